Context: an optimization exercise on an open-source flow, tuned for small area, a short achievable clock period and few clock cycles. The choices shown serve that exercise and are no tape-out recipe. At most, simulation tests tie the RTL to the original design; equivalence was not proved. Runs are listed by start time; runs that overlapped did not see each other's results, and the first one shown may already differ from the original design. Not every run is shown, and edits may drop behaviour that the tests do not exercise. No functional check of the RTL was part of runs 2 to 5.

### flow/design.v
package srdz_pkg;
    localparam int DATA_W = 16;
    localparam int DEAD_W = 15;
    localparam logic [DEAD_W-1:0] DEAD_RESET = 15'd9830;
    localparam logic [DATA_W-1:0] OUT_NEG_LIMIT = 16'h8000;
endpackage
module stick_radial_dead_zone #(
    parameter int SAMPLE_BITS = 16
) (
    input  logic                            aclk,
    input  logic                            aresetn,
    input  logic                            cfg_we,
    input  logic [srdz_pkg::DEAD_W-1:0]     cfg_wdata,    
    input  logic                            s_tvalid,
    output logic                            s_tready,
    input  logic [2*srdz_pkg::DATA_W-1:0]   s_tdata,      
    output logic                            m_tvalid,
    input  logic                            m_tready,
    output logic [2*srdz_pkg::DATA_W-1:0]   m_tdata,      
    output logic [0:0]                      m_tuser       
);
    localparam int W  = SAMPLE_BITS;
    localparam int Q  = W - 1;
    localparam int NW = 2 * W;
    localparam int DW = srdz_pkg::DATA_W;
    localparam int CW = (W > srdz_pkg::DEAD_W) ? W : srdz_pkg::DEAD_W;
    localparam logic [W-1:0] FULL = {1'b0, {Q{1'b1}}};
    typedef struct packed {
        logic [W-1:0] ax;
        logic [W-1:0] ay;
        logic         xn;
        logic         yn;
    } side_t;
    typedef struct packed {
        logic [W-1:0] ax;
        logic [W-1:0] ay;
        logic [W-1:0] mag;
        logic         xn;
        logic         yn;
        logic         dz;
        logic         zero;
        logic         sat;
        logic         satx;
        logic         saty;
    } ctl_t;
    localparam int SIDE_W = 2 * W + 2;
    localparam int CTL_W  = 3 * W + 7;
    logic [srdz_pkg::DEAD_W-1:0] dead_reg;
    logic en;
    logic skid_v_reg;
    logic m_v_reg;
    logic [DW-1:0] m_x_reg, m_y_reg, skid_x_reg, skid_y_reg;
    logic m_dz_reg, skid_dz_reg;
    logic [W-1:0] xs, ys;
    logic a_v_reg;
    side_t a_side_reg;
    logic b_v_reg;
    logic [NW-1:0] b_sqx_reg, b_sqy_reg;
    side_t b_side_reg;
    logic [W:0] sq_v_reg;
    logic [W:0][NW-1:0] sq_n_reg;
    logic [W:0][NW-1:0] sq_res_reg;
    logic [W:0][SIDE_W-1:0] sq_side_reg;
    logic [W:1][NW-1:0] sq_n_next;
    logic [W:1][NW-1:0] sq_res_next;
    logic d_v_reg;
    logic [W-1:0] mag;
    logic [W-1:0] d_diff_reg;
    logic [Q-1:0] d_den_reg;
    ctl_t d_ctl_reg;
    logic [Q:0] dv_v_reg;
    logic [Q:0][NW-1:0] dv_r_reg;
    logic [Q:0][Q-1:0] dv_q_reg;
    logic [Q:0][Q-1:0] dv_den_reg;
    logic [Q:0][CTL_W-1:0] dv_ctl_reg;
    logic [Q:1][NW-1:0] dv_r_next;
    logic [Q:1][Q-1:0] dv_q_next;
    logic f_v_reg;
    logic [Q-1:0] f_scaled_reg;
    ctl_t f_ctl_reg;
    logic g_v_reg;
    logic [NW-1:0] g_px_reg, g_py_reg;
    ctl_t g_ctl_reg;
    ctl_t g_ctl_sat;
    logic [Q:0] xd_v_reg;
    logic [Q:0][NW-1:0] xd_rx_reg;
    logic [Q:0][NW-1:0] xd_ry_reg;
    logic [Q:0][Q-1:0] xd_qx_reg;
    logic [Q:0][Q-1:0] xd_qy_reg;
    logic [Q:0][CTL_W-1:0] xd_ctl_reg;
    logic [Q:1][NW-1:0] xd_rx_next;
    logic [Q:1][NW-1:0] xd_ry_next;
    logic [Q:1][Q-1:0] xd_qx_next;
    logic [Q:1][Q-1:0] xd_qy_next;
    logic i_v_reg;
    logic [DW-1:0] i_x_reg, i_y_reg;
    logic i_dz_reg;
    logic [Q-1:0] fin_x, fin_y;
    side_t sq_last;
    ctl_t  dv_last;
    ctl_t  xd_last;
    ctl_t  xd_tmp;
    logic [Q:0][W-1:0] xd_mag;
    logic [DW-1:0] ext_x, ext_y;
    function automatic logic [NW-1:0] sq_bit(input integer k);
        sq_bit = NW'(1) << (2 * (W - 1 - k));
    endfunction
    assign en       = !skid_v_reg;
    assign s_tready = en;
    assign m_tvalid = m_v_reg;
    assign m_tdata  = {m_y_reg, m_x_reg};
    assign m_tuser  = m_dz_reg;
    assign xs  = s_tdata[W-1:0];
    assign ys  = s_tdata[DW+W-1:DW];
    assign mag = sq_res_reg[W][W-1:0];
    assign sq_last = sq_side_reg[W];
    assign dv_last = dv_ctl_reg[Q];
    assign xd_last = xd_ctl_reg[Q];
    always_comb begin
        for (int j = 0; j <= Q; j++) begin
            xd_tmp    = xd_ctl_reg[j];
            xd_mag[j] = xd_tmp.mag;
        end
    end
    always_ff @(posedge aclk) begin
        if (!aresetn) begin
            dead_reg <= srdz_pkg::DEAD_RESET;
        end else if (cfg_we) begin
            dead_reg <= cfg_wdata;
        end
    end
    always_comb begin
        for (int k = 0; k < W; k++) begin
            sq_n_next[k+1]   = sq_n_reg[k];
            sq_res_next[k+1] = sq_res_reg[k] >> 1;
            if (sq_n_reg[k] >= sq_res_reg[k] + sq_bit(k)) begin
                sq_n_next[k+1]   = sq_n_reg[k] - (sq_res_reg[k] + sq_bit(k));
                sq_res_next[k+1] = (sq_res_reg[k] >> 1) + sq_bit(k);
            end
        end
    end
    always_comb begin
        for (int j = 0; j < Q; j++) begin
            dv_r_next[j+1] = dv_r_reg[j];
            dv_q_next[j+1] = dv_q_reg[j];
            if (dv_r_reg[j] >= (NW'(dv_den_reg[j]) << (Q - 1 - j))) begin
                dv_r_next[j+1] = dv_r_reg[j] - (NW'(dv_den_reg[j]) << (Q - 1 - j));
                dv_q_next[j+1] = dv_q_reg[j] | (Q'(1) << (Q - 1 - j));
            end
        end
    end
    always_comb begin
        g_ctl_sat      = g_ctl_reg;
        g_ctl_sat.satx = g_px_reg >= (NW'(g_ctl_reg.mag) << Q);
        g_ctl_sat.saty = g_py_reg >= (NW'(g_ctl_reg.mag) << Q);
    end
    always_comb begin
        for (int j = 0; j < Q; j++) begin
            xd_rx_next[j+1] = xd_rx_reg[j];
            xd_qx_next[j+1] = xd_qx_reg[j];
            xd_ry_next[j+1] = xd_ry_reg[j];
            xd_qy_next[j+1] = xd_qy_reg[j];
            if (xd_rx_reg[j] >= (NW'(xd_mag[j]) << (Q - 1 - j))) begin
                xd_rx_next[j+1] = xd_rx_reg[j] - (NW'(xd_mag[j]) << (Q - 1 - j));
                xd_qx_next[j+1] = xd_qx_reg[j] | (Q'(1) << (Q - 1 - j));
            end
            if (xd_ry_reg[j] >= (NW'(xd_mag[j]) << (Q - 1 - j))) begin
                xd_ry_next[j+1] = xd_ry_reg[j] - (NW'(xd_mag[j]) << (Q - 1 - j));
                xd_qy_next[j+1] = xd_qy_reg[j] | (Q'(1) << (Q - 1 - j));
            end
        end
    end
    always_comb begin
        fin_x = xd_last.satx ? FULL[Q-1:0] : xd_qx_reg[Q];
        fin_y = xd_last.saty ? FULL[Q-1:0] : xd_qy_reg[Q];
        ext_x = DW'(fin_x);
        ext_y = DW'(fin_y);
    end
    always_ff @(posedge aclk) begin
        if (!aresetn) begin
            a_v_reg <= 1'b0;
            b_v_reg <= 1'b0;
            d_v_reg <= 1'b0;
            f_v_reg <= 1'b0;
            g_v_reg <= 1'b0;
            i_v_reg <= 1'b0;
            for (int k = 0; k <= W; k++) begin
                sq_v_reg[k] <= 1'b0;
            end
            for (int j = 0; j <= Q; j++) begin
                dv_v_reg[j] <= 1'b0;
                xd_v_reg[j] <= 1'b0;
            end
        end else if (en) begin
            a_v_reg     <= s_tvalid;
            b_v_reg     <= a_v_reg;
            sq_v_reg[0] <= b_v_reg;
            for (int k = 0; k < W; k++) begin
                sq_v_reg[k+1] <= sq_v_reg[k];
            end
            d_v_reg     <= sq_v_reg[W];
            dv_v_reg[0] <= d_v_reg;
            for (int j = 0; j < Q; j++) begin
                dv_v_reg[j+1] <= dv_v_reg[j];
                xd_v_reg[j+1] <= xd_v_reg[j];
            end
            f_v_reg     <= dv_v_reg[Q];
            g_v_reg     <= f_v_reg;
            xd_v_reg[0] <= g_v_reg;
            i_v_reg     <= xd_v_reg[Q];
        end
    end
    always_ff @(posedge aclk) begin
        if (en) begin
            a_side_reg.xn <= xs[W-1];
            a_side_reg.yn <= ys[W-1];
            a_side_reg.ax <= xs[W-1] ? (~xs + W'(1)) : xs;
            a_side_reg.ay <= ys[W-1] ? (~ys + W'(1)) : ys;
            b_sqx_reg  <= NW'(a_side_reg.ax) * NW'(a_side_reg.ax);
            b_sqy_reg  <= NW'(a_side_reg.ay) * NW'(a_side_reg.ay);
            b_side_reg <= a_side_reg;
            sq_n_reg[0]    <= b_sqx_reg + b_sqy_reg;
            sq_res_reg[0]  <= '0;
            sq_side_reg[0] <= b_side_reg;
            for (int k = 0; k < W; k++) begin
                sq_n_reg[k+1]    <= sq_n_next[k+1];
                sq_res_reg[k+1]  <= sq_res_next[k+1];
                sq_side_reg[k+1] <= sq_side_reg[k];
            end
            d_ctl_reg.ax   <= sq_last.ax;
            d_ctl_reg.ay   <= sq_last.ay;
            d_ctl_reg.xn   <= sq_last.xn;
            d_ctl_reg.yn   <= sq_last.yn;
            d_ctl_reg.mag  <= mag;
            d_ctl_reg.dz   <= CW'(mag) < CW'(dead_reg);
            d_ctl_reg.zero <= (mag == '0);
            d_ctl_reg.sat  <= (mag >= FULL);
            d_ctl_reg.satx <= 1'b0;
            d_ctl_reg.saty <= 1'b0;
            d_diff_reg     <= W'(CW'(mag) - CW'(dead_reg));
            d_den_reg      <= Q'(CW'(FULL) - CW'(dead_reg));
            dv_r_reg[0]   <= (NW'(d_diff_reg) << Q) - NW'(d_diff_reg);
            dv_q_reg[0]   <= '0;
            dv_den_reg[0] <= d_den_reg;
            dv_ctl_reg[0] <= d_ctl_reg;
            for (int j = 0; j < Q; j++) begin
                dv_r_reg[j+1]   <= dv_r_next[j+1];
                dv_q_reg[j+1]   <= dv_q_next[j+1];
                dv_den_reg[j+1] <= dv_den_reg[j];
                dv_ctl_reg[j+1] <= dv_ctl_reg[j];
            end
            f_scaled_reg <= dv_last.sat ? FULL[Q-1:0] : dv_q_reg[Q];
            f_ctl_reg    <= dv_ctl_reg[Q];
            g_px_reg  <= NW'(f_ctl_reg.ax) * NW'(f_scaled_reg);
            g_py_reg  <= NW'(f_ctl_reg.ay) * NW'(f_scaled_reg);
            g_ctl_reg <= f_ctl_reg;
            xd_rx_reg[0]  <= g_px_reg;
            xd_ry_reg[0]  <= g_py_reg;
            xd_qx_reg[0]  <= '0;
            xd_qy_reg[0]  <= '0;
            xd_ctl_reg[0] <= g_ctl_sat;
            for (int j = 0; j < Q; j++) begin
                xd_rx_reg[j+1]  <= xd_rx_next[j+1];
                xd_ry_reg[j+1]  <= xd_ry_next[j+1];
                xd_qx_reg[j+1]  <= xd_qx_next[j+1];
                xd_qy_reg[j+1]  <= xd_qy_next[j+1];
                xd_ctl_reg[j+1] <= xd_ctl_reg[j];
            end
            i_dz_reg <= xd_last.dz;
            if (xd_last.dz || xd_last.zero) begin
                i_x_reg <= '0;
                i_y_reg <= '0;
            end else begin
                i_x_reg <= xd_last.xn ? (~ext_x + DW'(1)) : ext_x;
                i_y_reg <= xd_last.yn ? (~ext_y + DW'(1)) : ext_y;
            end
        end
    end
    always_ff @(posedge aclk) begin
        if (!aresetn) begin
            m_v_reg    <= 1'b0;
            skid_v_reg <= 1'b0;
        end else if (!m_v_reg || m_tready) begin
            if (skid_v_reg) begin
                m_v_reg    <= 1'b1;
                skid_v_reg <= 1'b0;
            end else begin
                m_v_reg <= i_v_reg;
            end
        end else if (i_v_reg) begin
            skid_v_reg <= 1'b1;
        end
    end
    always_ff @(posedge aclk) begin
        if (!m_v_reg || m_tready) begin
            if (skid_v_reg) begin
                m_x_reg  <= skid_x_reg;
                m_y_reg  <= skid_y_reg;
                m_dz_reg <= skid_dz_reg;
            end else begin
                m_x_reg  <= i_x_reg;
                m_y_reg  <= i_y_reg;
                m_dz_reg <= i_dz_reg;
            end
        end else if (en) begin
            skid_x_reg  <= i_x_reg;
            skid_y_reg  <= i_y_reg;
            skid_dz_reg <= i_dz_reg;
        end
    end
endmodule
### flow/run.sh
#!/bin/bash
# synth_recipe.tcl (not shown) runs the flow's synth.tcl, then flattens the netlist and writes it again
# the make line also repeats each setting of config.mk as NAME=value (left out here)
make -C /OpenROAD-flow-scripts/flow DESIGN_CONFIG=/design/flow/config.mk WORK_HOME=/design/flow/orfs CLKGATE_MAP_FILE= SYNTH_SCRIPT=/design/flow/synth_recipe.tcl finish
### flow/config.mk
export PLATFORM = sky130hd
export DESIGN_NAME = stick_radial_dead_zone
export DESIGN_NICKNAME = stick_radial_dead_zone
export VERILOG_FILES = /design/flow/design.v
export SDC_FILE = /design/flow/constraint.sdc
export NUM_CORES = 4
export LEC_CHECK = 0
export CAP_MARGIN = 20
export CORE_MARGIN = 2
export CORE_UTILIZATION = 40
export SLEW_MARGIN = 20
### flow/constraint.sdc
create_clock -name core_clock -period 8.0 [get_ports {aclk}]
set_input_delay 1.6000 -clock core_clock [delete_from_list [all_inputs] [get_ports {aclk}]]
set_output_delay 1.6000 -clock core_clock [all_outputs]
set_load 0.01 [all_outputs]
==> results of run 1 <==
==> worst max-delay path, delay by kind of cell (launching register included) <==
family | cells | cell delay (ns)
compound gates | 6 | 1.63
fa+ha+maj | 7 | 3.39
buf+inv | 4 | 0.21
flops | 1 | 0.62
simple gates | 4 | 1.13
==> per-stage QoR <==
step | hold WS (ns) | util
finish | 0.3572 | 0.4478
global route | 0.3716 | 0.4478
CTS | 0.3482 | 0.4477
detailed placement | 0.4045 | 0.4192
global placement | 0.4000 | 0.4192
floorplan | 0.4003 | -
==> layout make-up <==
| type | count | area, um^2 |
|---|---|---|
| Timing Repair Buffer | 228 | 2171 |
| Clock inverter | 321 | 3453 |
| Multi-Input combinational cell | 11340 | 88140 |
| Fill cell | 55030 | 337100 |
| Antenna cell | 5 | 12.51 |
| Tap cell | 8092 | 10120 |
| Sequential cell | 4965 | 148400 |
| Inverter | 1902 | 7143 |
| Clock buffer | 625 | 13940 |
==> logic make-up (layout without fill, tap and decap cells) <==
kind of cell / Yosys count / after routing
flops: 4965 / 4965
simple gates: 4718 / 4718
compound gates: 3046 / 3046
buf+inv: 2278 / 3076
fa+ha+maj: 2054 / 2054
xor+xnor: 1249 / 1249
mux: 268 / 268
other cells: 0 / 5
==> synthesized netlist by cell type (all sizes together), types with 115 or more instances <==
library cell,number,share of area
a211oi,122,0.0037
a21o,353,0.011
a21oi,851,0.017
and2,415,0.011
clkbuf,358,0.0055
edfxtp,4893,0.60
fa,727,0.059
ha,1327,0.068
inv,1899,0.029
mux2,165,0.0076
nand2,1300,0.020
nand2b,196,0.0050
nand3,253,0.0052
nand4,141,0.0036
nor2,966,0.015
nor2b,258,0.0066
nor3,373,0.0076
nor4,215,0.0055
o21a,178,0.0055
o21ai,783,0.016
o31ai,115,0.0035
or3,136,0.0035
xnor2,725,0.026
xor2,524,0.019
==> path summary, 6_finish.rpt <==
path | to | slack [ns] | cells after the start | start
worst max register to register | g_px_reg[29] | 0.89 | 21 | f_ctl_reg[49]
worst max-delay path | g_px_reg[29] | 0.89 | 21 | f_ctl_reg[49]
worst min-delay path | g_ctl_reg[19] | 0.36 | 0 | f_ctl_reg[19]
worst min register to register | g_ctl_reg[19] | 0.36 | 0 | f_ctl_reg[19]
==> routing by layer <==
| layer | part of all wire | track usage | up-vias |
|---|---|---|---|
| li1 | - | - | 67890 |
| met1 | 0.42 | 0.2039 | 68780 |
| met2 | 0.51 | 0.2902 | 2521 |
| met3 | 0.036 | 0.01896 | 786 |
| met4 | 0.036 | 0.05588 | 2 |
| met5 | 0.000025 | 0 | - |
==> cells in the final DEF (no fill, tap or decap), types with 524 or more instances in the layout <==
| cell | n |
|---|---|
| edfxtp_1 | 4893 |
| nor2_1 | 965 |
| o21ai_0 | 771 |
| a21oi_1 | 849 |
| nand2_1 | 1300 |
| clkbuf_16 | 543 |
| inv_1 | 1897 |
| xor2_1 | 524 |
| fa_1 | 727 |
| ha_1 | 1327 |
| xnor2_1 | 725 |
==> reports/qor.yml, run 1 <==
placed_design:
  dp_cells: 26520
  numPortBuffers: 86
  dp_hpwl_mm: 375.4
  dp_slack_ns: 0.8825
  globalplace.congestion: 0.8713
  placed_cell_area_mm2: 0.2559
yosys:
  syn_area_mm2: 0.2449
  synth_comb_area_leader: "adder cells"
  netlist_instances: 18580
  yosys_register_bits: 4965
  yosys_warnings: 1
  synth_area_per_cell_um2: 13.18
  synth.distinct_cells: 91
  synthMuxAreaShare: 0.01180
  async_reset_ff_frac: 0
  synth-xor-area-share: 0.04468
  synthAdderAreaFrac: 0.1272
  yosys.area_share.simple: 0.09681
  synth_top_flop_cell: "edfxtp_1"
  synth_edf_count: 4893
  syn_nets: 20680
  yosysSeqAreaShare: 0.6059
  synth_compound_area_frac: 0.07856
cts:
  numCtsBuffers: 534
  hold_buffers: 0
  h-tree-depth: 6
  clock_path_buffers: 4
  clock_sinks: 4965
  cts_root_buf: "clkbuf_16"
  clk_latency_ns: 1.08
  cts_tree: "built"
  cts_resized: 0
  cts.clk_slew.worst_paths_ns: 0.06
  post-cts-setup-buffers: 0
die:
  io_pins: 87
  die_h_um: 786.4
  die_w_um: 786.4
  dieArea_mm2: 0.6184
  core_area_mm2: 0.6105
  rows: 287
  start_util: 0.4011
finish:
  drive_gt1_frac: 0.06400
  final_area_mm2: 0.2734
  finalNonFillerCells: 27470
  largest_reg_flops: 848
  area_delta_synth_final_pct: 11.64
  fin_nets: 21070
critical_path:
  worstPathRequired_ns: 8.90
  endpoint_kind: "register"
  crit_arrival_ns: 8.01
  path_cells: "and2_1, fa_1, inv_1, fa_1, inv_1, fa_1, fa_1, fa_1, inv_1, fa_1, inv_1, ha_1, a21oi_1, o211ai_1, nor3_1, a21oi_1, o41ai_1, o21ai_0, a21boi_0, or4b_2, nand4_1"
  crit_top_cell: "fa_1"
  path_max_fanout: 15
  startpoint_type: "register"
  worst_path_largest_cell_delay_ns: 0.62
  slowest_stage: "edfxtp_1"
  path_class: "register to register"
sta:
  setup_tns_ns: 0
  setup_viol: 0
  max_freq_ghz: 0.1407
  period_share: 0.8887
  finalHoldViolCount: 0
  timing.final.max_slew_violations: 0
  clock_skew_ns: 0.08271
  worst-slew-pin-transition_ns: 1.095
  period_minus_slack_ns: 7.110
  relSlewSlack: 0.2512
  fin_ws_ns: 0.8903
  rsz0062_at_grt: "no"
route:
  drc_errors: 0
  vias: 140000
  ant_nets: 0
  via_per_inst: 5.095
  avgRoutedWirePerCell_um: 18.60
  wl_mm: 511.1
  drtPass1Iterations: 7
  drtIter0Drc: 9659
flow_run:
  drv_cap: 0
grt:
  first_global_vias: 140500
  overflow: 0
  grtUsageTotal: 0.1624
  grt_max_degree: 184
  grt_pass1_wl_mm: 797.3
  antenna_found_initial: 10
min_path:
  hold_class: "register to register"
run_status:
  status: "no timing/DRC/antenna violations"
Testbench counts, summed over its fixed seeds: cycles 12,448.
Power of run 1 is not shown: the default activity estimate is doubtful for this run.
==> run 2: too many edits to list; what changed since run 1 <==
flow/design.v: 311 -> 4998 lines; modules unchanged: 0
  stick_radial_dead_zone: edited, 305 -> 2176 lines, shown in part
  srdz_sumsq: new, 1513 lines, not shown
  srdz_mulabs: new, 1303 lines, not shown
==> module stick_radial_dead_zone, changes in run 2, first 55 of 2395 lines <==
@@ -13,109 +13,19 @@
     output logic [2*srdz_pkg::DATA_W-1:0]   m_tdata,      
     output logic [0:0]                      m_tuser       
 );
-    localparam int W  = SAMPLE_BITS;
-    localparam int Q  = W - 1;
-    localparam int NW = 2 * W;
-    localparam int DW = srdz_pkg::DATA_W;
-    localparam int CW = (W > srdz_pkg::DEAD_W) ? W : srdz_pkg::DEAD_W;
-    localparam logic [W-1:0] FULL = {1'b0, {Q{1'b1}}};
-    typedef struct packed {
-        logic [W-1:0] ax;
-        logic [W-1:0] ay;
-        logic         xn;
-        logic         yn;
-    } side_t;
-    typedef struct packed {
-        logic [W-1:0] ax;
-        logic [W-1:0] ay;
-        logic [W-1:0] mag;
-        logic         xn;
-        logic         yn;
-        logic         dz;
-        logic         zero;
-        logic         sat;
-        logic         satx;
-        logic         saty;
-    } ctl_t;
-    localparam int SIDE_W = 2 * W + 2;
-    localparam int CTL_W  = 3 * W + 7;
-    logic [srdz_pkg::DEAD_W-1:0] dead_reg;
+    logic [14:0] dead_reg;
+    logic [15:0] nden;           
+    logic        dead_full;      
     logic en;
     logic skid_v_reg;
     logic m_v_reg;
-    logic [DW-1:0] m_x_reg, m_y_reg, skid_x_reg, skid_y_reg;
+    logic [15:0] m_x_reg, m_y_reg, skid_x_reg, skid_y_reg;
     logic m_dz_reg, skid_dz_reg;
-    logic [W-1:0] xs, ys;
-    logic a_v_reg;
-    side_t a_side_reg;
-    logic b_v_reg;
-    logic [NW-1:0] b_sqx_reg, b_sqy_reg;
-    side_t b_side_reg;
-    logic [W:0] sq_v_reg;
-    logic [W:0][NW-1:0] sq_n_reg;
-    logic [W:0][NW-1:0] sq_res_reg;
-    logic [W:0][SIDE_W-1:0] sq_side_reg;
-    logic [W:1][NW-1:0] sq_n_next;
-    logic [W:1][NW-1:0] sq_res_next;
-    logic d_v_reg;
-    logic [W-1:0] mag;
-    logic [W-1:0] d_diff_reg;
--- a/flow/config.mk
+++ b/flow/config.mk
@@ -5,6 +5,7 @@
 export SDC_FILE = /design/flow/constraint.sdc
 export NUM_CORES = 4
 export LEC_CHECK = 0
+export ABC_AREA = 1
 export CAP_MARGIN = 20
 export CORE_MARGIN = 2
 export CORE_UTILIZATION = 40
==> reports/qor.yml, run 2 <==
critical_path:
  slowest_stage: "inv_1"  # was edfxtp_1
  rrSetupSlack_ns: 1.31  # was 0.89 ns
  endpoint_kind: "register"  # unchanged
  worstPathRequired_ns: 8.57  # was 8.90 ns
  path_max_fanout: 29  # was 15
  r2r_cells: 30  # was 21
  startpoint_type: "register"  # unchanged
  worst_path_largest_cell_delay_ns: 0.82  # was 0.62 ns
  crit_arrival_ns: 7.26  # was 8.01 ns
  path_class: "register to register"  # unchanged
  r2r_end: "m_x_reg[12]"  # was g_px_reg[29]
  r2r-start: "p23_mag[12]"  # was f_ctl_reg[49]
sta:
  fin_ws_ns: 1.310  # was 0.8903 ns
  period_share: 0.8362  # was 0.8887
  period_minus_slack_ns: 6.690  # was 7.110 ns
  finalHoldViolCount: 0  # unchanged
  whs_ns: 0.3299  # was 0.3572 ns
  max_freq_ghz: 0.1495  # was 0.1407 GHz
  relSlewSlack: 0.2488  # was 0.2512
  setup_viol: 0  # unchanged
  worst-slew-pin-transition_ns: 1.121  # was 1.095 ns
  setup_tns_ns: 0  # unchanged
  rsz0062_at_grt: "no"  # unchanged
  clock_skew_ns: 0.1249  # was 0.08271 ns
  timing.final.max_slew_violations: 0  # unchanged
grt:
  grt_max_degree: 195  # was 184
  grt_pass1_wl_mm: 474.1  # was 797.3 mm
  first_global_vias: 85000  # was 140500
  grtUsageTotal: 0.1845  # was 0.1624
  overflow: 0  # unchanged
  antenna_found_initial: 5  # was 10
finish:
  fin_nets: 14430  # was 21070
  drive_gt1_frac: 0.05799  # was 0.06400
  final_common_cell: "nand2_1"  # was edfxtp_1
  area_delta_synth_final_pct: 10.34  # was 11.64%
  largest_reg_flops: 31  # was 848
  finish.utilization: 0.4432  # was 0.4478
  nFillCells: 30110  # was 55030
  layout_common_cells: "nand2_1 (2344), edfxtp_1 (1938), inv_1 (1546)"  # was edfxtp_1 (4893), inv_1 (1897), ha_1 (1327)
  seqCellArea_mm2: 0.05968  # was 0.1484 mm^2
  multi_input_area_mm2: 0.06083  # was 0.08814 mm^2
yosys:
  yosys_register_bits: 2012  # was 4965
  ys_top_cells_by_count: "nand2_1 (2344), edfxtp_1 (1938), inv_1 (1546)"  # was edfxtp_1 (4893), inv_1 (1898), ha_1 (1327)
  syn_nets: 14280  # was 20680
  yosysTopAreaCellShare: 0.4563  # was 0.6001
  synth_top_flop_cell: "edfxtp_1"  # unchanged
  syn_area_mm2: 0.1275  # was 0.2449 mm^2
  yosysSeqAreaShare: 0.4680  # was 0.6059
  synth.distinct_cells: 72  # was 91
  synthTopCellsByArea: "edfxtp_1 (46%), ha_1 (10%), fa_1 (9.5%)"  # was edfxtp_1 (60%), ha_1 (6.8%), fa_1 (5.9%)
  yosysMostFrequentCell: "nand2_1"  # was edfxtp_1
  async_reset_ff_frac: 0  # unchanged
  netlist_instances: 12570  # was 18580
  synth_edf_count: 1938  # was 4893
  synth_area_per_cell_um2: 10.14  # was 13.18 um^2
  yosys_warnings: 1  # unchanged
  yosysTopAreaCell: "edfxtp_1"  # unchanged
placed_design:
  globalplace.congestion: 0.8946  # was 0.8713
  dp_hpwl_mm: 226.8  # was 375.4 mm
  dp_slack_ns: 1.416  # was 0.8825 ns
  numPortBuffers: 86  # unchanged
die:
  dieArea_mm2: 0.3234  # was 0.6184 mm^2
  core_area_mm2: 0.3175  # was 0.6105 mm^2
  io_pins: 87  # unchanged
  rows: 207  # was 287
  die_w_um: 568.6  # was 786.4 um
  die_h_um: 568.6  # was 786.4 um
  start_util: 0.4016  # was 0.4011
cts:
  clock_path_buffers: 4  # unchanged
  cts_resized: 0  # unchanged
  cts_tree: "built"  # unchanged
  hold_buffers: 0  # unchanged
  clk_latency_ns: 0.93  # was 1.08 ns
  h-tree-depth: 4  # was 6
  cts_root_buf: "clkbuf_16"  # unchanged
  clock_sinks: 2012  # was 4965
  post-cts-setup-buffers: 0  # unchanged
  cts.clk_slew.worst_paths_ns: 0.07  # was 0.06 ns
  numCtsBuffers: 221  # was 534
min_path:
  hp-start: "nden[11]"  # was f_ctl_reg[19]
  hold_class: "register to register"  # unchanged
  hold_end: "nden_s7[11]"  # was g_ctl_reg[19]
  hold_depth: 0  # unchanged
route:
  avgRoutedWirePerCell_um: 17.52  # was 18.60 um
  drtPass1Iterations: 6  # was 7
  ant_nets: 0  # unchanged
  wl_mm: 299.3  # was 511.1 mm
  via_per_inst: 5.055  # was 5.095
  drc_errors: 0  # unchanged
  vias: 86340  # was 140000
  drtIter0Drc: 5972  # was 9659
flow_run:
  drv_cap: 0  # unchanged
run_status:
  status: "no timing/DRC/antenna violations"  # unchanged
-- run 2: cell types whose count changed in the layout (fill, tap and decap cells not counted), sizes merged, moves of 258 or more --
cell	before	now
nor3	373	91
xnor2	725	265
nor2b	258	0
ha	1327	1048
nand3	253	701
nand2	1300	2401
edfxtp	4893	1938
clkbuf	625	259
inv	1923	1582
and2	415	9
a21o	353	53
-- run 2: how the worst max path moves through the flow --
| stage | start | to | slack (ns) | cells past startpoint |
|---|---|---|---|---|
| 2_1_floorplan | skid_v_reg | s_tready | 0.87 | 3 |
| 3_3_place_gp | p23_mag[14] | m_x_reg[12] | 1.41 | 31 |
| 3_5_place_dp | p23_mag[14] | m_x_reg[12] | 1.42 | 31 |
| 4_1_cts | p23_mag[14] | m_x_reg[12] | 1.34 | 31 |
| 5_1_grt | p20_mag[1] | p21_YA9[0] | 0.61 | 30 |
| 6_report | p23_mag[12] | m_x_reg[12] | 1.31 | 30 |
-- run 2: kinds of logic after synthesis --
kind of cell | synth area share
DFF | 0.4680
AOI/OAI and AO/OA | 0.08313
xor gates and xnor gates | 0.04621
adders and majority gates | 0.1978
muxes | 0.0007064
and+or+nand+nor | 0.1481
buffers and inverters | 0.05610
-- run 2: per-layer routing --
| layer | track usage | vias to the layer above | part of all wire |
|---|---|---|---|
| met5 | 0 | - | 0.000043 |
| met2 | 0.3181 | 1935 | 0.48 |
| met4 | 0.06462 | 2 | 0.038 |
| met3 | 0.02235 | 548 | 0.045 |
| li1 | - | 42890 | - |
| met1 | 0.2388 | 40970 | 0.43 |
-- run 2: area by class of cell --
cell class,instances,share of cell area
Tap cell,4180,0.03717
Antenna cell,2,0.00003557
Sequential cell,2012,0.4241
Clock buffer,259,0.04143
Multi-Input combinational cell,8722,0.4323
Inverter,1574,0.04208
Clock inverter,138,0.01039
Timing Repair Buffer,194,0.01247
-- run 2: worst max-delay path: cells and delay by family, from the launching register on --
| kind | cells | cell delay [ns] |
|---|---|---|
| flops | 1 | 0.37 |
| fa+ha+maj | 3 | 0.83 |
| buf+inv | 5 | 1.24 |
| simple gates | 10 | 1.61 |
| compound gates | 12 | 2.36 |
-- run 2: through the flow --
step | instances | cell area [um^2]
finish | 17080 | 140700
global route | 17080 | 140700
CTS | 17080 | 140700
detailed placement | 16680 | 133400
global placement | 16680 | 133400
floorplan | 12570 | 127500
Power of run 2 is left out: the tool's default activity adds up to more than one toggle a clock period on the data nets, which glitch-free logic cannot reach.
==> run 3, diff against run 2 <==
--- a/flow/design.v
+++ b/flow/design.v
@@ -123,38 +123,15 @@
         assign w_S14 = s_sum[29:28];
         assign w_S15 = s_sum[31:30];
     end
-    logic w_r1;
-    logic [1:0] w_R1;
-    if (1) begin : g_sqrt0
-        logic [3:0] rt, tr, df;
-        logic ge;
-        assign rt = {1'b0, w_S15};
-        assign tr = 4'b0001;
-        assign df = rt - tr;
-        assign ge = !df[3];
-        assign w_r1 = ge;
-        assign w_R1 = ge ? df[1:0] : rt[1:0];
-    end
-    logic [1:0] w_r2;
-    logic [2:0] w_R2;
-    if (1) begin : g_sqrt1
-        logic [4:0] rt, tr, df;
-        logic ge;
-        assign rt = {1'b0, w_R1, w_S14};
-        assign tr = {1'b0, w_r1, 2'b01};
-        assign df = rt - tr;
-        assign ge = !df[4];
-        assign w_r2 = {w_r1, ge};
-        assign w_R2 = ge ? df[2:0] : rt[2:0];
-    end
     logic v2;
-    logic [2:0] p2_R2;
     logic [1:0] p2_S0;
     logic [1:0] p2_S1;
     logic [1:0] p2_S10;
     logic [1:0] p2_S11;
     logic [1:0] p2_S12;
     logic [1:0] p2_S13;
+    logic [1:0] p2_S14;
+    logic [1:0] p2_S15;
     logic [1:0] p2_S2;
     logic [1:0] p2_S3;
     logic [1:0] p2_S4;
@@ -163,7 +140,6 @@
     logic [1:0] p2_S7;
     logic [1:0] p2_S8;
     logic [1:0] p2_S9;
-    logic [1:0] p2_r2;
     logic [15:0] p2_x;
     logic p2_xs;
     logic [15:0] p2_y;
@@ -174,13 +150,14 @@
     end
     always_ff @(posedge aclk) begin
         if (en) begin
-            p2_R2 <= w_R2;
             p2_S0 <= w_S0;
             p2_S1 <= w_S1;
             p2_S10 <= w_S10;
             p2_S11 <= w_S11;
             p2_S12 <= w_S12;
             p2_S13 <= w_S13;
+            p2_S14 <= w_S14;
+            p2_S15 <= w_S15;
             p2_S2 <= w_S2;
             p2_S3 <= w_S3;
             p2_S4 <= w_S4;
@@ -189,23 +166,46 @@
             p2_S7 <= w_S7;
             p2_S8 <= w_S8;
             p2_S9 <= w_S9;
-            p2_r2 <= w_r2;
             p2_x <= p1_x;
             p2_xs <= p1_xs;
             p2_y <= p1_y;
             p2_ys <= p1_ys;
         end
     end
+    logic w_r1;
+    logic [1:0] w_R1;
+    if (1) begin : g_sqrt0
+        logic [3:0] rt, tr, df;
+        logic ge;
+        assign rt = {1'b0, p2_S15};
+        assign tr = 4'b0001;
+        assign df = rt - tr;
+        assign ge = !df[3];
+        assign w_r1 = ge;
+        assign w_R1 = ge ? df[1:0] : rt[1:0];
+    end
+    logic [1:0] w_r2;
+    logic [2:0] w_R2;
+    if (1) begin : g_sqrt1
+        logic [4:0] rt, tr, df;
+        logic ge;
+        assign rt = {1'b0, w_R1, p2_S14};
+        assign tr = {1'b0, w_r1, 2'b01};
+        assign df = rt - tr;
+        assign ge = !df[4];
+        assign w_r2 = {w_r1, ge};
+        assign w_R2 = ge ? df[2:0] : rt[2:0];
+    end
     logic [2:0] w_r3;
     logic [3:0] w_R3;
     if (1) begin : g_sqrt2
         logic [5:0] rt, tr, df;
         logic ge;
-        assign rt = {1'b0, p2_R2, p2_S13};
-        assign tr = {1'b0, p2_r2, 2'b01};
+        assign rt = {1'b0, w_R2, p2_S13};
+        assign tr = {1'b0, w_r2, 2'b01};
         assign df = rt - tr;
         assign ge = !df[5];
-        assign w_r3 = {p2_r2, ge};
+        assign w_r3 = {w_r2, ge};
         assign w_R3 = ge ? df[3:0] : rt[3:0];
     end
     logic [3:0] w_r4;
@@ -232,22 +232,11 @@
         assign w_r5 = {w_r4, ge};
         assign w_R5 = ge ? df[5:0] : rt[5:0];
     end
-    logic [5:0] w_r6;
-    logic [6:0] w_R6;
-    if (1) begin : g_sqrt5
-        logic [8:0] rt, tr, df;
-        logic ge;
-        assign rt = {1'b0, w_R5, p2_S10};
-        assign tr = {1'b0, w_r5, 2'b01};
-        assign df = rt - tr;
-        assign ge = !df[8];
-        assign w_r6 = {w_r5, ge};
-        assign w_R6 = ge ? df[6:0] : rt[6:0];
-    end
     logic v3;
-    logic [6:0] p3_R6;
+    logic [5:0] p3_R5;
     logic [1:0] p3_S0;
     logic [1:0] p3_S1;
+    logic [1:0] p3_S10;
     logic [1:0] p3_S2;
     logic [1:0] p3_S3;
     logic [1:0] p3_S4;
@@ -256,7 +245,7 @@
     logic [1:0] p3_S7;
     logic [1:0] p3_S8;
     logic [1:0] p3_S9;
-    logic [5:0] p3_r6;
+    logic [4:0] p3_r5;
     logic [15:0] p3_x;
     logic p3_xs;
     logic [15:0] p3_y;
@@ -267,9 +256,10 @@
     end
     always_ff @(posedge aclk) begin
         if (en) begin
-            p3_R6 <= w_R6;
+            p3_R5 <= w_R5;
             p3_S0 <= p2_S0;
             p3_S1 <= p2_S1;
+            p3_S10 <= p2_S10;
             p3_S2 <= p2_S2;
             p3_S3 <= p2_S3;
             p3_S4 <= p2_S4;
@@ -278,23 +268,35 @@
             p3_S7 <= p2_S7;
             p3_S8 <= p2_S8;
             p3_S9 <= p2_S9;
-            p3_r6 <= w_r6;
+            p3_r5 <= w_r5;
             p3_x <= p2_x;
             p3_xs <= p2_xs;
             p3_y <= p2_y;
             p3_ys <= p2_ys;
         end
     end
+    logic [5:0] w_r6;
+    logic [6:0] w_R6;
+    if (1) begin : g_sqrt5
+        logic [8:0] rt, tr, df;
+        logic ge;
+        assign rt = {1'b0, p3_R5, p3_S10};
+        assign tr = {1'b0, p3_r5, 2'b01};
+        assign df = rt - tr;
+        assign ge = !df[8];
+        assign w_r6 = {p3_r5, ge};
+        assign w_R6 = ge ? df[6:0] : rt[6:0];
+    end
     logic [6:0] w_r7;
     logic [7:0] w_R7;
     if (1) begin : g_sqrt6
         logic [9:0] rt, tr, df;
         logic ge;
-        assign rt = {1'b0, p3_R6, p3_S9};
-        assign tr = {1'b0, p3_r6, 2'b01};
+        assign rt = {1'b0, w_R6, p3_S9};
+        assign tr = {1'b0, w_r6, 2'b01};
         assign df = rt - tr;
         assign ge = !df[9];
-        assign w_r7 = {p3_r6, ge};
+        assign w_r7 = {w_r6, ge};
         assign w_R7 = ge ? df[7:0] : rt[7:0];
     end
     logic [7:0] w_r8;
@@ -615,15 +617,24 @@
         assign w_s13 = df[16];
         assign w_A2 = df[16] ? df[14:0] : rt[14:0];
     end
+    logic w_s12;
+    logic [14:0] w_A3;
+    if (1) begin : g_d1_2
+        logic [15:0] rt;
+        logic [16:0] df;
+        assign rt = {w_A2, p7_L12};
+        assign df = {1'b0, rt} + {1'b0, nden_s7};
+        assign w_s12 = df[16];
+        assign w_A3 = df[16] ? df[14:0] : rt[14:0];
+    end
     logic [15:0] nden_s8;
     always_ff @(posedge aclk) nden_s8 <= nden;
     logic v8;
-    logic [14:0] p8_A2;
+    logic [14:0] p8_A3;
     logic p8_L0;
     logic p8_L1;
     logic p8_L10;
     logic p8_L11;
-    logic p8_L12;
     logic p8_L2;
     logic p8_L3;
     logic p8_L4;
@@ -635,6 +646,7 @@
     logic p8_dz;
     logic p8_f0;
     logic [15:0] p8_mag;
+    logic p8_s12;
     logic p8_s13;
     logic p8_s14;
     logic p8_sat;
@@ -648,12 +660,11 @@
     end
     always_ff @(posedge aclk) begin
         if (en) begin
-            p8_A2 <= w_A2;
+            p8_A3 <= w_A3;
             p8_L0 <= p7_L0;
             p8_L1 <= p7_L1;
             p8_L10 <= p7_L10;
             p8_L11 <= p7_L11;
-            p8_L12 <= p7_L12;
             p8_L2 <= p7_L2;
             p8_L3 <= p7_L3;
             p8_L4 <= p7_L4;
@@ -665,6 +676,7 @@
             p8_dz <= p7_dz;
             p8_f0 <= p7_f0;
             p8_mag <= p7_mag;
+            p8_s12 <= w_s12;
             p8_s13 <= w_s13;
             p8_s14 <= w_s14;
             p8_sat <= p7_sat;
@@ -674,33 +686,42 @@
             p8_ys <= p7_ys;
         end
     end
-    logic w_s12;
-    logic [14:0] w_A3;
-    if (1) begin : g_d1_2
-        logic [15:0] rt;
-        logic [16:0] df;
-        assign rt = {p8_A2, p8_L12};
-        assign df = {1'b0, rt} + {1'b0, nden_s8};
-        assign w_s12 = df[16];
-        assign w_A3 = df[16] ? df[14:0] : rt[14:0];
-    end
     logic w_s11;
     logic [14:0] w_A4;
     if (1) begin : g_d1_3
         logic [15:0] rt;
         logic [16:0] df;
-        assign rt = {w_A3, p8_L11};
+        assign rt = {p8_A3, p8_L11};
         assign df = {1'b0, rt} + {1'b0, nden_s8};
         assign w_s11 = df[16];
         assign w_A4 = df[16] ? df[14:0] : rt[14:0];
     end
+    logic w_s10;
+    logic [14:0] w_A5;
+    if (1) begin : g_d1_4
+        logic [15:0] rt;
+        logic [16:0] df;
+        assign rt = {w_A4, p8_L10};
+        assign df = {1'b0, rt} + {1'b0, nden_s8};
+        assign w_s10 = df[16];
+        assign w_A5 = df[16] ? df[14:0] : rt[14:0];
+    end
+    logic w_s9;
+    logic [14:0] w_A6;
+    if (1) begin : g_d1_5
+        logic [15:0] rt;
+        logic [16:0] df;
+        assign rt = {w_A5, p8_L9};
+        assign df = {1'b0, rt} + {1'b0, nden_s8};
+        assign w_s9 = df[16];
+        assign w_A6 = df[16] ? df[14:0] : rt[14:0];
+    end
     logic [15:0] nden_s9;
     always_ff @(posedge aclk) nden_s9 <= nden;
     logic v9;
-    logic [14:0] p9_A4;
+    logic [14:0] p9_A6;
     logic p9_L0;
     logic p9_L1;
-    logic p9_L10;
     logic p9_L2;
     logic p9_L3;
     logic p9_L4;
@@ -708,14 +729,15 @@
     logic p9_L6;
     logic p9_L7;
     logic p9_L8;
-    logic p9_L9;
     logic p9_dz;
     logic p9_f0;
     logic [15:0] p9_mag;
+    logic p9_s10;
     logic p9_s11;
     logic p9_s12;
     logic p9_s13;
     logic p9_s14;
+    logic p9_s9;
     logic p9_sat;
     logic [15:0] p9_x;
     logic p9_xs;
@@ -727,10 +749,9 @@
     end
     always_ff @(posedge aclk) begin
         if (en) begin
-            p9_A4 <= w_A4;
+            p9_A6 <= w_A6;
             p9_L0 <= p8_L0;
             p9_L1 <= p8_L1;
-            p9_L10 <= p8_L10;
             p9_L2 <= p8_L2;
             p9_L3 <= p8_L3;
             p9_L4 <= p8_L4;
@@ -738,14 +759,15 @@
             p9_L6 <= p8_L6;
             p9_L7 <= p8_L7;
             p9_L8 <= p8_L8;
-            p9_L9 <= p8_L9;
             p9_dz <= p8_dz;
             p9_f0 <= p8_f0;
             p9_mag <= p8_mag;
+            p9_s10 <= w_s10;
             p9_s11 <= w_s11;
-            p9_s12 <= w_s12;
+            p9_s12 <= p8_s12;
             p9_s13 <= p8_s13;
             p9_s14 <= p8_s14;
+            p9_s9 <= w_s9;
             p9_sat <= p8_sat;
             p9_x <= p8_x;
             p9_xs <= p8_xs;
@@ -753,39 +775,46 @@
             p9_ys <= p8_ys;
         end
     end
-    logic w_s10;
-    logic [14:0] w_A5;
-    if (1) begin : g_d1_4
+    logic w_s8;
+    logic [14:0] w_A7;
+    if (1) begin : g_d1_6
         logic [15:0] rt;
         logic [16:0] df;
-        assign rt = {p9_A4, p9_L10};
+        assign rt = {p9_A6, p9_L8};
         assign df = {1'b0, rt} + {1'b0, nden_s9};
-        assign w_s10 = df[16];
-        assign w_A5 = df[16] ? df[14:0] : rt[14:0];
+        assign w_s8 = df[16];
+        assign w_A7 = df[16] ? df[14:0] : rt[14:0];
     end
-    logic w_s9;
-    logic [14:0] w_A6;
-    if (1) begin : g_d1_5
+    logic w_s7;
+    logic [14:0] w_A8;
+    if (1) begin : g_d1_7
         logic [15:0] rt;
         logic [16:0] df;
-        assign rt = {w_A5, p9_L9};
+        assign rt = {w_A7, p9_L7};
         assign df = {1'b0, rt} + {1'b0, nden_s9};
-        assign w_s9 = df[16];
-        assign w_A6 = df[16] ? df[14:0] : rt[14:0];
+        assign w_s7 = df[16];
+        assign w_A8 = df[16] ? df[14:0] : rt[14:0];
+    end
+    logic w_s6;
+    logic [14:0] w_A9;
+    if (1) begin : g_d1_8
+        logic [15:0] rt;
+        logic [16:0] df;
+        assign rt = {w_A8, p9_L6};
+        assign df = {1'b0, rt} + {1'b0, nden_s9};
+        assign w_s6 = df[16];
+        assign w_A9 = df[16] ? df[14:0] : rt[14:0];
     end
     logic [15:0] nden_s10;
     always_ff @(posedge aclk) nden_s10 <= nden;
     logic v10;
-    logic [14:0] p10_A6;
+    logic [14:0] p10_A9;
     logic p10_L0;
     logic p10_L1;
     logic p10_L2;
     logic p10_L3;
     logic p10_L4;
     logic p10_L5;
-    logic p10_L6;
-    logic p10_L7;
-    logic p10_L8;
     logic p10_dz;
     logic p10_f0;
     logic [15:0] p10_mag;
@@ -794,6 +823,9 @@
     logic p10_s12;
     logic p10_s13;
     logic p10_s14;
+    logic p10_s6;
+    logic p10_s7;
+    logic p10_s8;
     logic p10_s9;
     logic p10_sat;
     logic [15:0] p10_x;
@@ -806,25 +838,25 @@
     end
     always_ff @(posedge aclk) begin
         if (en) begin
-            p10_A6 <= w_A6;
+            p10_A9 <= w_A9;
             p10_L0 <= p9_L0;
             p10_L1 <= p9_L1;
             p10_L2 <= p9_L2;
             p10_L3 <= p9_L3;
             p10_L4 <= p9_L4;
             p10_L5 <= p9_L5;
-            p10_L6 <= p9_L6;
-            p10_L7 <= p9_L7;
-            p10_L8 <= p9_L8;
             p10_dz <= p9_dz;
             p10_f0 <= p9_f0;
             p10_mag <= p9_mag;
-            p10_s10 <= w_s10;
+            p10_s10 <= p9_s10;
             p10_s11 <= p9_s11;
             p10_s12 <= p9_s12;
             p10_s13 <= p9_s13;
             p10_s14 <= p9_s14;
-            p10_s9 <= w_s9;
+            p10_s6 <= w_s6;
+            p10_s7 <= w_s7;
+            p10_s8 <= w_s8;
+            p10_s9 <= p9_s9;
             p10_sat <= p9_sat;
             p10_x <= p9_x;
             p10_xs <= p9_xs;
@@ -832,37 +864,43 @@
             p10_ys <= p9_ys;
         end
     end
-    logic w_s8;
-    logic [14:0] w_A7;
-    if (1) begin : g_d1_6
+    logic w_s5;
+    logic [14:0] w_A10;
+    if (1) begin : g_d1_9
         logic [15:0] rt;
         logic [16:0] df;
-        assign rt = {p10_A6, p10_L8};
+        assign rt = {p10_A9, p10_L5};
         assign df = {1'b0, rt} + {1'b0, nden_s10};
-        assign w_s8 = df[16];
-        assign w_A7 = df[16] ? df[14:0] : rt[14:0];
+        assign w_s5 = df[16];
+        assign w_A10 = df[16] ? df[14:0] : rt[14:0];
     end
-    logic w_s7;
-    logic [14:0] w_A8;
-    if (1) begin : g_d1_7
+    logic w_s4;
+    logic [14:0] w_A11;
+    if (1) begin : g_d1_10
         logic [15:0] rt;
         logic [16:0] df;
-        assign rt = {w_A7, p10_L7};
+        assign rt = {w_A10, p10_L4};
         assign df = {1'b0, rt} + {1'b0, nden_s10};
-        assign w_s7 = df[16];
-        assign w_A8 = df[16] ? df[14:0] : rt[14:0];
+        assign w_s4 = df[16];
+        assign w_A11 = df[16] ? df[14:0] : rt[14:0];
+    end
+    logic w_s3;
+    logic [14:0] w_A12;
+    if (1) begin : g_d1_11
+        logic [15:0] rt;
+        logic [16:0] df;
+        assign rt = {w_A11, p10_L3};
+        assign df = {1'b0, rt} + {1'b0, nden_s10};
+        assign w_s3 = df[16];
+        assign w_A12 = df[16] ? df[14:0] : rt[14:0];
     end
     logic [15:0] nden_s11;
     always_ff @(posedge aclk) nden_s11 <= nden;
     logic v11;
-    logic [14:0] p11_A8;
+    logic [14:0] p11_A12;
     logic p11_L0;
     logic p11_L1;
     logic p11_L2;
-    logic p11_L3;
-    logic p11_L4;
-    logic p11_L5;
-    logic p11_L6;
     logic p11_dz;
     logic p11_f0;
     logic [15:0] p11_mag;
@@ -871,6 +909,10 @@
     logic p11_s12;
     logic p11_s13;
     logic p11_s14;
+    logic p11_s3;
+    logic p11_s4;
+    logic p11_s5;
+    logic p11_s6;
     logic p11_s7;
     logic p11_s8;
     logic p11_s9;
@@ -885,14 +927,10 @@
     end
     always_ff @(posedge aclk) begin
         if (en) begin
-            p11_A8 <= w_A8;
+            p11_A12 <= w_A12;
             p11_L0 <= p10_L0;
             p11_L1 <= p10_L1;
             p11_L2 <= p10_L2;
-            p11_L3 <= p10_L3;
-            p11_L4 <= p10_L4;
-            p11_L5 <= p10_L5;
-            p11_L6 <= p10_L6;
             p11_dz <= p10_dz;
             p11_f0 <= p10_f0;
             p11_mag <= p10_mag;
@@ -901,8 +939,12 @@
             p11_s12 <= p10_s12;
             p11_s13 <= p10_s13;
             p11_s14 <= p10_s14;
-            p11_s7 <= w_s7;
-            p11_s8 <= w_s8;
+            p11_s3 <= w_s3;
+            p11_s4 <= w_s4;
+            p11_s5 <= w_s5;
+            p11_s6 <= p10_s6;
+            p11_s7 <= p10_s7;
+            p11_s8 <= p10_s8;
             p11_s9 <= p10_s9;
             p11_sat <= p10_sat;
             p11_x <= p10_x;
@@ -911,43 +953,48 @@
             p11_ys <= p10_ys;
         end
     end
-    logic w_s6;
-    logic [14:0] w_A9;
-    if (1) begin : g_d1_8
+    logic w_s2;
+    logic [14:0] w_A13;
+    if (1) begin : g_d1_12
         logic [15:0] rt;
         logic [16:0] df;
-        assign rt = {p11_A8, p11_L6};
+        assign rt = {p11_A12, p11_L2};
         assign df = {1'b0, rt} + {1'b0, nden_s11};
-        assign w_s6 = df[16];
-        assign w_A9 = df[16] ? df[14:0] : rt[14:0];
+        assign w_s2 = df[16];
+        assign w_A13 = df[16] ? df[14:0] : rt[14:0];
     end
-    logic w_s5;
-    logic [14:0] w_A10;
-    if (1) begin : g_d1_9
+    logic w_s1;
+    logic [14:0] w_A14;
+    if (1) begin : g_d1_13
         logic [15:0] rt;
         logic [16:0] df;
-        assign rt = {w_A9, p11_L5};
+        assign rt = {w_A13, p11_L1};
         assign df = {1'b0, rt} + {1'b0, nden_s11};
-        assign w_s5 = df[16];
-        assign w_A10 = df[16] ? df[14:0] : rt[14:0];
+        assign w_s1 = df[16];
+        assign w_A14 = df[16] ? df[14:0] : rt[14:0];
+    end
+    logic w_s0;
+    if (1) begin : g_d1_14
+        logic [15:0] rt;
+        logic [16:0] df;
+        assign rt = {w_A14, p11_L0};
+        assign df = {1'b0, rt} + {1'b0, nden_s11};
+        assign w_s0 = df[16];
     end
-    logic [15:0] nden_s12;
-    always_ff @(posedge aclk) nden_s12 <= nden;
     logic v12;
-    logic [14:0] p12_A10;
-    logic p12_L0;
-    logic p12_L1;
-    logic p12_L2;
-    logic p12_L3;
-    logic p12_L4;
     logic p12_dz;
     logic p12_f0;
     logic [15:0] p12_mag;
+    logic p12_s0;
+    logic p12_s1;
     logic p12_s10;
     logic p12_s11;
     logic p12_s12;
     logic p12_s13;
     logic p12_s14;
+    logic p12_s2;
+    logic p12_s3;
+    logic p12_s4;
     logic p12_s5;
     logic p12_s6;
     logic p12_s7;
@@ -964,22 +1011,21 @@
     end
     always_ff @(posedge aclk) begin
         if (en) begin
-            p12_A10 <= w_A10;
-            p12_L0 <= p11_L0;
-            p12_L1 <= p11_L1;
-            p12_L2 <= p11_L2;
-            p12_L3 <= p11_L3;
-            p12_L4 <= p11_L4;
             p12_dz <= p11_dz;
             p12_f0 <= p11_f0;
             p12_mag <= p11_mag;
+            p12_s0 <= w_s0;
+            p12_s1 <= w_s1;
             p12_s10 <= p11_s10;
             p12_s11 <= p11_s11;
             p12_s12 <= p11_s12;
             p12_s13 <= p11_s13;
             p12_s14 <= p11_s14;
-            p12_s5 <= w_s5;
-            p12_s6 <= w_s6;
+            p12_s2 <= w_s2;
+            p12_s3 <= p11_s3;
+            p12_s4 <= p11_s4;
+            p12_s5 <= p11_s5;
+            p12_s6 <= p11_s6;
             p12_s7 <= p11_s7;
             p12_s8 <= p11_s8;
             p12_s9 <= p11_s9;
@@ -990,52 +1036,27 @@
             p12_ys <= p11_ys;
         end
     end
-    logic w_s4;
-    logic [14:0] w_A11;
-    if (1) begin : g_d1_10
-        logic [15:0] rt;
-        logic [16:0] df;
-        assign rt = {p12_A10, p12_L4};
-        assign df = {1'b0, rt} + {1'b0, nden_s12};
-        assign w_s4 = df[16];
-        assign w_A11 = df[16] ? df[14:0] : rt[14:0];
+    logic [14:0] w_sc15;
+    if (1) begin : g_smux
+        assign w_sc15 = p12_sat ? 15'h7fff : {p12_s14, p12_s13, p12_s12, p12_s11, p12_s10, p12_s9, p12_s8, p12_s7, p12_s6, p12_s5, p12_s4, p12_s3, p12_s2, p12_s1, p12_s0};
     end
-    logic w_s3;
-    logic [14:0] w_A12;
-    if (1) begin : g_d1_11
-        logic [15:0] rt;
-        logic [16:0] df;
-        assign rt = {w_A11, p12_L3};
-        assign df = {1'b0, rt} + {1'b0, nden_s12};
-        assign w_s3 = df[16];
-        assign w_A12 = df[16] ? df[14:0] : rt[14:0];
+    logic [29:0] w_pxs;
+    logic [29:0] w_pxc;
+    logic [29:0] w_pys;
+    logic [29:0] w_pyc;
+    if (1) begin : g_mul_tree
+        srdz_mulabs u_mulx (.x(p12_x), .k(w_sc15), .ps(w_pxs), .pc(w_pxc));
+        srdz_mulabs u_muly (.x(p12_y), .k(w_sc15), .ps(w_pys), .pc(w_pyc));
     end
-    logic [15:0] nden_s13;
-    always_ff @(posedge aclk) nden_s13 <= nden;
     logic v13;
-    logic [14:0] p13_A12;
-    logic p13_L0;
-    logic p13_L1;
-    logic p13_L2;
     logic p13_dz;
     logic p13_f0;
     logic [15:0] p13_mag;
-    logic p13_s10;
-    logic p13_s11;
-    logic p13_s12;
-    logic p13_s13;
-    logic p13_s14;
-    logic p13_s3;
-    logic p13_s4;
-    logic p13_s5;
-    logic p13_s6;
-    logic p13_s7;
-    logic p13_s8;
-    logic p13_s9;
-    logic p13_sat;
-    logic [15:0] p13_x;
+    logic [29:0] p13_pxc;
+    logic [29:0] p13_pxs;
+    logic [29:0] p13_pyc;
+    logic [29:0] p13_pys;
     logic p13_xs;
-    logic [15:0] p13_y;
     logic p13_ys;
     always_ff @(posedge aclk) begin
         if (!aresetn) v13 <= 1'b0;
@@ -1043,183 +1064,17 @@
     end
     always_ff @(posedge aclk) begin
         if (en) begin
-            p13_A12 <= w_A12;
-            p13_L0 <= p12_L0;
-            p13_L1 <= p12_L1;
-            p13_L2 <= p12_L2;
             p13_dz <= p12_dz;
             p13_f0 <= p12_f0;
             p13_mag <= p12_mag;
-            p13_s10 <= p12_s10;
-            p13_s11 <= p12_s11;
-            p13_s12 <= p12_s12;
-            p13_s13 <= p12_s13;
-            p13_s14 <= p12_s14;
-            p13_s3 <= w_s3;
-            p13_s4 <= w_s4;
-            p13_s5 <= p12_s5;
-            p13_s6 <= p12_s6;
-            p13_s7 <= p12_s7;
-            p13_s8 <= p12_s8;
-            p13_s9 <= p12_s9;
-            p13_sat <= p12_sat;
-            p13_x <= p12_x;
+            p13_pxc <= w_pxc;
+            p13_pxs <= w_pxs;
+            p13_pyc <= w_pyc;
+            p13_pys <= w_pys;
             p13_xs <= p12_xs;
-            p13_y <= p12_y;
             p13_ys <= p12_ys;
         end
     end
-    logic w_s2;
-    logic [14:0] w_A13;
-    if (1) begin : g_d1_12
-        logic [15:0] rt;
-        logic [16:0] df;
-        assign rt = {p13_A12, p13_L2};
-        assign df = {1'b0, rt} + {1'b0, nden_s13};
-        assign w_s2 = df[16];
-        assign w_A13 = df[16] ? df[14:0] : rt[14:0];
-    end
-    logic w_s1;
-    logic [14:0] w_A14;
-    if (1) begin : g_d1_13
-        logic [15:0] rt;
-        logic [16:0] df;
-        assign rt = {w_A13, p13_L1};
-        assign df = {1'b0, rt} + {1'b0, nden_s13};
-        assign w_s1 = df[16];
-        assign w_A14 = df[16] ? df[14:0] : rt[14:0];
-    end
-    logic [15:0] nden_s14;
-    always_ff @(posedge aclk) nden_s14 <= nden;
-    logic v14;
-    logic [14:0] p14_A14;
-    logic p14_L0;
-    logic p14_dz;
-    logic p14_f0;
-    logic [15:0] p14_mag;
-    logic p14_s1;
-    logic p14_s10;
-    logic p14_s11;
-    logic p14_s12;
-    logic p14_s13;
-    logic p14_s14;
-    logic p14_s2;
-    logic p14_s3;
-    logic p14_s4;
-    logic p14_s5;
-    logic p14_s6;
-    logic p14_s7;
-    logic p14_s8;
-    logic p14_s9;
-    logic p14_sat;
-    logic [15:0] p14_x;
-    logic p14_xs;
-    logic [15:0] p14_y;
-    logic p14_ys;
-    always_ff @(posedge aclk) begin
-        if (!aresetn) v14 <= 1'b0;
-        else if (en)  v14 <= v13;
-    end
-    always_ff @(posedge aclk) begin
-        if (en) begin
-            p14_A14 <= w_A14;
-            p14_L0 <= p13_L0;
-            p14_dz <= p13_dz;
-            p14_f0 <= p13_f0;
-            p14_mag <= p13_mag;
-            p14_s1 <= w_s1;
-            p14_s10 <= p13_s10;
-            p14_s11 <= p13_s11;
-            p14_s12 <= p13_s12;
-            p14_s13 <= p13_s13;
-            p14_s14 <= p13_s14;
-            p14_s2 <= w_s2;
-            p14_s3 <= p13_s3;
-            p14_s4 <= p13_s4;
-            p14_s5 <= p13_s5;
-            p14_s6 <= p13_s6;
-            p14_s7 <= p13_s7;
-            p14_s8 <= p13_s8;
-            p14_s9 <= p13_s9;
-            p14_sat <= p13_sat;
-            p14_x <= p13_x;
-            p14_xs <= p13_xs;
-            p14_y <= p13_y;
-            p14_ys <= p13_ys;
-        end
-    end
-    logic w_s0;
-    if (1) begin : g_d1_14
-        logic [15:0] rt;
-        logic [16:0] df;
-        assign rt = {p14_A14, p14_L0};
-        assign df = {1'b0, rt} + {1'b0, nden_s14};
-        assign w_s0 = df[16];
-    end
-    logic [14:0] w_sc15;
-    if (1) begin : g_smux
-        assign w_sc15 = p14_sat ? 15'h7fff : {p14_s14, p14_s13, p14_s12, p14_s11, p14_s10, p14_s9, p14_s8, p14_s7, p14_s6, p14_s5, p14_s4, p14_s3, p14_s2, p14_s1, w_s0};
-    end
-    logic v15;
-    logic p15_dz;
-    logic p15_f0;
-    logic [15:0] p15_mag;
-    logic [14:0] p15_sc15;
-    logic [15:0] p15_x;
-    logic p15_xs;
-    logic [15:0] p15_y;
-    logic p15_ys;
-    always_ff @(posedge aclk) begin
-        if (!aresetn) v15 <= 1'b0;
-        else if (en)  v15 <= v14;
-    end
-    always_ff @(posedge aclk) begin
-        if (en) begin
-            p15_dz <= p14_dz;
-            p15_f0 <= p14_f0;
-            p15_mag <= p14_mag;
-            p15_sc15 <= w_sc15;
-            p15_x <= p14_x;
-            p15_xs <= p14_xs;
-            p15_y <= p14_y;
-            p15_ys <= p14_ys;
-        end
-    end
-    logic [29:0] w_pxs;
-    logic [29:0] w_pxc;
-    logic [29:0] w_pys;
-    logic [29:0] w_pyc;
-    if (1) begin : g_mul_tree
-        srdz_mulabs u_mulx (.x(p15_x), .k(p15_sc15), .ps(w_pxs), .pc(w_pxc));
-        srdz_mulabs u_muly (.x(p15_y), .k(p15_sc15), .ps(w_pys), .pc(w_pyc));
-    end
-    logic v16;
-    logic p16_dz;
-    logic p16_f0;
-    logic [15:0] p16_mag;
-    logic [29:0] p16_pxc;
-    logic [29:0] p16_pxs;
-    logic [29:0] p16_pyc;
-    logic [29:0] p16_pys;
-    logic p16_xs;
-    logic p16_ys;
-    always_ff @(posedge aclk) begin
-        if (!aresetn) v16 <= 1'b0;
-        else if (en)  v16 <= v15;
-    end
-    always_ff @(posedge aclk) begin
-        if (en) begin
-            p16_dz <= p15_dz;
-            p16_f0 <= p15_f0;
-            p16_mag <= p15_mag;
-            p16_pxc <= w_pxc;
-            p16_pxs <= w_pxs;
-            p16_pyc <= w_pyc;
-            p16_pys <= w_pys;
-            p16_xs <= p15_xs;
-            p16_ys <= p15_ys;
-        end
-    end
     logic [15:0] w_XA0;
     logic [15:0] w_YA0;
     logic w_XL0;
@@ -1254,8 +1109,8 @@
     logic w_YL14;
     if (1) begin : g_mul_cpa
         logic [29:0] px, py;
-        assign px = p16_pxs + p16_pxc;
-        assign py = p16_pys + p16_pyc;
+        assign px = p13_pxs + p13_pxc;
+        assign py = p13_pys + p13_pyc;
         assign w_XA0 = {1'b0, px[29:15]};
         assign w_YA0 = {1'b0, py[29:15]};
         assign w_XL0 = px[0];
@@ -1297,97 +1152,97 @@
         logic [16:0] rtX;
         logic [17:0] dfX;
         assign rtX = {w_XA0, w_XL14};
-        assign dfX = {1'b0, rtX} - {2'b0, p16_mag};
+        assign dfX = {1'b0, rtX} - {2'b0, p13_mag};
         assign w_Xq14 = !dfX[17];
         assign w_XA1 = dfX[17] ? rtX[15:0] : dfX[15:0];
         logic [16:0] rtY;
         logic [17:0] dfY;
         assign rtY = {w_YA0, w_YL14};
-        assign dfY = {1'b0, rtY} - {2'b0, p16_mag};
+        assign dfY = {1'b0, rtY} - {2'b0, p13_mag};
         assign w_Yq14 = !dfY[17];
         assign w_YA1 = dfY[17] ? rtY[15:0] : dfY[15:0];
     end
-    logic v17;
-    logic [15:0] p17_XA1;
-    logic p17_XL0;
-    logic p17_XL1;
-    logic p17_XL10;
-    logic p17_XL11;
-    logic p17_XL12;
-    logic p17_XL13;
-    logic p17_XL2;
-    logic p17_XL3;
-    logic p17_XL4;
-    logic p17_XL5;
-    logic p17_XL6;
-    logic p17_XL7;
-    logic p17_XL8;
-    logic p17_XL9;
-    logic p17_Xq14;
-    logic [15:0] p17_YA1;
-    logic p17_YL0;
-    logic p17_YL1;
-    logic p17_YL10;
-    logic p17_YL11;
-    logic p17_YL12;
-    logic p17_YL13;
-    logic p17_YL2;
-    logic p17_YL3;
-    logic p17_YL4;
-    logic p17_YL5;
-    logic p17_YL6;
-    logic p17_YL7;
-    logic p17_YL8;
-    logic p17_YL9;
-    logic p17_Yq14;
-    logic p17_dz;
-    logic p17_f0;
-    logic [15:0] p17_mag;
-    logic p17_xs;
-    logic p17_ys;
+    logic v14;
+    logic [15:0] p14_XA1;
+    logic p14_XL0;
+    logic p14_XL1;
+    logic p14_XL10;
+    logic p14_XL11;
+    logic p14_XL12;
+    logic p14_XL13;
+    logic p14_XL2;
+    logic p14_XL3;
+    logic p14_XL4;
+    logic p14_XL5;
+    logic p14_XL6;
+    logic p14_XL7;
+    logic p14_XL8;
+    logic p14_XL9;
+    logic p14_Xq14;
+    logic [15:0] p14_YA1;
+    logic p14_YL0;
+    logic p14_YL1;
+    logic p14_YL10;
+    logic p14_YL11;
+    logic p14_YL12;
+    logic p14_YL13;
+    logic p14_YL2;
+    logic p14_YL3;
+    logic p14_YL4;
+    logic p14_YL5;
+    logic p14_YL6;
+    logic p14_YL7;
+    logic p14_YL8;
+    logic p14_YL9;
+    logic p14_Yq14;
+    logic p14_dz;
+    logic p14_f0;
+    logic [15:0] p14_mag;
+    logic p14_xs;
+    logic p14_ys;
     always_ff @(posedge aclk) begin
-        if (!aresetn) v17 <= 1'b0;
-        else if (en)  v17 <= v16;
+        if (!aresetn) v14 <= 1'b0;
+        else if (en)  v14 <= v13;
     end
     always_ff @(posedge aclk) begin
         if (en) begin
-            p17_XA1 <= w_XA1;
-            p17_XL0 <= w_XL0;
-            p17_XL1 <= w_XL1;
-            p17_XL10 <= w_XL10;
-            p17_XL11 <= w_XL11;
-            p17_XL12 <= w_XL12;
-            p17_XL13 <= w_XL13;
-            p17_XL2 <= w_XL2;
-            p17_XL3 <= w_XL3;
-            p17_XL4 <= w_XL4;
-            p17_XL5 <= w_XL5;
-            p17_XL6 <= w_XL6;
-            p17_XL7 <= w_XL7;
-            p17_XL8 <= w_XL8;
-            p17_XL9 <= w_XL9;
-            p17_Xq14 <= w_Xq14;
-            p17_YA1 <= w_YA1;
-            p17_YL0 <= w_YL0;
-            p17_YL1 <= w_YL1;
-            p17_YL10 <= w_YL10;
-            p17_YL11 <= w_YL11;
-            p17_YL12 <= w_YL12;
-            p17_YL13 <= w_YL13;
-            p17_YL2 <= w_YL2;
-            p17_YL3 <= w_YL3;
-            p17_YL4 <= w_YL4;
-            p17_YL5 <= w_YL5;
-            p17_YL6 <= w_YL6;
-            p17_YL7 <= w_YL7;
-            p17_YL8 <= w_YL8;
-            p17_YL9 <= w_YL9;
-            p17_Yq14 <= w_Yq14;
-            p17_dz <= p16_dz;
-            p17_f0 <= p16_f0;
-            p17_mag <= p16_mag;
-            p17_xs <= p16_xs;
-            p17_ys <= p16_ys;
+            p14_XA1 <= w_XA1;
+            p14_XL0 <= w_XL0;
+            p14_XL1 <= w_XL1;
+            p14_XL10 <= w_XL10;
+            p14_XL11 <= w_XL11;
+            p14_XL12 <= w_XL12;
+            p14_XL13 <= w_XL13;
+            p14_XL2 <= w_XL2;
+            p14_XL3 <= w_XL3;
+            p14_XL4 <= w_XL4;
+            p14_XL5 <= w_XL5;
+            p14_XL6 <= w_XL6;
+            p14_XL7 <= w_XL7;
+            p14_XL8 <= w_XL8;
+            p14_XL9 <= w_XL9;
+            p14_Xq14 <= w_Xq14;
+            p14_YA1 <= w_YA1;
+            p14_YL0 <= w_YL0;
+            p14_YL1 <= w_YL1;
+            p14_YL10 <= w_YL10;
+            p14_YL11 <= w_YL11;
+            p14_YL12 <= w_YL12;
+            p14_YL13 <= w_YL13;
+            p14_YL2 <= w_YL2;
+            p14_YL3 <= w_YL3;
+            p14_YL4 <= w_YL4;
+            p14_YL5 <= w_YL5;
+            p14_YL6 <= w_YL6;
+            p14_YL7 <= w_YL7;
+            p14_YL8 <= w_YL8;
+            p14_YL9 <= w_YL9;
+            p14_Yq14 <= w_Yq14;
+            p14_dz <= p13_dz;
+            p14_f0 <= p13_f0;
+            p14_mag <= p13_mag;
+            p14_xs <= p13_xs;
+            p14_ys <= p13_ys;
         end
     end
     logic w_Xq13;
@@ -1397,14 +1252,14 @@
     if (1) begin : g_d2_1
         logic [16:0] rtX;
         logic [17:0] dfX;
-        assign rtX = {p17_XA1, p17_XL13};
-        assign dfX = {1'b0, rtX} - {2'b0, p17_mag};
+        assign rtX = {p14_XA1, p14_XL13};
+        assign dfX = {1'b0, rtX} - {2'b0, p14_mag};
         assign w_Xq13 = !dfX[17];
         assign w_XA2 = dfX[17] ? rtX[15:0] : dfX[15:0];
         logic [16:0] rtY;
         logic [17:0] dfY;
-        assign rtY = {p17_YA1, p17_YL13};
-        assign dfY = {1'b0, rtY} - {2'b0, p17_mag};
+        assign rtY = {p14_YA1, p14_YL13};
+        assign dfY = {1'b0, rtY} - {2'b0, p14_mag};
         assign w_Yq13 = !dfY[17];
         assign w_YA2 = dfY[17] ? rtY[15:0] : dfY[15:0];
     end
@@ -1415,100 +1270,17 @@
     if (1) begin : g_d2_2
         logic [16:0] rtX;
         logic [17:0] dfX;
-        assign rtX = {w_XA2, p17_XL12};
-        assign dfX = {1'b0, rtX} - {2'b0, p17_mag};
+        assign rtX = {w_XA2, p14_XL12};
+        assign dfX = {1'b0, rtX} - {2'b0, p14_mag};
         assign w_Xq12 = !dfX[17];
         assign w_XA3 = dfX[17] ? rtX[15:0] : dfX[15:0];
         logic [16:0] rtY;
         logic [17:0] dfY;
-        assign rtY = {w_YA2, p17_YL12};
-        assign dfY = {1'b0, rtY} - {2'b0, p17_mag};
+        assign rtY = {w_YA2, p14_YL12};
+        assign dfY = {1'b0, rtY} - {2'b0, p14_mag};
         assign w_Yq12 = !dfY[17];
         assign w_YA3 = dfY[17] ? rtY[15:0] : dfY[15:0];
     end
-    logic v18;
-    logic [15:0] p18_XA3;
-    logic p18_XL0;
-    logic p18_XL1;
-    logic p18_XL10;
-    logic p18_XL11;
-    logic p18_XL2;
-    logic p18_XL3;
-    logic p18_XL4;
-    logic p18_XL5;
-    logic p18_XL6;
-    logic p18_XL7;
-    logic p18_XL8;
-    logic p18_XL9;
-    logic p18_Xq12;
-    logic p18_Xq13;
-    logic p18_Xq14;
-    logic [15:0] p18_YA3;
-    logic p18_YL0;
-    logic p18_YL1;
-    logic p18_YL10;
-    logic p18_YL11;
-    logic p18_YL2;
-    logic p18_YL3;
-    logic p18_YL4;
-    logic p18_YL5;
-    logic p18_YL6;
-    logic p18_YL7;
-    logic p18_YL8;
-    logic p18_YL9;
-    logic p18_Yq12;
-    logic p18_Yq13;
-    logic p18_Yq14;
-    logic p18_dz;
-    logic p18_f0;
-    logic [15:0] p18_mag;
-    logic p18_xs;
-    logic p18_ys;
-    always_ff @(posedge aclk) begin
-        if (!aresetn) v18 <= 1'b0;
-        else if (en)  v18 <= v17;
-    end
-    always_ff @(posedge aclk) begin
-        if (en) begin
-            p18_XA3 <= w_XA3;
-            p18_XL0 <= p17_XL0;
-            p18_XL1 <= p17_XL1;
-            p18_XL10 <= p17_XL10;
-            p18_XL11 <= p17_XL11;
-            p18_XL2 <= p17_XL2;
-            p18_XL3 <= p17_XL3;
-            p18_XL4 <= p17_XL4;
-            p18_XL5 <= p17_XL5;
-            p18_XL6 <= p17_XL6;
-            p18_XL7 <= p17_XL7;
-            p18_XL8 <= p17_XL8;
-            p18_XL9 <= p17_XL9;
-            p18_Xq12 <= w_Xq12;
-            p18_Xq13 <= w_Xq13;
-            p18_Xq14 <= p17_Xq14;
-            p18_YA3 <= w_YA3;
-            p18_YL0 <= p17_YL0;
-            p18_YL1 <= p17_YL1;
-            p18_YL10 <= p17_YL10;
-            p18_YL11 <= p17_YL11;
-            p18_YL2 <= p17_YL2;
-            p18_YL3 <= p17_YL3;
-            p18_YL4 <= p17_YL4;
-            p18_YL5 <= p17_YL5;
-            p18_YL6 <= p17_YL6;
-            p18_YL7 <= p17_YL7;
-            p18_YL8 <= p17_YL8;
-            p18_YL9 <= p17_YL9;
-            p18_Yq12 <= w_Yq12;
-            p18_Yq13 <= w_Yq13;
-            p18_Yq14 <= p17_Yq14;
-            p18_dz <= p17_dz;
-            p18_f0 <= p17_f0;
-            p18_mag <= p17_mag;
-            p18_xs <= p17_xs;
-            p18_ys <= p17_ys;
-        end
-    end
     logic w_Xq11;
     logic [15:0] w_XA4;
     logic w_Yq11;
@@ -1516,17 +1288,100 @@
     if (1) begin : g_d2_3
         logic [16:0] rtX;
         logic [17:0] dfX;
-        assign rtX = {p18_XA3, p18_XL11};
-        assign dfX = {1'b0, rtX} - {2'b0, p18_mag};
+        assign rtX = {w_XA3, p14_XL11};
+        assign dfX = {1'b0, rtX} - {2'b0, p14_mag};
         assign w_Xq11 = !dfX[17];
         assign w_XA4 = dfX[17] ? rtX[15:0] : dfX[15:0];
         logic [16:0] rtY;
         logic [17:0] dfY;
-        assign rtY = {p18_YA3, p18_YL11};
-        assign dfY = {1'b0, rtY} - {2'b0, p18_mag};
+        assign rtY = {w_YA3, p14_YL11};
+        assign dfY = {1'b0, rtY} - {2'b0, p14_mag};
         assign w_Yq11 = !dfY[17];
         assign w_YA4 = dfY[17] ? rtY[15:0] : dfY[15:0];
     end
+    logic v15;
+    logic [15:0] p15_XA4;
+    logic p15_XL0;
+    logic p15_XL1;
+    logic p15_XL10;
+    logic p15_XL2;
+    logic p15_XL3;
+    logic p15_XL4;
+    logic p15_XL5;
+    logic p15_XL6;
+    logic p15_XL7;
+    logic p15_XL8;
+    logic p15_XL9;
+    logic p15_Xq11;
+    logic p15_Xq12;
+    logic p15_Xq13;
+    logic p15_Xq14;
+    logic [15:0] p15_YA4;
+    logic p15_YL0;
+    logic p15_YL1;
+    logic p15_YL10;
+    logic p15_YL2;
+    logic p15_YL3;
+    logic p15_YL4;
+    logic p15_YL5;
+    logic p15_YL6;
+    logic p15_YL7;
+    logic p15_YL8;
+    logic p15_YL9;
+    logic p15_Yq11;
+    logic p15_Yq12;
+    logic p15_Yq13;
+    logic p15_Yq14;
+    logic p15_dz;
+    logic p15_f0;
+    logic [15:0] p15_mag;
+    logic p15_xs;
+    logic p15_ys;
+    always_ff @(posedge aclk) begin
+        if (!aresetn) v15 <= 1'b0;
+        else if (en)  v15 <= v14;
+    end
+    always_ff @(posedge aclk) begin
+        if (en) begin
+            p15_XA4 <= w_XA4;
+            p15_XL0 <= p14_XL0;
+            p15_XL1 <= p14_XL1;
+            p15_XL10 <= p14_XL10;
+            p15_XL2 <= p14_XL2;
+            p15_XL3 <= p14_XL3;
+            p15_XL4 <= p14_XL4;
+            p15_XL5 <= p14_XL5;
+            p15_XL6 <= p14_XL6;
+            p15_XL7 <= p14_XL7;
+            p15_XL8 <= p14_XL8;
+            p15_XL9 <= p14_XL9;
+            p15_Xq11 <= w_Xq11;
+            p15_Xq12 <= w_Xq12;
+            p15_Xq13 <= w_Xq13;
+            p15_Xq14 <= p14_Xq14;
+            p15_YA4 <= w_YA4;
+            p15_YL0 <= p14_YL0;
+            p15_YL1 <= p14_YL1;
+            p15_YL10 <= p14_YL10;
+            p15_YL2 <= p14_YL2;
+            p15_YL3 <= p14_YL3;
+            p15_YL4 <= p14_YL4;
+            p15_YL5 <= p14_YL5;
+            p15_YL6 <= p14_YL6;
+            p15_YL7 <= p14_YL7;
+            p15_YL8 <= p14_YL8;
+            p15_YL9 <= p14_YL9;
+            p15_Yq11 <= w_Yq11;
+            p15_Yq12 <= w_Yq12;
+            p15_Yq13 <= w_Yq13;
+            p15_Yq14 <= p14_Yq14;
+            p15_dz <= p14_dz;
+            p15_f0 <= p14_f0;
+            p15_mag <= p14_mag;
+            p15_xs <= p14_xs;
+            p15_ys <= p14_ys;
+        end
+    end
     logic w_Xq10;
     logic [15:0] w_XA5;
     logic w_Yq10;
@@ -1534,100 +1389,17 @@
     if (1) begin : g_d2_4
         logic [16:0] rtX;
         logic [17:0] dfX;
-        assign rtX = {w_XA4, p18_XL10};
-        assign dfX = {1'b0, rtX} - {2'b0, p18_mag};
+        assign rtX = {p15_XA4, p15_XL10};
+        assign dfX = {1'b0, rtX} - {2'b0, p15_mag};
         assign w_Xq10 = !dfX[17];
         assign w_XA5 = dfX[17] ? rtX[15:0] : dfX[15:0];
         logic [16:0] rtY;
         logic [17:0] dfY;
-        assign rtY = {w_YA4, p18_YL10};
-        assign dfY = {1'b0, rtY} - {2'b0, p18_mag};
+        assign rtY = {p15_YA4, p15_YL10};
+        assign dfY = {1'b0, rtY} - {2'b0, p15_mag};
         assign w_Yq10 = !dfY[17];
         assign w_YA5 = dfY[17] ? rtY[15:0] : dfY[15:0];
     end
-    logic v19;
-    logic [15:0] p19_XA5;
-    logic p19_XL0;
-    logic p19_XL1;
-    logic p19_XL2;
-    logic p19_XL3;
-    logic p19_XL4;
-    logic p19_XL5;
-    logic p19_XL6;
-    logic p19_XL7;
-    logic p19_XL8;
-    logic p19_XL9;
-    logic p19_Xq10;
-    logic p19_Xq11;
-    logic p19_Xq12;
-    logic p19_Xq13;
-    logic p19_Xq14;
-    logic [15:0] p19_YA5;
-    logic p19_YL0;
-    logic p19_YL1;
-    logic p19_YL2;
-    logic p19_YL3;
-    logic p19_YL4;
-    logic p19_YL5;
-    logic p19_YL6;
-    logic p19_YL7;
-    logic p19_YL8;
-    logic p19_YL9;
-    logic p19_Yq10;
-    logic p19_Yq11;
-    logic p19_Yq12;
-    logic p19_Yq13;
-    logic p19_Yq14;
-    logic p19_dz;
-    logic p19_f0;
-    logic [15:0] p19_mag;
-    logic p19_xs;
-    logic p19_ys;
-    always_ff @(posedge aclk) begin
-        if (!aresetn) v19 <= 1'b0;
-        else if (en)  v19 <= v18;
-    end
-    always_ff @(posedge aclk) begin
-        if (en) begin
-            p19_XA5 <= w_XA5;
-            p19_XL0 <= p18_XL0;
-            p19_XL1 <= p18_XL1;
-            p19_XL2 <= p18_XL2;
-            p19_XL3 <= p18_XL3;
-            p19_XL4 <= p18_XL4;
-            p19_XL5 <= p18_XL5;
-            p19_XL6 <= p18_XL6;
-            p19_XL7 <= p18_XL7;
-            p19_XL8 <= p18_XL8;
-            p19_XL9 <= p18_XL9;
-            p19_Xq10 <= w_Xq10;
-            p19_Xq11 <= w_Xq11;
-            p19_Xq12 <= p18_Xq12;
-            p19_Xq13 <= p18_Xq13;
-            p19_Xq14 <= p18_Xq14;
-            p19_YA5 <= w_YA5;
-            p19_YL0 <= p18_YL0;
-            p19_YL1 <= p18_YL1;
-            p19_YL2 <= p18_YL2;
-            p19_YL3 <= p18_YL3;
-            p19_YL4 <= p18_YL4;
-            p19_YL5 <= p18_YL5;
-            p19_YL6 <= p18_YL6;
-            p19_YL7 <= p18_YL7;
-            p19_YL8 <= p18_YL8;
-            p19_YL9 <= p18_YL9;
-            p19_Yq10 <= w_Yq10;
-            p19_Yq11 <= w_Yq11;
-            p19_Yq12 <= p18_Yq12;
-            p19_Yq13 <= p18_Yq13;
-            p19_Yq14 <= p18_Yq14;
-            p19_dz <= p18_dz;
-            p19_f0 <= p18_f0;
-            p19_mag <= p18_mag;
-            p19_xs <= p18_xs;
-            p19_ys <= p18_ys;
-        end
-    end
     logic w_Xq9;
     logic [15:0] w_XA6;
     logic w_Yq9;
@@ -1635,14 +1407,14 @@
     if (1) begin : g_d2_5
         logic [16:0] rtX;
         logic [17:0] dfX;
-        assign rtX = {p19_XA5, p19_XL9};
-        assign dfX = {1'b0, rtX} - {2'b0, p19_mag};
+        assign rtX = {w_XA5, p15_XL9};
+        assign dfX = {1'b0, rtX} - {2'b0, p15_mag};
         assign w_Xq9 = !dfX[17];
         assign w_XA6 = dfX[17] ? rtX[15:0] : dfX[15:0];
         logic [16:0] rtY;
         logic [17:0] dfY;
-        assign rtY = {p19_YA5, p19_YL9};
-        assign dfY = {1'b0, rtY} - {2'b0, p19_mag};
+        assign rtY = {w_YA5, p15_YL9};
+        assign dfY = {1'b0, rtY} - {2'b0, p15_mag};
         assign w_Yq9 = !dfY[17];
         assign w_YA6 = dfY[17] ? rtY[15:0] : dfY[15:0];
     end
@@ -1653,98 +1425,98 @@
     if (1) begin : g_d2_6
         logic [16:0] rtX;
         logic [17:0] dfX;
-        assign rtX = {w_XA6, p19_XL8};
-        assign dfX = {1'b0, rtX} - {2'b0, p19_mag};
+        assign rtX = {w_XA6, p15_XL8};
+        assign dfX = {1'b0, rtX} - {2'b0, p15_mag};
         assign w_Xq8 = !dfX[17];
         assign w_XA7 = dfX[17] ? rtX[15:0] : dfX[15:0];
         logic [16:0] rtY;
         logic [17:0] dfY;
-        assign rtY = {w_YA6, p19_YL8};
-        assign dfY = {1'b0, rtY} - {2'b0, p19_mag};
+        assign rtY = {w_YA6, p15_YL8};
+        assign dfY = {1'b0, rtY} - {2'b0, p15_mag};
         assign w_Yq8 = !dfY[17];
         assign w_YA7 = dfY[17] ? rtY[15:0] : dfY[15:0];
     end
-    logic v20;
-    logic [15:0] p20_XA7;
-    logic p20_XL0;
-    logic p20_XL1;
-    logic p20_XL2;
-    logic p20_XL3;
-    logic p20_XL4;
-    logic p20_XL5;
-    logic p20_XL6;
-    logic p20_XL7;
-    logic p20_Xq10;
-    logic p20_Xq11;
-    logic p20_Xq12;
-    logic p20_Xq13;
-    logic p20_Xq14;
-    logic p20_Xq8;
-    logic p20_Xq9;
-    logic [15:0] p20_YA7;
-    logic p20_YL0;
-    logic p20_YL1;
-    logic p20_YL2;
-    logic p20_YL3;
-    logic p20_YL4;
-    logic p20_YL5;
-    logic p20_YL6;
-    logic p20_YL7;
-    logic p20_Yq10;
-    logic p20_Yq11;
-    logic p20_Yq12;
-    logic p20_Yq13;
-    logic p20_Yq14;
-    logic p20_Yq8;
-    logic p20_Yq9;
-    logic p20_dz;
-    logic p20_f0;
-    logic [15:0] p20_mag;
-    logic p20_xs;
-    logic p20_ys;
+    logic v16;
+    logic [15:0] p16_XA7;
+    logic p16_XL0;
+    logic p16_XL1;
+    logic p16_XL2;
+    logic p16_XL3;
+    logic p16_XL4;
+    logic p16_XL5;
+    logic p16_XL6;
+    logic p16_XL7;
+    logic p16_Xq10;
+    logic p16_Xq11;
+    logic p16_Xq12;
+    logic p16_Xq13;
+    logic p16_Xq14;
+    logic p16_Xq8;
+    logic p16_Xq9;
+    logic [15:0] p16_YA7;
+    logic p16_YL0;
+    logic p16_YL1;
+    logic p16_YL2;
+    logic p16_YL3;
+    logic p16_YL4;
+    logic p16_YL5;
+    logic p16_YL6;
+    logic p16_YL7;
+    logic p16_Yq10;
+    logic p16_Yq11;
+    logic p16_Yq12;
+    logic p16_Yq13;
+    logic p16_Yq14;
+    logic p16_Yq8;
+    logic p16_Yq9;
+    logic p16_dz;
+    logic p16_f0;
+    logic [15:0] p16_mag;
+    logic p16_xs;
+    logic p16_ys;
     always_ff @(posedge aclk) begin
-        if (!aresetn) v20 <= 1'b0;
-        else if (en)  v20 <= v19;
+        if (!aresetn) v16 <= 1'b0;
+        else if (en)  v16 <= v15;
     end
     always_ff @(posedge aclk) begin
         if (en) begin
-            p20_XA7 <= w_XA7;
-            p20_XL0 <= p19_XL0;
-            p20_XL1 <= p19_XL1;
-            p20_XL2 <= p19_XL2;
-            p20_XL3 <= p19_XL3;
-            p20_XL4 <= p19_XL4;
-            p20_XL5 <= p19_XL5;
-            p20_XL6 <= p19_XL6;
-            p20_XL7 <= p19_XL7;
-            p20_Xq10 <= p19_Xq10;
-            p20_Xq11 <= p19_Xq11;
-            p20_Xq12 <= p19_Xq12;
-            p20_Xq13 <= p19_Xq13;
-            p20_Xq14 <= p19_Xq14;
-            p20_Xq8 <= w_Xq8;
-            p20_Xq9 <= w_Xq9;
-            p20_YA7 <= w_YA7;
-            p20_YL0 <= p19_YL0;
-            p20_YL1 <= p19_YL1;
-            p20_YL2 <= p19_YL2;
-            p20_YL3 <= p19_YL3;
-            p20_YL4 <= p19_YL4;
-            p20_YL5 <= p19_YL5;
-            p20_YL6 <= p19_YL6;
-            p20_YL7 <= p19_YL7;
-            p20_Yq10 <= p19_Yq10;
-            p20_Yq11 <= p19_Yq11;
-            p20_Yq12 <= p19_Yq12;
-            p20_Yq13 <= p19_Yq13;
-            p20_Yq14 <= p19_Yq14;
-            p20_Yq8 <= w_Yq8;
-            p20_Yq9 <= w_Yq9;
-            p20_dz <= p19_dz;
-            p20_f0 <= p19_f0;
-            p20_mag <= p19_mag;
-            p20_xs <= p19_xs;
-            p20_ys <= p19_ys;
+            p16_XA7 <= w_XA7;
+            p16_XL0 <= p15_XL0;
+            p16_XL1 <= p15_XL1;
+            p16_XL2 <= p15_XL2;
+            p16_XL3 <= p15_XL3;
+            p16_XL4 <= p15_XL4;
+            p16_XL5 <= p15_XL5;
+            p16_XL6 <= p15_XL6;
+            p16_XL7 <= p15_XL7;
+            p16_Xq10 <= w_Xq10;
+            p16_Xq11 <= p15_Xq11;
+            p16_Xq12 <= p15_Xq12;
+            p16_Xq13 <= p15_Xq13;
+            p16_Xq14 <= p15_Xq14;
+            p16_Xq8 <= w_Xq8;
+            p16_Xq9 <= w_Xq9;
+            p16_YA7 <= w_YA7;
+            p16_YL0 <= p15_YL0;
+            p16_YL1 <= p15_YL1;
+            p16_YL2 <= p15_YL2;
+            p16_YL3 <= p15_YL3;
+            p16_YL4 <= p15_YL4;
+            p16_YL5 <= p15_YL5;
+            p16_YL6 <= p15_YL6;
+            p16_YL7 <= p15_YL7;
+            p16_Yq10 <= w_Yq10;
+            p16_Yq11 <= p15_Yq11;
+            p16_Yq12 <= p15_Yq12;
+            p16_Yq13 <= p15_Yq13;
+            p16_Yq14 <= p15_Yq14;
+            p16_Yq8 <= w_Yq8;
+            p16_Yq9 <= w_Yq9;
+            p16_dz <= p15_dz;
+            p16_f0 <= p15_f0;
+            p16_mag <= p15_mag;
+            p16_xs <= p15_xs;
+            p16_ys <= p15_ys;
         end
     end
     logic w_Xq7;
@@ -1754,14 +1526,14 @@
     if (1) begin : g_d2_7
         logic [16:0] rtX;
         logic [17:0] dfX;
-        assign rtX = {p20_XA7, p20_XL7};
-        assign dfX = {1'b0, rtX} - {2'b0, p20_mag};
+        assign rtX = {p16_XA7, p16_XL7};
+        assign dfX = {1'b0, rtX} - {2'b0, p16_mag};
         assign w_Xq7 = !dfX[17];
         assign w_XA8 = dfX[17] ? rtX[15:0] : dfX[15:0];
         logic [16:0] rtY;
         logic [17:0] dfY;
-        assign rtY = {p20_YA7, p20_YL7};
-        assign dfY = {1'b0, rtY} - {2'b0, p20_mag};
+        assign rtY = {p16_YA7, p16_YL7};
+        assign dfY = {1'b0, rtY} - {2'b0, p16_mag};
         assign w_Yq7 = !dfY[17];
         assign w_YA8 = dfY[17] ? rtY[15:0] : dfY[15:0];
     end
@@ -1772,100 +1544,17 @@
     if (1) begin : g_d2_8
         logic [16:0] rtX;
         logic [17:0] dfX;
-        assign rtX = {w_XA8, p20_XL6};
-        assign dfX = {1'b0, rtX} - {2'b0, p20_mag};
+        assign rtX = {w_XA8, p16_XL6};
+        assign dfX = {1'b0, rtX} - {2'b0, p16_mag};
         assign w_Xq6 = !dfX[17];
         assign w_XA9 = dfX[17] ? rtX[15:0] : dfX[15:0];
         logic [16:0] rtY;
         logic [17:0] dfY;
-        assign rtY = {w_YA8, p20_YL6};
-        assign dfY = {1'b0, rtY} - {2'b0, p20_mag};
+        assign rtY = {w_YA8, p16_YL6};
+        assign dfY = {1'b0, rtY} - {2'b0, p16_mag};
         assign w_Yq6 = !dfY[17];
         assign w_YA9 = dfY[17] ? rtY[15:0] : dfY[15:0];
     end
-    logic v21;
-    logic [15:0] p21_XA9;
-    logic p21_XL0;
-    logic p21_XL1;
-    logic p21_XL2;
-    logic p21_XL3;
-    logic p21_XL4;
-    logic p21_XL5;
-    logic p21_Xq10;
-    logic p21_Xq11;
-    logic p21_Xq12;
-    logic p21_Xq13;
-    logic p21_Xq14;
-    logic p21_Xq6;
-    logic p21_Xq7;
-    logic p21_Xq8;
-    logic p21_Xq9;
-    logic [15:0] p21_YA9;
-    logic p21_YL0;
-    logic p21_YL1;
-    logic p21_YL2;
-    logic p21_YL3;
-    logic p21_YL4;
-    logic p21_YL5;
-    logic p21_Yq10;
-    logic p21_Yq11;
-    logic p21_Yq12;
-    logic p21_Yq13;
-    logic p21_Yq14;
-    logic p21_Yq6;
-    logic p21_Yq7;
-    logic p21_Yq8;
-    logic p21_Yq9;
-    logic p21_dz;
-    logic p21_f0;
-    logic [15:0] p21_mag;
-    logic p21_xs;
-    logic p21_ys;
-    always_ff @(posedge aclk) begin
-        if (!aresetn) v21 <= 1'b0;
-        else if (en)  v21 <= v20;
-    end
-    always_ff @(posedge aclk) begin
-        if (en) begin
-            p21_XA9 <= w_XA9;
-            p21_XL0 <= p20_XL0;
-            p21_XL1 <= p20_XL1;
-            p21_XL2 <= p20_XL2;
-            p21_XL3 <= p20_XL3;
-            p21_XL4 <= p20_XL4;
-            p21_XL5 <= p20_XL5;
-            p21_Xq10 <= p20_Xq10;
-            p21_Xq11 <= p20_Xq11;
-            p21_Xq12 <= p20_Xq12;
-            p21_Xq13 <= p20_Xq13;
-            p21_Xq14 <= p20_Xq14;
-            p21_Xq6 <= w_Xq6;
-            p21_Xq7 <= w_Xq7;
-            p21_Xq8 <= p20_Xq8;
-            p21_Xq9 <= p20_Xq9;
-            p21_YA9 <= w_YA9;
-            p21_YL0 <= p20_YL0;
-            p21_YL1 <= p20_YL1;
-            p21_YL2 <= p20_YL2;
-            p21_YL3 <= p20_YL3;
-            p21_YL4 <= p20_YL4;
-            p21_YL5 <= p20_YL5;
-            p21_Yq10 <= p20_Yq10;
-            p21_Yq11 <= p20_Yq11;
-            p21_Yq12 <= p20_Yq12;
-            p21_Yq13 <= p20_Yq13;
-            p21_Yq14 <= p20_Yq14;
-            p21_Yq6 <= w_Yq6;
-            p21_Yq7 <= w_Yq7;
-            p21_Yq8 <= p20_Yq8;
-            p21_Yq9 <= p20_Yq9;
-            p21_dz <= p20_dz;
-            p21_f0 <= p20_f0;
-            p21_mag <= p20_mag;
-            p21_xs <= p20_xs;
-            p21_ys <= p20_ys;
-        end
-    end
     logic w_Xq5;
     logic [15:0] w_XA10;
     logic w_Yq5;
@@ -1873,17 +1562,100 @@
     if (1) begin : g_d2_9
         logic [16:0] rtX;
         logic [17:0] dfX;
-        assign rtX = {p21_XA9, p21_XL5};
-        assign dfX = {1'b0, rtX} - {2'b0, p21_mag};
+        assign rtX = {w_XA9, p16_XL5};
+        assign dfX = {1'b0, rtX} - {2'b0, p16_mag};
         assign w_Xq5 = !dfX[17];
         assign w_XA10 = dfX[17] ? rtX[15:0] : dfX[15:0];
         logic [16:0] rtY;
         logic [17:0] dfY;
-        assign rtY = {p21_YA9, p21_YL5};
-        assign dfY = {1'b0, rtY} - {2'b0, p21_mag};
+        assign rtY = {w_YA9, p16_YL5};
+        assign dfY = {1'b0, rtY} - {2'b0, p16_mag};
         assign w_Yq5 = !dfY[17];
         assign w_YA10 = dfY[17] ? rtY[15:0] : dfY[15:0];
     end
+    logic v17;
+    logic [15:0] p17_XA10;
+    logic p17_XL0;
+    logic p17_XL1;
+    logic p17_XL2;
+    logic p17_XL3;
+    logic p17_XL4;
+    logic p17_Xq10;
+    logic p17_Xq11;
+    logic p17_Xq12;
+    logic p17_Xq13;
+    logic p17_Xq14;
+    logic p17_Xq5;
+    logic p17_Xq6;
+    logic p17_Xq7;
+    logic p17_Xq8;
+    logic p17_Xq9;
+    logic [15:0] p17_YA10;
+    logic p17_YL0;
+    logic p17_YL1;
+    logic p17_YL2;
+    logic p17_YL3;
+    logic p17_YL4;
+    logic p17_Yq10;
+    logic p17_Yq11;
+    logic p17_Yq12;
+    logic p17_Yq13;
+    logic p17_Yq14;
+    logic p17_Yq5;
+    logic p17_Yq6;
+    logic p17_Yq7;
+    logic p17_Yq8;
+    logic p17_Yq9;
+    logic p17_dz;
+    logic p17_f0;
+    logic [15:0] p17_mag;
+    logic p17_xs;
+    logic p17_ys;
+    always_ff @(posedge aclk) begin
+        if (!aresetn) v17 <= 1'b0;
+        else if (en)  v17 <= v16;
+    end
+    always_ff @(posedge aclk) begin
+        if (en) begin
+            p17_XA10 <= w_XA10;
+            p17_XL0 <= p16_XL0;
+            p17_XL1 <= p16_XL1;
+            p17_XL2 <= p16_XL2;
+            p17_XL3 <= p16_XL3;
+            p17_XL4 <= p16_XL4;
+            p17_Xq10 <= p16_Xq10;
+            p17_Xq11 <= p16_Xq11;
+            p17_Xq12 <= p16_Xq12;
+            p17_Xq13 <= p16_Xq13;
+            p17_Xq14 <= p16_Xq14;
+            p17_Xq5 <= w_Xq5;
+            p17_Xq6 <= w_Xq6;
+            p17_Xq7 <= w_Xq7;
+            p17_Xq8 <= p16_Xq8;
+            p17_Xq9 <= p16_Xq9;
+            p17_YA10 <= w_YA10;
+            p17_YL0 <= p16_YL0;
+            p17_YL1 <= p16_YL1;
+            p17_YL2 <= p16_YL2;
+            p17_YL3 <= p16_YL3;
+            p17_YL4 <= p16_YL4;
+            p17_Yq10 <= p16_Yq10;
+            p17_Yq11 <= p16_Yq11;
+            p17_Yq12 <= p16_Yq12;
+            p17_Yq13 <= p16_Yq13;
+            p17_Yq14 <= p16_Yq14;
+            p17_Yq5 <= w_Yq5;
+            p17_Yq6 <= w_Yq6;
+            p17_Yq7 <= w_Yq7;
+            p17_Yq8 <= p16_Yq8;
+            p17_Yq9 <= p16_Yq9;
+            p17_dz <= p16_dz;
+            p17_f0 <= p16_f0;
+            p17_mag <= p16_mag;
+            p17_xs <= p16_xs;
+            p17_ys <= p16_ys;
+        end
+    end
     logic w_Xq4;
     logic [15:0] w_XA11;
     logic w_Yq4;
@@ -1891,100 +1663,17 @@
     if (1) begin : g_d2_10
         logic [16:0] rtX;
         logic [17:0] dfX;
-        assign rtX = {w_XA10, p21_XL4};
-        assign dfX = {1'b0, rtX} - {2'b0, p21_mag};
+        assign rtX = {p17_XA10, p17_XL4};
+        assign dfX = {1'b0, rtX} - {2'b0, p17_mag};
         assign w_Xq4 = !dfX[17];
         assign w_XA11 = dfX[17] ? rtX[15:0] : dfX[15:0];
         logic [16:0] rtY;
         logic [17:0] dfY;
-        assign rtY = {w_YA10, p21_YL4};
-        assign dfY = {1'b0, rtY} - {2'b0, p21_mag};
+        assign rtY = {p17_YA10, p17_YL4};
+        assign dfY = {1'b0, rtY} - {2'b0, p17_mag};
         assign w_Yq4 = !dfY[17];
         assign w_YA11 = dfY[17] ? rtY[15:0] : dfY[15:0];
     end
-    logic v22;
-    logic [15:0] p22_XA11;
-    logic p22_XL0;
-    logic p22_XL1;
-    logic p22_XL2;
-    logic p22_XL3;
-    logic p22_Xq10;
-    logic p22_Xq11;
-    logic p22_Xq12;
-    logic p22_Xq13;
-    logic p22_Xq14;
-    logic p22_Xq4;
-    logic p22_Xq5;
-    logic p22_Xq6;
-    logic p22_Xq7;
-    logic p22_Xq8;
-    logic p22_Xq9;
-    logic [15:0] p22_YA11;
-    logic p22_YL0;
-    logic p22_YL1;
-    logic p22_YL2;
-    logic p22_YL3;
-    logic p22_Yq10;
-    logic p22_Yq11;
-    logic p22_Yq12;
-    logic p22_Yq13;
-    logic p22_Yq14;
-    logic p22_Yq4;
-    logic p22_Yq5;
-    logic p22_Yq6;
-    logic p22_Yq7;
-    logic p22_Yq8;
-    logic p22_Yq9;
-    logic p22_dz;
-    logic p22_f0;
-    logic [15:0] p22_mag;
-    logic p22_xs;
-    logic p22_ys;
-    always_ff @(posedge aclk) begin
-        if (!aresetn) v22 <= 1'b0;
-        else if (en)  v22 <= v21;
-    end
-    always_ff @(posedge aclk) begin
-        if (en) begin
-            p22_XA11 <= w_XA11;
-            p22_XL0 <= p21_XL0;
-            p22_XL1 <= p21_XL1;
-            p22_XL2 <= p21_XL2;
-            p22_XL3 <= p21_XL3;
-            p22_Xq10 <= p21_Xq10;
-            p22_Xq11 <= p21_Xq11;
-            p22_Xq12 <= p21_Xq12;
-            p22_Xq13 <= p21_Xq13;
-            p22_Xq14 <= p21_Xq14;
-            p22_Xq4 <= w_Xq4;
-            p22_Xq5 <= w_Xq5;
-            p22_Xq6 <= p21_Xq6;
-            p22_Xq7 <= p21_Xq7;
-            p22_Xq8 <= p21_Xq8;
-            p22_Xq9 <= p21_Xq9;
-            p22_YA11 <= w_YA11;
-            p22_YL0 <= p21_YL0;
-            p22_YL1 <= p21_YL1;
-            p22_YL2 <= p21_YL2;
-            p22_YL3 <= p21_YL3;
-            p22_Yq10 <= p21_Yq10;
-            p22_Yq11 <= p21_Yq11;
-            p22_Yq12 <= p21_Yq12;
-            p22_Yq13 <= p21_Yq13;
-            p22_Yq14 <= p21_Yq14;
-            p22_Yq4 <= w_Yq4;
-            p22_Yq5 <= w_Yq5;
-            p22_Yq6 <= p21_Yq6;
-            p22_Yq7 <= p21_Yq7;
-            p22_Yq8 <= p21_Yq8;
-            p22_Yq9 <= p21_Yq9;
-            p22_dz <= p21_dz;
-            p22_f0 <= p21_f0;
-            p22_mag <= p21_mag;
-            p22_xs <= p21_xs;
-            p22_ys <= p21_ys;
-        end
-    end
     logic w_Xq3;
     logic [15:0] w_XA12;
     logic w_Yq3;
@@ -1992,14 +1681,14 @@
     if (1) begin : g_d2_11
         logic [16:0] rtX;
         logic [17:0] dfX;
-        assign rtX = {p22_XA11, p22_XL3};
-        assign dfX = {1'b0, rtX} - {2'b0, p22_mag};
+        assign rtX = {w_XA11, p17_XL3};
+        assign dfX = {1'b0, rtX} - {2'b0, p17_mag};
         assign w_Xq3 = !dfX[17];
         assign w_XA12 = dfX[17] ? rtX[15:0] : dfX[15:0];
         logic [16:0] rtY;
         logic [17:0] dfY;
-        assign rtY = {p22_YA11, p22_YL3};
-        assign dfY = {1'b0, rtY} - {2'b0, p22_mag};
+        assign rtY = {w_YA11, p17_YL3};
+        assign dfY = {1'b0, rtY} - {2'b0, p17_mag};
         assign w_Yq3 = !dfY[17];
         assign w_YA12 = dfY[17] ? rtY[15:0] : dfY[15:0];
     end
@@ -2010,98 +1699,98 @@
     if (1) begin : g_d2_12
         logic [16:0] rtX;
         logic [17:0] dfX;
-        assign rtX = {w_XA12, p22_XL2};
-        assign dfX = {1'b0, rtX} - {2'b0, p22_mag};
+        assign rtX = {w_XA12, p17_XL2};
+        assign dfX = {1'b0, rtX} - {2'b0, p17_mag};
         assign w_Xq2 = !dfX[17];
         assign w_XA13 = dfX[17] ? rtX[15:0] : dfX[15:0];
         logic [16:0] rtY;
         logic [17:0] dfY;
-        assign rtY = {w_YA12, p22_YL2};
-        assign dfY = {1'b0, rtY} - {2'b0, p22_mag};
+        assign rtY = {w_YA12, p17_YL2};
+        assign dfY = {1'b0, rtY} - {2'b0, p17_mag};
         assign w_Yq2 = !dfY[17];
         assign w_YA13 = dfY[17] ? rtY[15:0] : dfY[15:0];
     end
-    logic v23;
-    logic [15:0] p23_XA13;
-    logic p23_XL0;
-    logic p23_XL1;
-    logic p23_Xq10;
-    logic p23_Xq11;
-    logic p23_Xq12;
-    logic p23_Xq13;
-    logic p23_Xq14;
-    logic p23_Xq2;
-    logic p23_Xq3;
-    logic p23_Xq4;
-    logic p23_Xq5;
-    logic p23_Xq6;
-    logic p23_Xq7;
-    logic p23_Xq8;
-    logic p23_Xq9;
-    logic [15:0] p23_YA13;
-    logic p23_YL0;
-    logic p23_YL1;
-    logic p23_Yq10;
-    logic p23_Yq11;
-    logic p23_Yq12;
-    logic p23_Yq13;
-    logic p23_Yq14;
-    logic p23_Yq2;
-    logic p23_Yq3;
-    logic p23_Yq4;
-    logic p23_Yq5;
-    logic p23_Yq6;
-    logic p23_Yq7;
-    logic p23_Yq8;
-    logic p23_Yq9;
-    logic p23_dz;
-    logic p23_f0;
-    logic [15:0] p23_mag;
-    logic p23_xs;
-    logic p23_ys;
+    logic v18;
+    logic [15:0] p18_XA13;
+    logic p18_XL0;
+    logic p18_XL1;
+    logic p18_Xq10;
+    logic p18_Xq11;
+    logic p18_Xq12;
+    logic p18_Xq13;
+    logic p18_Xq14;
+    logic p18_Xq2;
+    logic p18_Xq3;
+    logic p18_Xq4;
+    logic p18_Xq5;
+    logic p18_Xq6;
+    logic p18_Xq7;
+    logic p18_Xq8;
+    logic p18_Xq9;
+    logic [15:0] p18_YA13;
+    logic p18_YL0;
+    logic p18_YL1;
+    logic p18_Yq10;
+    logic p18_Yq11;
+    logic p18_Yq12;
+    logic p18_Yq13;
+    logic p18_Yq14;
+    logic p18_Yq2;
+    logic p18_Yq3;
+    logic p18_Yq4;
+    logic p18_Yq5;
+    logic p18_Yq6;
+    logic p18_Yq7;
+    logic p18_Yq8;
+    logic p18_Yq9;
+    logic p18_dz;
+    logic p18_f0;
+    logic [15:0] p18_mag;
+    logic p18_xs;
+    logic p18_ys;
     always_ff @(posedge aclk) begin
-        if (!aresetn) v23 <= 1'b0;
-        else if (en)  v23 <= v22;
+        if (!aresetn) v18 <= 1'b0;
+        else if (en)  v18 <= v17;
     end
     always_ff @(posedge aclk) begin
         if (en) begin
-            p23_XA13 <= w_XA13;
-            p23_XL0 <= p22_XL0;
-            p23_XL1 <= p22_XL1;
-            p23_Xq10 <= p22_Xq10;
-            p23_Xq11 <= p22_Xq11;
-            p23_Xq12 <= p22_Xq12;
-            p23_Xq13 <= p22_Xq13;
-            p23_Xq14 <= p22_Xq14;
-            p23_Xq2 <= w_Xq2;
-            p23_Xq3 <= w_Xq3;
-            p23_Xq4 <= p22_Xq4;
-            p23_Xq5 <= p22_Xq5;
-            p23_Xq6 <= p22_Xq6;
-            p23_Xq7 <= p22_Xq7;
-            p23_Xq8 <= p22_Xq8;
-            p23_Xq9 <= p22_Xq9;
-            p23_YA13 <= w_YA13;
-            p23_YL0 <= p22_YL0;
-            p23_YL1 <= p22_YL1;
-            p23_Yq10 <= p22_Yq10;
-            p23_Yq11 <= p22_Yq11;
-            p23_Yq12 <= p22_Yq12;
-            p23_Yq13 <= p22_Yq13;
-            p23_Yq14 <= p22_Yq14;
-            p23_Yq2 <= w_Yq2;
-            p23_Yq3 <= w_Yq3;
-            p23_Yq4 <= p22_Yq4;
-            p23_Yq5 <= p22_Yq5;
-            p23_Yq6 <= p22_Yq6;
-            p23_Yq7 <= p22_Yq7;
-            p23_Yq8 <= p22_Yq8;
-            p23_Yq9 <= p22_Yq9;
-            p23_dz <= p22_dz;
-            p23_f0 <= p22_f0;
-            p23_mag <= p22_mag;
-            p23_xs <= p22_xs;
-            p23_ys <= p22_ys;
+            p18_XA13 <= w_XA13;
+            p18_XL0 <= p17_XL0;
+            p18_XL1 <= p17_XL1;
+            p18_Xq10 <= p17_Xq10;
+            p18_Xq11 <= p17_Xq11;
+            p18_Xq12 <= p17_Xq12;
+            p18_Xq13 <= p17_Xq13;
+            p18_Xq14 <= p17_Xq14;
+            p18_Xq2 <= w_Xq2;
+            p18_Xq3 <= w_Xq3;
+            p18_Xq4 <= w_Xq4;
+            p18_Xq5 <= p17_Xq5;
+            p18_Xq6 <= p17_Xq6;
+            p18_Xq7 <= p17_Xq7;
+            p18_Xq8 <= p17_Xq8;
+            p18_Xq9 <= p17_Xq9;
+            p18_YA13 <= w_YA13;
+            p18_YL0 <= p17_YL0;
+            p18_YL1 <= p17_YL1;
+            p18_Yq10 <= p17_Yq10;
+            p18_Yq11 <= p17_Yq11;
+            p18_Yq12 <= p17_Yq12;
+            p18_Yq13 <= p17_Yq13;
+            p18_Yq14 <= p17_Yq14;
+            p18_Yq2 <= w_Yq2;
+            p18_Yq3 <= w_Yq3;
+            p18_Yq4 <= w_Yq4;
+            p18_Yq5 <= p17_Yq5;
+            p18_Yq6 <= p17_Yq6;
+            p18_Yq7 <= p17_Yq7;
+            p18_Yq8 <= p17_Yq8;
+            p18_Yq9 <= p17_Yq9;
+            p18_dz <= p17_dz;
+            p18_f0 <= p17_f0;
+            p18_mag <= p17_mag;
+            p18_xs <= p17_xs;
+            p18_ys <= p17_ys;
         end
     end
     logic w_Xq1;
@@ -2111,14 +1800,14 @@
     if (1) begin : g_d2_13
         logic [16:0] rtX;
         logic [17:0] dfX;
-        assign rtX = {p23_XA13, p23_XL1};
-        assign dfX = {1'b0, rtX} - {2'b0, p23_mag};
+        assign rtX = {p18_XA13, p18_XL1};
+        assign dfX = {1'b0, rtX} - {2'b0, p18_mag};
         assign w_Xq1 = !dfX[17];
         assign w_XA14 = dfX[17] ? rtX[15:0] : dfX[15:0];
         logic [16:0] rtY;
         logic [17:0] dfY;
-        assign rtY = {p23_YA13, p23_YL1};
-        assign dfY = {1'b0, rtY} - {2'b0, p23_mag};
+        assign rtY = {p18_YA13, p18_YL1};
+        assign dfY = {1'b0, rtY} - {2'b0, p18_mag};
         assign w_Yq1 = !dfY[17];
         assign w_YA14 = dfY[17] ? rtY[15:0] : dfY[15:0];
     end
@@ -2127,13 +1816,13 @@
     if (1) begin : g_d2_14
         logic [16:0] rtX;
         logic [17:0] dfX;
-        assign rtX = {w_XA14, p23_XL0};
-        assign dfX = {1'b0, rtX} - {2'b0, p23_mag};
+        assign rtX = {w_XA14, p18_XL0};
+        assign dfX = {1'b0, rtX} - {2'b0, p18_mag};
         assign w_Xq0 = !dfX[17];
         logic [16:0] rtY;
         logic [17:0] dfY;
-        assign rtY = {w_YA14, p23_YL0};
-        assign dfY = {1'b0, rtY} - {2'b0, p23_mag};
+        assign rtY = {w_YA14, p18_YL0};
+        assign dfY = {1'b0, rtY} - {2'b0, p18_mag};
         assign w_Yq0 = !dfY[17];
     end
     logic [15:0] w_ox;
@@ -2141,11 +1830,11 @@
     logic w_odz;
     if (1) begin : g_fin
         logic [15:0] qx, qy;
-        assign qx = {1'b0, p23_Xq14, p23_Xq13, p23_Xq12, p23_Xq11, p23_Xq10, p23_Xq9, p23_Xq8, p23_Xq7, p23_Xq6, p23_Xq5, p23_Xq4, p23_Xq3, p23_Xq2, w_Xq1, w_Xq0};
-        assign qy = {1'b0, p23_Yq14, p23_Yq13, p23_Yq12, p23_Yq11, p23_Yq10, p23_Yq9, p23_Yq8, p23_Yq7, p23_Yq6, p23_Yq5, p23_Yq4, p23_Yq3, p23_Yq2, w_Yq1, w_Yq0};
-        assign w_ox = p23_f0 ? 16'd0 : (p23_xs ? -qx : qx);
-        assign w_oy = p23_f0 ? 16'd0 : (p23_ys ? -qy : qy);
-        assign w_odz = p23_dz;
+        assign qx = {1'b0, p18_Xq14, p18_Xq13, p18_Xq12, p18_Xq11, p18_Xq10, p18_Xq9, p18_Xq8, p18_Xq7, p18_Xq6, p18_Xq5, p18_Xq4, p18_Xq3, p18_Xq2, w_Xq1, w_Xq0};
+        assign qy = {1'b0, p18_Yq14, p18_Yq13, p18_Yq12, p18_Yq11, p18_Yq10, p18_Yq9, p18_Yq8, p18_Yq7, p18_Yq6, p18_Yq5, p18_Yq4, p18_Yq3, p18_Yq2, w_Yq1, w_Yq0};
+        assign w_ox = p18_f0 ? 16'd0 : (p18_xs ? -qx : qx);
+        assign w_oy = p18_f0 ? 16'd0 : (p18_ys ? -qy : qy);
+        assign w_odz = p18_dz;
     end
     always_ff @(posedge aclk) begin
         if (!aresetn) begin
@@ -2156,9 +1845,9 @@
                 m_v_reg    <= 1'b1;
                 skid_v_reg <= 1'b0;
             end else begin
-                m_v_reg <= v23;
+                m_v_reg <= v18;
             end
-        end else if (v23) begin
+        end else if (v18) begin
             skid_v_reg <= 1'b1;
         end
     end
==> reports/qor.yml, run 3 <==
yosys:
  syn_area_mm2: 0.1151  # was 0.1275 mm^2
  yosysTopAreaCellShare: 0.3993  # was 0.4563
  synth_top_flop_cell: "edfxtp_1"  # unchanged
  yosys_register_bits: 1600  # was 2012
  synthTopCellsByArea: "edfxtp_1 (40%), ha_1 (11%), fa_1 (11%)"  # was edfxtp_1 (46%), ha_1 (10%), fa_1 (9.5%)
  yosys_warnings: 1  # unchanged
  synth_area_per_cell_um2: 9.529  # was 10.14 um^2
  syn_nets: 13790  # was 14280
  netlist_instances: 12080  # was 12570
  synth.distinct_cells: 81  # was 72
  synth_edf_count: 1531  # was 1938
  yosysMostFrequentCell: "nand2_1"  # unchanged
  yosysTopAreaCell: "edfxtp_1"  # unchanged
  async_reset_ff_frac: 0  # unchanged
  ys_top_cells_by_count: "nand2_1 (2119), inv_1 (1590), edfxtp_1 (1531)"  # was nand2_1 (2344), edfxtp_1 (1938), inv_1 (1546)
  yosysSeqAreaShare: 0.4113  # was 0.4680
critical_path:
  worst_path_largest_cell_delay_ns: 0.44  # was 0.82 ns
  crit_top_cell: "nand2_1"
  endpoint_kind: "register"  # unchanged
  r2r_end: "p15_XA4[14]"  # was m_x_reg[12]
  path_class: "register to register"  # unchanged
  critPathCapture: "p15_XA4[14]"  # was m_x_reg[12]
  path_max_fanout: 33  # was 29
  crit_arrival_ns: 7.93  # was 7.26 ns
  rrSetupSlack_ns: 0.64  # was 1.31 ns
  r2r_cells: 41  # was 30
  critical_path.startpoint: "p14_mag[14]"  # was p23_mag[12]
  startpoint_type: "register"  # unchanged
  r2r-start: "p14_mag[14]"  # was p23_mag[12]
  slowest_stage: "edfxtp_1"  # was inv_1
  worstPathRequired_ns: 8.57  # about the same
grt:
  overflow: 0  # unchanged
  antenna_found_initial: 3  # was 5
  first_global_vias: 79760  # was 85000
  grt_pass1_wl_mm: 442.6  # was 474.1 mm
  grt_max_degree: 185  # was 195
  grtUsageTotal: 0.1916  # was 0.1845
finish:
  area_delta_synth_final_pct: 10.57  # was 10.34%
  final_common_cell: "nand2_1"  # unchanged
  drive_gt1_frac: 0.05832  # was 0.05799
  largest_reg_flops: 31  # unchanged
  finalNonFillerCells: 16200  # was 17080
  fin_nets: 13990  # was 14430
  layout_common_cells: "nand2_1 (2117), inv_1 (1574), edfxtp_1 (1531)"  # was nand2_1 (2344), edfxtp_1 (1938), inv_1 (1546)
route:
  drtIter0Drc: 5650  # was 5972
  vias: 82560  # was 86340
  ant_nets: 0  # unchanged
  drc_errors: 0  # unchanged
  via_per_inst: 5.098  # was 5.055
  wl_mm: 284.6  # was 299.3 mm
  avgRoutedWirePerCell_um: 17.57  # was 17.52 um
  drtPass1Iterations: 9  # was 6
sta:
  period_minus_slack_ns: 7.358  # was 6.690 ns
  timing.final.max_slew_violations: 0  # unchanged
  max_freq_ghz: 0.1359  # was 0.1495 GHz
  whs_ns: 0.3257  # was 0.3299 ns
  finalHoldViolCount: 0  # unchanged
  setup_tns_ns: 0  # unchanged
  period_share: 0.9198  # was 0.8362
  clock_skew_ns: 0.08717  # was 0.1249 ns
  worst-slew-pin-transition_ns: 1.144  # was 1.121 ns
  relSlewSlack: 0.2338  # was 0.2488
  setup_viol: 0  # unchanged
cts:
  numCtsBuffers: 182  # was 221
  clk_latency_ns: 0.91  # was 0.93 ns
  h-tree-depth: 4  # unchanged
  cts_root_buf: "clkbuf_16"  # unchanged
  clock_path_buffers: 4  # unchanged
  hold_buffers: 0  # unchanged
  cts_tree: "built"  # unchanged
  clock_sinks: 1600  # was 2012
  cts.clk_slew.worst_paths_ns: 0.06  # was 0.07 ns
die:
  core_area_mm2: 0.2857  # was 0.3175 mm^2
  die_h_um: 540.5  # was 568.6 um
  dieArea_mm2: 0.2922  # was 0.3234 mm^2
  rows: 196  # was 207
  io_pins: 87  # unchanged
  die_w_um: 540.5  # was 568.6 um
  start_util: 0.4030  # was 0.4016
min_path:
  hold_class: "register to register"  # unchanged
placed_design:
  dp_hpwl_mm: 216.9  # was 226.8 mm
  dp_cells: 15830  # was 16680
  numPortBuffers: 86  # unchanged
  globalplace.congestion: 0.9091  # was 0.8946
run_status:
  status: "no timing/DRC/antenna violations"  # unchanged
flow_run:
  drv_cap: 0  # unchanged
-- run 3: cell count changes after synthesis, moves of 19 or more --
cell / change
a21oi_1: +28
edfxtp_1: -407
inv_1: +44
nand2_1: -225
nand3_1: -361
nand4_1: +27
nor2_1: +33
nor3_1: +19
o21ai_0: +339
o21ai_1: +46
o21bai_1: +24
or2_2: -50
xor2_1: +34
-- run 3: kinds of logic (layout without fill, tap and decap cells) --
| family | after synthesis | in the layout | synth area share |
|---|---|---|---|
| fa+ha+maj | 1652 | 1652 | 0.2190 |
| buf+inv | 1866 | 2213 | 0.06245 |
| xor+xnor | 717 | 717 | 0.05477 |
| mux | 6 | 6 | 0.0005433 |
| other cells | 0 | 2 | 0 |
| simple gates | 3918 | 3919 | 0.1408 |
| flops | 1600 | 1600 | 0.4113 |
| compound gates | 2325 | 2325 | 0.1112 |
-- run 3: worst max-delay path: cells and delay by family (launching register included) --
| kind | cells | cell delay [ns] |
|---|---|---|
| compound gates | 10 | 2.03 |
| fa+ha+maj | 3 | 1.11 |
| buf+inv | 4 | 0.86 |
| flops | 1 | 0.44 |
| simple gates | 24 | 2.61 |
-- run 3: worst min path at each step --
stage / to / slack (ns) / from / cells past startpoint
2_1_floorplan: nden_s7[0] / 0.31 / nden[0] / 0
3_3_place_gp: nden_s7[1] / 0.31 / nden[1] / 0
3_5_place_dp: nden_s7[10] / 0.31 / nden[10] / 0
4_1_cts: nden_s7[5] / 0.33 / nden[5] / 0
5_1_grt: nden_s7[12] / 0.33 / nden[12] / 0
6_report: nden_s7[4] / 0.33 / nden[4] / 0
-- run 3: routing by layer --
metal	global-route usage	vias up	share of wire
met4	0.06041	2	0.032
met5	0	-	0.000032
met3	0.02218	447	0.046
li1	-	41220	-
met1	0.2518	39140	0.44
met2	0.3290	1751	0.48
-- run 3: repair_timing --
item,in CTS,in global routing
gates resized for setup,1,71
endpoints found under the hold margin,0,0
cloned,0,2
endpoints found under the setup margin,13,159
setup buffers,0,37
pin swaps,0,1
-- run 3: stage by stage --
stage	area, um^2	utilization	setup WS (ns)
floorplan	115200	-	0.8661
global placement	120900	0.4232	0.001032
detailed placement	120900	0.4232	-0.03488
CTS	126800	0.4439	0.02049
global route	127300	0.4456	-0.03819
finish	127300	0.4456	0.6420
-- run 3: cell type report --
type                            instances  area, um^2
Fill cell                           27220      158400
Multi-Input combinational cell       8619       60810
Sequential cell                      1600       47360
Inverter                             1625        6235
Clock buffer                          230        4840
Tap cell                             3762        4707
Timing Repair Buffer                  258        2272
Clock inverter                         99        1084
Timing Repair inverter                  1       7.507
Antenna cell                            2       5.005
Power of run 3 is left out for the same reason.
## Run 4: large edit since run 3, in outline
flow/design.v: 4687 -> 4909 lines; modules unchanged: 0
  stick_radial_dead_zone: edited, 1865 -> 2177 lines, shown in part
  srdz_sumsq: edited, 1513 -> 1453 lines, not shown
  srdz_mulabs: edited, 1303 -> 1273 lines, not shown
==> module stick_radial_dead_zone, changes in run 4, first 58 of 2265 lines <==
@@ -24,7 +24,8 @@
     assign en       = !skid_v_reg;
     assign s_tready = en;
     assign m_tvalid = m_v_reg;
-    assign m_tdata  = {m_y_reg, m_x_reg};
+    assign m_tdata  = {m_y_reg[15] ? -{1'b0, m_y_reg[14:0]} : {1'b0, m_y_reg[14:0]},
+                       m_x_reg[15] ? -{1'b0, m_x_reg[14:0]} : {1'b0, m_x_reg[14:0]}};
     assign m_tuser  = m_dz_reg;
     always_ff @(posedge aclk) begin
         if (!aresetn) begin
@@ -45,8 +46,8 @@
     end
     always_ff @(posedge aclk) begin
         if (en) begin
-            in_x <= s_tdata[15:0];
-            in_y <= s_tdata[31:16];
+            in_x <= {s_tdata[15], s_tdata[14:0] ^ {15{s_tdata[15]}}};
+            in_y <= {s_tdata[31], s_tdata[30:16] ^ {15{s_tdata[31]}}};
         end
     end
     logic w_xs;
@@ -117,15 +118,38 @@
         assign w_S14 = s_sum[29:28];
         assign w_S15 = s_sum[31:30];
     end
+    logic w_r1;
+    logic [1:0] w_R1;
+    if (1) begin : g_sqrt0
+        logic [3:0] rt, tr, df;
+        logic ge;
+        assign rt = {1'b0, w_S15};
+        assign tr = 4'b0001;
+        assign df = rt - tr;
+        assign ge = !df[3];
+        assign w_r1 = ge;
+        assign w_R1 = ge ? df[1:0] : rt[1:0];
+    end
+    logic [1:0] w_r2;
+    logic [2:0] w_R2;
+    if (1) begin : g_sqrt1
+        logic [4:0] rt, tr, df;
+        logic ge;
+        assign rt = {1'b0, w_R1, w_S14};
+        assign tr = {1'b0, w_r1, 2'b01};
+        assign df = rt - tr;
+        assign ge = !df[4];
+        assign w_r2 = {w_r1, ge};
+        assign w_R2 = ge ? df[2:0] : rt[2:0];
+    end
     logic v2;
+    logic [2:0] p2_R2;
     logic [1:0] p2_S0;
     logic [1:0] p2_S1;
     logic [1:0] p2_S10;
     logic [1:0] p2_S11;
     logic [1:0] p2_S12;
     logic [1:0] p2_S13;
-    logic [1:0] p2_S14;
--- a/flow/config.mk
+++ b/flow/config.mk
@@ -9,4 +9,5 @@
 export CAP_MARGIN = 20
 export CORE_MARGIN = 2
 export CORE_UTILIZATION = 40
+export SETUP_SLACK_MARGIN = 2.5
 export SLEW_MARGIN = 20
==> reports/qor.yml, run 4 <==
run_status:
  status: "no timing/DRC/antenna violations"  # unchanged
grt:
  first_global_vias: 85140  # was 79760
  grt_max_degree: 180  # was 185
  overflow: 0  # unchanged
  antenna_found_initial: 10  # was 3
  grt_pass1_wl_mm: 468.2  # was 442.6 mm
  grtUsageTotal: 0.1803  # was 0.1916
yosys:
  yosysMostFrequentCell: "nand2_1"  # unchanged
  netlist_instances: 12920  # was 12080
  yosysTopAreaCellShare: 0.4536  # was 0.3993
  synth.distinct_cells: 70  # was 81
  yosysTopAreaCell: "edfxtp_1"  # unchanged
  synth_edf_count: 1938  # was 1531
  syn_area_mm2: 0.1283  # was 0.1151 mm^2
  synth_top_flop_cell: "edfxtp_1"  # unchanged
  yosys_register_bits: 2012  # was 1600
  yosys_warnings: 1  # unchanged
  async_reset_ff_frac: 0  # unchanged
  synthTopCellsByArea: "edfxtp_1 (45%), ha_1 (9.9%), fa_1 (9.4%)"  # was edfxtp_1 (40%), ha_1 (11%), fa_1 (11%)
  syn_nets: 14590  # was 13790
  yosysSeqAreaShare: 0.4651  # was 0.4113
  ys_top_cells_by_count: "nand2_1 (2877), inv_1 (2031), edfxtp_1 (1938)"  # was nand2_1 (2119), inv_1 (1590), edfxtp_1 (1531)
  synth_area_per_cell_um2: 9.934  # was 9.529 um^2
route:
  drtPass1Iterations: 8  # was 9
  ant_nets: 0  # unchanged
  via_per_inst: 4.972  # was 5.098
  wl_mm: 297.4  # was 284.6 mm
  avgRoutedWirePerCell_um: 16.96  # was 17.57 um
  vias: 87210  # was 82560
  drc_errors: 0  # unchanged
  drtIter0Drc: 6239  # was 5650
finish:
  area_delta_synth_final_pct: 12.29  # was 10.57%
  drive_gt1_frac: 0.07448  # was 0.05832
  largest_reg_flops: 31  # unchanged
  final_common_cell: "nand2_1"  # unchanged
  fin_nets: 14850  # was 13990
  layout_common_cells: "nand2_1 (2848), inv_1 (1988), edfxtp_1 (1938)"  # was nand2_1 (2117), inv_1 (1574), edfxtp_1 (1531)
  nFillCells: 30020  # was 27220
critical_path:
  crit_arrival_ns: 6.00  # was 7.93 ns
  startpoint_type: "register"  # unchanged
  path_max_fanout: 13  # was 33
  path_class: "register to register"  # unchanged
  endpoint_kind: "register"  # unchanged
  worstPathRequired_ns: 8.67  # was 8.57 ns
cts:
  clock_sinks: 2012  # was 1600
  h-tree-depth: 4  # unchanged
  cts_root_buf: "clkbuf_16"  # unchanged
  cts_tree: "built"  # unchanged
  clock_path_buffers: 4  # unchanged
  cts.clk_slew.worst_paths_ns: 0.07  # was 0.06 ns
  numCtsBuffers: 223  # was 182
  clk_latency_ns: 0.93  # was 0.91 ns
sta:
  timing.final.max_slew_violations: 0  # unchanged
  rsz0062_at_grt: "yes"
  clock_skew_ns: 0.1017  # was 0.08717 ns
  finalHoldViolCount: 0  # unchanged
  relSlewSlack: 0.2731  # was 0.2338
  setup_viol: 0  # unchanged
  period_share: 0.6670  # was 0.9198
  worst-slew-pin-transition_ns: 1.090  # was 1.144 ns
  period_minus_slack_ns: 5.336  # was 7.358 ns
  setup_tns_ns: 0  # unchanged
  max_freq_ghz: 0.1874  # was 0.1359 GHz
die:
  die_w_um: 570.4  # was 540.5 um
  start_util: 0.4028  # was 0.4030
  die_h_um: 570.4  # was 540.5 um
  dieArea_mm2: 0.3253  # was 0.2922 mm^2
  core_area_mm2: 0.3186  # was 0.2857 mm^2
  rows: 207  # was 196
  io_pins: 87  # unchanged
placed_design:
  globalplace.congestion: 0.8862  # was 0.9091
  dp_hpwl_mm: 214.6  # was 216.9 mm
  numPortBuffers: 86  # unchanged
flow_run:
  drv_cap: 0  # unchanged
min_path:
  hold_class: "register to register"  # unchanged
## run 4: changes by cell type in the layout (fill, tap and decap cells not counted), sizes merged, moves of 28 or more
| cell | delta |
|---|---|
| edfxtp | +407 |
| ha | -29 |
| a22o | +28 |
| a21oi | -43 |
| o21bai | -34 |
| clkbuf | +46 |
| a21boi | +37 |
| nand2 | +755 |
| nand3 | +276 |
| inv | +423 |
| nor2 | -599 |
| o21ai | -392 |
| buf | +45 |
## run 4: what timing repair did
item	in CTS	in global routing
setup endpoints to repair	402	404
pin swaps	17	48
hold buffers	0	0
setup buffers	36	89
resized for setup	152	306
gates cloned	11	10
## run 4: kinds of logic (layout without fill, tap and decap cells)
family                     count (synthesis)  in the layout  synth area share
xor gates and xnor gates                 719            719           0.04914
buffers and inverters                   2334           2762           0.06945
DFF                                     2012           2012            0.4651
other                                      0              1                 0
adders and majority gates               1623           1623            0.1937
and+or+nand+nor                         4308           4315            0.1385
muxes                                     10             10         0.0008582
AOI/OAI and AO/OA                       1910           1918           0.08330
## run 4: final cells by class
| type | instances | area (um^2) | area share |
|---|---|---|---|
| clock buffer | 276 | 5956 | 0.04134 |
| sequential | 2012 | 59710 | 0.4144 |
| clock inverter | 134 | 1489 | 0.01033 |
| antenna | 1 | 2.502 | 0.00001737 |
| inverter | 2043 | 7776 | 0.05397 |
| tap | 4180 | 5230 | 0.03630 |
| timing repair inverter | 6 | 42.54 | 0.0002953 |
| multi-input combinational | 8585 | 61170 | 0.4246 |
| timing repair buffer | 303 | 2700 | 0.01874 |
## run 4: per-layer routing
metal	track usage	share of wire
met1	0.2415	0.45
met2	0.3089	0.48
met3	0.01798	0.041
met4	0.05296	0.028
met5	0	0
## run 4: path summary, 6_finish.rpt
path / depth (start not counted) / from / to / slack (ns)
min reg2reg: 0 / nden[15] / nden_s7[15] / 0.32
min: 0 / nden[15] / nden_s7[15] / 0.32
max: 26 / p5_r12[10] / p6_R15[0] / 2.66
max reg2reg: 26 / p5_r12[10] / p6_R15[0] / 2.66
## run 4: critical path: stages, from the launching register on
cell and delay [ns]:
edfxtp_1 0.40, inv_1 0.18, ha_4 0.32, nand2_1 0.08, inv_1 0.08, nand2_1 0.05, nor2_1 0.11, nand2_2 0.12
nand2_8 0.15, clkinvlp_4 0.18, o21ai_0 0.43, ha_1 0.39, a21o_1 0.20, a221oi_2 0.29, o21ai_2 0.14, a21o_1 0.21
xnor2_1 0.18, o21ai_0 0.18, ha_1 0.43, nand2_1 0.10, inv_1 0.08, nand2_1 0.05, nor2_1 0.27, nand2_4 0.17
buf_4 0.18, nand3_1 0.06, nand2_1 0.06
## run 4: stage by stage
step	hold slack, ns	cells	util	setup WS [ns]	cell area (um^2)
floorplan	0.3096	12920	-	1.509	128400
CTS	0.3174	17440	0.4465	2.442	142200
global route	0.3265	17540	0.4523	2.391	144100
global placement	0.3104	16980	0.4206	1.492	134000
detailed placement	0.3121	16980	0.4206	1.378	134000
finish	0.3160	17540	0.4523	2.664	144100
Power of run 4 is left out for the same reason.
==> run 5, diff against run 4 <==
--- a/flow/config.mk
+++ b/flow/config.mk
@@ -9,5 +9,5 @@
 export CAP_MARGIN = 20
 export CORE_MARGIN = 2
 export CORE_UTILIZATION = 40
-export SETUP_SLACK_MARGIN = 2.5
+export SETUP_SLACK_MARGIN = 3.5
 export SLEW_MARGIN = 20
==> reports/qor.yml, run 5 <==
yosys:
  synth_area_per_cell_um2: 9.934  # unchanged
  yosys_warnings: 1  # unchanged
  netlist_instances: 12920  # unchanged
  syn_area_mm2: 0.1283  # unchanged
  yosysTopAreaCellShare: 0.4536  # unchanged
  ys_top_cells_by_count: "nand2_1 (2877), inv_1 (2031), edfxtp_1 (1938)"  # unchanged
  synth_edf_count: 1938  # unchanged
  synth.distinct_cells: 70  # unchanged
  yosysTopAreaCell: "edfxtp_1"  # unchanged
  syn_nets: 14590  # unchanged
  yosysMostFrequentCell: "nand2_1"  # unchanged
  synthTopCellsByArea: "edfxtp_1 (45%), ha_1 (9.9%), fa_1 (9.4%)"  # unchanged
  synth_top_flop_cell: "edfxtp_1"  # unchanged
  yosysSeqAreaShare: 0.4651  # unchanged
  yosys_register_bits: 2012  # unchanged
  async_reset_ff_frac: 0  # unchanged
grt:
  overflow: 0  # unchanged
  grtUsageTotal: 0.1955  # was 0.1803
  first_global_vias: 92440  # was 85140
  grt_max_degree: 180  # unchanged
  antenna_found_initial: 9  # was 10
  grt_pass1_wl_mm: 506.6  # was 468.2 mm
sta:
  period_minus_slack_ns: 4.899  # was 5.336 ns
  setup_viol: 0  # unchanged
  period_share: 0.6124  # was 0.6670
  fin_ws_ns: 3.101  # was 2.664 ns
  clock_skew_ns: 0.1009  # was 0.1017 ns
  timing.final.max_slew_violations: 0  # unchanged
  worst-slew-pin-transition_ns: 1.184  # was 1.090 ns
  finalHoldViolCount: 0  # unchanged
  relSlewSlack: 0.2082  # was 0.2731
  setup_tns_ns: 0  # unchanged
  max_freq_ghz: 0.2041  # was 0.1874 GHz
  rsz0062_at_grt: "yes"  # unchanged
route:
  ant_nets: 0  # unchanged
  drc_errors: 0  # unchanged
  vias: 94730  # was 87210
  drtPass1Iterations: 6  # was 8
  via_per_inst: 5.084  # was 4.972
  wl_mm: 336.2  # was 297.4 mm
  avgRoutedWirePerCell_um: 18.04  # was 16.96 um
  drtIter0Drc: 7254  # was 6239
die:
  die_w_um: 570.4  # unchanged
  die_h_um: 570.4  # unchanged
  start_util: 0.4028  # unchanged
  io_pins: 87  # unchanged
  dieArea_mm2: 0.3253  # unchanged
  core_area_mm2: 0.3186  # unchanged
  rows: 207  # unchanged
cts:
  hold_buffers: 0  # unchanged
  clk_latency_ns: 0.93  # about the same
  h-tree-depth: 4  # unchanged
  clock_sinks: 2012  # unchanged
  numCtsBuffers: 223  # unchanged
  cts.clk_slew.worst_paths_ns: 0.06  # was 0.07 ns
  clock_path_buffers: 4  # unchanged
  cts_tree: "built"  # unchanged
  cts_root_buf: "clkbuf_16"  # unchanged
critical_path:
  worst_path_largest_cell_delay_ns: 0.38  # was 0.43 ns
  endpoint_kind: "register"  # unchanged
  crit_top_cell: "buf_4"  # was nand2_1
  crit_arrival_ns: 5.53  # was 6.00 ns
  worstPathRequired_ns: 8.63  # was 8.67 ns
  slowest_stage: "edfxtp_1"  # was o21ai_0
  path_max_fanout: 3  # was 13
  startpoint_type: "register"  # unchanged
  path_class: "register to register"  # unchanged
finish:
  nFillCells: 27720  # was 30020
  largest_reg_flops: 31  # unchanged
  layout_common_cells: "nand2_1 (2353), edfxtp_1 (1938), inv_1 (1866)"  # was nand2_1 (2848), inv_1 (1988), edfxtp_1 (1938)
  area_delta_synth_final_pct: 26.42  # was 12.29%
  final_common_cell: "nand2_1"  # unchanged
  drive_gt1_frac: 0.2420  # was 0.07448
  fin_nets: 15940  # was 14850
placed_design:
  dp_hpwl_mm: 214.6  # unchanged
  numPortBuffers: 86  # unchanged
  dp_slack_ns: 1.378  # unchanged
  globalplace.congestion: 0.8862  # unchanged
run_status:
  status: "no timing/DRC/antenna violations"  # unchanged
min_path:
  hold_class: "register to register"  # unchanged
flow_run:
  drv_cap: 0  # unchanged
-- run 5: repair_timing --
item                       4_1_cts  5_1_grt
setup endpoints to repair      468      444
gates resized for setup       1506     1165
cloned                          73       16
setup buffers                  745      401
pin swaps                      433      699
-- run 5: final timing paths --
| path | start | to | slack (ns) | cells past startpoint |
|---|---|---|---|---|
| worst max-delay path | p16_pxc[0] | p17_XA1[6] | 3.10 | 33 |
| worst min-delay path | nden[12] | nden_s7[12] | 0.32 | 0 |
| worst max register to register | p16_pxc[0] | p17_XA1[6] | 3.10 | 33 |
| worst min register to register | nden[12] | nden_s7[12] | 0.32 | 0 |
-- run 5: layout make-up --
class / count / area [um^2] / share of cell area
timing repair inverter: 11 / 88.84 / 0.0005476
tap: 4180 / 5230 / 0.03224
multi-input combinational: 8621 / 69740 / 0.4299
sequential: 2012 / 59730 / 0.3682
inverter: 2043 / 7921 / 0.04883
antenna: 3 / 7.507 / 0.00004628
clock buffer: 276 / 5956 / 0.03672
timing repair buffer: 1352 / 12050 / 0.07427
clock inverter: 134 / 1489 / 0.009179
-- run 5: worst max-delay path: cells and delay by family (launching register included) --
family / cells / cell delay (ns)
DFF: 1 / 0.38
xor gates and xnor gates: 2 / 0.30
AOI/OAI and AO/OA: 6 / 0.88
and+or+nand+nor: 7 / 0.60
adders and majority gates: 4 / 0.90
buffers and inverters: 14 / 1.57
-- run 5: kinds of logic after synthesis --
kind of cell,share of synthesized area
simple gates,0.1385
buf+inv,0.06945
flops,0.4651
compound gates,0.08330
fa+ha+maj,0.1937
xor+xnor,0.04914
mux,0.0008582
-- run 5: through the flow --
stage          cells  hold slack (ns)    util  instance area (um^2)
2_1_floorplan  12920           0.3096       -                128400
3_3_place_gp   16980           0.3104  0.4206                134000
3_5_place_dp   16980           0.3121  0.4206                134000
4_1_cts        18210           0.3155  0.4840                154200
5_1_grt        18630           0.3265  0.5092                162200
6_report       18630           0.3244  0.5092                162200
-- run 5: per-layer routing --
metal | up-vias | part of all wire | track usage
met2 | 2543 | 0.49 | 0.3367
li1 | 45840 | - | -
met3 | 753 | 0.049 | 0.02066
met1 | 45590 | 0.42 | 0.2553
met5 | - | 0 | 0
met4 | 0 | 0.039 | 0.06835
Power of run 5 is left out for the same reason.
==> run 6: too many edits to list; what changed since run 5 <==
flow/design.v: 4909 -> 4855 lines; modules unchanged: 2
  stick_radial_dead_zone: edited, 2177 -> 2123 lines, shown in part
==> module stick_radial_dead_zone, changes in run 6, first 66 of 2653 lines <==
@@ -142,14 +142,36 @@
         assign w_r2 = {w_r1, ge};
         assign w_R2 = ge ? df[2:0] : rt[2:0];
     end
+    logic [2:0] w_r3;
+    logic [3:0] w_R3;
+    if (1) begin : g_sqrt2
+        logic [5:0] rt, tr, df;
+        logic ge;
+        assign rt = {1'b0, w_R2, w_S13};
+        assign tr = {1'b0, w_r2, 2'b01};
+        assign df = rt - tr;
+        assign ge = !df[5];
+        assign w_r3 = {w_r2, ge};
+        assign w_R3 = ge ? df[3:0] : rt[3:0];
+    end
+    logic [3:0] w_r4;
+    logic [4:0] w_R4;
+    if (1) begin : g_sqrt3
+        logic [6:0] rt, tr, df;
+        logic ge;
+        assign rt = {1'b0, w_R3, w_S12};
+        assign tr = {1'b0, w_r3, 2'b01};
+        assign df = rt - tr;
+        assign ge = !df[6];
+        assign w_r4 = {w_r3, ge};
+        assign w_R4 = ge ? df[4:0] : rt[4:0];
+    end
     logic v2;
-    logic [2:0] p2_R2;
+    logic [4:0] p2_R4;
     logic [1:0] p2_S0;
     logic [1:0] p2_S1;
     logic [1:0] p2_S10;
     logic [1:0] p2_S11;
-    logic [1:0] p2_S12;
-    logic [1:0] p2_S13;
     logic [1:0] p2_S2;
     logic [1:0] p2_S3;
     logic [1:0] p2_S4;
@@ -158,7 +180,7 @@
     logic [1:0] p2_S7;
     logic [1:0] p2_S8;
     logic [1:0] p2_S9;
-    logic [1:0] p2_r2;
+    logic [3:0] p2_r4;
     logic [15:0] p2_x;
     logic p2_xs;
     logic [15:0] p2_y;
@@ -169,13 +191,11 @@
     end
     always_ff @(posedge aclk) begin
         if (en) begin
-            p2_R2 <= w_R2;
+            p2_R4 <= w_R4;
             p2_S0 <= w_S0;
             p2_S1 <= w_S1;
             p2_S10 <= w_S10;
             p2_S11 <= w_S11;
-            p2_S12 <= w_S12;
-            p2_S13 <= w_S13;
             p2_S2 <= w_S2;
             p2_S3 <= w_S3;
             p2_S4 <= w_S4;
@@ -184,47 +204,23 @@
             p2_S7 <= w_S7;
--- a/flow/config.mk
+++ b/flow/config.mk
@@ -9,5 +9,5 @@
 export CAP_MARGIN = 20
 export CORE_MARGIN = 2
 export CORE_UTILIZATION = 40
-export SETUP_SLACK_MARGIN = 3.5
+export SETUP_SLACK_MARGIN = 4.0
 export SLEW_MARGIN = 20
==> reports/qor.yml, run 6 <==
finish:
  final_common_cell: "edfxtp_1"  # was nand2_1
  area_delta_synth_final_pct: 34.13  # was 26.42%
  nFillCells: 25520  # was 27720
  seqCellArea_mm2: 0.05576  # was 0.05973 mm^2
  layout_common_cells: "edfxtp_1 (1808), nand2_1 (1607), inv_1 (1466)"  # was nand2_1 (2353), edfxtp_1 (1938), inv_1 (1866)
  finish.utilization: 0.5387  # was 0.5092
  fin_nets: 15850  # was 15940
  multi_input_area_mm2: 0.07175  # was 0.06974 mm^2
  drive_gt1_frac: 0.3239  # was 0.2420
  final_area_mm2: 0.1645  # was 0.1622 mm^2
  largest_reg_flops: 31  # unchanged
grt:
  antenna_found_initial: 11  # was 9
  use_met3: 0.02631  # was 0.02066
  grt.busiest_layer: "met2"  # unchanged
  grt_pass1_wl_mm: 505.6  # was 506.6 mm
  grtUsageTotal: 0.2058  # was 0.1955
  first_global_vias: 92310  # was 92440
  grt.met2_usage: 0.3533  # was 0.3367
  grt_max_degree: 197  # was 180
  overflow: 0  # unchanged
  use_met1: 0.2610  # was 0.2553
cts:
  numCtsBuffers: 208  # was 223
  clock_path_buffers: 4  # unchanged
  cts.clk_slew.worst_paths_ns: 0.06  # about the same
  cts_tree: "built"  # unchanged
  clock_sinks: 1880  # was 2012
  clk_latency_ns: 0.95  # was 0.93 ns
  cts_root_buf: "clkbuf_16"  # unchanged
  h-tree-depth: 4  # unchanged
die:
  die_h_um: 557.7  # was 570.4 um
  core_area_mm2: 0.3053  # was 0.3186 mm^2
  io_pins: 87  # unchanged
  rows: 203  # was 207
  dieArea_mm2: 0.3110  # was 0.3253 mm^2
  start_util: 0.4016  # was 0.4028
  die_w_um: 557.7  # was 570.4 um
critical_path:
  worstPathRequired_ns: 8.68  # was 8.63 ns
  startpoint_type: "register"  # unchanged
  path_max_fanout: 4  # was 3
  worst_path_largest_cell_delay_ns: 0.47  # was 0.38 ns
  slowest_stage: "edfxtp_1"  # unchanged
  endpoint_kind: "register"  # unchanged
  r2r-start: "p5_r14[4]"  # was p16_pxc[0]
  rrSetupSlack_ns: 2.71  # was 3.10 ns
  path_class: "register to register"  # unchanged
  critical_path.startpoint: "p5_r14[4]"  # was p16_pxc[0]
  crit_arrival_ns: 5.98  # was 5.53 ns
sta:
  clock_skew_ns: 0.09854  # was 0.1009 ns
  period_minus_slack_ns: 5.293  # was 4.899 ns
  max_freq_ghz: 0.1889  # was 0.2041 GHz
  rsz0062_at_grt: "yes"  # unchanged
  setup_tns_ns: 0  # unchanged
  relSlewSlack: 0.1566  # was 0.2082
  finalHoldViolCount: 0  # unchanged
  fin_ws_ns: 2.707  # was 3.101 ns
  period_share: 0.6616  # was 0.6124
  setup_viol: 0  # unchanged
  worst-slew-pin-transition_ns: 1.260  # was 1.184 ns
  timing.final.max_slew_violations: 0  # unchanged
yosys:
  synth_edf_count: 1808  # was 1938
  synth.distinct_cells: 65  # was 70
  synth_area_per_cell_um2: 10.01  # was 9.934 um^2
  syn_nets: 13970  # was 14590
  yosys_warnings: 1  # unchanged
  yosysTopAreaCell: "edfxtp_1"  # unchanged
  async_reset_ff_frac: 0  # unchanged
  yosys_register_bits: 1880  # was 2012
  yosysMostFrequentCell: "nand2_1"  # unchanged
  synthTopCellsByArea: "edfxtp_1 (44%), ha_1 (11%), fa_1 (9.8%)"  # was edfxtp_1 (45%), ha_1 (9.9%), fa_1 (9.4%)
  yosysTopAreaCellShare: 0.4428  # was 0.4536
  netlist_instances: 12250  # was 12920
  yosysSeqAreaShare: 0.4545  # was 0.4651
  synth_top_flop_cell: "edfxtp_1"  # unchanged
  ys_top_cells_by_count: "nand2_1 (2246), edfxtp_1 (1808), inv_1 (1727)"  # was nand2_1 (2877), inv_1 (2031), edfxtp_1 (1938)
  syn_area_mm2: 0.1226  # was 0.1283 mm^2
flow_run:
  drv_cap: 0  # unchanged
route:
  ant_nets: 0  # unchanged
  drtPass1Iterations: 6  # unchanged
  drtIter0Drc: 6687  # was 7254
  vias: 94870  # was 94730
  wl_mm: 341.9  # was 336.2 mm
  avgRoutedWirePerCell_um: 18.58  # was 18.04 um
  via_per_inst: 5.157  # was 5.084
  drc_errors: 0  # unchanged
run_status:
  status: "no timing/DRC/antenna violations"  # unchanged
placed_design:
  numPortBuffers: 86  # unchanged
  dp_slack_ns: 1.386  # was 1.378 ns
  dp_hpwl_mm: 209.4  # was 214.6 mm
  globalplace.congestion: 0.8844  # was 0.8862
  placed_cell_area_mm2: 0.1284  # was 0.1340 mm^2
min_path:
  hp-start: "nden[0]"  # was nden[12]
  hold_class: "register to register"  # unchanged
## run 6: changes by cell type after synthesis, moves of 34 or more
cell | before | now
ha_1 | 1018 | 1067
o21ai_0 | 556 | 522
inv_1 | 2031 | 1727
xnor2_1 | 255 | 292
a21oi_1 | 903 | 1002
or2_2 | 102 | 23
nand3_1 | 610 | 438
nor2_1 | 481 | 983
nand2_1 | 2877 | 2246
edfxtp_1 | 1938 | 1808
## run 6: worst paths after layout
| path | cells past startpoint | to |
|---|---|---|
| max | 37 | p6_L14 |
| min | 0 | nden_s6[0] |
| max reg2reg | 37 | p6_L14 |
| min reg2reg | 0 | nden_s6[0] |
## run 6: cell type report
class | instances | share of cell area
Multi-Input combinational cell | 8382 | 0.4363
Sequential cell | 1880 | 0.3390
Timing Repair Buffer | 1868 | 0.1072
Inverter | 1755 | 0.04207
Clock buffer | 240 | 0.03283
Tap cell | 4100 | 0.03119
Clock inverter | 140 | 0.009730
Timing Repair inverter | 28 | 0.001613
Antenna cell | 4 | 0.00006086
## run 6: routing by layer
| layer | wire length [um] | share of wire |
|---|---|---|
| met2 | 167700 | 0.49 |
| met3 | 18710 | 0.055 |
| met4 | 16660 | 0.049 |
| met5 | 16 | 0.000047 |
| met1 | 138900 | 0.41 |
## run 6: cell families (layout without fill, tap and decap cells)
| kind of cell | after synthesis | count (layout) | synth area share |
|---|---|---|---|
| mux | 18 | 18 | 0.001622 |
| buf+inv | 2022 | 4031 | 0.06279 |
| xor+xnor | 779 | 779 | 0.05564 |
| fa+ha+maj | 1670 | 1670 | 0.2073 |
| compound gates | 1972 | 1972 | 0.08911 |
| simple gates | 3907 | 3943 | 0.1290 |
| flops | 1880 | 1880 | 0.4545 |
| other cells | 0 | 4 | 0 |
## run 6: stage by stage
step,std cells,hold WS [ns]
after floorplan,12250,0.3096
after global placement,16270,0.3121
after detailed placement,16270,0.3121
after CTS,17950,0.3167
after global routing,18400,0.3256
final,18400,0.3131
## run 6: repair_timing
action                                  4_1_cts  5_1_grt
endpoints found under the setup margin      588      576
pin swaps                                   925     1018
cloned                                      103        7
setup buffers                              1197      435
hold buffers                                  0        0
gates resized for setup                    2327     1592
## run 6: critical path: cells and delay by family (launching register included)
kind	cells	cell delay, ns
AO/OA/AOI/OAI	11	1.81
XOR/XNOR	1	0.16
adder cells (fa/ha/maj)	4	0.84
buffers and inverters	7	0.73
flip-flops	1	0.47
AND/OR/NAND/NOR	14	1.04
Testbench counts for the RTL of run 6, summed over its fixed seeds: cycles 12,184.
Power of run 6 is left out for the same reason.
==> run 7, diff against run 6 <==
--- a/flow/config.mk
+++ b/flow/config.mk
@@ -9,5 +9,5 @@
 export CAP_MARGIN = 20
 export CORE_MARGIN = 2
 export CORE_UTILIZATION = 40
-export SETUP_SLACK_MARGIN = 4.0
+export SETUP_SLACK_MARGIN = 3.0
 export SLEW_MARGIN = 20
==> reports/qor.yml, run 7 <==
run_status:
  status: "no timing/DRC/antenna violations"  # unchanged
cts:
  clk_latency_ns: 0.92  # was 0.95 ns
  clock_path_buffers: 4  # unchanged
  clock_sinks: 1880  # unchanged
  cts_tree: "built"  # unchanged
  h-tree-depth: 4  # unchanged
  numCtsBuffers: 208  # unchanged
  cts_root_buf: "clkbuf_16"  # unchanged
  cts.clk_slew.worst_paths_ns: 0.07  # was 0.06 ns
route:
  ant_nets: 0  # unchanged
  wl_mm: 310.2  # was 341.9 mm
  drc_errors: 0  # unchanged
  avgRoutedWirePerCell_um: 17.70  # was 18.58 um
  drtPass1Iterations: 7  # was 6
  drtIter0Drc: 5738  # was 6687
  vias: 88800  # was 94870
  via_per_inst: 5.067  # was 5.157
sta:
  setup_viol: 0  # unchanged
  period_share: 0.6565  # was 0.6616
  timing.final.max_slew_violations: 0  # unchanged
  max_freq_ghz: 0.1904  # was 0.1889 GHz
  setup_tns_ns: 0  # unchanged
  relSlewSlack: 0.2635  # was 0.1566
  finalHoldViolCount: 0  # unchanged
  period_minus_slack_ns: 5.252  # was 5.293 ns
  clock_skew_ns: 0.09177  # was 0.09854 ns
  rsz0062_at_grt: "yes"  # unchanged
  whs_ns: 0.3120  # was 0.3131 ns
  worst-slew-pin-transition_ns: 1.105  # was 1.260 ns
yosys:
  yosysMostFrequentCell: "nand2_1"  # unchanged
  synthTopCellsByArea: "edfxtp_1 (44%), ha_1 (11%), fa_1 (9.8%)"  # unchanged
  syn_nets: 13970  # unchanged
  async_reset_ff_frac: 0  # unchanged
  ys_top_cells_by_count: "nand2_1 (2246), edfxtp_1 (1808), inv_1 (1727)"  # unchanged
  yosys_warnings: 1  # unchanged
  yosysTopAreaCell: "edfxtp_1"  # unchanged
  yosys_register_bits: 1880  # unchanged
  yosysSeqAreaShare: 0.4545  # unchanged
  synth_edf_count: 1808  # unchanged
  synth_area_per_cell_um2: 10.01  # unchanged
  synth_top_flop_cell: "edfxtp_1"  # unchanged
  netlist_instances: 12250  # unchanged
  synth.distinct_cells: 65  # unchanged
  yosysTopAreaCellShare: 0.4428  # unchanged
  syn_area_mm2: 0.1226  # unchanged
critical_path:
  r2r_end: "p14_pxs[13]"  # was p6_L14
  r2r_cells: 18  # was 37
  startpoint_type: "register"  # unchanged
  rrSetupSlack_ns: 2.75  # was 2.71 ns
  r2r-start: "p13_sat"  # was p5_r14[4]
  path_max_fanout: 5  # was 4
  path_class: "register to register"  # unchanged
  worstPathRequired_ns: 8.62  # was 8.68 ns
  crit_arrival_ns: 5.87  # was 5.98 ns
  endpoint_kind: "register"  # unchanged
die:
  rows: 203  # unchanged
  start_util: 0.4016  # unchanged
  core_area_mm2: 0.3053  # unchanged
  dieArea_mm2: 0.3110  # unchanged
  die_w_um: 557.7  # unchanged
  die_h_um: 557.7  # unchanged
  io_pins: 87  # unchanged
finish:
  seqCellArea_mm2: 0.05576  # about the same
  finalNonFillerCells: 17520  # was 18400
  area_delta_synth_final_pct: 23.09  # was 34.13%
  fin_nets: 14970  # was 15850
  drive_gt1_frac: 0.1997  # was 0.3239
  nFillCells: 27320  # was 25520
  layout_common_cells: "nand2_1 (1875), edfxtp_1 (1808), inv_1 (1590)"  # was edfxtp_1 (1808), nand2_1 (1607), inv_1 (1466)
  multi_input_area_mm2: 0.06621  # was 0.07175 mm^2
  final_common_cell: "nand2_1"  # was edfxtp_1
  largest_reg_flops: 31  # unchanged
placed_design:
  dp_cells: 16270  # unchanged
  dp_hpwl_mm: 209.4  # unchanged
  globalplace.congestion: 0.8844  # unchanged
  numPortBuffers: 86  # unchanged
grt:
  antenna_found_initial: 9  # was 11
  grt_max_degree: 197  # unchanged
  grtUsageTotal: 0.1886  # was 0.2058
  overflow: 0  # unchanged
  first_global_vias: 84580  # was 92310
  grt_pass1_wl_mm: 464.4  # was 505.6 mm
flow_run:
  drv_cap: 0  # unchanged
min_path:
  hold_end: "nden_s6[1]"  # was nden_s6[0]
  hp-start: "nden[1]"  # was nden[0]
  hold_depth: 0  # unchanged
  hold_class: "register to register"  # unchanged
==> run 7: cell counts after synthesis <==
Identical to the previous run, type by type.
==> run 7: logic make-up (layout without fill, tap and decap cells) <==
| family | after synthesis | count (layout) | synth area share |
|---|---|---|---|
| other | 0 | 6 | 0 |
| multiplexers | 18 | 18 | 0.001622 |
| adder cells (fa/ha/maj) | 1670 | 1670 | 0.2073 |
| buffers and inverters | 2022 | 3161 | 0.06279 |
| flip-flops | 1880 | 1880 | 0.4545 |
| AO/OA/AOI/OAI | 1972 | 1972 | 0.08911 |
| AND/OR/NAND/NOR | 3907 | 3938 | 0.1290 |
| XOR/XNOR | 779 | 779 | 0.05564 |
==> run 7: layer usage <==
metal,GRT usage,up-vias,wire [um]
li1,-,43170,-
met3,0.02420,646,15410
met5,0,-,13
met2,0.3217,2207,150600
met4,0.06367,2,11510
met1,0.2469,42780,132700
==> run 7: how the worst max path moves through the flow <==
stage                     from          end  slack (ns)  depth (start not counted)
floorplan           skid_v_reg     s_tready        1.75                          3
global placement    p17_mag[1]   p18_XA7[0]        1.44                         36
detailed placement  p17_mag[1]   p18_XA7[0]        1.39                         35
CTS                  p5_r14[3]       p6_L14        2.67                         40
global route         p5_r14[4]    p6_A0[14]        2.43                         40
finish                 p13_sat  p14_pxs[13]        2.75                         18
==> run 7: worst max-delay path: stages (launching register included) <==
cell      delay, ns
edfxtp_1       0.48
buf_4          0.19
buf_6          0.11
buf_6          0.10
nor2_4         0.14
buf_12         0.14
buf_12         0.12
nor2_2         0.04
fa_1           0.48
fa_1           0.54
inv_2          0.04
fa_1           0.45
fa_1           0.51
inv_2          0.04
fa_2           0.52
inv_2          0.04
fa_1           0.49
inv_2          0.09
fa_2           0.42
==> run 7: cell type report <==
| type | count | share of cell area |
|---|---|---|
| clock inverter | 140 | 0.01060 |
| clock buffer | 240 | 0.03577 |
| inverter | 1755 | 0.04516 |
| antenna | 6 | 0.00009948 |
| tap | 4100 | 0.03399 |
| timing repair buffer | 1006 | 0.06523 |
| sequential | 1880 | 0.3694 |
| multi-input combinational | 8377 | 0.4387 |
| timing repair inverter | 20 | 0.001036 |
==> run 7: through the flow <==
step,worst slack (ns),area (um^2),util
finish,2.748,150900,0.4944
global route,2.433,150900,0.4944
CTS,2.666,141800,0.4645
detailed placement,1.386,128400,0.4206
global placement,1.441,128400,0.4206
floorplan,1.746,122700,-
==> run 7: repair_timing <==
action	in CTS	in global routing
gates resized for setup	752	1291
endpoints found under the hold margin	0	0
endpoints found under the setup margin	499	475
setup buffers	347	433
hold buffers	0	0
pin swaps	256	683
cloned	45	42
Power of run 7 is left out for the same reason.
==> run 8, diff against run 7 <==
--- a/flow/design.v
+++ b/flow/design.v
@@ -23,11 +23,10 @@
     logic [15:0] nden;           
     logic        dead_full;      
     logic en;
-    logic skid_v_reg;
     logic m_v_reg;
-    logic [15:0] m_x_reg, m_y_reg, skid_x_reg, skid_y_reg;
-    logic m_dz_reg, skid_dz_reg;
-    assign en       = !skid_v_reg;
+    logic [15:0] m_x_reg, m_y_reg;
+    logic m_dz_reg;
+    assign en       = !m_v_reg || m_tready;
     assign s_tready = en;
     assign m_tvalid = m_v_reg;
     assign m_tdata  = {m_y_reg[15] ? -{1'b0, m_y_reg[14:0]} : {1'b0, m_y_reg[14:0]},
@@ -124,52 +123,48 @@
         assign w_S14 = s_sum[29:28];
         assign w_S15 = s_sum[31:30];
     end
-    logic w_r1;
+    logic w_nr1;
     logic [1:0] w_R1;
     if (1) begin : g_sqrt0
-        logic [3:0] rt, tr, df;
+        logic [3:0] rt, df;
         logic ge;
         assign rt = {1'b0, w_S15};
-        assign tr = 4'b0001;
-        assign df = rt - tr;
+        assign df = rt - 4'b0001;
         assign ge = !df[3];
-        assign w_r1 = ge;
+        assign w_nr1 = !ge;
         assign w_R1 = ge ? df[1:0] : rt[1:0];
     end
-    logic [1:0] w_r2;
+    logic [1:0] w_nr2;
     logic [2:0] w_R2;
     if (1) begin : g_sqrt1
-        logic [4:0] rt, tr, df;
+        logic [4:0] rt, df;
         logic ge;
         assign rt = {1'b0, w_R1, w_S14};
-        assign tr = {1'b0, w_r1, 2'b01};
-        assign df = rt - tr;
+        assign df = rt + {2'b11, w_nr1, 2'b10} + 1'b1;
         assign ge = !df[4];
-        assign w_r2 = {w_r1, ge};
+        assign w_nr2 = {w_nr1, !ge};
         assign w_R2 = ge ? df[2:0] : rt[2:0];
     end
-    logic [2:0] w_r3;
+    logic [2:0] w_nr3;
     logic [3:0] w_R3;
     if (1) begin : g_sqrt2
-        logic [5:0] rt, tr, df;
+        logic [5:0] rt, df;
         logic ge;
         assign rt = {1'b0, w_R2, w_S13};
-        assign tr = {1'b0, w_r2, 2'b01};
-        assign df = rt - tr;
+        assign df = rt + {2'b11, w_nr2, 2'b10} + 1'b1;
         assign ge = !df[5];
-        assign w_r3 = {w_r2, ge};
+        assign w_nr3 = {w_nr2, !ge};
         assign w_R3 = ge ? df[3:0] : rt[3:0];
     end
-    logic [3:0] w_r4;
+    logic [3:0] w_nr4;
     logic [4:0] w_R4;
     if (1) begin : g_sqrt3
-        logic [6:0] rt, tr, df;
+        logic [6:0] rt, df;
         logic ge;
         assign rt = {1'b0, w_R3, w_S12};
-        assign tr = {1'b0, w_r3, 2'b01};
-        assign df = rt - tr;
+        assign df = rt + {2'b11, w_nr3, 2'b10} + 1'b1;
         assign ge = !df[6];
-        assign w_r4 = {w_r3, ge};
+        assign w_nr4 = {w_nr3, !ge};
         assign w_R4 = ge ? df[4:0] : rt[4:0];
     end
     logic v2;
@@ -186,7 +181,7 @@
     logic [1:0] p2_S7;
     logic [1:0] p2_S8;
     logic [1:0] p2_S9;
-    logic [3:0] p2_r4;
+    logic [3:0] p2_nr4;
     logic [15:0] p2_x;
     logic p2_xs;
     logic [15:0] p2_y;
@@ -210,59 +205,55 @@
             p2_S7 <= w_S7;
             p2_S8 <= w_S8;
             p2_S9 <= w_S9;
-            p2_r4 <= w_r4;
+            p2_nr4 <= w_nr4;
             p2_x <= p1_x;
             p2_xs <= p1_xs;
             p2_y <= p1_y;
             p2_ys <= p1_ys;
         end
     end
-    logic [4:0] w_r5;
+    logic [4:0] w_nr5;
     logic [5:0] w_R5;
     if (1) begin : g_sqrt4
-        logic [7:0] rt, tr, df;
+        logic [7:0] rt, df;
         logic ge;
         assign rt = {1'b0, p2_R4, p2_S11};
-        assign tr = {1'b0, p2_r4, 2'b01};
-        assign df = rt - tr;
+        assign df = rt + {2'b11, p2_nr4, 2'b10} + 1'b1;
         assign ge = !df[7];
-        assign w_r5 = {p2_r4, ge};
+        assign w_nr5 = {p2_nr4, !ge};
         assign w_R5 = ge ? df[5:0] : rt[5:0];
     end
-    logic [5:0] w_r6;
+    logic [5:0] w_nr6;
     logic [6:0] w_R6;
     if (1) begin : g_sqrt5
-        logic [8:0] rt, tr, df;
+        logic [8:0] rt, df;
         logic ge;
         assign rt = {1'b0, w_R5, p2_S10};
-        assign tr = {1'b0, w_r5, 2'b01};
-        assign df = rt - tr;
+        assign df = rt + {2'b11, w_nr5, 2'b10} + 1'b1;
         assign ge = !df[8];
-        assign w_r6 = {w_r5, ge};
+        assign w_nr6 = {w_nr5, !ge};
         assign w_R6 = ge ? df[6:0] : rt[6:0];
     end
-    logic [6:0] w_r7;
+    logic [6:0] w_nr7;
     logic [7:0] w_R7;
     if (1) begin : g_sqrt6
-        logic [9:0] rt, tr, df;
+        logic [9:0] rt, df;
         logic ge;
         assign rt = {1'b0, w_R6, p2_S9};
-        assign tr = {1'b0, w_r6, 2'b01};
-        assign df = rt - tr;
+        assign df = rt + {2'b11, w_nr6, 2'b10} + 1'b1;
         assign ge = !df[9];
-        assign w_r7 = {w_r6, ge};
+        assign w_nr7 = {w_nr6, !ge};
         assign w_R7 = ge ? df[7:0] : rt[7:0];
     end
-    logic [7:0] w_r8;
+    logic [7:0] w_nr8;
     logic [8:0] w_R8;
     if (1) begin : g_sqrt7
-        logic [10:0] rt, tr, df;
+        logic [10:0] rt, df;
         logic ge;
         assign rt = {1'b0, w_R7, p2_S8};
-        assign tr = {1'b0, w_r7, 2'b01};
-        assign df = rt - tr;
+        assign df = rt + {2'b11, w_nr7, 2'b10} + 1'b1;
         assign ge = !df[10];
-        assign w_r8 = {w_r7, ge};
+        assign w_nr8 = {w_nr7, !ge};
         assign w_R8 = ge ? df[8:0] : rt[8:0];
     end
     logic v3;
@@ -275,7 +266,7 @@
     logic [1:0] p3_S5;
     logic [1:0] p3_S6;
     logic [1:0] p3_S7;
-    logic [7:0] p3_r8;
+    logic [7:0] p3_nr8;
     logic [15:0] p3_x;
     logic p3_xs;
     logic [15:0] p3_y;
@@ -295,47 +286,44 @@
             p3_S5 <= p2_S5;
             p3_S6 <= p2_S6;
             p3_S7 <= p2_S7;
-            p3_r8 <= w_r8;
+            p3_nr8 <= w_nr8;
             p3_x <= p2_x;
             p3_xs <= p2_xs;
             p3_y <= p2_y;
             p3_ys <= p2_ys;
         end
     end
-    logic [8:0] w_r9;
+    logic [8:0] w_nr9;
     logic [9:0] w_R9;
     if (1) begin : g_sqrt8
-        logic [11:0] rt, tr, df;
+        logic [11:0] rt, df;
         logic ge;
         assign rt = {1'b0, p3_R8, p3_S7};
-        assign tr = {1'b0, p3_r8, 2'b01};
-        assign df = rt - tr;
+        assign df = rt + {2'b11, p3_nr8, 2'b10} + 1'b1;
         assign ge = !df[11];
-        assign w_r9 = {p3_r8, ge};
+        assign w_nr9 = {p3_nr8, !ge};
         assign w_R9 = ge ? df[9:0] : rt[9:0];
     end
-    logic [9:0] w_r10;
+    logic [9:0] w_nr10;
     logic [10:0] w_R10;
     if (1) begin : g_sqrt9
-        logic [12:0] rt, tr, df;
+        logic [12:0] rt, df;
         logic ge;
         assign rt = {1'b0, w_R9, p3_S6};
-        assign tr = {1'b0, w_r9, 2'b01};
-        assign df = rt - tr;
+        assign df = rt + {2'b11, w_nr9, 2'b10} + 1'b1;
         assign ge = !df[12];
-        assign w_r10 = {w_r9, ge};
+        assign w_nr10 = {w_nr9, !ge};
         assign w_R10 = ge ? df[10:0] : rt[10:0];
     end
-    logic [10:0] w_r11;
+    logic [10:0] w_nr11;
     logic [11:0] w_R11;
     if (1) begin : g_sqrt10
-        logic [13:0] rt, tr, df;
+        logic [13:0] rt, df;
         logic ge;
         assign rt = {1'b0, w_R10, p3_S5};
-        assign tr = {1'b0, w_r10, 2'b01};
-        assign df = rt - tr;
+        assign df = rt + {2'b11, w_nr10, 2'b10} + 1'b1;
         assign ge = !df[13];
-        assign w_r11 = {w_r10, ge};
+        assign w_nr11 = {w_nr10, !ge};
         assign w_R11 = ge ? df[11:0] : rt[11:0];
     end
     logic v4;
@@ -345,7 +333,7 @@
     logic [1:0] p4_S2;
     logic [1:0] p4_S3;
     logic [1:0] p4_S4;
-    logic [10:0] p4_r11;
+    logic [10:0] p4_nr11;
     logic [15:0] p4_x;
     logic p4_xs;
     logic [15:0] p4_y;
@@ -362,54 +350,51 @@
             p4_S2 <= p3_S2;
             p4_S3 <= p3_S3;
             p4_S4 <= p3_S4;
-            p4_r11 <= w_r11;
+            p4_nr11 <= w_nr11;
             p4_x <= p3_x;
             p4_xs <= p3_xs;
             p4_y <= p3_y;
             p4_ys <= p3_ys;
         end
     end
-    logic [11:0] w_r12;
+    logic [11:0] w_nr12;
     logic [12:0] w_R12;
     if (1) begin : g_sqrt11
-        logic [14:0] rt, tr, df;
+        logic [14:0] rt, df;
         logic ge;
         assign rt = {1'b0, p4_R11, p4_S4};
-        assign tr = {1'b0, p4_r11, 2'b01};
-        assign df = rt - tr;
+        assign df = rt + {2'b11, p4_nr11, 2'b10} + 1'b1;
         assign ge = !df[14];
-        assign w_r12 = {p4_r11, ge};
+        assign w_nr12 = {p4_nr11, !ge};
         assign w_R12 = ge ? df[12:0] : rt[12:0];
     end
-    logic [12:0] w_r13;
+    logic [12:0] w_nr13;
     logic [13:0] w_R13;
     if (1) begin : g_sqrt12
-        logic [15:0] rt, tr, df;
+        logic [15:0] rt, df;
         logic ge;
         assign rt = {1'b0, w_R12, p4_S3};
-        assign tr = {1'b0, w_r12, 2'b01};
-        assign df = rt - tr;
+        assign df = rt + {2'b11, w_nr12, 2'b10} + 1'b1;
         assign ge = !df[15];
-        assign w_r13 = {w_r12, ge};
+        assign w_nr13 = {w_nr12, !ge};
         assign w_R13 = ge ? df[13:0] : rt[13:0];
     end
-    logic [13:0] w_r14;
+    logic [13:0] w_nr14;
     logic [14:0] w_R14;
     if (1) begin : g_sqrt13
-        logic [16:0] rt, tr, df;
+        logic [16:0] rt, df;
         logic ge;
         assign rt = {1'b0, w_R13, p4_S2};
-        assign tr = {1'b0, w_r13, 2'b01};
-        assign df = rt - tr;
+        assign df = rt + {2'b11, w_nr13, 2'b10} + 1'b1;
         assign ge = !df[16];
-        assign w_r14 = {w_r13, ge};
+        assign w_nr14 = {w_nr13, !ge};
         assign w_R14 = ge ? df[14:0] : rt[14:0];
     end
     logic v5;
     logic [14:0] p5_R14;
     logic [1:0] p5_S0;
     logic [1:0] p5_S1;
-    logic [13:0] p5_r14;
+    logic [13:0] p5_nr14;
     logic [15:0] p5_x;
     logic p5_xs;
     logic [15:0] p5_y;
@@ -423,39 +408,37 @@
             p5_R14 <= w_R14;
             p5_S0 <= p4_S0;
             p5_S1 <= p4_S1;
-            p5_r14 <= w_r14;
+            p5_nr14 <= w_nr14;
             p5_x <= p4_x;
             p5_xs <= p4_xs;
             p5_y <= p4_y;
             p5_ys <= p4_ys;
         end
     end
-    logic [14:0] w_r15;
+    logic [14:0] w_nr15;
     logic [15:0] w_R15;
     if (1) begin : g_sqrt14
-        logic [17:0] rt, tr, df;
+        logic [17:0] rt, df;
         logic ge;
         assign rt = {1'b0, p5_R14, p5_S1};
-        assign tr = {1'b0, p5_r14, 2'b01};
-        assign df = rt - tr;
+        assign df = rt + {2'b11, p5_nr14, 2'b10} + 1'b1;
         assign ge = !df[17];
-        assign w_r15 = {p5_r14, ge};
+        assign w_nr15 = {p5_nr14, !ge};
         assign w_R15 = ge ? df[15:0] : rt[15:0];
     end
-    logic [15:0] w_r16;
+    logic [15:0] w_nr16;
     if (1) begin : g_sqrt15
-        logic [18:0] rt, tr, df;
+        logic [18:0] rt, df;
         logic ge;
         assign rt = {1'b0, w_R15, p5_S0};
-        assign tr = {1'b0, w_r15, 2'b01};
-        assign df = rt - tr;
+        assign df = rt + {2'b11, w_nr15, 2'b10} + 1'b1;
         assign ge = !df[18];
-        assign w_r16 = {w_r15, ge};
+        assign w_nr16 = {w_nr15, !ge};
     end
     logic w_f0;
     logic w_dz;
     logic w_sat;
-    logic [15:0] w_mag;
+    logic [15:0] w_nmag;
     logic [14:0] w_A0;
     logic w_L0;
     logic w_L1;
@@ -474,13 +457,15 @@
     logic w_L14;
     if (1) begin : g_pre
         logic [16:0] tt;
-        assign tt = {1'b0, w_r16} + {2'b11, ~dead_reg};
+        logic [15:0] m;
+        assign m = ~w_nr16;
+        assign tt = {1'b0, m} + {2'b11, ~dead_reg};
         logic eq;
-        assign eq = (w_r16 == {1'b0, dead_reg});
+        assign eq = (m == {1'b0, dead_reg});
         assign w_f0 = tt[16] && !(eq && dead_full);
         assign w_dz = tt[16] && !eq;
-        assign w_sat = w_r16[15] || (&w_r16[14:0]);
-        assign w_mag = w_r16;
+        assign w_sat = m[15] || (&m[14:0]);
+        assign w_nmag = w_nr16;
         assign w_A0 = tt[14:0];
         assign w_L0 = ~tt[0];
         assign w_L1 = ~tt[1];
@@ -519,7 +504,7 @@
     logic p6_L9;
     logic p6_dz;
     logic p6_f0;
-    logic [15:0] p6_mag;
+    logic [15:0] p6_nmag;
     logic p6_sat;
     logic [15:0] p6_x;
     logic p6_xs;
@@ -549,7 +534,7 @@
             p6_L9 <= w_L9;
             p6_dz <= w_dz;
             p6_f0 <= w_f0;
-            p6_mag <= w_mag;
+            p6_nmag <= w_nmag;
             p6_sat <= w_sat;
             p6_x <= p5_x;
             p6_xs <= p5_xs;
@@ -596,7 +581,7 @@
     logic p7_L9;
     logic p7_dz;
     logic p7_f0;
-    logic [15:0] p7_mag;
+    logic [15:0] p7_nmag;
     logic p7_s13;
     logic p7_s14;
     logic p7_sat;
@@ -626,7 +611,7 @@
             p7_L9 <= p6_L9;
             p7_dz <= p6_dz;
             p7_f0 <= p6_f0;
-            p7_mag <= p6_mag;
+            p7_nmag <= p6_nmag;
             p7_s13 <= w_s13;
             p7_s14 <= w_s14;
             p7_sat <= p6_sat;
@@ -673,7 +658,7 @@
     logic p8_L9;
     logic p8_dz;
     logic p8_f0;
-    logic [15:0] p8_mag;
+    logic [15:0] p8_nmag;
     logic p8_s11;
     logic p8_s12;
     logic p8_s13;
@@ -703,7 +688,7 @@
             p8_L9 <= p7_L9;
             p8_dz <= p7_dz;
             p8_f0 <= p7_f0;
-            p8_mag <= p7_mag;
+            p8_nmag <= p7_nmag;
             p8_s11 <= w_s11;
             p8_s12 <= w_s12;
             p8_s13 <= p7_s13;
@@ -750,7 +735,7 @@
     logic p9_L8;
     logic p9_dz;
     logic p9_f0;
-    logic [15:0] p9_mag;
+    logic [15:0] p9_nmag;
     logic p9_s10;
     logic p9_s11;
     logic p9_s12;
@@ -780,7 +765,7 @@
             p9_L8 <= p8_L8;
             p9_dz <= p8_dz;
             p9_f0 <= p8_f0;
-            p9_mag <= p8_mag;
+            p9_nmag <= p8_nmag;
             p9_s10 <= w_s10;
             p9_s11 <= p8_s11;
             p9_s12 <= p8_s12;
@@ -827,7 +812,7 @@
     logic p10_L6;
     logic p10_dz;
     logic p10_f0;
-    logic [15:0] p10_mag;
+    logic [15:0] p10_nmag;
     logic p10_s10;
     logic p10_s11;
     logic p10_s12;
@@ -857,7 +842,7 @@
             p10_L6 <= p9_L6;
             p10_dz <= p9_dz;
             p10_f0 <= p9_f0;
-            p10_mag <= p9_mag;
+            p10_nmag <= p9_nmag;
             p10_s10 <= p9_s10;
             p10_s11 <= p9_s11;
             p10_s12 <= p9_s12;
@@ -904,7 +889,7 @@
     logic p11_L4;
     logic p11_dz;
     logic p11_f0;
-    logic [15:0] p11_mag;
+    logic [15:0] p11_nmag;
     logic p11_s10;
     logic p11_s11;
     logic p11_s12;
@@ -934,7 +919,7 @@
             p11_L4 <= p10_L4;
             p11_dz <= p10_dz;
             p11_f0 <= p10_f0;
-            p11_mag <= p10_mag;
+            p11_nmag <= p10_nmag;
             p11_s10 <= p10_s10;
             p11_s11 <= p10_s11;
             p11_s12 <= p10_s12;
@@ -981,7 +966,7 @@
     logic p12_L2;
     logic p12_dz;
     logic p12_f0;
-    logic [15:0] p12_mag;
+    logic [15:0] p12_nmag;
     logic p12_s10;
     logic p12_s11;
     logic p12_s12;
@@ -1011,7 +996,7 @@
             p12_L2 <= p11_L2;
             p12_dz <= p11_dz;
             p12_f0 <= p11_f0;
-            p12_mag <= p11_mag;
+            p12_nmag <= p11_nmag;
             p12_s10 <= p11_s10;
             p12_s11 <= p11_s11;
             p12_s12 <= p11_s12;
@@ -1058,7 +1043,7 @@
     logic p13_L0;
     logic p13_dz;
     logic p13_f0;
-    logic [15:0] p13_mag;
+    logic [15:0] p13_nmag;
     logic p13_s1;
     logic p13_s10;
     logic p13_s11;
@@ -1088,7 +1073,7 @@
             p13_L0 <= p12_L0;
             p13_dz <= p12_dz;
             p13_f0 <= p12_f0;
-            p13_mag <= p12_mag;
+            p13_nmag <= p12_nmag;
             p13_s1 <= w_s1;
             p13_s10 <= p12_s10;
             p13_s11 <= p12_s11;
@@ -1143,7 +1128,7 @@
     logic v14;
     logic p14_dz;
     logic p14_f0;
-    logic [15:0] p14_mag;
+    logic [15:0] p14_nmag;
     logic [29:0] p14_pxc;
     logic [29:0] p14_pxs;
     logic [29:0] p14_pyc;
@@ -1158,7 +1143,7 @@
         if (en) begin
             p14_dz <= p13_dz;
             p14_f0 <= p13_f0;
-            p14_mag <= p13_mag;
+            p14_nmag <= p13_nmag;
             p14_pxc <= w_pxc;
             p14_pxs <= w_pxs;
             p14_pyc <= w_pyc;
@@ -1244,13 +1229,13 @@
         logic [16:0] rtX;
         logic [17:0] dfX;
         assign rtX = {w_XA0, w_XL14};
-        assign dfX = {1'b0, rtX} - {2'b0, p14_mag};
+        assign dfX = {1'b0, rtX} + {2'b11, p14_nmag} + 1'b1;
         assign w_Xq14 = !dfX[17];
         assign w_XA1 = dfX[17] ? rtX[15:0] : dfX[15:0];
         logic [16:0] rtY;
         logic [17:0] dfY;
         assign rtY = {w_YA0, w_YL14};
-        assign dfY = {1'b0, rtY} - {2'b0, p14_mag};
+        assign dfY = {1'b0, rtY} + {2'b11, p14_nmag} + 1'b1;
         assign w_Yq14 = !dfY[17];
         assign w_YA1 = dfY[17] ? rtY[15:0] : dfY[15:0];
     end
@@ -1289,7 +1274,7 @@
     logic p15_Yq14;
     logic p15_dz;
     logic p15_f0;
-    logic [15:0] p15_mag;
+    logic [15:0] p15_nmag;
     logic p15_xs;
     logic p15_ys;
     always_ff @(posedge aclk) begin
@@ -1332,7 +1317,7 @@
             p15_Yq14 <= w_Yq14;
             p15_dz <= p14_dz;
             p15_f0 <= p14_f0;
-            p15_mag <= p14_mag;
+            p15_nmag <= p14_nmag;
             p15_xs <= p14_xs;
             p15_ys <= p14_ys;
         end
@@ -1345,13 +1330,13 @@
         logic [16:0] rtX;
         logic [17:0] dfX;
         assign rtX = {p15_XA1, p15_XL13};
-        assign dfX = {1'b0, rtX} - {2'b0, p15_mag};
+        assign dfX = {1'b0, rtX} + {2'b11, p15_nmag} + 1'b1;
         assign w_Xq13 = !dfX[17];
         assign w_XA2 = dfX[17] ? rtX[15:0] : dfX[15:0];
         logic [16:0] rtY;
         logic [17:0] dfY;
         assign rtY = {p15_YA1, p15_YL13};
-        assign dfY = {1'b0, rtY} - {2'b0, p15_mag};
+        assign dfY = {1'b0, rtY} + {2'b11, p15_nmag} + 1'b1;
         assign w_Yq13 = !dfY[17];
         assign w_YA2 = dfY[17] ? rtY[15:0] : dfY[15:0];
     end
@@ -1363,13 +1348,13 @@
         logic [16:0] rtX;
         logic [17:0] dfX;
         assign rtX = {w_XA2, p15_XL12};
-        assign dfX = {1'b0, rtX} - {2'b0, p15_mag};
+        assign dfX = {1'b0, rtX} + {2'b11, p15_nmag} + 1'b1;
         assign w_Xq12 = !dfX[17];
         assign w_XA3 = dfX[17] ? rtX[15:0] : dfX[15:0];
         logic [16:0] rtY;
         logic [17:0] dfY;
         assign rtY = {w_YA2, p15_YL12};
-        assign dfY = {1'b0, rtY} - {2'b0, p15_mag};
+        assign dfY = {1'b0, rtY} + {2'b11, p15_nmag} + 1'b1;
         assign w_Yq12 = !dfY[17];
         assign w_YA3 = dfY[17] ? rtY[15:0] : dfY[15:0];
     end
@@ -1408,7 +1393,7 @@
     logic p16_Yq14;
     logic p16_dz;
     logic p16_f0;
-    logic [15:0] p16_mag;
+    logic [15:0] p16_nmag;
     logic p16_xs;
     logic p16_ys;
     always_ff @(posedge aclk) begin
@@ -1451,7 +1436,7 @@
             p16_Yq14 <= p15_Yq14;
             p16_dz <= p15_dz;
             p16_f0 <= p15_f0;
-            p16_mag <= p15_mag;
+            p16_nmag <= p15_nmag;
             p16_xs <= p15_xs;
             p16_ys <= p15_ys;
         end
@@ -1464,13 +1449,13 @@
         logic [16:0] rtX;
         logic [17:0] dfX;
         assign rtX = {p16_XA3, p16_XL11};
-        assign dfX = {1'b0, rtX} - {2'b0, p16_mag};
+        assign dfX = {1'b0, rtX} + {2'b11, p16_nmag} + 1'b1;
         assign w_Xq11 = !dfX[17];
         assign w_XA4 = dfX[17] ? rtX[15:0] : dfX[15:0];
         logic [16:0] rtY;
         logic [17:0] dfY;
         assign rtY = {p16_YA3, p16_YL11};
-        assign dfY = {1'b0, rtY} - {2'b0, p16_mag};
+        assign dfY = {1'b0, rtY} + {2'b11, p16_nmag} + 1'b1;
         assign w_Yq11 = !dfY[17];
         assign w_YA4 = dfY[17] ? rtY[15:0] : dfY[15:0];
     end
@@ -1482,13 +1467,13 @@
         logic [16:0] rtX;
         logic [17:0] dfX;
         assign rtX = {w_XA4, p16_XL10};
-        assign dfX = {1'b0, rtX} - {2'b0, p16_mag};
+        assign dfX = {1'b0, rtX} + {2'b11, p16_nmag} + 1'b1;
         assign w_Xq10 = !dfX[17];
         assign w_XA5 = dfX[17] ? rtX[15:0] : dfX[15:0];
         logic [16:0] rtY;
         logic [17:0] dfY;
         assign rtY = {w_YA4, p16_YL10};
-        assign dfY = {1'b0, rtY} - {2'b0, p16_mag};
+        assign dfY = {1'b0, rtY} + {2'b11, p16_nmag} + 1'b1;
         assign w_Yq10 = !dfY[17];
         assign w_YA5 = dfY[17] ? rtY[15:0] : dfY[15:0];
     end
@@ -1527,7 +1512,7 @@
     logic p17_Yq14;
     logic p17_dz;
     logic p17_f0;
-    logic [15:0] p17_mag;
+    logic [15:0] p17_nmag;
     logic p17_xs;
     logic p17_ys;
     always_ff @(posedge aclk) begin
@@ -1570,7 +1555,7 @@
             p17_Yq14 <= p16_Yq14;
             p17_dz <= p16_dz;
             p17_f0 <= p16_f0;
-            p17_mag <= p16_mag;
+            p17_nmag <= p16_nmag;
             p17_xs <= p16_xs;
             p17_ys <= p16_ys;
         end
@@ -1583,13 +1568,13 @@
         logic [16:0] rtX;
         logic [17:0] dfX;
         assign rtX = {p17_XA5, p17_XL9};
-        assign dfX = {1'b0, rtX} - {2'b0, p17_mag};
+        assign dfX = {1'b0, rtX} + {2'b11, p17_nmag} + 1'b1;
         assign w_Xq9 = !dfX[17];
         assign w_XA6 = dfX[17] ? rtX[15:0] : dfX[15:0];
         logic [16:0] rtY;
         logic [17:0] dfY;
         assign rtY = {p17_YA5, p17_YL9};
-        assign dfY = {1'b0, rtY} - {2'b0, p17_mag};
+        assign dfY = {1'b0, rtY} + {2'b11, p17_nmag} + 1'b1;
         assign w_Yq9 = !dfY[17];
         assign w_YA6 = dfY[17] ? rtY[15:0] : dfY[15:0];
     end
@@ -1601,13 +1586,13 @@
         logic [16:0] rtX;
         logic [17:0] dfX;
         assign rtX = {w_XA6, p17_XL8};
-        assign dfX = {1'b0, rtX} - {2'b0, p17_mag};
+        assign dfX = {1'b0, rtX} + {2'b11, p17_nmag} + 1'b1;
         assign w_Xq8 = !dfX[17];
         assign w_XA7 = dfX[17] ? rtX[15:0] : dfX[15:0];
         logic [16:0] rtY;
         logic [17:0] dfY;
         assign rtY = {w_YA6, p17_YL8};
-        assign dfY = {1'b0, rtY} - {2'b0, p17_mag};
+        assign dfY = {1'b0, rtY} + {2'b11, p17_nmag} + 1'b1;
         assign w_Yq8 = !dfY[17];
         assign w_YA7 = dfY[17] ? rtY[15:0] : dfY[15:0];
     end
@@ -1646,7 +1631,7 @@
     logic p18_Yq9;
     logic p18_dz;
     logic p18_f0;
-    logic [15:0] p18_mag;
+    logic [15:0] p18_nmag;
     logic p18_xs;
     logic p18_ys;
     always_ff @(posedge aclk) begin
@@ -1689,7 +1674,7 @@
             p18_Yq9 <= w_Yq9;
             p18_dz <= p17_dz;
             p18_f0 <= p17_f0;
-            p18_mag <= p17_mag;
+            p18_nmag <= p17_nmag;
             p18_xs <= p17_xs;
             p18_ys <= p17_ys;
         end
@@ -1702,13 +1687,13 @@
         logic [16:0] rtX;
         logic [17:0] dfX;
         assign rtX = {p18_XA7, p18_XL7};
-        assign dfX = {1'b0, rtX} - {2'b0, p18_mag};
+        assign dfX = {1'b0, rtX} + {2'b11, p18_nmag} + 1'b1;
         assign w_Xq7 = !dfX[17];
         assign w_XA8 = dfX[17] ? rtX[15:0] : dfX[15:0];
         logic [16:0] rtY;
         logic [17:0] dfY;
         assign rtY = {p18_YA7, p18_YL7};
-        assign dfY = {1'b0, rtY} - {2'b0, p18_mag};
+        assign dfY = {1'b0, rtY} + {2'b11, p18_nmag} + 1'b1;
         assign w_Yq7 = !dfY[17];
         assign w_YA8 = dfY[17] ? rtY[15:0] : dfY[15:0];
     end
@@ -1720,13 +1705,13 @@
         logic [16:0] rtX;
         logic [17:0] dfX;
         assign rtX = {w_XA8, p18_XL6};
-        assign dfX = {1'b0, rtX} - {2'b0, p18_mag};
+        assign dfX = {1'b0, rtX} + {2'b11, p18_nmag} + 1'b1;
         assign w_Xq6 = !dfX[17];
         assign w_XA9 = dfX[17] ? rtX[15:0] : dfX[15:0];
         logic [16:0] rtY;
         logic [17:0] dfY;
         assign rtY = {w_YA8, p18_YL6};
-        assign dfY = {1'b0, rtY} - {2'b0, p18_mag};
+        assign dfY = {1'b0, rtY} + {2'b11, p18_nmag} + 1'b1;
         assign w_Yq6 = !dfY[17];
         assign w_YA9 = dfY[17] ? rtY[15:0] : dfY[15:0];
     end
@@ -1765,7 +1750,7 @@
     logic p19_Yq9;
     logic p19_dz;
     logic p19_f0;
-    logic [15:0] p19_mag;
+    logic [15:0] p19_nmag;
     logic p19_xs;
     logic p19_ys;
     always_ff @(posedge aclk) begin
@@ -1808,7 +1793,7 @@
             p19_Yq9 <= p18_Yq9;
             p19_dz <= p18_dz;
             p19_f0 <= p18_f0;
-            p19_mag <= p18_mag;
+            p19_nmag <= p18_nmag;
             p19_xs <= p18_xs;
             p19_ys <= p18_ys;
         end
@@ -1821,13 +1806,13 @@
         logic [16:0] rtX;
         logic [17:0] dfX;
         assign rtX = {p19_XA9, p19_XL5};
-        assign dfX = {1'b0, rtX} - {2'b0, p19_mag};
+        assign dfX = {1'b0, rtX} + {2'b11, p19_nmag} + 1'b1;
         assign w_Xq5 = !dfX[17];
         assign w_XA10 = dfX[17] ? rtX[15:0] : dfX[15:0];
         logic [16:0] rtY;
         logic [17:0] dfY;
         assign rtY = {p19_YA9, p19_YL5};
-        assign dfY = {1'b0, rtY} - {2'b0, p19_mag};
+        assign dfY = {1'b0, rtY} + {2'b11, p19_nmag} + 1'b1;
         assign w_Yq5 = !dfY[17];
         assign w_YA10 = dfY[17] ? rtY[15:0] : dfY[15:0];
     end
@@ -1839,13 +1824,13 @@
         logic [16:0] rtX;
         logic [17:0] dfX;
         assign rtX = {w_XA10, p19_XL4};
-        assign dfX = {1'b0, rtX} - {2'b0, p19_mag};
+        assign dfX = {1'b0, rtX} + {2'b11, p19_nmag} + 1'b1;
         assign w_Xq4 = !dfX[17];
         assign w_XA11 = dfX[17] ? rtX[15:0] : dfX[15:0];
         logic [16:0] rtY;
         logic [17:0] dfY;
         assign rtY = {w_YA10, p19_YL4};
-        assign dfY = {1'b0, rtY} - {2'b0, p19_mag};
+        assign dfY = {1'b0, rtY} + {2'b11, p19_nmag} + 1'b1;
         assign w_Yq4 = !dfY[17];
         assign w_YA11 = dfY[17] ? rtY[15:0] : dfY[15:0];
     end
@@ -1884,7 +1869,7 @@
     logic p20_Yq9;
     logic p20_dz;
     logic p20_f0;
-    logic [15:0] p20_mag;
+    logic [15:0] p20_nmag;
     logic p20_xs;
     logic p20_ys;
     always_ff @(posedge aclk) begin
@@ -1927,7 +1912,7 @@
             p20_Yq9 <= p19_Yq9;
             p20_dz <= p19_dz;
             p20_f0 <= p19_f0;
-            p20_mag <= p19_mag;
+            p20_nmag <= p19_nmag;
             p20_xs <= p19_xs;
             p20_ys <= p19_ys;
         end
@@ -1940,13 +1925,13 @@
         logic [16:0] rtX;
         logic [17:0] dfX;
         assign rtX = {p20_XA11, p20_XL3};
-        assign dfX = {1'b0, rtX} - {2'b0, p20_mag};
+        assign dfX = {1'b0, rtX} + {2'b11, p20_nmag} + 1'b1;
         assign w_Xq3 = !dfX[17];
         assign w_XA12 = dfX[17] ? rtX[15:0] : dfX[15:0];
         logic [16:0] rtY;
         logic [17:0] dfY;
         assign rtY = {p20_YA11, p20_YL3};
-        assign dfY = {1'b0, rtY} - {2'b0, p20_mag};
+        assign dfY = {1'b0, rtY} + {2'b11, p20_nmag} + 1'b1;
         assign w_Yq3 = !dfY[17];
         assign w_YA12 = dfY[17] ? rtY[15:0] : dfY[15:0];
     end
@@ -1958,13 +1943,13 @@
         logic [16:0] rtX;
         logic [17:0] dfX;
         assign rtX = {w_XA12, p20_XL2};
-        assign dfX = {1'b0, rtX} - {2'b0, p20_mag};
+        assign dfX = {1'b0, rtX} + {2'b11, p20_nmag} + 1'b1;
         assign w_Xq2 = !dfX[17];
         assign w_XA13 = dfX[17] ? rtX[15:0] : dfX[15:0];
         logic [16:0] rtY;
         logic [17:0] dfY;
         assign rtY = {w_YA12, p20_YL2};
-        assign dfY = {1'b0, rtY} - {2'b0, p20_mag};
+        assign dfY = {1'b0, rtY} + {2'b11, p20_nmag} + 1'b1;
         assign w_Yq2 = !dfY[17];
         assign w_YA13 = dfY[17] ? rtY[15:0] : dfY[15:0];
     end
@@ -2003,7 +1988,7 @@
     logic p21_Yq9;
     logic p21_dz;
     logic p21_f0;
-    logic [15:0] p21_mag;
+    logic [15:0] p21_nmag;
     logic p21_xs;
     logic p21_ys;
     always_ff @(posedge aclk) begin
@@ -2046,7 +2031,7 @@
             p21_Yq9 <= p20_Yq9;
             p21_dz <= p20_dz;
             p21_f0 <= p20_f0;
-            p21_mag <= p20_mag;
+            p21_nmag <= p20_nmag;
             p21_xs <= p20_xs;
             p21_ys <= p20_ys;
         end
@@ -2059,13 +2044,13 @@
         logic [16:0] rtX;
         logic [17:0] dfX;
         assign rtX = {p21_XA13, p21_XL1};
-        assign dfX = {1'b0, rtX} - {2'b0, p21_mag};
+        assign dfX = {1'b0, rtX} + {2'b11, p21_nmag} + 1'b1;
         assign w_Xq1 = !dfX[17];
         assign w_XA14 = dfX[17] ? rtX[15:0] : dfX[15:0];
         logic [16:0] rtY;
         logic [17:0] dfY;
         assign rtY = {p21_YA13, p21_YL1};
-        assign dfY = {1'b0, rtY} - {2'b0, p21_mag};
+        assign dfY = {1'b0, rtY} + {2'b11, p21_nmag} + 1'b1;
         assign w_Yq1 = !dfY[17];
         assign w_YA14 = dfY[17] ? rtY[15:0] : dfY[15:0];
     end
@@ -2075,12 +2060,12 @@
         logic [16:0] rtX;
         logic [17:0] dfX;
         assign rtX = {w_XA14, p21_XL0};
-        assign dfX = {1'b0, rtX} - {2'b0, p21_mag};
+        assign dfX = {1'b0, rtX} + {2'b11, p21_nmag} + 1'b1;
         assign w_Xq0 = !dfX[17];
         logic [16:0] rtY;
         logic [17:0] dfY;
         assign rtY = {w_YA14, p21_YL0};
-        assign dfY = {1'b0, rtY} - {2'b0, p21_mag};
+        assign dfY = {1'b0, rtY} + {2'b11, p21_nmag} + 1'b1;
         assign w_Yq0 = !dfY[17];
     end
     logic [15:0] w_ox;
@@ -2096,34 +2081,16 @@
     end
     always_ff @(posedge aclk) begin
         if (!aresetn) begin
-            m_v_reg    <= 1'b0;
-            skid_v_reg <= 1'b0;
-        end else if (!m_v_reg || m_tready) begin
-            if (skid_v_reg) begin
-                m_v_reg    <= 1'b1;
-                skid_v_reg <= 1'b0;
-            end else begin
-                m_v_reg <= v21;
-            end
-        end else if (v21) begin
-            skid_v_reg <= 1'b1;
+            m_v_reg <= 1'b0;
+        end else if (en) begin
+            m_v_reg <= v21;
         end
     end
     always_ff @(posedge aclk) begin
-        if (!m_v_reg || m_tready) begin
-            if (skid_v_reg) begin
-                m_x_reg  <= skid_x_reg;
-                m_y_reg  <= skid_y_reg;
-                m_dz_reg <= skid_dz_reg;
-            end else begin
-                m_x_reg  <= w_ox;
-                m_y_reg  <= w_oy;
-                m_dz_reg <= w_odz;
-            end
-        end else if (en) begin
-            skid_x_reg  <= w_ox;
-            skid_y_reg  <= w_oy;
-            skid_dz_reg <= w_odz;
+        if (en) begin
+            m_x_reg  <= w_ox;
+            m_y_reg  <= w_oy;
+            m_dz_reg <= w_odz;
         end
     end
 endmodule
--- a/flow/config.mk
+++ b/flow/config.mk
@@ -8,6 +8,8 @@
 export ABC_AREA = 1
 export CAP_MARGIN = 20
 export CORE_MARGIN = 2
-export CORE_UTILIZATION = 40
-export SETUP_SLACK_MARGIN = 3.0
+export CORE_UTILIZATION = 50
+export CTS_BUF_LIST = sky130_fd_sc_hd__clkbuf_8
+export CTS_CLUSTER_SIZE = 30
+export SETUP_SLACK_MARGIN = 2.5
 export SLEW_MARGIN = 20
==> reports/qor.yml, run 8 <==
run_status:
  status: "failed layout checks"  # was no timing/DRC/antenna violations
  check.faults: "capacitance limit, slew limit"
die:
  die_w_um: 496.1  # was 557.7 um
  io_pins: 87  # unchanged
  start_util: 0.5030  # was 0.4016
  rows: 180  # was 203
  die_h_um: 496.1  # was 557.7 um
  dieArea_mm2: 0.2462  # was 0.3110 mm^2
  core_area_mm2: 0.2408  # was 0.3053 mm^2
yosys:
  syn_area_mm2: 0.1211  # was 0.1226 mm^2
  yosys_warnings: 1  # unchanged
  yosysTopAreaCellShare: 0.4401  # was 0.4428
  syn_nets: 13850  # was 13970
  netlist_instances: 12120  # was 12250
  yosysTopAreaCell: "edfxtp_1"  # unchanged
  synthTopCellsByArea: "edfxtp_1 (44%), ha_1 (11%), fa_1 (10%)"  # was edfxtp_1 (44%), ha_1 (11%), fa_1 (9.8%)
  synth_top_flop_cell: "edfxtp_1"  # unchanged
  yosys_register_bits: 1846  # was 1880
  yosysSeqAreaShare: 0.4519  # was 0.4545
  synth_area_per_cell_um2: 9.989  # was 10.01 um^2
  ys_top_cells_by_count: "nand2_1 (2140), edfxtp_1 (1775), inv_1 (1709)"  # was nand2_1 (2246), edfxtp_1 (1808), inv_1 (1727)
  yosysMostFrequentCell: "nand2_1"  # unchanged
  synth.distinct_cells: 65  # unchanged
  synth_edf_count: 1775  # was 1808
  async_reset_ff_frac: 0  # unchanged
critical_path:
  r2r_cells: 11  # was 18
  critical_path.startpoint: "p13_y[3]"  # was p13_sat
  endpoint_kind: "register"  # unchanged
  worstPathRequired_ns: 8.78  # was 8.62 ns
  path_max_fanout: 10  # was 5
  crit_top_cell: "fa_1"  # unchanged
  r2r-start: "p13_y[3]"  # was p13_sat
  startpoint_type: "register"  # unchanged
  crit_arrival_ns: 6.08  # was 5.87 ns
  path_cells: "clkinv_1, nor2_1, fa_1, fa_1, inv_1, fa_1, inv_1, fa_1, fa_1, fa_1, fa_1"  # was buf_4, buf_6, buf_6, nor2_4, buf_12, buf_12, nor2_2, fa_1, fa_1, inv_2, fa_1, fa_1, inv_2, fa_2, inv_2, fa_1, inv_2, fa_2
  rrSetupSlack_ns: 2.70  # was 2.75 ns
  slowest_stage: "fa_1"  # unchanged
  path_class: "register to register"  # unchanged
  worst_path_largest_cell_delay_ns: 0.54  # about the same
  r2r_end: "p14_pys[14]"  # was p14_pxs[13]
sta:
  clock_skew_ns: 0.09036  # was 0.09177 ns
  finalHoldViolCount: 0  # unchanged
  worst-slew-pin-transition_ns: 1.496  # was 1.105 ns
  setup_viol: 0  # unchanged
  period_minus_slack_ns: 5.300  # was 5.252 ns
  setup_tns_ns: 0  # unchanged
  fin_ws_ns: 2.700  # was 2.748 ns
  rsz0062_at_grt: "yes"  # unchanged
  period_share: 0.6626  # was 0.6565
  whs_ns: 0.3226  # was 0.3120 ns
  relSlewSlack: -0.008182  # was 0.2635
  max_freq_ghz: 0.1887  # was 0.1904 GHz
  timing.final.max_slew_violations: 1  # was 0
min_path:
  hold_class: "register to register"  # unchanged
  hold_depth: 0  # unchanged
  hp-start: "nden[0]"  # was nden[1]
  hold_end: "nden_s6[0]"  # was nden_s6[1]
cts:
  numCtsBuffers: 334  # was 208
  clock_sinks: 1846  # was 1880
  clk_latency_ns: 1.06  # was 0.92 ns
  hold_buffers: 0  # unchanged
  cts.clk_slew.worst_paths_ns: 0.06  # was 0.07 ns
  h-tree-depth: 5  # was 4
  clock_path_buffers: 4  # unchanged
  cts_tree: "built"  # unchanged
  cts_root_buf: "clkbuf_8"  # was clkbuf_16
grt:
  grtUsageTotal: 0.2300  # was 0.1886
  overflow: 0  # unchanged
  antenna_found_initial: 6  # was 9
  grt_max_degree: 186  # was 197
  grt_pass1_wl_mm: 451.2  # was 464.4 mm
  first_global_vias: 85070  # was 84580
finish:
  layout_common_cells: "nand2_1 (2104), inv_1 (1781), edfxtp_1 (1775)"  # was nand2_1 (1875), edfxtp_1 (1808), inv_1 (1590)
  final_common_cell: "nand2_1"  # unchanged
  drive_gt1_frac: 0.09182  # was 0.1997
  largest_reg_flops: 31  # unchanged
  fin_nets: 14320  # was 14970
  area_delta_synth_final_pct: 12.21  # was 23.09%
  final_area_mm2: 0.1359  # was 0.1509 mm^2
route:
  vias: 85480  # was 88800
  avgRoutedWirePerCell_um: 17.93  # was 17.70 um
  drtIter0Drc: 5311  # was 5738
  drtPass1Iterations: 6  # was 7
  drc_errors: 0  # unchanged
  wl_mm: 287.2  # was 310.2 mm
  ant_nets: 0  # unchanged
  via_per_inst: 5.336  # was 5.067
placed_design:
  placed_cell_area_mm2: 0.1256  # was 0.1284 mm^2
  globalplace.congestion: 0.8937  # was 0.8844
  dp_slack_ns: 1.624  # was 1.386 ns
  dp_hpwl_mm: 208.3  # was 209.4 mm
  numPortBuffers: 86  # unchanged
flow_run:
  drv_cap: 1  # was 0
[run 8: cell count changes in the layout (fill, tap and decap cells not counted), sizes merged, moves of 40 or more]
cell / previous run / this run
inv: 1747 / 1806
buf: 896 / 299
clkbuf: 260 / 349
nor2: 988 / 1032
nand2: 2301 / 2169
o21ai: 594 / 634
[run 8: worst max-delay path: cells and delay by family, from the launching register on]
kind,cells,cell delay (ns)
and+or+nand+nor,1,0.31
DFF,1,0.52
buffers and inverters,3,0.61
adders and majority gates,7,3.58
[run 8: area by class of cell]
type	count	area, um^2
multi-input combinational	8281	60690
fill	20710	104900
timing repair buffer	388	3547
clock buffer	346	4762
inverter	1738	6640
antenna	4	10.01
clock inverter	222	1474
sequential	1846	54730
tap	3185	3985
timing repair inverter	8	56.30
[run 8: through the flow]
| stage | util | std cells |
|---|---|---|
| CTS | 0.5521 | 15860 |
| detailed placement | 0.5215 | 15210 |
| floorplan | - | 12120 |
| global route | 0.5644 | 16020 |
| global placement | 0.5215 | 15210 |
| finish | 0.5644 | 16020 |
[run 8: cell families after synthesis]
group                      share of synthesized area
AOI/OAI and AO/OA                            0.08881
DFF                                           0.4519
buffers and inverters                        0.06363
adders and majority gates                     0.2100
and+or+nand+nor                               0.1278
xor gates and xnor gates                     0.05663
muxes                                       0.001178
[run 8: metal layers]
layer / part of all wire / wire length, um / up-vias / track usage
met5: 0 / 0 / - / 0
met4: 0.036 / 10360 / 0 / 0.08815
met3: 0.042 / 12090 / 628 / 0.02917
met2: 0.50 / 143600 / 1944 / 0.4016
met1: 0.42 / 121100 / 41320 / 0.2909
li1: - / - / 41590 / -
[run 8: what timing repair did]
action                                  4_1_cts  5_1_grt
endpoints found under the setup margin      392      421
cloned                                       12        9
gates resized for setup                     162      402
setup buffers                                64      148
pin swaps                                    20      108
endpoints found under the hold margin         0        0
[run 8: worst max-delay path by stage]
stage | to | slack, ns | depth (start not counted)
after floorplan | s_tready | 0.44 | 3
after global placement | p18_YA7[0] | 1.59 | 34
after detailed placement | p18_YA7[0] | 1.62 | 34
after CTS | p18_YA7[0] | 2.49 | 33
after global routing | p16_YA3[6] | 2.29 | 36
final | p14_pys[14] | 2.70 | 11
Testbench counts for the RTL of run 8, summed over its fixed seeds: cycles 12,184.
Power of run 8 is left out for the same reason.
==> run 9, diff against run 8 <==
--- a/flow/config.mk
+++ b/flow/config.mk
@@ -11,5 +11,6 @@
 export CORE_UTILIZATION = 50
 export CTS_BUF_LIST = sky130_fd_sc_hd__clkbuf_8
 export CTS_CLUSTER_SIZE = 30
-export SETUP_SLACK_MARGIN = 2.5
+export SETUP_SLACK_MARGIN = 3.0
 export SLEW_MARGIN = 20
+export TNS_END_PERCENT = 0
==> reports/qor.yml, run 9 <==
run_status:
  status: "no timing/DRC/antenna violations"  # was failed layout checks
yosys:
  yosysSeqAreaShare: 0.4519  # unchanged
  yosys_warnings: 1  # unchanged
  yosys.area_share.simple: 0.1278  # unchanged
  synthAdderAreaFrac: 0.2100  # unchanged
  netlist_instances: 12120  # unchanged
  synth-xor-area-share: 0.05663  # unchanged
  synthTopCellsByArea: "edfxtp_1 (44%), ha_1 (11%), fa_1 (10%)"  # unchanged
  syn_nets: 13850  # unchanged
  yosysMostFrequentCell: "nand2_1"  # unchanged
  synth_edf_count: 1775  # unchanged
  synthMuxAreaShare: 0.001178  # unchanged
  yosys_register_bits: 1846  # unchanged
  synth.distinct_cells: 65  # unchanged
  yosysTopAreaCell: "edfxtp_1"  # unchanged
  async_reset_ff_frac: 0  # unchanged
  synth_area_per_cell_um2: 9.989  # unchanged
  syn_area_mm2: 0.1211  # unchanged
  synth_top_flop_cell: "edfxtp_1"  # unchanged
  synth_compound_area_frac: 0.08881  # unchanged
  synth_comb_area_leader: "adder cells"  # unchanged
  ys_top_cells_by_count: "nand2_1 (2140), edfxtp_1 (1775), inv_1 (1709)"  # unchanged
  yosysTopAreaCellShare: 0.4401  # unchanged
sta:
  period_share: 0.6518  # was 0.6626
  setup_viol: 0  # unchanged
  fin_ws_ns: 2.785  # was 2.700 ns
  relSlewSlack: 0.2053  # was -0.008182
  worst-slew-pin-transition_ns: 1.191  # was 1.496 ns
  clock_skew_ns: 0.09524  # was 0.09036 ns
  rsz0062_at_grt: "yes"  # unchanged
  max_freq_ghz: 0.1918  # was 0.1887 GHz
  period_minus_slack_ns: 5.215  # was 5.300 ns
  setup_tns_ns: 0  # unchanged
  timing.final.max_slew_violations: 0  # was 1
  finalHoldViolCount: 0  # unchanged
placed_design:
  numPortBuffers: 86  # unchanged
  dp_slack_ns: 1.624  # unchanged
  globalplace.congestion: 0.8937  # unchanged
  dp_hpwl_mm: 208.3  # unchanged
min_path:
  hold_class: "register to register"  # unchanged
critical_path:
  worst_path_largest_cell_delay_ns: 0.45  # was 0.54 ns
  path_max_fanout: 7  # was 10
  endpoint_kind: "register"  # unchanged
  path_class: "register to register"  # unchanged
  crit_top_cell: "a21oi_2"  # was fa_1
  slowest_stage: "edfxtp_1"  # was fa_1
  worstPathRequired_ns: 8.81  # was 8.78 ns
  startpoint_type: "register"  # unchanged
  rrSetupSlack_ns: 2.79  # was 2.70 ns
  crit_arrival_ns: 6.03  # was 6.08 ns
cts:
  clock_sinks: 1846  # unchanged
  cts_tree: "built"  # unchanged
  h-tree-depth: 5  # unchanged
  numCtsBuffers: 334  # unchanged
  cts_root_buf: "clkbuf_8"  # unchanged
  clock_path_buffers: 4  # unchanged
  hold_buffers: 0  # unchanged
  clk_latency_ns: 1.07  # was 1.06 ns
  cts.clk_slew.worst_paths_ns: 0.07  # was 0.06 ns
grt:
  grt_max_degree: 186  # unchanged
  overflow: 0  # unchanged
  use_met3: 0.03051  # was 0.02917
  use_met1: 0.2961  # was 0.2909
  first_global_vias: 86140  # was 85070
  grt_pass1_wl_mm: 458.9  # was 451.2 mm
  antenna_found_initial: 6  # unchanged
  grt.busiest_layer: "met2"  # unchanged
  grtUsageTotal: 0.2343  # was 0.2300
  grt.met2_usage: 0.4077  # was 0.4016
finish:
  drive_gt1_frac: 0.1114  # was 0.09182
  largest_reg_flops: 31  # unchanged
  layout_common_cells: "nand2_1 (2080), edfxtp_1 (1775), inv_1 (1766)"  # was nand2_1 (2104), inv_1 (1781), edfxtp_1 (1775)
  area_delta_synth_final_pct: 13.92  # was 12.21%
  fin_nets: 14440  # was 14320
  final_common_cell: "nand2_1"  # unchanged
route:
  drc_errors: 0  # unchanged
  drtPass1Iterations: 9  # was 6
  avgRoutedWirePerCell_um: 18.16  # was 17.93 um
  via_per_inst: 5.351  # was 5.336
  drtIter0Drc: 5562  # was 5311
  wl_mm: 293.1  # was 287.2 mm
  vias: 86350  # was 85480
  ant_nets: 0  # unchanged
die:
  die_w_um: 496.1  # unchanged
  io_pins: 87  # unchanged
  die_h_um: 496.1  # unchanged
  dieArea_mm2: 0.2462  # unchanged
  core_area_mm2: 0.2408  # unchanged
  start_util: 0.5030  # unchanged
  rows: 180  # unchanged
flow_run:
  drv_cap: 0  # was 1
## run 9: cell counts after synthesis
Identical to the previous run, type by type.
## run 9: cells by family after synthesis
kind of cell             count (synthesis)
AO/OA/AOI/OAI                         1992
AND/OR/NAND/NOR                       3812
adder cells (fa/ha/maj)               1671
buffers and inverters                 2007
multiplexers                            13
XOR/XNOR                               783
flip-flops                            1846
## run 9: timing repair
item,4_1_cts,5_1_grt
setup buffers,183,127
pin swaps,84,161
endpoints found under the setup margin,484,465
cloned,26,17
gates resized for setup,405,360
## run 9: worst paths after layout
| check | startpoint | endpoint | depth (start not counted) |
|---|---|---|---|
| setup / recovery | p3_R8[1] | p4_R11[0] | 30 |
| hold / removal | nden[0] | nden_s6[0] | 0 |
| setup reg to reg | p3_R8[1] | p4_R11[0] | 30 |
| hold reg to reg | nden[0] | nden_s6[0] | 0 |
## run 9: layout make-up
class | instances | area [um^2]
fillers | 20510 | 102800
multi-input cells | 8288 | 61640
flip-flops and latches | 1846 | 54730
inverters | 1738 | 6676
clock buffers | 346 | 4762
repair buffers | 496 | 4588
well taps | 3185 | 3985
clock inverters | 222 | 1474
repair inverters | 13 | 95.09
diodes | 4 | 10.01
## run 9: stage by stage
stage,instances,instance area (um^2),utilization,hold WS (ns)
5_1_grt,16140,138000,0.5730,0.3299
4_1_cts,15990,135100,0.5611,0.3232
2_1_floorplan,12120,121100,-,0.3096
3_3_place_gp,15210,125600,0.5215,0.3117
3_5_place_dp,15210,125600,0.5215,0.3121
6_report,16140,138000,0.5730,0.3207
## run 9: metal layers
layer / share of wire / vias up
met5: 0 / -
met4: 0.038 / 0
met3: 0.044 / 684
met2: 0.50 / 2111
met1: 0.42 / 41700
li1: - / 41860
## run 9: worst max-delay path: cells and delay by family (launching register included)
kind,cells,cell delay (ns)
buffers and inverters,4,0.56
xor gates and xnor gates,2,0.34
and+or+nand+nor,8,0.73
DFF,1,0.45
adders and majority gates,3,0.99
AOI/OAI and AO/OA,13,1.92
Power of run 9 is left out for the same reason.
==> run 10, diff against run 9 <==
--- a/flow/config.mk
+++ b/flow/config.mk
@@ -6,11 +6,10 @@
 export NUM_CORES = 4
 export LEC_CHECK = 0
 export ABC_AREA = 1
-export CAP_MARGIN = 20
+export CAP_MARGIN = 30
 export CORE_MARGIN = 2
 export CORE_UTILIZATION = 50
 export CTS_BUF_LIST = sky130_fd_sc_hd__clkbuf_8
 export CTS_CLUSTER_SIZE = 30
-export SETUP_SLACK_MARGIN = 3.0
-export SLEW_MARGIN = 20
-export TNS_END_PERCENT = 0
+export SETUP_SLACK_MARGIN = 2.5
+export SLEW_MARGIN = 30
==> reports/qor.yml, run 10 <==
yosys:
  netlist_instances: 12120  # unchanged
  yosys_register_bits: 1846  # unchanged
  synth_top_flop_cell: "edfxtp_1"  # unchanged
  synthTopCellsByArea: "edfxtp_1 (44%), ha_1 (11%), fa_1 (10%)"  # unchanged
  yosysTopAreaCellShare: 0.4401  # unchanged
  yosysMostFrequentCell: "nand2_1"  # unchanged
  synth_area_per_cell_um2: 9.989  # unchanged
  ys_top_cells_by_count: "nand2_1 (2140), edfxtp_1 (1775), inv_1 (1709)"  # unchanged
  synth_edf_count: 1775  # unchanged
  syn_nets: 13850  # unchanged
  yosysSeqAreaShare: 0.4519  # unchanged
  yosysTopAreaCell: "edfxtp_1"  # unchanged
  yosys_warnings: 1  # unchanged
  syn_area_mm2: 0.1211  # unchanged
  synth.distinct_cells: 65  # unchanged
  async_reset_ff_frac: 0  # unchanged
critical_path:
  cp_num_cells: 16  # was 30
  worstPathRequired_ns: 8.71  # was 8.81 ns
  crit_arrival_ns: 6.05  # was 6.03 ns
  slowest_stage: "fa_1"  # was edfxtp_1
  worst_path_largest_cell_delay_ns: 0.53  # was 0.45 ns
  path_cells: "buf_4, buf_4, buf_12, nor2_4, buf_16, nor2_1, fa_1, fa_1, inv_1, fa_1, inv_1, fa_1, inv_1, fa_1, inv_1, fa_1"
  r2r_cells: 16  # was 30
  startpoint_type: "register"  # unchanged
  path_class: "register to register"  # unchanged
  path_max_fanout: 20  # was 7
  path_delay_family: "adder cells"  # was compound AO/OA/AOI/OAI gates
  crit_top_cell: "fa_1"  # was a21oi_2
  endpoint_kind: "register"  # unchanged
  critPathBufInv: 8  # was 4
placed_design:
  globalplace.congestion: 0.8937  # unchanged
  dp_hpwl_mm: 208.9  # was 208.3 mm
  numPortBuffers: 86  # unchanged
die:
  die_w_um: 496.1  # unchanged
  rows: 180  # unchanged
  dieArea_mm2: 0.2462  # unchanged
  start_util: 0.5030  # unchanged
  die_h_um: 496.1  # unchanged
  io_pins: 87  # unchanged
  core_area_mm2: 0.2408  # unchanged
grt:
  grtUsageTotal: 0.2306  # was 0.2343
  grt_max_degree: 186  # unchanged
  overflow: 0  # unchanged
  first_global_vias: 85120  # was 86140
  antenna_found_initial: 6  # unchanged
  grt_pass1_wl_mm: 452.2  # was 458.9 mm
sta:
  relSlewSlack: 0.3044  # was 0.2053
  clock_skew_ns: 0.1048  # was 0.09524 ns
  rsz0062_at_grt: "yes"  # unchanged
  period_share: 0.6673  # was 0.6518
  period_minus_slack_ns: 5.338  # was 5.215 ns
  worst-slew-pin-transition_ns: 1.043  # was 1.191 ns
  max_freq_ghz: 0.1873  # was 0.1918 GHz
  setup_viol: 0  # unchanged
  setup_tns_ns: 0  # unchanged
  timing.final.max_slew_violations: 0  # unchanged
  finalHoldViolCount: 0  # unchanged
route:
  drc_errors: 0  # unchanged
  via_per_inst: 5.326  # was 5.351
  drtIter0Drc: 5499  # was 5562
  avgRoutedWirePerCell_um: 18.04  # was 18.16 um
  drtPass1Iterations: 9  # unchanged
  vias: 85570  # was 86350
  wl_mm: 289.8  # was 293.1 mm
  ant_nets: 0  # unchanged
flow_run:
  drv_cap: 0  # unchanged
cts:
  hold_buffers: 0  # unchanged
  cts_root_buf: "clkbuf_8"  # unchanged
  cts.clk_slew.worst_paths_ns: 0.06  # was 0.07 ns
  numCtsBuffers: 334  # unchanged
  cts_tree: "built"  # unchanged
  clock_sinks: 1846  # unchanged
  clock_path_buffers: 4  # unchanged
  clk_latency_ns: 1.07  # about the same
  h-tree-depth: 5  # unchanged
run_status:
  status: "no timing/DRC/antenna violations"  # unchanged
finish:
  final_common_cell: "nand2_1"  # unchanged
  largest_reg_flops: 31  # unchanged
  area_delta_synth_final_pct: 12.70  # was 13.92%
  drive_gt1_frac: 0.09762  # was 0.1114
  nFillCells: 20670  # was 20510
  fin_nets: 14370  # was 14440
  layout_common_cells: "nand2_1 (2095), inv_1 (1781), edfxtp_1 (1775)"  # was nand2_1 (2080), edfxtp_1 (1775), inv_1 (1766)
min_path:
  hold_class: "register to register"  # unchanged
  hold_depth: 0  # unchanged
-- run 10: per-layer routing --
layer / wire length, um / track usage / vias to the layer above
met2: 144600 / 0.4041 / 2022
met5: 0 / 0 / -
met4: 10650 / 0.08550 / 0
met1: 122300 / 0.2930 / 41210
met3: 12240 / 0.02739 / 627
li1: - / - / 41710
-- run 10: logic make-up after synthesis --
family                   share of synthesized area
XOR/XNOR                                   0.05663
adder cells (fa/ha/maj)                     0.2100
flip-flops                                  0.4519
AO/OA/AOI/OAI                              0.08881
AND/OR/NAND/NOR                             0.1278
multiplexers                              0.001178
buffers and inverters                      0.06363
-- run 10: path summary, 6_finish.rpt --
kind | start | end | slack (ns)
max reg2reg | p13_sat | p14_pxs[10] | 2.66
min | nden[0] | nden_s6[0] | 0.32
max | p13_sat | p14_pxs[10] | 2.66
min reg2reg | nden[0] | nden_s6[0] | 0.32
-- run 10: cell type report --
class	count	area [um^2]	share of cell area
clock buffers	350	4817	0.03530
inverters	1738	6633	0.04860
diodes	4	10.01	0.00007334
well taps	3185	3985	0.02920
multi-input cells	8286	60880	0.4461
repair buffers	429	4014	0.02941
repair inverters	11	81.33	0.0005959
flip-flops and latches	1846	54730	0.4010
clock inverters	216	1331	0.009754
-- run 10: through the flow --
step | hold WS, ns | setup WS (ns) | area [um^2] | util | cells
final | 0.3173 | 2.662 | 136500 | 0.5669 | 16070
after global placement | 0.3117 | 1.587 | 125600 | 0.5215 | 15210
after global routing | 0.3288 | 2.319 | 136500 | 0.5669 | 16070
after CTS | 0.3177 | 2.468 | 133000 | 0.5524 | 15870
after floorplan | 0.3096 | 0.4374 | 121100 | - | 12120
after detailed placement | 0.3121 | 1.548 | 125600 | 0.5219 | 15220
-- run 10: repair_timing --
item / 4_1_cts / 5_1_grt
pin swaps: 24 / 131
gates resized for setup: 172 / 426
gates cloned: 16 / 18
setup endpoints to repair: 399 / 423
setup buffers: 67 / 174
Power of run 10 is left out for the same reason.
==> run 11, diff against run 10 <==
--- a/flow/config.mk
+++ b/flow/config.mk
@@ -8,8 +8,9 @@
 export ABC_AREA = 1
 export CAP_MARGIN = 30
 export CORE_MARGIN = 2
-export CORE_UTILIZATION = 50
+export CORE_UTILIZATION = 55
 export CTS_BUF_LIST = sky130_fd_sc_hd__clkbuf_8
 export CTS_CLUSTER_SIZE = 30
-export SETUP_SLACK_MARGIN = 2.5
+export SETUP_SLACK_MARGIN = 3.5
 export SLEW_MARGIN = 30
+export TNS_END_PERCENT = 0
==> reports/qor.yml, run 11 <==
critical_path:
  path_max_fanout: 6  # was 20
  critPathBufInv: 19  # was 8
  path_class: "register to register"  # unchanged
  path_delay_family: "buffers and inverters"  # was adder cells
  slowest_stage: "edfxtp_1"  # was fa_1
  endpoint_kind: "register"  # unchanged
  worstPathRequired_ns: 8.80  # was 8.71 ns
  worst_path_largest_cell_delay_ns: 0.49  # was 0.53 ns
  crit_top_cell: "buf_4"  # was fa_1
  startpoint_type: "register"  # unchanged
  crit_arrival_ns: 6.06  # was 6.05 ns
finish:
  layout_common_cells: "nand2_1 (2055), edfxtp_1 (1775), inv_1 (1764)"  # was nand2_1 (2095), inv_1 (1781), edfxtp_1 (1775)
  area_delta_synth_final_pct: 14.97  # was 12.70%
  drive_gt1_frac: 0.1303  # was 0.09762
  final_common_cell: "nand2_1"  # unchanged
  finish.utilization: 0.6349  # was 0.5669
  fin_nets: 14580  # was 14370
  largest_reg_flops: 31  # unchanged
sta:
  setup_viol: 0  # unchanged
  period_minus_slack_ns: 5.265  # was 5.338 ns
  setup_tns_ns: 0  # unchanged
  clock_skew_ns: 0.09255  # was 0.1048 ns
  worst-slew-pin-transition_ns: 0.9906  # was 1.043 ns
  relSlewSlack: 0.3396  # was 0.3044
  max_freq_ghz: 0.1899  # was 0.1873 GHz
  rsz0062_at_grt: "yes"  # unchanged
  period_share: 0.6582  # was 0.6673
  timing.final.max_slew_violations: 0  # unchanged
  finalHoldViolCount: 0  # unchanged
yosys:
  synthTopCellsByArea: "edfxtp_1 (44%), ha_1 (11%), fa_1 (10%)"  # unchanged
  yosysSeqAreaShare: 0.4519  # unchanged
  synth_top_flop_cell: "edfxtp_1"  # unchanged
  synth.distinct_cells: 65  # unchanged
  yosys_warnings: 1  # unchanged
  yosysTopAreaCellShare: 0.4401  # unchanged
  yosys_register_bits: 1846  # unchanged
  yosysMostFrequentCell: "nand2_1"  # unchanged
  synth_area_per_cell_um2: 9.989  # unchanged
  syn_area_mm2: 0.1211  # unchanged
  netlist_instances: 12120  # unchanged
  syn_nets: 13850  # unchanged
  yosysTopAreaCell: "edfxtp_1"  # unchanged
  ys_top_cells_by_count: "nand2_1 (2140), edfxtp_1 (1775), inv_1 (1709)"  # unchanged
  synth_edf_count: 1775  # unchanged
  async_reset_ff_frac: 0  # unchanged
route:
  vias: 86730  # was 85570
  drc_errors: 0  # unchanged
  avgRoutedWirePerCell_um: 18.57  # was 18.04 um
  drtIter0Drc: 5674  # was 5499
  drtPass1Iterations: 7  # was 9
  wl_mm: 296.5  # was 289.8 mm
  ant_nets: 0  # unchanged
  via_per_inst: 5.431  # was 5.326
cts:
  cts_root_buf: "clkbuf_8"  # unchanged
  h-tree-depth: 5  # unchanged
  clock_path_buffers: 4  # unchanged
  clock_sinks: 1846  # unchanged
  hold_buffers: 0  # unchanged
  cts_tree: "built"  # unchanged
  clk_latency_ns: 1.07  # about the same
  numCtsBuffers: 329  # was 334
  cts.clk_slew.worst_paths_ns: 0.07  # was 0.06 ns
grt:
  grt.met2_usage: 0.4514  # was 0.4041
  use_met3: 0.03370  # was 0.02739
  grt.busiest_layer: "met2"  # unchanged
  grtUsageTotal: 0.2613  # was 0.2306
  grt_pass1_wl_mm: 463.3  # was 452.2 mm
  use_met1: 0.3334  # was 0.2930
  antenna_found_initial: 5  # was 6
  grt_max_degree: 183  # was 186
  first_global_vias: 86850  # was 85120
  overflow: 0  # unchanged
die:
  rows: 172  # was 180
  die_h_um: 473.2  # was 496.1 um
  start_util: 0.5522  # was 0.5030
  core_area_mm2: 0.2193  # was 0.2408 mm^2
  io_pins: 87  # unchanged
  die_w_um: 473.2  # was 496.1 um
  dieArea_mm2: 0.2240  # was 0.2462 mm^2
min_path:
  hold_class: "register to register"  # unchanged
flow_run:
  drv_cap: 0  # unchanged
placed_design:
  globalplace.congestion: 0.9016  # was 0.8937
  numPortBuffers: 86  # unchanged
  dp_hpwl_mm: 210.2  # was 208.9 mm
run_status:
  status: "no timing/DRC/antenna violations"  # unchanged
run 11: cell type report:
type / count / area, um^2
fillers: 17770 / 80070
multi-input cells: 8290 / 62490
flip-flops and latches: 1846 / 54740
inverters: 1738 / 6683
repair buffers: 640 / 5693
clock buffers: 338 / 4652
well taps: 2871 / 3592
clock inverters: 229 / 1262
repair inverters: 15 / 105.1
diodes: 3 / 7.507
run 11: final timing paths:
| check | start | endpoint | slack (ns) | depth (start not counted) |
|---|---|---|---|---|
| min reg2reg | nden[12] | nden_s6[12] | 0.31 | 0 |
| max reg2reg | p3_nr8[5] | p4_R11[4] | 2.73 | 35 |
| max | p3_nr8[5] | p4_R11[4] | 2.73 | 35 |
| min | nden[12] | nden_s6[12] | 0.31 | 0 |
run 11: kinds of logic (layout without fill, tap and decap cells):
kind of cell,Yosys count,after routing,share of synthesized area
AND/OR/NAND/NOR,3812,3826,0.1278
buffers and inverters,2007,2960,0.06363
AO/OA/AOI/OAI,1992,1997,0.08881
flip-flops,1846,1846,0.4519
adder cells (fa/ha/maj),1671,1671,0.2100
XOR/XNOR,783,783,0.05663
multiplexers,13,13,0.001178
other,0,3,0
run 11: routing by layer:
| layer | share of wire | wire length (um) |
|---|---|---|
| met5 | 0.000064 | 19 |
| met4 | 0.038 | 11370 |
| met3 | 0.043 | 12890 |
| met2 | 0.50 | 147000 |
| met1 | 0.42 | 125200 |
run 11: what timing repair did:
item / in CTS / in global routing
setup buffers: 314 / 133
resized for setup: 626 / 325
pin swaps: 178 / 195
cloned: 34 / 9
endpoints found under the setup margin: 538 / 532
run 11: through the flow:
step                hold WS [ns]  instances  setup WS (ns)  instance area (um^2)
floorplan                 0.3096      12120         0.4374                121100
global placement          0.3098      14900          1.484                125200
detailed placement        0.3121      14900          1.420                125200
CTS                       0.3177      15820          2.952                136400
global route              0.3220      15970          2.553                139200
finish                    0.3126      15970          2.735                139200
Power of run 11 is left out for the same reason.
==> run 12, diff against run 11 <==
--- a/flow/design.v
+++ b/flow/design.v
@@ -29,8 +29,7 @@
     assign en       = !m_v_reg || m_tready;
     assign s_tready = en;
     assign m_tvalid = m_v_reg;
-    assign m_tdata  = {m_y_reg[15] ? -{1'b0, m_y_reg[14:0]} : {1'b0, m_y_reg[14:0]},
-                       m_x_reg[15] ? -{1'b0, m_x_reg[14:0]} : {1'b0, m_x_reg[14:0]}};
+    assign m_tdata  = {m_y_reg, m_x_reg};
     assign m_tuser  = m_dz_reg;
     always_ff @(posedge aclk) begin
         if (!aresetn) begin
@@ -1107,32 +1106,32 @@
     if (1) begin : g_smux
         assign w_sc15 = p13_sat ? 15'h7ffe : {p13_s14, p13_s13, p13_s12, p13_s11, p13_s10, p13_s9, p13_s8, p13_s7, p13_s6, p13_s5, p13_s4, p13_s3, p13_s2, p13_s1, 1'b0};
     end
-    logic [29:0] w_pxs;
-    logic [29:0] w_pxc;
-    logic [29:0] w_pys;
-    logic [29:0] w_pyc;
+    logic [30:0] w_pxs;
+    logic [30:0] w_pxc;
+    logic [30:0] w_pys;
+    logic [30:0] w_pyc;
     if (1) begin : g_mul_tree
-        srdz_mulabs u_mulx (.x(p13_x), .k(w_sc15), .ps(pxs0), .pc(pxc0));
-        srdz_mulabs u_muly (.x(p13_y), .k(w_sc15), .ps(pys0), .pc(pyc0));
+        srdz_mulabs u_mulx (.x(p13_x), .k(w_sc15), .nm(p13_nmag), .ps(pxs0), .pc(pxc0));
+        srdz_mulabs u_muly (.x(p13_y), .k(w_sc15), .nm(p13_nmag), .ps(pys0), .pc(pyc0));
         logic s0e;
         assign s0e = p13_sat | w_s0;
-        logic [29:0] pxs0, pxc0, xt;
-        assign xt = {15'd0, p13_x[14:0] & {15{s0e}}};
+        logic [30:0] pxs0, pxc0, xt;
+        assign xt = {16'd0, p13_x[14:0] & {15{s0e}}};
         assign w_pxs = pxs0 ^ pxc0 ^ xt;
-        assign w_pxc = {((pxs0[28:0] & pxc0[28:0]) | (pxs0[28:0] & xt[28:0]) | (pxc0[28:0] & xt[28:0])), s0e & p13_x[15]};
-        logic [29:0] pys0, pyc0, yt;
-        assign yt = {15'd0, p13_y[14:0] & {15{s0e}}};
+        assign w_pxc = {((pxs0[29:0] & pxc0[29:0]) | (pxs0[29:0] & xt[29:0]) | (pxc0[29:0] & xt[29:0])), s0e & p13_x[15]};
+        logic [30:0] pys0, pyc0, yt;
+        assign yt = {16'd0, p13_y[14:0] & {15{s0e}}};
         assign w_pys = pys0 ^ pyc0 ^ yt;
-        assign w_pyc = {((pys0[28:0] & pyc0[28:0]) | (pys0[28:0] & yt[28:0]) | (pyc0[28:0] & yt[28:0])), s0e & p13_y[15]};
+        assign w_pyc = {((pys0[29:0] & pyc0[29:0]) | (pys0[29:0] & yt[29:0]) | (pyc0[29:0] & yt[29:0])), s0e & p13_y[15]};
     end
     logic v14;
     logic p14_dz;
     logic p14_f0;
     logic [15:0] p14_nmag;
-    logic [29:0] p14_pxc;
-    logic [29:0] p14_pxs;
-    logic [29:0] p14_pyc;
-    logic [29:0] p14_pys;
+    logic [30:0] p14_pxc;
+    logic [30:0] p14_pxs;
+    logic [30:0] p14_pyc;
+    logic [30:0] p14_pys;
     logic p14_xs;
     logic p14_ys;
     always_ff @(posedge aclk) begin
@@ -1154,6 +1153,8 @@
     end
     logic [15:0] w_XA0;
     logic [15:0] w_YA0;
+    logic w_zx;
+    logic w_zy;
     logic w_XL0;
     logic w_XL1;
     logic w_XL2;
@@ -1185,9 +1186,11 @@
     logic w_YL13;
     logic w_YL14;
     if (1) begin : g_mul_cpa
-        logic [29:0] px, py;
+        logic [30:0] px, py;
         assign px = p14_pxs + p14_pxc;
         assign py = p14_pys + p14_pyc;
+        assign w_zx = p14_f0 | px[30];
+        assign w_zy = p14_f0 | py[30];
         assign w_XA0 = {1'b0, px[29:15]};
         assign w_YA0 = {1'b0, py[29:15]};
         assign w_XL0 = px[0];
@@ -1273,10 +1276,11 @@
     logic p15_YL9;
     logic p15_Yq14;
     logic p15_dz;
-    logic p15_f0;
     logic [15:0] p15_nmag;
     logic p15_xs;
     logic p15_ys;
+    logic p15_zx;
+    logic p15_zy;
     always_ff @(posedge aclk) begin
         if (!aresetn) v15 <= 1'b0;
         else if (en)  v15 <= v14;
@@ -1316,10 +1320,11 @@
             p15_YL9 <= w_YL9;
             p15_Yq14 <= w_Yq14;
             p15_dz <= p14_dz;
-            p15_f0 <= p14_f0;
             p15_nmag <= p14_nmag;
             p15_xs <= p14_xs;
             p15_ys <= p14_ys;
+            p15_zx <= w_zx;
+            p15_zy <= w_zy;
         end
     end
     logic w_Xq13;
@@ -1392,10 +1397,11 @@
     logic p16_Yq13;
     logic p16_Yq14;
     logic p16_dz;
-    logic p16_f0;
     logic [15:0] p16_nmag;
     logic p16_xs;
     logic p16_ys;
+    logic p16_zx;
+    logic p16_zy;
     always_ff @(posedge aclk) begin
         if (!aresetn) v16 <= 1'b0;
         else if (en)  v16 <= v15;
@@ -1435,10 +1441,11 @@
             p16_Yq13 <= w_Yq13;
             p16_Yq14 <= p15_Yq14;
             p16_dz <= p15_dz;
-            p16_f0 <= p15_f0;
             p16_nmag <= p15_nmag;
             p16_xs <= p15_xs;
             p16_ys <= p15_ys;
+            p16_zx <= p15_zx;
+            p16_zy <= p15_zy;
         end
     end
     logic w_Xq11;
@@ -1511,10 +1518,11 @@
     logic p17_Yq13;
     logic p17_Yq14;
     logic p17_dz;
-    logic p17_f0;
     logic [15:0] p17_nmag;
     logic p17_xs;
     logic p17_ys;
+    logic p17_zx;
+    logic p17_zy;
     always_ff @(posedge aclk) begin
         if (!aresetn) v17 <= 1'b0;
         else if (en)  v17 <= v16;
@@ -1554,10 +1562,11 @@
             p17_Yq13 <= p16_Yq13;
             p17_Yq14 <= p16_Yq14;
             p17_dz <= p16_dz;
-            p17_f0 <= p16_f0;
             p17_nmag <= p16_nmag;
             p17_xs <= p16_xs;
             p17_ys <= p16_ys;
+            p17_zx <= p16_zx;
+            p17_zy <= p16_zy;
         end
     end
     logic w_Xq9;
@@ -1630,10 +1639,11 @@
     logic p18_Yq8;
     logic p18_Yq9;
     logic p18_dz;
-    logic p18_f0;
     logic [15:0] p18_nmag;
     logic p18_xs;
     logic p18_ys;
+    logic p18_zx;
+    logic p18_zy;
     always_ff @(posedge aclk) begin
         if (!aresetn) v18 <= 1'b0;
         else if (en)  v18 <= v17;
@@ -1673,10 +1683,11 @@
             p18_Yq8 <= w_Yq8;
             p18_Yq9 <= w_Yq9;
             p18_dz <= p17_dz;
-            p18_f0 <= p17_f0;
             p18_nmag <= p17_nmag;
             p18_xs <= p17_xs;
             p18_ys <= p17_ys;
+            p18_zx <= p17_zx;
+            p18_zy <= p17_zy;
         end
     end
     logic w_Xq7;
@@ -1749,10 +1760,11 @@
     logic p19_Yq8;
     logic p19_Yq9;
     logic p19_dz;
-    logic p19_f0;
     logic [15:0] p19_nmag;
     logic p19_xs;
     logic p19_ys;
+    logic p19_zx;
+    logic p19_zy;
     always_ff @(posedge aclk) begin
         if (!aresetn) v19 <= 1'b0;
         else if (en)  v19 <= v18;
@@ -1792,10 +1804,11 @@
             p19_Yq8 <= p18_Yq8;
             p19_Yq9 <= p18_Yq9;
             p19_dz <= p18_dz;
-            p19_f0 <= p18_f0;
             p19_nmag <= p18_nmag;
             p19_xs <= p18_xs;
             p19_ys <= p18_ys;
+            p19_zx <= p18_zx;
+            p19_zy <= p18_zy;
         end
     end
     logic w_Xq5;
@@ -1868,10 +1881,11 @@
     logic p20_Yq8;
     logic p20_Yq9;
     logic p20_dz;
-    logic p20_f0;
     logic [15:0] p20_nmag;
     logic p20_xs;
     logic p20_ys;
+    logic p20_zx;
+    logic p20_zy;
     always_ff @(posedge aclk) begin
         if (!aresetn) v20 <= 1'b0;
         else if (en)  v20 <= v19;
@@ -1911,10 +1925,11 @@
             p20_Yq8 <= p19_Yq8;
             p20_Yq9 <= p19_Yq9;
             p20_dz <= p19_dz;
-            p20_f0 <= p19_f0;
             p20_nmag <= p19_nmag;
             p20_xs <= p19_xs;
             p20_ys <= p19_ys;
+            p20_zx <= p19_zx;
+            p20_zy <= p19_zy;
         end
     end
     logic w_Xq3;
@@ -1987,10 +2002,11 @@
     logic p21_Yq8;
     logic p21_Yq9;
     logic p21_dz;
-    logic p21_f0;
     logic [15:0] p21_nmag;
     logic p21_xs;
     logic p21_ys;
+    logic p21_zx;
+    logic p21_zy;
     always_ff @(posedge aclk) begin
         if (!aresetn) v21 <= 1'b0;
         else if (en)  v21 <= v20;
@@ -2030,10 +2046,11 @@
             p21_Yq8 <= p20_Yq8;
             p21_Yq9 <= p20_Yq9;
             p21_dz <= p20_dz;
-            p21_f0 <= p20_f0;
             p21_nmag <= p20_nmag;
             p21_xs <= p20_xs;
             p21_ys <= p20_ys;
+            p21_zx <= p20_zx;
+            p21_zy <= p20_zy;
         end
     end
     logic w_Xq1;
@@ -2075,8 +2092,8 @@
         logic [15:0] qx, qy;
         assign qx = {1'b0, p21_Xq14, p21_Xq13, p21_Xq12, p21_Xq11, p21_Xq10, p21_Xq9, p21_Xq8, p21_Xq7, p21_Xq6, p21_Xq5, p21_Xq4, p21_Xq3, p21_Xq2, w_Xq1, w_Xq0};
         assign qy = {1'b0, p21_Yq14, p21_Yq13, p21_Yq12, p21_Yq11, p21_Yq10, p21_Yq9, p21_Yq8, p21_Yq7, p21_Yq6, p21_Yq5, p21_Yq4, p21_Yq3, p21_Yq2, w_Yq1, w_Yq0};
-        assign w_ox = p21_f0 ? 16'd0 : {p21_xs, qx[14:0]};
-        assign w_oy = p21_f0 ? 16'd0 : {p21_ys, qy[14:0]};
+        assign w_ox = p21_zx ? 16'd0 : {p21_xs, qx[14:0] ^ {15{p21_xs}}};
+        assign w_oy = p21_zy ? 16'd0 : {p21_ys, qy[14:0] ^ {15{p21_ys}}};
         assign w_odz = p21_dz;
     end
     always_ff @(posedge aclk) begin
@@ -3550,8 +3567,9 @@
 module srdz_mulabs (
     input  logic [15:0] x,
     input  logic [14:0] k,
-    output logic [29:0] ps,
-    output logic [29:0] pc
+    input  logic [15:0] nm,
+    output logic [30:0] ps,
+    output logic [30:0] pc
 );
     logic mu_0;
     logic mu_1;
@@ -4185,6 +4203,82 @@
     logic mu_629;
     logic mu_630;
     logic mu_631;
+    logic mu_632;
+    logic mu_633;
+    logic mu_634;
+    logic mu_635;
+    logic mu_636;
+    logic mu_637;
+    logic mu_638;
+    logic mu_639;
+    logic mu_640;
+    logic mu_641;
+    logic mu_642;
+    logic mu_643;
+    logic mu_644;
+    logic mu_645;
+    logic mu_646;
+    logic mu_647;
+    logic mu_648;
+    logic mu_649;
+    logic mu_650;
+    logic mu_651;
+    logic mu_652;
+    logic mu_653;
+    logic mu_654;
+    logic mu_655;
+    logic mu_656;
+    logic mu_657;
+    logic mu_658;
+    logic mu_659;
+    logic mu_660;
+    logic mu_661;
+    logic mu_662;
+    logic mu_663;
+    logic mu_664;
+    logic mu_665;
+    logic mu_666;
+    logic mu_667;
+    logic mu_668;
+    logic mu_669;
+    logic mu_670;
+    logic mu_671;
+    logic mu_672;
+    logic mu_673;
+    logic mu_674;
+    logic mu_675;
+    logic mu_676;
+    logic mu_677;
+    logic mu_678;
+    logic mu_679;
+    logic mu_680;
+    logic mu_681;
+    logic mu_682;
+    logic mu_683;
+    logic mu_684;
+    logic mu_685;
+    logic mu_686;
+    logic mu_687;
+    logic mu_688;
+    logic mu_689;
+    logic mu_690;
+    logic mu_691;
+    logic mu_692;
+    logic mu_693;
+    logic mu_694;
+    logic mu_695;
+    logic mu_696;
+    logic mu_697;
+    logic mu_698;
+    logic mu_699;
+    logic mu_700;
+    logic mu_701;
+    logic mu_702;
+    logic mu_703;
+    logic mu_704;
+    logic mu_705;
+    logic mu_706;
+    logic mu_707;
     assign mu_0 = x[0] & k[0];
     assign mu_1 = x[0] & k[1];
     assign mu_2 = x[0] & k[2];
@@ -4425,398 +4519,474 @@
     assign mu_237 = x[15] & k[12];
     assign mu_238 = x[15] & k[13];
     assign mu_239 = x[15] & k[14];
-    assign mu_240 = mu_12 ^ mu_26;
-    assign mu_241 = mu_12 & mu_26;
-    assign mu_242 = mu_13 ^ mu_27 ^ mu_41;
-    assign mu_243 = (mu_13 & mu_27) | (mu_13 & mu_41) | (mu_27 & mu_41);
-    assign mu_244 = mu_55 ^ mu_69;
-    assign mu_245 = mu_55 & mu_69;
-    assign mu_246 = mu_14 ^ mu_28 ^ mu_42;
-    assign mu_247 = (mu_14 & mu_28) | (mu_14 & mu_42) | (mu_28 & mu_42);
-    assign mu_248 = mu_56 ^ mu_70 ^ mu_84;
-    assign mu_249 = (mu_56 & mu_70) | (mu_56 & mu_84) | (mu_70 & mu_84);
-    assign mu_250 = mu_98 ^ mu_112;
-    assign mu_251 = mu_98 & mu_112;
-    assign mu_252 = mu_29 ^ mu_43 ^ mu_57;
-    assign mu_253 = (mu_29 & mu_43) | (mu_29 & mu_57) | (mu_43 & mu_57);
-    assign mu_254 = mu_71 ^ mu_85 ^ mu_99;
-    assign mu_255 = (mu_71 & mu_85) | (mu_71 & mu_99) | (mu_85 & mu_99);
-    assign mu_256 = mu_44 ^ mu_58 ^ mu_72;
-    assign mu_257 = (mu_44 & mu_58) | (mu_44 & mu_72) | (mu_58 & mu_72);
-    assign mu_258 = mu_8 ^ mu_22;
-    assign mu_259 = mu_8 & mu_22;
-    assign mu_260 = mu_9 ^ mu_23 ^ mu_37;
-    assign mu_261 = (mu_9 & mu_23) | (mu_9 & mu_37) | (mu_23 & mu_37);
-    assign mu_262 = mu_51 ^ mu_65;
-    assign mu_263 = mu_51 & mu_65;
-    assign mu_264 = mu_10 ^ mu_24 ^ mu_38;
-    assign mu_265 = (mu_10 & mu_24) | (mu_10 & mu_38) | (mu_24 & mu_38);
-    assign mu_266 = mu_52 ^ mu_66 ^ mu_80;
-    assign mu_267 = (mu_52 & mu_66) | (mu_52 & mu_80) | (mu_66 & mu_80);
-    assign mu_268 = mu_94 ^ mu_108;
-    assign mu_269 = mu_94 & mu_108;
-    assign mu_270 = mu_11 ^ mu_25 ^ mu_39;
-    assign mu_271 = (mu_11 & mu_25) | (mu_11 & mu_39) | (mu_25 & mu_39);
-    assign mu_272 = mu_53 ^ mu_67 ^ mu_81;
-    assign mu_273 = (mu_53 & mu_67) | (mu_53 & mu_81) | (mu_67 & mu_81);
-    assign mu_274 = mu_95 ^ mu_109 ^ mu_123;
-    assign mu_275 = (mu_95 & mu_109) | (mu_95 & mu_123) | (mu_109 & mu_123);
-    assign mu_276 = mu_137 ^ mu_151;
-    assign mu_277 = mu_137 & mu_151;
-    assign mu_278 = mu_240 ^ mu_40 ^ mu_54;
-    assign mu_279 = (mu_240 & mu_40) | (mu_240 & mu_54) | (mu_40 & mu_54);
-    assign mu_280 = mu_68 ^ mu_82 ^ mu_96;
-    assign mu_281 = (mu_68 & mu_82) | (mu_68 & mu_96) | (mu_82 & mu_96);
-    assign mu_282 = mu_110 ^ mu_124 ^ mu_138;
-    assign mu_283 = (mu_110 & mu_124) | (mu_110 & mu_138) | (mu_124 & mu_138);
-    assign mu_284 = mu_152 ^ mu_166 ^ mu_180;
-    assign mu_285 = (mu_152 & mu_166) | (mu_152 & mu_180) | (mu_166 & mu_180);
-    assign mu_286 = mu_242 ^ mu_244 ^ mu_83;
-    assign mu_287 = (mu_242 & mu_244) | (mu_242 & mu_83) | (mu_244 & mu_83);
-    assign mu_288 = mu_97 ^ mu_111 ^ mu_125;
-    assign mu_289 = (mu_97 & mu_111) | (mu_97 & mu_125) | (mu_111 & mu_125);
-    assign mu_290 = mu_139 ^ mu_153 ^ mu_167;
-    assign mu_291 = (mu_139 & mu_153) | (mu_139 & mu_167) | (mu_153 & mu_167);
-    assign mu_292 = mu_181 ^ mu_195 ^ mu_238;
-    assign mu_293 = (mu_181 & mu_195) | (mu_181 & mu_238) | (mu_195 & mu_238);
-    assign mu_294 = mu_246 ^ mu_248 ^ mu_250;
-    assign mu_295 = (mu_246 & mu_248) | (mu_246 & mu_250) | (mu_248 & mu_250);
-    assign mu_296 = mu_126 ^ mu_140 ^ mu_154;
-    assign mu_297 = (mu_126 & mu_140) | (mu_126 & mu_154) | (mu_140 & mu_154);
-    assign mu_298 = mu_168 ^ mu_182 ^ mu_196;
-    assign mu_299 = (mu_168 & mu_182) | (mu_168 & mu_196) | (mu_182 & mu_196);
-    assign mu_300 = mu_210 ^ mu_239 ^ mu_243;
-    assign mu_301 = (mu_210 & mu_239) | (mu_210 & mu_243) | (mu_239 & mu_243);
-    assign mu_302 = mu_252 ^ mu_254 ^ mu_113;
-    assign mu_303 = (mu_252 & mu_254) | (mu_252 & mu_113) | (mu_254 & mu_113);
-    assign mu_304 = mu_127 ^ mu_141 ^ mu_155;
-    assign mu_305 = (mu_127 & mu_141) | (mu_127 & mu_155) | (mu_141 & mu_155);
-    assign mu_306 = mu_169 ^ mu_183 ^ mu_197;
-    assign mu_307 = (mu_169 & mu_183) | (mu_169 & mu_197) | (mu_183 & mu_197);
-    assign mu_308 = mu_211 ^ mu_247 ^ mu_249;
-    assign mu_309 = (mu_211 & mu_247) | (mu_211 & mu_249) | (mu_247 & mu_249);
-    assign mu_310 = mu_256 ^ mu_86 ^ mu_100;
-    assign mu_311 = (mu_256 & mu_86) | (mu_256 & mu_100) | (mu_86 & mu_100);
-    assign mu_312 = mu_114 ^ mu_128 ^ mu_142;
-    assign mu_313 = (mu_114 & mu_128) | (mu_114 & mu_142) | (mu_128 & mu_142);
-    assign mu_314 = mu_156 ^ mu_170 ^ mu_184;
-    assign mu_315 = (mu_156 & mu_170) | (mu_156 & mu_184) | (mu_170 & mu_184);
-    assign mu_316 = mu_198 ^ mu_212 ^ mu_253;
-    assign mu_317 = (mu_198 & mu_212) | (mu_198 & mu_253) | (mu_212 & mu_253);
-    assign mu_318 = mu_59 ^ mu_73 ^ mu_87;
-    assign mu_319 = (mu_59 & mu_73) | (mu_59 & mu_87) | (mu_73 & mu_87);
-    assign mu_320 = mu_101 ^ mu_115 ^ mu_129;
-    assign mu_321 = (mu_101 & mu_115) | (mu_101 & mu_129) | (mu_115 & mu_129);
-    assign mu_322 = mu_143 ^ mu_157 ^ mu_171;
-    assign mu_323 = (mu_143 & mu_157) | (mu_143 & mu_171) | (mu_157 & mu_171);
-    assign mu_324 = mu_185 ^ mu_199 ^ mu_213;
-    assign mu_325 = (mu_185 & mu_199) | (mu_185 & mu_213) | (mu_199 & mu_213);
-    assign mu_326 = mu_74 ^ mu_88 ^ mu_102;
-    assign mu_327 = (mu_74 & mu_88) | (mu_74 & mu_102) | (mu_88 & mu_102);
-    assign mu_328 = mu_116 ^ mu_130 ^ mu_144;
-    assign mu_329 = (mu_116 & mu_130) | (mu_116 & mu_144) | (mu_130 & mu_144);
-    assign mu_330 = mu_158 ^ mu_172 ^ mu_186;
-    assign mu_331 = (mu_158 & mu_172) | (mu_158 & mu_186) | (mu_172 & mu_186);
-    assign mu_332 = mu_89 ^ mu_103 ^ mu_117;
-    assign mu_333 = (mu_89 & mu_103) | (mu_89 & mu_117) | (mu_103 & mu_117);
-    assign mu_334 = mu_131 ^ mu_145 ^ mu_159;
-    assign mu_335 = (mu_131 & mu_145) | (mu_131 & mu_159) | (mu_145 & mu_159);
-    assign mu_336 = mu_104 ^ mu_118 ^ mu_132;
-    assign mu_337 = (mu_104 & mu_118) | (mu_104 & mu_132) | (mu_118 & mu_132);
-    assign mu_338 = mu_5 ^ mu_19;
-    assign mu_339 = mu_5 & mu_19;
-    assign mu_340 = mu_6 ^ mu_20 ^ mu_34;
-    assign mu_341 = (mu_6 & mu_20) | (mu_6 & mu_34) | (mu_20 & mu_34);
-    assign mu_342 = mu_48 ^ mu_62;
-    assign mu_343 = mu_48 & mu_62;
-    assign mu_344 = mu_7 ^ mu_21 ^ mu_35;
-    assign mu_345 = (mu_7 & mu_21) | (mu_7 & mu_35) | (mu_21 & mu_35);
-    assign mu_346 = mu_49 ^ mu_63 ^ mu_77;
-    assign mu_347 = (mu_49 & mu_63) | (mu_49 & mu_77) | (mu_63 & mu_77);
-    assign mu_348 = mu_91 ^ mu_105;
-    assign mu_349 = mu_91 & mu_105;
-    assign mu_350 = mu_258 ^ mu_36 ^ mu_50;
-    assign mu_351 = (mu_258 & mu_36) | (mu_258 & mu_50) | (mu_36 & mu_50);
-    assign mu_352 = mu_64 ^ mu_78 ^ mu_92;
-    assign mu_353 = (mu_64 & mu_78) | (mu_64 & mu_92) | (mu_78 & mu_92);
-    assign mu_354 = mu_106 ^ mu_120 ^ mu_233;
-    assign mu_355 = (mu_106 & mu_120) | (mu_106 & mu_233) | (mu_120 & mu_233);
-    assign mu_356 = mu_260 ^ mu_262 ^ mu_79;
-    assign mu_357 = (mu_260 & mu_262) | (mu_260 & mu_79) | (mu_262 & mu_79);
-    assign mu_358 = mu_93 ^ mu_107 ^ mu_121;
-    assign mu_359 = (mu_93 & mu_107) | (mu_93 & mu_121) | (mu_107 & mu_121);
-    assign mu_360 = mu_135 ^ mu_234 ^ mu_259;
-    assign mu_361 = (mu_135 & mu_234) | (mu_135 & mu_259) | (mu_234 & mu_259);
-    assign mu_362 = mu_264 ^ mu_266 ^ mu_268;
-    assign mu_363 = (mu_264 & mu_266) | (mu_264 & mu_268) | (mu_266 & mu_268);
-    assign mu_364 = mu_122 ^ mu_136 ^ mu_150;
-    assign mu_365 = (mu_122 & mu_136) | (mu_122 & mu_150) | (mu_136 & mu_150);
-    assign mu_366 = mu_235 ^ mu_261 ^ mu_263;
-    assign mu_367 = (mu_235 & mu_261) | (mu_235 & mu_263) | (mu_261 & mu_263);
-    assign mu_368 = mu_270 ^ mu_272 ^ mu_274;
-    assign mu_369 = (mu_270 & mu_272) | (mu_270 & mu_274) | (mu_272 & mu_274);
-    assign mu_370 = mu_276 ^ mu_165 ^ mu_236;
-    assign mu_371 = (mu_276 & mu_165) | (mu_276 & mu_236) | (mu_165 & mu_236);
-    assign mu_372 = mu_265 ^ mu_267 ^ mu_269;
-    assign mu_373 = (mu_265 & mu_267) | (mu_265 & mu_269) | (mu_267 & mu_269);
-    assign mu_374 = mu_278 ^ mu_280 ^ mu_282;
-    assign mu_375 = (mu_278 & mu_280) | (mu_278 & mu_282) | (mu_280 & mu_282);
-    assign mu_376 = mu_284 ^ mu_237 ^ mu_271;
-    assign mu_377 = (mu_284 & mu_237) | (mu_284 & mu_271) | (mu_237 & mu_271);
-    assign mu_378 = mu_273 ^ mu_275 ^ mu_277;
-    assign mu_379 = (mu_273 & mu_275) | (mu_273 & mu_277) | (mu_275 & mu_277);
-    assign mu_380 = mu_286 ^ mu_288 ^ mu_290;
-    assign mu_381 = (mu_286 & mu_288) | (mu_286 & mu_290) | (mu_288 & mu_290);
-    assign mu_382 = mu_292 ^ mu_241 ^ mu_279;
-    assign mu_383 = (mu_292 & mu_241) | (mu_292 & mu_279) | (mu_241 & mu_279);
-    assign mu_384 = mu_281 ^ mu_283 ^ mu_285;
-    assign mu_385 = (mu_281 & mu_283) | (mu_281 & mu_285) | (mu_283 & mu_285);
-    assign mu_386 = mu_294 ^ mu_296 ^ mu_298;
-    assign mu_387 = (mu_294 & mu_296) | (mu_294 & mu_298) | (mu_296 & mu_298);
-    assign mu_388 = mu_300 ^ mu_245 ^ mu_287;
-    assign mu_389 = (mu_300 & mu_245) | (mu_300 & mu_287) | (mu_245 & mu_287);
-    assign mu_390 = mu_289 ^ mu_291 ^ mu_293;
-    assign mu_391 = (mu_289 & mu_291) | (mu_289 & mu_293) | (mu_291 & mu_293);
-    assign mu_392 = mu_302 ^ mu_304 ^ mu_306;
-    assign mu_393 = (mu_302 & mu_304) | (mu_302 & mu_306) | (mu_304 & mu_306);
-    assign mu_394 = mu_308 ^ mu_251 ^ mu_295;
-    assign mu_395 = (mu_308 & mu_251) | (mu_308 & mu_295) | (mu_251 & mu_295);
-    assign mu_396 = mu_297 ^ mu_299 ^ mu_301;
-    assign mu_397 = (mu_297 & mu_299) | (mu_297 & mu_301) | (mu_299 & mu_301);
-    assign mu_398 = mu_310 ^ mu_312 ^ mu_314;
-    assign mu_399 = (mu_310 & mu_312) | (mu_310 & mu_314) | (mu_312 & mu_314);
-    assign mu_400 = mu_316 ^ mu_255 ^ mu_303;
-    assign mu_401 = (mu_316 & mu_255) | (mu_316 & mu_303) | (mu_255 & mu_303);
-    assign mu_402 = mu_305 ^ mu_307 ^ mu_309;
-    assign mu_403 = (mu_305 & mu_307) | (mu_305 & mu_309) | (mu_307 & mu_309);
-    assign mu_404 = mu_318 ^ mu_320 ^ mu_322;
-    assign mu_405 = (mu_318 & mu_320) | (mu_318 & mu_322) | (mu_320 & mu_322);
-    assign mu_406 = mu_324 ^ mu_257 ^ mu_311;
-    assign mu_407 = (mu_324 & mu_257) | (mu_324 & mu_311) | (mu_257 & mu_311);
-    assign mu_408 = mu_313 ^ mu_315 ^ mu_317;
-    assign mu_409 = (mu_313 & mu_315) | (mu_313 & mu_317) | (mu_315 & mu_317);
-    assign mu_410 = mu_326 ^ mu_328 ^ mu_330;
-    assign mu_411 = (mu_326 & mu_328) | (mu_326 & mu_330) | (mu_328 & mu_330);
-    assign mu_412 = mu_200 ^ mu_214 ^ mu_319;
-    assign mu_413 = (mu_200 & mu_214) | (mu_200 & mu_319) | (mu_214 & mu_319);
-    assign mu_414 = mu_321 ^ mu_323 ^ mu_325;
-    assign mu_415 = (mu_321 & mu_323) | (mu_321 & mu_325) | (mu_323 & mu_325);
-    assign mu_416 = mu_332 ^ mu_334 ^ mu_173;
-    assign mu_417 = (mu_332 & mu_334) | (mu_332 & mu_173) | (mu_334 & mu_173);
-    assign mu_418 = mu_187 ^ mu_201 ^ mu_215;
-    assign mu_419 = (mu_187 & mu_201) | (mu_187 & mu_215) | (mu_201 & mu_215);
-    assign mu_420 = mu_327 ^ mu_329 ^ mu_331;
-    assign mu_421 = (mu_327 & mu_329) | (mu_327 & mu_331) | (mu_329 & mu_331);
-    assign mu_422 = mu_336 ^ mu_146 ^ mu_160;
-    assign mu_423 = (mu_336 & mu_146) | (mu_336 & mu_160) | (mu_146 & mu_160);
-    assign mu_424 = mu_174 ^ mu_188 ^ mu_202;
-    assign mu_425 = (mu_174 & mu_188) | (mu_174 & mu_202) | (mu_188 & mu_202);
-    assign mu_426 = mu_216 ^ mu_333 ^ mu_335;
-    assign mu_427 = (mu_216 & mu_333) | (mu_216 & mu_335) | (mu_333 & mu_335);
-    assign mu_428 = mu_119 ^ mu_133 ^ mu_147;
-    assign mu_429 = (mu_119 & mu_133) | (mu_119 & mu_147) | (mu_133 & mu_147);
-    assign mu_430 = mu_161 ^ mu_175 ^ mu_189;
-    assign mu_431 = (mu_161 & mu_175) | (mu_161 & mu_189) | (mu_175 & mu_189);
-    assign mu_432 = mu_203 ^ mu_217 ^ mu_337;
-    assign mu_433 = (mu_203 & mu_217) | (mu_203 & mu_337) | (mu_217 & mu_337);
-    assign mu_434 = mu_134 ^ mu_148 ^ mu_162;
-    assign mu_435 = (mu_134 & mu_148) | (mu_134 & mu_162) | (mu_148 & mu_162);
-    assign mu_436 = mu_176 ^ mu_190 ^ mu_204;
-    assign mu_437 = (mu_176 & mu_190) | (mu_176 & mu_204) | (mu_190 & mu_204);
-    assign mu_438 = mu_149 ^ mu_163 ^ mu_177;
-    assign mu_439 = (mu_149 & mu_163) | (mu_149 & mu_177) | (mu_163 & mu_177);
-    assign mu_440 = mu_3 ^ mu_17;
-    assign mu_441 = mu_3 & mu_17;
-    assign mu_442 = mu_4 ^ mu_18 ^ mu_32;
-    assign mu_443 = (mu_4 & mu_18) | (mu_4 & mu_32) | (mu_18 & mu_32);
-    assign mu_444 = mu_46 ^ mu_60;
-    assign mu_445 = mu_46 & mu_60;
-    assign mu_446 = mu_338 ^ mu_33 ^ mu_47;
-    assign mu_447 = (mu_338 & mu_33) | (mu_338 & mu_47) | (mu_33 & mu_47);
-    assign mu_448 = mu_61 ^ mu_75 ^ mu_230;
-    assign mu_449 = (mu_61 & mu_75) | (mu_61 & mu_230) | (mu_75 & mu_230);
-    assign mu_450 = mu_340 ^ mu_342 ^ mu_76;
-    assign mu_451 = (mu_340 & mu_342) | (mu_340 & mu_76) | (mu_342 & mu_76);
-    assign mu_452 = mu_90 ^ mu_231 ^ mu_339;
-    assign mu_453 = (mu_90 & mu_231) | (mu_90 & mu_339) | (mu_231 & mu_339);
-    assign mu_454 = mu_344 ^ mu_346 ^ mu_348;
-    assign mu_455 = (mu_344 & mu_346) | (mu_344 & mu_348) | (mu_346 & mu_348);
-    assign mu_456 = mu_232 ^ mu_341 ^ mu_343;
-    assign mu_457 = (mu_232 & mu_341) | (mu_232 & mu_343) | (mu_341 & mu_343);
-    assign mu_458 = mu_350 ^ mu_352 ^ mu_354;
-    assign mu_459 = (mu_350 & mu_352) | (mu_350 & mu_354) | (mu_352 & mu_354);
-    assign mu_460 = mu_345 ^ mu_347 ^ mu_349;
-    assign mu_461 = (mu_345 & mu_347) | (mu_345 & mu_349) | (mu_347 & mu_349);
-    assign mu_462 = mu_356 ^ mu_358 ^ mu_360;
-    assign mu_463 = (mu_356 & mu_358) | (mu_356 & mu_360) | (mu_358 & mu_360);
-    assign mu_464 = mu_351 ^ mu_353 ^ mu_355;
-    assign mu_465 = (mu_351 & mu_353) | (mu_351 & mu_355) | (mu_353 & mu_355);
-    assign mu_466 = mu_362 ^ mu_364 ^ mu_366;
-    assign mu_467 = (mu_362 & mu_364) | (mu_362 & mu_366) | (mu_364 & mu_366);
-    assign mu_468 = mu_357 ^ mu_359 ^ mu_361;
-    assign mu_469 = (mu_357 & mu_359) | (mu_357 & mu_361) | (mu_359 & mu_361);
-    assign mu_470 = mu_368 ^ mu_370 ^ mu_372;
-    assign mu_471 = (mu_368 & mu_370) | (mu_368 & mu_372) | (mu_370 & mu_372);
-    assign mu_472 = mu_363 ^ mu_365 ^ mu_367;
-    assign mu_473 = (mu_363 & mu_365) | (mu_363 & mu_367) | (mu_365 & mu_367);
-    assign mu_474 = mu_374 ^ mu_376 ^ mu_378;
-    assign mu_475 = (mu_374 & mu_376) | (mu_374 & mu_378) | (mu_376 & mu_378);
-    assign mu_476 = mu_369 ^ mu_371 ^ mu_373;
-    assign mu_477 = (mu_369 & mu_371) | (mu_369 & mu_373) | (mu_371 & mu_373);
-    assign mu_478 = mu_380 ^ mu_382 ^ mu_384;
-    assign mu_479 = (mu_380 & mu_382) | (mu_380 & mu_384) | (mu_382 & mu_384);
-    assign mu_480 = mu_375 ^ mu_377 ^ mu_379;
-    assign mu_481 = (mu_375 & mu_377) | (mu_375 & mu_379) | (mu_377 & mu_379);
-    assign mu_482 = mu_386 ^ mu_388 ^ mu_390;
-    assign mu_483 = (mu_386 & mu_388) | (mu_386 & mu_390) | (mu_388 & mu_390);
-    assign mu_484 = mu_381 ^ mu_383 ^ mu_385;
-    assign mu_485 = (mu_381 & mu_383) | (mu_381 & mu_385) | (mu_383 & mu_385);
-    assign mu_486 = mu_392 ^ mu_394 ^ mu_396;
-    assign mu_487 = (mu_392 & mu_394) | (mu_392 & mu_396) | (mu_394 & mu_396);
-    assign mu_488 = mu_387 ^ mu_389 ^ mu_391;
-    assign mu_489 = (mu_387 & mu_389) | (mu_387 & mu_391) | (mu_389 & mu_391);
-    assign mu_490 = mu_398 ^ mu_400 ^ mu_402;
-    assign mu_491 = (mu_398 & mu_400) | (mu_398 & mu_402) | (mu_400 & mu_402);
-    assign mu_492 = mu_393 ^ mu_395 ^ mu_397;
-    assign mu_493 = (mu_393 & mu_395) | (mu_393 & mu_397) | (mu_395 & mu_397);
-    assign mu_494 = mu_404 ^ mu_406 ^ mu_408;
-    assign mu_495 = (mu_404 & mu_406) | (mu_404 & mu_408) | (mu_406 & mu_408);
-    assign mu_496 = mu_399 ^ mu_401 ^ mu_403;
-    assign mu_497 = (mu_399 & mu_401) | (mu_399 & mu_403) | (mu_401 & mu_403);
-    assign mu_498 = mu_410 ^ mu_412 ^ mu_414;
-    assign mu_499 = (mu_410 & mu_412) | (mu_410 & mu_414) | (mu_412 & mu_414);
-    assign mu_500 = mu_405 ^ mu_407 ^ mu_409;
-    assign mu_501 = (mu_405 & mu_407) | (mu_405 & mu_409) | (mu_407 & mu_409);
-    assign mu_502 = mu_416 ^ mu_418 ^ mu_420;
-    assign mu_503 = (mu_416 & mu_418) | (mu_416 & mu_420) | (mu_418 & mu_420);
-    assign mu_504 = mu_411 ^ mu_413 ^ mu_415;
-    assign mu_505 = (mu_411 & mu_413) | (mu_411 & mu_415) | (mu_413 & mu_415);
-    assign mu_506 = mu_422 ^ mu_424 ^ mu_426;
-    assign mu_507 = (mu_422 & mu_424) | (mu_422 & mu_426) | (mu_424 & mu_426);
-    assign mu_508 = mu_417 ^ mu_419 ^ mu_421;
-    assign mu_509 = (mu_417 & mu_419) | (mu_417 & mu_421) | (mu_419 & mu_421);
-    assign mu_510 = mu_428 ^ mu_430 ^ mu_432;
-    assign mu_511 = (mu_428 & mu_430) | (mu_428 & mu_432) | (mu_430 & mu_432);
-    assign mu_512 = mu_423 ^ mu_425 ^ mu_427;
-    assign mu_513 = (mu_423 & mu_425) | (mu_423 & mu_427) | (mu_425 & mu_427);
-    assign mu_514 = mu_434 ^ mu_436 ^ mu_218;
-    assign mu_515 = (mu_434 & mu_436) | (mu_434 & mu_218) | (mu_436 & mu_218);
-    assign mu_516 = mu_429 ^ mu_431 ^ mu_433;
-    assign mu_517 = (mu_429 & mu_431) | (mu_429 & mu_433) | (mu_431 & mu_433);
-    assign mu_518 = mu_438 ^ mu_191 ^ mu_205;
-    assign mu_519 = (mu_438 & mu_191) | (mu_438 & mu_205) | (mu_191 & mu_205);
-    assign mu_520 = mu_219 ^ mu_435 ^ mu_437;
-    assign mu_521 = (mu_219 & mu_435) | (mu_219 & mu_437) | (mu_435 & mu_437);
-    assign mu_522 = mu_164 ^ mu_178 ^ mu_192;
-    assign mu_523 = (mu_164 & mu_178) | (mu_164 & mu_192) | (mu_178 & mu_192);
-    assign mu_524 = mu_206 ^ mu_220 ^ mu_439;
-    assign mu_525 = (mu_206 & mu_220) | (mu_206 & mu_439) | (mu_220 & mu_439);
-    assign mu_526 = mu_179 ^ mu_193 ^ mu_207;
-    assign mu_527 = (mu_179 & mu_193) | (mu_179 & mu_207) | (mu_193 & mu_207);
-    assign mu_528 = mu_2 ^ mu_16;
-    assign mu_529 = mu_2 & mu_16;
-    assign mu_530 = mu_440 ^ mu_31 ^ mu_45;
-    assign mu_531 = (mu_440 & mu_31) | (mu_440 & mu_45) | (mu_31 & mu_45);
-    assign mu_532 = mu_442 ^ mu_444 ^ mu_229;
-    assign mu_533 = (mu_442 & mu_444) | (mu_442 & mu_229) | (mu_444 & mu_229);
-    assign mu_534 = mu_446 ^ mu_448 ^ mu_443;
-    assign mu_535 = (mu_446 & mu_448) | (mu_446 & mu_443) | (mu_448 & mu_443);
-    assign mu_536 = mu_450 ^ mu_452 ^ mu_447;
-    assign mu_537 = (mu_450 & mu_452) | (mu_450 & mu_447) | (mu_452 & mu_447);
-    assign mu_538 = mu_454 ^ mu_456 ^ mu_451;
-    assign mu_539 = (mu_454 & mu_456) | (mu_454 & mu_451) | (mu_456 & mu_451);
-    assign mu_540 = mu_458 ^ mu_460 ^ mu_455;
-    assign mu_541 = (mu_458 & mu_460) | (mu_458 & mu_455) | (mu_460 & mu_455);
-    assign mu_542 = mu_462 ^ mu_464 ^ mu_459;
-    assign mu_543 = (mu_462 & mu_464) | (mu_462 & mu_459) | (mu_464 & mu_459);
-    assign mu_544 = mu_466 ^ mu_468 ^ mu_463;
-    assign mu_545 = (mu_466 & mu_468) | (mu_466 & mu_463) | (mu_468 & mu_463);
-    assign mu_546 = mu_470 ^ mu_472 ^ mu_467;
-    assign mu_547 = (mu_470 & mu_472) | (mu_470 & mu_467) | (mu_472 & mu_467);
-    assign mu_548 = mu_474 ^ mu_476 ^ mu_471;
-    assign mu_549 = (mu_474 & mu_476) | (mu_474 & mu_471) | (mu_476 & mu_471);
-    assign mu_550 = mu_478 ^ mu_480 ^ mu_475;
-    assign mu_551 = (mu_478 & mu_480) | (mu_478 & mu_475) | (mu_480 & mu_475);
-    assign mu_552 = mu_482 ^ mu_484 ^ mu_479;
-    assign mu_553 = (mu_482 & mu_484) | (mu_482 & mu_479) | (mu_484 & mu_479);
-    assign mu_554 = mu_486 ^ mu_488 ^ mu_483;
-    assign mu_555 = (mu_486 & mu_488) | (mu_486 & mu_483) | (mu_488 & mu_483);
-    assign mu_556 = mu_490 ^ mu_492 ^ mu_487;
-    assign mu_557 = (mu_490 & mu_492) | (mu_490 & mu_487) | (mu_492 & mu_487);
-    assign mu_558 = mu_494 ^ mu_496 ^ mu_491;
-    assign mu_559 = (mu_494 & mu_496) | (mu_494 & mu_491) | (mu_496 & mu_491);
-    assign mu_560 = mu_498 ^ mu_500 ^ mu_495;
-    assign mu_561 = (mu_498 & mu_500) | (mu_498 & mu_495) | (mu_500 & mu_495);
-    assign mu_562 = mu_502 ^ mu_504 ^ mu_499;
-    assign mu_563 = (mu_502 & mu_504) | (mu_502 & mu_499) | (mu_504 & mu_499);
-    assign mu_564 = mu_506 ^ mu_508 ^ mu_503;
-    assign mu_565 = (mu_506 & mu_508) | (mu_506 & mu_503) | (mu_508 & mu_503);
-    assign mu_566 = mu_510 ^ mu_512 ^ mu_507;
-    assign mu_567 = (mu_510 & mu_512) | (mu_510 & mu_507) | (mu_512 & mu_507);
-    assign mu_568 = mu_514 ^ mu_516 ^ mu_511;
-    assign mu_569 = (mu_514 & mu_516) | (mu_514 & mu_511) | (mu_516 & mu_511);
-    assign mu_570 = mu_518 ^ mu_520 ^ mu_515;
-    assign mu_571 = (mu_518 & mu_520) | (mu_518 & mu_515) | (mu_520 & mu_515);
-    assign mu_572 = mu_522 ^ mu_524 ^ mu_519;
-    assign mu_573 = (mu_522 & mu_524) | (mu_522 & mu_519) | (mu_524 & mu_519);
-    assign mu_574 = mu_526 ^ mu_221 ^ mu_523;
-    assign mu_575 = (mu_526 & mu_221) | (mu_526 & mu_523) | (mu_221 & mu_523);
-    assign mu_576 = mu_194 ^ mu_208 ^ mu_222;
-    assign mu_577 = (mu_194 & mu_208) | (mu_194 & mu_222) | (mu_208 & mu_222);
-    assign mu_578 = mu_1 ^ mu_15;
-    assign mu_579 = mu_1 & mu_15;
-    assign mu_580 = mu_528 ^ mu_30 ^ mu_227;
-    assign mu_581 = (mu_528 & mu_30) | (mu_528 & mu_227) | (mu_30 & mu_227);
-    assign mu_582 = mu_530 ^ mu_228 ^ mu_529;
-    assign mu_583 = (mu_530 & mu_228) | (mu_530 & mu_529) | (mu_228 & mu_529);
-    assign mu_584 = mu_532 ^ mu_441 ^ mu_531;
-    assign mu_585 = (mu_532 & mu_441) | (mu_532 & mu_531) | (mu_441 & mu_531);
-    assign mu_586 = mu_534 ^ mu_445 ^ mu_533;
-    assign mu_587 = (mu_534 & mu_445) | (mu_534 & mu_533) | (mu_445 & mu_533);
-    assign mu_588 = mu_536 ^ mu_449 ^ mu_535;
-    assign mu_589 = (mu_536 & mu_449) | (mu_536 & mu_535) | (mu_449 & mu_535);
-    assign mu_590 = mu_538 ^ mu_453 ^ mu_537;
-    assign mu_591 = (mu_538 & mu_453) | (mu_538 & mu_537) | (mu_453 & mu_537);
-    assign mu_592 = mu_540 ^ mu_457 ^ mu_539;
-    assign mu_593 = (mu_540 & mu_457) | (mu_540 & mu_539) | (mu_457 & mu_539);
-    assign mu_594 = mu_542 ^ mu_461 ^ mu_541;
-    assign mu_595 = (mu_542 & mu_461) | (mu_542 & mu_541) | (mu_461 & mu_541);
-    assign mu_596 = mu_544 ^ mu_465 ^ mu_543;
-    assign mu_597 = (mu_544 & mu_465) | (mu_544 & mu_543) | (mu_465 & mu_543);
-    assign mu_598 = mu_546 ^ mu_469 ^ mu_545;
-    assign mu_599 = (mu_546 & mu_469) | (mu_546 & mu_545) | (mu_469 & mu_545);
-    assign mu_600 = mu_548 ^ mu_473 ^ mu_547;
-    assign mu_601 = (mu_548 & mu_473) | (mu_548 & mu_547) | (mu_473 & mu_547);
-    assign mu_602 = mu_550 ^ mu_477 ^ mu_549;
-    assign mu_603 = (mu_550 & mu_477) | (mu_550 & mu_549) | (mu_477 & mu_549);
-    assign mu_604 = mu_552 ^ mu_481 ^ mu_551;
-    assign mu_605 = (mu_552 & mu_481) | (mu_552 & mu_551) | (mu_481 & mu_551);
-    assign mu_606 = mu_554 ^ mu_485 ^ mu_553;
-    assign mu_607 = (mu_554 & mu_485) | (mu_554 & mu_553) | (mu_485 & mu_553);
-    assign mu_608 = mu_556 ^ mu_489 ^ mu_555;
-    assign mu_609 = (mu_556 & mu_489) | (mu_556 & mu_555) | (mu_489 & mu_555);
-    assign mu_610 = mu_558 ^ mu_493 ^ mu_557;
-    assign mu_611 = (mu_558 & mu_493) | (mu_558 & mu_557) | (mu_493 & mu_557);
-    assign mu_612 = mu_560 ^ mu_497 ^ mu_559;
-    assign mu_613 = (mu_560 & mu_497) | (mu_560 & mu_559) | (mu_497 & mu_559);
-    assign mu_614 = mu_562 ^ mu_501 ^ mu_561;
-    assign mu_615 = (mu_562 & mu_501) | (mu_562 & mu_561) | (mu_501 & mu_561);
-    assign mu_616 = mu_564 ^ mu_505 ^ mu_563;
-    assign mu_617 = (mu_564 & mu_505) | (mu_564 & mu_563) | (mu_505 & mu_563);
-    assign mu_618 = mu_566 ^ mu_509 ^ mu_565;
-    assign mu_619 = (mu_566 & mu_509) | (mu_566 & mu_565) | (mu_509 & mu_565);
-    assign mu_620 = mu_568 ^ mu_513 ^ mu_567;
-    assign mu_621 = (mu_568 & mu_513) | (mu_568 & mu_567) | (mu_513 & mu_567);
-    assign mu_622 = mu_570 ^ mu_517 ^ mu_569;
-    assign mu_623 = (mu_570 & mu_517) | (mu_570 & mu_569) | (mu_517 & mu_569);
-    assign mu_624 = mu_572 ^ mu_521 ^ mu_571;
-    assign mu_625 = (mu_572 & mu_521) | (mu_572 & mu_571) | (mu_521 & mu_571);
-    assign mu_626 = mu_574 ^ mu_525 ^ mu_573;
-    assign mu_627 = (mu_574 & mu_525) | (mu_574 & mu_573) | (mu_525 & mu_573);
-    assign mu_628 = mu_576 ^ mu_527 ^ mu_575;
-    assign mu_629 = (mu_576 & mu_527) | (mu_576 & mu_575) | (mu_527 & mu_575);
-    assign mu_630 = mu_209 ^ mu_223 ^ mu_577;
-    assign mu_631 = (mu_209 & mu_223) | (mu_209 & mu_577) | (mu_223 & mu_577);
-    assign ps = {1'b0, mu_224, mu_630, mu_628, mu_626, mu_624, mu_622, mu_620, mu_618, mu_616, mu_614, mu_612, mu_610, mu_608, mu_606, mu_604, mu_602, mu_600, mu_598, mu_596, mu_594, mu_592, mu_590, mu_588, mu_586, mu_584, mu_582, mu_580, mu_578, mu_0};
-    assign pc = {1'b0, mu_631, mu_629, mu_627, mu_625, mu_623, mu_621, mu_619, mu_617, mu_615, mu_613, mu_611, mu_609, mu_607, mu_605, mu_603, mu_601, mu_599, mu_597, mu_595, mu_593, mu_591, mu_589, mu_587, mu_585, mu_583, mu_581, mu_579, mu_226, mu_225};
+    assign mu_240 = x[15] & nm[0];
+    assign mu_241 = x[15] & nm[1];
+    assign mu_242 = x[15] & nm[2];
+    assign mu_243 = x[15] & nm[3];
+    assign mu_244 = x[15] & nm[4];
+    assign mu_245 = x[15] & nm[5];
+    assign mu_246 = x[15] & nm[6];
+    assign mu_247 = x[15] & nm[7];
+    assign mu_248 = x[15] & nm[8];
+    assign mu_249 = x[15] & nm[9];
+    assign mu_250 = x[15] & nm[10];
+    assign mu_251 = x[15] & nm[11];
+    assign mu_252 = x[15] & nm[12];
+    assign mu_253 = x[15] & nm[13];
+    assign mu_254 = x[15] & nm[14];
+    assign mu_255 = x[15] & nm[15];
+    assign mu_256 = mu_11 ^ mu_25;
+    assign mu_257 = mu_11 & mu_25;
+    assign mu_258 = mu_12 ^ mu_26 ^ mu_40;
+    assign mu_259 = (mu_12 & mu_26) | (mu_12 & mu_40) | (mu_26 & mu_40);
+    assign mu_260 = mu_54 ^ mu_68;
+    assign mu_261 = mu_54 & mu_68;
+    assign mu_262 = mu_13 ^ mu_27 ^ mu_41;
+    assign mu_263 = (mu_13 & mu_27) | (mu_13 & mu_41) | (mu_27 & mu_41);
+    assign mu_264 = mu_55 ^ mu_69 ^ mu_83;
+    assign mu_265 = (mu_55 & mu_69) | (mu_55 & mu_83) | (mu_69 & mu_83);
+    assign mu_266 = mu_97 ^ mu_111;
+    assign mu_267 = mu_97 & mu_111;
+    assign mu_268 = mu_14 ^ mu_28 ^ mu_42;
+    assign mu_269 = (mu_14 & mu_28) | (mu_14 & mu_42) | (mu_28 & mu_42);
+    assign mu_270 = mu_56 ^ mu_70 ^ mu_84;
+    assign mu_271 = (mu_56 & mu_70) | (mu_56 & mu_84) | (mu_70 & mu_84);
+    assign mu_272 = mu_98 ^ mu_112 ^ mu_126;
+    assign mu_273 = (mu_98 & mu_112) | (mu_98 & mu_126) | (mu_112 & mu_126);
+    assign mu_274 = mu_140 ^ mu_154;
+    assign mu_275 = mu_140 & mu_154;
+    assign mu_276 = mu_29 ^ mu_43 ^ mu_57;
+    assign mu_277 = (mu_29 & mu_43) | (mu_29 & mu_57) | (mu_43 & mu_57);
+    assign mu_278 = mu_71 ^ mu_85 ^ mu_99;
+    assign mu_279 = (mu_71 & mu_85) | (mu_71 & mu_99) | (mu_85 & mu_99);
+    assign mu_280 = mu_113 ^ mu_127 ^ mu_141;
+    assign mu_281 = (mu_113 & mu_127) | (mu_113 & mu_141) | (mu_127 & mu_141);
+    assign mu_282 = mu_44 ^ mu_58 ^ mu_72;
+    assign mu_283 = (mu_44 & mu_58) | (mu_44 & mu_72) | (mu_58 & mu_72);
+    assign mu_284 = mu_86 ^ mu_100 ^ mu_114;
+    assign mu_285 = (mu_86 & mu_100) | (mu_86 & mu_114) | (mu_100 & mu_114);
+    assign mu_286 = mu_59 ^ mu_73 ^ mu_87;
+    assign mu_287 = (mu_59 & mu_73) | (mu_59 & mu_87) | (mu_73 & mu_87);
+    assign mu_288 = mu_7 ^ mu_21;
+    assign mu_289 = mu_7 & mu_21;
+    assign mu_290 = mu_8 ^ mu_22 ^ mu_36;
+    assign mu_291 = (mu_8 & mu_22) | (mu_8 & mu_36) | (mu_22 & mu_36);
+    assign mu_292 = mu_50 ^ mu_64;
+    assign mu_293 = mu_50 & mu_64;
+    assign mu_294 = mu_9 ^ mu_23 ^ mu_37;
+    assign mu_295 = (mu_9 & mu_23) | (mu_9 & mu_37) | (mu_23 & mu_37);
+    assign mu_296 = mu_51 ^ mu_65 ^ mu_79;
+    assign mu_297 = (mu_51 & mu_65) | (mu_51 & mu_79) | (mu_65 & mu_79);
+    assign mu_298 = mu_93 ^ mu_107;
+    assign mu_299 = mu_93 & mu_107;
+    assign mu_300 = mu_10 ^ mu_24 ^ mu_38;
+    assign mu_301 = (mu_10 & mu_24) | (mu_10 & mu_38) | (mu_24 & mu_38);
+    assign mu_302 = mu_52 ^ mu_66 ^ mu_80;
+    assign mu_303 = (mu_52 & mu_66) | (mu_52 & mu_80) | (mu_66 & mu_80);
+    assign mu_304 = mu_94 ^ mu_108 ^ mu_122;
+    assign mu_305 = (mu_94 & mu_108) | (mu_94 & mu_122) | (mu_108 & mu_122);
+    assign mu_306 = mu_136 ^ mu_150;
+    assign mu_307 = mu_136 & mu_150;
+    assign mu_308 = mu_256 ^ mu_39 ^ mu_53;
+    assign mu_309 = (mu_256 & mu_39) | (mu_256 & mu_53) | (mu_39 & mu_53);
+    assign mu_310 = mu_67 ^ mu_81 ^ mu_95;
+    assign mu_311 = (mu_67 & mu_81) | (mu_67 & mu_95) | (mu_81 & mu_95);
+    assign mu_312 = mu_109 ^ mu_123 ^ mu_137;
+    assign mu_313 = (mu_109 & mu_123) | (mu_109 & mu_137) | (mu_123 & mu_137);
+    assign mu_314 = mu_151 ^ mu_165 ^ mu_236;
+    assign mu_315 = (mu_151 & mu_165) | (mu_151 & mu_236) | (mu_165 & mu_236);
+    assign mu_316 = mu_258 ^ mu_260 ^ mu_82;
+    assign mu_317 = (mu_258 & mu_260) | (mu_258 & mu_82) | (mu_260 & mu_82);
+    assign mu_318 = mu_96 ^ mu_110 ^ mu_124;
+    assign mu_319 = (mu_96 & mu_110) | (mu_96 & mu_124) | (mu_110 & mu_124);
+    assign mu_320 = mu_138 ^ mu_152 ^ mu_166;
+    assign mu_321 = (mu_138 & mu_152) | (mu_138 & mu_166) | (mu_152 & mu_166);
+    assign mu_322 = mu_180 ^ mu_237 ^ mu_252;
+    assign mu_323 = (mu_180 & mu_237) | (mu_180 & mu_252) | (mu_237 & mu_252);
+    assign mu_324 = mu_262 ^ mu_264 ^ mu_266;
+    assign mu_325 = (mu_262 & mu_264) | (mu_262 & mu_266) | (mu_264 & mu_266);
+    assign mu_326 = mu_125 ^ mu_139 ^ mu_153;
+    assign mu_327 = (mu_125 & mu_139) | (mu_125 & mu_153) | (mu_139 & mu_153);
+    assign mu_328 = mu_167 ^ mu_181 ^ mu_195;
+    assign mu_329 = (mu_167 & mu_181) | (mu_167 & mu_195) | (mu_181 & mu_195);
+    assign mu_330 = mu_238 ^ mu_253 ^ mu_259;
+    assign mu_331 = (mu_238 & mu_253) | (mu_238 & mu_259) | (mu_253 & mu_259);
+    assign mu_332 = mu_268 ^ mu_270 ^ mu_272;
+    assign mu_333 = (mu_268 & mu_270) | (mu_268 & mu_272) | (mu_270 & mu_272);
+    assign mu_334 = mu_274 ^ mu_168 ^ mu_182;
+    assign mu_335 = (mu_274 & mu_168) | (mu_274 & mu_182) | (mu_168 & mu_182);
+    assign mu_336 = mu_196 ^ mu_210 ^ mu_239;
+    assign mu_337 = (mu_196 & mu_210) | (mu_196 & mu_239) | (mu_210 & mu_239);
+    assign mu_338 = mu_254 ^ mu_263 ^ mu_265;
+    assign mu_339 = (mu_254 & mu_263) | (mu_254 & mu_265) | (mu_263 & mu_265);
+    assign mu_340 = mu_276 ^ mu_278 ^ mu_280;
+    assign mu_341 = (mu_276 & mu_278) | (mu_276 & mu_280) | (mu_278 & mu_280);
+    assign mu_342 = mu_155 ^ mu_169 ^ mu_183;
+    assign mu_343 = (mu_155 & mu_169) | (mu_155 & mu_183) | (mu_169 & mu_183);
+    assign mu_344 = mu_197 ^ mu_211 ^ mu_255;
+    assign mu_345 = (mu_197 & mu_211) | (mu_197 & mu_255) | (mu_211 & mu_255);
+    assign mu_346 = mu_269 ^ mu_271 ^ mu_273;
+    assign mu_347 = (mu_269 & mu_271) | (mu_269 & mu_273) | (mu_271 & mu_273);
+    assign mu_348 = mu_282 ^ mu_284 ^ mu_128;
+    assign mu_349 = (mu_282 & mu_284) | (mu_282 & mu_128) | (mu_284 & mu_128);
+    assign mu_350 = mu_142 ^ mu_156 ^ mu_170;
+    assign mu_351 = (mu_142 & mu_156) | (mu_142 & mu_170) | (mu_156 & mu_170);
+    assign mu_352 = mu_184 ^ mu_198 ^ mu_212;
+    assign mu_353 = (mu_184 & mu_198) | (mu_184 & mu_212) | (mu_198 & mu_212);
+    assign mu_354 = x[15] ^ mu_277 ^ mu_279;
+    assign mu_355 = (x[15] & mu_277) | (x[15] & mu_279) | (mu_277 & mu_279);
+    assign mu_356 = mu_286 ^ mu_101 ^ mu_115;
+    assign mu_357 = (mu_286 & mu_101) | (mu_286 & mu_115) | (mu_101 & mu_115);
+    assign mu_358 = mu_129 ^ mu_143 ^ mu_157;
+    assign mu_359 = (mu_129 & mu_143) | (mu_129 & mu_157) | (mu_143 & mu_157);
+    assign mu_360 = mu_171 ^ mu_185 ^ mu_199;
+    assign mu_361 = (mu_171 & mu_185) | (mu_171 & mu_199) | (mu_185 & mu_199);
+    assign mu_362 = mu_213 ^ x[15] ^ mu_283;
+    assign mu_363 = (mu_213 & x[15]) | (mu_213 & mu_283) | (x[15] & mu_283);
+    assign mu_364 = mu_74 ^ mu_88 ^ mu_102;
+    assign mu_365 = (mu_74 & mu_88) | (mu_74 & mu_102) | (mu_88 & mu_102);
+    assign mu_366 = mu_116 ^ mu_130 ^ mu_144;
+    assign mu_367 = (mu_116 & mu_130) | (mu_116 & mu_144) | (mu_130 & mu_144);
+    assign mu_368 = mu_158 ^ mu_172 ^ mu_186;
+    assign mu_369 = (mu_158 & mu_172) | (mu_158 & mu_186) | (mu_172 & mu_186);
+    assign mu_370 = mu_200 ^ mu_214 ^ x[15];
+    assign mu_371 = (mu_200 & mu_214) | (mu_200 & x[15]) | (mu_214 & x[15]);
+    assign mu_372 = mu_89 ^ mu_103 ^ mu_117;
+    assign mu_373 = (mu_89 & mu_103) | (mu_89 & mu_117) | (mu_103 & mu_117);
+    assign mu_374 = mu_131 ^ mu_145 ^ mu_159;
+    assign mu_375 = (mu_131 & mu_145) | (mu_131 & mu_159) | (mu_145 & mu_159);
+    assign mu_376 = mu_173 ^ mu_187 ^ mu_201;
+    assign mu_377 = (mu_173 & mu_187) | (mu_173 & mu_201) | (mu_187 & mu_201);
+    assign mu_378 = mu_104 ^ mu_118 ^ mu_132;
+    assign mu_379 = (mu_104 & mu_118) | (mu_104 & mu_132) | (mu_118 & mu_132);
+    assign mu_380 = mu_146 ^ mu_160 ^ mu_174;
+    assign mu_381 = (mu_146 & mu_160) | (mu_146 & mu_174) | (mu_160 & mu_174);
+    assign mu_382 = mu_119 ^ mu_133 ^ mu_147;
+    assign mu_383 = (mu_119 & mu_133) | (mu_119 & mu_147) | (mu_133 & mu_147);
+    assign mu_384 = mu_4 ^ mu_18;
+    assign mu_385 = mu_4 & mu_18;
+    assign mu_386 = mu_5 ^ mu_19 ^ mu_33;
+    assign mu_387 = (mu_5 & mu_19) | (mu_5 & mu_33) | (mu_19 & mu_33);
+    assign mu_388 = mu_47 ^ mu_61;
+    assign mu_389 = mu_47 & mu_61;
+    assign mu_390 = mu_6 ^ mu_20 ^ mu_34;
+    assign mu_391 = (mu_6 & mu_20) | (mu_6 & mu_34) | (mu_20 & mu_34);
+    assign mu_392 = mu_48 ^ mu_62 ^ mu_76;
+    assign mu_393 = (mu_48 & mu_62) | (mu_48 & mu_76) | (mu_62 & mu_76);
+    assign mu_394 = mu_90 ^ mu_231;
+    assign mu_395 = mu_90 & mu_231;
+    assign mu_396 = mu_288 ^ mu_35 ^ mu_49;
+    assign mu_397 = (mu_288 & mu_35) | (mu_288 & mu_49) | (mu_35 & mu_49);
+    assign mu_398 = mu_63 ^ mu_77 ^ mu_91;
+    assign mu_399 = (mu_63 & mu_77) | (mu_63 & mu_91) | (mu_77 & mu_91);
+    assign mu_400 = mu_105 ^ mu_232 ^ mu_247;
+    assign mu_401 = (mu_105 & mu_232) | (mu_105 & mu_247) | (mu_232 & mu_247);
+    assign mu_402 = mu_290 ^ mu_292 ^ mu_78;
+    assign mu_403 = (mu_290 & mu_292) | (mu_290 & mu_78) | (mu_292 & mu_78);
+    assign mu_404 = mu_92 ^ mu_106 ^ mu_120;
+    assign mu_405 = (mu_92 & mu_106) | (mu_92 & mu_120) | (mu_106 & mu_120);
+    assign mu_406 = mu_233 ^ mu_248 ^ mu_289;
+    assign mu_407 = (mu_233 & mu_248) | (mu_233 & mu_289) | (mu_248 & mu_289);
+    assign mu_408 = mu_294 ^ mu_296 ^ mu_298;
+    assign mu_409 = (mu_294 & mu_296) | (mu_294 & mu_298) | (mu_296 & mu_298);
+    assign mu_410 = mu_121 ^ mu_135 ^ mu_234;
+    assign mu_411 = (mu_121 & mu_135) | (mu_121 & mu_234) | (mu_135 & mu_234);
+    assign mu_412 = mu_249 ^ mu_291 ^ mu_293;
+    assign mu_413 = (mu_249 & mu_291) | (mu_249 & mu_293) | (mu_291 & mu_293);
+    assign mu_414 = mu_300 ^ mu_302 ^ mu_304;
+    assign mu_415 = (mu_300 & mu_302) | (mu_300 & mu_304) | (mu_302 & mu_304);
+    assign mu_416 = mu_306 ^ mu_235 ^ mu_250;
+    assign mu_417 = (mu_306 & mu_235) | (mu_306 & mu_250) | (mu_235 & mu_250);
+    assign mu_418 = mu_295 ^ mu_297 ^ mu_299;
+    assign mu_419 = (mu_295 & mu_297) | (mu_295 & mu_299) | (mu_297 & mu_299);
+    assign mu_420 = mu_308 ^ mu_310 ^ mu_312;
+    assign mu_421 = (mu_308 & mu_310) | (mu_308 & mu_312) | (mu_310 & mu_312);
+    assign mu_422 = mu_314 ^ mu_251 ^ mu_301;
+    assign mu_423 = (mu_314 & mu_251) | (mu_314 & mu_301) | (mu_251 & mu_301);
+    assign mu_424 = mu_303 ^ mu_305 ^ mu_307;
+    assign mu_425 = (mu_303 & mu_305) | (mu_303 & mu_307) | (mu_305 & mu_307);
+    assign mu_426 = mu_316 ^ mu_318 ^ mu_320;
+    assign mu_427 = (mu_316 & mu_318) | (mu_316 & mu_320) | (mu_318 & mu_320);
+    assign mu_428 = mu_322 ^ mu_257 ^ mu_309;
+    assign mu_429 = (mu_322 & mu_257) | (mu_322 & mu_309) | (mu_257 & mu_309);
+    assign mu_430 = mu_311 ^ mu_313 ^ mu_315;
+    assign mu_431 = (mu_311 & mu_313) | (mu_311 & mu_315) | (mu_313 & mu_315);
+    assign mu_432 = mu_324 ^ mu_326 ^ mu_328;
+    assign mu_433 = (mu_324 & mu_326) | (mu_324 & mu_328) | (mu_326 & mu_328);
+    assign mu_434 = mu_330 ^ mu_261 ^ mu_317;
+    assign mu_435 = (mu_330 & mu_261) | (mu_330 & mu_317) | (mu_261 & mu_317);
+    assign mu_436 = mu_319 ^ mu_321 ^ mu_323;
+    assign mu_437 = (mu_319 & mu_321) | (mu_319 & mu_323) | (mu_321 & mu_323);
+    assign mu_438 = mu_332 ^ mu_334 ^ mu_336;
+    assign mu_439 = (mu_332 & mu_334) | (mu_332 & mu_336) | (mu_334 & mu_336);
+    assign mu_440 = mu_338 ^ mu_267 ^ mu_325;
+    assign mu_441 = (mu_338 & mu_267) | (mu_338 & mu_325) | (mu_267 & mu_325);
+    assign mu_442 = mu_327 ^ mu_329 ^ mu_331;
+    assign mu_443 = (mu_327 & mu_329) | (mu_327 & mu_331) | (mu_329 & mu_331);
+    assign mu_444 = mu_340 ^ mu_342 ^ mu_344;
+    assign mu_445 = (mu_340 & mu_342) | (mu_340 & mu_344) | (mu_342 & mu_344);
+    assign mu_446 = mu_346 ^ mu_275 ^ mu_333;
+    assign mu_447 = (mu_346 & mu_275) | (mu_346 & mu_333) | (mu_275 & mu_333);
+    assign mu_448 = mu_335 ^ mu_337 ^ mu_339;
+    assign mu_449 = (mu_335 & mu_337) | (mu_335 & mu_339) | (mu_337 & mu_339);
+    assign mu_450 = mu_348 ^ mu_350 ^ mu_352;
+    assign mu_451 = (mu_348 & mu_350) | (mu_348 & mu_352) | (mu_350 & mu_352);
+    assign mu_452 = mu_354 ^ mu_281 ^ mu_341;
+    assign mu_453 = (mu_354 & mu_281) | (mu_354 & mu_341) | (mu_281 & mu_341);
+    assign mu_454 = mu_343 ^ mu_345 ^ mu_347;
+    assign mu_455 = (mu_343 & mu_345) | (mu_343 & mu_347) | (mu_345 & mu_347);
+    assign mu_456 = mu_356 ^ mu_358 ^ mu_360;
+    assign mu_457 = (mu_356 & mu_358) | (mu_356 & mu_360) | (mu_358 & mu_360);
+    assign mu_458 = mu_362 ^ mu_285 ^ mu_349;
+    assign mu_459 = (mu_362 & mu_285) | (mu_362 & mu_349) | (mu_285 & mu_349);
+    assign mu_460 = mu_351 ^ mu_353 ^ mu_355;
+    assign mu_461 = (mu_351 & mu_353) | (mu_351 & mu_355) | (mu_353 & mu_355);
+    assign mu_462 = mu_364 ^ mu_366 ^ mu_368;
+    assign mu_463 = (mu_364 & mu_366) | (mu_364 & mu_368) | (mu_366 & mu_368);
+    assign mu_464 = mu_370 ^ mu_287 ^ mu_357;
+    assign mu_465 = (mu_370 & mu_287) | (mu_370 & mu_357) | (mu_287 & mu_357);
+    assign mu_466 = mu_359 ^ mu_361 ^ mu_363;
+    assign mu_467 = (mu_359 & mu_361) | (mu_359 & mu_363) | (mu_361 & mu_363);
+    assign mu_468 = mu_372 ^ mu_374 ^ mu_376;
+    assign mu_469 = (mu_372 & mu_374) | (mu_372 & mu_376) | (mu_374 & mu_376);
+    assign mu_470 = mu_215 ^ x[15] ^ mu_365;
+    assign mu_471 = (mu_215 & x[15]) | (mu_215 & mu_365) | (x[15] & mu_365);
+    assign mu_472 = mu_367 ^ mu_369 ^ mu_371;
+    assign mu_473 = (mu_367 & mu_369) | (mu_367 & mu_371) | (mu_369 & mu_371);
+    assign mu_474 = mu_378 ^ mu_380 ^ mu_188;
+    assign mu_475 = (mu_378 & mu_380) | (mu_378 & mu_188) | (mu_380 & mu_188);
+    assign mu_476 = mu_202 ^ mu_216 ^ x[15];
+    assign mu_477 = (mu_202 & mu_216) | (mu_202 & x[15]) | (mu_216 & x[15]);
+    assign mu_478 = mu_373 ^ mu_375 ^ mu_377;
+    assign mu_479 = (mu_373 & mu_375) | (mu_373 & mu_377) | (mu_375 & mu_377);
+    assign mu_480 = mu_382 ^ mu_161 ^ mu_175;
+    assign mu_481 = (mu_382 & mu_161) | (mu_382 & mu_175) | (mu_161 & mu_175);
+    assign mu_482 = mu_189 ^ mu_203 ^ mu_217;
+    assign mu_483 = (mu_189 & mu_203) | (mu_189 & mu_217) | (mu_203 & mu_217);
+    assign mu_484 = x[15] ^ mu_379 ^ mu_381;
+    assign mu_485 = (x[15] & mu_379) | (x[15] & mu_381) | (mu_379 & mu_381);
+    assign mu_486 = mu_134 ^ mu_148 ^ mu_162;
+    assign mu_487 = (mu_134 & mu_148) | (mu_134 & mu_162) | (mu_148 & mu_162);
+    assign mu_488 = mu_176 ^ mu_190 ^ mu_204;
+    assign mu_489 = (mu_176 & mu_190) | (mu_176 & mu_204) | (mu_190 & mu_204);
+    assign mu_490 = mu_218 ^ x[15] ^ mu_383;
+    assign mu_491 = (mu_218 & x[15]) | (mu_218 & mu_383) | (x[15] & mu_383);
+    assign mu_492 = mu_149 ^ mu_163 ^ mu_177;
+    assign mu_493 = (mu_149 & mu_163) | (mu_149 & mu_177) | (mu_163 & mu_177);
+    assign mu_494 = mu_191 ^ mu_205 ^ mu_219;
+    assign mu_495 = (mu_191 & mu_205) | (mu_191 & mu_219) | (mu_205 & mu_219);
+    assign mu_496 = mu_164 ^ mu_178 ^ mu_192;
+    assign mu_497 = (mu_164 & mu_178) | (mu_164 & mu_192) | (mu_178 & mu_192);
+    assign mu_498 = mu_2 ^ mu_16;
+    assign mu_499 = mu_2 & mu_16;
+    assign mu_500 = mu_3 ^ mu_17 ^ mu_31;
+    assign mu_501 = (mu_3 & mu_17) | (mu_3 & mu_31) | (mu_17 & mu_31);
+    assign mu_502 = mu_45 ^ mu_228;
+    assign mu_503 = mu_45 & mu_228;
+    assign mu_504 = mu_384 ^ mu_32 ^ mu_46;
+    assign mu_505 = (mu_384 & mu_32) | (mu_384 & mu_46) | (mu_32 & mu_46);
+    assign mu_506 = mu_60 ^ mu_229 ^ mu_244;
+    assign mu_507 = (mu_60 & mu_229) | (mu_60 & mu_244) | (mu_229 & mu_244);
+    assign mu_508 = mu_386 ^ mu_388 ^ mu_75;
+    assign mu_509 = (mu_386 & mu_388) | (mu_386 & mu_75) | (mu_388 & mu_75);
+    assign mu_510 = mu_230 ^ mu_245 ^ mu_385;
+    assign mu_511 = (mu_230 & mu_245) | (mu_230 & mu_385) | (mu_245 & mu_385);
+    assign mu_512 = mu_390 ^ mu_392 ^ mu_394;
+    assign mu_513 = (mu_390 & mu_392) | (mu_390 & mu_394) | (mu_392 & mu_394);
+    assign mu_514 = mu_246 ^ mu_387 ^ mu_389;
+    assign mu_515 = (mu_246 & mu_387) | (mu_246 & mu_389) | (mu_387 & mu_389);
+    assign mu_516 = mu_396 ^ mu_398 ^ mu_400;
+    assign mu_517 = (mu_396 & mu_398) | (mu_396 & mu_400) | (mu_398 & mu_400);
+    assign mu_518 = mu_391 ^ mu_393 ^ mu_395;
+    assign mu_519 = (mu_391 & mu_393) | (mu_391 & mu_395) | (mu_393 & mu_395);
+    assign mu_520 = mu_402 ^ mu_404 ^ mu_406;
+    assign mu_521 = (mu_402 & mu_404) | (mu_402 & mu_406) | (mu_404 & mu_406);
+    assign mu_522 = mu_397 ^ mu_399 ^ mu_401;
+    assign mu_523 = (mu_397 & mu_399) | (mu_397 & mu_401) | (mu_399 & mu_401);
+    assign mu_524 = mu_408 ^ mu_410 ^ mu_412;
+    assign mu_525 = (mu_408 & mu_410) | (mu_408 & mu_412) | (mu_410 & mu_412);
+    assign mu_526 = mu_403 ^ mu_405 ^ mu_407;
+    assign mu_527 = (mu_403 & mu_405) | (mu_403 & mu_407) | (mu_405 & mu_407);
+    assign mu_528 = mu_414 ^ mu_416 ^ mu_418;
+    assign mu_529 = (mu_414 & mu_416) | (mu_414 & mu_418) | (mu_416 & mu_418);
+    assign mu_530 = mu_409 ^ mu_411 ^ mu_413;
+    assign mu_531 = (mu_409 & mu_411) | (mu_409 & mu_413) | (mu_411 & mu_413);
+    assign mu_532 = mu_420 ^ mu_422 ^ mu_424;
+    assign mu_533 = (mu_420 & mu_422) | (mu_420 & mu_424) | (mu_422 & mu_424);
+    assign mu_534 = mu_415 ^ mu_417 ^ mu_419;
+    assign mu_535 = (mu_415 & mu_417) | (mu_415 & mu_419) | (mu_417 & mu_419);
+    assign mu_536 = mu_426 ^ mu_428 ^ mu_430;
+    assign mu_537 = (mu_426 & mu_428) | (mu_426 & mu_430) | (mu_428 & mu_430);
+    assign mu_538 = mu_421 ^ mu_423 ^ mu_425;
+    assign mu_539 = (mu_421 & mu_423) | (mu_421 & mu_425) | (mu_423 & mu_425);
+    assign mu_540 = mu_432 ^ mu_434 ^ mu_436;
+    assign mu_541 = (mu_432 & mu_434) | (mu_432 & mu_436) | (mu_434 & mu_436);
+    assign mu_542 = mu_427 ^ mu_429 ^ mu_431;
+    assign mu_543 = (mu_427 & mu_429) | (mu_427 & mu_431) | (mu_429 & mu_431);
+    assign mu_544 = mu_438 ^ mu_440 ^ mu_442;
+    assign mu_545 = (mu_438 & mu_440) | (mu_438 & mu_442) | (mu_440 & mu_442);
+    assign mu_546 = mu_433 ^ mu_435 ^ mu_437;
+    assign mu_547 = (mu_433 & mu_435) | (mu_433 & mu_437) | (mu_435 & mu_437);
+    assign mu_548 = mu_444 ^ mu_446 ^ mu_448;
+    assign mu_549 = (mu_444 & mu_446) | (mu_444 & mu_448) | (mu_446 & mu_448);
+    assign mu_550 = mu_439 ^ mu_441 ^ mu_443;
+    assign mu_551 = (mu_439 & mu_441) | (mu_439 & mu_443) | (mu_441 & mu_443);
+    assign mu_552 = mu_450 ^ mu_452 ^ mu_454;
+    assign mu_553 = (mu_450 & mu_452) | (mu_450 & mu_454) | (mu_452 & mu_454);
+    assign mu_554 = mu_445 ^ mu_447 ^ mu_449;
+    assign mu_555 = (mu_445 & mu_447) | (mu_445 & mu_449) | (mu_447 & mu_449);
+    assign mu_556 = mu_456 ^ mu_458 ^ mu_460;
+    assign mu_557 = (mu_456 & mu_458) | (mu_456 & mu_460) | (mu_458 & mu_460);
+    assign mu_558 = mu_451 ^ mu_453 ^ mu_455;
+    assign mu_559 = (mu_451 & mu_453) | (mu_451 & mu_455) | (mu_453 & mu_455);
+    assign mu_560 = mu_462 ^ mu_464 ^ mu_466;
+    assign mu_561 = (mu_462 & mu_464) | (mu_462 & mu_466) | (mu_464 & mu_466);
+    assign mu_562 = mu_457 ^ mu_459 ^ mu_461;
+    assign mu_563 = (mu_457 & mu_459) | (mu_457 & mu_461) | (mu_459 & mu_461);
+    assign mu_564 = mu_468 ^ mu_470 ^ mu_472;
+    assign mu_565 = (mu_468 & mu_470) | (mu_468 & mu_472) | (mu_470 & mu_472);
+    assign mu_566 = mu_463 ^ mu_465 ^ mu_467;
+    assign mu_567 = (mu_463 & mu_465) | (mu_463 & mu_467) | (mu_465 & mu_467);
+    assign mu_568 = mu_474 ^ mu_476 ^ mu_478;
+    assign mu_569 = (mu_474 & mu_476) | (mu_474 & mu_478) | (mu_476 & mu_478);
+    assign mu_570 = mu_469 ^ mu_471 ^ mu_473;
+    assign mu_571 = (mu_469 & mu_471) | (mu_469 & mu_473) | (mu_471 & mu_473);
+    assign mu_572 = mu_480 ^ mu_482 ^ mu_484;
+    assign mu_573 = (mu_480 & mu_482) | (mu_480 & mu_484) | (mu_482 & mu_484);
+    assign mu_574 = mu_475 ^ mu_477 ^ mu_479;
+    assign mu_575 = (mu_475 & mu_477) | (mu_475 & mu_479) | (mu_477 & mu_479);
+    assign mu_576 = mu_486 ^ mu_488 ^ mu_490;
+    assign mu_577 = (mu_486 & mu_488) | (mu_486 & mu_490) | (mu_488 & mu_490);
+    assign mu_578 = mu_481 ^ mu_483 ^ mu_485;
+    assign mu_579 = (mu_481 & mu_483) | (mu_481 & mu_485) | (mu_483 & mu_485);
+    assign mu_580 = mu_492 ^ mu_494 ^ x[15];
+    assign mu_581 = (mu_492 & mu_494) | (mu_492 & x[15]) | (mu_494 & x[15]);
+    assign mu_582 = mu_487 ^ mu_489 ^ mu_491;
+    assign mu_583 = (mu_487 & mu_489) | (mu_487 & mu_491) | (mu_489 & mu_491);
+    assign mu_584 = mu_496 ^ mu_206 ^ mu_220;
+    assign mu_585 = (mu_496 & mu_206) | (mu_496 & mu_220) | (mu_206 & mu_220);
+    assign mu_586 = x[15] ^ mu_493 ^ mu_495;
+    assign mu_587 = (x[15] & mu_493) | (x[15] & mu_495) | (mu_493 & mu_495);
+    assign mu_588 = mu_179 ^ mu_193 ^ mu_207;
+    assign mu_589 = (mu_179 & mu_193) | (mu_179 & mu_207) | (mu_193 & mu_207);
+    assign mu_590 = mu_221 ^ x[15] ^ mu_497;
+    assign mu_591 = (mu_221 & x[15]) | (mu_221 & mu_497) | (x[15] & mu_497);
+    assign mu_592 = mu_194 ^ mu_208 ^ mu_222;
+    assign mu_593 = (mu_194 & mu_208) | (mu_194 & mu_222) | (mu_208 & mu_222);
+    assign mu_594 = mu_0 ^ mu_225;
+    assign mu_595 = mu_0 & mu_225;
+    assign mu_596 = mu_1 ^ mu_15 ^ mu_226;
+    assign mu_597 = (mu_1 & mu_15) | (mu_1 & mu_226) | (mu_15 & mu_226);
+    assign mu_598 = mu_498 ^ mu_30 ^ mu_227;
+    assign mu_599 = (mu_498 & mu_30) | (mu_498 & mu_227) | (mu_30 & mu_227);
+    assign mu_600 = mu_500 ^ mu_502 ^ mu_243;
+    assign mu_601 = (mu_500 & mu_502) | (mu_500 & mu_243) | (mu_502 & mu_243);
+    assign mu_602 = mu_504 ^ mu_506 ^ mu_501;
+    assign mu_603 = (mu_504 & mu_506) | (mu_504 & mu_501) | (mu_506 & mu_501);
+    assign mu_604 = mu_508 ^ mu_510 ^ mu_505;
+    assign mu_605 = (mu_508 & mu_510) | (mu_508 & mu_505) | (mu_510 & mu_505);
+    assign mu_606 = mu_512 ^ mu_514 ^ mu_509;
+    assign mu_607 = (mu_512 & mu_514) | (mu_512 & mu_509) | (mu_514 & mu_509);
+    assign mu_608 = mu_516 ^ mu_518 ^ mu_513;
+    assign mu_609 = (mu_516 & mu_518) | (mu_516 & mu_513) | (mu_518 & mu_513);
+    assign mu_610 = mu_520 ^ mu_522 ^ mu_517;
+    assign mu_611 = (mu_520 & mu_522) | (mu_520 & mu_517) | (mu_522 & mu_517);
+    assign mu_612 = mu_524 ^ mu_526 ^ mu_521;
+    assign mu_613 = (mu_524 & mu_526) | (mu_524 & mu_521) | (mu_526 & mu_521);
+    assign mu_614 = mu_528 ^ mu_530 ^ mu_525;
+    assign mu_615 = (mu_528 & mu_530) | (mu_528 & mu_525) | (mu_530 & mu_525);
+    assign mu_616 = mu_532 ^ mu_534 ^ mu_529;
+    assign mu_617 = (mu_532 & mu_534) | (mu_532 & mu_529) | (mu_534 & mu_529);
+    assign mu_618 = mu_536 ^ mu_538 ^ mu_533;
+    assign mu_619 = (mu_536 & mu_538) | (mu_536 & mu_533) | (mu_538 & mu_533);
+    assign mu_620 = mu_540 ^ mu_542 ^ mu_537;
+    assign mu_621 = (mu_540 & mu_542) | (mu_540 & mu_537) | (mu_542 & mu_537);
+    assign mu_622 = mu_544 ^ mu_546 ^ mu_541;
+    assign mu_623 = (mu_544 & mu_546) | (mu_544 & mu_541) | (mu_546 & mu_541);
+    assign mu_624 = mu_548 ^ mu_550 ^ mu_545;
+    assign mu_625 = (mu_548 & mu_550) | (mu_548 & mu_545) | (mu_550 & mu_545);
+    assign mu_626 = mu_552 ^ mu_554 ^ mu_549;
+    assign mu_627 = (mu_552 & mu_554) | (mu_552 & mu_549) | (mu_554 & mu_549);
+    assign mu_628 = mu_556 ^ mu_558 ^ mu_553;
+    assign mu_629 = (mu_556 & mu_558) | (mu_556 & mu_553) | (mu_558 & mu_553);
+    assign mu_630 = mu_560 ^ mu_562 ^ mu_557;
+    assign mu_631 = (mu_560 & mu_562) | (mu_560 & mu_557) | (mu_562 & mu_557);
+    assign mu_632 = mu_564 ^ mu_566 ^ mu_561;
+    assign mu_633 = (mu_564 & mu_566) | (mu_564 & mu_561) | (mu_566 & mu_561);
+    assign mu_634 = mu_568 ^ mu_570 ^ mu_565;
+    assign mu_635 = (mu_568 & mu_570) | (mu_568 & mu_565) | (mu_570 & mu_565);
+    assign mu_636 = mu_572 ^ mu_574 ^ mu_569;
+    assign mu_637 = (mu_572 & mu_574) | (mu_572 & mu_569) | (mu_574 & mu_569);
+    assign mu_638 = mu_576 ^ mu_578 ^ mu_573;
+    assign mu_639 = (mu_576 & mu_578) | (mu_576 & mu_573) | (mu_578 & mu_573);
+    assign mu_640 = mu_580 ^ mu_582 ^ mu_577;
+    assign mu_641 = (mu_580 & mu_582) | (mu_580 & mu_577) | (mu_582 & mu_577);
+    assign mu_642 = mu_584 ^ mu_586 ^ mu_581;
+    assign mu_643 = (mu_584 & mu_586) | (mu_584 & mu_581) | (mu_586 & mu_581);
+    assign mu_644 = mu_588 ^ mu_590 ^ mu_585;
+    assign mu_645 = (mu_588 & mu_590) | (mu_588 & mu_585) | (mu_590 & mu_585);
+    assign mu_646 = mu_592 ^ x[15] ^ mu_589;
+    assign mu_647 = (mu_592 & x[15]) | (mu_592 & mu_589) | (x[15] & mu_589);
+    assign mu_648 = mu_209 ^ mu_223 ^ x[15];
+    assign mu_649 = (mu_209 & mu_223) | (mu_209 & x[15]) | (mu_223 & x[15]);
+    assign mu_650 = mu_594 ^ mu_240;
+    assign mu_651 = mu_594 & mu_240;
+    assign mu_652 = mu_596 ^ mu_241 ^ mu_595;
+    assign mu_653 = (mu_596 & mu_241) | (mu_596 & mu_595) | (mu_241 & mu_595);
+    assign mu_654 = mu_598 ^ mu_242 ^ mu_597;
+    assign mu_655 = (mu_598 & mu_242) | (mu_598 & mu_597) | (mu_242 & mu_597);
+    assign mu_656 = mu_600 ^ mu_499 ^ mu_599;
+    assign mu_657 = (mu_600 & mu_499) | (mu_600 & mu_599) | (mu_499 & mu_599);
+    assign mu_658 = mu_602 ^ mu_503 ^ mu_601;
+    assign mu_659 = (mu_602 & mu_503) | (mu_602 & mu_601) | (mu_503 & mu_601);
+    assign mu_660 = mu_604 ^ mu_507 ^ mu_603;
+    assign mu_661 = (mu_604 & mu_507) | (mu_604 & mu_603) | (mu_507 & mu_603);
+    assign mu_662 = mu_606 ^ mu_511 ^ mu_605;
+    assign mu_663 = (mu_606 & mu_511) | (mu_606 & mu_605) | (mu_511 & mu_605);
+    assign mu_664 = mu_608 ^ mu_515 ^ mu_607;
+    assign mu_665 = (mu_608 & mu_515) | (mu_608 & mu_607) | (mu_515 & mu_607);
+    assign mu_666 = mu_610 ^ mu_519 ^ mu_609;
+    assign mu_667 = (mu_610 & mu_519) | (mu_610 & mu_609) | (mu_519 & mu_609);
+    assign mu_668 = mu_612 ^ mu_523 ^ mu_611;
+    assign mu_669 = (mu_612 & mu_523) | (mu_612 & mu_611) | (mu_523 & mu_611);
+    assign mu_670 = mu_614 ^ mu_527 ^ mu_613;
+    assign mu_671 = (mu_614 & mu_527) | (mu_614 & mu_613) | (mu_527 & mu_613);
+    assign mu_672 = mu_616 ^ mu_531 ^ mu_615;
+    assign mu_673 = (mu_616 & mu_531) | (mu_616 & mu_615) | (mu_531 & mu_615);
+    assign mu_674 = mu_618 ^ mu_535 ^ mu_617;
+    assign mu_675 = (mu_618 & mu_535) | (mu_618 & mu_617) | (mu_535 & mu_617);
+    assign mu_676 = mu_620 ^ mu_539 ^ mu_619;
+    assign mu_677 = (mu_620 & mu_539) | (mu_620 & mu_619) | (mu_539 & mu_619);
+    assign mu_678 = mu_622 ^ mu_543 ^ mu_621;
+    assign mu_679 = (mu_622 & mu_543) | (mu_622 & mu_621) | (mu_543 & mu_621);
+    assign mu_680 = mu_624 ^ mu_547 ^ mu_623;
+    assign mu_681 = (mu_624 & mu_547) | (mu_624 & mu_623) | (mu_547 & mu_623);
+    assign mu_682 = mu_626 ^ mu_551 ^ mu_625;
+    assign mu_683 = (mu_626 & mu_551) | (mu_626 & mu_625) | (mu_551 & mu_625);
+    assign mu_684 = mu_628 ^ mu_555 ^ mu_627;
+    assign mu_685 = (mu_628 & mu_555) | (mu_628 & mu_627) | (mu_555 & mu_627);
+    assign mu_686 = mu_630 ^ mu_559 ^ mu_629;
+    assign mu_687 = (mu_630 & mu_559) | (mu_630 & mu_629) | (mu_559 & mu_629);
+    assign mu_688 = mu_632 ^ mu_563 ^ mu_631;
+    assign mu_689 = (mu_632 & mu_563) | (mu_632 & mu_631) | (mu_563 & mu_631);
+    assign mu_690 = mu_634 ^ mu_567 ^ mu_633;
+    assign mu_691 = (mu_634 & mu_567) | (mu_634 & mu_633) | (mu_567 & mu_633);
+    assign mu_692 = mu_636 ^ mu_571 ^ mu_635;
+    assign mu_693 = (mu_636 & mu_571) | (mu_636 & mu_635) | (mu_571 & mu_635);
+    assign mu_694 = mu_638 ^ mu_575 ^ mu_637;
+    assign mu_695 = (mu_638 & mu_575) | (mu_638 & mu_637) | (mu_575 & mu_637);
+    assign mu_696 = mu_640 ^ mu_579 ^ mu_639;
+    assign mu_697 = (mu_640 & mu_579) | (mu_640 & mu_639) | (mu_579 & mu_639);
+    assign mu_698 = mu_642 ^ mu_583 ^ mu_641;
+    assign mu_699 = (mu_642 & mu_583) | (mu_642 & mu_641) | (mu_583 & mu_641);
+    assign mu_700 = mu_644 ^ mu_587 ^ mu_643;
+    assign mu_701 = (mu_644 & mu_587) | (mu_644 & mu_643) | (mu_587 & mu_643);
+    assign mu_702 = mu_646 ^ mu_591 ^ mu_645;
+    assign mu_703 = (mu_646 & mu_591) | (mu_646 & mu_645) | (mu_591 & mu_645);
+    assign mu_704 = mu_648 ^ mu_593 ^ mu_647;
+    assign mu_705 = (mu_648 & mu_593) | (mu_648 & mu_647) | (mu_593 & mu_647);
+    assign mu_706 = mu_224 ^ x[15] ^ mu_649;
+    assign mu_707 = (mu_224 & x[15]) | (mu_224 & mu_649) | (x[15] & mu_649);
+    assign ps = {x[15], x[15], mu_706, mu_704, mu_702, mu_700, mu_698, mu_696, mu_694, mu_692, mu_690, mu_688, mu_686, mu_684, mu_682, mu_680, mu_678, mu_676, mu_674, mu_672, mu_670, mu_668, mu_666, mu_664, mu_662, mu_660, mu_658, mu_656, mu_654, mu_652, mu_650};
+    assign pc = {1'b0, mu_707, mu_705, mu_703, mu_701, mu_699, mu_697, mu_695, mu_693, mu_691, mu_689, mu_687, mu_685, mu_683, mu_681, mu_679, mu_677, mu_675, mu_673, mu_671, mu_669, mu_667, mu_665, mu_663, mu_661, mu_659, mu_657, mu_655, mu_653, mu_651, x[15]};
 endmodule
==> reports/qor.yml, run 12 <==
die:
  dieArea_mm2: 0.2281  # was 0.2240 mm^2
  core_area_mm2: 0.2225  # was 0.2193 mm^2
  io_pins: 87  # unchanged
  die_h_um: 477.6  # was 473.2 um
  rows: 173  # was 172
  start_util: 0.5545  # was 0.5522
  die_w_um: 477.6  # was 473.2 um
yosys:
  yosys_register_bits: 1859  # was 1846
  synth_edf_count: 1788  # was 1775
  synth_top_flop_cell: "edfxtp_1"  # unchanged
  ys_top_cells_by_count: "nand2_1 (2230), edfxtp_1 (1788), inv_1 (1760)"  # was nand2_1 (2140), edfxtp_1 (1775), inv_1 (1709)
  yosysSeqAreaShare: 0.4467  # was 0.4519
  syn_nets: 14080  # was 13850
  synthTopCellsByArea: "edfxtp_1 (44%), ha_1 (11%), fa_1 (11%)"  # was edfxtp_1 (44%), ha_1 (11%), fa_1 (10%)
  yosysTopAreaCell: "edfxtp_1"  # unchanged
  synth.distinct_cells: 77  # was 65
  yosys_warnings: 1  # unchanged
  synth_area_per_cell_um2: 10.03  # was 9.989 um^2
  syn_area_mm2: 0.1234  # was 0.1211 mm^2
  yosysTopAreaCellShare: 0.4352  # was 0.4401
  yosysMostFrequentCell: "nand2_1"  # unchanged
  async_reset_ff_frac: 0  # unchanged
  netlist_instances: 12300  # was 12120
finish:
  seqCellArea_mm2: 0.05513  # was 0.05474 mm^2
  drive_gt1_frac: 0.09837  # was 0.1303
  nFillCells: 18400  # was 17770
  fin_nets: 14630  # was 14580
  multi_input_area_mm2: 0.06223  # was 0.06249 mm^2
  layout_common_cells: "nand2_1 (2196), inv_1 (1846), edfxtp_1 (1788)"  # was nand2_1 (2055), edfxtp_1 (1775), inv_1 (1764)
  finalNonFillerCells: 16060  # was 15970
  area_delta_synth_final_pct: 12.10  # was 14.97%
  final_common_cell: "nand2_1"  # unchanged
grt:
  grt_pass1_wl_mm: 487.9  # was 463.3 mm
  overflow: 0  # unchanged
  first_global_vias: 89450  # was 86850
  grt_max_degree: 186  # was 183
  antenna_found_initial: 6  # was 5
  grtUsageTotal: 0.2727  # was 0.2613
route:
  ant_nets: 0  # unchanged
  top_layer_used: "met4"  # was met5
  drtIter0Drc: 5896  # was 5674
  wl_mm: 312.2  # was 296.5 mm
  dr_wl_met2_mm: 151.7  # was 147.0 mm
  wl_met3_mm: 17.69  # was 12.89 mm
  avgRoutedWirePerCell_um: 19.44  # was 18.57 um
  drc_errors: 0  # unchanged
  drtPass1Iterations: 6  # was 7
  via_per_inst: 5.463  # was 5.431
  wirelength_met1_mm: 128.2  # was 125.2 mm
  vias: 87740  # was 86730
cts:
  cts.clk_slew.worst_paths_ns: 0.06  # was 0.07 ns
  clock_sinks: 1859  # was 1846
  cts_root_buf: "clkbuf_8"  # unchanged
  cts_tree: "built"  # unchanged
  h-tree-depth: 5  # unchanged
  clock_path_buffers: 4  # unchanged
  numCtsBuffers: 335  # was 329
  clk_latency_ns: 1.09  # was 1.07 ns
  hold_buffers: 0  # unchanged
sta:
  clock_skew_ns: 0.08987  # was 0.09255 ns
  timing.final.max_slew_violations: 0  # unchanged
  relSlewSlack: 0.2336  # was 0.3396
  period_share: 0.6698  # was 0.6582
  max_freq_ghz: 0.1866  # was 0.1899 GHz
  setup_viol: 0  # unchanged
  worst-slew-pin-transition_ns: 1.142  # was 0.9906 ns
  setup_tns_ns: 0  # unchanged
  finalHoldViolCount: 0  # unchanged
  period_minus_slack_ns: 5.358  # was 5.265 ns
  rsz0062_at_grt: "yes"  # unchanged
critical_path:
  path_class: "register to register"  # unchanged
  crit_arrival_ns: 6.15  # was 6.06 ns
  critPathBufInv: 4  # was 19
  crit_top_cell: "nand2_1"  # was buf_4
  worst_path_largest_cell_delay_ns: 0.47  # was 0.49 ns
  path_max_fanout: 3  # was 6
  startpoint_type: "register"  # unchanged
  rrSetupSlack_ns: 2.64  # was 2.73 ns
  slowest_stage: "edfxtp_1"  # unchanged
  endpoint_kind: "register"  # unchanged
  path_delay_family: "compound AO/OA/AOI/OAI gates"  # was buffers and inverters
  worstPathRequired_ns: 8.79  # was 8.80 ns
run_status:
  status: "no timing/DRC/antenna violations"  # unchanged
placed_design:
  dp_hpwl_mm: 225.1  # was 210.2 mm
  numPortBuffers: 86  # unchanged
  globalplace.congestion: 0.9211  # was 0.9016
  dp_cells: 15180  # was 14900
min_path:
  hold_class: "register to register"  # unchanged
flow_run:
  drv_cap: 0  # unchanged
run 12: layer usage:
layer,vias to the layer above,track usage
met5,-,0
met4,0,0.1220
met3,765,0.04486
met2,2517,0.4648
met1,42230,0.3414
li1,42230,-
run 12: path summary, 6_finish.rpt:
kind,startpoint,to,cells past startpoint
max,p5_nr14[1],p6_A0[14],37
min,nden[11],nden_s6[11],0
max reg2reg,p5_nr14[1],p6_A0[14],37
min reg2reg,nden[11],nden_s6[11],0
run 12: cells by family after synthesis:
logic type / after synthesis / synth area share
DFF: 1859 / 0.4467
buffers and inverters: 2052 / 0.06407
and+or+nand+nor: 3914 / 0.1300
AOI/OAI and AO/OA: 1951 / 0.08710
adders and majority gates: 1731 / 0.2156
muxes: 12 / 0.001075
xor gates and xnor gates: 779 / 0.05542
run 12: area by class of cell:
cell class	count	area share
multi-input combinational	8407	0.4500
sequential	1859	0.3986
inverter	1779	0.04922
clock buffer	345	0.03433
timing repair buffer	458	0.03068
tap	2975	0.02691
clock inverter	227	0.009834
timing repair inverter	8	0.0004071
antenna	1	0.00001809
run 12: through the flow:
stage | setup slack (ns) | hold slack, ns | utilization | area (um^2)
floorplan | 0.4073 | 0.3096 | - | 123400
global placement | 1.623 | 0.3111 | 0.5734 | 127600
detailed placement | 1.557 | 0.3136 | 0.5736 | 127600
CTS | 2.692 | 0.2921 | 0.6150 | 136800
global route | 2.289 | 0.2973 | 0.6215 | 138300
finish | 2.642 | 0.2883 | 0.6215 | 138300
run 12: what timing repair did:
item | 4_1_cts | 5_1_grt
resized for setup | 284 | 173
pin swaps | 66 | 60
setup buffers | 203 | 62
gates cloned | 27 | 9
endpoints found under the setup margin | 525 | 523
hold endpoints to repair | 0 | 0
Testbench counts for the RTL of run 12, summed over its fixed seeds: cycles 12,184.
Power of run 12 is left out for the same reason.
==> run 13, diff against run 12 <==
==> flow/design.v: back to that of run 8 <==
--- a/flow/config.mk
+++ b/flow/config.mk
@@ -8,9 +8,10 @@
 export ABC_AREA = 1
 export CAP_MARGIN = 30
 export CORE_MARGIN = 2
-export CORE_UTILIZATION = 55
+export CORE_UTILIZATION = 50
 export CTS_BUF_LIST = sky130_fd_sc_hd__clkbuf_8
 export CTS_CLUSTER_SIZE = 30
-export SETUP_SLACK_MARGIN = 3.5
+export PLACE_DENSITY = 0.75
+export SETUP_SLACK_MARGIN = 3.0
 export SLEW_MARGIN = 30
 export TNS_END_PERCENT = 0
==> reports/qor.yml, run 13 <==
run_status:
  status: "no timing/DRC/antenna violations"  # unchanged
finish:
  multi_input_area_mm2: 0.06137  # was 0.06223 mm^2
  layout_common_cells: "nand2_1 (2100), inv_1 (1780), edfxtp_1 (1775)"  # was nand2_1 (2196), inv_1 (1846), edfxtp_1 (1788)
  largest_reg_flops: 31
  final_common_cell: "nand2_1"  # unchanged
  drive_gt1_frac: 0.1032  # was 0.09837
  area_delta_synth_final_pct: 13.29  # was 12.10%
  seqCellArea_mm2: 0.05474  # was 0.05513 mm^2
  nFillCells: 19600  # was 18400
  fin_nets: 14410  # was 14630
grt:
  first_global_vias: 83100  # was 89450
  overflow: 0  # unchanged
  antenna_found_initial: 7  # was 6
  grt_pass1_wl_mm: 428.2  # was 487.9 mm
  grt_max_degree: 196  # was 186
  grtUsageTotal: 0.2157  # was 0.2727
yosys:
  yosysTopAreaCell: "edfxtp_1"  # unchanged
  synth_top_flop_cell: "edfxtp_1"  # unchanged
  ys_top_cells_by_count: "nand2_1 (2140), edfxtp_1 (1775), inv_1 (1709)"  # was nand2_1 (2230), edfxtp_1 (1788), inv_1 (1760)
  yosys_warnings: 1  # unchanged
  yosys_register_bits: 1846  # was 1859
  yosysMostFrequentCell: "nand2_1"  # unchanged
  synth.distinct_cells: 65  # was 77
  yosysSeqAreaShare: 0.4519  # was 0.4467
  synth_edf_count: 1775  # was 1788
  synthTopCellsByArea: "edfxtp_1 (44%), ha_1 (11%), fa_1 (10%)"  # was edfxtp_1 (44%), ha_1 (11%), fa_1 (11%)
  netlist_instances: 12120  # was 12300
  yosysTopAreaCellShare: 0.4401  # was 0.4352
  async_reset_ff_frac: 0  # unchanged
  syn_nets: 13850  # was 14080
  synth_area_per_cell_um2: 9.989  # was 10.03 um^2
  syn_area_mm2: 0.1211  # was 0.1234 mm^2
critical_path:
  path_max_fanout: 7  # was 3
  crit_arrival_ns: 6.09  # was 6.15 ns
  endpoint_kind: "register"  # unchanged
  critPathBufInv: 6  # was 4
  worstPathRequired_ns: 8.77  # was 8.79 ns
  worst_path_largest_cell_delay_ns: 0.44  # was 0.47 ns
  slowest_stage: "edfxtp_1"  # unchanged
  crit_top_cell: "nand2_1"  # unchanged
  path_class: "register to register"  # unchanged
  startpoint_type: "register"  # unchanged
  path_delay_family: "simple AND/OR/NAND/NOR gates"  # was compound AO/OA/AOI/OAI gates
cts:
  clk_latency_ns: 1.08  # was 1.09 ns
  clock_path_buffers: 4  # unchanged
  h-tree-depth: 5  # unchanged
  cts_tree: "built"  # unchanged
  numCtsBuffers: 321  # was 335
  clock_sinks: 1846  # was 1859
  cts_root_buf: "clkbuf_8"  # unchanged
  cts.clk_slew.worst_paths_ns: 0.06  # about the same
die:
  io_pins: 87  # unchanged
  die_w_um: 496.1  # was 477.6 um
  rows: 180  # was 173
  die_h_um: 496.1  # was 477.6 um
  start_util: 0.5030  # was 0.5545
  core_area_mm2: 0.2408  # was 0.2225 mm^2
  dieArea_mm2: 0.2462  # was 0.2281 mm^2
sta:
  setup_tns_ns: 0  # unchanged
  clock_skew_ns: 0.1056  # was 0.08987 ns
  relSlewSlack: 0.3303  # was 0.2336
  period_share: 0.6655  # was 0.6698
  max_freq_ghz: 0.1878  # was 0.1866 GHz
  finalHoldViolCount: 0  # unchanged
  timing.final.max_slew_violations: 0  # unchanged
  setup_viol: 0  # unchanged
  period_minus_slack_ns: 5.324  # was 5.358 ns
  rsz0062_at_grt: "yes"  # unchanged
  worst-slew-pin-transition_ns: 1.005  # was 1.142 ns
route:
  avgRoutedWirePerCell_um: 16.92  # was 19.44 um
  ant_nets: 0  # unchanged
  drc_errors: 0  # unchanged
  drtPass1Iterations: 6  # unchanged
  wl_mm: 272.5  # was 312.2 mm
  drtIter0Drc: 7289  # was 5896
  vias: 86260  # was 87740
  via_per_inst: 5.354  # was 5.463
placed_design:
  globalplace.congestion: 0.9019  # was 0.9211
  dp_hpwl_mm: 187.0  # was 225.1 mm
  numPortBuffers: 86  # unchanged
flow_run:
  drv_cap: 0  # unchanged
min_path:
  hold_class: "register to register"  # unchanged
[run 13: changes by cell type after synthesis, moves of 32 or more]
cell	change
a21oi_1	+61
inv_1	-51
nand2_1	-90
xor2_1	+33
fa_1	-56
o21ai_0	+32
[run 13: layout make-up]
type / instances / share of cell area
Multi-Input combinational cell: 8291 / 0.4473
Sequential cell: 1846 / 0.3990
Inverter: 1738 / 0.04835
Clock buffer: 332 / 0.03331
Timing Repair Buffer: 479 / 0.03157
Tap cell: 3185 / 0.02905
Clock inverter: 223 / 0.01068
Timing Repair inverter: 13 / 0.0007022
Antenna cell: 4 / 0.00007296
[run 13: repair_timing]
action	4_1_cts	5_1_grt
setup endpoints to repair	469	458
resized for setup	363	266
gates cloned	29	7
pin swaps	99	128
hold buffers	0	0
setup buffers	185	111
[run 13: layer usage]
layer | wire length [um] | vias to the layer above | GRT usage
met5 | 26 | - | 0
met4 | 8862 | 4 | 0.07299
met3 | 18740 | 658 | 0.03600
met2 | 130800 | 2836 | 0.3614
met1 | 114100 | 40950 | 0.2843
li1 | - | 41810 | -
[run 13: worst paths after layout]
path / start / end / slack [ns] / depth (start not counted)
max: p3_R8[2] / p4_R11[10] / 2.68 / 33
min: nden[9] / nden_s6[9] / 0.33 / 0
max reg2reg: p3_R8[2] / p4_R11[10] / 2.68 / 33
min reg2reg: nden[9] / nden_s6[9] / 0.33 / 0
[run 13: kinds of logic after synthesis]
logic type / share of synthesized area
DFF: 0.4519
and+or+nand+nor: 0.1278
xor gates and xnor gates: 0.05663
buffers and inverters: 0.06363
adders and majority gates: 0.2100
AOI/OAI and AO/OA: 0.08881
muxes: 0.001178
[run 13: per-stage QoR]
| step | area (um^2) | hold slack, ns | std cells | util | worst slack (ns) |
|---|---|---|---|---|---|
| 4_1_cts | 134900 | 0.3273 | 15990 | 0.5604 | 2.870 |
| 2_1_floorplan | 121100 | 0.3096 | 12120 | - | 0.4374 |
| 3_5_place_dp | 125700 | 0.3143 | 15220 | 0.5220 | 1.482 |
| 3_3_place_gp | 125600 | 0.3109 | 15220 | 0.5219 | 1.510 |
| 6_report | 137200 | 0.3262 | 16110 | 0.5699 | 2.676 |
| 5_1_grt | 137200 | 0.3354 | 16110 | 0.5699 | 2.366 |
Testbench counts for the RTL of run 13, summed over its fixed seeds: cycles 12,184.
Power of run 13 is left out for the same reason.
==> run 14, diff against run 13 <==
==> flow/design.v: back to that of run 12 <==
--- a/flow/config.mk
+++ b/flow/config.mk
@@ -8,10 +8,9 @@
 export ABC_AREA = 1
 export CAP_MARGIN = 30
 export CORE_MARGIN = 2
-export CORE_UTILIZATION = 50
+export CORE_UTILIZATION = 65
 export CTS_BUF_LIST = sky130_fd_sc_hd__clkbuf_8
 export CTS_CLUSTER_SIZE = 30
-export PLACE_DENSITY = 0.75
 export SETUP_SLACK_MARGIN = 3.0
 export SLEW_MARGIN = 30
 export TNS_END_PERCENT = 0
==> reports/qor.yml, run 14 <==
yosys:
  yosysTopAreaCell: "edfxtp_1"  # unchanged
  synthTopCellsByArea: "edfxtp_1 (44%), ha_1 (11%), fa_1 (11%)"  # was edfxtp_1 (44%), ha_1 (11%), fa_1 (10%)
  yosys_warnings: 1  # unchanged
  synth_edf_count: 1788  # was 1775
  yosys_register_bits: 1859  # was 1846
  yosysMostFrequentCell: "nand2_1"  # unchanged
  synth.distinct_cells: 77  # was 65
  synth_top_flop_cell: "edfxtp_1"  # unchanged
  netlist_instances: 12300  # was 12120
  ys_top_cells_by_count: "nand2_1 (2230), edfxtp_1 (1788), inv_1 (1760)"  # was nand2_1 (2140), edfxtp_1 (1775), inv_1 (1709)
  async_reset_ff_frac: 0  # unchanged
  syn_nets: 14080  # was 13850
  syn_area_mm2: 0.1234  # was 0.1211 mm^2
  synth_area_per_cell_um2: 10.03  # was 9.989 um^2
  yosysSeqAreaShare: 0.4467  # was 0.4519
  yosysTopAreaCellShare: 0.4352  # was 0.4401
route:
  via_per_inst: 5.771  # was 5.354
  drtIter0Drc: 7317  # was 7289
  drtPass1Iterations: 6  # unchanged
  vias: 89880  # was 86260
  wl_mm: 310.2  # was 272.5 mm
  ant_nets: 0  # unchanged
  avgRoutedWirePerCell_um: 19.91  # was 16.92 um
  drc_errors: 0  # unchanged
finish:
  nFillCells: 13250  # was 19600
  drive_gt1_frac: 0.09901  # was 0.1032
  layout_common_cells: "nand2_1 (2201), inv_1 (1821), edfxtp_1 (1788)"  # was nand2_1 (2100), inv_1 (1780), edfxtp_1 (1775)
  seqCellArea_mm2: 0.05513  # was 0.05474 mm^2
  multi_input_area_mm2: 0.06232  # was 0.06137 mm^2
  final_common_cell: "nand2_1"  # unchanged
  final_area_mm2: 0.1376  # was 0.1372 mm^2
  area_delta_synth_final_pct: 11.54  # was 13.29%
  fin_nets: 14620  # was 14410
cts:
  numCtsBuffers: 324  # was 321
  clock_path_buffers: 4  # unchanged
  cts.clk_slew.worst_paths_ns: 0.06  # about the same
  hold_buffers: 0  # unchanged
  clock_sinks: 1859  # was 1846
  cts_tree: "built"  # unchanged
  cts_root_buf: "clkbuf_8"  # unchanged
  h-tree-depth: 5  # unchanged
  clk_latency_ns: 1.10  # was 1.08 ns
critical_path:
  endpoint_kind: "register"  # unchanged
  path_max_fanout: 7  # unchanged
  startpoint_type: "register"  # unchanged
  crit_arrival_ns: 6.20  # was 6.09 ns
  r2r_cells: 13  # was 33
  worstPathRequired_ns: 8.83  # was 8.77 ns
  path_class: "register to register"  # unchanged
sta:
  max_freq_ghz: 0.1859  # was 0.1878 GHz
  worst-slew-pin-transition_ns: 1.093  # was 1.005 ns
  timing.final.max_slew_violations: 0  # unchanged
  relSlewSlack: 0.2711  # was 0.3303
  clock_skew_ns: 0.09739  # was 0.1056 ns
  period_share: 0.6724  # was 0.6655
  period_minus_slack_ns: 5.379  # was 5.324 ns
  finalHoldViolCount: 0  # unchanged
  setup_viol: 0  # unchanged
  rsz0062_at_grt: "yes"  # unchanged
  whs_ns: 0.3285  # was 0.3262 ns
  setup_tns_ns: 0  # unchanged
die:
  start_util: 0.6556  # was 0.5030
  rows: 159  # was 180
  io_pins: 87  # unchanged
  die_h_um: 439.7  # was 496.1 um
  core_area_mm2: 0.1882  # was 0.2408 mm^2
  dieArea_mm2: 0.1933  # was 0.2462 mm^2
  die_w_um: 439.7  # was 496.1 um
placed_design:
  numPortBuffers: 86  # unchanged
  dp_hpwl_mm: 221.0  # was 187.0 mm
  globalplace.congestion: 0.9500  # was 0.9019
  placed_cell_area_mm2: 0.1269  # was 0.1257 mm^2
grt:
  antenna_found_initial: 14  # was 7
  overflow: 0  # unchanged
  grt_pass1_wl_mm: 483.4  # was 428.2 mm
  first_global_vias: 90310  # was 83100
  grtUsageTotal: 0.3205  # was 0.2157
  grt_max_degree: 192  # was 196
min_path:
  hold_class: "register to register"  # unchanged
  hold_depth: 0  # unchanged
run_status:
  status: "no timing/DRC/antenna violations"  # unchanged
flow_run:
  drv_cap: 0  # unchanged
-- run 14: cell count changes in the layout (fill, tap and decap cells not counted), moves of 15 or more --
cell / change
nand2_1: +101
xnor2_1: +26
fa_1: +60
a21oi_1: -42
buf_4: -15
ha_4: -19
nor2_1: -32
ha_1: +29
nand3_1: +25
o21ai_1: +19
inv_1: +41
xor2_1: -32
-- run 14: layer usage --
metal | track usage | part of all wire
met5 | 0 | 0.00022
met4 | 0.1444 | 0.047
met3 | 0.05454 | 0.076
met2 | 0.5318 | 0.48
met1 | 0.4146 | 0.40
-- run 14: critical path, stage by stage, from the launching register on --
cell	delay (ns)
edfxtp_1	0.61
clkinvlp_4	0.43
nor2_1	0.23
fa_1	0.46
fa_1	0.54
inv_1	0.05
fa_1	0.50
fa_1	0.55
inv_1	0.06
fa_1	0.53
inv_1	0.05
fa_1	0.52
fa_1	0.55
inv_1	0.05
-- run 14: cells by family after synthesis --
| kind of cell | synth area share |
|---|---|
| simple gates | 0.1300 |
| buf+inv | 0.06407 |
| compound gates | 0.08710 |
| flops | 0.4467 |
| fa+ha+maj | 0.2156 |
| xor+xnor | 0.05542 |
| mux | 0.001075 |
-- run 14: final timing paths --
check	from	end	slack, ns
worst max-delay path	p13_y[2]	p14_pys[12]	2.62
worst min-delay path	nden[12]	nden_s6[12]	0.33
worst max register to register	p13_y[2]	p14_pys[12]	2.62
worst min register to register	nden[12]	nden_s6[12]	0.33
-- run 14: final cells by class --
type                       count  area share
antenna                        9   0.0001637
clock buffer                 336     0.03360
clock inverter               223    0.009892
inverter                    1779     0.04956
multi-input combinational   8405      0.4529
sequential                  1859      0.4006
tap                         2495     0.02268
timing repair buffer         456     0.02995
timing repair inverter        12   0.0006728
-- run 14: timing repair --
action,CTS,global route
cloned,22,13
setup buffers,151,129
resized for setup,235,259
endpoints found under the setup margin,483,466
pin swaps,56,74
-- run 14: through the flow --
stage | setup slack [ns] | utilization | instances
finish | 2.621 | 0.7312 | 15570
global route | 2.396 | 0.7312 | 15570
CTS | 2.695 | 0.7184 | 15420
detailed placement | 1.668 | 0.6744 | 14690
global placement | 1.854 | 0.6743 | 14690
floorplan | 0.4073 | - | 12300
Testbench counts for the RTL of run 14, summed over its fixed seeds: cycles 12,184.
Power of run 14 is left out for the same reason.
==> run 15, diff against run 14 <==
==> flow/design.v: back to that of run 8 <==
--- a/flow/config.mk
+++ b/flow/config.mk
@@ -8,9 +8,10 @@
 export ABC_AREA = 1
 export CAP_MARGIN = 30
 export CORE_MARGIN = 2
-export CORE_UTILIZATION = 65
+export CORE_UTILIZATION = 50
 export CTS_BUF_LIST = sky130_fd_sc_hd__clkbuf_8
 export CTS_CLUSTER_SIZE = 30
+export HOLD_SLACK_MARGIN = 0.0
 export SETUP_SLACK_MARGIN = 3.0
 export SLEW_MARGIN = 30
 export TNS_END_PERCENT = 0
==> reports/qor.yml, run 15 <==
run_status:
  status: "no timing/DRC/antenna violations"  # unchanged
critical_path:
  critPathBufInv: 6  # was 5
  r2r_cells: 32  # was 13
  rrSetupSlack_ns: 2.76  # was 2.62 ns
  path_max_fanout: 8  # was 7
  worstPathRequired_ns: 8.83  # about the same
  crit_top_cell: "nand2_2"  # was fa_1
  path_class: "register to register"  # unchanged
  crit_arrival_ns: 6.07  # was 6.20 ns
  endpoint_kind: "register"  # unchanged
  slowest_stage: "edfxtp_1"  # unchanged
  worst_path_largest_cell_delay_ns: 0.42  # was 0.61 ns
  path_delay_family: "simple AND/OR/NAND/NOR gates"  # was adder cells
  cp_num_cells: 32  # was 13
  startpoint_type: "register"  # unchanged
route:
  avgRoutedWirePerCell_um: 18.21  # was 19.91 um
  drtPass1Iterations: 6  # unchanged
  via_per_inst: 5.337  # was 5.771
  drtIter0Drc: 5423  # was 7317
  wl_mm: 294.3  # was 310.2 mm
  drc_errors: 0  # unchanged
  vias: 86270  # was 89880
  ant_nets: 0  # unchanged
yosys:
  yosys_warnings: 1  # unchanged
  yosysTopAreaCell: "edfxtp_1"  # unchanged
  yosysSeqAreaShare: 0.4519  # was 0.4467
  yosys_register_bits: 1846  # was 1859
  synthTopCellsByArea: "edfxtp_1 (44%), ha_1 (11%), fa_1 (10%)"  # was edfxtp_1 (44%), ha_1 (11%), fa_1 (11%)
  netlist_instances: 12120  # was 12300
  syn_area_mm2: 0.1211  # was 0.1234 mm^2
  syn_nets: 13850  # was 14080
  synth_top_flop_cell: "edfxtp_1"  # unchanged
  synth_edf_count: 1775  # was 1788
  yosysTopAreaCellShare: 0.4401  # was 0.4352
  ys_top_cells_by_count: "nand2_1 (2140), edfxtp_1 (1775), inv_1 (1709)"  # was nand2_1 (2230), edfxtp_1 (1788), inv_1 (1760)
  synth_area_per_cell_um2: 9.989  # was 10.03 um^2
  synth.distinct_cells: 65  # was 77
  yosysMostFrequentCell: "nand2_1"  # unchanged
  async_reset_ff_frac: 0  # unchanged
finish:
  final_area_mm2: 0.1383  # was 0.1376 mm^2
  final_common_cell: "nand2_1"  # unchanged
  layout_common_cells: "nand2_1 (2081), inv_1 (1775), edfxtp_1 (1775)"  # was nand2_1 (2201), inv_1 (1821), edfxtp_1 (1788)
  drive_gt1_frac: 0.1128  # was 0.09901
  area_delta_synth_final_pct: 14.21  # was 11.54%
  largest_reg_flops: 31
  fin_nets: 14470  # was 14620
  nFillCells: 20480  # was 13250
die:
  io_pins: 87  # unchanged
  die_w_um: 496.1  # was 439.7 um
  rows: 180  # was 159
  dieArea_mm2: 0.2462  # was 0.1933 mm^2
  start_util: 0.5030  # was 0.6556
  core_area_mm2: 0.2408  # was 0.1882 mm^2
  die_h_um: 496.1  # was 439.7 um
placed_design:
  globalplace.congestion: 0.8937  # was 0.9500
  placed_cell_area_mm2: 0.1256  # was 0.1269 mm^2
  dp_hpwl_mm: 208.9  # was 221.0 mm
  numPortBuffers: 86  # unchanged
sta:
  period_share: 0.6546  # was 0.6724
  whs_ns: 0.3190  # was 0.3285 ns
  rsz0062_at_grt: "yes"  # unchanged
  timing.final.max_slew_violations: 0  # unchanged
  period_minus_slack_ns: 5.237  # was 5.379 ns
  setup_viol: 0  # unchanged
  worst-slew-pin-transition_ns: 1.032  # was 1.093 ns
  max_freq_ghz: 0.1909  # was 0.1859 GHz
  setup_tns_ns: 0  # unchanged
  relSlewSlack: 0.3122  # was 0.2711
  clock_skew_ns: 0.1071  # was 0.09739 ns
  finalHoldViolCount: 0  # unchanged
flow_run:
  drv_cap: 0  # unchanged
cts:
  clk_latency_ns: 1.08  # was 1.10 ns
  cts_root_buf: "clkbuf_8"  # unchanged
  cts.clk_slew.worst_paths_ns: 0.06  # about the same
  numCtsBuffers: 334  # was 324
  cts_tree: "built"  # unchanged
  h-tree-depth: 5  # unchanged
  clock_sinks: 1846  # was 1859
  hold_buffers: 0  # unchanged
  clock_path_buffers: 4  # unchanged
grt:
  overflow: 0  # unchanged
  first_global_vias: 85970  # was 90310
  grt_pass1_wl_mm: 457.2  # was 483.4 mm
  grtUsageTotal: 0.2332  # was 0.3205
  grt_max_degree: 186  # was 192
  antenna_found_initial: 6  # was 14
min_path:
  hold_class: "register to register"  # unchanged
  hold_depth: 0  # unchanged
run 15: area by class of cell:
| cell class | count | area [um^2] | area share |
|---|---|---|---|
| inverter | 1738 | 6663 | 0.04817 |
| timing repair buffer | 525 | 4921 | 0.03558 |
| timing repair inverter | 14 | 96.34 | 0.0006966 |
| antenna | 6 | 15.01 | 0.0001086 |
| clock buffer | 350 | 4817 | 0.03483 |
| multi-input combinational | 8286 | 61750 | 0.4465 |
| clock inverter | 216 | 1331 | 0.009625 |
| sequential | 1846 | 54730 | 0.3957 |
| tap | 3185 | 3985 | 0.02881 |
run 15: cell families (layout without fill, tap and decap cells):
group	Yosys count	in the layout	share of synthesized area
and+or+nand+nor	3812	3823	0.1278
other	0	6	0
buffers and inverters	2007	2843	0.06363
xor gates and xnor gates	783	783	0.05663
AOI/OAI and AO/OA	1992	1996	0.08881
adders and majority gates	1671	1671	0.2100
muxes	13	13	0.001178
DFF	1846	1846	0.4519
run 15: final timing paths:
check             startpoint    endpoint
hold reg to reg      nden[0]  nden_s6[0]
setup reg to reg   p3_nr8[2]   p4_R11[0]
hold / removal       nden[0]  nden_s6[0]
setup / recovery   p3_nr8[2]   p4_R11[0]
run 15: worst reg2reg max path, delay by kind of cell, from the launching register on:
kind,cells,cell delay [ns]
simple gates,17,2.06
flops,1,0.42
xor+xnor,1,0.14
fa+ha+maj,3,0.90
compound gates,5,0.53
buf+inv,6,1.00
run 15: stage by stage:
step                      cells    util  setup slack (ns)
after floorplan           12120       -            0.4374
after global placement    15210  0.5215             1.587
after detailed placement  15220  0.5219             1.548
after CTS                 15960  0.5583             2.709
after global routing      16170  0.5745             2.388
final                     16170  0.5745             2.763
run 15: repair_timing:
action / 4_1_cts / 5_1_grt
hold endpoints to repair: 0 / 0
setup buffers: 152 / 179
gates cloned: 23 / 20
pin swaps: 64 / 174
resized for setup: 323 / 453
setup endpoints to repair: 483 / 474
run 15: layer usage:
| layer | global-route usage | part of all wire |
|---|---|---|
| met4 | 0.08984 | 0.037 |
| met1 | 0.2959 | 0.42 |
| met2 | 0.4074 | 0.50 |
| met3 | 0.02773 | 0.041 |
| met5 | 0 | 0 |
Testbench counts for the RTL of run 15, summed over its fixed seeds: cycles 12,184.
Power of run 15 is left out for the same reason.

-- what the ideal ports hide --
No port has a modelled driver above. Below, the same layouts with a new extraction and two added sets of constraints. Step 1: set_driving_cell puts a clkbuf_16 on aclk and a buf_2 on each other input, an assumption about the parent block. Step 2, shift: input delay + t, output delay - t, t = (earliest + latest rising clock arrival at the registers) / 2. This alone moves slack from input paths to output paths. Three values: no drivers, after step 1, after step 2; two values: the first two.
run	t (ns)	setup slack, ns	worst register clock-pin slew, ns	cell pins on the clock port's net
run 1	1.177	0.890 / 0.890 / 0.890	0.07 / 0.07	1
run 2	0.966	1.310 / 1.310 / 1.310	0.07 / 0.07	1
run 3	0.956	0.642 / 0.642 / 0.642	0.08 / 0.08	1
run 4	0.965	2.664 / 2.664 / 2.664	0.07 / 0.07	1
run 5	0.967	3.101 / 3.101 / 3.101	0.07 / 0.07	1
run 6	0.988	2.707 / 2.707 / 2.707	0.08 / 0.08	1
run 7	0.981	2.748 / 2.748 / 2.748	0.08 / 0.08	1
run 8	1.106	2.700 / 2.685 / 2.700	0.07 / 0.07	1
run 9	1.112	2.785 / 2.785 / 2.785	0.07 / 0.07	1
run 10	1.106	2.662 / 2.662 / 2.662	0.07 / 0.07	1
run 11	1.116	2.735 / 2.735 / 2.735	0.07 / 0.07	1
run 12	1.134	2.642 / 2.642 / 2.642	0.08 / 0.08	1
run 13	1.129	2.676 / 2.676 / 2.676	0.08 / 0.08	1
run 14	1.126	2.621 / 2.621 / 2.621	0.08 / 0.08	1
run 15	1.118	2.763 / 2.763 / 2.763	0.07 / 0.07	1
